What follows belongs to an exercise in optimizing a design on an open flow for small area and a short achievable clock period; a production flow would make more cautious choices. In this exercise RTL edits were held to simulation tests only and were not proved equivalent to the original. The runs stand in the order in which they began. Some may have run side by side, so a run need not build on the results above it, and the first need not be the original design. Some runs may be left out. An edit can pass the tests and still lose a function that they never use.

<file path="flow/design.v">
package neuron_pkg;
    localparam int MODEL_PREC  = 10;
    localparam int STATE_BW    = MODEL_PREC + 8;
    localparam int CURRENT_BW  = 9;
    localparam int WEIGHT_BW   = 7;
    localparam int WEIGHT_PREC = 2;
    localparam int TABLE_ROWS  = 20;
    localparam int ROW_BW      = $clog2(TABLE_ROWS);
    localparam int INDEX_BW    = 8;
    localparam int CFG_ADDR_BW = 6;
    localparam int CFG_DATA_BW = 18;
    localparam int STEP_BW     = 6;
    localparam int STEP_RESET  = 40;
    localparam int OUT_BUS_BW  = 8;
    localparam int SUM_BW    = CURRENT_BW + 1;
    localparam int SQ_IN_BW  = MODEL_PREC / 2 + 8;
    localparam int V_SQ_BW   = 25;
    localparam int V_POLY_BW = MODEL_PREC + 11;
    localparam int DRIVE_BW  = CURRENT_BW + 1 + MODEL_PREC;
    localparam int DV_BW     = MODEL_PREC + 13;
    localparam int BV_BW     = MODEL_PREC + 9;
    localparam int DU_BW     = MODEL_PREC + 2;
    localparam int V_RESET       = -70;
    localparam int U_RESET       = -20;
    localparam int V_SPIKE       = 30;
    localparam int V_AFTER_SPIKE = -65;
    localparam int U_SPIKE_STEP  = 6;
    localparam int BIAS_140      = 140;
    localparam logic signed [STATE_BW-1:0] V_RESET_FX = STATE_BW'(V_RESET * (1 << MODEL_PREC));
    localparam logic signed [STATE_BW-1:0] U_RESET_FX = STATE_BW'(U_RESET * (1 << MODEL_PREC));
    localparam int CFG_BIAS_ADDR  = 0;
    localparam int CFG_STEP_ADDR  = 1;
    localparam int CFG_TABLE_BASE = 2;
    localparam int CFG_WORDS      = CFG_TABLE_BASE + 2 * TABLE_ROWS;
    typedef enum logic [2:0] {
        CFG_BIAS,
        CFG_STEP,
        CFG_INDEX,
        CFG_WEIGHT,
        CFG_NONE
    } cfg_kind_e;
    typedef struct packed {
        logic                   we;
        logic [CFG_ADDR_BW-1:0] addr;
        logic [CFG_DATA_BW-1:0] data;
    } cfg_write_t;
    typedef struct packed {
        logic                vld;
        logic [INDEX_BW-1:0] index;
    } axon_in_t;
    typedef struct packed {
        logic signed [STATE_BW-1:0] v;
        logic signed [STATE_BW-1:0] u;
    } neuron_state_t;
endpackage
`timescale 1ns/10ps
import neuron_pkg::*;
module synapse_decode (
    input  logic                         clk,
    input  logic                         rst,
    input  logic                         nc_reset,
    input  logic                         nc_evaluate,
    input  neuron_pkg::cfg_write_t cfg,
    input  neuron_pkg::axon_in_t axon,
    output logic signed [CURRENT_BW-1:0] syn_current,
    output logic signed [CURRENT_BW-1:0] bias_current
);
    neuron_pkg::cfg_kind_e cfg_kind;
    logic [CFG_ADDR_BW-1:0] cfg_offset;
    logic [ROW_BW-1:0]      cfg_row;
    logic [INDEX_BW-1:0]         table_i [TABLE_ROWS];
    logic signed [WEIGHT_BW-1:0] table_w [TABLE_ROWS];
    logic [TABLE_ROWS-1:0]       table_s;
    neuron_pkg::axon_in_t axon_q;
    logic [TABLE_ROWS-1:0]        row_match;
    logic signed [CURRENT_BW-1:0] syn_nxt;
    always_comb begin
        cfg_offset = cfg.addr - CFG_ADDR_BW'(CFG_TABLE_BASE);
        cfg_row    = ROW_BW'(cfg_offset >> 1);
        if (!cfg.we) begin
            cfg_kind = CFG_NONE;
        end else if (cfg.addr == CFG_ADDR_BW'(CFG_BIAS_ADDR)) begin
            cfg_kind = CFG_BIAS;
        end else if (cfg.addr == CFG_ADDR_BW'(CFG_STEP_ADDR)) begin
            cfg_kind = CFG_STEP;
        end else if (cfg.addr < CFG_ADDR_BW'(CFG_WORDS)) begin
            cfg_kind = cfg_offset[0] ? CFG_WEIGHT : CFG_INDEX;
        end else begin
            cfg_kind = CFG_NONE;
        end
    end
    always_ff @(posedge clk) begin
        if (rst) begin
            bias_current <= '0;
        end else if (cfg_kind == CFG_BIAS) begin
            bias_current <= CURRENT_BW'(cfg.data);
        end
    end
    always_ff @(posedge clk) begin
        if (rst) begin
            for (int r = 0; r < TABLE_ROWS; r++) begin
                table_i[r] <= '0;
                table_w[r] <= '0;
            end
        end else if (cfg_kind == CFG_INDEX) begin
            table_i[cfg_row] <= INDEX_BW'(cfg.data);
        end else if (cfg_kind == CFG_WEIGHT) begin
            table_w[cfg_row] <= WEIGHT_BW'(cfg.data);
        end
    end
    always_comb begin
        for (int r = 0; r < TABLE_ROWS; r++) begin
            row_match[r] = axon_q.vld && (axon_q.index == table_i[r]);
        end
    end
    always_comb begin
        syn_nxt = syn_current;
        for (int r = 0; r < TABLE_ROWS; r++) begin
            if (row_match[r]) begin
                if (table_s[r]) begin
                    syn_nxt = syn_nxt - CURRENT_BW'(table_w[r]);
                end else begin
                    syn_nxt = syn_nxt + CURRENT_BW'(table_w[r]);
                end
            end
        end
    end
    always_ff @(posedge clk) begin
        if (rst || nc_reset) begin
            axon_q      <= '0;
            syn_current <= '0;
            table_s     <= '0;
        end else begin
            axon_q.vld <= axon.vld;
            if (axon.vld) begin
                axon_q.index <= axon.index;
            end
            if (nc_evaluate || axon_q.vld) begin
                syn_current <= syn_nxt;
            end
            if (axon_q.vld) begin
                table_s <= table_s ^ row_match;
            end
        end
    end
endmodule
`timescale 1ns/10ps
import neuron_pkg::*;
module izh_execute (
    input  logic                         clk,
    input  logic                         rst,
    input  logic                         nc_reset,
    input  logic                         nc_evaluate,
    input  logic signed [CURRENT_BW-1:0] syn_current,
    input  logic signed [CURRENT_BW-1:0] bias_current,
    output logic                         spiking,
    output neuron_pkg::neuron_state_t state
);
    logic signed [STATE_BW-1:0]  v;
    logic signed [STATE_BW-1:0]  u;
    logic signed [STATE_BW-1:0]  v_nxt;
    logic signed [STATE_BW-1:0]  u_nxt;
    logic signed [SQ_IN_BW-1:0]  v_half;
    logic signed [V_SQ_BW-1:0]   v_sq;
    logic signed [V_POLY_BW-1:0] v_sq_k;
    logic signed [V_POLY_BW-1:0] v_x5;
    logic signed [SUM_BW-1:0]    i_sum;
    logic signed [DRIVE_BW-1:0]  drive;
    logic signed [DV_BW-1:0]     dv;
    logic signed [V_POLY_BW-1:0] v_raw;
    logic signed [BV_BW-1:0]     bv_mu;
    logic signed [DU_BW-1:0]     du;
    logic signed [STATE_BW-1:0]  u_raw;
    always_ff @(posedge clk) begin
        if (rst || nc_reset) begin
            v <= V_RESET_FX;
            u <= U_RESET_FX;
        end else if (nc_evaluate) begin
            v <= v_nxt;
            u <= u_nxt;
        end
    end
    always_comb begin
        v_half = SQ_IN_BW'(v >>> (MODEL_PREC / 2));
        v_sq   = V_SQ_BW'(v_half) * V_SQ_BW'(v_half);
        v_sq_k = V_POLY_BW'((v_sq >>> 5) + (v_sq >>> 7) + (v_sq >>> 10));
        v_x5   = (V_POLY_BW'(v) <<< 2) + V_POLY_BW'(v);
        i_sum  = SUM_BW'(bias_current) + SUM_BW'(syn_current);
        drive  = DRIVE_BW'(BIAS_140 * (1 << MODEL_PREC))
               + (DRIVE_BW'(i_sum) <<< (MODEL_PREC - WEIGHT_PREC));
        dv     = DV_BW'(v_sq_k) + DV_BW'(v_x5) - DV_BW'(u) + DV_BW'(drive);
        v_raw  = V_POLY_BW'(v) + V_POLY_BW'(dv >>> 2);
        spiking = nc_evaluate && ((v_raw >>> MODEL_PREC) > V_POLY_BW'(V_SPIKE));
        v_nxt   = spiking ? STATE_BW'(V_AFTER_SPIKE * (1 << MODEL_PREC)) : STATE_BW'(v_raw);
    end
    always_comb begin
        bv_mu = BV_BW'((v_raw >>> 3) + (v_raw >>> 4) + (v_raw >>> 6) - V_POLY_BW'(u));
        du    = DU_BW'((bv_mu >>> 8) + (bv_mu >>> 10));
        u_raw = STATE_BW'(du) + u;
        u_nxt = spiking ? u + STATE_BW'(U_SPIKE_STEP * (1 << MODEL_PREC)) : u_raw;
    end
    assign state = {v, u};
endmodule
`timescale 1ns/10ps
import neuron_pkg::*;
module spike_result #(
    parameter int NEURON_INDEX = 1
) (
    input  logic                  clk,
    input  logic                  rst,
    input  logic                  nc_reset,
    input  logic                  nc_evaluate,
    input  logic                  nc_warmup,
    input  logic                  out_granted,
    input  logic                  spiking,
    input  neuron_pkg::cfg_write_t cfg,
    output logic                  out_pending,
    output logic [OUT_BUS_BW-1:0] out_bus
);
    logic [STEP_BW-1:0] step_len;
    logic [STEP_BW-1:0] step_cntr;
    logic [STEP_BW-1:0] step_cntr_nxt;
    logic               out_level;
    logic               out_level_nxt;
    logic               pend;
    logic               upd_en;
    always_ff @(posedge clk) begin
        if (rst) begin
            step_len <= STEP_BW'(STEP_RESET);
        end else if (cfg.we && cfg.addr == CFG_ADDR_BW'(CFG_STEP_ADDR)) begin
            step_len <= STEP_BW'(cfg.data);
        end
    end
    assign upd_en = (nc_evaluate && !nc_warmup) || out_granted;
    always_comb begin
        if ((spiking && step_cntr == '0)
            || (!spiking && step_cntr == STEP_BW'(1))) begin
            out_level_nxt = 1'b1;
        end else if (out_granted) begin
            out_level_nxt = 1'b0;
        end else begin
            out_level_nxt = out_level;
        end
        step_cntr_nxt = step_cntr;
        if (spiking) begin
            step_cntr_nxt = step_len;
        end else if (step_cntr != '0) begin
            step_cntr_nxt = step_cntr - STEP_BW'(1);
        end
    end
    always_ff @(posedge clk) begin
        if (rst || nc_reset) begin
            out_level <= 1'b0;
            step_cntr <= '0;
        end else if (upd_en) begin
            out_level <= out_level_nxt;
            step_cntr <= step_cntr_nxt;
        end
    end
    always_ff @(posedge clk) begin
        if (rst || out_granted) begin
            pend <= 1'b0;
        end else if (nc_evaluate) begin
            pend <= 1'b1;
        end
    end
    assign out_pending = out_level && pend;
    assign out_bus = (out_pending && out_granted) ? OUT_BUS_BW'(NEURON_INDEX) : '0;
endmodule
`timescale 1ns/10ps
import neuron_pkg::*;
module neuron_top #(
    parameter int NEURON_INDEX = 1
) (
    input  logic                  clk,
    input  logic                  rst,
    input  logic                  cfg_we,
    input  logic [CFG_ADDR_BW-1:0] cfg_addr,
    input  logic [CFG_DATA_BW-1:0] cfg_data,
    input  logic                  axon_vld,
    input  logic [INDEX_BW-1:0]   axon_index,
    input  logic                  nc_evaluate,
    input  logic                  nc_reset,
    input  logic                  nc_warmup,
    input  logic                  out_granted,
    output logic                  neur_output,
    output logic                  out_pending,
    output logic [OUT_BUS_BW-1:0] out_bus,
    output logic [STATE_BW-1:0]   state_v,
    output logic [STATE_BW-1:0]   state_u
);
    neuron_pkg::cfg_write_t cfg;
    neuron_pkg::axon_in_t axon;
    neuron_pkg::neuron_state_t state;
    assign cfg     = {cfg_we, cfg_addr, cfg_data};
    assign axon    = {axon_vld, axon_index};
    assign state_v = state.v;
    assign state_u = state.u;
    logic signed [CURRENT_BW-1:0] syn_current;
    logic signed [CURRENT_BW-1:0] bias_current;
    synapse_decode synapse_decode_i (
        .clk          (clk),
        .rst          (rst),
        .nc_reset     (nc_reset),
        .nc_evaluate  (nc_evaluate),
        .cfg          (cfg),
        .axon         (axon),
        .syn_current  (syn_current),
        .bias_current (bias_current)
    );
    izh_execute izh_execute_i (
        .clk          (clk),
        .rst          (rst),
        .nc_reset     (nc_reset),
        .nc_evaluate  (nc_evaluate),
        .syn_current  (syn_current),
        .bias_current (bias_current),
        .spiking      (neur_output),
        .state        (state)
    );
    spike_result #(
        .NEURON_INDEX (NEURON_INDEX)
    ) spike_result_i (
        .clk          (clk),
        .rst          (rst),
        .nc_reset     (nc_reset),
        .nc_evaluate  (nc_evaluate),
        .nc_warmup    (nc_warmup),
        .out_granted  (out_granted),
        .spiking      (neur_output),
        .cfg          (cfg),
        .out_pending  (out_pending),
        .out_bus      (out_bus)
    );
endmodule
</file>
<file path="flow/run.sh">
#!/bin/bash
# synth_recipe.tcl (not shown) runs the flow's synth.tcl, then flattens the netlist and writes it again
# the make line also repeats each setting of config.mk as NAME=value (left out here)
make -C /OpenROAD-flow-scripts/flow DESIGN_CONFIG=/design/flow/config.mk WORK_HOME=/design/flow/orfs CLKGATE_MAP_FILE= SYNTH_SCRIPT=/design/flow/synth_recipe.tcl finish
</file>
<file path="flow/config.mk">
export PLATFORM = sky130hd
export DESIGN_NAME = neuron_top
export DESIGN_NICKNAME = neuron_top
export VERILOG_FILES = /design/flow/design.v
export SDC_FILE = /design/flow/constraint.sdc
export NUM_CORES = 4
export LEC_CHECK = 0
export CAP_MARGIN = 20
export CORE_MARGIN = 2
export CORE_UTILIZATION = 40
export SLEW_MARGIN = 20
</file>
<file path="flow/constraint.sdc">
create_clock -name core_clock -period 24.0 [get_ports {clk}]
set_input_delay 4.8000 -clock core_clock [delete_from_list [all_inputs] [get_ports {clk}]]
set_output_delay 4.8000 -clock core_clock [all_outputs]
set_load 0.01 [all_outputs]
</file>
==> results of run 1 <==
[area by class of cell]
type	count	share of cell area, %
Multi-Input combinational cell	3940	61.5
Sequential cell	397	20.5
Timing Repair Buffer	565	8.19
Tap cell	1500	3.51
Inverter	492	3.45
Clock buffer	66	2.48
Clock inverter	22	0.437
[Yosys cell counts (all sizes together), types with 139 or more instances]
library cell and count:
fa 286, and2 317, nand2 262, inv 488
nor3 154, xor2 161, nor2 436, ha 352
edfxtp 300, o21ai 139, a21oi 292, xnor2 473
[layer usage]
metal  GRT usage (%)  wire length [µm]  up-vias  share of wire, %
met5               0                14        -             0.011
met4            4.75              2840        2               2.3
met3            2.14              5890      160               4.7
met2            34.0             56700      828                46
met1            30.1             59000    17874                47
li1                -                 -    18064                 -
[cell usage in the layout, fill, tap and decap left out, types with 138 or more instances in the layout]
cell type  netlist  routed
edfxtp_1       300     300
nor3_1         150     138
xnor2_1        469     450
ha_1           352     342
xor2_1         158     152
buf_4           15     495
a21oi_1        287     266
nor2_1         436     429
inv_1          485     484
and2_1         317     316
nand2_1        261     260
fa_1           286     283
[flip-flops by register name (all words and copies together) (netlist names)]
name	flops
synapse_decode_i.table_i	160
synapse_decode_i.table_w	140
synapse_decode_i.table_s	20
izh_execute_i.u	18
izh_execute_i.v	18
synapse_decode_i.axon_q	9
synapse_decode_i.bias_current	9
synapse_decode_i.syn_current	9
spike_result_i.step_cntr	6
spike_result_i.step_len	6
spike_result_i.out_level	1
spike_result_i.pend	1
[logic make-up (layout without fill, tap and decap cells)]
group	Yosys count	after routing	synth area share, %
buf+inv	667	1145	5.70
other cells	1	7	0.00823
fa+ha+maj	649	649	22.5
compound gates	848	848	12.4
mux	174	174	4.14
flops	397	397	24.0
simple gates	1613	1613	18.2
xor+xnor	649	649	13.1
[stage by stage]
stage	TNS [ns]	setup WS [ns]	hold slack [ns]	instances	area (µm²)
2_1_floorplan	0	2.44	0.435	5004	45600
3_3_place_gp	-0.453	-0.453	0.446	6871	51000
3_5_place_dp	-0.685	-0.685	0.454	6871	51000
4_1_cts	0	0.0227	0.468	6961	52700
5_1_grt	-0.213	-0.213	0.476	6982	53500
6_report	0	1.05	0.461	6982	53500
[how the worst min path moves through the flow]
stage                                            start                                 endpoint  slack [ns]
2_1_floorplan  spike_result_i.step_len[5]$_SDFFE_PP1P_  spike_result_i.step_len[5]$_SDFFE_PP1P_        0.44
3_3_place_gp   spike_result_i.step_len[5]$_SDFFE_PP1P_  spike_result_i.step_len[5]$_SDFFE_PP1P_        0.45
3_5_place_dp   spike_result_i.step_len[5]$_SDFFE_PP1P_  spike_result_i.step_len[5]$_SDFFE_PP1P_        0.45
4_1_cts        spike_result_i.step_len[5]$_SDFFE_PP1P_  spike_result_i.step_len[5]$_SDFFE_PP1P_        0.47
5_1_grt        spike_result_i.step_len[5]$_SDFFE_PP1P_  spike_result_i.step_len[5]$_SDFFE_PP1P_        0.48
6_report       spike_result_i.step_len[5]$_SDFFE_PP1P_  spike_result_i.step_len[5]$_SDFFE_PP1P_        0.46
[repair_timing]
action | CTS | global route
setup buffers | 2 | 20
pin swaps | 5 | 70
resized for setup | 20 | 138
setup endpoints to repair | 1 | 1
==> flow_summary_export.csv, run 1 <==
group,metric,value,unit
synthesis,synth_area,45600,µm²
critical_path,crit_path_end,"synapse_decode_i.syn_current[8]$_SDFFE_PP0P_",
critical_path,path_depth,111,
sta,fin_crit,22.95,ns
synthesis,synth_ff_type,"edfxtp_1",
synthesis,ys_seq_area_share,24.0,%
floorplan,die_w,341,µm
final_layout,fill_cells,10678,
synthesis,synth_edf_count,300,
floorplan,core_area,113000,µm²
global_routing,antenna_found_initial,3,
critical_path,critPathMaxFanout,4,
clock_tree,clock_latency,0.62,ns
final_layout,num-nets-final,6121,
critical_path,path_common_cell,"xnor2_1",
sta,max-slew-margin-rel,24.8,%
route,wl_per_cell,17.8,µm
global_routing,grt_pass1_wl,194000,µm
route,wl,124000,µm
critical_path,crit_type,"reg2reg",
sta,fin_skew,0.0516,ns
synthesis,yosysTopAreaCell,"edfxtp_1",
clock_tree,htree_levels,2,
sta,fmax,0.0436,GHz
critical_path,crit_buf_inv,11,
floorplan,rows,123,
route,first_pass_iters,5,
critical_path,startpoint,"synapse_decode_i.table_w[0][0]$_SDFFCE_PN0P_",
critical_path,r2r-end,"synapse_decode_i.syn_current[8]$_SDFFE_PP0P_",
synthesis,synth_top_area_share,19.8,%
final_layout,synthToLayoutAreaGrowth,17.5,%
critical_path,ff2ff_path_depth,111,
final_layout,n_antenna_cell,0,
placed_design,io_buffers,69,
worst_hold_path,hold_depth,1,
route,drt-initial-drc-count,2253,
synthesis,ys_top_cells_by_area,"edfxtp_1 (20%), fa_1 (13%), ha_1 (9.7%)",
clock_tree,hold_buffers,0,
floorplan,io_pins,86,
floorplan,die_h,341,µm
route,dr_total_vias,36928,
clock_tree,numCtsBuffers,47,
synthesis,ys_seq_elements,397,
critical_path,crit_arrival,23.45,ns
sta,finalHoldViolCount,0,
synthesis,synth_warnings,3,
critical_path,reg2reg_slack,1.05,ns
critical_path,path_delay_family,"adder cells",
final_layout,final_util,47.5,%
placed_design,hpwl,92600,µm
sta,tightest_slew,1.12,ns
sta,drv_slew,0,
clock_tree,clkTransAtPathRegs,0.06,ns
synthesis,syn_avg_cell_area,9.12,µm²
floorplan,die_area,117000,µm²
critical_path,max_stage_delay,0.57,ns
route,viasPerCell,5.29,
synthesis,synthArstFlopShare,0,%
clock_tree,clockBufferDepth,3,
sta,setup_violations,0,
global_routing,track_usage,21.0,%
placed_design,routabilityCongestion,0.870,
floorplan,initial_core_util,40.4,%
critical_path,worstPathRequired,24.50,ns
global_routing,grt.overflow.total,0,
critical_path,reg2reg_from,"synapse_decode_i.table_w[0][0]$_SDFFCE_PN0P_",
clock_tree,cts-root-buf,"clkbuf_16",
worst_hold_path,hold_class,"reg2reg",
synthesis,synth_cell_types,125,
final_layout,multiInputGateArea,32900,µm²
route,drc,0,
critical_path,cp-start-kind,"flop",
clock_tree,cts_tree,"done",
clock_tree,clock_sinks,397,
job,max_cap_viol_count,0,
sta,min_period_over_period,95.6,%
outcome,status,"timing/DRC/antenna clean",
final_layout,seq_area,11000,µm²
critical_path,crit_slowest_cell,"or4_4",
global_routing,grt_pass1_vias,35290,
global_routing,grt_max_degree,66,
critical_path,endpoint_kind,"flop",
final_layout,drive_above_1_share,16.7,%
route,ant_nets,0,
synthesis,synthCells,4998,
Power of run 1 is not shown: default switching activity piles up to over one toggle a cycle in this logic, so the estimate is an artifact.
==> run 2, diff against run 1 <==
==> flow/design.v (replaced) <==
package neuron_pkg;
    localparam int MODEL_PREC  = 10;
    localparam int STATE_BW    = MODEL_PREC + 8;
    localparam int CURRENT_BW  = 9;
    localparam int WEIGHT_BW   = 7;
    localparam int WEIGHT_PREC = 2;
    localparam int TABLE_ROWS  = 20;
    localparam int ROW_BW      = $clog2(TABLE_ROWS);
    localparam int INDEX_BW    = 8;
    localparam int CFG_ADDR_BW = 6;
    localparam int CFG_DATA_BW = 18;
    localparam int STEP_BW     = 6;
    localparam int STEP_RESET  = 40;
    localparam int OUT_BUS_BW  = 8;
    localparam int SUM_BW    = CURRENT_BW + 1;
    localparam int SQ_IN_BW  = MODEL_PREC / 2 + 8;
    localparam int V_SQ_BW   = 25;
    localparam int V_POLY_BW = MODEL_PREC + 11;
    localparam int DRIVE_BW  = CURRENT_BW + 1 + MODEL_PREC;
    localparam int DV_BW     = MODEL_PREC + 13;
    localparam int BV_BW     = MODEL_PREC + 9;
    localparam int DU_BW     = MODEL_PREC + 2;
    localparam int V_RESET       = -70;
    localparam int U_RESET       = -20;
    localparam int V_SPIKE       = 30;
    localparam int V_AFTER_SPIKE = -65;
    localparam int U_SPIKE_STEP  = 6;
    localparam int BIAS_140      = 140;
    localparam logic signed [STATE_BW-1:0] V_RESET_FX = STATE_BW'(V_RESET * (1 << MODEL_PREC));
    localparam logic signed [STATE_BW-1:0] U_RESET_FX = STATE_BW'(U_RESET * (1 << MODEL_PREC));
    localparam int CFG_BIAS_ADDR  = 0;
    localparam int CFG_STEP_ADDR  = 1;
    localparam int CFG_TABLE_BASE = 2;
    localparam int CFG_WORDS      = CFG_TABLE_BASE + 2 * TABLE_ROWS;
    typedef enum logic [2:0] {
        CFG_BIAS,
        CFG_STEP,
        CFG_INDEX,
        CFG_WEIGHT,
        CFG_NONE
    } cfg_kind_e;
    typedef struct packed {
        logic                   we;
        logic [CFG_ADDR_BW-1:0] addr;
        logic [CFG_DATA_BW-1:0] data;
    } cfg_write_t;
    typedef struct packed {
        logic                vld;
        logic [INDEX_BW-1:0] index;
    } axon_in_t;
    typedef struct packed {
        logic signed [STATE_BW-1:0] v;
        logic signed [STATE_BW-1:0] u;
    } neuron_state_t;
endpackage
`timescale 1ns/10ps
module synapse_decode (
    input  logic              clk,
    input  logic              rst,
    input  logic              nc_reset,
    input  logic              cfg_we,
    input  logic [5:0]        cfg_addr,
    input  logic [17:0]       cfg_data,
    input  logic              axon_vld,
    input  logic [7:0]        axon_index,
    output logic [8:0]        syn_current,
    output logic [8:0]        bias_current
);
    logic [7:0]  table_i [20];
    logic [6:0]  table_w [20];
    logic [19:0] table_s;
    logic        axon_q_vld;
    logic [7:0]  axon_q_index;
    logic [19:0] row_match;
    logic [19:0] ms;
    logic [8:0]  syn_nxt;
    always_ff @(posedge clk) begin
        if (rst) begin
            bias_current <= '0;
        end else if (cfg_we && cfg_addr == 6'd0) begin
            bias_current <= cfg_data[8:0];
        end
    end
    always_ff @(posedge clk) begin
        for (int r = 0; r < 20; r++) begin
            if (rst) begin
                table_i[r] <= '0;
            end else if (cfg_we && cfg_addr == 6'(2 + 2 * r)) begin
                table_i[r] <= cfg_data[7:0];
            end
            if (rst) begin
                table_w[r] <= '0;
            end else if (cfg_we && cfg_addr == 6'(3 + 2 * r)) begin
                table_w[r] <= cfg_data[6:0];
            end
        end
    end
    always_comb begin
        for (int r = 0; r < 20; r++) begin
            row_match[r] = axon_q_vld && (axon_q_index == table_i[r]);
        end
    end
    assign ms = row_match & table_s;
    wire [6:0] mw0 = {7{row_match[0]}} & (table_w[0] ^ {7{table_s[0]}});
    wire [6:0] mw1 = {7{row_match[1]}} & (table_w[1] ^ {7{table_s[1]}});
    wire [6:0] mw2 = {7{row_match[2]}} & (table_w[2] ^ {7{table_s[2]}});
    wire [6:0] mw3 = {7{row_match[3]}} & (table_w[3] ^ {7{table_s[3]}});
    wire [6:0] mw4 = {7{row_match[4]}} & (table_w[4] ^ {7{table_s[4]}});
    wire [6:0] mw5 = {7{row_match[5]}} & (table_w[5] ^ {7{table_s[5]}});
    wire [6:0] mw6 = {7{row_match[6]}} & (table_w[6] ^ {7{table_s[6]}});
    wire [6:0] mw7 = {7{row_match[7]}} & (table_w[7] ^ {7{table_s[7]}});
    wire [6:0] mw8 = {7{row_match[8]}} & (table_w[8] ^ {7{table_s[8]}});
    wire [6:0] mw9 = {7{row_match[9]}} & (table_w[9] ^ {7{table_s[9]}});
    wire [6:0] mw10 = {7{row_match[10]}} & (table_w[10] ^ {7{table_s[10]}});
    wire [6:0] mw11 = {7{row_match[11]}} & (table_w[11] ^ {7{table_s[11]}});
    wire [6:0] mw12 = {7{row_match[12]}} & (table_w[12] ^ {7{table_s[12]}});
    wire [6:0] mw13 = {7{row_match[13]}} & (table_w[13] ^ {7{table_s[13]}});
    wire [6:0] mw14 = {7{row_match[14]}} & (table_w[14] ^ {7{table_s[14]}});
    wire [6:0] mw15 = {7{row_match[15]}} & (table_w[15] ^ {7{table_s[15]}});
    wire [6:0] mw16 = {7{row_match[16]}} & (table_w[16] ^ {7{table_s[16]}});
    wire [6:0] mw17 = {7{row_match[17]}} & (table_w[17] ^ {7{table_s[17]}});
    wire [6:0] mw18 = {7{row_match[18]}} & (table_w[18] ^ {7{table_s[18]}});
    wire [6:0] mw19 = {7{row_match[19]}} & (table_w[19] ^ {7{table_s[19]}});
    wire st_w0 = syn_current[0] ^ mw0[0] ^ ms[0];
    wire st_w1 = (syn_current[0] & mw0[0]) | (ms[0] & (syn_current[0] ^ mw0[0]));
    wire st_w2 = mw1[0] ^ ms[1] ^ mw2[0];
    wire st_w3 = (mw1[0] & ms[1]) | (mw2[0] & (mw1[0] ^ ms[1]));
    wire st_w4 = ms[2] ^ mw3[0] ^ ms[3];
    wire st_w5 = (ms[2] & mw3[0]) | (ms[3] & (ms[2] ^ mw3[0]));
    wire st_w6 = mw4[0] ^ ms[4] ^ mw5[0];
    wire st_w7 = (mw4[0] & ms[4]) | (mw5[0] & (mw4[0] ^ ms[4]));
    wire st_w8 = ms[5] ^ mw6[0] ^ ms[6];
    wire st_w9 = (ms[5] & mw6[0]) | (ms[6] & (ms[5] ^ mw6[0]));
    wire st_w10 = mw7[0] ^ ms[7] ^ mw8[0];
    wire st_w11 = (mw7[0] & ms[7]) | (mw8[0] & (mw7[0] ^ ms[7]));
    wire st_w12 = ms[8] ^ mw9[0];
    wire st_w13 = ms[8] & mw9[0];
    wire st_w14 = st_w0 ^ st_w2 ^ st_w4;
    wire st_w15 = (st_w0 & st_w2) | (st_w4 & (st_w0 ^ st_w2));
    wire st_w16 = st_w6 ^ st_w8 ^ st_w10;
    wire st_w17 = (st_w6 & st_w8) | (st_w10 & (st_w6 ^ st_w8));
    wire st_w18 = st_w12 ^ ms[9] ^ mw10[0];
    wire st_w19 = (st_w12 & ms[9]) | (mw10[0] & (st_w12 ^ ms[9]));
    wire st_w20 = ms[10] ^ mw11[0] ^ ms[11];
    wire st_w21 = (ms[10] & mw11[0]) | (ms[11] & (ms[10] ^ mw11[0]));
    wire st_w22 = mw12[0] ^ ms[12];
    wire st_w23 = mw12[0] & ms[12];
    wire st_w24 = st_w1 ^ st_w3 ^ st_w5;
    wire st_w25 = (st_w1 & st_w3) | (st_w5 & (st_w1 ^ st_w3));
    wire st_w26 = st_w7 ^ st_w9 ^ st_w11;
    wire st_w27 = (st_w7 & st_w9) | (st_w11 & (st_w7 ^ st_w9));
    wire st_w28 = st_w13 ^ syn_current[1] ^ mw0[1];
    wire st_w29 = (st_w13 & syn_current[1]) | (mw0[1] & (st_w13 ^ syn_current[1]));
    wire st_w30 = mw1[1] ^ mw2[1] ^ mw3[1];
    wire st_w31 = (mw1[1] & mw2[1]) | (mw3[1] & (mw1[1] ^ mw2[1]));
    wire st_w32 = mw4[1] ^ mw5[1] ^ mw6[1];
    wire st_w33 = (mw4[1] & mw5[1]) | (mw6[1] & (mw4[1] ^ mw5[1]));
    wire st_w34 = mw7[1] ^ mw8[1] ^ mw9[1];
    wire st_w35 = (mw7[1] & mw8[1]) | (mw9[1] & (mw7[1] ^ mw8[1]));
    wire st_w36 = mw10[1] ^ mw11[1] ^ mw12[1];
    wire st_w37 = (mw10[1] & mw11[1]) | (mw12[1] & (mw10[1] ^ mw11[1]));
    wire st_w38 = syn_current[2] ^ mw0[2] ^ mw1[2];
    wire st_w39 = (syn_current[2] & mw0[2]) | (mw1[2] & (syn_current[2] ^ mw0[2]));
    wire st_w40 = mw2[2] ^ mw3[2] ^ mw4[2];
    wire st_w41 = (mw2[2] & mw3[2]) | (mw4[2] & (mw2[2] ^ mw3[2]));
    wire st_w42 = mw5[2] ^ mw6[2] ^ mw7[2];
    wire st_w43 = (mw5[2] & mw6[2]) | (mw7[2] & (mw5[2] ^ mw6[2]));
    wire st_w44 = mw8[2] ^ mw9[2] ^ mw10[2];
    wire st_w45 = (mw8[2] & mw9[2]) | (mw10[2] & (mw8[2] ^ mw9[2]));
    wire st_w46 = mw11[2] ^ mw12[2];
    wire st_w47 = mw11[2] & mw12[2];
    wire st_w48 = syn_current[3] ^ mw0[3] ^ mw1[3];
    wire st_w49 = (syn_current[3] & mw0[3]) | (mw1[3] & (syn_current[3] ^ mw0[3]));
    wire st_w50 = mw2[3] ^ mw3[3] ^ mw4[3];
    wire st_w51 = (mw2[3] & mw3[3]) | (mw4[3] & (mw2[3] ^ mw3[3]));
    wire st_w52 = mw5[3] ^ mw6[3] ^ mw7[3];
    wire st_w53 = (mw5[3] & mw6[3]) | (mw7[3] & (mw5[3] ^ mw6[3]));
    wire st_w54 = mw8[3] ^ mw9[3];
    wire st_w55 = mw8[3] & mw9[3];
    wire st_w56 = syn_current[4] ^ mw0[4] ^ mw1[4];
    wire st_w57 = (syn_current[4] & mw0[4]) | (mw1[4] & (syn_current[4] ^ mw0[4]));
    wire st_w58 = mw2[4] ^ mw3[4] ^ mw4[4];
    wire st_w59 = (mw2[4] & mw3[4]) | (mw4[4] & (mw2[4] ^ mw3[4]));
    wire st_w60 = mw5[4] ^ mw6[4] ^ mw7[4];
    wire st_w61 = (mw5[4] & mw6[4]) | (mw7[4] & (mw5[4] ^ mw6[4]));
    wire st_w62 = syn_current[5] ^ mw0[5] ^ mw1[5];
    wire st_w63 = (syn_current[5] & mw0[5]) | (mw1[5] & (syn_current[5] ^ mw0[5]));
    wire st_w64 = mw2[5] ^ mw3[5] ^ mw4[5];
    wire st_w65 = (mw2[5] & mw3[5]) | (mw4[5] & (mw2[5] ^ mw3[5]));
    wire st_w66 = mw5[5] ^ mw6[5];
    wire st_w67 = mw5[5] & mw6[5];
    wire st_w68 = syn_current[6] ^ ~mw0[6] ^ ~mw1[6];
    wire st_w69 = (syn_current[6] & ~mw0[6]) | (~mw1[6] & (syn_current[6] ^ ~mw0[6]));
    wire st_w70 = ~mw2[6] ^ ~mw3[6] ^ ~mw4[6];
    wire st_w71 = (~mw2[6] & ~mw3[6]) | (~mw4[6] & (~mw2[6] ^ ~mw3[6]));
    wire st_w72 = ~mw5[6] ^ ~mw6[6];
    wire st_w73 = ~mw5[6] & ~mw6[6];
    wire st_w74 = st_w14 ^ st_w16 ^ st_w18;
    wire st_w75 = (st_w14 & st_w16) | (st_w18 & (st_w14 ^ st_w16));
    wire st_w76 = st_w20 ^ st_w22 ^ mw13[0];
    wire st_w77 = (st_w20 & st_w22) | (mw13[0] & (st_w20 ^ st_w22));
    wire st_w78 = ms[13] ^ mw14[0] ^ ms[14];
    wire st_w79 = (ms[13] & mw14[0]) | (ms[14] & (ms[13] ^ mw14[0]));
    wire st_w80 = st_w15 ^ st_w17 ^ st_w19;
    wire st_w81 = (st_w15 & st_w17) | (st_w19 & (st_w15 ^ st_w17));
    wire st_w82 = st_w21 ^ st_w23 ^ st_w24;
    wire st_w83 = (st_w21 & st_w23) | (st_w24 & (st_w21 ^ st_w23));
    wire st_w84 = st_w26 ^ st_w28 ^ st_w30;
    wire st_w85 = (st_w26 & st_w28) | (st_w30 & (st_w26 ^ st_w28));
    wire st_w86 = st_w32 ^ st_w34 ^ st_w36;
    wire st_w87 = (st_w32 & st_w34) | (st_w36 & (st_w32 ^ st_w34));
    wire st_w88 = mw13[1] ^ mw14[1];
    wire st_w89 = mw13[1] & mw14[1];
    wire st_w90 = st_w25 ^ st_w27 ^ st_w29;
    wire st_w91 = (st_w25 & st_w27) | (st_w29 & (st_w25 ^ st_w27));
    wire st_w92 = st_w31 ^ st_w33 ^ st_w35;
    wire st_w93 = (st_w31 & st_w33) | (st_w35 & (st_w31 ^ st_w33));
    wire st_w94 = st_w37 ^ st_w38 ^ st_w40;
    wire st_w95 = (st_w37 & st_w38) | (st_w40 & (st_w37 ^ st_w38));
    wire st_w96 = st_w42 ^ st_w44 ^ st_w46;
    wire st_w97 = (st_w42 & st_w44) | (st_w46 & (st_w42 ^ st_w44));
    wire st_w98 = mw13[2] ^ mw14[2] ^ mw15[2];
    wire st_w99 = (mw13[2] & mw14[2]) | (mw15[2] & (mw13[2] ^ mw14[2]));
    wire st_w100 = mw16[2] ^ mw17[2];
    wire st_w101 = mw16[2] & mw17[2];
    wire st_w102 = st_w39 ^ st_w41 ^ st_w43;
    wire st_w103 = (st_w39 & st_w41) | (st_w43 & (st_w39 ^ st_w41));
    wire st_w104 = st_w45 ^ st_w47 ^ st_w48;
    wire st_w105 = (st_w45 & st_w47) | (st_w48 & (st_w45 ^ st_w47));
    wire st_w106 = st_w50 ^ st_w52 ^ st_w54;
    wire st_w107 = (st_w50 & st_w52) | (st_w54 & (st_w50 ^ st_w52));
    wire st_w108 = mw10[3] ^ mw11[3] ^ mw12[3];
    wire st_w109 = (mw10[3] & mw11[3]) | (mw12[3] & (mw10[3] ^ mw11[3]));
    wire st_w110 = mw13[3] ^ mw14[3] ^ mw15[3];
    wire st_w111 = (mw13[3] & mw14[3]) | (mw15[3] & (mw13[3] ^ mw14[3]));
    wire st_w112 = mw16[3] ^ mw17[3] ^ mw18[3];
    wire st_w113 = (mw16[3] & mw17[3]) | (mw18[3] & (mw16[3] ^ mw17[3]));
    wire st_w114 = st_w49 ^ st_w51 ^ st_w53;
    wire st_w115 = (st_w49 & st_w51) | (st_w53 & (st_w49 ^ st_w51));
    wire st_w116 = st_w55 ^ st_w56 ^ st_w58;
    wire st_w117 = (st_w55 & st_w56) | (st_w58 & (st_w55 ^ st_w56));
    wire st_w118 = st_w60 ^ mw8[4] ^ mw9[4];
    wire st_w119 = (st_w60 & mw8[4]) | (mw9[4] & (st_w60 ^ mw8[4]));
    wire st_w120 = mw10[4] ^ mw11[4] ^ mw12[4];
    wire st_w121 = (mw10[4] & mw11[4]) | (mw12[4] & (mw10[4] ^ mw11[4]));
    wire st_w122 = mw13[4] ^ mw14[4] ^ mw15[4];
    wire st_w123 = (mw13[4] & mw14[4]) | (mw15[4] & (mw13[4] ^ mw14[4]));
    wire st_w124 = mw16[4] ^ mw17[4] ^ mw18[4];
    wire st_w125 = (mw16[4] & mw17[4]) | (mw18[4] & (mw16[4] ^ mw17[4]));
    wire st_w126 = st_w57 ^ st_w59 ^ st_w61;
    wire st_w127 = (st_w57 & st_w59) | (st_w61 & (st_w57 ^ st_w59));
    wire st_w128 = st_w62 ^ st_w64 ^ st_w66;
    wire st_w129 = (st_w62 & st_w64) | (st_w66 & (st_w62 ^ st_w64));
    wire st_w130 = mw7[5] ^ mw8[5] ^ mw9[5];
    wire st_w131 = (mw7[5] & mw8[5]) | (mw9[5] & (mw7[5] ^ mw8[5]));
    wire st_w132 = mw10[5] ^ mw11[5] ^ mw12[5];
    wire st_w133 = (mw10[5] & mw11[5]) | (mw12[5] & (mw10[5] ^ mw11[5]));
    wire st_w134 = mw13[5] ^ mw14[5] ^ mw15[5];
    wire st_w135 = (mw13[5] & mw14[5]) | (mw15[5] & (mw13[5] ^ mw14[5]));
    wire st_w136 = mw16[5] ^ mw17[5] ^ mw18[5];
    wire st_w137 = (mw16[5] & mw17[5]) | (mw18[5] & (mw16[5] ^ mw17[5]));
    wire st_w138 = st_w63 ^ st_w65 ^ st_w67;
    wire st_w139 = (st_w63 & st_w65) | (st_w67 & (st_w63 ^ st_w65));
    wire st_w140 = st_w68 ^ st_w70 ^ st_w72;
    wire st_w141 = (st_w68 & st_w70) | (st_w72 & (st_w68 ^ st_w70));
    wire st_w142 = ~mw7[6] ^ ~mw8[6] ^ ~mw9[6];
    wire st_w143 = (~mw7[6] & ~mw8[6]) | (~mw9[6] & (~mw7[6] ^ ~mw8[6]));
    wire st_w144 = ~mw10[6] ^ ~mw11[6] ^ ~mw12[6];
    wire st_w145 = (~mw10[6] & ~mw11[6]) | (~mw12[6] & (~mw10[6] ^ ~mw11[6]));
    wire st_w146 = ~mw13[6] ^ ~mw14[6] ^ ~mw15[6];
    wire st_w147 = (~mw13[6] & ~mw14[6]) | (~mw15[6] & (~mw13[6] ^ ~mw14[6]));
    wire st_w148 = ~mw16[6] ^ ~mw17[6] ^ ~mw18[6];
    wire st_w149 = (~mw16[6] & ~mw17[6]) | (~mw18[6] & (~mw16[6] ^ ~mw17[6]));
    wire st_w150 = st_w74 ^ st_w76 ^ st_w78;
    wire st_w151 = (st_w74 & st_w76) | (st_w78 & (st_w74 ^ st_w76));
    wire st_w152 = mw15[0] ^ ms[15] ^ mw16[0];
    wire st_w153 = (mw15[0] & ms[15]) | (mw16[0] & (mw15[0] ^ ms[15]));
    wire st_w154 = st_w75 ^ st_w77 ^ st_w79;
    wire st_w155 = (st_w75 & st_w77) | (st_w79 & (st_w75 ^ st_w77));
    wire st_w156 = st_w80 ^ st_w82 ^ st_w84;
    wire st_w157 = (st_w80 & st_w82) | (st_w84 & (st_w80 ^ st_w82));
    wire st_w158 = st_w86 ^ st_w88 ^ mw15[1];
    wire st_w159 = (st_w86 & st_w88) | (mw15[1] & (st_w86 ^ st_w88));
    wire st_w160 = st_w81 ^ st_w83 ^ st_w85;
    wire st_w161 = (st_w81 & st_w83) | (st_w85 & (st_w81 ^ st_w83));
    wire st_w162 = st_w87 ^ st_w89 ^ st_w90;
    wire st_w163 = (st_w87 & st_w89) | (st_w90 & (st_w87 ^ st_w89));
    wire st_w164 = st_w92 ^ st_w94 ^ st_w96;
    wire st_w165 = (st_w92 & st_w94) | (st_w96 & (st_w92 ^ st_w94));
    wire st_w166 = st_w98 ^ st_w100;
    wire st_w167 = st_w98 & st_w100;
    wire st_w168 = st_w91 ^ st_w93 ^ st_w95;
    wire st_w169 = (st_w91 & st_w93) | (st_w95 & (st_w91 ^ st_w93));
    wire st_w170 = st_w97 ^ st_w99 ^ st_w101;
    wire st_w171 = (st_w97 & st_w99) | (st_w101 & (st_w97 ^ st_w99));
    wire st_w172 = st_w102 ^ st_w104 ^ st_w106;
    wire st_w173 = (st_w102 & st_w104) | (st_w106 & (st_w102 ^ st_w104));
    wire st_w174 = st_w108 ^ st_w110 ^ st_w112;
    wire st_w175 = (st_w108 & st_w110) | (st_w112 & (st_w108 ^ st_w110));
    wire st_w176 = st_w103 ^ st_w105 ^ st_w107;
    wire st_w177 = (st_w103 & st_w105) | (st_w107 & (st_w103 ^ st_w105));
    wire st_w178 = st_w109 ^ st_w111 ^ st_w113;
    wire st_w179 = (st_w109 & st_w111) | (st_w113 & (st_w109 ^ st_w111));
    wire st_w180 = st_w114 ^ st_w116 ^ st_w118;
    wire st_w181 = (st_w114 & st_w116) | (st_w118 & (st_w114 ^ st_w116));
    wire st_w182 = st_w120 ^ st_w122 ^ st_w124;
    wire st_w183 = (st_w120 & st_w122) | (st_w124 & (st_w120 ^ st_w122));
    wire st_w184 = st_w115 ^ st_w117 ^ st_w119;
    wire st_w185 = (st_w115 & st_w117) | (st_w119 & (st_w115 ^ st_w117));
    wire st_w186 = st_w121 ^ st_w123 ^ st_w125;
    wire st_w187 = (st_w121 & st_w123) | (st_w125 & (st_w121 ^ st_w123));
    wire st_w188 = st_w126 ^ st_w128 ^ st_w130;
    wire st_w189 = (st_w126 & st_w128) | (st_w130 & (st_w126 ^ st_w128));
    wire st_w190 = st_w132 ^ st_w134 ^ st_w136;
    wire st_w191 = (st_w132 & st_w134) | (st_w136 & (st_w132 ^ st_w134));
    wire st_w192 = st_w127 ^ st_w129 ^ st_w131;
    wire st_w193 = (st_w127 & st_w129) | (st_w131 & (st_w127 ^ st_w129));
    wire st_w194 = st_w133 ^ st_w135 ^ st_w137;
    wire st_w195 = (st_w133 & st_w135) | (st_w137 & (st_w133 ^ st_w135));
    wire st_w196 = st_w138 ^ st_w140 ^ st_w142;
    wire st_w197 = (st_w138 & st_w140) | (st_w142 & (st_w138 ^ st_w140));
    wire st_w198 = st_w144 ^ st_w146 ^ st_w148;
    wire st_w199 = (st_w144 & st_w146) | (st_w148 & (st_w144 ^ st_w146));
    wire st_w200 = st_w139 ^ st_w141 ^ st_w143;
    wire st_w201 = (st_w139 & st_w141) | (st_w143 & (st_w139 ^ st_w141));
    wire st_w202 = st_w145 ^ st_w147 ^ st_w149;
    wire st_w203 = (st_w145 & st_w147) | (st_w149 & (st_w145 ^ st_w147));
    wire st_w204 = st_w69 ^ st_w71;
    wire st_w205 = st_w69 & st_w71;
    wire st_w206 = st_w150 ^ st_w152 ^ ms[16];
    wire st_w207 = (st_w150 & st_w152) | (ms[16] & (st_w150 ^ st_w152));
    wire st_w208 = mw17[0] ^ ms[17];
    wire st_w209 = mw17[0] & ms[17];
    wire st_w210 = st_w151 ^ st_w153 ^ st_w154;
    wire st_w211 = (st_w151 & st_w153) | (st_w154 & (st_w151 ^ st_w153));
    wire st_w212 = st_w156 ^ st_w158 ^ mw16[1];
    wire st_w213 = (st_w156 & st_w158) | (mw16[1] & (st_w156 ^ st_w158));
    wire st_w214 = mw17[1] ^ mw18[1];
    wire st_w215 = mw17[1] & mw18[1];
    wire st_w216 = st_w155 ^ st_w157 ^ st_w159;
    wire st_w217 = (st_w155 & st_w157) | (st_w159 & (st_w155 ^ st_w157));
    wire st_w218 = st_w160 ^ st_w162 ^ st_w164;
    wire st_w219 = (st_w160 & st_w162) | (st_w164 & (st_w160 ^ st_w162));
    wire st_w220 = st_w166 ^ mw18[2] ^ mw19[2];
    wire st_w221 = (st_w166 & mw18[2]) | (mw19[2] & (st_w166 ^ mw18[2]));
    wire st_w222 = st_w161 ^ st_w163 ^ st_w165;
    wire st_w223 = (st_w161 & st_w163) | (st_w165 & (st_w161 ^ st_w163));
    wire st_w224 = st_w167 ^ st_w168 ^ st_w170;
    wire st_w225 = (st_w167 & st_w168) | (st_w170 & (st_w167 ^ st_w168));
    wire st_w226 = st_w172 ^ st_w174 ^ mw19[3];
    wire st_w227 = (st_w172 & st_w174) | (mw19[3] & (st_w172 ^ st_w174));
    wire st_w228 = st_w169 ^ st_w171 ^ st_w173;
    wire st_w229 = (st_w169 & st_w171) | (st_w173 & (st_w169 ^ st_w171));
    wire st_w230 = st_w175 ^ st_w176 ^ st_w178;
    wire st_w231 = (st_w175 & st_w176) | (st_w178 & (st_w175 ^ st_w176));
    wire st_w232 = st_w180 ^ st_w182 ^ mw19[4];
    wire st_w233 = (st_w180 & st_w182) | (mw19[4] & (st_w180 ^ st_w182));
    wire st_w234 = st_w177 ^ st_w179 ^ st_w181;
    wire st_w235 = (st_w177 & st_w179) | (st_w181 & (st_w177 ^ st_w179));
    wire st_w236 = st_w183 ^ st_w184 ^ st_w186;
    wire st_w237 = (st_w183 & st_w184) | (st_w186 & (st_w183 ^ st_w184));
    wire st_w238 = st_w188 ^ st_w190 ^ mw19[5];
    wire st_w239 = (st_w188 & st_w190) | (mw19[5] & (st_w188 ^ st_w190));
    wire st_w240 = st_w185 ^ st_w187 ^ st_w189;
    wire st_w241 = (st_w185 & st_w187) | (st_w189 & (st_w185 ^ st_w187));
    wire st_w242 = st_w191 ^ st_w192 ^ st_w194;
    wire st_w243 = (st_w191 & st_w192) | (st_w194 & (st_w191 ^ st_w192));
    wire st_w244 = st_w196 ^ st_w198 ^ ~mw19[6];
    wire st_w245 = (st_w196 & st_w198) | (~mw19[6] & (st_w196 ^ st_w198));
    wire st_w246 = st_w193 ^ st_w195 ^ st_w197;
    wire st_w247 = (st_w193 & st_w195) | (st_w197 & (st_w193 ^ st_w195));
    wire st_w248 = st_w199 ^ st_w200 ^ st_w202;
    wire st_w249 = (st_w199 & st_w200) | (st_w202 & (st_w199 ^ st_w200));
    wire st_w250 = st_w204 ^ st_w73 ^ syn_current[7];
    wire st_w251 = (st_w204 & st_w73) | (syn_current[7] & (st_w204 ^ st_w73));
    wire st_w252 = st_w201 ^ st_w203 ^ st_w205;
    wire st_w253 = st_w206 ^ st_w208 ^ mw18[0];
    wire st_w254 = (st_w206 & st_w208) | (mw18[0] & (st_w206 ^ st_w208));
    wire st_w255 = st_w207 ^ st_w209 ^ st_w210;
    wire st_w256 = (st_w207 & st_w209) | (st_w210 & (st_w207 ^ st_w209));
    wire st_w257 = st_w212 ^ st_w214;
    wire st_w258 = st_w212 & st_w214;
    wire st_w259 = st_w211 ^ st_w213 ^ st_w215;
    wire st_w260 = (st_w211 & st_w213) | (st_w215 & (st_w211 ^ st_w213));
    wire st_w261 = st_w216 ^ st_w218 ^ st_w220;
    wire st_w262 = (st_w216 & st_w218) | (st_w220 & (st_w216 ^ st_w218));
    wire st_w263 = st_w217 ^ st_w219 ^ st_w221;
    wire st_w264 = (st_w217 & st_w219) | (st_w221 & (st_w217 ^ st_w219));
    wire st_w265 = st_w222 ^ st_w224 ^ st_w226;
    wire st_w266 = (st_w222 & st_w224) | (st_w226 & (st_w222 ^ st_w224));
    wire st_w267 = st_w223 ^ st_w225 ^ st_w227;
    wire st_w268 = (st_w223 & st_w225) | (st_w227 & (st_w223 ^ st_w225));
    wire st_w269 = st_w228 ^ st_w230 ^ st_w232;
    wire st_w270 = (st_w228 & st_w230) | (st_w232 & (st_w228 ^ st_w230));
    wire st_w271 = st_w229 ^ st_w231 ^ st_w233;
    wire st_w272 = (st_w229 & st_w231) | (st_w233 & (st_w229 ^ st_w231));
    wire st_w273 = st_w234 ^ st_w236 ^ st_w238;
    wire st_w274 = (st_w234 & st_w236) | (st_w238 & (st_w234 ^ st_w236));
    wire st_w275 = st_w235 ^ st_w237 ^ st_w239;
    wire st_w276 = (st_w235 & st_w237) | (st_w239 & (st_w235 ^ st_w237));
    wire st_w277 = st_w240 ^ st_w242 ^ st_w244;
    wire st_w278 = (st_w240 & st_w242) | (st_w244 & (st_w240 ^ st_w242));
    wire st_w279 = st_w241 ^ st_w243 ^ st_w245;
    wire st_w280 = (st_w241 & st_w243) | (st_w245 & (st_w241 ^ st_w243));
    wire st_w281 = st_w246 ^ st_w248 ^ st_w250;
    wire st_w282 = (st_w246 & st_w248) | (st_w250 & (st_w246 ^ st_w248));
    wire st_w283 = st_w247 ^ st_w249 ^ st_w251;
    wire st_w284 = st_w252 ^ syn_current[8] ^ 1'b1;
    wire st_w285 = st_w253 ^ ms[18];
    wire st_w286 = st_w253 & ms[18];
    wire st_w287 = st_w254 ^ st_w255 ^ st_w257;
    wire st_w288 = (st_w254 & st_w255) | (st_w257 & (st_w254 ^ st_w255));
    wire st_w289 = st_w256 ^ st_w258 ^ st_w259;
    wire st_w290 = (st_w256 & st_w258) | (st_w259 & (st_w256 ^ st_w258));
    wire st_w291 = st_w260 ^ st_w262 ^ st_w263;
    wire st_w292 = (st_w260 & st_w262) | (st_w263 & (st_w260 ^ st_w262));
    wire st_w293 = st_w264 ^ st_w266 ^ st_w267;
    wire st_w294 = (st_w264 & st_w266) | (st_w267 & (st_w264 ^ st_w266));
    wire st_w295 = st_w268 ^ st_w270 ^ st_w271;
    wire st_w296 = (st_w268 & st_w270) | (st_w271 & (st_w268 ^ st_w270));
    wire st_w297 = st_w272 ^ st_w274 ^ st_w275;
    wire st_w298 = (st_w272 & st_w274) | (st_w275 & (st_w272 ^ st_w274));
    wire st_w299 = st_w276 ^ st_w278 ^ st_w279;
    wire st_w300 = (st_w276 & st_w278) | (st_w279 & (st_w276 ^ st_w278));
    wire st_w301 = st_w280 ^ st_w282 ^ st_w283;
    wire st_w302 = st_w285 ^ mw19[0];
    wire st_w303 = st_w285 & mw19[0];
    wire st_w304 = st_w286 ^ st_w287 ^ mw19[1];
    wire st_w305 = (st_w286 & st_w287) | (mw19[1] & (st_w286 ^ st_w287));
    wire st_w306 = st_w288 ^ st_w289 ^ st_w261;
    wire st_w307 = (st_w288 & st_w289) | (st_w261 & (st_w288 ^ st_w289));
    wire st_w308 = st_w290 ^ st_w291 ^ st_w265;
    wire st_w309 = (st_w290 & st_w291) | (st_w265 & (st_w290 ^ st_w291));
    wire st_w310 = st_w292 ^ st_w293 ^ st_w269;
    wire st_w311 = (st_w292 & st_w293) | (st_w269 & (st_w292 ^ st_w293));
    wire st_w312 = st_w294 ^ st_w295 ^ st_w273;
    wire st_w313 = (st_w294 & st_w295) | (st_w273 & (st_w294 ^ st_w295));
    wire st_w314 = st_w296 ^ st_w297 ^ st_w277;
    wire st_w315 = (st_w296 & st_w297) | (st_w277 & (st_w296 ^ st_w297));
    wire st_w316 = st_w298 ^ st_w299 ^ st_w281;
    wire st_w317 = (st_w298 & st_w299) | (st_w281 & (st_w298 ^ st_w299));
    wire st_w318 = st_w300 ^ st_w301 ^ st_w284;
    wire [8:0] st_a = {st_w317, st_w315, st_w313, st_w311, st_w309, st_w307, st_w305, st_w303, st_w302};
    wire [8:0] st_b = {st_w318, st_w316, st_w314, st_w312, st_w310, st_w308, st_w306, st_w304, ms[19]};
    assign syn_nxt = st_a + st_b;
    always_ff @(posedge clk) begin
        axon_q_index <= axon_index;
        if (rst || nc_reset) begin
            axon_q_vld  <= 1'b0;
            syn_current <= '0;
            table_s     <= '0;
        end else begin
            axon_q_vld  <= axon_vld;
            syn_current <= syn_nxt;
            table_s     <= table_s ^ row_match;
        end
    end
endmodule
`timescale 1ns/10ps
module izh_step (
    input  logic        nc_evaluate,
    input  logic [17:0] v,
    input  logic [17:0] u,
    input  logic [19:0] q,
    input  logic [8:0]  syn_current,
    input  logic [8:0]  bias_current,
    output logic        spiking,
    output logic [20:0] v_raw,
    output logic [17:0] u_raw,
    output logic [24:0] sq
);
    logic [22:0] tsum;
    logic [18:0] bv;
    wire tt_w0 = q[8] ^ q[10] ^ q[13];
    wire tt_w1 = (q[8] & q[10]) | (q[13] & (q[8] ^ q[10]));
    wire tt_w2 = q[9] ^ q[11] ^ q[14];
    wire tt_w3 = (q[9] & q[11]) | (q[14] & (q[9] ^ q[11]));
    wire tt_w4 = v[6] ^ v[9];
    wire tt_w5 = v[6] & v[9];
    wire tt_w6 = q[10] ^ q[12] ^ q[15];
    wire tt_w7 = (q[10] & q[12]) | (q[15] & (q[10] ^ q[12]));
    wire tt_w8 = v[7] ^ v[10] ^ ~u[10];
    wire tt_w9 = (v[7] & v[10]) | (~u[10] & (v[7] ^ v[10]));
    wire tt_w10 = q[11] ^ q[13] ^ q[16];
    wire tt_w11 = (q[11] & q[13]) | (q[16] & (q[11] ^ q[13]));
    wire tt_w12 = v[8] ^ v[11] ^ ~u[11];
    wire tt_w13 = (v[8] & v[11]) | (~u[11] & (v[8] ^ v[11]));
    wire tt_w14 = q[12] ^ q[14] ^ q[17];
    wire tt_w15 = (q[12] & q[14]) | (q[17] & (q[12] ^ q[14]));
    wire tt_w16 = v[9] ^ v[12] ^ ~u[12];
    wire tt_w17 = (v[9] & v[12]) | (~u[12] & (v[9] ^ v[12]));
    wire tt_w18 = bias_current[4] ^ syn_current[4];
    wire tt_w19 = bias_current[4] & syn_current[4];
    wire tt_w20 = q[13] ^ q[15] ^ q[18];
    wire tt_w21 = (q[13] & q[15]) | (q[18] & (q[13] ^ q[15]));
    wire tt_w22 = v[10] ^ v[13] ^ ~u[13];
    wire tt_w23 = (v[10] & v[13]) | (~u[13] & (v[10] ^ v[13]));
    wire tt_w24 = bias_current[5] ^ syn_current[5] ^ 1'b1;
    wire tt_w25 = (bias_current[5] & syn_current[5]) | (1'b1 & (bias_current[5] ^ syn_current[5]));
    wire tt_w26 = q[14] ^ q[16] ^ ~q[19];
    wire tt_w27 = (q[14] & q[16]) | (~q[19] & (q[14] ^ q[16]));
    wire tt_w28 = v[11] ^ v[14] ^ ~u[14];
    wire tt_w29 = (v[11] & v[14]) | (~u[14] & (v[11] ^ v[14]));
    wire tt_w30 = bias_current[6] ^ syn_current[6] ^ 1'b1;
    wire tt_w31 = (bias_current[6] & syn_current[6]) | (1'b1 & (bias_current[6] ^ syn_current[6]));
    wire tt_w32 = q[15] ^ q[17] ^ v[12];
    wire tt_w33 = (q[15] & q[17]) | (v[12] & (q[15] ^ q[17]));
    wire tt_w34 = v[15] ^ ~u[15] ^ bias_current[7];
    wire tt_w35 = (v[15] & ~u[15]) | (bias_current[7] & (v[15] ^ ~u[15]));
    wire tt_w36 = syn_current[7] ^ 1'b1;
    wire tt_w37 = syn_current[7] & 1'b1;
    wire tt_w38 = q[16] ^ q[18] ^ v[13];
    wire tt_w39 = (q[16] & q[18]) | (v[13] & (q[16] ^ q[18]));
    wire tt_w40 = v[16] ^ ~u[16] ^ ~bias_current[8];
    wire tt_w41 = (v[16] & ~u[16]) | (~bias_current[8] & (v[16] ^ ~u[16]));
    wire tt_w42 = ~syn_current[8] ^ 1'b1;
    wire tt_w43 = ~syn_current[8] & 1'b1;
    wire tt_w44 = q[17] ^ ~q[19] ^ v[14];
    wire tt_w45 = (q[17] & ~q[19]) | (v[14] & (q[17] ^ ~q[19]));
    wire tt_w46 = q[0] ^ q[2] ^ q[5];
    wire tt_w47 = (q[0] & q[2]) | (q[5] & (q[0] ^ q[2]));
    wire tt_w48 = q[1] ^ q[3] ^ q[6];
    wire tt_w49 = (q[1] & q[3]) | (q[6] & (q[1] ^ q[3]));
    wire tt_w50 = q[2] ^ q[4] ^ q[7];
    wire tt_w51 = (q[2] & q[4]) | (q[7] & (q[2] ^ q[4]));
    wire tt_w52 = q[3] ^ q[5] ^ q[8];
    wire tt_w53 = (q[3] & q[5]) | (q[8] & (q[3] ^ q[5]));
    wire tt_w54 = v[0] ^ v[3];
    wire tt_w55 = v[0] & v[3];
    wire tt_w56 = q[4] ^ q[6] ^ q[9];
    wire tt_w57 = (q[4] & q[6]) | (q[9] & (q[4] ^ q[6]));
    wire tt_w58 = v[1] ^ v[4] ^ ~u[4];
    wire tt_w59 = (v[1] & v[4]) | (~u[4] & (v[1] ^ v[4]));
    wire tt_w60 = q[5] ^ q[7] ^ q[10];
    wire tt_w61 = (q[5] & q[7]) | (q[10] & (q[5] ^ q[7]));
    wire tt_w62 = v[2] ^ v[5] ^ ~u[5];
    wire tt_w63 = (v[2] & v[5]) | (~u[5] & (v[2] ^ v[5]));
    wire tt_w64 = q[6] ^ q[8] ^ q[11];
    wire tt_w65 = (q[6] & q[8]) | (q[11] & (q[6] ^ q[8]));
    wire tt_w66 = v[3] ^ v[6] ^ ~u[6];
    wire tt_w67 = (v[3] & v[6]) | (~u[6] & (v[3] ^ v[6]));
    wire tt_w68 = q[7] ^ q[9] ^ q[12];
    wire tt_w69 = (q[7] & q[9]) | (q[12] & (q[7] ^ q[9]));
    wire tt_w70 = v[4] ^ v[7] ^ ~u[7];
    wire tt_w71 = (v[4] & v[7]) | (~u[7] & (v[4] ^ v[7]));
    wire tt_w72 = tt_w0 ^ v[5] ^ v[8];
    wire tt_w73 = (tt_w0 & v[5]) | (v[8] & (tt_w0 ^ v[5]));
    wire tt_w74 = ~u[8] ^ bias_current[0] ^ syn_current[0];
    wire tt_w75 = (~u[8] & bias_current[0]) | (syn_current[0] & (~u[8] ^ bias_current[0]));
    wire tt_w76 = tt_w1 ^ tt_w2 ^ tt_w4;
    wire tt_w77 = (tt_w1 & tt_w2) | (tt_w4 & (tt_w1 ^ tt_w2));
    wire tt_w78 = ~u[9] ^ bias_current[1] ^ syn_current[1];
    wire tt_w79 = (~u[9] & bias_current[1]) | (syn_current[1] & (~u[9] ^ bias_current[1]));
    wire tt_w80 = tt_w3 ^ tt_w5 ^ tt_w6;
    wire tt_w81 = (tt_w3 & tt_w5) | (tt_w6 & (tt_w3 ^ tt_w5));
    wire tt_w82 = tt_w8 ^ bias_current[2] ^ syn_current[2];
    wire tt_w83 = (tt_w8 & bias_current[2]) | (syn_current[2] & (tt_w8 ^ bias_current[2]));
    wire tt_w84 = tt_w7 ^ tt_w9 ^ tt_w10;
    wire tt_w85 = (tt_w7 & tt_w9) | (tt_w10 & (tt_w7 ^ tt_w9));
    wire tt_w86 = tt_w12 ^ bias_current[3] ^ syn_current[3];
    wire tt_w87 = (tt_w12 & bias_current[3]) | (syn_current[3] & (tt_w12 ^ bias_current[3]));
    wire tt_w88 = tt_w11 ^ tt_w13 ^ tt_w14;
    wire tt_w89 = (tt_w11 & tt_w13) | (tt_w14 & (tt_w11 ^ tt_w13));
    wire tt_w90 = tt_w16 ^ tt_w18 ^ 1'b1;
    wire tt_w91 = (tt_w16 & tt_w18) | (1'b1 & (tt_w16 ^ tt_w18));
    wire tt_w92 = tt_w15 ^ tt_w17 ^ tt_w19;
    wire tt_w93 = (tt_w15 & tt_w17) | (tt_w19 & (tt_w15 ^ tt_w17));
    wire tt_w94 = tt_w20 ^ tt_w22 ^ tt_w24;
    wire tt_w95 = (tt_w20 & tt_w22) | (tt_w24 & (tt_w20 ^ tt_w22));
    wire tt_w96 = tt_w21 ^ tt_w23 ^ tt_w25;
    wire tt_w97 = (tt_w21 & tt_w23) | (tt_w25 & (tt_w21 ^ tt_w23));
    wire tt_w98 = tt_w26 ^ tt_w28 ^ tt_w30;
    wire tt_w99 = (tt_w26 & tt_w28) | (tt_w30 & (tt_w26 ^ tt_w28));
    wire tt_w100 = tt_w27 ^ tt_w29 ^ tt_w31;
    wire tt_w101 = (tt_w27 & tt_w29) | (tt_w31 & (tt_w27 ^ tt_w29));
    wire tt_w102 = tt_w32 ^ tt_w34 ^ tt_w36;
    wire tt_w103 = (tt_w32 & tt_w34) | (tt_w36 & (tt_w32 ^ tt_w34));
    wire tt_w104 = tt_w33 ^ tt_w35 ^ tt_w37;
    wire tt_w105 = (tt_w33 & tt_w35) | (tt_w37 & (tt_w33 ^ tt_w35));
    wire tt_w106 = tt_w38 ^ tt_w40 ^ tt_w42;
    wire tt_w107 = (tt_w38 & tt_w40) | (tt_w42 & (tt_w38 ^ tt_w40));
    wire tt_w108 = tt_w39 ^ tt_w41 ^ tt_w43;
    wire tt_w109 = (tt_w39 & tt_w41) | (tt_w43 & (tt_w39 ^ tt_w41));
    wire tt_w110 = tt_w44 ^ ~v[17] ^ u[17];
    wire tt_w111 = (tt_w44 & ~v[17]) | (u[17] & (tt_w44 ^ ~v[17]));
    wire tt_w112 = tt_w45 ^ q[18];
    wire tt_w113 = tt_w45 & q[18];
    wire tt_w114 = tt_w46 ^ v[0];
    wire tt_w115 = tt_w46 & v[0];
    wire tt_w116 = tt_w47 ^ tt_w48 ^ v[1];
    wire tt_w117 = (tt_w47 & tt_w48) | (v[1] & (tt_w47 ^ tt_w48));
    wire tt_w118 = tt_w49 ^ tt_w50 ^ v[2];
    wire tt_w119 = (tt_w49 & tt_w50) | (v[2] & (tt_w49 ^ tt_w50));
    wire tt_w120 = tt_w51 ^ tt_w52 ^ tt_w54;
    wire tt_w121 = (tt_w51 & tt_w52) | (tt_w54 & (tt_w51 ^ tt_w52));
    wire tt_w122 = tt_w53 ^ tt_w55 ^ tt_w56;
    wire tt_w123 = (tt_w53 & tt_w55) | (tt_w56 & (tt_w53 ^ tt_w55));
    wire tt_w124 = tt_w57 ^ tt_w59 ^ tt_w60;
    wire tt_w125 = (tt_w57 & tt_w59) | (tt_w60 & (tt_w57 ^ tt_w59));
    wire tt_w126 = tt_w61 ^ tt_w63 ^ tt_w64;
    wire tt_w127 = (tt_w61 & tt_w63) | (tt_w64 & (tt_w61 ^ tt_w63));
    wire tt_w128 = tt_w65 ^ tt_w67 ^ tt_w68;
    wire tt_w129 = (tt_w65 & tt_w67) | (tt_w68 & (tt_w65 ^ tt_w67));
    wire tt_w130 = tt_w69 ^ tt_w71 ^ tt_w72;
    wire tt_w131 = (tt_w69 & tt_w71) | (tt_w72 & (tt_w69 ^ tt_w71));
    wire tt_w132 = tt_w73 ^ tt_w75 ^ tt_w76;
    wire tt_w133 = (tt_w73 & tt_w75) | (tt_w76 & (tt_w73 ^ tt_w75));
    wire tt_w134 = tt_w77 ^ tt_w79 ^ tt_w80;
    wire tt_w135 = (tt_w77 & tt_w79) | (tt_w80 & (tt_w77 ^ tt_w79));
    wire tt_w136 = tt_w81 ^ tt_w83 ^ tt_w84;
    wire tt_w137 = (tt_w81 & tt_w83) | (tt_w84 & (tt_w81 ^ tt_w83));
    wire tt_w138 = tt_w85 ^ tt_w87 ^ tt_w88;
    wire tt_w139 = (tt_w85 & tt_w87) | (tt_w88 & (tt_w85 ^ tt_w87));
    wire tt_w140 = tt_w89 ^ tt_w91 ^ tt_w92;
    wire tt_w141 = (tt_w89 & tt_w91) | (tt_w92 & (tt_w89 ^ tt_w91));
    wire tt_w142 = tt_w93 ^ tt_w95 ^ tt_w96;
    wire tt_w143 = (tt_w93 & tt_w95) | (tt_w96 & (tt_w93 ^ tt_w95));
    wire tt_w144 = tt_w97 ^ tt_w99 ^ tt_w100;
    wire tt_w145 = (tt_w97 & tt_w99) | (tt_w100 & (tt_w97 ^ tt_w99));
    wire tt_w146 = tt_w101 ^ tt_w103 ^ tt_w104;
    wire tt_w147 = (tt_w101 & tt_w103) | (tt_w104 & (tt_w101 ^ tt_w103));
    wire tt_w148 = tt_w105 ^ tt_w107 ^ tt_w108;
    wire tt_w149 = (tt_w105 & tt_w107) | (tt_w108 & (tt_w105 ^ tt_w107));
    wire tt_w150 = tt_w109 ^ tt_w111 ^ tt_w112;
    wire tt_w151 = (tt_w109 & tt_w111) | (tt_w112 & (tt_w109 ^ tt_w111));
    wire tt_w152 = tt_w113 ^ ~q[19];
    wire tt_w153 = tt_w113 & ~q[19];
    wire tt_w154 = tt_w114 ^ ~u[0];
    wire tt_w155 = tt_w114 & ~u[0];
    wire tt_w156 = tt_w115 ^ tt_w116 ^ ~u[1];
    wire tt_w157 = (tt_w115 & tt_w116) | (~u[1] & (tt_w115 ^ tt_w116));
    wire tt_w158 = tt_w117 ^ tt_w118 ^ ~u[2];
    wire tt_w159 = (tt_w117 & tt_w118) | (~u[2] & (tt_w117 ^ tt_w118));
    wire tt_w160 = tt_w119 ^ tt_w120 ^ ~u[3];
    wire tt_w161 = (tt_w119 & tt_w120) | (~u[3] & (tt_w119 ^ tt_w120));
    wire tt_w162 = tt_w121 ^ tt_w122 ^ tt_w58;
    wire tt_w163 = (tt_w121 & tt_w122) | (tt_w58 & (tt_w121 ^ tt_w122));
    wire tt_w164 = tt_w123 ^ tt_w124 ^ tt_w62;
    wire tt_w165 = (tt_w123 & tt_w124) | (tt_w62 & (tt_w123 ^ tt_w124));
    wire tt_w166 = tt_w125 ^ tt_w126 ^ tt_w66;
    wire tt_w167 = (tt_w125 & tt_w126) | (tt_w66 & (tt_w125 ^ tt_w126));
    wire tt_w168 = tt_w127 ^ tt_w128 ^ tt_w70;
    wire tt_w169 = (tt_w127 & tt_w128) | (tt_w70 & (tt_w127 ^ tt_w128));
    wire tt_w170 = tt_w129 ^ tt_w130 ^ tt_w74;
    wire tt_w171 = (tt_w129 & tt_w130) | (tt_w74 & (tt_w129 ^ tt_w130));
    wire tt_w172 = tt_w131 ^ tt_w132 ^ tt_w78;
    wire tt_w173 = (tt_w131 & tt_w132) | (tt_w78 & (tt_w131 ^ tt_w132));
    wire tt_w174 = tt_w133 ^ tt_w134 ^ tt_w82;
    wire tt_w175 = (tt_w133 & tt_w134) | (tt_w82 & (tt_w133 ^ tt_w134));
    wire tt_w176 = tt_w135 ^ tt_w136 ^ tt_w86;
    wire tt_w177 = (tt_w135 & tt_w136) | (tt_w86 & (tt_w135 ^ tt_w136));
    wire tt_w178 = tt_w137 ^ tt_w138 ^ tt_w90;
    wire tt_w179 = (tt_w137 & tt_w138) | (tt_w90 & (tt_w137 ^ tt_w138));
    wire tt_w180 = tt_w139 ^ tt_w140 ^ tt_w94;
    wire tt_w181 = (tt_w139 & tt_w140) | (tt_w94 & (tt_w139 ^ tt_w140));
    wire tt_w182 = tt_w141 ^ tt_w142 ^ tt_w98;
    wire tt_w183 = (tt_w141 & tt_w142) | (tt_w98 & (tt_w141 ^ tt_w142));
    wire tt_w184 = tt_w143 ^ tt_w144 ^ tt_w102;
    wire tt_w185 = (tt_w143 & tt_w144) | (tt_w102 & (tt_w143 ^ tt_w144));
    wire tt_w186 = tt_w145 ^ tt_w146 ^ tt_w106;
    wire tt_w187 = (tt_w145 & tt_w146) | (tt_w106 & (tt_w145 ^ tt_w146));
    wire tt_w188 = tt_w147 ^ tt_w148 ^ tt_w110;
    wire tt_w189 = (tt_w147 & tt_w148) | (tt_w110 & (tt_w147 ^ tt_w148));
    wire tt_w190 = tt_w149 ^ tt_w150 ^ v[15];
    wire tt_w191 = (tt_w149 & tt_w150) | (v[15] & (tt_w149 ^ tt_w150));
    wire tt_w192 = tt_w151 ^ tt_w152 ^ v[16];
    wire tt_w193 = (tt_w151 & tt_w152) | (v[16] & (tt_w151 ^ tt_w152));
    wire tt_w194 = tt_w153 ^ ~v[17];
    wire tt_w195 = tt_w153 & ~v[17];
    wire [22:0] tt_a = {1'b1, tt_w195, tt_w193, tt_w191, tt_w189, tt_w187, tt_w185, tt_w183, tt_w181, tt_w179, tt_w177, tt_w175, tt_w173, tt_w171, tt_w169, tt_w167, tt_w165, tt_w163, tt_w161, tt_w159, tt_w157, tt_w155, tt_w154};
    wire [22:0] tt_b = {1'b0, 1'b1, tt_w194, tt_w192, tt_w190, tt_w188, tt_w186, tt_w184, tt_w182, tt_w180, tt_w178, tt_w176, tt_w174, tt_w172, tt_w170, tt_w168, tt_w166, tt_w164, tt_w162, tt_w160, tt_w158, tt_w156, 1'b1};
    assign tsum = tt_a + tt_b;
    assign v_raw = tsum[22:2];
    assign spiking = nc_evaluate && !v_raw[20] && ((|v_raw[19:15]) || (&v_raw[14:10]));
    wire bt_w0 = v_raw[3] ^ v_raw[4];
    wire bt_w1 = v_raw[3] & v_raw[4];
    wire bt_w2 = v_raw[4] ^ v_raw[5];
    wire bt_w3 = v_raw[4] & v_raw[5];
    wire bt_w4 = v_raw[5] ^ v_raw[6];
    wire bt_w5 = v_raw[5] & v_raw[6];
    wire bt_w6 = v_raw[6] ^ v_raw[7];
    wire bt_w7 = v_raw[6] & v_raw[7];
    wire bt_w8 = v_raw[7] ^ v_raw[8];
    wire bt_w9 = v_raw[7] & v_raw[8];
    wire bt_w10 = v_raw[8] ^ v_raw[9];
    wire bt_w11 = v_raw[8] & v_raw[9];
    wire bt_w12 = v_raw[9] ^ v_raw[10];
    wire bt_w13 = v_raw[9] & v_raw[10];
    wire bt_w14 = v_raw[10] ^ v_raw[11];
    wire bt_w15 = v_raw[10] & v_raw[11];
    wire bt_w16 = v_raw[11] ^ v_raw[12];
    wire bt_w17 = v_raw[11] & v_raw[12];
    wire bt_w18 = v_raw[12] ^ v_raw[13];
    wire bt_w19 = v_raw[12] & v_raw[13];
    wire bt_w20 = v_raw[13] ^ v_raw[14];
    wire bt_w21 = v_raw[13] & v_raw[14];
    wire bt_w22 = v_raw[14] ^ v_raw[15];
    wire bt_w23 = v_raw[14] & v_raw[15];
    wire bt_w24 = v_raw[15] ^ v_raw[16];
    wire bt_w25 = v_raw[15] & v_raw[16];
    wire bt_w26 = v_raw[16] ^ v_raw[17];
    wire bt_w27 = v_raw[16] & v_raw[17];
    wire bt_w28 = v_raw[17] ^ v_raw[18] ^ ~v_raw[20];
    wire bt_w29 = (v_raw[17] & v_raw[18]) | (~v_raw[20] & (v_raw[17] ^ v_raw[18]));
    wire bt_w30 = v_raw[18] ^ v_raw[19];
    wire bt_w31 = v_raw[18] & v_raw[19];
    wire bt_w32 = bt_w0 ^ v_raw[6];
    wire bt_w33 = bt_w0 & v_raw[6];
    wire bt_w34 = bt_w1 ^ bt_w2 ^ v_raw[7];
    wire bt_w35 = (bt_w1 & bt_w2) | (v_raw[7] & (bt_w1 ^ bt_w2));
    wire bt_w36 = bt_w3 ^ bt_w4 ^ v_raw[8];
    wire bt_w37 = (bt_w3 & bt_w4) | (v_raw[8] & (bt_w3 ^ bt_w4));
    wire bt_w38 = bt_w5 ^ bt_w6 ^ v_raw[9];
    wire bt_w39 = (bt_w5 & bt_w6) | (v_raw[9] & (bt_w5 ^ bt_w6));
    wire bt_w40 = bt_w7 ^ bt_w8 ^ v_raw[10];
    wire bt_w41 = (bt_w7 & bt_w8) | (v_raw[10] & (bt_w7 ^ bt_w8));
    wire bt_w42 = bt_w9 ^ bt_w10 ^ v_raw[11];
    wire bt_w43 = (bt_w9 & bt_w10) | (v_raw[11] & (bt_w9 ^ bt_w10));
    wire bt_w44 = bt_w11 ^ bt_w12 ^ v_raw[12];
    wire bt_w45 = (bt_w11 & bt_w12) | (v_raw[12] & (bt_w11 ^ bt_w12));
    wire bt_w46 = bt_w13 ^ bt_w14 ^ v_raw[13];
    wire bt_w47 = (bt_w13 & bt_w14) | (v_raw[13] & (bt_w13 ^ bt_w14));
    wire bt_w48 = bt_w15 ^ bt_w16 ^ v_raw[14];
    wire bt_w49 = (bt_w15 & bt_w16) | (v_raw[14] & (bt_w15 ^ bt_w16));
    wire bt_w50 = bt_w17 ^ bt_w18 ^ v_raw[15];
    wire bt_w51 = (bt_w17 & bt_w18) | (v_raw[15] & (bt_w17 ^ bt_w18));
    wire bt_w52 = bt_w19 ^ bt_w20 ^ v_raw[16];
    wire bt_w53 = (bt_w19 & bt_w20) | (v_raw[16] & (bt_w19 ^ bt_w20));
    wire bt_w54 = bt_w21 ^ bt_w22 ^ v_raw[17];
    wire bt_w55 = (bt_w21 & bt_w22) | (v_raw[17] & (bt_w21 ^ bt_w22));
    wire bt_w56 = bt_w23 ^ bt_w24 ^ v_raw[18];
    wire bt_w57 = (bt_w23 & bt_w24) | (v_raw[18] & (bt_w23 ^ bt_w24));
    wire bt_w58 = bt_w25 ^ bt_w26 ^ v_raw[19];
    wire bt_w59 = (bt_w25 & bt_w26) | (v_raw[19] & (bt_w25 ^ bt_w26));
    wire bt_w60 = bt_w27 ^ bt_w28 ^ ~u[14];
    wire bt_w61 = (bt_w27 & bt_w28) | (~u[14] & (bt_w27 ^ bt_w28));
    wire bt_w62 = bt_w29 ^ bt_w30 ^ ~u[15];
    wire bt_w63 = (bt_w29 & bt_w30) | (~u[15] & (bt_w29 ^ bt_w30));
    wire bt_w64 = bt_w31 ^ v_raw[19] ^ ~v_raw[20];
    wire bt_w65 = (bt_w31 & v_raw[19]) | (~v_raw[20] & (bt_w31 ^ v_raw[19]));
    wire bt_w66 = ~v_raw[20] ^ u[17];
    wire bt_w67 = ~v_raw[20] & u[17];
    wire bt_w68 = bt_w32 ^ ~u[0];
    wire bt_w69 = bt_w32 & ~u[0];
    wire bt_w70 = bt_w33 ^ bt_w34 ^ ~u[1];
    wire bt_w71 = (bt_w33 & bt_w34) | (~u[1] & (bt_w33 ^ bt_w34));
    wire bt_w72 = bt_w35 ^ bt_w36 ^ ~u[2];
    wire bt_w73 = (bt_w35 & bt_w36) | (~u[2] & (bt_w35 ^ bt_w36));
    wire bt_w74 = bt_w37 ^ bt_w38 ^ ~u[3];
    wire bt_w75 = (bt_w37 & bt_w38) | (~u[3] & (bt_w37 ^ bt_w38));
    wire bt_w76 = bt_w39 ^ bt_w40 ^ ~u[4];
    wire bt_w77 = (bt_w39 & bt_w40) | (~u[4] & (bt_w39 ^ bt_w40));
    wire bt_w78 = bt_w41 ^ bt_w42 ^ ~u[5];
    wire bt_w79 = (bt_w41 & bt_w42) | (~u[5] & (bt_w41 ^ bt_w42));
    wire bt_w80 = bt_w43 ^ bt_w44 ^ ~u[6];
    wire bt_w81 = (bt_w43 & bt_w44) | (~u[6] & (bt_w43 ^ bt_w44));
    wire bt_w82 = bt_w45 ^ bt_w46 ^ ~u[7];
    wire bt_w83 = (bt_w45 & bt_w46) | (~u[7] & (bt_w45 ^ bt_w46));
    wire bt_w84 = bt_w47 ^ bt_w48 ^ ~u[8];
    wire bt_w85 = (bt_w47 & bt_w48) | (~u[8] & (bt_w47 ^ bt_w48));
    wire bt_w86 = bt_w49 ^ bt_w50 ^ ~u[9];
    wire bt_w87 = (bt_w49 & bt_w50) | (~u[9] & (bt_w49 ^ bt_w50));
    wire bt_w88 = bt_w51 ^ bt_w52 ^ ~u[10];
    wire bt_w89 = (bt_w51 & bt_w52) | (~u[10] & (bt_w51 ^ bt_w52));
    wire bt_w90 = bt_w53 ^ bt_w54 ^ ~u[11];
    wire bt_w91 = (bt_w53 & bt_w54) | (~u[11] & (bt_w53 ^ bt_w54));
    wire bt_w92 = bt_w55 ^ bt_w56 ^ ~u[12];
    wire bt_w93 = (bt_w55 & bt_w56) | (~u[12] & (bt_w55 ^ bt_w56));
    wire bt_w94 = bt_w57 ^ bt_w58 ^ ~u[13];
    wire bt_w95 = (bt_w57 & bt_w58) | (~u[13] & (bt_w57 ^ bt_w58));
    wire bt_w96 = bt_w59 ^ bt_w60 ^ 1'b1;
    wire bt_w97 = (bt_w59 & bt_w60) | (1'b1 & (bt_w59 ^ bt_w60));
    wire bt_w98 = bt_w61 ^ bt_w62 ^ 1'b1;
    wire bt_w99 = (bt_w61 & bt_w62) | (1'b1 & (bt_w61 ^ bt_w62));
    wire bt_w100 = bt_w63 ^ bt_w64 ^ ~u[16];
    wire bt_w101 = (bt_w63 & bt_w64) | (~u[16] & (bt_w63 ^ bt_w64));
    wire bt_w102 = bt_w65 ^ bt_w66 ^ 1'b1;
    wire bt_w103 = (bt_w65 & bt_w66) | (1'b1 & (bt_w65 ^ bt_w66));
    wire [18:0] bt_a = {bt_w103, bt_w101, bt_w99, bt_w97, bt_w95, bt_w93, bt_w91, bt_w89, bt_w87, bt_w85, bt_w83, bt_w81, bt_w79, bt_w77, bt_w75, bt_w73, bt_w71, bt_w69, bt_w68};
    wire [18:0] bt_b = {bt_w67, bt_w102, bt_w100, bt_w98, bt_w96, bt_w94, bt_w92, bt_w90, bt_w88, bt_w86, bt_w84, bt_w82, bt_w80, bt_w78, bt_w76, bt_w74, bt_w72, bt_w70, 1'b1};
    assign bv = bt_a + bt_b;
    wire ct_w0 = u[8] ^ bv[16];
    wire ct_w1 = u[8] & bv[16];
    wire ct_w2 = u[9] ^ bv[17];
    wire ct_w3 = u[9] & bv[17];
    wire ct_w4 = u[0] ^ bv[8];
    wire ct_w5 = u[0] & bv[8];
    wire ct_w6 = u[1] ^ bv[9] ^ bv[11];
    wire ct_w7 = (u[1] & bv[9]) | (bv[11] & (u[1] ^ bv[9]));
    wire ct_w8 = u[2] ^ bv[10] ^ bv[12];
    wire ct_w9 = (u[2] & bv[10]) | (bv[12] & (u[2] ^ bv[10]));
    wire ct_w10 = u[3] ^ bv[11] ^ bv[13];
    wire ct_w11 = (u[3] & bv[11]) | (bv[13] & (u[3] ^ bv[11]));
    wire ct_w12 = u[4] ^ bv[12] ^ bv[14];
    wire ct_w13 = (u[4] & bv[12]) | (bv[14] & (u[4] ^ bv[12]));
    wire ct_w14 = u[5] ^ bv[13] ^ bv[15];
    wire ct_w15 = (u[5] & bv[13]) | (bv[15] & (u[5] ^ bv[13]));
    wire ct_w16 = u[6] ^ bv[14] ^ bv[16];
    wire ct_w17 = (u[6] & bv[14]) | (bv[16] & (u[6] ^ bv[14]));
    wire ct_w18 = u[7] ^ bv[15] ^ bv[17];
    wire ct_w19 = (u[7] & bv[15]) | (bv[17] & (u[7] ^ bv[15]));
    wire ct_w20 = ct_w0 ^ ~bv[18] ^ 1'b1;
    wire ct_w21 = (ct_w0 & ~bv[18]) | (1'b1 & (ct_w0 ^ ~bv[18]));
    wire ct_w22 = ct_w1 ^ ct_w2 ^ 1'b1;
    wire ct_w23 = (ct_w1 & ct_w2) | (1'b1 & (ct_w1 ^ ct_w2));
    wire ct_w24 = ct_w3 ^ u[10] ^ ~bv[18];
    wire ct_w25 = (ct_w3 & u[10]) | (~bv[18] & (ct_w3 ^ u[10]));
    wire ct_w26 = u[11] ^ 1'b1;
    wire ct_w27 = u[11] & 1'b1;
    wire ct_w28 = u[12] ^ 1'b1;
    wire ct_w29 = u[12] & 1'b1;
    wire ct_w30 = u[13] ^ 1'b1;
    wire ct_w31 = u[13] & 1'b1;
    wire ct_w32 = u[14] ^ 1'b1;
    wire ct_w33 = u[14] & 1'b1;
    wire ct_w34 = u[15] ^ 1'b1;
    wire ct_w35 = u[15] & 1'b1;
    wire ct_w36 = u[16] ^ 1'b1;
    wire ct_w37 = u[16] & 1'b1;
    wire ct_w38 = u[17] ^ 1'b1;
    wire [17:0] ct_a = {ct_w37, ct_w35, ct_w33, ct_w31, ct_w29, ct_w27, ct_w25, ct_w23, ct_w21, ct_w19, ct_w17, ct_w15, ct_w13, ct_w11, ct_w9, ct_w7, ct_w5, ct_w4};
    wire [17:0] ct_b = {ct_w38, ct_w36, ct_w34, ct_w32, ct_w30, ct_w28, ct_w26, ct_w24, ct_w22, ct_w20, ct_w18, ct_w16, ct_w14, ct_w12, ct_w10, ct_w8, ct_w6, bv[10]};
    assign u_raw = ct_a + ct_b;
    wire qt_w0 = (v_raw[5] & v_raw[16]) ^ (v_raw[6] & v_raw[15]);
    wire qt_w1 = (v_raw[5] & v_raw[16]) & (v_raw[6] & v_raw[15]);
    wire qt_w2 = ~(v_raw[17] & v_raw[5]) ^ (v_raw[6] & v_raw[16]) ^ (v_raw[7] & v_raw[15]);
    wire qt_w3 = (~(v_raw[17] & v_raw[5]) & (v_raw[6] & v_raw[16])) | ((v_raw[7] & v_raw[15]) & (~(v_raw[17] & v_raw[5]) ^ (v_raw[6] & v_raw[16])));
    wire qt_w4 = ~(v_raw[17] & v_raw[6]) ^ (v_raw[7] & v_raw[16]) ^ (v_raw[8] & v_raw[15]);
    wire qt_w5 = (~(v_raw[17] & v_raw[6]) & (v_raw[7] & v_raw[16])) | ((v_raw[8] & v_raw[15]) & (~(v_raw[17] & v_raw[6]) ^ (v_raw[7] & v_raw[16])));
    wire qt_w6 = (v_raw[5] & v_raw[12]) ^ (v_raw[6] & v_raw[11]);
    wire qt_w7 = (v_raw[5] & v_raw[12]) & (v_raw[6] & v_raw[11]);
    wire qt_w8 = (v_raw[5] & v_raw[13]) ^ (v_raw[6] & v_raw[12]);
    wire qt_w9 = (v_raw[5] & v_raw[13]) & (v_raw[6] & v_raw[12]);
    wire qt_w10 = (v_raw[5] & v_raw[14]) ^ (v_raw[6] & v_raw[13]) ^ (v_raw[7] & v_raw[12]);
    wire qt_w11 = ((v_raw[5] & v_raw[14]) & (v_raw[6] & v_raw[13])) | ((v_raw[7] & v_raw[12]) & ((v_raw[5] & v_raw[14]) ^ (v_raw[6] & v_raw[13])));
    wire qt_w12 = (v_raw[8] & v_raw[11]) ^ (v_raw[9] & v_raw[10]);
    wire qt_w13 = (v_raw[8] & v_raw[11]) & (v_raw[9] & v_raw[10]);
    wire qt_w14 = (v_raw[5] & v_raw[15]) ^ (v_raw[6] & v_raw[14]) ^ (v_raw[7] & v_raw[13]);
    wire qt_w15 = ((v_raw[5] & v_raw[15]) & (v_raw[6] & v_raw[14])) | ((v_raw[7] & v_raw[13]) & ((v_raw[5] & v_raw[15]) ^ (v_raw[6] & v_raw[14])));
    wire qt_w16 = (v_raw[8] & v_raw[12]) ^ (v_raw[9] & v_raw[11]);
    wire qt_w17 = (v_raw[8] & v_raw[12]) & (v_raw[9] & v_raw[11]);
    wire qt_w18 = qt_w0 ^ (v_raw[7] & v_raw[14]) ^ (v_raw[8] & v_raw[13]);
    wire qt_w19 = (qt_w0 & (v_raw[7] & v_raw[14])) | ((v_raw[8] & v_raw[13]) & (qt_w0 ^ (v_raw[7] & v_raw[14])));
    wire qt_w20 = (v_raw[9] & v_raw[12]) ^ (v_raw[10] & v_raw[11]) ^ v_raw[11];
    wire qt_w21 = ((v_raw[9] & v_raw[12]) & (v_raw[10] & v_raw[11])) | (v_raw[11] & ((v_raw[9] & v_raw[12]) ^ (v_raw[10] & v_raw[11])));
    wire qt_w22 = qt_w1 ^ qt_w2 ^ (v_raw[8] & v_raw[14]);
    wire qt_w23 = (qt_w1 & qt_w2) | ((v_raw[8] & v_raw[14]) & (qt_w1 ^ qt_w2));
    wire qt_w24 = (v_raw[9] & v_raw[13]) ^ (v_raw[10] & v_raw[12]) ^ 1'b1;
    wire qt_w25 = ((v_raw[9] & v_raw[13]) & (v_raw[10] & v_raw[12])) | (1'b1 & ((v_raw[9] & v_raw[13]) ^ (v_raw[10] & v_raw[12])));
    wire qt_w26 = qt_w3 ^ qt_w4 ^ (v_raw[9] & v_raw[14]);
    wire qt_w27 = (qt_w3 & qt_w4) | ((v_raw[9] & v_raw[14]) & (qt_w3 ^ qt_w4));
    wire qt_w28 = (v_raw[10] & v_raw[13]) ^ (v_raw[11] & v_raw[12]) ^ v_raw[12];
    wire qt_w29 = ((v_raw[10] & v_raw[13]) & (v_raw[11] & v_raw[12])) | (v_raw[12] & ((v_raw[10] & v_raw[13]) ^ (v_raw[11] & v_raw[12])));
    wire qt_w30 = qt_w5 ^ ~(v_raw[17] & v_raw[7]) ^ (v_raw[8] & v_raw[16]);
    wire qt_w31 = (qt_w5 & ~(v_raw[17] & v_raw[7])) | ((v_raw[8] & v_raw[16]) & (qt_w5 ^ ~(v_raw[17] & v_raw[7])));
    wire qt_w32 = (v_raw[9] & v_raw[15]) ^ (v_raw[10] & v_raw[14]) ^ (v_raw[11] & v_raw[13]);
    wire qt_w33 = ((v_raw[9] & v_raw[15]) & (v_raw[10] & v_raw[14])) | ((v_raw[11] & v_raw[13]) & ((v_raw[9] & v_raw[15]) ^ (v_raw[10] & v_raw[14])));
    wire qt_w34 = ~(v_raw[17] & v_raw[8]) ^ (v_raw[9] & v_raw[16]) ^ (v_raw[10] & v_raw[15]);
    wire qt_w35 = (~(v_raw[17] & v_raw[8]) & (v_raw[9] & v_raw[16])) | ((v_raw[10] & v_raw[15]) & (~(v_raw[17] & v_raw[8]) ^ (v_raw[9] & v_raw[16])));
    wire qt_w36 = (v_raw[11] & v_raw[14]) ^ (v_raw[12] & v_raw[13]) ^ v_raw[13];
    wire qt_w37 = ((v_raw[11] & v_raw[14]) & (v_raw[12] & v_raw[13])) | (v_raw[13] & ((v_raw[11] & v_raw[14]) ^ (v_raw[12] & v_raw[13])));
    wire qt_w38 = ~(v_raw[17] & v_raw[9]) ^ (v_raw[10] & v_raw[16]) ^ (v_raw[11] & v_raw[15]);
    wire qt_w39 = (~(v_raw[17] & v_raw[9]) & (v_raw[10] & v_raw[16])) | ((v_raw[11] & v_raw[15]) & (~(v_raw[17] & v_raw[9]) ^ (v_raw[10] & v_raw[16])));
    wire qt_w40 = ~(v_raw[17] & v_raw[10]) ^ (v_raw[11] & v_raw[16]) ^ (v_raw[12] & v_raw[15]);
    wire qt_w41 = (~(v_raw[17] & v_raw[10]) & (v_raw[11] & v_raw[16])) | ((v_raw[12] & v_raw[15]) & (~(v_raw[17] & v_raw[10]) ^ (v_raw[11] & v_raw[16])));
    wire qt_w42 = (v_raw[5] & v_raw[10]) ^ (v_raw[6] & v_raw[9]);
    wire qt_w43 = (v_raw[5] & v_raw[10]) & (v_raw[6] & v_raw[9]);
    wire qt_w44 = (v_raw[5] & v_raw[11]) ^ (v_raw[6] & v_raw[10]);
    wire qt_w45 = (v_raw[5] & v_raw[11]) & (v_raw[6] & v_raw[10]);
    wire qt_w46 = qt_w6 ^ (v_raw[7] & v_raw[10]) ^ (v_raw[8] & v_raw[9]);
    wire qt_w47 = (qt_w6 & (v_raw[7] & v_raw[10])) | ((v_raw[8] & v_raw[9]) & (qt_w6 ^ (v_raw[7] & v_raw[10])));
    wire qt_w48 = qt_w7 ^ qt_w8 ^ (v_raw[7] & v_raw[11]);
    wire qt_w49 = (qt_w7 & qt_w8) | ((v_raw[7] & v_raw[11]) & (qt_w7 ^ qt_w8));
    wire qt_w50 = qt_w9 ^ qt_w10 ^ qt_w12;
    wire qt_w51 = (qt_w9 & qt_w10) | (qt_w12 & (qt_w9 ^ qt_w10));
    wire qt_w52 = qt_w11 ^ qt_w13 ^ qt_w14;
    wire qt_w53 = (qt_w11 & qt_w13) | (qt_w14 & (qt_w11 ^ qt_w13));
    wire qt_w54 = qt_w15 ^ qt_w17 ^ qt_w18;
    wire qt_w55 = (qt_w15 & qt_w17) | (qt_w18 & (qt_w15 ^ qt_w17));
    wire qt_w56 = qt_w19 ^ qt_w21 ^ qt_w22;
    wire qt_w57 = (qt_w19 & qt_w21) | (qt_w22 & (qt_w19 ^ qt_w21));
    wire qt_w58 = qt_w23 ^ qt_w25 ^ qt_w26;
    wire qt_w59 = (qt_w23 & qt_w25) | (qt_w26 & (qt_w23 ^ qt_w25));
    wire qt_w60 = qt_w27 ^ qt_w29 ^ qt_w30;
    wire qt_w61 = (qt_w27 & qt_w29) | (qt_w30 & (qt_w27 ^ qt_w29));
    wire qt_w62 = qt_w31 ^ qt_w33 ^ qt_w34;
    wire qt_w63 = (qt_w31 & qt_w33) | (qt_w34 & (qt_w31 ^ qt_w33));
    wire qt_w64 = qt_w35 ^ qt_w37 ^ qt_w38;
    wire qt_w65 = (qt_w35 & qt_w37) | (qt_w38 & (qt_w35 ^ qt_w37));
    wire qt_w66 = qt_w39 ^ qt_w40 ^ (v_raw[13] & v_raw[14]);
    wire qt_w67 = (qt_w39 & qt_w40) | ((v_raw[13] & v_raw[14]) & (qt_w39 ^ qt_w40));
    wire qt_w68 = qt_w41 ^ ~(v_raw[17] & v_raw[11]) ^ (v_raw[12] & v_raw[16]);
    wire qt_w69 = (qt_w41 & ~(v_raw[17] & v_raw[11])) | ((v_raw[12] & v_raw[16]) & (qt_w41 ^ ~(v_raw[17] & v_raw[11])));
    wire qt_w70 = ~(v_raw[17] & v_raw[12]) ^ (v_raw[13] & v_raw[16]) ^ (v_raw[14] & v_raw[15]);
    wire qt_w71 = (~(v_raw[17] & v_raw[12]) & (v_raw[13] & v_raw[16])) | ((v_raw[14] & v_raw[15]) & (~(v_raw[17] & v_raw[12]) ^ (v_raw[13] & v_raw[16])));
    wire qt_w72 = (v_raw[5] & v_raw[8]) ^ (v_raw[6] & v_raw[7]);
    wire qt_w73 = (v_raw[5] & v_raw[8]) & (v_raw[6] & v_raw[7]);
    wire qt_w74 = (v_raw[5] & v_raw[9]) ^ (v_raw[6] & v_raw[8]);
    wire qt_w75 = (v_raw[5] & v_raw[9]) & (v_raw[6] & v_raw[8]);
    wire qt_w76 = qt_w42 ^ (v_raw[7] & v_raw[8]) ^ v_raw[8];
    wire qt_w77 = (qt_w42 & (v_raw[7] & v_raw[8])) | (v_raw[8] & (qt_w42 ^ (v_raw[7] & v_raw[8])));
    wire qt_w78 = qt_w43 ^ qt_w44 ^ (v_raw[7] & v_raw[9]);
    wire qt_w79 = (qt_w43 & qt_w44) | ((v_raw[7] & v_raw[9]) & (qt_w43 ^ qt_w44));
    wire qt_w80 = qt_w45 ^ qt_w46 ^ v_raw[9];
    wire qt_w81 = (qt_w45 & qt_w46) | (v_raw[9] & (qt_w45 ^ qt_w46));
    wire qt_w82 = qt_w47 ^ qt_w48 ^ (v_raw[8] & v_raw[10]);
    wire qt_w83 = (qt_w47 & qt_w48) | ((v_raw[8] & v_raw[10]) & (qt_w47 ^ qt_w48));
    wire qt_w84 = qt_w49 ^ qt_w50 ^ v_raw[10];
    wire qt_w85 = (qt_w49 & qt_w50) | (v_raw[10] & (qt_w49 ^ qt_w50));
    wire qt_w86 = qt_w51 ^ qt_w52 ^ qt_w16;
    wire qt_w87 = (qt_w51 & qt_w52) | (qt_w16 & (qt_w51 ^ qt_w52));
    wire qt_w88 = qt_w53 ^ qt_w54 ^ qt_w20;
    wire qt_w89 = (qt_w53 & qt_w54) | (qt_w20 & (qt_w53 ^ qt_w54));
    wire qt_w90 = qt_w55 ^ qt_w56 ^ qt_w24;
    wire qt_w91 = (qt_w55 & qt_w56) | (qt_w24 & (qt_w55 ^ qt_w56));
    wire qt_w92 = qt_w57 ^ qt_w58 ^ qt_w28;
    wire qt_w93 = (qt_w57 & qt_w58) | (qt_w28 & (qt_w57 ^ qt_w58));
    wire qt_w94 = qt_w59 ^ qt_w60 ^ qt_w32;
    wire qt_w95 = (qt_w59 & qt_w60) | (qt_w32 & (qt_w59 ^ qt_w60));
    wire qt_w96 = qt_w61 ^ qt_w62 ^ qt_w36;
    wire qt_w97 = (qt_w61 & qt_w62) | (qt_w36 & (qt_w61 ^ qt_w62));
    wire qt_w98 = qt_w63 ^ qt_w64 ^ (v_raw[12] & v_raw[14]);
    wire qt_w99 = (qt_w63 & qt_w64) | ((v_raw[12] & v_raw[14]) & (qt_w63 ^ qt_w64));
    wire qt_w100 = qt_w65 ^ qt_w66 ^ v_raw[14];
    wire qt_w101 = (qt_w65 & qt_w66) | (v_raw[14] & (qt_w65 ^ qt_w66));
    wire qt_w102 = qt_w67 ^ qt_w68 ^ (v_raw[13] & v_raw[15]);
    wire qt_w103 = (qt_w67 & qt_w68) | ((v_raw[13] & v_raw[15]) & (qt_w67 ^ qt_w68));
    wire qt_w104 = qt_w69 ^ qt_w70 ^ v_raw[15];
    wire qt_w105 = (qt_w69 & qt_w70) | (v_raw[15] & (qt_w69 ^ qt_w70));
    wire qt_w106 = qt_w71 ^ ~(v_raw[17] & v_raw[13]) ^ (v_raw[14] & v_raw[16]);
    wire qt_w107 = (qt_w71 & ~(v_raw[17] & v_raw[13])) | ((v_raw[14] & v_raw[16]) & (qt_w71 ^ ~(v_raw[17] & v_raw[13])));
    wire qt_w108 = ~(v_raw[17] & v_raw[14]) ^ (v_raw[15] & v_raw[16]) ^ v_raw[16];
    wire qt_w109 = (~(v_raw[17] & v_raw[14]) & (v_raw[15] & v_raw[16])) | (v_raw[16] & (~(v_raw[17] & v_raw[14]) ^ (v_raw[15] & v_raw[16])));
    wire [24:0] qt_a = {~(v_raw[17] & v_raw[16]), qt_w109, qt_w107, qt_w105, qt_w103, qt_w101, qt_w99, qt_w97, qt_w95, qt_w93, qt_w91, qt_w89, qt_w87, qt_w85, qt_w83, qt_w81, qt_w79, qt_w77, qt_w75, qt_w73, qt_w72, (v_raw[5] & v_raw[7]), (v_raw[5] & v_raw[6]), 1'b0, v_raw[5]};
    wire [24:0] qt_b = {v_raw[17], ~(v_raw[17] & v_raw[15]), qt_w108, qt_w106, qt_w104, qt_w102, qt_w100, qt_w98, qt_w96, qt_w94, qt_w92, qt_w90, qt_w88, qt_w86, qt_w84, qt_w82, qt_w80, qt_w78, qt_w76, qt_w74, v_raw[7], 1'b0, v_raw[6], 1'b0, 1'b0};
    assign sq = qt_a + qt_b;
endmodule
module izh_execute (
    input  logic        clk,
    input  logic        rst,
    input  logic        nc_reset,
    input  logic        nc_evaluate,
    input  logic [8:0]  syn_current,
    input  logic [8:0]  bias_current,
    output logic        spiking,
    output logic [17:0] v,
    output logic [17:0] u
);
    logic [19:0] q;
    logic [20:0] v_raw;
    logic [17:0] u_raw;
    logic [24:0] sq;
    izh_step izh_step_i (
        .nc_evaluate  (nc_evaluate),
        .v            (v),
        .u            (u),
        .q            (q),
        .syn_current  (syn_current),
        .bias_current (bias_current),
        .spiking      (spiking),
        .v_raw        (v_raw),
        .u_raw        (u_raw),
        .sq           (sq)
    );
    always_ff @(posedge clk) begin
        if (rst || nc_reset) begin
            v <= 18'h2e800;
            u <= 18'h3b000;
            q <= 20'h26480;
        end else if (nc_evaluate) begin
            if (spiking) begin
                v <= 18'h2fc00;
                u <= u + 18'd6144;
                q <= 20'h21020;
            end else begin
                v <= v_raw[17:0];
                u <= u_raw;
                q <= sq[24:5];
            end
        end
    end
endmodule
`timescale 1ns/10ps
module spike_result #(
    parameter int NEURON_INDEX = 1
) (
    input  logic       clk,
    input  logic       rst,
    input  logic       nc_reset,
    input  logic       nc_evaluate,
    input  logic       nc_warmup,
    input  logic       out_granted,
    input  logic       spiking,
    input  logic       cfg_we,
    input  logic [5:0] cfg_addr,
    input  logic [5:0] cfg_data,
    output logic       out_pending,
    output logic [7:0] out_bus
);
    logic [5:0] step_len;
    logic [5:0] step_cntr;
    logic [5:0] step_cntr_nxt;
    logic       out_level;
    logic       out_level_nxt;
    logic       pend;
    logic       upd_en;
    always_ff @(posedge clk) begin
        if (rst) begin
            step_len <= 6'd40;
        end else if (cfg_we && cfg_addr == 6'd1) begin
            step_len <= cfg_data;
        end
    end
    assign upd_en = (nc_evaluate && !nc_warmup) || out_granted;
    always_comb begin
        if ((spiking && step_cntr == '0)
            || (!spiking && step_cntr == 6'd1)) begin
            out_level_nxt = 1'b1;
        end else if (out_granted) begin
            out_level_nxt = 1'b0;
        end else begin
            out_level_nxt = out_level;
        end
        step_cntr_nxt = step_cntr;
        if (spiking) begin
            step_cntr_nxt = step_len;
        end else if (step_cntr != '0) begin
            step_cntr_nxt = step_cntr - 6'd1;
        end
    end
    always_ff @(posedge clk) begin
        if (rst || nc_reset) begin
            out_level <= 1'b0;
            step_cntr <= '0;
        end else if (upd_en) begin
            out_level <= out_level_nxt;
            step_cntr <= step_cntr_nxt;
        end
    end
    always_ff @(posedge clk) begin
        if (rst || out_granted) begin
            pend <= 1'b0;
        end else if (nc_evaluate) begin
            pend <= 1'b1;
        end
    end
    assign out_pending = out_level && pend;
    assign out_bus = (out_pending && out_granted) ? 8'(NEURON_INDEX) : '0;
endmodule
`timescale 1ns/10ps
module neuron_top #(
    parameter int NEURON_INDEX = 1
) (
    input  logic        clk,
    input  logic        rst,
    input  logic        cfg_we,
    input  logic [5:0]  cfg_addr,
    input  logic [17:0] cfg_data,
    input  logic        axon_vld,
    input  logic [7:0]  axon_index,
    input  logic        nc_evaluate,
    input  logic        nc_reset,
    input  logic        nc_warmup,
    input  logic        out_granted,
    output logic        neur_output,
    output logic        out_pending,
    output logic [7:0]  out_bus,
    output logic [17:0] state_v,
    output logic [17:0] state_u
);
    logic [8:0] syn_current;
    logic [8:0] bias_current;
    synapse_decode synapse_decode_i (
        .clk          (clk),
        .rst          (rst),
        .nc_reset     (nc_reset),
        .cfg_we       (cfg_we),
        .cfg_addr     (cfg_addr),
        .cfg_data     (cfg_data),
        .axon_vld     (axon_vld),
        .axon_index   (axon_index),
        .syn_current  (syn_current),
        .bias_current (bias_current)
    );
    izh_execute izh_execute_i (
        .clk          (clk),
        .rst          (rst),
        .nc_reset     (nc_reset),
        .nc_evaluate  (nc_evaluate),
        .syn_current  (syn_current),
        .bias_current (bias_current),
        .spiking      (neur_output),
        .v            (state_v),
        .u            (state_u)
    );
    spike_result #(
        .NEURON_INDEX (NEURON_INDEX)
    ) spike_result_i (
        .clk          (clk),
        .rst          (rst),
        .nc_reset     (nc_reset),
        .nc_evaluate  (nc_evaluate),
        .nc_warmup    (nc_warmup),
        .out_granted  (out_granted),
        .spiking      (neur_output),
        .cfg_we       (cfg_we),
        .cfg_addr     (cfg_addr),
        .cfg_data     (cfg_data[5:0]),
        .out_pending  (out_pending),
        .out_bus      (out_bus)
    );
endmodule
==> run 2 against run 1 <==
  * Cell area decreased by 35%
  * Final cell count down 32%
  * Area after synthesis down 30%
  * Register-to-register slack better by 12 ns
  * Setup slack gained 10 ns
  * Via count is 35% lower
  * Routed wire length shrank 30%
  * Utilization down 3.1 points
==> flow_summary_export.csv, run 2 <==
group,metric,value,unit
global_routing,grt_max_degree,153,
critical_path,crit_type,"reg2out",
route,wl_per_cell,18.3,µm
clock_tree,htree_levels,2,
final_layout,synthToLayoutAreaGrowth,9.90,%
route,viasPerCell,5.10,
final_layout,largest_register,"synapse_decode_i.table_i",
global_routing,grt.overflow.total,0,
placed_design,io_buffers,69,
route,ant_nets,0,
synthesis,ys_top_cells_by_area,"dfxtp_1 (26%), fa_1 (20%), ha_1 (6.9%)",
route,first_pass_iters,5,
clock_tree,clock_sinks,417,
floorplan,die_w,286,µm
clock_tree,ctsResizeCount,0,
outcome,status,"timing/DRC/antenna clean",
final_layout,reg_top3,"synapse_decode_i.table_i (160), synapse_decode_i.table_w (140)",
synthesis,syn_avg_cell_area,8.63,µm²
placed_design,hpwl,59800,µm
global_routing,grt_pass1_wl,136000,µm
critical_path,critPathMaxFanout,11,
sta,holdWs,0.453,ns
critical_path,cp-start-kind,"flop",
floorplan,io_pins,86,
synthesis,synthArstFlopShare,0,%
final_layout,fill_cells,7819,
route,drc,0,
clock_tree,clockBufferDepth,3,
critical_path,crit_arrival,7.69,ns
worst_hold_path,hold_class,"reg2reg",
clock_tree,clock_latency,0.64,ns
synthesis,synth_cell_types,76,
final_layout,postLayoutCellArea,35000,µm²
placed_design,pre_cts_ws,12.29,ns
floorplan,rows,103,
clock_tree,hold_buffers,0,
sta,tns,0,ns
placed_design,routabilityCongestion,0.876,
clock_tree,cts_tree,"done",
sta,tightest_slew,1.08,ns
sta,max-slew-margin-rel,27.7,%
floorplan,die_area,82000,µm²
sta,fmax,0.0800,GHz
synthesis,synth_ff_type,"dfxtp_1",
sta,fin_ws,11.51,ns
synthesis,ys_seq_area_share,26.2,%
floorplan,initial_core_util,40.4,%
synthesis,synthCells,3695,
clock_tree,postCtsSetupBuffers,0,
clock_tree,numCtsBuffers,48,
synthesis,synth_edf_count,0,
global_routing,track_usage,21.2,%
critical_path,endpoint_kind,"primary output",
critical_path,worstPathRequired,19.20,ns
final_layout,num-nets-final,4178,
clock_tree,clkTransAtPathRegs,0.06,ns
sta,fin_crit,12.49,ns
final_layout,seq_area,8350,µm²
synthesis,ys_seq_elements,417,
sta,rsz0062_at_grt,"false",
synthesis,synth_most_common_cell,"inv_1",
sta,min_period_over_period,52.1,%
final_layout,drive_above_1_share,4.67,%
sta,fin_skew,0.0802,ns
final_layout,final_common_cell,"inv_1",
placed_design,dpl_cell_area,33400,µm²
route,dr_total_vias,24137,
sta,finalHoldViolCount,0,
sta,setup_violations,0,
synthesis,synth_top_area_share,26.2,%
floorplan,core_area,79000,µm²
floorplan,die_h,286,µm
synthesis,yosysTopAreaCell,"dfxtp_1",
global_routing,antenna_found_initial,2,
synthesis,synth_common_cells,"inv_1 (477), dfxtp_1 (417), nand2_1 (391)",
global_routing,grt_pass1_vias,23417,
final_layout,largest_reg_flops,160,
route,wl,86700,µm
synthesis,synth_warnings,5,
job,max_cap_viol_count,0,
clock_tree,cts-root-buf,"clkbuf_16",
final_layout,final_cell_mix,"inv_1 (477), dfxtp_1 (417), nand2_1 (391)",
synthesis,synth_area,31900,µm²
sta,drv_slew,0,
final_layout,multiInputGateArea,20900,µm²
route,drt-initial-drc-count,1681,
==> run 2: changes by cell type in the layout (fill, tap and decap cells not counted), sizes merged, moves of 129 or more <==
| cell | delta |
|---|---|
| and2 | -266 |
| buf | -448 |
| dfxtp | +320 |
| edfxtp | -300 |
| ha | -175 |
| nand2 | +129 |
| nand3 | +186 |
| nor2 | -182 |
| xnor2 | -275 |
==> run 2: final cells by class <==
cell class                      count  share of cell area [%]
Multi-Input combinational cell   2583                    59.6
Sequential cell                   417                    23.8
Inverter                          482                    5.16
Clock buffer                       65                    3.78
Tap cell                         1050                    3.75
Timing Repair Buffer              116                    2.88
Clock inverter                     21                   0.964
Antenna cell                        1                 0.00714
==> run 2: cell families after synthesis <==
| group | share of synthesized area (%) |
|---|---|
| and+or+nand+nor | 16.0 |
| buffers and inverters | 8.50 |
| adders and majority gates | 26.6 |
| AOI/OAI and AO/OA | 8.77 |
| DFF | 26.2 |
| xor gates and xnor gates | 10.2 |
| muxes | 3.70 |
| other | 0.0118 |
==> run 2: per-layer routing <==
metal / global-route usage (%) / wire length, µm / up-vias
met5: 0 / 8 / -
met4: 5.39 / 1930 / 2
met3: 2.58 / 4310 / 112
met2: 34.6 / 40400 / 514
met1: 29.7 / 40000 / 11793
li1: - / - / 11716
==> run 2: critical path, stage by stage, from the launching register on <==
cell             delay, ns
dfxtp_1               0.50
inv_1                 0.12
fa_1                  0.46
fa_1                  0.55
inv_1                 0.05
fa_1                  0.47
inv_1                 0.05
fa_1                  0.49
inv_1                 0.04
ha_1                  0.41
nand4_1               0.27
o21ai_0               0.37
a21oi_1               0.17
xnor2_1               0.77
inv_1                 0.53
ha_1                  0.47
nand2_1               0.18
o31ai_4               0.12
o31ai_1               0.28
buf_4                 0.23
inv_1                 0.05
clkdlybuf4s50_1       0.47
==> run 2: stage by stage <==
step,cells,util (%)
2_1_floorplan,3701,-
3_5_place_dp,4648,42.2
3_3_place_gp,4648,42.2
5_1_grt,4734,44.4
4_1_cts,4734,44.4
6_report,4735,44.4
==> run 2: final timing paths <==
check / startpoint / end / slack (ns) / cells after the start
max reg2reg: izh_execute_i.q[8]$_SDFFE_PP0P_ / izh_execute_i.u[16]$_SDFFE_PP1P_ / 12.60 / 38
max: izh_execute_i.q[8]$_SDFFE_PP0P_ / neur_output / 11.51 / 21
min reg2reg: synapse_decode_i.bias_current[6]$_SDFFE_PP0P_ / synapse_decode_i.bias_current[6]$_SDFFE_PP0P_ / 0.45 / 2
min: synapse_decode_i.bias_current[6]$_SDFFE_PP0P_ / synapse_decode_i.bias_current[6]$_SDFFE_PP0P_ / 0.45 / 2
Power of run 2 is left out for the same reason.
--- run 3: outline of the changes from run 2 ---
flow/design.v: 1112 -> 1121 lines; modules unchanged: 3
  synapse_decode: edited, 402 -> 388 lines, not shown
  izh_step: edited, 478 -> 501 lines, shown in part
==> module izh_step as of run 3, first 41 of 501 lines <==
module izh_step (
    input  logic        nc_evaluate,
    input  logic [17:0] v,
    input  logic [17:0] u,
    input  logic [19:0] q,
    input  logic [8:0]  syn_current,
    input  logic [8:0]  bias_current,
    output logic        spiking,
    output logic [20:0] v_raw,
    output logic [17:0] u_raw,
    output logic [24:0] sq
);
    logic [22:0] tsum;
    logic [22:0] dsum;
    wire tt_w0 = q[8] ^ q[10] ^ q[13];
    wire tt_w1 = (q[8] & q[10]) | (q[13] & (q[8] ^ q[10]));
    wire tt_w2 = q[9] ^ q[11] ^ q[14];
    wire tt_w3 = (q[9] & q[11]) | (q[14] & (q[9] ^ q[11]));
    wire tt_w4 = v[6] ^ v[9];
    wire tt_w5 = v[6] & v[9];
    wire tt_w6 = q[10] ^ q[12] ^ q[15];
    wire tt_w7 = (q[10] & q[12]) | (q[15] & (q[10] ^ q[12]));
    wire tt_w8 = v[7] ^ v[10] ^ ~u[10];
    wire tt_w9 = (v[7] & v[10]) | (~u[10] & (v[7] ^ v[10]));
    wire tt_w10 = q[11] ^ q[13] ^ q[16];
    wire tt_w11 = (q[11] & q[13]) | (q[16] & (q[11] ^ q[13]));
    wire tt_w12 = v[8] ^ v[11] ^ ~u[11];
    wire tt_w13 = (v[8] & v[11]) | (~u[11] & (v[8] ^ v[11]));
    wire tt_w14 = 1'b1 ^ q[12] ^ q[14];
    wire tt_w15 = (1'b1 & q[12]) | (q[14] & (1'b1 ^ q[12]));
    wire tt_w16 = q[17] ^ v[9] ^ v[12];
    wire tt_w17 = (q[17] & v[9]) | (v[12] & (q[17] ^ v[9]));
    wire tt_w18 = ~u[12] ^ bias_current[4];
    wire tt_w19 = ~u[12] & bias_current[4];
    wire tt_w20 = 1'b1 ^ q[13] ^ q[15];
    wire tt_w21 = (1'b1 & q[13]) | (q[15] & (1'b1 ^ q[13]));
    wire tt_w22 = q[18] ^ v[10] ^ v[13];
    wire tt_w23 = (q[18] & v[10]) | (v[13] & (q[18] ^ v[10]));
    wire tt_w24 = ~u[13] ^ bias_current[5] ^ syn_current[5];
    wire tt_w25 = (~u[13] & bias_current[5]) | (syn_current[5] & (~u[13] ^ bias_current[5]));
    wire tt_w26 = 1'b1 ^ q[14] ^ q[16];
==> run 3 against run 2 <==
  * Global-route usage increased by 0.29 points
  * Worst hold slack improved by 0.0023 ns
  * Cell area decreased by 0.98%
  * Non-clock buffer count increased by 2
  * Area after synthesis decreased by 1.4%
  * First-iteration DRC count increased by 2.9%
  * Critical path type is now in2out
  * Critical endpoint unchanged
==> flow_summary_export.csv, run 3 <==
group,metric,value,unit
outcome,status,"timing/DRC/antenna clean",
clock_tree,htree_levels,2,
global_routing,grt_pass1_wl,136000,µm
clock_tree,numCtsBuffers,48,
critical_path,startpoint,"nc_evaluate",
floorplan,io_pins,86,
worst_hold_path,hold_class,"reg2reg",
floorplan,die_h,284,µm
critical_path,endpoint_kind,"primary output",
sta,max-slew-margin-rel,25.2,%
route,dr_wl_met2,42000,µm
floorplan,core_area,77600,µm²
global_routing,track_usage,21.5,%
final_layout,final_cell_mix,"inv_1 (446), nand2_1 (428), dfxtp_1 (417)",
critical_path,critPathMaxFanout,13,
route,first_pass_iters,7,
sta,min_period_over_period,48.6,%
clock_tree,hold_buffers,0,
route,ant_nets,0,
floorplan,die_area,80800,µm²
final_layout,final_common_cell,"inv_1",
final_layout,largest_register,"synapse_decode_i.table_i",
floorplan,die_w,284,µm
floorplan,initial_core_util,40.5,%
placed_design,hpwl,60300,µm
global_routing,grt_pass1_vias,23133,
clock_tree,cts_tree,"done",
route,met3_length,4160,µm
clock_tree,ctsResizeCount,0,
route,routedLengthMet1,38700,µm
synthesis,synth_top_area_share,26.6,%
placed_design,io_buffers,69,
synthesis,synthCells,3565,
route,wl,86600,µm
synthesis,synth_most_common_cell,"inv_1",
route,drt-initial-drc-count,1730,
synthesis,synth_edf_count,0,
sta,setup_violations,0,
sta,tightest_slew,1.12,ns
clock_tree,cts-root-buf,"clkbuf_16",
final_layout,drive_above_1_share,5.07,%
route,wl_per_cell,18.8,µm
clock_tree,clockBufferDepth,3,
sta,drv_slew,0,
global_routing,grt.overflow.total,0,
final_layout,num-nets-final,4068,
clock_tree,clkTransAtPathRegs,0.06,ns
sta,rsz0062_at_grt,"false",
floorplan,rows,102,
critical_path,reg2reg_slack,13.50,ns
critical_path,crit_arrival,6.86,ns
clock_tree,clock_latency,0.63,ns
route,highest_layer,"met4",
critical_path,crit_type,"in2out",
sta,holdWs,0.456,ns
global_routing,grt_max_degree,141,
synthesis,synth_cell_types,74,
synthesis,synth_warnings,5,
route,dr_total_vias,23379,
synthesis,ys_top_cells_by_area,"dfxtp_1 (27%), fa_1 (23%), inv_1 (5.3%)",
sta,tns,0,ns
global_routing,antenna_found_initial,0,
synthesis,synth_ff_type,"dfxtp_1",
sta,fin_skew,0.0588,ns
worst_hold_path,worstHoldStart,"synapse_decode_i.bias_current[0]$_SDFFE_PP0P_",
critical_path,worstPathRequired,19.20,ns
clock_tree,postCtsSetupBuffers,0,
clock_tree,clock_sinks,417,
sta,fin_crit,11.66,ns
final_layout,reg_top3,"synapse_decode_i.table_i (160), synapse_decode_i.table_w (140)",
synthesis,ys_seq_area_share,26.6,%
critical_path,cp-start-kind,"primary input",
route,viasPerCell,5.07,
synthesis,synth_common_cells,"inv_1 (446), nand2_1 (428), dfxtp_1 (417)",
final_layout,synthToLayoutAreaGrowth,10.4,%
final_layout,largest_reg_flops,160,
synthesis,yosysTopAreaCell,"dfxtp_1",
route,drc,0,
sta,finalHoldViolCount,0,
critical_path,reg2reg_from,"izh_execute_i.u[9]$_SDFFE_PP0P_",
synthesis,synth_area,31400,µm²
synthesis,synthArstFlopShare,0,%
job,max_cap_viol_count,0,
placed_design,routabilityCongestion,0.890,
synthesis,syn_avg_cell_area,8.81,µm²
sta,fmax,0.0858,GHz
synthesis,ys_seq_elements,417,
[run 3: changes by cell type in the layout (fill, tap and decap cells not counted), sizes merged, moves of 10 or more]
cell,previous run,this run
nand3,266,242
a21oi,297,266
nand2,391,428
ha,177,133
inv,483,449
nor3,43,30
a21o,23,13
fa,313,361
[run 3: cell type report]
type                            instances  area, µm²
Antenna cell                            1       2.50
Clock buffer                           69       1400
Clock inverter                         20        275
Fill cell                            7726      42900
Inverter                              450       1690
Multi-Input combinational cell       2499      20700
Sequential cell                       417       8350
Tap cell                             1040       1300
Timing Repair Buffer                  118       1030
[run 3: layer usage]
| metal | global-route usage (%) | vias up |
|---|---|---|
| li1 | - | 11228 |
| met1 | 29.2 | 11500 |
| met2 | 36.6 | 543 |
| met3 | 2.73 | 108 |
| met4 | 4.55 | 0 |
| met5 | 0 | - |
[run 3: kinds of logic (layout without fill, tap and decap cells)]
logic type / count (synthesis) / in the layout / synth area share, %
and+or+nand+nor: 1120 / 1120 / 15.9
buffers and inverters: 655 / 657 / 7.97
adders and majority gates: 494 / 494 / 28.3
DFF: 417 / 417 / 26.6
AOI/OAI and AO/OA: 394 / 394 / 7.21
xor gates and xnor gates: 370 / 370 / 10.4
muxes: 114 / 114 / 3.64
other: 1 / 8 / 0.0119
[run 3: path summary, 6_finish.rpt]
path                                                                       to  depth (start not counted)
worst min-delay path            synapse_decode_i.bias_current[0]$_SDFFE_PP0P_                          2
worst max register to register               izh_execute_i.u[15]$_SDFFE_PP1P_                         34
worst max-delay path                                              neur_output                          4
worst min register to register  synapse_decode_i.bias_current[0]$_SDFFE_PP0P_                          2
[run 3: worst max-delay path, stage by stage]
cell	delay (ns)
clkdlybuf4s50_1	0.68
nand2_1	0.26
inv_1	0.46
clkdlybuf4s50_1	0.66
[run 3: per-stage QoR]
stage	cell area, µm²	std cells	setup WS [ns]	utilization, %
6_report	34700	4614	12.34	44.7
5_1_grt	34700	4613	12.25	44.7
4_1_cts	34700	4613	12.30	44.7
3_5_place_dp	33000	4524	12.31	42.5
3_3_place_gp	33000	4524	12.29	42.5
2_1_floorplan	31400	3571	13.76	-
Power of run 3 is left out for the same reason.
==> run 4, diff against run 3 <==
==> flow/flow/run.sh (new file) <==
#!/bin/bash
# The standard layout, with timing repair aimed at a shorter period than the clock's
# (SETUP_SLACK_MARGIN) and drive-strength buffers on the ports.
set -euo pipefail
export SETUP_SLACK_MARGIN=12.5
export BUFFER_PORTS_ARGS="-buffer_cell sky130_fd_sc_hd__buf_2"
bash standard.sh > standard.log 2>&1
==> flow/standard.sh (new file) <==
#!/bin/bash
# synth_recipe.tcl (not shown) runs the flow's synth.tcl, then flattens the netlist and writes it again
# the make line also repeats each setting of config.mk as NAME=value (left out here)
make -C /OpenROAD-flow-scripts/flow DESIGN_CONFIG=/design/flow/config.mk WORK_HOME=/design/flow/orfs CLKGATE_MAP_FILE= SYNTH_SCRIPT=/design/flow/synth_recipe.tcl "${@:-finish}"
removed: flow/run.sh
==> run 4 against run 3 <==
  * Worst hold slack got worse by 0.0014 ns
  * Critical path depth unchanged
  * Routed wire length hardly changed
  * Flip-flop and latch count is the same
  * Non-clock buffer count down 3
  * Cell area decreased by 0.95%
  * First-iteration DRC count decreased by 11%
  * Sequential share of layout area grew 0.23 points
  * Utilization is 0.42 points lower
  * Largest cell class unchanged
  * Synthesized cell count is the same
==> flow_summary_export.csv, run 4 <==
group,metric,value,unit
floorplan,die_h,284,µm
clock_tree,clock_latency,0.62,ns
synthesis,ys_seq_area_share,26.6,%
synthesis,synth_area,31400,µm²
critical_path,cp-start-kind,"primary input",
clock_tree,htree_levels,2,
critical_path,worstPathRequired,19.20,ns
route,dr_wl_met2,42000,µm
synthesis,synth_warnings,5,
critical_path,endpoint_kind,"primary output",
floorplan,core_area,77600,µm²
critical_path,crit_type,"in2out",
critical_path,max_stage_delay,0.45,ns
final_layout,n_antenna_cell,0,
final_layout,num-nets-final,4065,
route,ant_nets,0,
final_layout,finalNonFillerCells,4607,
final_layout,drive_above_1_share,6.70,%
sta,min_period_over_period,45.8,%
final_layout,final_cell_mix,"inv_1 (446), nand2_1 (428), dfxtp_1 (417)",
global_routing,track_usage,21.5,%
clock_tree,cts_tree,"done",
critical_path,crit_arrival,6.20,ns
final_layout,final_common_cell,"inv_1",
outcome,status,"timing/DRC/antenna clean",
route,drt-initial-drc-count,1545,
sta,tightest_slew,1.07,ns
critical_path,path_delay_family,"buffers and inverters",
floorplan,rows,102,
sta,max-slew-margin-rel,28.6,%
synthesis,synth_cell_types,74,
final_layout,seq_area,8350,µm²
synthesis,synthArstFlopShare,0,%
final_layout,largest_reg_flops,160,
critical_path,path_common_cell,"buf_2",
final_layout,largest_register,"synapse_decode_i.table_i",
critical_path,cp_cell_sequence,"buf_2, nand2_1, inv_1, buf_2",
floorplan,initial_core_util,40.5,%
clock_tree,cts-root-buf,"clkbuf_16",
synthesis,ys_seq_elements,417,
route,dr_total_vias,23217,
final_layout,synthToLayoutAreaGrowth,9.37,%
critical_path,crit_slowest_cell,"inv_1",
synthesis,ys_top_cells_by_area,"dfxtp_1 (27%), fa_1 (23%), inv_1 (5.3%)",
placed_design,dp_cells,4521,
clock_tree,postCtsSetupBuffers,0,
sta,rsz0062_at_grt,"false",
clock_tree,clock_sinks,417,
synthesis,yosysTopAreaCell,"dfxtp_1",
route,met3_length,3590,µm
synthesis,synth_top_area_share,26.6,%
route,wl_per_cell,18.8,µm
sta,tns,0,ns
global_routing,antenna_found_initial,0,
critical_path,critPathMaxFanout,16,
clock_tree,numCtsBuffers,48,
job,max_cap_viol_count,0,
route,viasPerCell,5.04,
global_routing,grt_pass1_vias,23141,
synthesis,synth_most_common_cell,"inv_1",
route,wl,86600,µm
synthesis,synth_common_cells,"inv_1 (446), nand2_1 (428), dfxtp_1 (417)",
sta,fin_crit,11.00,ns
sta,finalHoldViolCount,0,
final_layout,multiInputGateArea,20700,µm²
critical_path,crit_buf_inv,3,
floorplan,die_w,284,µm
synthesis,synth_edf_count,0,
global_routing,grt.overflow.total,0,
placed_design,io_buffers,69,
route,highest_layer,"met4",
placed_design,routabilityCongestion,0.874,
synthesis,synth_ff_type,"dfxtp_1",
worst_hold_path,hold_class,"reg2reg",
clock_tree,clockBufferDepth,3,
route,drc,0,
floorplan,die_area,80800,µm²
route,routedLengthMet1,39100,µm
sta,setup_violations,0,
clock_tree,clkTransAtPathRegs,0.06,ns
placed_design,hpwl,60200,µm
final_layout,fill_cells,7759,
synthesis,syn_avg_cell_area,8.81,µm²
final_layout,reg_top3,"synapse_decode_i.table_i (160), synapse_decode_i.table_w (140)",
route,first_pass_iters,5,
sta,drv_slew,0,
global_routing,grt_pass1_wl,136000,µm
sta,fmax,0.0909,GHz
floorplan,io_pins,86,
synthesis,synthCells,3565,
sta,fin_skew,0.0396,ns
global_routing,grt_max_degree,132,
==> run 4: cell counts after synthesis <==
No cell type changed its count.
==> run 4: cell type report <==
cell class              instances  share of cell area (%)
clock inverters                21                   0.914
multi-input cells            2499                    60.1
clock buffers                  65                    3.94
flip-flops and latches        417                    24.3
repair buffers                115                    2.04
well taps                    1040                    3.79
inverters                     450                    4.93
==> run 4: kinds of logic after synthesis <==
group	synth area share (%)
AND/OR/NAND/NOR	15.9
buffers and inverters	7.97
adder cells (fa/ha/maj)	28.3
flip-flops	26.6
AO/OA/AOI/OAI	7.21
XOR/XNOR	10.4
multiplexers	3.64
other	0.0119
==> run 4: worst paths after layout <==
check,startpoint,end,slack [ns],depth (start not counted)
setup / recovery,nc_evaluate,neur_output,13.00,4
setup reg to reg,izh_execute_i.u[9]$_SDFFE_PP0P_,izh_execute_i.u[15]$_SDFFE_PP1P_,13.30,33
hold reg to reg,synapse_decode_i.bias_current[0]$_SDFFE_PP0P_,synapse_decode_i.bias_current[0]$_SDFFE_PP0P_,0.45,2
hold / removal,synapse_decode_i.bias_current[0]$_SDFFE_PP0P_,synapse_decode_i.bias_current[0]$_SDFFE_PP0P_,0.45,2
==> run 4: tightest hold or removal path, cell delays in order (launching register included) <==
cell	delay, ns
dfxtp_1	0.31
nand2_1	0.05
a21oi_1	0.05
==> run 4: repair_timing <==
item,in CTS,in global routing
gates resized for setup,0,2
hold buffers,0,0
setup endpoints to repair,0,4
==> run 4: per-layer routing <==
layer  GRT usage, %  vias to the layer above
met5              0                        -
met4           5.39                        0
met3           2.19                      101
met2           36.5                      496
met1           29.2                    11413
li1               -                    11207
==> run 4: metrics by stage <==
stage	setup WS, ns	cell area, µm²	util, %	hold WS, ns
CTS	12.82	34400	44.3	0.458
global route	12.72	34400	44.3	0.469
global placement	12.92	32700	42.1	0.442
detailed placement	12.88	32700	42.1	0.449
floorplan	13.76	31400	-	0.425
finish	13.00	34400	44.3	0.454
Power of run 4 is left out for the same reason.
==> run 5, diff against run 4 <==
--- a/flow/flow/run.sh
+++ b/flow/flow/run.sh
@@ -4,3 +4,3 @@
 set -euo pipefail
-export SETUP_SLACK_MARGIN=12.5
+export SETUP_SLACK_MARGIN=13.5
 export BUFFER_PORTS_ARGS="-buffer_cell sky130_fd_sc_hd__buf_2"
==> run 5 against run 4 <==
  * Clock skew about the same
  * Cell area increased by 0.55%
  * Maximum frequency up 6.1%
  * Setup slack improved by 0.64 ns
  * Critical path depth is the same
  * Register-to-register slack improved by 0.77 ns
  * Global-route usage about the same
  * Die area unchanged
  * Highest routed layer unchanged
  * Non-clock buffer count up 11
  * Flip-flop and latch count stayed put
  * Via count grew 0.37%
  * Utilization rose by 0.24 points
==> flow_summary_export.csv, run 5 <==
group,metric,value,unit
route,drt-initial-drc-count,1433,
worst_hold_path,hold_end,"synapse_decode_i.bias_current[0]$_SDFFE_PP0P_",
global_routing,antenna_found_initial,0,
final_layout,reg_top3,"synapse_decode_i.table_i (160), synapse_decode_i.table_w (140)",
synthesis,synthCells,3565,
critical_path,reg2reg_from,"izh_execute_i.u[7]$_SDFFE_PP0P_",
sta,max-slew-margin-rel,29.4,%
clock_tree,clock_latency,0.62,ns
synthesis,ys_top_cells_by_area,"dfxtp_1 (27%), fa_1 (23%), inv_1 (5.3%)",
final_layout,largest_register,"synapse_decode_i.table_i",
route,drc,0,
synthesis,synth_fa_ha_area_share,28.3,%
floorplan,die_h,284,µm
sta,tightest_slew,1.06,ns
worst_hold_path,hold_depth,2,
critical_path,crit_type,"in2out",
synthesis,syn_avg_cell_area,8.81,µm²
placed_design,routabilityCongestion,0.874,
synthesis,synth_area,31400,µm²
clock_tree,numCtsBuffers,48,
critical_path,ff2ff_path_depth,39,
critical_path,endpoint_kind,"primary output",
floorplan,die_w,284,µm
synthesis,ys_seq_area_share,26.6,%
final_layout,num-nets-final,4076,
sta,fin_ws,13.63,ns
synthesis,synthArstFlopShare,0,%
sta,finalHoldViolCount,0,
critical_path,reg2reg_slack,14.07,ns
synthesis,synth_comb_area_leader,"adder cells",
critical_path,r2r-end,"izh_execute_i.u[15]$_SDFFE_PP1P_",
worst_hold_path,hold_class,"reg2reg",
synthesis,synth_warnings,5,
synthesis,synth.area.mux_share,3.64,%
synthesis,synth_compound_area_share,7.21,%
synthesis,synth_top_area_share,26.6,%
final_layout,largest_reg_flops,160,
sta,fin_crit,10.37,ns
floorplan,io_pins,86,
route,wl,86700,µm
job,max_cap_viol_count,0,
final_layout,synthToLayoutAreaGrowth,9.97,%
floorplan,initial_core_util,40.5,%
synthesis,synth_cell_types,74,
final_layout,fill_cells,7747,
floorplan,die_area,80800,µm²
clock_tree,cts-root-buf,"clkbuf_16",
sta,fmax,0.0965,GHz
clock_tree,clkTransAtPathRegs,0.06,ns
final_layout,seq_area,8350,µm²
outcome,status,"timing/DRC/antenna clean",
placed_design,io_buffers,69,
critical_path,critPathMaxFanout,16,
clock_tree,htree_levels,2,
critical_path,crit_arrival,5.57,ns
sta,tns,0,ns
sta,rsz0062_at_grt,"false",
sta,fin_skew,0.0394,ns
route,first_pass_iters,9,
placed_design,pre_cts_ws,12.88,ns
clock_tree,cts_tree,"done",
route,ant_nets,0,
global_routing,grt.overflow.total,0,
global_routing,grt_max_degree,132,
worst_hold_path,worstHoldStart,"synapse_decode_i.bias_current[0]$_SDFFE_PP0P_",
global_routing,grt_pass1_vias,23146,
synthesis,synth_most_common_cell,"inv_1",
sta,min_period_over_period,43.2,%
critical_path,worstPathRequired,19.20,ns
final_layout,final_cell_mix,"inv_1 (442), nand2_1 (427), dfxtp_1 (416)",
final_layout,drive_above_1_share,7.35,%
clock_tree,clockBufferDepth,3,
synthesis,synthSimpleGateAreaFrac,15.9,%
sta,setup_violations,0,
synthesis,synth_ff_type,"dfxtp_1",
sta,drv_slew,0,
final_layout,n_antenna_cell,0,
placed_design,hpwl,60200,µm
global_routing,grt_pass1_wl,136000,µm
synthesis,ys_seq_elements,417,
synthesis,synth_edf_count,0,
route,wl_per_cell,18.8,µm
floorplan,core_area,77600,µm²
synthesis,synthXorXnorAreaFrac,10.4,%
floorplan,rows,102,
final_layout,final_common_cell,"inv_1",
critical_path,cp-start-kind,"primary input",
final_layout,multiInputGateArea,20700,µm²
synthesis,yosysTopAreaCell,"dfxtp_1",
clock_tree,clock_sinks,417,
synthesis,synth_common_cells,"inv_1 (446), nand2_1 (428), dfxtp_1 (417)",
route,viasPerCell,5.05,
global_routing,track_usage,21.5,%
route,dr_total_vias,23303,
[run 5: cell types whose count changed in the layout (fill, tap and decap cells not counted), sizes merged]
| cell | previous run | this run |
|---|---|---|
| buf | 115 | 126 |
| inv | 450 | 447 |
| clkinvlp | 4 | 7 |
[run 5: area by class of cell]
class                   instances  share of cell area (%)
clock buffers                  65                    3.92
clock inverters                21                   0.909
inverters                     450                    4.94
multi-input cells            2499                    60.0
flip-flops and latches        417                    24.2
well taps                    1040                    3.77
repair buffers                126                    2.27
[run 5: how the worst max path moves through the flow]
stage	from	to	slack (ns)
2_1_floorplan	nc_evaluate	neur_output	13.76
6_report	nc_evaluate	neur_output	13.63
5_1_grt	izh_execute_i.u[5]$_SDFFE_PP0P_	izh_execute_i.u[15]$_SDFFE_PP1P_	13.50
4_1_cts	izh_execute_i.u[9]$_SDFFE_PP0P_	izh_execute_i.u[15]$_SDFFE_PP1P_	13.47
3_3_place_gp	izh_execute_i.u[9]$_SDFFE_PP0P_	izh_execute_i.u[15]$_SDFFE_PP1P_	12.92
3_5_place_dp	izh_execute_i.u[9]$_SDFFE_PP0P_	izh_execute_i.u[15]$_SDFFE_PP1P_	12.88
[run 5: cell families (layout without fill, tap and decap cells)]
kind of cell | after synthesis | in the layout
AOI/OAI and AO/OA | 394 | 394
xor gates and xnor gates | 370 | 370
adders and majority gates | 494 | 494
buffers and inverters | 655 | 662
DFF | 417 | 417
muxes | 114 | 114
other | 1 | 7
and+or+nand+nor | 1120 | 1120
[run 5: timing repair]
| action | in CTS | in global routing |
|---|---|---|
| cloned | 0 | 0 |
| hold buffers | 0 | 0 |
| resized for setup | 5 | 18 |
| setup endpoints to repair | 8 | 8 |
| hold endpoints to repair | 0 | 0 |
| setup buffers | 1 | 10 |
[run 5: metrics by stage]
step	utilization (%)	hold slack, ns	std cells	instance area [µm²]
after floorplan	-	0.425	3571	31400
after global placement	42.1	0.442	4521	32700
after detailed placement	42.1	0.449	4521	32700
after CTS	44.3	0.458	4608	34400
after global routing	44.5	0.469	4618	34600
final	44.5	0.454	4618	34600
[run 5: routing by layer]
layer / part of all wire [%] / track usage, % / wire length (µm)
met1: 45 / 29.2 / 39100
met2: 48 / 36.5 / 42000
met3: 4.2 / 2.18 / 3610
met4: 2.3 / 5.43 / 2000
met5: 0 / 0 / 0
[run 5: worst max-delay path, stage by stage]
cell and delay [ns]:
buf_4 0.26, nand2_2 0.20, clkinvlp_4 0.14, buf_2 0.15
Power of run 5 is left out for the same reason.
==> run 6, diff against run 5 <==
--- a/flow/flow/run.sh
+++ b/flow/flow/run.sh
@@ -4,3 +4,3 @@
 set -euo pipefail
-export SETUP_SLACK_MARGIN=13.5
+export SETUP_SLACK_MARGIN=14
 export BUFFER_PORTS_ARGS="-buffer_cell sky130_fd_sc_hd__buf_2"
==> run 6 against run 5 <==
  * Count of clock-buffer cells in the layout grew 6
  * Critical path type unchanged
  * Setup slack improved by 0.34 ns
  * Critical path depth grew 1
  * Flip-flop and latch count unchanged
  * Die area unchanged
  * Maximum frequency up 3.4%
  * Global-route usage barely moved
  * Clock skew is 0.015 ns lower
  * Still clean on timing, DRC and antenna
==> flow_summary_export.csv, run 6 <==
group,metric,value,unit
outcome,status,"timing/DRC/antenna clean",
critical_path,reg2reg_slack,14.43,ns
clock_tree,clock_latency,0.60,ns
synthesis,synthCells,3565,
critical_path,r2r-end,"izh_execute_i.u[15]$_SDFFE_PP1P_",
synthesis,ys_seq_area_share,26.6,%
clock_tree,cts_tree,"done",
synthesis,synth_warnings,5,
global_routing,grt_max_degree,144,
critical_path,endpoint_kind,"primary output",
final_layout,num-nets-final,4090,
critical_path,cp-start-kind,"primary input",
sta,min_period_over_period,41.8,%
route,wl,86800,µm
floorplan,rows,102,
clock_tree,clkTransAtPathRegs,0.06,ns
final_layout,n_antenna_cell,0,
sta,finalHoldViolCount,0,
sta,tns,0,ns
route,viasPerCell,5.07,
clock_tree,clock_sinks,417,
global_routing,antenna_found_initial,0,
sta,fin_ws,13.97,ns
final_layout,final_common_cell,"inv_1",
synthesis,synthSimpleGateAreaFrac,15.9,%
sta,drv_slew,0,
synthesis,ys_top_cells_by_area,"dfxtp_1 (27%), fa_1 (23%), inv_1 (5.3%)",
final_layout,largest_reg_flops,160,
global_routing,grt_pass1_vias,23296,
sta,fin_skew,0.0247,ns
final_layout,reg_top3,"synapse_decode_i.table_i (160), synapse_decode_i.table_w (140)",
route,drt-initial-drc-count,1497,
global_routing,grt.overflow.total,0,
critical_path,crit_type,"in2out",
synthesis,syn_avg_cell_area,8.81,µm²
floorplan,core_area,77600,µm²
job,max_cap_viol_count,0,
synthesis,synth_edf_count,0,
worst_hold_path,hold_depth,2,
sta,max-slew-margin-rel,28.5,%
route,drc,0,
synthesis,synth_most_common_cell,"inv_1",
clock_tree,cts-root-buf,"clkbuf_16",
floorplan,die_area,80800,µm²
sta,rsz0062_at_grt,"true",
global_routing,track_usage,21.5,%
worst_hold_path,worstHoldStart,"synapse_decode_i.bias_current[0]$_SDFFE_PP0P_",
synthesis,synth_area,31400,µm²
critical_path,ff2ff_path_depth,39,
synthesis,yosysTopAreaCell,"dfxtp_1",
synthesis,synth_comb_area_leader,"adder cells",
floorplan,io_pins,86,
critical_path,worstPathRequired,19.20,ns
critical_path,reg2reg_from,"izh_execute_i.u[5]$_SDFFE_PP0P_",
clock_tree,clockBufferDepth,3,
final_layout,drive_above_1_share,8.18,%
clock_tree,numCtsBuffers,48,
placed_design,pre_cts_ws,12.85,ns
final_layout,synthToLayoutAreaGrowth,10.5,%
sta,fin_crit,10.03,ns
final_layout,largest_register,"synapse_decode_i.table_i",
route,ant_nets,0,
clock_tree,htree_levels,2,
sta,tightest_slew,1.07,ns
synthesis,synth_common_cells,"inv_1 (446), nand2_1 (428), dfxtp_1 (417)",
placed_design,hpwl,60300,µm
synthesis,synth.area.mux_share,3.64,%
route,dr_total_vias,23488,
critical_path,critPathMaxFanout,2,
clock_tree,hold_buffers,0,
floorplan,initial_core_util,40.5,%
worst_hold_path,hold_end,"synapse_decode_i.bias_current[0]$_SDFFE_PP0P_",
placed_design,routabilityCongestion,0.899,
placed_design,io_buffers,69,
synthesis,synth_fa_ha_area_share,28.3,%
synthesis,ys_seq_elements,417,
final_layout,final_cell_mix,"inv_1 (441), nand2_1 (427), dfxtp_1 (412)",
synthesis,synth_cell_types,74,
floorplan,die_w,284,µm
route,wl_per_cell,18.7,µm
global_routing,grt_pass1_wl,136000,µm
sta,setup_violations,0,
sta,fmax,0.0997,GHz
critical_path,crit_arrival,5.23,ns
worst_hold_path,hold_class,"reg2reg",
synthesis,synth_compound_area_share,7.21,%
synthesis,synthXorXnorAreaFrac,10.4,%
route,first_pass_iters,6,
synthesis,synth_ff_type,"dfxtp_1",
synthesis,synth_top_area_share,26.6,%
floorplan,die_h,284,µm
synthesis,synthArstFlopShare,0,%
## run 6: what timing repair did
item	CTS	global route
setup endpoints to repair	26	8
resized for setup	24	29
setup buffers	7	17
pin swaps	1	8
gates cloned	1	0
## run 6: cell families after synthesis
family,Yosys count
AO/OA/AOI/OAI,394
XOR/XNOR,370
adder cells (fa/ha/maj),494
buffers and inverters,655
flip-flops,417
multiplexers,114
other,1
AND/OR/NAND/NOR,1120
## run 6: stage by stage
stage / hold WS [ns] / cells / area [µm²] / utilization (%)
after floorplan: 0.425 / 3571 / 31500 / -
after detailed placement: 0.446 / 4521 / 32700 / 42.1
after global placement: 0.438 / 4521 / 32700 / 42.1
after CTS: 0.456 / 4617 / 34500 / 44.5
final: 0.454 / 4634 / 34700 / 44.8
after global routing: 0.477 / 4634 / 34700 / 44.8
## run 6: cell type report
type / count / area (µm²)
Clock buffer: 71 / 1440
Clock inverter: 17 / 176
Fill cell: 7711 / 42900
Inverter: 450 / 1720
Multi-Input combinational cell: 2499 / 20800
Sequential cell: 417 / 8350
Tap cell: 1040 / 1300
Timing Repair Buffer: 140 / 960
## run 6: how the worst max path moves through the flow
stage / startpoint / to / slack (ns) / depth (start not counted)
after CTS: nc_evaluate / neur_output / 13.97 / 5
after detailed placement: izh_execute_i.u[9]$_SDFFE_PP0P_ / izh_execute_i.u[15]$_SDFFE_PP1P_ / 12.85 / 38
after global placement: izh_execute_i.u[9]$_SDFFE_PP0P_ / izh_execute_i.u[15]$_SDFFE_PP1P_ / 12.83 / 38
after global routing: izh_execute_i.u[15]$_SDFFE_PP1P_ / neur_output / 13.94 / 15
final: nc_evaluate / neur_output / 13.97 / 5
after floorplan: nc_evaluate / neur_output / 14.02 / 4
## run 6: metal layers
metal / up-vias / routed length (µm) / track usage [%]
met2: 531 / 41700 / 36.1
met3: 121 / 4390 / 2.54
met5: - / 0 / 0
met4: 0 / 2400 / 6.16
li1: 11253 / - / -
met1: 11583 / 38300 / 29.1
## run 6: worst max-delay path, cell delays in order
cell and delay [ns]:
buf_12 0.10, buf_12 0.12, nand2_8 0.06, inv_8 0.03, buf_6 0.11
Power of run 6 is left out for the same reason.
==> run 7, diff against run 6 <==
--- a/flow/config.mk
+++ b/flow/config.mk
@@ -7,2 +7,3 @@
 export LEC_CHECK = 0
+export ABC_AREA = 1
 export CAP_MARGIN = 20
==> run 7 against run 6 <==
  * Utilization fell by 0.68 points
  * Setup slack improved by 0.042 ns
  * Register-to-register slack improved by 0.18 ns
  * Global-route usage rose by 0.81 points
  * Still clean on timing, DRC and antenna
  * Critical path depth fell by 1
  * Flip-flop and latch count did not move
  * Maximum frequency rose by 0.42%
  * Clock skew rose by 0.033 ns
  * Routed wire length rose by 4.6%
==> flow_summary_export.csv, run 7 <==
group,metric,value,unit
critical_path,cp-start-kind,"primary input",
final_layout,finalNonFillerCells,5106,
sta,fin_crit,9.99,ns
floorplan,die_area,81800,µm²
sta,drv_slew,0,
critical_path,critPathMaxFanout,11,
critical_path,r2r-end,"izh_execute_i.q[18]$_SDFFE_PP0P_",
synthesis,synth_top_area_share,26.3,%
final_layout,final_common_cell,"nor2_1",
synthesis,ys_seq_elements,417,
outcome,status,"timing/DRC/antenna clean",
route,drc,0,
global_routing,antenna_found_initial,2,
placed_design,io_buffers,69,
floorplan,initial_core_util,40.3,%
clock_tree,cts-root-buf,"clkbuf_16",
sta,tns,0,ns
critical_path,reg2reg_from,"izh_execute_i.u[4]$_SDFFE_PP0P_",
sta,fin_skew,0.0579,ns
synthesis,ys_seq_area_share,26.3,%
synthesis,ys_top_cells_by_area,"dfxtp_1 (26%), fa_1 (23%), nor2_1 (10%)",
placed_design,routabilityCongestion,0.906,
route,viasPerCell,4.93,
synthesis,synth_cell_types,59,
placed_design,hpwl,64400,µm
final_layout,fill_cells,7907,
clock_tree,numCtsBuffers,48,
final_layout,final_cell_mix,"nor2_1 (845), inv_1 (641), dfxtp_1 (413)",
clock_tree,clock_latency,0.63,ns
critical_path,crit_type,"in2out",
route,first_pass_iters,8,
synthesis,synthCells,4015,
route,wl,90800,µm
synthesis,synth_edf_count,0,
floorplan,core_area,78900,µm²
critical_path,crit_path_end,"neur_output",
floorplan,rows,103,
final_layout,largest_reg_flops,160,
route,drt-initial-drc-count,1931,
worst_hold_path,hold_class,"reg2reg",
sta,holdWs,0.464,ns
sta,tightest_slew,1.01,ns
floorplan,die_w,286,µm
route,dr_total_vias,25173,
route,ant_nets,0,
critical_path,worstPathRequired,19.20,ns
final_layout,reg_top3,"synapse_decode_i.table_i (160), synapse_decode_i.table_w (140)",
clock_tree,clockBufferDepth,3,
critical_path,startpoint,"nc_evaluate",
synthesis,synth_warnings,5,
synthesis,synth_ff_type,"dfxtp_1",
global_routing,grt_pass1_vias,24991,
clock_tree,clkTransAtPathRegs,0.06,ns
global_routing,grt_pass1_wl,142000,µm
sta,setup_violations,0,
final_layout,drive_above_1_share,6.11,%
clock_tree,cts_tree,"done",
placed_design,dp_cells,5011,
final_layout,num-nets-final,4554,
sta,rsz0062_at_grt,"false",
job,max_cap_viol_count,0,
final_layout,postLayoutCellArea,34800,µm²
synthesis,synth_most_common_cell,"nor2_1",
floorplan,die_h,286,µm
final_layout,largest_register,"synapse_decode_i.table_i",
global_routing,grt_max_degree,136,
synthesis,synth_common_cells,"nor2_1 (846), inv_1 (643), dfxtp_1 (417)",
critical_path,endpoint_kind,"primary output",
synthesis,yosysTopAreaCell,"dfxtp_1",
sta,fmax,0.100,GHz
sta,max-slew-margin-rel,32.4,%
sta,finalHoldViolCount,0,
critical_path,ff2ff_path_depth,36,
synthesis,synthArstFlopShare,0,%
critical_path,crit_arrival,5.19,ns
clock_tree,clock_sinks,417,
final_layout,n_antenna_cell,0,
global_routing,track_usage,22.3,%
floorplan,io_pins,86,
global_routing,grt.overflow.total,0,
sta,min_period_over_period,41.6,%
route,wl_per_cell,17.8,µm
synthesis,synth_area,31800,µm²
synthesis,syn_avg_cell_area,7.92,µm²
critical_path,reg2reg_slack,14.61,ns
clock_tree,htree_levels,2,
placed_design,dpl_cell_area,33000,µm²
clock_tree,hold_buffers,0,
final_layout,synthToLayoutAreaGrowth,9.32,%
[run 7: cell types whose count changed after synthesis, sizes merged, moves of 19 or more]
cell / delta
nor2: +592
o21ai: +333
inv: +205
nand3: -174
a21oi: -124
mux2i: -113
xnor2: -91
clkbuf: -59
and2: -45
o22ai: +26
xor2: -26
nor4: -21
a221oi: +20
clkinv: +19
[run 7: final cells by class]
| class | instances | area, µm² | share of cell area [%] |
|---|---|---|---|
| Clock buffer | 72 | 1380 | 3.97 |
| Clock inverter | 14 | 249 | 0.716 |
| Inverter | 674 | 2560 | 7.35 |
| Multi-Input combinational cell | 2777 | 20300 | 58.4 |
| Sequential cell | 417 | 8350 | 24.0 |
| Tap cell | 1050 | 1310 | 3.78 |
| Timing Repair Buffer | 102 | 626 | 1.80 |
[run 7: kinds of logic (layout without fill, tap and decap cells)]
kind of cell               Yosys count  after routing  share of synthesized area (%)
AOI/OAI and AO/OA                  617            617                           10.6
xor gates and xnor gates           253            253                           7.10
adders and majority gates          494            494                           28.0
buffers and inverters              827            862                           10.1
DFF                                417            417                           26.3
other                                1              7                         0.0118
and+or+nand+nor                   1406           1406                           18.0
[run 7: how the worst min path moves through the flow]
stage	endpoint	from	depth (start not counted)
after floorplan	spike_result_i.step_len[3]$_SDFFE_PP1P_	spike_result_i.step_len[3]$_SDFFE_PP1P_	2
after global placement	spike_result_i.step_len[5]$_SDFFE_PP1P_	spike_result_i.step_len[5]$_SDFFE_PP1P_	2
after detailed placement	spike_result_i.step_len[3]$_SDFFE_PP1P_	spike_result_i.step_len[3]$_SDFFE_PP1P_	2
after CTS	synapse_decode_i.bias_current[8]$_SDFFE_PP0P_	synapse_decode_i.bias_current[8]$_SDFFE_PP0P_	2
after global routing	izh_execute_i.q[15]$_SDFFE_PP0P_	izh_execute_i.q[15]$_SDFFE_PP0P_	2
final	spike_result_i.step_len[3]$_SDFFE_PP1P_	spike_result_i.step_len[3]$_SDFFE_PP1P_	2
[run 7: critical path, stage by stage]
cell,delay [ns]
buf_16,0.13
nand2_8,0.08
clkinv_8,0.05
buf_6,0.11
[run 7: metrics by stage]
| step | setup slack [ns] | util (%) |
|---|---|---|
| after floorplan | 14.13 | - |
| after global placement | 13.33 | 41.8 |
| after detailed placement | 13.34 | 41.8 |
| after CTS | 14.01 | 44.0 |
| after global routing | 13.99 | 44.1 |
| final | 14.01 | 44.1 |
[run 7: timing repair]
action	in CTS	in global routing
setup endpoints to repair	1	13
gates cloned	0	0
pin swaps	1	0
resized for setup	11	9
setup buffers	2	7
[run 7: per-layer routing]
| layer | up-vias | track usage, % | share of wire [%] |
|---|---|---|---|
| li1 | 12371 | - | - |
| met1 | 12013 | 29.2 | 44 |
| met2 | 634 | 37.2 | 47 |
| met3 | 155 | 3.27 | 5.7 |
| met4 | 0 | 8.42 | 3.9 |
| met5 | - | 0 | 0 |
Power of run 7 is left out for the same reason.
==> run 8, diff against run 7 <==
--- a/flow/config.mk
+++ b/flow/config.mk
@@ -7,6 +7,5 @@
 export LEC_CHECK = 0
-export ABC_AREA = 1
 export CAP_MARGIN = 20
 export CORE_MARGIN = 2
-export CORE_UTILIZATION = 40
+export CORE_UTILIZATION = 65
 export SLEW_MARGIN = 20
==> run 8 against run 7 <==
  * Sequential share of layout area is 0.45 points higher
  * Non-clock buffer count is 34 higher
  * Routed wire length is 3.3% lower
  * Flip-flop and latch count stayed put
  * Maximum frequency is 0.81% lower
  * Count of clock-buffer cells in the layout is 3 lower
  * Die area is 39% lower
  * Area after synthesis is 1.2% lower
  * Setup slack worse by 0.082 ns
  * Global-route usage is 13 points higher
  * Critical path depth is 1 higher
==> flow_summary_export.csv, run 8 <==
group,metric,value,unit
placed_design,pre_cts_ws,12.67,ns
sta,max-slew-margin-rel,21.5,%
final_layout,final_cell_mix,"inv_1 (440), nand2_1 (427), dfxtp_1 (412)",
global_routing,grt_max_degree,167,
sta,min_period_over_period,41.9,%
synthesis,synth_cell_types,74,
route,viasPerCell,5.79,
synthesis,synth_most_common_cell,"inv_1",
placed_design,routabilityCongestion,0.964,
sta,tightest_slew,1.17,ns
final_layout,largest_reg_flops,160,
global_routing,antenna_found_initial,0,
final_layout,largest_register,"synapse_decode_i.table_i",
final_layout,num-nets-final,4084,
sta,holdWs,0.455,ns
global_routing,met2_usage,62.0,%
worst_hold_path,worstHoldStart,"synapse_decode_i.bias_current[2]$_SDFFE_PP0P_",
placed_design,hpwl,61700,µm
synthesis,synth_area,31400,µm²
route,dr_total_vias,24302,
clock_tree,clkTransAtPathRegs,0.05,ns
clock_tree,cts_tree,"done",
outcome,status,"timing/DRC/antenna clean",
synthesis,syn_avg_cell_area,8.81,µm²
floorplan,io_pins,86,
critical_path,ff2ff_path_depth,31,
placed_design,io_buffers,69,
sta,fin_skew,0.0443,ns
sta,fin_crit,10.07,ns
floorplan,initial_core_util,65.8,%
sta,fmax,0.0993,GHz
synthesis,synth_common_cells,"inv_1 (446), nand2_1 (428), dfxtp_1 (417)",
route,wl,87800,µm
global_routing,track_usage,35.7,%
global_routing,grtUsageMet1,44.0,%
floorplan,rows,80,
clock_tree,cts-root-buf,"clkbuf_16",
critical_path,worstPathRequired,19.20,ns
floorplan,die_w,224,µm
critical_path,crit_type,"in2out",
final_layout,n_antenna_cell,0,
clock_tree,clock_sinks,417,
sta,drv_slew,0,
final_layout,final_common_cell,"inv_1",
final_layout,synthToLayoutAreaGrowth,8.63,%
synthesis,ys_top_cells_by_area,"dfxtp_1 (27%), fa_1 (23%), inv_1 (5.3%)",
clock_tree,numCtsBuffers,46,
floorplan,die_h,224,µm
global_routing,grt_pass1_vias,24547,
synthesis,synthArstFlopShare,0,%
critical_path,cp-start-kind,"primary input",
global_routing,grt_use_met3,4.35,%
critical_path,crit_arrival,5.27,ns
global_routing,grt_pass1_wl,137000,µm
clock_tree,clockBufferDepth,3,
worst_hold_path,hold_depth,2,
sta,setup_violations,0,
floorplan,core_area,47700,µm²
clock_tree,hold_buffers,0,
route,drt-initial-drc-count,1794,
clock_tree,clock_latency,0.62,ns
synthesis,ys_seq_elements,417,
route,ant_nets,0,
global_routing,grt.overflow.total,0,
route,wl_per_cell,20.9,µm
final_layout,drive_above_1_share,7.89,%
synthesis,synth_top_area_share,26.6,%
job,max_cap_viol_count,0,
synthesis,synth_warnings,5,
synthesis,yosysTopAreaCell,"dfxtp_1",
clock_tree,htree_levels,2,
synthesis,synth_edf_count,0,
route,drc,0,
sta,finalHoldViolCount,0,
critical_path,r2r-end,"izh_execute_i.u[15]$_SDFFE_PP1P_",
critical_path,reg2reg_slack,14.32,ns
synthesis,ys_seq_area_share,26.6,%
synthesis,synthCells,3565,
critical_path,critPathMaxFanout,2,
global_routing,top_usage_layer,"met2",
sta,fin_ws,13.93,ns
critical_path,endpoint_kind,"primary output",
floorplan,die_area,50100,µm²
final_layout,reg_top3,"synapse_decode_i.table_i (160), synapse_decode_i.table_w (140)",
worst_hold_path,hold_class,"reg2reg",
sta,rsz0062_at_grt,"true",
synthesis,synth_ff_type,"dfxtp_1",
route,first_pass_iters,6,
worst_hold_path,hold_end,"synapse_decode_i.bias_current[2]$_SDFFE_PP0P_",
critical_path,reg2reg_from,"izh_execute_i.q[9]$_SDFFE_PP0P_",
sta,tns,0,ns
-- run 8: cell types whose count changed after synthesis, sizes merged, moves of 59 or more --
cell | previous run | this run
nor2 | 852 | 260
o21ai | 373 | 40
inv | 653 | 448
nand3 | 68 | 242
a21oi | 142 | 266
mux2i | 0 | 113
xnor2 | 99 | 190
clkbuf | 88 | 147
-- run 8: what timing repair did --
item | in CTS | in global routing
gates cloned | 1 | 0
endpoints found under the setup margin | 15 | 11
pin swaps | 2 | 5
resized for setup | 28 | 24
setup buffers | 10 | 12
-- run 8: layer usage --
| layer | wire [µm] | part of all wire, % |
|---|---|---|
| met2 | 43700 | 50 |
| met3 | 5120 | 5.8 |
| met1 | 34200 | 39 |
| met5 | 0 | 0 |
| met4 | 4760 | 5.4 |
-- run 8: through the flow --
stage	instance area (µm²)	cells	utilization, %
floorplan	31500	3571	-
detailed placement	32100	4094	67.3
global route	34100	4200	71.5
CTS	34000	4188	71.1
finish	34100	4200	71.5
global placement	32100	4094	67.3
-- run 8: kinds of logic after synthesis --
logic type,after synthesis,share of synthesized area [%]
flip-flops,417,26.6
other,1,0.0119
multiplexers,114,3.64
buffers and inverters,655,7.97
AO/OA/AOI/OAI,394,7.21
adder cells (fa/ha/maj),494,28.3
XOR/XNOR,370,10.4
AND/OR/NAND/NOR,1120,15.9
-- run 8: final cells by class --
class | instances | area [µm²]
multi-input combinational | 2499 | 20800
fill | 3719 | 13600
sequential | 417 | 8350
inverter | 450 | 1710
clock buffer | 69 | 1370
timing repair buffer | 136 | 928
tap | 615 | 769
clock inverter | 14 | 214
-- run 8: how the worst max path moves through the flow --
stage / depth (start not counted) / endpoint / startpoint / slack, ns
2_1_floorplan: 4 / neur_output / nc_evaluate / 14.02
3_3_place_gp: 35 / izh_execute_i.u[15]$_SDFFE_PP1P_ / izh_execute_i.q[8]$_SDFFE_PP0P_ / 12.79
3_5_place_dp: 35 / izh_execute_i.u[15]$_SDFFE_PP1P_ / izh_execute_i.q[8]$_SDFFE_PP0P_ / 12.67
4_1_cts: 5 / neur_output / nc_evaluate / 13.93
5_1_grt: 5 / neur_output / nc_evaluate / 13.93
6_report: 5 / neur_output / nc_evaluate / 13.93
-- run 8: worst max-delay path, cell delays in order --
cell	delay (ns)
buf_8	0.10
buf_12	0.13
nand2_8	0.07
inv_8	0.05
buf_6	0.12
Power of run 8 is left out for the same reason.
==> run 9, diff against run 8 <==
--- a/flow/config.mk
+++ b/flow/config.mk
@@ -9,3 +9,5 @@
 export CORE_MARGIN = 2
-export CORE_UTILIZATION = 65
+export CORE_UTILIZATION = 40
+export CTS_BUF_LIST = sky130_fd_sc_hd__clkbuf_8
+export CTS_CLUSTER_SIZE = 25
 export SLEW_MARGIN = 20
==> run 9 against run 8 <==
  * Still clean
  * Global-route usage is 14 points lower
  * Via count is 2.5% lower
  * Sequential share of layout area is 0.46 points lower
  * Final cell count is 12% higher
  * Critical path depth stayed put
  * Utilization is 27 points lower
  * Maximum frequency is 0.43% higher
  * Flip-flop and latch count stayed put
  * Cell area is 2.0% higher
  * Count of clock-buffer cells in the layout is 33 higher
  * Register-to-register slack better by 0.14 ns
  * Clock skew is 0.011 ns higher
==> flow_summary_export.csv, run 9 <==
group,metric,value,unit
global_routing,antenna_found_initial,0,
global_routing,grt_pass1_vias,23672,
synthesis,ys_seq_elements,417,
sta,max-slew-margin-rel,26.9,%
placed_design,hpwl,60300,µm
critical_path,path_common_cell,"buf_12",
clock_tree,clock_latency,0.70,ns
critical_path,path_delay_family,"buffers and inverters",
clock_tree,cts_tree,"done",
synthesis,synthArstFlopShare,0,%
clock_tree,htree_levels,3,
synthesis,synth_cell_types,74,
outcome,status,"timing/DRC/antenna clean",
synthesis,ys_seq_area_share,26.6,%
global_routing,grt_max_degree,144,
synthesis,synth_ff_type,"dfxtp_1",
synthesis,synth_warnings,5,
final_layout,final_common_cell,"inv_1",
sta,rsz0062_at_grt,"true",
global_routing,grt.overflow.total,0,
sta,min_period_over_period,41.8,%
critical_path,cp-start-kind,"primary input",
route,dr_total_vias,23684,
floorplan,die_h,284,µm
route,drc,0,
final_layout,largest_reg_flops,160,
critical_path,crit_slowest_cell,"buf_12",
final_layout,reg_top3,"synapse_decode_i.table_i (160), synapse_decode_i.table_w (140)",
synthesis,synth_edf_count,0,
synthesis,yosysTopAreaCell,"dfxtp_1",
route,drt-initial-drc-count,1515,
clock_tree,clockBufferDepth,3,
critical_path,crit_buf_inv,4,
synthesis,synth_common_cells,"inv_1 (446), nand2_1 (428), dfxtp_1 (417)",
floorplan,io_pins,86,
clock_tree,numCtsBuffers,79,
final_layout,final_cell_mix,"inv_1 (468), nand2_1 (427), dfxtp_1 (410)",
placed_design,io_buffers,69,
synthesis,synth_top_area_share,26.6,%
floorplan,initial_core_util,40.5,%
critical_path,crit_arrival,5.22,ns
sta,fmax,0.0998,GHz
route,ant_nets,0,
clock_tree,clock_sinks,417,
floorplan,die_area,80800,µm²
sta,setup_violations,0,
final_layout,drive_above_1_share,9.10,%
floorplan,core_area,77600,µm²
job,max_cap_viol_count,0,
route,first_pass_iters,5,
clock_tree,cts-root-buf,"clkbuf_8",
synthesis,ys_top_cells_by_area,"dfxtp_1 (27%), fa_1 (23%), inv_1 (5.3%)",
global_routing,grt_pass1_wl,137000,µm
final_layout,largest_register,"synapse_decode_i.table_i",
clock_tree,clkTransAtPathRegs,0.06,ns
floorplan,die_w,284,µm
synthesis,synth_most_common_cell,"inv_1",
worst_hold_path,hold_class,"reg2reg",
route,wl_per_cell,18.7,µm
sta,drv_slew,0,
final_layout,n_antenna_cell,0,
critical_path,max_stage_delay,0.12,ns
sta,tns,0,ns
critical_path,cp_cell_sequence,"buf_12, buf_12, nand2_8, inv_8, buf_6",
global_routing,track_usage,21.8,%
final_layout,num-nets-final,4121,
synthesis,synth_area,31400,µm²
route,viasPerCell,5.05,
critical_path,worstPathRequired,19.20,ns
route,wl,87600,µm
sta,tightest_slew,1.09,ns
synthesis,syn_avg_cell_area,8.81,µm²
final_layout,synthToLayoutAreaGrowth,10.8,%
sta,finalHoldViolCount,0,
sta,fin_skew,0.0556,ns
critical_path,endpoint_kind,"primary output",
sta,fin_crit,10.02,ns
synthesis,synthCells,3565,
placed_design,routabilityCongestion,0.899,
critical_path,critPathMaxFanout,2,
floorplan,rows,102,
critical_path,crit_type,"in2out",
-- run 9: final cells by class --
type	count	area, µm²
repair buffers	140	960
multi-input cells	2499	20800
well taps	1040	1300
flip-flops and latches	417	8360
fillers	7758	42800
clock buffers	102	1400
clock inverters	40	248
inverters	450	1720
-- run 9: layer usage --
layer	wire, µm	GRT usage, %
met2	41900	36.3
met1	38700	29.0
met5	0	0
met4	2600	6.89
met3	4370	3.23
-- run 9: final timing paths --
| kind | startpoint | end | slack, ns | depth (start not counted) |
|---|---|---|---|---|
| min | synapse_decode_i.bias_current[0]$_SDFFE_PP0P_ | synapse_decode_i.bias_current[0]$_SDFFE_PP0P_ | 0.46 | 2 |
| max reg2reg | izh_execute_i.q[11]$_SDFFE_PP0P_ | izh_execute_i.u[16]$_SDFFE_PP1P_ | 14.46 | 34 |
| max | nc_evaluate | neur_output | 13.98 | 5 |
| min reg2reg | synapse_decode_i.bias_current[0]$_SDFFE_PP0P_ | synapse_decode_i.bias_current[0]$_SDFFE_PP0P_ | 0.46 | 2 |
-- run 9: cell families (layout without fill, tap and decap cells) --
group	count (synthesis)	in the layout	share of synthesized area, %
fa+ha+maj	494	494	28.3
xor+xnor	370	370	10.4
other cells	1	7	0.0119
buf+inv	655	732	7.97
mux	114	114	3.64
flops	417	417	26.6
compound gates	394	394	7.21
simple gates	1120	1120	15.9
-- run 9: worst min-delay path, stage by stage (launching register included) --
cell and delay, ns:
dfxtp_1 0.31, nand2_1 0.05, a21oi_1 0.05
-- run 9: per-stage QoR --
| stage | area (µm²) | setup slack, ns | hold slack [ns] | instances | utilization [%] |
|---|---|---|---|---|---|
| floorplan | 31500 | 14.02 | 0.425 | 3571 | - |
| CTS | 34500 | 13.97 | 0.456 | 4671 | 44.5 |
| finish | 34800 | 13.98 | 0.455 | 4688 | 44.9 |
| detailed placement | 32700 | 12.85 | 0.446 | 4521 | 42.1 |
| global route | 34800 | 13.90 | 0.478 | 4688 | 44.9 |
| global placement | 32700 | 12.83 | 0.438 | 4521 | 42.1 |
-- run 9: repair_timing --
action,4_1_cts,5_1_grt
cloned,1,0
hold buffers,0,0
gates resized for setup,24,38
setup buffers,7,17
setup endpoints to repair,26,8
pin swaps,2,9
Power of run 9 is left out for the same reason.
==> run 10, diff against run 9 <==
--- a/flow/config.mk
+++ b/flow/config.mk
@@ -10,4 +10,5 @@
 export CORE_UTILIZATION = 40
-export CTS_BUF_LIST = sky130_fd_sc_hd__clkbuf_8
-export CTS_CLUSTER_SIZE = 25
+export CTS_BUF_LIST = sky130_fd_sc_hd__clkbuf_8 sky130_fd_sc_hd__clkbuf_16
+export CTS_CLUSTER_DIAMETER = 60
+export CTS_CLUSTER_SIZE = 30
 export SLEW_MARGIN = 20
==> run 10 against run 9 <==
  * Critical path depth unchanged
  * Synthesized cell count unchanged
  * Count of clock-buffer cells in the layout down 63
  * Cell area down 0.94%
  * Clock skew down 0.021 ns
  * First-iteration DRC count up 1.1%
  * Sequential share of layout area up 0.22 points
  * Still clean
  * Non-clock buffer count up 1
  * Flip-flop and latch count unchanged
==> flow_summary_export.csv, run 10 <==
group,metric,value,unit
final_layout,largest_register,"synapse_decode_i.table_i",
global_routing,grt_pass1_vias,23214,
sta,tightest_slew,1.07,ns
clock_tree,cts_tree,"done",
synthesis,synth_warnings,5,
clock_tree,htree_levels,2,
sta,rsz0062_at_grt,"true",
synthesis,syn_avg_cell_area,8.81,µm²
critical_path,worstPathRequired,19.20,ns
global_routing,track_usage,21.5,%
route,drt-initial-drc-count,1532,
clock_tree,clock_latency,0.60,ns
sta,fmax,0.0997,GHz
synthesis,synth_area,31400,µm²
clock_tree,clockBufferDepth,3,
final_layout,num-nets-final,4080,
job,max_cap_viol_count,0,
global_routing,grt.overflow.total,0,
critical_path,cp-start-kind,"primary input",
route,wl,86700,µm
outcome,status,"timing/DRC/antenna clean",
synthesis,ys_seq_area_share,26.6,%
sta,drv_slew,0,
sta,min_period_over_period,41.8,%
critical_path,endpoint_kind,"primary output",
floorplan,die_h,284,µm
sta,fin_skew,0.0347,ns
route,ant_nets,0,
sta,finalHoldViolCount,0,
synthesis,ys_seq_elements,417,
critical_path,crit_slowest_cell,"buf_12",
critical_path,cp_cell_sequence,"buf_12, buf_12, nand2_8, inv_8, buf_6",
floorplan,initial_core_util,40.5,%
route,first_pass_iters,5,
synthesis,synthCells,3565,
sta,tns,0,ns
clock_tree,cts-root-buf,"clkbuf_16",
synthesis,synth_top_area_share,26.6,%
synthesis,synth_common_cells,"inv_1 (446), nand2_1 (428), dfxtp_1 (417)",
final_layout,drive_above_1_share,7.92,%
final_layout,synthToLayoutAreaGrowth,9.71,%
placed_design,io_buffers,69,
final_layout,n_antenna_cell,0,
final_layout,reg_top3,"synapse_decode_i.table_i (160), synapse_decode_i.table_w (140)",
clock_tree,clkTransAtPathRegs,0.07,ns
sta,holdWs,0.458,ns
critical_path,crit_arrival,5.23,ns
global_routing,grt_pass1_wl,136000,µm
synthesis,yosysTopAreaCell,"dfxtp_1",
synthesis,synthArstFlopShare,0,%
final_layout,final_cell_mix,"inv_1 (440), nand2_1 (427), dfxtp_1 (412)",
global_routing,grt_max_degree,144,
critical_path,path_common_cell,"buf_12",
worst_hold_path,hold_class,"reg2reg",
floorplan,io_pins,86,
floorplan,die_w,284,µm
critical_path,max_stage_delay,0.12,ns
critical_path,crit_type,"in2out",
synthesis,ys_top_cells_by_area,"dfxtp_1 (27%), fa_1 (23%), inv_1 (5.3%)",
final_layout,largest_reg_flops,160,
route,dr_total_vias,23401,
route,wl_per_cell,18.8,µm
final_layout,final_common_cell,"inv_1",
clock_tree,numCtsBuffers,37,
critical_path,critPathMaxFanout,2,
route,drc,0,
synthesis,synth_ff_type,"dfxtp_1",
clock_tree,clock_sinks,417,
final_layout,final_util,44.4,%
placed_design,hpwl,60300,µm
sta,fin_crit,10.03,ns
synthesis,synth_edf_count,0,
floorplan,die_area,80800,µm²
placed_design,routabilityCongestion,0.899,
synthesis,synth_most_common_cell,"inv_1",
synthesis,synth_cell_types,74,
floorplan,rows,102,
sta,setup_violations,0,
route,viasPerCell,5.07,
sta,max-slew-margin-rel,28.2,%
floorplan,core_area,77600,µm²
global_routing,antenna_found_initial,0,
==> run 10: cell counts after synthesis <==
No cell type changed its count.
==> run 10: kinds of logic (layout without fill, tap and decap cells) <==
logic type	Yosys count	in the layout	share of synthesized area [%]
AND/OR/NAND/NOR	1120	1120	15.9
buffers and inverters	655	657	7.97
adder cells (fa/ha/maj)	494	494	28.3
flip-flops	417	417	26.6
AO/OA/AOI/OAI	394	394	7.21
XOR/XNOR	370	370	10.4
multiplexers	114	114	3.64
other	1	7	0.0119
==> run 10: worst paths after layout <==
kind / to / slack (ns) / startpoint / cells past startpoint
worst max-delay path: neur_output / 13.97 / nc_evaluate / 5
worst min-delay path: synapse_decode_i.bias_current[5]$_SDFFE_PP0P_ / 0.46 / synapse_decode_i.bias_current[5]$_SDFFE_PP0P_ / 2
worst max register to register: izh_execute_i.u[16]$_SDFFE_PP1P_ / 14.46 / izh_execute_i.q[8]$_SDFFE_PP0P_ / 34
worst min register to register: synapse_decode_i.bias_current[5]$_SDFFE_PP0P_ / 0.46 / synapse_decode_i.bias_current[5]$_SDFFE_PP0P_ / 2
==> run 10: routing by layer <==
layer	share of wire (%)	up-vias	track usage, %
met5	0	-	0
met4	3.0	0	6.12
met3	5.1	119	3.01
met2	48	538	35.9
met1	44	11500	29.0
li1	-	11244	-
==> run 10: timing repair <==
action | CTS | global route
hold buffers | 0 | 0
endpoints found under the setup margin | 26 | 8
setup buffers | 7 | 18
pin swaps | 1 | 8
gates cloned | 1 | 0
gates resized for setup | 24 | 30
==> run 10: critical path, delay by kind of cell <==
kind                   cells  cell delay (ns)
buffers and inverters      4             0.36
AND/OR/NAND/NOR            1             0.06
==> run 10: through the flow <==
| stage | cell area, µm² | worst slack [ns] | cells |
|---|---|---|---|
| after floorplan | 31500 | 14.02 | 3571 |
| after global placement | 32700 | 12.83 | 4521 |
| after detailed placement | 32700 | 12.85 | 4521 |
| after CTS | 34200 | 13.97 | 4595 |
| after global routing | 34500 | 13.95 | 4613 |
| final | 34500 | 13.97 | 4613 |
==> run 10: area by class of cell <==
cell class,count,area (µm²)
timing repair buffer,141,967
sequential,417,8350
multi-input combinational,2499,20800
clock inverter,27,380
inverter,450,1720
tap,1040,1300
clock buffer,39,965
fill,7741,43100
Power of run 10 is left out for the same reason.
==> run 11, diff against run 10 <==
==> flow/design.v (replaced) <==
package neuron_pkg;
    localparam int MODEL_PREC  = 10;
    localparam int STATE_BW    = MODEL_PREC + 8;
    localparam int CURRENT_BW  = 9;
    localparam int WEIGHT_BW   = 7;
    localparam int WEIGHT_PREC = 2;
    localparam int TABLE_ROWS  = 20;
    localparam int ROW_BW      = $clog2(TABLE_ROWS);
    localparam int INDEX_BW    = 8;
    localparam int CFG_ADDR_BW = 6;
    localparam int CFG_DATA_BW = 18;
    localparam int STEP_BW     = 6;
    localparam int STEP_RESET  = 40;
    localparam int OUT_BUS_BW  = 8;
    localparam int SUM_BW    = CURRENT_BW + 1;
    localparam int SQ_IN_BW  = MODEL_PREC / 2 + 8;
    localparam int V_SQ_BW   = 25;
    localparam int V_POLY_BW = MODEL_PREC + 11;
    localparam int DRIVE_BW  = CURRENT_BW + 1 + MODEL_PREC;
    localparam int DV_BW     = MODEL_PREC + 13;
    localparam int BV_BW     = MODEL_PREC + 9;
    localparam int DU_BW     = MODEL_PREC + 2;
    localparam int V_RESET       = -70;
    localparam int U_RESET       = -20;
    localparam int V_SPIKE       = 30;
    localparam int V_AFTER_SPIKE = -65;
    localparam int U_SPIKE_STEP  = 6;
    localparam int BIAS_140      = 140;
    localparam logic signed [STATE_BW-1:0] V_RESET_FX = STATE_BW'(V_RESET * (1 << MODEL_PREC));
    localparam logic signed [STATE_BW-1:0] U_RESET_FX = STATE_BW'(U_RESET * (1 << MODEL_PREC));
    localparam int CFG_BIAS_ADDR  = 0;
    localparam int CFG_STEP_ADDR  = 1;
    localparam int CFG_TABLE_BASE = 2;
    localparam int CFG_WORDS      = CFG_TABLE_BASE + 2 * TABLE_ROWS;
    typedef enum logic [2:0] {
        CFG_BIAS,
        CFG_STEP,
        CFG_INDEX,
        CFG_WEIGHT,
        CFG_NONE
    } cfg_kind_e;
    typedef struct packed {
        logic                   we;
        logic [CFG_ADDR_BW-1:0] addr;
        logic [CFG_DATA_BW-1:0] data;
    } cfg_write_t;
    typedef struct packed {
        logic                vld;
        logic [INDEX_BW-1:0] index;
    } axon_in_t;
    typedef struct packed {
        logic signed [STATE_BW-1:0] v;
        logic signed [STATE_BW-1:0] u;
    } neuron_state_t;
endpackage
`timescale 1ns/10ps
module synapse_decode (
    input  logic              clk,
    input  logic              rst,
    input  logic              nc_reset,
    input  logic              cfg_we,
    input  logic [5:0]        cfg_addr,
    input  logic [17:0]       cfg_data,
    input  logic              axon_vld,
    input  logic [7:0]        axon_index,
    output logic [8:0]        syn_current,
    output logic [8:0]        bias_current
);
    logic [7:0]  table_i [20];
    logic [6:0]  table_w [20];
    logic [19:0] table_s;
    logic        axon_q_vld;
    logic [7:0]  axon_q_index;
    logic [19:0] row_match;
    logic [19:0] ms;
    logic [8:0]  syn_nxt;
    always_ff @(posedge clk) begin
        if (rst) begin
            bias_current <= '0;
        end else if (cfg_we && cfg_addr == 6'd0) begin
            bias_current <= cfg_data[8:0];
        end
    end
    always_ff @(posedge clk) begin
        for (int r = 0; r < 20; r++) begin
            if (rst) begin
                table_i[r] <= '0;
            end else if (cfg_we && cfg_addr == 6'(2 + 2 * r)) begin
                table_i[r] <= cfg_data[7:0];
            end
            if (rst) begin
                table_w[r] <= '0;
            end else if (cfg_we && cfg_addr == 6'(3 + 2 * r)) begin
                table_w[r] <= cfg_data[6:0];
            end
        end
    end
    always_comb begin
        for (int r = 0; r < 20; r++) begin
            row_match[r] = axon_q_vld && (axon_q_index == table_i[r]);
        end
    end
    assign ms = row_match & table_s;
    wire [6:0] mw0 = {7{row_match[0]}} & (table_w[0] ^ {7{table_s[0]}});
    wire [6:0] mw1 = {7{row_match[1]}} & (table_w[1] ^ {7{table_s[1]}});
    wire [6:0] mw2 = {7{row_match[2]}} & (table_w[2] ^ {7{table_s[2]}});
    wire [6:0] mw3 = {7{row_match[3]}} & (table_w[3] ^ {7{table_s[3]}});
    wire [6:0] mw4 = {7{row_match[4]}} & (table_w[4] ^ {7{table_s[4]}});
    wire [6:0] mw5 = {7{row_match[5]}} & (table_w[5] ^ {7{table_s[5]}});
    wire [6:0] mw6 = {7{row_match[6]}} & (table_w[6] ^ {7{table_s[6]}});
    wire [6:0] mw7 = {7{row_match[7]}} & (table_w[7] ^ {7{table_s[7]}});
    wire [6:0] mw8 = {7{row_match[8]}} & (table_w[8] ^ {7{table_s[8]}});
    wire [6:0] mw9 = {7{row_match[9]}} & (table_w[9] ^ {7{table_s[9]}});
    wire [6:0] mw10 = {7{row_match[10]}} & (table_w[10] ^ {7{table_s[10]}});
    wire [6:0] mw11 = {7{row_match[11]}} & (table_w[11] ^ {7{table_s[11]}});
    wire [6:0] mw12 = {7{row_match[12]}} & (table_w[12] ^ {7{table_s[12]}});
    wire [6:0] mw13 = {7{row_match[13]}} & (table_w[13] ^ {7{table_s[13]}});
    wire [6:0] mw14 = {7{row_match[14]}} & (table_w[14] ^ {7{table_s[14]}});
    wire [6:0] mw15 = {7{row_match[15]}} & (table_w[15] ^ {7{table_s[15]}});
    wire [6:0] mw16 = {7{row_match[16]}} & (table_w[16] ^ {7{table_s[16]}});
    wire [6:0] mw17 = {7{row_match[17]}} & (table_w[17] ^ {7{table_s[17]}});
    wire [6:0] mw18 = {7{row_match[18]}} & (table_w[18] ^ {7{table_s[18]}});
    wire [6:0] mw19 = {7{row_match[19]}} & (table_w[19] ^ {7{table_s[19]}});
    wire st_s0, st_c0;
    csa_fa st_fa0 (.a(syn_current[0]), .b(mw0[0]), .c(ms[0]), .s(st_s0), .co(st_c0));
    wire st_s1, st_c1;
    csa_fa st_fa1 (.a(mw1[0]), .b(ms[1]), .c(mw2[0]), .s(st_s1), .co(st_c1));
    wire st_s2, st_c2;
    csa_fa st_fa2 (.a(ms[2]), .b(mw3[0]), .c(ms[3]), .s(st_s2), .co(st_c2));
    wire st_s3, st_c3;
    csa_fa st_fa3 (.a(mw4[0]), .b(ms[4]), .c(mw5[0]), .s(st_s3), .co(st_c3));
    wire st_s4, st_c4;
    csa_fa st_fa4 (.a(ms[5]), .b(mw6[0]), .c(ms[6]), .s(st_s4), .co(st_c4));
    wire st_s5, st_c5;
    csa_fa st_fa5 (.a(mw7[0]), .b(ms[7]), .c(mw8[0]), .s(st_s5), .co(st_c5));
    wire st_s6, st_c6;
    csa_fa st_fa6 (.a(ms[8]), .b(mw9[0]), .c(ms[9]), .s(st_s6), .co(st_c6));
    wire st_s7, st_c7;
    csa_fa st_fa7 (.a(mw10[0]), .b(ms[10]), .c(mw11[0]), .s(st_s7), .co(st_c7));
    wire st_s8, st_c8;
    csa_fa st_fa8 (.a(ms[11]), .b(mw12[0]), .c(ms[12]), .s(st_s8), .co(st_c8));
    wire st_s9, st_c9;
    csa_fa st_fa9 (.a(mw13[0]), .b(ms[13]), .c(mw14[0]), .s(st_s9), .co(st_c9));
    wire st_s10, st_c10;
    csa_fa st_fa10 (.a(ms[14]), .b(mw15[0]), .c(ms[15]), .s(st_s10), .co(st_c10));
    wire st_s11, st_c11;
    csa_fa st_fa11 (.a(mw16[0]), .b(ms[16]), .c(mw17[0]), .s(st_s11), .co(st_c11));
    wire st_s12, st_c12;
    csa_fa st_fa12 (.a(ms[17]), .b(mw18[0]), .c(ms[18]), .s(st_s12), .co(st_c12));
    wire st_s13, st_c13;
    csa_fa st_fa13 (.a(mw19[0]), .b(ms[19]), .c(st_s0), .s(st_s13), .co(st_c13));
    wire st_s14, st_c14;
    csa_fa st_fa14 (.a(st_s1), .b(st_s2), .c(st_s3), .s(st_s14), .co(st_c14));
    wire st_s15, st_c15;
    csa_fa st_fa15 (.a(st_s4), .b(st_s5), .c(st_s6), .s(st_s15), .co(st_c15));
    wire st_s16, st_c16;
    csa_fa st_fa16 (.a(st_s7), .b(st_s8), .c(st_s9), .s(st_s16), .co(st_c16));
    wire st_s17, st_c17;
    csa_fa st_fa17 (.a(st_s10), .b(st_s11), .c(st_s12), .s(st_s17), .co(st_c17));
    wire st_s18, st_c18;
    csa_fa st_fa18 (.a(st_s13), .b(st_s14), .c(st_s15), .s(st_s18), .co(st_c18));
    wire st_s19, st_c19;
    csa_fa st_fa19 (.a(st_s16), .b(st_s17), .c(st_s18), .s(st_s19), .co(st_c19));
    wire st_s20, st_c20;
    csa_fa st_fa20 (.a(syn_current[1]), .b(mw0[1]), .c(mw1[1]), .s(st_s20), .co(st_c20));
    wire st_s21, st_c21;
    csa_fa st_fa21 (.a(mw2[1]), .b(mw3[1]), .c(mw4[1]), .s(st_s21), .co(st_c21));
    wire st_s22, st_c22;
    csa_fa st_fa22 (.a(mw5[1]), .b(mw6[1]), .c(mw7[1]), .s(st_s22), .co(st_c22));
    wire st_s23, st_c23;
    csa_fa st_fa23 (.a(mw8[1]), .b(mw9[1]), .c(mw10[1]), .s(st_s23), .co(st_c23));
    wire st_s24, st_c24;
    csa_fa st_fa24 (.a(mw11[1]), .b(mw12[1]), .c(mw13[1]), .s(st_s24), .co(st_c24));
    wire st_s25, st_c25;
    csa_fa st_fa25 (.a(mw14[1]), .b(mw15[1]), .c(mw16[1]), .s(st_s25), .co(st_c25));
    wire st_s26, st_c26;
    csa_fa st_fa26 (.a(mw17[1]), .b(mw18[1]), .c(mw19[1]), .s(st_s26), .co(st_c26));
    wire st_s27, st_c27;
    csa_fa st_fa27 (.a(st_c0), .b(st_c1), .c(st_c2), .s(st_s27), .co(st_c27));
    wire st_s28, st_c28;
    csa_fa st_fa28 (.a(st_c3), .b(st_c4), .c(st_c5), .s(st_s28), .co(st_c28));
    wire st_s29, st_c29;
    csa_fa st_fa29 (.a(st_c6), .b(st_c7), .c(st_c8), .s(st_s29), .co(st_c29));
    wire st_s30, st_c30;
    csa_fa st_fa30 (.a(st_c9), .b(st_c10), .c(st_c11), .s(st_s30), .co(st_c30));
    wire st_s31, st_c31;
    csa_fa st_fa31 (.a(st_c12), .b(st_s20), .c(st_s21), .s(st_s31), .co(st_c31));
    wire st_s32, st_c32;
    csa_fa st_fa32 (.a(st_s22), .b(st_s23), .c(st_s24), .s(st_s32), .co(st_c32));
    wire st_s33, st_c33;
    csa_fa st_fa33 (.a(st_s25), .b(st_s26), .c(st_c13), .s(st_s33), .co(st_c33));
    wire st_s34, st_c34;
    csa_fa st_fa34 (.a(st_c14), .b(st_c15), .c(st_c16), .s(st_s34), .co(st_c34));
    wire st_s35, st_c35;
    csa_fa st_fa35 (.a(st_c17), .b(st_s27), .c(st_s28), .s(st_s35), .co(st_c35));
    wire st_s36, st_c36;
    csa_fa st_fa36 (.a(st_s29), .b(st_s30), .c(st_s31), .s(st_s36), .co(st_c36));
    wire st_s37, st_c37;
    csa_fa st_fa37 (.a(st_s32), .b(st_c18), .c(st_s33), .s(st_s37), .co(st_c37));
    wire st_s38, st_c38;
    csa_fa st_fa38 (.a(st_s34), .b(st_s35), .c(st_s36), .s(st_s38), .co(st_c38));
    wire st_s39, st_c39;
    csa_fa st_fa39 (.a(st_c19), .b(st_s37), .c(st_s38), .s(st_s39), .co(st_c39));
    wire st_s40, st_c40;
    csa_fa st_fa40 (.a(syn_current[2]), .b(mw0[2]), .c(mw1[2]), .s(st_s40), .co(st_c40));
    wire st_s41, st_c41;
    csa_fa st_fa41 (.a(mw2[2]), .b(mw3[2]), .c(mw4[2]), .s(st_s41), .co(st_c41));
    wire st_s42, st_c42;
    csa_fa st_fa42 (.a(mw5[2]), .b(mw6[2]), .c(mw7[2]), .s(st_s42), .co(st_c42));
    wire st_s43, st_c43;
    csa_fa st_fa43 (.a(mw8[2]), .b(mw9[2]), .c(mw10[2]), .s(st_s43), .co(st_c43));
    wire st_s44, st_c44;
    csa_fa st_fa44 (.a(mw11[2]), .b(mw12[2]), .c(mw13[2]), .s(st_s44), .co(st_c44));
    wire st_s45, st_c45;
    csa_fa st_fa45 (.a(mw14[2]), .b(mw15[2]), .c(mw16[2]), .s(st_s45), .co(st_c45));
    wire st_s46, st_c46;
    csa_fa st_fa46 (.a(mw17[2]), .b(mw18[2]), .c(mw19[2]), .s(st_s46), .co(st_c46));
    wire st_s47, st_c47;
    csa_fa st_fa47 (.a(st_c20), .b(st_c21), .c(st_c22), .s(st_s47), .co(st_c47));
    wire st_s48, st_c48;
    csa_fa st_fa48 (.a(st_c23), .b(st_c24), .c(st_c25), .s(st_s48), .co(st_c48));
    wire st_s49, st_c49;
    csa_fa st_fa49 (.a(st_c26), .b(st_s40), .c(st_s41), .s(st_s49), .co(st_c49));
    wire st_s50, st_c50;
    csa_fa st_fa50 (.a(st_s42), .b(st_s43), .c(st_s44), .s(st_s50), .co(st_c50));
    wire st_s51, st_c51;
    csa_fa st_fa51 (.a(st_s45), .b(st_s46), .c(st_c27), .s(st_s51), .co(st_c51));
    wire st_s52, st_c52;
    csa_fa st_fa52 (.a(st_c28), .b(st_c29), .c(st_c30), .s(st_s52), .co(st_c52));
    wire st_s53, st_c53;
    csa_fa st_fa53 (.a(st_c31), .b(st_c32), .c(st_s47), .s(st_s53), .co(st_c53));
    wire st_s54, st_c54;
    csa_fa st_fa54 (.a(st_s48), .b(st_s49), .c(st_s50), .s(st_s54), .co(st_c54));
    wire st_s55, st_c55;
    csa_fa st_fa55 (.a(st_c33), .b(st_c34), .c(st_c35), .s(st_s55), .co(st_c55));
    wire st_s56, st_c56;
    csa_fa st_fa56 (.a(st_s51), .b(st_s52), .c(st_c36), .s(st_s56), .co(st_c56));
    wire st_s57, st_c57;
    csa_fa st_fa57 (.a(st_s53), .b(st_s54), .c(st_c37), .s(st_s57), .co(st_c57));
    wire st_s58, st_c58;
    csa_fa st_fa58 (.a(st_s55), .b(st_c38), .c(st_s56), .s(st_s58), .co(st_c58));
    wire st_s59, st_c59;
    csa_fa st_fa59 (.a(st_s57), .b(st_c39), .c(st_s58), .s(st_s59), .co(st_c59));
    wire st_s60, st_c60;
    csa_fa st_fa60 (.a(syn_current[3]), .b(mw0[3]), .c(mw1[3]), .s(st_s60), .co(st_c60));
    wire st_s61, st_c61;
    csa_fa st_fa61 (.a(mw2[3]), .b(mw3[3]), .c(mw4[3]), .s(st_s61), .co(st_c61));
    wire st_s62, st_c62;
    csa_fa st_fa62 (.a(mw5[3]), .b(mw6[3]), .c(mw7[3]), .s(st_s62), .co(st_c62));
    wire st_s63, st_c63;
    csa_fa st_fa63 (.a(mw8[3]), .b(mw9[3]), .c(mw10[3]), .s(st_s63), .co(st_c63));
    wire st_s64, st_c64;
    csa_fa st_fa64 (.a(mw11[3]), .b(mw12[3]), .c(mw13[3]), .s(st_s64), .co(st_c64));
    wire st_s65, st_c65;
    csa_fa st_fa65 (.a(mw14[3]), .b(mw15[3]), .c(mw16[3]), .s(st_s65), .co(st_c65));
    wire st_s66, st_c66;
    csa_fa st_fa66 (.a(mw17[3]), .b(mw18[3]), .c(mw19[3]), .s(st_s66), .co(st_c66));
    wire st_s67, st_c67;
    csa_fa st_fa67 (.a(st_c40), .b(st_c41), .c(st_c42), .s(st_s67), .co(st_c67));
    wire st_s68, st_c68;
    csa_fa st_fa68 (.a(st_c43), .b(st_c44), .c(st_c45), .s(st_s68), .co(st_c68));
    wire st_s69, st_c69;
    csa_fa st_fa69 (.a(st_c46), .b(st_s60), .c(st_s61), .s(st_s69), .co(st_c69));
    wire st_s70, st_c70;
    csa_fa st_fa70 (.a(st_s62), .b(st_s63), .c(st_s64), .s(st_s70), .co(st_c70));
    wire st_s71, st_c71;
    csa_fa st_fa71 (.a(st_s65), .b(st_s66), .c(st_c47), .s(st_s71), .co(st_c71));
    wire st_s72, st_c72;
    csa_fa st_fa72 (.a(st_c48), .b(st_c49), .c(st_c50), .s(st_s72), .co(st_c72));
    wire st_s73, st_c73;
    csa_fa st_fa73 (.a(st_s67), .b(st_s68), .c(st_s69), .s(st_s73), .co(st_c73));
    wire st_s74, st_c74;
    csa_fa st_fa74 (.a(st_s70), .b(st_c51), .c(st_c52), .s(st_s74), .co(st_c74));
    wire st_s75, st_c75;
    csa_fa st_fa75 (.a(st_c53), .b(st_s71), .c(st_c54), .s(st_s75), .co(st_c75));
    wire st_s76, st_c76;
    csa_fa st_fa76 (.a(st_s72), .b(st_s73), .c(st_c55), .s(st_s76), .co(st_c76));
    wire st_s77, st_c77;
    csa_fa st_fa77 (.a(st_s74), .b(st_c56), .c(st_s75), .s(st_s77), .co(st_c77));
    wire st_s78, st_c78;
    csa_fa st_fa78 (.a(st_s76), .b(st_c57), .c(st_c58), .s(st_s78), .co(st_c78));
    wire st_s79, st_c79;
    csa_fa st_fa79 (.a(st_s77), .b(st_s78), .c(st_c59), .s(st_s79), .co(st_c79));
    wire st_s80, st_c80;
    csa_fa st_fa80 (.a(syn_current[4]), .b(mw0[4]), .c(mw1[4]), .s(st_s80), .co(st_c80));
    wire st_s81, st_c81;
    csa_fa st_fa81 (.a(mw2[4]), .b(mw3[4]), .c(mw4[4]), .s(st_s81), .co(st_c81));
    wire st_s82, st_c82;
    csa_fa st_fa82 (.a(mw5[4]), .b(mw6[4]), .c(mw7[4]), .s(st_s82), .co(st_c82));
    wire st_s83, st_c83;
    csa_fa st_fa83 (.a(mw8[4]), .b(mw9[4]), .c(mw10[4]), .s(st_s83), .co(st_c83));
    wire st_s84, st_c84;
    csa_fa st_fa84 (.a(mw11[4]), .b(mw12[4]), .c(mw13[4]), .s(st_s84), .co(st_c84));
    wire st_s85, st_c85;
    csa_fa st_fa85 (.a(mw14[4]), .b(mw15[4]), .c(mw16[4]), .s(st_s85), .co(st_c85));
    wire st_s86, st_c86;
    csa_fa st_fa86 (.a(mw17[4]), .b(mw18[4]), .c(mw19[4]), .s(st_s86), .co(st_c86));
    wire st_s87, st_c87;
    csa_fa st_fa87 (.a(st_c60), .b(st_c61), .c(st_c62), .s(st_s87), .co(st_c87));
    wire st_s88, st_c88;
    csa_fa st_fa88 (.a(st_c63), .b(st_c64), .c(st_c65), .s(st_s88), .co(st_c88));
    wire st_s89, st_c89;
    csa_fa st_fa89 (.a(st_c66), .b(st_s80), .c(st_s81), .s(st_s89), .co(st_c89));
    wire st_s90, st_c90;
    csa_fa st_fa90 (.a(st_s82), .b(st_s83), .c(st_s84), .s(st_s90), .co(st_c90));
    wire st_s91, st_c91;
    csa_fa st_fa91 (.a(st_s85), .b(st_s86), .c(st_c67), .s(st_s91), .co(st_c91));
    wire st_s92, st_c92;
    csa_fa st_fa92 (.a(st_c68), .b(st_c69), .c(st_c70), .s(st_s92), .co(st_c92));
    wire st_s93, st_c93;
    csa_fa st_fa93 (.a(st_s87), .b(st_s88), .c(st_s89), .s(st_s93), .co(st_c93));
    wire st_s94, st_c94;
    csa_fa st_fa94 (.a(st_s90), .b(st_c71), .c(st_c72), .s(st_s94), .co(st_c94));
    wire st_s95, st_c95;
    csa_fa st_fa95 (.a(st_s91), .b(st_c73), .c(st_s92), .s(st_s95), .co(st_c95));
    wire st_s96, st_c96;
    csa_fa st_fa96 (.a(st_s93), .b(st_c74), .c(st_c75), .s(st_s96), .co(st_c96));
    wire st_s97, st_c97;
    csa_fa st_fa97 (.a(st_s94), .b(st_s95), .c(st_c76), .s(st_s97), .co(st_c97));
    wire st_s98, st_c98;
    csa_fa st_fa98 (.a(st_c77), .b(st_s96), .c(st_s97), .s(st_s98), .co(st_c98));
    wire st_s99, st_c99;
    csa_fa st_fa99 (.a(st_c78), .b(st_s98), .c(st_c79), .s(st_s99), .co(st_c99));
    wire st_s100, st_c100;
    csa_fa st_fa100 (.a(syn_current[5]), .b(mw0[5]), .c(mw1[5]), .s(st_s100), .co(st_c100));
    wire st_s101, st_c101;
    csa_fa st_fa101 (.a(mw2[5]), .b(mw3[5]), .c(mw4[5]), .s(st_s101), .co(st_c101));
    wire st_s102, st_c102;
    csa_fa st_fa102 (.a(mw5[5]), .b(mw6[5]), .c(mw7[5]), .s(st_s102), .co(st_c102));
    wire st_s103, st_c103;
    csa_fa st_fa103 (.a(mw8[5]), .b(mw9[5]), .c(mw10[5]), .s(st_s103), .co(st_c103));
    wire st_s104, st_c104;
    csa_fa st_fa104 (.a(mw11[5]), .b(mw12[5]), .c(mw13[5]), .s(st_s104), .co(st_c104));
    wire st_s105, st_c105;
    csa_fa st_fa105 (.a(mw14[5]), .b(mw15[5]), .c(mw16[5]), .s(st_s105), .co(st_c105));
    wire st_s106, st_c106;
    csa_fa st_fa106 (.a(mw17[5]), .b(mw18[5]), .c(mw19[5]), .s(st_s106), .co(st_c106));
    wire st_s107, st_c107;
    csa_fa st_fa107 (.a(st_c80), .b(st_c81), .c(st_c82), .s(st_s107), .co(st_c107));
    wire st_s108, st_c108;
    csa_fa st_fa108 (.a(st_c83), .b(st_c84), .c(st_c85), .s(st_s108), .co(st_c108));
    wire st_s109, st_c109;
    csa_fa st_fa109 (.a(st_c86), .b(st_s100), .c(st_s101), .s(st_s109), .co(st_c109));
    wire st_s110, st_c110;
    csa_fa st_fa110 (.a(st_s102), .b(st_s103), .c(st_s104), .s(st_s110), .co(st_c110));
    wire st_s111, st_c111;
    csa_fa st_fa111 (.a(st_s105), .b(st_s106), .c(st_c87), .s(st_s111), .co(st_c111));
    wire st_s112, st_c112;
    csa_fa st_fa112 (.a(st_c88), .b(st_c89), .c(st_c90), .s(st_s112), .co(st_c112));
    wire st_s113, st_c113;
    csa_fa st_fa113 (.a(st_s107), .b(st_s108), .c(st_s109), .s(st_s113), .co(st_c113));
    wire st_s114, st_c114;
    csa_fa st_fa114 (.a(st_s110), .b(st_c91), .c(st_c92), .s(st_s114), .co(st_c114));
    wire st_s115, st_c115;
    csa_fa st_fa115 (.a(st_s111), .b(st_c93), .c(st_s112), .s(st_s115), .co(st_c115));
    wire st_s116, st_c116;
    csa_fa st_fa116 (.a(st_s113), .b(st_c94), .c(st_c95), .s(st_s116), .co(st_c116));
    wire st_s117, st_c117;
    csa_fa st_fa117 (.a(st_s114), .b(st_s115), .c(st_c96), .s(st_s117), .co(st_c117));
    wire st_s118, st_c118;
    csa_fa st_fa118 (.a(st_s116), .b(st_c97), .c(st_s117), .s(st_s118), .co(st_c118));
    wire st_s119, st_c119;
    csa_fa st_fa119 (.a(st_c98), .b(st_s118), .c(st_c99), .s(st_s119), .co(st_c119));
    wire st_s120, st_c120;
    csa_fa st_fa120 (.a(syn_current[6]), .b(~mw0[6]), .c(~mw1[6]), .s(st_s120), .co(st_c120));
    wire st_s121, st_c121;
    csa_fa st_fa121 (.a(~mw2[6]), .b(~mw3[6]), .c(~mw4[6]), .s(st_s121), .co(st_c121));
    wire st_s122, st_c122;
    csa_fa st_fa122 (.a(~mw5[6]), .b(~mw6[6]), .c(~mw7[6]), .s(st_s122), .co(st_c122));
    wire st_s123, st_c123;
    csa_fa st_fa123 (.a(~mw8[6]), .b(~mw9[6]), .c(~mw10[6]), .s(st_s123), .co(st_c123));
    wire st_s124, st_c124;
    csa_fa st_fa124 (.a(~mw11[6]), .b(~mw12[6]), .c(~mw13[6]), .s(st_s124), .co(st_c124));
    wire st_s125, st_c125;
    csa_fa st_fa125 (.a(~mw14[6]), .b(~mw15[6]), .c(~mw16[6]), .s(st_s125), .co(st_c125));
    wire st_s126, st_c126;
    csa_fa st_fa126 (.a(~mw17[6]), .b(~mw18[6]), .c(~mw19[6]), .s(st_s126), .co(st_c126));
    wire st_s127, st_c127;
    csa_fa st_fa127 (.a(st_c100), .b(st_c101), .c(st_c102), .s(st_s127), .co(st_c127));
    wire st_s128, st_c128;
    csa_fa st_fa128 (.a(st_c103), .b(st_c104), .c(st_c105), .s(st_s128), .co(st_c128));
    wire st_s129, st_c129;
    csa_fa st_fa129 (.a(st_c106), .b(st_s120), .c(st_s121), .s(st_s129), .co(st_c129));
    wire st_s130, st_c130;
    csa_fa st_fa130 (.a(st_s122), .b(st_s123), .c(st_s124), .s(st_s130), .co(st_c130));
    wire st_s131, st_c131;
    csa_fa st_fa131 (.a(st_s125), .b(st_s126), .c(st_c107), .s(st_s131), .co(st_c131));
    wire st_s132, st_c132;
    csa_fa st_fa132 (.a(st_c108), .b(st_c109), .c(st_c110), .s(st_s132), .co(st_c132));
    wire st_s133, st_c133;
    csa_fa st_fa133 (.a(st_s127), .b(st_s128), .c(st_s129), .s(st_s133), .co(st_c133));
    wire st_s134, st_c134;
    csa_fa st_fa134 (.a(st_s130), .b(st_c111), .c(st_c112), .s(st_s134), .co(st_c134));
    wire st_s135, st_c135;
    csa_fa st_fa135 (.a(st_s131), .b(st_c113), .c(st_s132), .s(st_s135), .co(st_c135));
    wire st_s136, st_c136;
    csa_fa st_fa136 (.a(st_s133), .b(st_c114), .c(st_c115), .s(st_s136), .co(st_c136));
    wire st_s137, st_c137;
    csa_fa st_fa137 (.a(st_s134), .b(st_s135), .c(st_c116), .s(st_s137), .co(st_c137));
    wire st_s138, st_c138;
    csa_fa st_fa138 (.a(st_s136), .b(st_c117), .c(st_s137), .s(st_s138), .co(st_c138));
    wire st_s139, st_c139;
    csa_fa st_fa139 (.a(st_c118), .b(st_s138), .c(st_c119), .s(st_s139), .co(st_c139));
    wire st_s140, st_c140;
    csa_fa st_fa140 (.a(syn_current[7]), .b(st_c120), .c(st_c121), .s(st_s140), .co(st_c140));
    wire st_s141, st_c141;
    csa_fa st_fa141 (.a(st_c122), .b(st_c123), .c(st_c124), .s(st_s141), .co(st_c141));
    wire st_s142, st_c142;
    csa_fa st_fa142 (.a(st_c125), .b(st_c126), .c(st_c127), .s(st_s142), .co(st_c142));
    wire st_s143, st_c143;
    csa_fa st_fa143 (.a(st_c128), .b(st_c129), .c(st_c130), .s(st_s143), .co(st_c143));
    wire st_s144, st_c144;
    csa_fa st_fa144 (.a(st_s140), .b(st_s141), .c(st_c131), .s(st_s144), .co(st_c144));
    wire st_s145, st_c145;
    csa_fa st_fa145 (.a(st_c132), .b(st_s142), .c(st_c133), .s(st_s145), .co(st_c145));
    wire st_s146, st_c146;
    csa_fa st_fa146 (.a(st_s143), .b(st_c134), .c(st_s144), .s(st_s146), .co(st_c146));
    wire st_s147, st_c147;
    csa_fa st_fa147 (.a(st_c135), .b(st_s145), .c(st_c136), .s(st_s147), .co(st_c147));
    wire st_s148, st_c148;
    csa_fa st_fa148 (.a(st_s146), .b(st_c137), .c(st_s147), .s(st_s148), .co(st_c148));
    wire st_s149, st_c149;
    csa_fa st_fa149 (.a(st_c138), .b(st_s148), .c(st_c139), .s(st_s149), .co(st_c149));
    wire st_w0 = ~(syn_current[8] ^ st_c140);
    wire st_w1 = st_c141 ^ st_c142 ^ st_c143;
    wire st_w2 = st_w0 ^ st_c144 ^ st_c145;
    wire st_w3 = st_w1 ^ st_c146 ^ st_w2;
    wire st_w4 = st_c147 ^ st_w3 ^ st_c148;
    wire [8:0] st_a = {st_c149, st_s149, st_s139, st_s119, st_s99, st_s79, st_s59, st_s39, st_s19};
    wire [8:0] st_b = {st_w4, 1'b0, 1'b0, 1'b0, 1'b0, 1'b0, 1'b0, 1'b0, 1'b0};
    assign syn_nxt = st_a + st_b;
    always_ff @(posedge clk) begin
        axon_q_index <= axon_index;
        if (rst || nc_reset) begin
            axon_q_vld  <= 1'b0;
            syn_current <= '0;
            table_s     <= '0;
        end else begin
            axon_q_vld  <= axon_vld;
            syn_current <= syn_nxt;
            table_s     <= table_s ^ row_match;
        end
    end
endmodule
`timescale 1ns/10ps
module csa_fa (
    input  logic a,
    input  logic b,
    input  logic c,
    output logic s,
    output logic co
);
    assign s  = a ^ b ^ c;
    assign co = (a & b) | (c & (a ^ b));
endmodule
module csa_ha (
    input  logic a,
    input  logic b,
    output logic s,
    output logic co
);
    assign s  = a ^ b;
    assign co = a & b;
endmodule
module izh_step (
    input  logic        nc_evaluate,
    input  logic [17:0] v,
    input  logic [17:0] u,
    input  logic [19:0] q,
    input  logic [8:0]  syn_current,
    input  logic [8:0]  bias_current,
    output logic        spiking,
    output logic [20:0] v_raw,
    output logic [17:0] u_raw,
    output logic [24:0] sq
);
    logic [22:0] tsum;
    logic [22:0] dsum;
    wire tt_s0, tt_c0;
    csa_fa tt_fa0 (.a(q[8]), .b(q[10]), .c(q[13]), .s(tt_s0), .co(tt_c0));
    wire tt_s1, tt_c1;
    csa_fa tt_fa1 (.a(q[9]), .b(q[11]), .c(q[14]), .s(tt_s1), .co(tt_c1));
    wire tt_s2, tt_c2;
    csa_ha tt_ha2 (.a(v[6]), .b(v[9]), .s(tt_s2), .co(tt_c2));
    wire tt_s3, tt_c3;
    csa_fa tt_fa3 (.a(q[10]), .b(q[12]), .c(q[15]), .s(tt_s3), .co(tt_c3));
    wire tt_s4, tt_c4;
    csa_fa tt_fa4 (.a(v[7]), .b(v[10]), .c(~u[10]), .s(tt_s4), .co(tt_c4));
    wire tt_s5, tt_c5;
    csa_fa tt_fa5 (.a(q[11]), .b(q[13]), .c(q[16]), .s(tt_s5), .co(tt_c5));
    wire tt_s6, tt_c6;
    csa_fa tt_fa6 (.a(v[8]), .b(v[11]), .c(~u[11]), .s(tt_s6), .co(tt_c6));
    wire tt_w0 = ~(q[12] ^ q[14]);
    wire tt_w1 = q[12] | q[14];
    wire tt_s8, tt_c8;
    csa_fa tt_fa8 (.a(q[17]), .b(v[9]), .c(v[12]), .s(tt_s8), .co(tt_c8));
    wire tt_s9, tt_c9;
    csa_ha tt_ha9 (.a(~u[12]), .b(bias_current[4]), .s(tt_s9), .co(tt_c9));
    wire tt_w2 = ~(q[13] ^ q[15]);
    wire tt_w3 = q[13] | q[15];
    wire tt_s11, tt_c11;
    csa_fa tt_fa11 (.a(q[18]), .b(v[10]), .c(v[13]), .s(tt_s11), .co(tt_c11));
    wire tt_s12, tt_c12;
    csa_fa tt_fa12 (.a(~u[13]), .b(bias_current[5]), .c(syn_current[5]), .s(tt_s12), .co(tt_c12));
    wire tt_w4 = ~(q[14] ^ q[16]);
    wire tt_w5 = q[14] | q[16];
    wire tt_s14, tt_c14;
    csa_fa tt_fa14 (.a(~q[19]), .b(v[11]), .c(v[14]), .s(tt_s14), .co(tt_c14));
    wire tt_s15, tt_c15;
    csa_fa tt_fa15 (.a(~u[14]), .b(bias_current[6]), .c(syn_current[6]), .s(tt_s15), .co(tt_c15));
    wire tt_w6 = ~(q[15] ^ q[17]);
    wire tt_w7 = q[15] | q[17];
    wire tt_s17, tt_c17;
    csa_fa tt_fa17 (.a(v[12]), .b(v[15]), .c(~u[15]), .s(tt_s17), .co(tt_c17));
    wire tt_s18, tt_c18;
    csa_ha tt_ha18 (.a(bias_current[7]), .b(syn_current[7]), .s(tt_s18), .co(tt_c18));
    wire tt_w8 = ~(q[16] ^ q[18]);
    wire tt_w9 = q[16] | q[18];
    wire tt_s20, tt_c20;
    csa_fa tt_fa20 (.a(v[13]), .b(v[16]), .c(~u[16]), .s(tt_s20), .co(tt_c20));
    wire tt_s21, tt_c21;
    csa_ha tt_ha21 (.a(~bias_current[8]), .b(~syn_current[8]), .s(tt_s21), .co(tt_c21));
    wire tt_s22, tt_c22;
    csa_fa tt_fa22 (.a(q[17]), .b(~q[19]), .c(v[14]), .s(tt_s22), .co(tt_c22));
    wire tt_w10 = ~(q[0] ^ q[2]);
    wire tt_w11 = q[0] | q[2];
    wire tt_s24, tt_c24;
    csa_fa tt_fa24 (.a(q[1]), .b(q[3]), .c(q[6]), .s(tt_s24), .co(tt_c24));
    wire tt_s25, tt_c25;
    csa_fa tt_fa25 (.a(q[2]), .b(q[4]), .c(q[7]), .s(tt_s25), .co(tt_c25));
    wire tt_s26, tt_c26;
    csa_fa tt_fa26 (.a(q[3]), .b(q[5]), .c(q[8]), .s(tt_s26), .co(tt_c26));
    wire tt_s27, tt_c27;
    csa_ha tt_ha27 (.a(v[0]), .b(v[3]), .s(tt_s27), .co(tt_c27));
    wire tt_s28, tt_c28;
    csa_fa tt_fa28 (.a(q[4]), .b(q[6]), .c(q[9]), .s(tt_s28), .co(tt_c28));
    wire tt_s29, tt_c29;
    csa_fa tt_fa29 (.a(v[1]), .b(v[4]), .c(~u[4]), .s(tt_s29), .co(tt_c29));
    wire tt_s30, tt_c30;
    csa_fa tt_fa30 (.a(q[5]), .b(q[7]), .c(q[10]), .s(tt_s30), .co(tt_c30));
    wire tt_s31, tt_c31;
    csa_fa tt_fa31 (.a(v[2]), .b(v[5]), .c(~u[5]), .s(tt_s31), .co(tt_c31));
    wire tt_s32, tt_c32;
    csa_fa tt_fa32 (.a(q[6]), .b(q[8]), .c(q[11]), .s(tt_s32), .co(tt_c32));
    wire tt_s33, tt_c33;
    csa_fa tt_fa33 (.a(v[3]), .b(v[6]), .c(~u[6]), .s(tt_s33), .co(tt_c33));
    wire tt_s34, tt_c34;
    csa_fa tt_fa34 (.a(q[7]), .b(q[9]), .c(q[12]), .s(tt_s34), .co(tt_c34));
    wire tt_s35, tt_c35;
    csa_fa tt_fa35 (.a(v[4]), .b(v[7]), .c(~u[7]), .s(tt_s35), .co(tt_c35));
    wire tt_s36, tt_c36;
    csa_fa tt_fa36 (.a(v[5]), .b(v[8]), .c(~u[8]), .s(tt_s36), .co(tt_c36));
    wire tt_s37, tt_c37;
    csa_fa tt_fa37 (.a(bias_current[0]), .b(syn_current[0]), .c(tt_s0), .s(tt_s37), .co(tt_c37));
    wire tt_s38, tt_c38;
    csa_fa tt_fa38 (.a(~u[9]), .b(bias_current[1]), .c(syn_current[1]), .s(tt_s38), .co(tt_c38));
    wire tt_s39, tt_c39;
    csa_fa tt_fa39 (.a(tt_s2), .b(tt_c0), .c(tt_s1), .s(tt_s39), .co(tt_c39));
    wire tt_s40, tt_c40;
    csa_fa tt_fa40 (.a(bias_current[2]), .b(syn_current[2]), .c(tt_c2), .s(tt_s40), .co(tt_c40));
    wire tt_s41, tt_c41;
    csa_fa tt_fa41 (.a(tt_c1), .b(tt_s3), .c(tt_s4), .s(tt_s41), .co(tt_c41));
    wire tt_s42, tt_c42;
    csa_fa tt_fa42 (.a(bias_current[3]), .b(syn_current[3]), .c(tt_c3), .s(tt_s42), .co(tt_c42));
    wire tt_s43, tt_c43;
    csa_fa tt_fa43 (.a(tt_c4), .b(tt_s5), .c(tt_s6), .s(tt_s43), .co(tt_c43));
    wire tt_s44, tt_c44;
    csa_fa tt_fa44 (.a(syn_current[4]), .b(tt_s9), .c(tt_c5), .s(tt_s44), .co(tt_c44));
    wire tt_s45, tt_c45;
    csa_fa tt_fa45 (.a(tt_c6), .b(tt_w0), .c(tt_s8), .s(tt_s45), .co(tt_c45));
    wire tt_s46, tt_c46;
    csa_fa tt_fa46 (.a(tt_c9), .b(tt_w1), .c(tt_c8), .s(tt_s46), .co(tt_c46));
    wire tt_s47, tt_c47;
    csa_fa tt_fa47 (.a(tt_w2), .b(tt_s11), .c(tt_s12), .s(tt_s47), .co(tt_c47));
    wire tt_s48, tt_c48;
    csa_fa tt_fa48 (.a(tt_w3), .b(tt_c11), .c(tt_c12), .s(tt_s48), .co(tt_c48));
    wire tt_s49, tt_c49;
    csa_fa tt_fa49 (.a(tt_w4), .b(tt_s14), .c(tt_s15), .s(tt_s49), .co(tt_c49));
    wire tt_s50, tt_c50;
    csa_fa tt_fa50 (.a(tt_s18), .b(tt_w5), .c(tt_c14), .s(tt_s50), .co(tt_c50));
    wire tt_s51, tt_c51;
    csa_fa tt_fa51 (.a(tt_c15), .b(tt_w6), .c(tt_s17), .s(tt_s51), .co(tt_c51));
    wire tt_s52, tt_c52;
    csa_fa tt_fa52 (.a(tt_c18), .b(tt_s21), .c(tt_w7), .s(tt_s52), .co(tt_c52));
    wire tt_s53, tt_c53;
    csa_fa tt_fa53 (.a(tt_c17), .b(tt_w8), .c(tt_s20), .s(tt_s53), .co(tt_c53));
    wire tt_s54, tt_c54;
    csa_fa tt_fa54 (.a(~v[17]), .b(u[17]), .c(tt_c21), .s(tt_s54), .co(tt_c54));
    wire tt_s55, tt_c55;
    csa_fa tt_fa55 (.a(tt_w9), .b(tt_c20), .c(tt_s22), .s(tt_s55), .co(tt_c55));
    wire tt_s56, tt_c56;
    csa_ha tt_ha56 (.a(q[18]), .b(v[15]), .s(tt_s56), .co(tt_c56));
    wire tt_s57, tt_c57;
    csa_ha tt_ha57 (.a(q[5]), .b(v[0]), .s(tt_s57), .co(tt_c57));
    wire tt_s58, tt_c58;
    csa_fa tt_fa58 (.a(v[1]), .b(~u[1]), .c(tt_w11), .s(tt_s58), .co(tt_c58));
    wire tt_s59, tt_c59;
    csa_fa tt_fa59 (.a(v[2]), .b(~u[2]), .c(tt_c24), .s(tt_s59), .co(tt_c59));
    wire tt_s60, tt_c60;
    csa_fa tt_fa60 (.a(~u[3]), .b(tt_s27), .c(tt_c25), .s(tt_s60), .co(tt_c60));
    wire tt_s61, tt_c61;
    csa_fa tt_fa61 (.a(tt_c27), .b(tt_c26), .c(tt_s28), .s(tt_s61), .co(tt_c61));
    wire tt_s62, tt_c62;
    csa_fa tt_fa62 (.a(tt_c28), .b(tt_c29), .c(tt_s30), .s(tt_s62), .co(tt_c62));
    wire tt_s63, tt_c63;
    csa_fa tt_fa63 (.a(tt_c30), .b(tt_c31), .c(tt_s32), .s(tt_s63), .co(tt_c63));
    wire tt_s64, tt_c64;
    csa_fa tt_fa64 (.a(tt_c32), .b(tt_c33), .c(tt_s34), .s(tt_s64), .co(tt_c64));
    wire tt_s65, tt_c65;
    csa_fa tt_fa65 (.a(tt_c34), .b(tt_c35), .c(tt_s36), .s(tt_s65), .co(tt_c65));
    wire tt_s66, tt_c66;
    csa_fa tt_fa66 (.a(tt_c36), .b(tt_s38), .c(tt_c37), .s(tt_s66), .co(tt_c66));
    wire tt_s67, tt_c67;
    csa_fa tt_fa67 (.a(tt_c38), .b(tt_s40), .c(tt_c39), .s(tt_s67), .co(tt_c67));
    wire tt_s68, tt_c68;
    csa_fa tt_fa68 (.a(tt_c40), .b(tt_c41), .c(tt_s42), .s(tt_s68), .co(tt_c68));
    wire tt_s69, tt_c69;
    csa_fa tt_fa69 (.a(tt_c42), .b(tt_c43), .c(tt_s44), .s(tt_s69), .co(tt_c69));
    wire tt_s70, tt_c70;
    csa_fa tt_fa70 (.a(tt_c44), .b(tt_c45), .c(tt_s46), .s(tt_s70), .co(tt_c70));
    wire tt_s71, tt_c71;
    csa_fa tt_fa71 (.a(tt_c46), .b(tt_c47), .c(tt_s48), .s(tt_s71), .co(tt_c71));
    wire tt_s72, tt_c72;
    csa_fa tt_fa72 (.a(tt_c48), .b(tt_c49), .c(tt_s50), .s(tt_s72), .co(tt_c72));
    wire tt_s73, tt_c73;
    csa_fa tt_fa73 (.a(tt_c50), .b(tt_c51), .c(tt_s52), .s(tt_s73), .co(tt_c73));
    wire tt_s74, tt_c74;
    csa_fa tt_fa74 (.a(tt_s54), .b(tt_c52), .c(tt_c53), .s(tt_s74), .co(tt_c74));
    wire tt_s75, tt_c75;
    csa_fa tt_fa75 (.a(tt_s56), .b(tt_c22), .c(tt_c54), .s(tt_s75), .co(tt_c75));
    wire tt_s76, tt_c76;
    csa_ha tt_ha76 (.a(~q[19]), .b(v[16]), .s(tt_s76), .co(tt_c76));
    wire tt_s77, tt_c77;
    csa_ha tt_ha77 (.a(~u[0]), .b(tt_s57), .s(tt_s77), .co(tt_c77));
    wire tt_s78, tt_c78;
    csa_fa tt_fa78 (.a(tt_c57), .b(tt_s24), .c(tt_s58), .s(tt_s78), .co(tt_c78));
    wire tt_s79, tt_c79;
    csa_fa tt_fa79 (.a(tt_s25), .b(tt_c58), .c(tt_s59), .s(tt_s79), .co(tt_c79));
    wire tt_s80, tt_c80;
    csa_fa tt_fa80 (.a(tt_s26), .b(tt_c59), .c(tt_s60), .s(tt_s80), .co(tt_c80));
    wire tt_s81, tt_c81;
    csa_fa tt_fa81 (.a(tt_s29), .b(tt_c60), .c(tt_s61), .s(tt_s81), .co(tt_c81));
    wire tt_s82, tt_c82;
    csa_fa tt_fa82 (.a(tt_s31), .b(tt_c61), .c(tt_s62), .s(tt_s82), .co(tt_c82));
    wire tt_s83, tt_c83;
    csa_fa tt_fa83 (.a(tt_s33), .b(tt_c62), .c(tt_s63), .s(tt_s83), .co(tt_c83));
    wire tt_s84, tt_c84;
    csa_fa tt_fa84 (.a(tt_s35), .b(tt_c63), .c(tt_s64), .s(tt_s84), .co(tt_c84));
    wire tt_s85, tt_c85;
    csa_fa tt_fa85 (.a(tt_c64), .b(tt_s65), .c(tt_s37), .s(tt_s85), .co(tt_c85));
    wire tt_s86, tt_c86;
    csa_fa tt_fa86 (.a(tt_c65), .b(tt_s39), .c(tt_s66), .s(tt_s86), .co(tt_c86));
    wire tt_s87, tt_c87;
    csa_fa tt_fa87 (.a(tt_s41), .b(tt_c66), .c(tt_s67), .s(tt_s87), .co(tt_c87));
    wire tt_s88, tt_c88;
    csa_fa tt_fa88 (.a(tt_s43), .b(tt_c67), .c(tt_s68), .s(tt_s88), .co(tt_c88));
    wire tt_s89, tt_c89;
    csa_fa tt_fa89 (.a(tt_s45), .b(tt_c68), .c(tt_s69), .s(tt_s89), .co(tt_c89));
    wire tt_s90, tt_c90;
    csa_fa tt_fa90 (.a(tt_s47), .b(tt_c69), .c(tt_s70), .s(tt_s90), .co(tt_c90));
    wire tt_s91, tt_c91;
    csa_fa tt_fa91 (.a(tt_s49), .b(tt_c70), .c(tt_s71), .s(tt_s91), .co(tt_c91));
    wire tt_s92, tt_c92;
    csa_fa tt_fa92 (.a(tt_s51), .b(tt_c71), .c(tt_s72), .s(tt_s92), .co(tt_c92));
    wire tt_s93, tt_c93;
    csa_fa tt_fa93 (.a(tt_s53), .b(tt_c72), .c(tt_s73), .s(tt_s93), .co(tt_c93));
    wire tt_s94, tt_c94;
    csa_fa tt_fa94 (.a(tt_s55), .b(tt_c73), .c(tt_s74), .s(tt_s94), .co(tt_c94));
    wire tt_s95, tt_c95;
    csa_fa tt_fa95 (.a(tt_c55), .b(tt_s75), .c(tt_c74), .s(tt_s95), .co(tt_c95));
    wire tt_s96, tt_c96;
    csa_fa tt_fa96 (.a(tt_c56), .b(tt_s76), .c(tt_c75), .s(tt_s96), .co(tt_c96));
    wire tt_s97, tt_c97;
    csa_ha tt_ha97 (.a(~v[17]), .b(tt_c76), .s(tt_s97), .co(tt_c97));
    wire [22:0] tt_a = {1'b1, tt_c97, tt_c96, tt_c95, tt_c94, tt_c93, tt_c92, tt_c91, tt_c90, tt_c89, tt_c88, tt_c87, tt_c86, tt_c85, tt_c84, tt_c83, tt_c82, tt_c81, tt_c80, tt_c79, tt_c78, tt_c77, tt_s77};
    wire [22:0] tt_b = {1'b0, 1'b1, tt_s97, tt_s96, tt_s95, tt_s94, tt_s93, tt_s92, tt_s91, tt_s90, tt_s89, tt_s88, tt_s87, tt_s86, tt_s85, tt_s84, tt_s83, tt_s82, tt_s81, tt_s80, tt_s79, tt_s78, tt_w10};
    assign tsum = tt_a + tt_b;
    assign v_raw = tsum[22:2];
    wire dt_w0 = ~tt_a[12];
    wire dt_w1 = tt_a[12];
    wire dt_s1, dt_c1;
    csa_ha dt_ha1 (.a(tt_a[13]), .b(tt_b[13]), .s(dt_s1), .co(dt_c1));
    wire dt_s2, dt_c2;
    csa_ha dt_ha2 (.a(tt_a[14]), .b(tt_b[14]), .s(dt_s2), .co(dt_c2));
    wire dt_s3, dt_c3;
    csa_ha dt_ha3 (.a(tt_a[15]), .b(tt_b[15]), .s(dt_s3), .co(dt_c3));
    wire dt_s4, dt_c4;
    csa_ha dt_ha4 (.a(tt_a[16]), .b(tt_b[16]), .s(dt_s4), .co(dt_c4));
    wire dt_w2 = ~(tt_a[17] ^ tt_b[17]);
    wire dt_w3 = tt_a[17] | tt_b[17];
    wire dt_w4 = ~(tt_a[18] ^ tt_b[18]);
    wire dt_w5 = tt_a[18] | tt_b[18];
    wire dt_w6 = ~(tt_a[19] ^ tt_b[19]);
    wire dt_w7 = tt_a[19] | tt_b[19];
    wire dt_w8 = ~(tt_a[20] ^ tt_b[20]);
    wire dt_w9 = tt_a[20] | tt_b[20];
    wire dt_w10 = ~(tt_a[21] ^ tt_b[21]);
    wire dt_w11 = tt_a[21] | tt_b[21];
    wire dt_w12 = ~(tt_a[22] ^ tt_b[22]);
    wire [22:0] dt_a = {dt_w11, dt_w9, dt_w7, dt_w5, dt_w3, dt_c4, dt_c3, dt_c2, dt_c1, dt_w1, dt_w0, tt_a[11], tt_a[10], tt_a[9], tt_a[8], tt_a[7], tt_a[6], tt_a[5], tt_a[4], tt_a[3], tt_a[2], tt_a[1], tt_a[0]};
    wire [22:0] dt_b = {dt_w12, dt_w10, dt_w8, dt_w6, dt_w4, dt_w2, dt_s4, dt_s3, dt_s2, dt_s1, tt_b[12], tt_b[11], tt_b[10], tt_b[9], tt_b[8], tt_b[7], tt_b[6], tt_b[5], tt_b[4], tt_b[3], tt_b[2], tt_b[1], tt_b[0]};
    assign dsum = dt_a + dt_b;
    assign spiking = nc_evaluate && !dsum[22];
    wire [9:0]  lo8  = v_raw[10:3] + v_raw[11:4] + v_raw[13:6] + {2'b0, ~u[7:0]} + 10'd1;
    wire [11:0] lo10 = v_raw[12:3] + v_raw[13:4] + v_raw[15:6] + {2'b0, ~u[9:0]} + 12'd1;
    wire ct_s0, ct_c0;
    csa_fa ct_fa0 (.a(u[0]), .b(~u[8]), .c(~u[10]), .s(ct_s0), .co(ct_c0));
    wire ct_s1, ct_c1;
    csa_fa ct_fa1 (.a(ct_s0), .b(v_raw[11]), .c(v_raw[12]), .s(ct_s1), .co(ct_c1));
    wire ct_s2, ct_c2;
    csa_fa ct_fa2 (.a(v_raw[14]), .b(v_raw[13]), .c(v_raw[14]), .s(ct_s2), .co(ct_c2));
    wire ct_s3, ct_c3;
    csa_fa ct_fa3 (.a(v_raw[16]), .b(ct_s1), .c(ct_s2), .s(ct_s3), .co(ct_c3));
    wire ct_s4, ct_c4;
    csa_fa ct_fa4 (.a(ct_s3), .b(lo8[8]), .c(lo10[10]), .s(ct_s4), .co(ct_c4));
    wire ct_s5, ct_c5;
    csa_fa ct_fa5 (.a(u[1]), .b(~u[9]), .c(~u[11]), .s(ct_s5), .co(ct_c5));
    wire ct_s6, ct_c6;
    csa_fa ct_fa6 (.a(ct_c0), .b(ct_s5), .c(v_raw[12]), .s(ct_s6), .co(ct_c6));
    wire ct_s7, ct_c7;
    csa_fa ct_fa7 (.a(v_raw[13]), .b(v_raw[15]), .c(v_raw[14]), .s(ct_s7), .co(ct_c7));
    wire ct_s8, ct_c8;
    csa_fa ct_fa8 (.a(v_raw[15]), .b(v_raw[17]), .c(ct_c1), .s(ct_s8), .co(ct_c8));
    wire ct_s9, ct_c9;
    csa_fa ct_fa9 (.a(ct_c2), .b(ct_s6), .c(ct_s7), .s(ct_s9), .co(ct_c9));
    wire ct_s10, ct_c10;
    csa_fa ct_fa10 (.a(ct_c3), .b(ct_s8), .c(ct_s9), .s(ct_s10), .co(ct_c10));
    wire ct_s11, ct_c11;
    csa_fa ct_fa11 (.a(ct_s10), .b(lo8[9]), .c(lo10[11]), .s(ct_s11), .co(ct_c11));
    wire ct_s12, ct_c12;
    csa_fa ct_fa12 (.a(u[2]), .b(~u[10]), .c(~u[12]), .s(ct_s12), .co(ct_c12));
    wire ct_s13, ct_c13;
    csa_fa ct_fa13 (.a(ct_c5), .b(ct_s12), .c(v_raw[13]), .s(ct_s13), .co(ct_c13));
    wire ct_s14, ct_c14;
    csa_fa ct_fa14 (.a(v_raw[14]), .b(v_raw[16]), .c(v_raw[15]), .s(ct_s14), .co(ct_c14));
    wire ct_s15, ct_c15;
    csa_fa ct_fa15 (.a(v_raw[16]), .b(v_raw[18]), .c(ct_c6), .s(ct_s15), .co(ct_c15));
    wire ct_s16, ct_c16;
    csa_fa ct_fa16 (.a(ct_c7), .b(ct_s13), .c(ct_s14), .s(ct_s16), .co(ct_c16));
    wire ct_s17, ct_c17;
    csa_fa ct_fa17 (.a(ct_c8), .b(ct_c9), .c(ct_s15), .s(ct_s17), .co(ct_c17));
    wire ct_s18, ct_c18;
    csa_fa ct_fa18 (.a(ct_s16), .b(ct_c10), .c(ct_s17), .s(ct_s18), .co(ct_c18));
    wire ct_s19, ct_c19;
    csa_fa ct_fa19 (.a(u[3]), .b(~u[11]), .c(~u[13]), .s(ct_s19), .co(ct_c19));
    wire ct_s20, ct_c20;
    csa_fa ct_fa20 (.a(ct_c12), .b(ct_s19), .c(v_raw[14]), .s(ct_s20), .co(ct_c20));
    wire ct_s21, ct_c21;
    csa_fa ct_fa21 (.a(v_raw[15]), .b(v_raw[17]), .c(v_raw[16]), .s(ct_s21), .co(ct_c21));
    wire ct_s22, ct_c22;
    csa_fa ct_fa22 (.a(v_raw[17]), .b(v_raw[19]), .c(ct_c13), .s(ct_s22), .co(ct_c22));
    wire ct_s23, ct_c23;
    csa_fa ct_fa23 (.a(ct_c14), .b(ct_s20), .c(ct_s21), .s(ct_s23), .co(ct_c23));
    wire ct_s24, ct_c24;
    csa_fa ct_fa24 (.a(ct_c15), .b(ct_c16), .c(ct_s22), .s(ct_s24), .co(ct_c24));
    wire ct_s25, ct_c25;
    csa_fa ct_fa25 (.a(ct_s23), .b(ct_c17), .c(ct_s24), .s(ct_s25), .co(ct_c25));
    wire ct_w0 = ~(u[4] ^ ~u[12]);
    wire ct_w1 = u[4] | ~u[12];
    wire ct_s27, ct_c27;
    csa_fa ct_fa27 (.a(~u[14]), .b(ct_c19), .c(ct_w0), .s(ct_s27), .co(ct_c27));
    wire ct_s28, ct_c28;
    csa_fa ct_fa28 (.a(ct_s27), .b(v_raw[15]), .c(v_raw[16]), .s(ct_s28), .co(ct_c28));
    wire ct_s29, ct_c29;
    csa_fa ct_fa29 (.a(v_raw[18]), .b(v_raw[17]), .c(v_raw[18]), .s(ct_s29), .co(ct_c29));
    wire ct_s30, ct_c30;
    csa_fa ct_fa30 (.a(~v_raw[20]), .b(ct_c20), .c(ct_c21), .s(ct_s30), .co(ct_c30));
    wire ct_s31, ct_c31;
    csa_fa ct_fa31 (.a(ct_s28), .b(ct_s29), .c(ct_c22), .s(ct_s31), .co(ct_c31));
    wire ct_s32, ct_c32;
    csa_fa ct_fa32 (.a(ct_c23), .b(ct_s30), .c(ct_c24), .s(ct_s32), .co(ct_c32));
    wire ct_s33, ct_c33;
    csa_fa ct_fa33 (.a(ct_s31), .b(ct_c25), .c(ct_s32), .s(ct_s33), .co(ct_c33));
    wire ct_w2 = ~(u[5] ^ ~u[13]);
    wire ct_w3 = u[5] | ~u[13];
    wire ct_s35, ct_c35;
    csa_fa ct_fa35 (.a(~u[15]), .b(ct_w1), .c(ct_w2), .s(ct_s35), .co(ct_c35));
    wire ct_s36, ct_c36;
    csa_fa ct_fa36 (.a(ct_c27), .b(ct_s35), .c(v_raw[16]), .s(ct_s36), .co(ct_c36));
    wire ct_s37, ct_c37;
    csa_fa ct_fa37 (.a(v_raw[17]), .b(v_raw[19]), .c(v_raw[18]), .s(ct_s37), .co(ct_c37));
    wire ct_s38, ct_c38;
    csa_fa ct_fa38 (.a(v_raw[19]), .b(ct_c28), .c(ct_c29), .s(ct_s38), .co(ct_c38));
    wire ct_s39, ct_c39;
    csa_fa ct_fa39 (.a(ct_s36), .b(ct_s37), .c(ct_c30), .s(ct_s39), .co(ct_c39));
    wire ct_s40, ct_c40;
    csa_fa ct_fa40 (.a(ct_s38), .b(ct_c31), .c(ct_s39), .s(ct_s40), .co(ct_c40));
    wire ct_s41, ct_c41;
    csa_fa ct_fa41 (.a(ct_c32), .b(ct_s40), .c(ct_c33), .s(ct_s41), .co(ct_c41));
    wire ct_w4 = ~(u[6] ^ ~u[14]);
    wire ct_w5 = u[6] | ~u[14];
    wire ct_s43, ct_c43;
    csa_fa ct_fa43 (.a(~u[16]), .b(ct_w3), .c(ct_w4), .s(ct_s43), .co(ct_c43));
    wire ct_s44, ct_c44;
    csa_fa ct_fa44 (.a(ct_c35), .b(ct_s43), .c(v_raw[17]), .s(ct_s44), .co(ct_c44));
    wire ct_s45, ct_c45;
    csa_fa ct_fa45 (.a(v_raw[18]), .b(~v_raw[20]), .c(v_raw[19]), .s(ct_s45), .co(ct_c45));
    wire ct_s46, ct_c46;
    csa_fa ct_fa46 (.a(~v_raw[20]), .b(ct_c36), .c(ct_c37), .s(ct_s46), .co(ct_c46));
    wire ct_s47, ct_c47;
    csa_fa ct_fa47 (.a(ct_s44), .b(ct_s45), .c(ct_c38), .s(ct_s47), .co(ct_c47));
    wire ct_s48, ct_c48;
    csa_fa ct_fa48 (.a(ct_s46), .b(ct_c39), .c(ct_s47), .s(ct_s48), .co(ct_c48));
    wire ct_s49, ct_c49;
    csa_fa ct_fa49 (.a(ct_c40), .b(ct_s48), .c(ct_c41), .s(ct_s49), .co(ct_c49));
    wire ct_s50, ct_c50;
    csa_fa ct_fa50 (.a(u[7]), .b(~u[15]), .c(u[17]), .s(ct_s50), .co(ct_c50));
    wire ct_s51, ct_c51;
    csa_fa ct_fa51 (.a(ct_w5), .b(ct_s50), .c(ct_c43), .s(ct_s51), .co(ct_c51));
    wire ct_s52, ct_c52;
    csa_fa ct_fa52 (.a(ct_s51), .b(v_raw[18]), .c(v_raw[19]), .s(ct_s52), .co(ct_c52));
    wire ct_s53, ct_c53;
    csa_fa ct_fa53 (.a(~v_raw[20]), .b(ct_c44), .c(ct_c45), .s(ct_s53), .co(ct_c53));
    wire ct_s54, ct_c54;
    csa_fa ct_fa54 (.a(ct_s52), .b(ct_c46), .c(ct_s53), .s(ct_s54), .co(ct_c54));
    wire ct_s55, ct_c55;
    csa_fa ct_fa55 (.a(ct_c47), .b(ct_s54), .c(ct_c48), .s(ct_s55), .co(ct_c55));
    wire ct_w6 = ~(u[8] ^ ~u[16]);
    wire ct_w7 = u[8] | ~u[16];
    wire ct_s57, ct_c57;
    csa_fa ct_fa57 (.a(ct_c50), .b(ct_w6), .c(ct_c51), .s(ct_s57), .co(ct_c57));
    wire ct_s58, ct_c58;
    csa_fa ct_fa58 (.a(ct_s57), .b(v_raw[19]), .c(~v_raw[20]), .s(ct_s58), .co(ct_c58));
    wire ct_s59, ct_c59;
    csa_fa ct_fa59 (.a(ct_c52), .b(ct_s58), .c(ct_c53), .s(ct_s59), .co(ct_c59));
    wire ct_s60, ct_c60;
    csa_fa ct_fa60 (.a(ct_c54), .b(ct_s59), .c(ct_c55), .s(ct_s60), .co(ct_c60));
    wire ct_s61, ct_c61;
    csa_fa ct_fa61 (.a(u[9]), .b(u[17]), .c(ct_w7), .s(ct_s61), .co(ct_c61));
    wire ct_s62, ct_c62;
    csa_fa ct_fa62 (.a(ct_s61), .b(ct_c57), .c(~v_raw[20]), .s(ct_s62), .co(ct_c62));
    wire ct_s63, ct_c63;
    csa_fa ct_fa63 (.a(ct_c58), .b(ct_s62), .c(ct_c59), .s(ct_s63), .co(ct_c63));
    wire ct_s64, ct_c64;
    csa_fa ct_fa64 (.a(u[10]), .b(ct_c61), .c(ct_c62), .s(ct_s64), .co(ct_c64));
    wire ct_w8 = ~(u[11] ^ ct_c64);
    wire ct_w9 = u[11] | ct_c64;
    wire ct_w10 = ~(u[12] ^ ct_w9);
    wire ct_w11 = u[12] | ct_w9;
    wire ct_w12 = ~(u[13] ^ ct_w11);
    wire ct_w13 = u[13] | ct_w11;
    wire ct_w14 = ~(u[14] ^ ct_w13);
    wire ct_w15 = u[14] | ct_w13;
    wire ct_w16 = ~(u[15] ^ ct_w15);
    wire ct_w17 = u[15] | ct_w15;
    wire ct_w18 = ~(u[16] ^ ct_w17);
    wire ct_w19 = u[16] | ct_w17;
    wire ct_w20 = ~(u[17] ^ ct_w19);
    wire [17:0] ct_a = {ct_w20, ct_w18, ct_w16, ct_w14, ct_w12, ct_w10, ct_w8, ct_c63, ct_c60, ct_s60, ct_c49, ct_s49, ct_s41, ct_s33, ct_c18, ct_c11, ct_c4, ct_s4};
    wire [17:0] ct_b = {1'b0, 1'b0, 1'b0, 1'b0, 1'b0, 1'b0, 1'b0, ct_s64, ct_s63, 1'b0, ct_s55, 1'b0, 1'b0, 1'b0, ct_s25, ct_s18, ct_s11, 1'b0};
    assign u_raw = ct_a + ct_b;
    wire qt_s0, qt_c0;
    csa_fa qt_fa0 (.a((v_raw[5] & v_raw[8])), .b((v_raw[6] & v_raw[7])), .c(v_raw[7]), .s(qt_s0), .co(qt_c0));
    wire qt_s1, qt_c1;
    csa_fa qt_fa1 (.a((v_raw[5] & v_raw[9])), .b((v_raw[6] & v_raw[8])), .c(qt_c0), .s(qt_s1), .co(qt_c1));
    wire qt_s2, qt_c2;
    csa_fa qt_fa2 (.a((v_raw[5] & v_raw[10])), .b((v_raw[6] & v_raw[9])), .c((v_raw[7] & v_raw[8])), .s(qt_s2), .co(qt_c2));
    wire qt_s3, qt_c3;
    csa_fa qt_fa3 (.a(v_raw[8]), .b(qt_s2), .c(qt_c1), .s(qt_s3), .co(qt_c3));
    wire qt_s4, qt_c4;
    csa_fa qt_fa4 (.a((v_raw[5] & v_raw[11])), .b((v_raw[6] & v_raw[10])), .c((v_raw[7] & v_raw[9])), .s(qt_s4), .co(qt_c4));
    wire qt_s5, qt_c5;
    csa_fa qt_fa5 (.a(qt_c2), .b(qt_s4), .c(qt_c3), .s(qt_s5), .co(qt_c5));
    wire qt_s6, qt_c6;
    csa_fa qt_fa6 (.a((v_raw[5] & v_raw[12])), .b((v_raw[6] & v_raw[11])), .c((v_raw[7] & v_raw[10])), .s(qt_s6), .co(qt_c6));
    wire qt_s7, qt_c7;
    csa_fa qt_fa7 (.a((v_raw[8] & v_raw[9])), .b(v_raw[9]), .c(qt_c4), .s(qt_s7), .co(qt_c7));
    wire qt_s8, qt_c8;
    csa_fa qt_fa8 (.a(qt_s6), .b(qt_s7), .c(qt_c5), .s(qt_s8), .co(qt_c8));
    wire qt_s9, qt_c9;
    csa_fa qt_fa9 (.a((v_raw[5] & v_raw[13])), .b((v_raw[6] & v_raw[12])), .c((v_raw[7] & v_raw[11])), .s(qt_s9), .co(qt_c9));
    wire qt_s10, qt_c10;
    csa_fa qt_fa10 (.a((v_raw[8] & v_raw[10])), .b(qt_c6), .c(qt_s9), .s(qt_s10), .co(qt_c10));
    wire qt_s11, qt_c11;
    csa_fa qt_fa11 (.a(qt_c7), .b(qt_s10), .c(qt_c8), .s(qt_s11), .co(qt_c11));
    wire qt_s12, qt_c12;
    csa_fa qt_fa12 (.a((v_raw[5] & v_raw[14])), .b((v_raw[6] & v_raw[13])), .c((v_raw[7] & v_raw[12])), .s(qt_s12), .co(qt_c12));
    wire qt_s13, qt_c13;
    csa_fa qt_fa13 (.a((v_raw[8] & v_raw[11])), .b((v_raw[9] & v_raw[10])), .c(v_raw[10]), .s(qt_s13), .co(qt_c13));
    wire qt_s14, qt_c14;
    csa_fa qt_fa14 (.a(qt_c9), .b(qt_s12), .c(qt_s13), .s(qt_s14), .co(qt_c14));
    wire qt_s15, qt_c15;
    csa_fa qt_fa15 (.a(qt_c10), .b(qt_s14), .c(qt_c11), .s(qt_s15), .co(qt_c15));
    wire qt_s16, qt_c16;
    csa_fa qt_fa16 (.a((v_raw[5] & v_raw[15])), .b((v_raw[6] & v_raw[14])), .c((v_raw[7] & v_raw[13])), .s(qt_s16), .co(qt_c16));
    wire qt_s17, qt_c17;
    csa_fa qt_fa17 (.a((v_raw[8] & v_raw[12])), .b((v_raw[9] & v_raw[11])), .c(qt_c12), .s(qt_s17), .co(qt_c17));
    wire qt_s18, qt_c18;
    csa_fa qt_fa18 (.a(qt_c13), .b(qt_s16), .c(qt_c14), .s(qt_s18), .co(qt_c18));
    wire qt_s19, qt_c19;
    csa_fa qt_fa19 (.a(qt_s17), .b(qt_s18), .c(qt_c15), .s(qt_s19), .co(qt_c19));
    wire qt_s20, qt_c20;
    csa_fa qt_fa20 (.a((v_raw[5] & v_raw[16])), .b((v_raw[6] & v_raw[15])), .c((v_raw[7] & v_raw[14])), .s(qt_s20), .co(qt_c20));
    wire qt_s21, qt_c21;
    csa_fa qt_fa21 (.a((v_raw[8] & v_raw[13])), .b((v_raw[9] & v_raw[12])), .c((v_raw[10] & v_raw[11])), .s(qt_s21), .co(qt_c21));
    wire qt_s22, qt_c22;
    csa_fa qt_fa22 (.a(v_raw[11]), .b(qt_c16), .c(qt_s20), .s(qt_s22), .co(qt_c22));
    wire qt_s23, qt_c23;
    csa_fa qt_fa23 (.a(qt_s21), .b(qt_c17), .c(qt_s22), .s(qt_s23), .co(qt_c23));
    wire qt_s24, qt_c24;
    csa_fa qt_fa24 (.a(qt_c18), .b(qt_s23), .c(qt_c19), .s(qt_s24), .co(qt_c24));
    wire qt_w0 = ~(~(v_raw[17] & v_raw[5]) ^ (v_raw[6] & v_raw[16]));
    wire qt_w1 = ~(v_raw[17] & v_raw[5]) | (v_raw[6] & v_raw[16]);
    wire qt_s26, qt_c26;
    csa_fa qt_fa26 (.a((v_raw[7] & v_raw[15])), .b((v_raw[8] & v_raw[14])), .c((v_raw[9] & v_raw[13])), .s(qt_s26), .co(qt_c26));
    wire qt_s27, qt_c27;
    csa_fa qt_fa27 (.a((v_raw[10] & v_raw[12])), .b(qt_c20), .c(qt_c21), .s(qt_s27), .co(qt_c27));
    wire qt_s28, qt_c28;
    csa_fa qt_fa28 (.a(qt_w0), .b(qt_s26), .c(qt_c22), .s(qt_s28), .co(qt_c28));
    wire qt_s29, qt_c29;
    csa_fa qt_fa29 (.a(qt_s27), .b(qt_c23), .c(qt_s28), .s(qt_s29), .co(qt_c29));
    wire qt_s30, qt_c30;
    csa_fa qt_fa30 (.a(~(v_raw[17] & v_raw[6])), .b((v_raw[7] & v_raw[16])), .c((v_raw[8] & v_raw[15])), .s(qt_s30), .co(qt_c30));
    wire qt_s31, qt_c31;
    csa_fa qt_fa31 (.a((v_raw[9] & v_raw[14])), .b((v_raw[10] & v_raw[13])), .c((v_raw[11] & v_raw[12])), .s(qt_s31), .co(qt_c31));
    wire qt_s32, qt_c32;
    csa_fa qt_fa32 (.a(v_raw[12]), .b(qt_w1), .c(qt_c26), .s(qt_s32), .co(qt_c32));
    wire qt_s33, qt_c33;
    csa_fa qt_fa33 (.a(qt_s30), .b(qt_s31), .c(qt_c27), .s(qt_s33), .co(qt_c33));
    wire qt_s34, qt_c34;
    csa_fa qt_fa34 (.a(qt_s32), .b(qt_c28), .c(qt_s33), .s(qt_s34), .co(qt_c34));
    wire qt_s35, qt_c35;
    csa_fa qt_fa35 (.a(~(v_raw[17] & v_raw[7])), .b((v_raw[8] & v_raw[16])), .c((v_raw[9] & v_raw[15])), .s(qt_s35), .co(qt_c35));
    wire qt_s36, qt_c36;
    csa_fa qt_fa36 (.a((v_raw[10] & v_raw[14])), .b((v_raw[11] & v_raw[13])), .c(qt_c30), .s(qt_s36), .co(qt_c36));
    wire qt_s37, qt_c37;
    csa_fa qt_fa37 (.a(qt_c31), .b(qt_s35), .c(qt_c32), .s(qt_s37), .co(qt_c37));
    wire qt_s38, qt_c38;
    csa_fa qt_fa38 (.a(qt_s36), .b(qt_c33), .c(qt_s37), .s(qt_s38), .co(qt_c38));
    wire qt_s39, qt_c39;
    csa_fa qt_fa39 (.a(~(v_raw[17] & v_raw[8])), .b((v_raw[9] & v_raw[16])), .c((v_raw[10] & v_raw[15])), .s(qt_s39), .co(qt_c39));
    wire qt_s40, qt_c40;
    csa_fa qt_fa40 (.a((v_raw[11] & v_raw[14])), .b((v_raw[12] & v_raw[13])), .c(v_raw[13]), .s(qt_s40), .co(qt_c40));
    wire qt_s41, qt_c41;
    csa_fa qt_fa41 (.a(qt_c35), .b(qt_s39), .c(qt_s40), .s(qt_s41), .co(qt_c41));
    wire qt_s42, qt_c42;
    csa_fa qt_fa42 (.a(qt_c36), .b(qt_s41), .c(qt_c37), .s(qt_s42), .co(qt_c42));
    wire qt_s43, qt_c43;
    csa_fa qt_fa43 (.a(~(v_raw[17] & v_raw[9])), .b((v_raw[10] & v_raw[16])), .c((v_raw[11] & v_raw[15])), .s(qt_s43), .co(qt_c43));
    wire qt_s44, qt_c44;
    csa_fa qt_fa44 (.a((v_raw[12] & v_raw[14])), .b(qt_c39), .c(qt_c40), .s(qt_s44), .co(qt_c44));
    wire qt_s45, qt_c45;
    csa_fa qt_fa45 (.a(qt_s43), .b(qt_c41), .c(qt_s44), .s(qt_s45), .co(qt_c45));
    wire qt_s46, qt_c46;
    csa_fa qt_fa46 (.a(~(v_raw[17] & v_raw[10])), .b((v_raw[11] & v_raw[16])), .c((v_raw[12] & v_raw[15])), .s(qt_s46), .co(qt_c46));
    wire qt_s47, qt_c47;
    csa_fa qt_fa47 (.a((v_raw[13] & v_raw[14])), .b(v_raw[14]), .c(qt_c43), .s(qt_s47), .co(qt_c47));
    wire qt_s48, qt_c48;
    csa_fa qt_fa48 (.a(qt_s46), .b(qt_c44), .c(qt_s47), .s(qt_s48), .co(qt_c48));
    wire qt_s49, qt_c49;
    csa_fa qt_fa49 (.a(~(v_raw[17] & v_raw[11])), .b((v_raw[12] & v_raw[16])), .c((v_raw[13] & v_raw[15])), .s(qt_s49), .co(qt_c49));
    wire qt_s50, qt_c50;
    csa_fa qt_fa50 (.a(qt_c46), .b(qt_s49), .c(qt_c47), .s(qt_s50), .co(qt_c50));
    wire qt_s51, qt_c51;
    csa_fa qt_fa51 (.a(~(v_raw[17] & v_raw[12])), .b((v_raw[13] & v_raw[16])), .c((v_raw[14] & v_raw[15])), .s(qt_s51), .co(qt_c51));
    wire qt_s52, qt_c52;
    csa_fa qt_fa52 (.a(v_raw[15]), .b(qt_c49), .c(qt_s51), .s(qt_s52), .co(qt_c52));
    wire qt_s53, qt_c53;
    csa_fa qt_fa53 (.a(~(v_raw[17] & v_raw[13])), .b((v_raw[14] & v_raw[16])), .c(qt_c51), .s(qt_s53), .co(qt_c53));
    wire qt_s54, qt_c54;
    csa_fa qt_fa54 (.a(~(v_raw[17] & v_raw[14])), .b((v_raw[15] & v_raw[16])), .c(v_raw[16]), .s(qt_s54), .co(qt_c54));
    wire [24:0] qt_a = {~(v_raw[17] & v_raw[16]), ~(v_raw[17] & v_raw[15]), qt_c53, qt_c52, qt_c50, qt_c48, qt_c45, qt_c42, qt_c38, qt_c34, qt_c29, qt_c24, qt_s24, qt_s19, qt_s15, qt_s11, qt_s8, qt_s5, qt_s3, qt_s1, qt_s0, (v_raw[5] & v_raw[7]), (v_raw[5] & v_raw[6]), 1'b0, v_raw[5]};
    wire [24:0] qt_b = {v_raw[17], qt_c54, qt_s54, qt_s53, qt_s52, qt_s50, qt_s48, qt_s45, qt_s42, qt_s38, qt_s34, qt_s29, 1'b0, 1'b0, 1'b0, 1'b0, 1'b0, 1'b0, 1'b0, 1'b0, 1'b0, 1'b0, v_raw[6], 1'b0, 1'b0};
    assign sq = qt_a + qt_b;
endmodule
module izh_execute (
    input  logic        clk,
    input  logic        rst,
    input  logic        nc_reset,
    input  logic        nc_evaluate,
    input  logic [8:0]  syn_current,
    input  logic [8:0]  bias_current,
    output logic        spiking,
    output logic [17:0] v,
    output logic [17:0] u
);
    logic [19:0] q;
    logic [20:0] v_raw;
    logic [17:0] u_raw;
    logic [24:0] sq;
    izh_step izh_step_i (
        .nc_evaluate  (nc_evaluate),
        .v            (v),
        .u            (u),
        .q            (q),
        .syn_current  (syn_current),
        .bias_current (bias_current),
        .spiking      (spiking),
        .v_raw        (v_raw),
        .u_raw        (u_raw),
        .sq           (sq)
    );
    always_ff @(posedge clk) begin
        if (rst || nc_reset) begin
            v <= 18'h2e800;
            u <= 18'h3b000;
            q <= 20'h26480;
        end else if (nc_evaluate) begin
            if (spiking) begin
                v <= 18'h2fc00;
                u <= u + 18'd6144;
                q <= 20'h21020;
            end else begin
                v <= v_raw[17:0];
                u <= u_raw;
                q <= sq[24:5];
            end
        end
    end
endmodule
`timescale 1ns/10ps
module spike_result #(
    parameter int NEURON_INDEX = 1
) (
    input  logic       clk,
    input  logic       rst,
    input  logic       nc_reset,
    input  logic       nc_evaluate,
    input  logic       nc_warmup,
    input  logic       out_granted,
    input  logic       spiking,
    input  logic       cfg_we,
    input  logic [5:0] cfg_addr,
    input  logic [5:0] cfg_data,
    output logic       out_pending,
    output logic [7:0] out_bus
);
    logic [5:0] step_len;
    logic [5:0] step_cntr;
    logic [5:0] step_cntr_nxt;
    logic       out_level;
    logic       out_level_nxt;
    logic       pend;
    logic       upd_en;
    always_ff @(posedge clk) begin
        if (rst) begin
            step_len <= 6'd40;
        end else if (cfg_we && cfg_addr == 6'd1) begin
            step_len <= cfg_data;
        end
    end
    assign upd_en = (nc_evaluate && !nc_warmup) || out_granted;
    always_comb begin
        if ((spiking && step_cntr == '0)
            || (!spiking && step_cntr == 6'd1)) begin
            out_level_nxt = 1'b1;
        end else if (out_granted) begin
            out_level_nxt = 1'b0;
        end else begin
            out_level_nxt = out_level;
        end
        step_cntr_nxt = step_cntr;
        if (spiking) begin
            step_cntr_nxt = step_len;
        end else if (step_cntr != '0) begin
            step_cntr_nxt = step_cntr - 6'd1;
        end
    end
    always_ff @(posedge clk) begin
        if (rst || nc_reset) begin
            out_level <= 1'b0;
            step_cntr <= '0;
        end else if (upd_en) begin
            out_level <= out_level_nxt;
            step_cntr <= step_cntr_nxt;
        end
    end
    always_ff @(posedge clk) begin
        if (rst || out_granted) begin
            pend <= 1'b0;
        end else if (nc_evaluate) begin
            pend <= 1'b1;
        end
    end
    assign out_pending = out_level && pend;
    assign out_bus = (out_pending && out_granted) ? 8'(NEURON_INDEX) : '0;
endmodule
`timescale 1ns/10ps
module neuron_top #(
    parameter int NEURON_INDEX = 1
) (
    input  logic        clk,
    input  logic        rst,
    input  logic        cfg_we,
    input  logic [5:0]  cfg_addr,
    input  logic [17:0] cfg_data,
    input  logic        axon_vld,
    input  logic [7:0]  axon_index,
    input  logic        nc_evaluate,
    input  logic        nc_reset,
    input  logic        nc_warmup,
    input  logic        out_granted,
    output logic        neur_output,
    output logic        out_pending,
    output logic [7:0]  out_bus,
    output logic [17:0] state_v,
    output logic [17:0] state_u
);
    logic [8:0] syn_current;
    logic [8:0] bias_current;
    synapse_decode synapse_decode_i (
        .clk          (clk),
        .rst          (rst),
        .nc_reset     (nc_reset),
        .cfg_we       (cfg_we),
        .cfg_addr     (cfg_addr),
        .cfg_data     (cfg_data),
        .axon_vld     (axon_vld),
        .axon_index   (axon_index),
        .syn_current  (syn_current),
        .bias_current (bias_current)
    );
    izh_execute izh_execute_i (
        .clk          (clk),
        .rst          (rst),
        .nc_reset     (nc_reset),
        .nc_evaluate  (nc_evaluate),
        .syn_current  (syn_current),
        .bias_current (bias_current),
        .spiking      (neur_output),
        .v            (state_v),
        .u            (state_u)
    );
    spike_result #(
        .NEURON_INDEX (NEURON_INDEX)
    ) spike_result_i (
        .clk          (clk),
        .rst          (rst),
        .nc_reset     (nc_reset),
        .nc_evaluate  (nc_evaluate),
        .nc_warmup    (nc_warmup),
        .out_granted  (out_granted),
        .spiking      (neur_output),
        .cfg_we       (cfg_we),
        .cfg_addr     (cfg_addr),
        .cfg_data     (cfg_data[5:0]),
        .out_pending  (out_pending),
        .out_bus      (out_bus)
    );
endmodule
--- a/flow/config.mk
+++ b/flow/config.mk
@@ -10,5 +10,4 @@
 export CORE_UTILIZATION = 40
-export CTS_BUF_LIST = sky130_fd_sc_hd__clkbuf_8 sky130_fd_sc_hd__clkbuf_16
-export CTS_CLUSTER_DIAMETER = 60
-export CTS_CLUSTER_SIZE = 30
 export SLEW_MARGIN = 20
+export SYNTH_HIERARCHICAL = 1
+export SYNTH_MINIMUM_KEEP_SIZE = 0
==> run 11 against run 10 <==
  * Routed wire length is 4.5% lower
  * Die area shrank 2.4%
  * Count of clock-buffer cells in the layout rose by 31
  * Global-route usage down 0.25 points
  * Cell area shrank 2.3%
  * Setup slack worse by 0.11 ns
  * Critical path depth decreased by 1
  * Final cell count decreased by 7.7%
  * Clock skew shrank 0.010 ns
  * Worst hold slack about the same
==> flow_summary_export.csv, run 11 <==
group,metric,value,unit
critical_path,reg2reg_slack,14.54,ns
sta,max-slew-margin-rel,29.9,%
final_layout,largest_reg_flops,160,
sta,finalHoldViolCount,0,
final_layout,largest_register,"synapse_decode_i.table_i",
sta,fin_crit,10.13,ns
final_layout,reg_top3,"synapse_decode_i.table_i (160), synapse_decode_i.table_w (140)",
job,max_cap_viol_count,0,
placed_design,pre_cts_ws,13.13,ns
global_routing,grt_max_degree,98,
critical_path,ff2ff_path_depth,31,
floorplan,core_area,75900,µm²
sta,rsz0062_at_grt,"true",
sta,setup_violations,0,
sta,drv_slew,0,
final_layout,num-nets-final,3716,
clock_tree,clock_latency,0.61,ns
critical_path,endpoint_kind,"primary output",
sta,fin_skew,0.0245,ns
synthesis,synth_warnings,11,
critical_path,r2r-end,"izh_execute_i.u[15]$_SDFFE_PP1P_",
clock_tree,hold_buffers,0,
final_layout,fill_cells,7282,
route,ant_nets,0,
route,wl_per_cell,19.4,µm
critical_path,cp_cell_sequence,"buf_16, and3_4, buf_12, buf_6",
final_layout,synthToLayoutAreaGrowth,9.81,%
final_layout,final_cell_mix,"dfxtp_1 (414), nor2_1 (380), fa_1 (359)",
sta,tns,0,ns
sta,fin_ws,13.87,ns
critical_path,critPathMaxFanout,2,
clock_tree,cts_tree,"done",
route,dr_total_vias,21951,
floorplan,die_w,281,µm
final_layout,final_common_cell,"dfxtp_1",
floorplan,die_h,281,µm
clock_tree,clock_sinks,417,
clock_tree,clkTransAtPathRegs,0.06,ns
critical_path,cp-start-kind,"primary input",
sta,min_period_over_period,42.2,%
global_routing,antenna_found_initial,1,
route,wl,82700,µm
floorplan,initial_core_util,40.4,%
clock_tree,clockBufferDepth,3,
worst_hold_path,hold_end,"synapse_decode_i.bias_current[8]$_SDFFE_PP0P_",
critical_path,path_delay_family,"buffers and inverters",
floorplan,die_area,78900,µm²
route,viasPerCell,5.15,
worst_hold_path,hold_class,"reg2reg",
placed_design,io_buffers,69,
outcome,status,"timing/DRC/antenna clean",
critical_path,crit_type,"in2out",
clock_tree,numCtsBuffers,49,
clock_tree,cts-root-buf,"clkbuf_16",
sta,tightest_slew,1.05,ns
critical_path,worstPathRequired,19.20,ns
critical_path,reg2reg_from,"izh_execute_i.u[13]$_SDFFE_PP1P_",
global_routing,track_usage,21.2,%
global_routing,grt_pass1_wl,129000,µm
critical_path,startpoint,"nc_evaluate",
route,first_pass_iters,5,
sta,fmax,0.0987,GHz
global_routing,grt.overflow.total,0,
final_layout,drive_above_1_share,8.58,%
critical_path,crit_slowest_cell,"and3_4",
synthesis,synth_area,30700,µm²
route,drc,0,
placed_design,hpwl,56400,µm
critical_path,max_stage_delay,0.19,ns
route,drt-initial-drc-count,1458,
floorplan,rows,101,
worst_hold_path,worstHoldStart,"synapse_decode_i.bias_current[8]$_SDFFE_PP0P_",
sta,holdWs,0.457,ns
clock_tree,htree_levels,2,
worst_hold_path,hold_depth,2,
global_routing,grt_pass1_vias,21876,
critical_path,crit_buf_inv,3,
floorplan,io_pins,86,
synthesis,syn_avg_cell_area,9.52,µm²
critical_path,crit_arrival,5.33,ns
placed_design,routabilityCongestion,0.849,
synthesis,synthCells,3221,
[run 11: cell type report]
type                            count  area [µm²]  area share [%]
Multi-Input combinational cell   2457       20900            62.2
Tap cell                         1030        1290            3.83
Timing Repair Buffer              123         898            2.67
Sequential cell                   417        8350            24.8
Clock inverter                     18         238           0.706
Inverter                          143         541            1.61
Antenna cell                        1        2.50         0.00743
Clock buffer                       70        1410            4.17
[run 11: routing by layer]
metal	global-route usage, %	share of wire [%]
met1	29.3	45
met2	35.2	48
met3	2.92	5.0
met4	4.85	1.8
met5	0	0
[run 11: worst min-delay path: cells and delay by family (launching register included)]
| family | cells | cell delay (ns) |
|---|---|---|
| flip-flops | 1 | 0.31 |
| AND/OR/NAND/NOR | 1 | 0.05 |
| AO/OA/AOI/OAI | 1 | 0.05 |
[run 11: worst max-delay path by stage]
| stage | endpoint | slack, ns | cells past startpoint |
|---|---|---|---|
| final | neur_output | 13.87 | 4 |
| after global routing | neur_output | 13.87 | 4 |
| after CTS | neur_output | 13.88 | 4 |
| after detailed placement | neur_output | 13.13 | 4 |
| after global placement | neur_output | 13.13 | 4 |
| after floorplan | out_bus[0] | 14.03 | 2 |
[run 11: metrics by stage]
step / cell area (µm²) / utilization (%) / cells
2_1_floorplan: 30700 / - / 3227
3_3_place_gp: 31800 / 41.8 / 4161
3_5_place_dp: 31800 / 41.8 / 4161
4_1_cts: 33600 / 44.2 / 4256
5_1_grt: 33700 / 44.3 / 4259
6_report: 33700 / 44.3 / 4259
[run 11: timing repair]
item / in CTS / in global routing
pin swaps: 2 / 0
setup buffers: 4 / 2
setup endpoints to repair: 2 / 13
gates cloned: 3 / 0
gates resized for setup: 14 / 13
Power of run 11 is left out for the same reason.
==> run 12, diff against run 11 <==
==> flow/design.v: back to that of run 3 <==
--- a/flow/config.mk
+++ b/flow/config.mk
@@ -10,4 +10,4 @@
 export CORE_UTILIZATION = 40
+export CTS_CLUSTER_DIAMETER = 100
+export CTS_CLUSTER_SIZE = 30
 export SLEW_MARGIN = 20
-export SYNTH_HIERARCHICAL = 1
-export SYNTH_MINIMUM_KEEP_SIZE = 0
==> run 12 against run 11 <==
  * Still clean
  * Register-to-register slack got worse by 0.08 ns
  * Clock skew up 0.032 ns
  * Worst hold slack gained 0.00096 ns
  * Cell area increased by 0.48%
  * Count of clock-buffer cells in the layout fell by 46
  * Maximum frequency rose by 1.0%
  * Non-clock buffer count is 14 higher
  * Utilization down 0.73 points
==> flow_summary_export.csv, run 12 <==
group,metric,value,unit
sta,max-slew-margin-rel,27.9,%
sta,min_period_over_period,41.8,%
final_layout,largest_register,"synapse_decode_i.table_i",
sta,fin_ws,13.97,ns
clock_tree,cts-root-buf,"clkbuf_16",
route,wl_per_cell,18.8,µm
synthesis,ys_seq_elements,417,
clock_tree,clockBufferDepth,3,
synthesis,ys_seq_area_share,26.6,%
global_routing,grt.overflow.total,0,
final_layout,reg_top3,"synapse_decode_i.table_i (160), synapse_decode_i.table_w (140)",
clock_tree,htree_levels,1,
sta,drv_slew,0,
floorplan,initial_core_util,40.5,%
final_layout,n_antenna_cell,0,
global_routing,track_usage,21.3,%
sta,fmax,0.0997,GHz
final_layout,largest_reg_flops,160,
floorplan,rows,102,
synthesis,synthArstFlopShare,0,%
route,drc,0,
final_layout,num-nets-final,4061,
global_routing,grt_max_degree,144,
synthesis,synth_warnings,5,
route,viasPerCell,5.08,
synthesis,ys_top_cells_by_area,"dfxtp_1 (27%), fa_1 (23%), inv_1 (5.3%)",
clock_tree,cts_tree,"done",
sta,fin_crit,10.03,ns
critical_path,crit_type,"in2out",
synthesis,synth_edf_count,0,
final_layout,fill_cells,7804,
clock_tree,numCtsBuffers,22,
placed_design,routabilityCongestion,0.899,
clock_tree,clkTransAtPathRegs,0.08,ns
route,dr_total_vias,23245,
final_layout,final_cell_mix,"inv_1 (441), nand2_1 (427), dfxtp_1 (413)",
synthesis,synth_ff_type,"dfxtp_1",
route,drt-initial-drc-count,1517,
synthesis,synth_common_cells,"inv_1 (446), nand2_1 (428), dfxtp_1 (417)",
synthesis,yosysTopAreaCell,"dfxtp_1",
route,wl,86200,µm
floorplan,io_pins,86,
final_layout,drive_above_1_share,6.87,%
global_routing,met2_usage,36.6,%
global_routing,antenna_found_initial,0,
sta,tightest_slew,1.07,ns
critical_path,cp-start-kind,"primary input",
critical_path,endpoint_kind,"primary output",
floorplan,die_h,284,µm
global_routing,top_usage_layer,"met2",
placed_design,hpwl,60300,µm
global_routing,grt_pass1_wl,135000,µm
critical_path,crit_arrival,5.23,ns
sta,fin_skew,0.0566,ns
route,ant_nets,0,
critical_path,max_stage_delay,0.12,ns
floorplan,core_area,77600,µm²
global_routing,grt_pass1_vias,23053,
synthesis,synth_cell_types,74,
critical_path,worstPathRequired,19.20,ns
sta,setup_violations,0,
synthesis,synth_top_area_share,26.6,%
synthesis,synthCells,3565,
clock_tree,clock_latency,0.62,ns
clock_tree,clock_sinks,417,
placed_design,pre_cts_ws,12.85,ns
synthesis,synth_most_common_cell,"inv_1",
critical_path,cp_cell_sequence,"buf_12, buf_12, nand2_8, inv_8, buf_6",
floorplan,die_area,80800,µm²
final_layout,synthToLayoutAreaGrowth,7.65,%
floorplan,die_w,284,µm
synthesis,synth_area,31400,µm²
synthesis,syn_avg_cell_area,8.81,µm²
sta,tns,0,ns
final_layout,final_common_cell,"inv_1",
worst_hold_path,hold_class,"reg2reg",
global_routing,grt_use_met3,1.77,%
sta,finalHoldViolCount,0,
critical_path,crit_slowest_cell,"buf_12",
placed_design,io_buffers,69,
job,max_cap_viol_count,0,
sta,rsz0062_at_grt,"true",
critical_path,critPathMaxFanout,2,
global_routing,grtUsageMet1,29.3,%
route,first_pass_iters,5,
critical_path,path_common_cell,"buf_12",
clock_tree,hold_buffers,0,
outcome,status,"timing/DRC/antenna clean",
-- run 12: final timing paths --
check	startpoint	end	slack, ns	depth (start not counted)
worst min register to register	synapse_decode_i.bias_current[2]$_SDFFE_PP0P_	synapse_decode_i.bias_current[2]$_SDFFE_PP0P_	0.46	2
worst max register to register	izh_execute_i.q[8]$_SDFFE_PP0P_	izh_execute_i.u[15]$_SDFFE_PP1P_	14.46	40
worst max-delay path	nc_evaluate	neur_output	13.97	5
worst min-delay path	synapse_decode_i.bias_current[2]$_SDFFE_PP0P_	synapse_decode_i.bias_current[2]$_SDFFE_PP0P_	0.46	2
-- run 12: critical path: cells and delay by family --
kind	cells	cell delay (ns)
buffers and inverters	4	0.36
and+or+nand+nor	1	0.06
-- run 12: cell families after synthesis --
group,after synthesis,synth area share [%]
and+or+nand+nor,1120,15.9
buffers and inverters,655,7.97
adders and majority gates,494,28.3
DFF,417,26.6
AOI/OAI and AO/OA,394,7.21
xor gates and xnor gates,370,10.4
muxes,114,3.64
other,1,0.0119
-- run 12: routing by layer --
metal	vias up	routed length [µm]
met1	11478	38700
met5	-	0
met4	0	1950
li1	11175	-
met3	95	3670
met2	497	41900
-- run 12: area by class of cell --
| cell class | instances | area [µm²] | share of cell area (%) |
|---|---|---|---|
| Multi-Input combinational cell | 2499 | 20800 | 61.4 |
| Sequential cell | 417 | 8350 | 24.7 |
| Inverter | 450 | 1720 | 5.08 |
| Tap cell | 1040 | 1300 | 3.85 |
| Timing Repair Buffer | 137 | 937 | 2.77 |
| Clock buffer | 24 | 558 | 1.65 |
| Clock inverter | 11 | 181 | 0.536 |
-- run 12: timing repair --
action	in CTS	in global routing
setup buffers	7	14
pin swaps	1	8
gates resized for setup	24	28
gates cloned	1	0
endpoints found under the setup margin	26	8
-- run 12: per-stage QoR --
stage / area, µm² / utilization (%) / hold slack, ns / cells
5_1_grt: 33800 / 43.6 / 0.481 / 4578
3_3_place_gp: 32700 / 42.1 / 0.438 / 4521
6_report: 33800 / 43.6 / 0.458 / 4578
2_1_floorplan: 31500 / - / 0.425 / 3571
3_5_place_dp: 32700 / 42.1 / 0.446 / 4521
4_1_cts: 33600 / 43.3 / 0.460 / 4564
Power of run 12 is left out for the same reason.
==> run 13, diff against run 12 <==
==> flow/design.v (replaced) <==
package neuron_pkg;
    localparam int MODEL_PREC  = 10;
    localparam int STATE_BW    = MODEL_PREC + 8;
    localparam int CURRENT_BW  = 9;
    localparam int WEIGHT_BW   = 7;
    localparam int WEIGHT_PREC = 2;
    localparam int TABLE_ROWS  = 20;
    localparam int ROW_BW      = $clog2(TABLE_ROWS);
    localparam int INDEX_BW    = 8;
    localparam int CFG_ADDR_BW = 6;
    localparam int CFG_DATA_BW = 18;
    localparam int STEP_BW     = 6;
    localparam int STEP_RESET  = 40;
    localparam int OUT_BUS_BW  = 8;
    localparam int SUM_BW    = CURRENT_BW + 1;
    localparam int SQ_IN_BW  = MODEL_PREC / 2 + 8;
    localparam int V_SQ_BW   = 25;
    localparam int V_POLY_BW = MODEL_PREC + 11;
    localparam int DRIVE_BW  = CURRENT_BW + 1 + MODEL_PREC;
    localparam int DV_BW     = MODEL_PREC + 13;
    localparam int BV_BW     = MODEL_PREC + 9;
    localparam int DU_BW     = MODEL_PREC + 2;
    localparam int V_RESET       = -70;
    localparam int U_RESET       = -20;
    localparam int V_SPIKE       = 30;
    localparam int V_AFTER_SPIKE = -65;
    localparam int U_SPIKE_STEP  = 6;
    localparam int BIAS_140      = 140;
    localparam logic signed [STATE_BW-1:0] V_RESET_FX = STATE_BW'(V_RESET * (1 << MODEL_PREC));
    localparam logic signed [STATE_BW-1:0] U_RESET_FX = STATE_BW'(U_RESET * (1 << MODEL_PREC));
    localparam int CFG_BIAS_ADDR  = 0;
    localparam int CFG_STEP_ADDR  = 1;
    localparam int CFG_TABLE_BASE = 2;
    localparam int CFG_WORDS      = CFG_TABLE_BASE + 2 * TABLE_ROWS;
    typedef enum logic [2:0] {
        CFG_BIAS,
        CFG_STEP,
        CFG_INDEX,
        CFG_WEIGHT,
        CFG_NONE
    } cfg_kind_e;
    typedef struct packed {
        logic                   we;
        logic [CFG_ADDR_BW-1:0] addr;
        logic [CFG_DATA_BW-1:0] data;
    } cfg_write_t;
    typedef struct packed {
        logic                vld;
        logic [INDEX_BW-1:0] index;
    } axon_in_t;
    typedef struct packed {
        logic signed [STATE_BW-1:0] v;
        logic signed [STATE_BW-1:0] u;
    } neuron_state_t;
endpackage
`timescale 1ns/10ps
module synapse_decode (
    input  logic              clk,
    input  logic              rst,
    input  logic              nc_reset,
    input  logic              cfg_we,
    input  logic [5:0]        cfg_addr,
    input  logic [17:0]       cfg_data,
    input  logic              axon_vld,
    input  logic [7:0]        axon_index,
    output logic [8:0]        syn_current,
    output logic [8:0]        bias_current
);
    logic [7:0]  table_i [20];
    logic [6:0]  table_w [20];
    logic [19:0] table_s;
    logic        axon_q_vld;
    logic [7:0]  axon_q_index;
    logic [19:0] row_match;
    logic [19:0] ms;
    logic [8:0]  syn_nxt;
    logic [7:0]  wdata;
    assign wdata = rst ? 8'd0 : cfg_data[7:0];
    always_ff @(posedge clk) begin
        if (rst) begin
            bias_current <= '0;
        end else if (cfg_we && cfg_addr == 6'd0) begin
            bias_current <= cfg_data[8:0];
        end
    end
    always_ff @(posedge clk) begin
        for (int r = 0; r < 20; r++) begin
            if (rst || (cfg_we && cfg_addr == 6'(2 + 2 * r))) begin
                table_i[r] <= wdata;
            end
            if (rst || (cfg_we && cfg_addr == 6'(3 + 2 * r))) begin
                table_w[r] <= wdata[6:0];
            end
        end
    end
    always_comb begin
        for (int r = 0; r < 20; r++) begin
            row_match[r] = axon_q_vld && (axon_q_index == table_i[r]);
        end
    end
    assign ms = row_match & table_s;
    wire [6:0] mw0 = {7{row_match[0]}} & (table_w[0] ^ {7{table_s[0]}});
    wire [6:0] mw1 = {7{row_match[1]}} & (table_w[1] ^ {7{table_s[1]}});
    wire [6:0] mw2 = {7{row_match[2]}} & (table_w[2] ^ {7{table_s[2]}});
    wire [6:0] mw3 = {7{row_match[3]}} & (table_w[3] ^ {7{table_s[3]}});
    wire [6:0] mw4 = {7{row_match[4]}} & (table_w[4] ^ {7{table_s[4]}});
    wire [6:0] mw5 = {7{row_match[5]}} & (table_w[5] ^ {7{table_s[5]}});
    wire [6:0] mw6 = {7{row_match[6]}} & (table_w[6] ^ {7{table_s[6]}});
    wire [6:0] mw7 = {7{row_match[7]}} & (table_w[7] ^ {7{table_s[7]}});
    wire [6:0] mw8 = {7{row_match[8]}} & (table_w[8] ^ {7{table_s[8]}});
    wire [6:0] mw9 = {7{row_match[9]}} & (table_w[9] ^ {7{table_s[9]}});
    wire [6:0] mw10 = {7{row_match[10]}} & (table_w[10] ^ {7{table_s[10]}});
    wire [6:0] mw11 = {7{row_match[11]}} & (table_w[11] ^ {7{table_s[11]}});
    wire [6:0] mw12 = {7{row_match[12]}} & (table_w[12] ^ {7{table_s[12]}});
    wire [6:0] mw13 = {7{row_match[13]}} & (table_w[13] ^ {7{table_s[13]}});
    wire [6:0] mw14 = {7{row_match[14]}} & (table_w[14] ^ {7{table_s[14]}});
    wire [6:0] mw15 = {7{row_match[15]}} & (table_w[15] ^ {7{table_s[15]}});
    wire [6:0] mw16 = {7{row_match[16]}} & (table_w[16] ^ {7{table_s[16]}});
    wire [6:0] mw17 = {7{row_match[17]}} & (table_w[17] ^ {7{table_s[17]}});
    wire [6:0] mw18 = {7{row_match[18]}} & (table_w[18] ^ {7{table_s[18]}});
    wire [6:0] mw19 = {7{row_match[19]}} & (table_w[19] ^ {7{table_s[19]}});
    wire st_s0, st_c0;
    csa_fa st_fa0 (.a(syn_current[0]), .b(mw0[0]), .c(ms[0]), .s(st_s0), .co(st_c0));
    wire st_s1, st_c1;
    csa_fa st_fa1 (.a(mw1[0]), .b(ms[1]), .c(mw2[0]), .s(st_s1), .co(st_c1));
    wire st_s2, st_c2;
    csa_fa st_fa2 (.a(ms[2]), .b(mw3[0]), .c(ms[3]), .s(st_s2), .co(st_c2));
    wire st_s3, st_c3;
    csa_fa st_fa3 (.a(mw4[0]), .b(ms[4]), .c(mw5[0]), .s(st_s3), .co(st_c3));
    wire st_s4, st_c4;
    csa_fa st_fa4 (.a(ms[5]), .b(mw6[0]), .c(ms[6]), .s(st_s4), .co(st_c4));
    wire st_s5, st_c5;
    csa_fa st_fa5 (.a(mw7[0]), .b(ms[7]), .c(mw8[0]), .s(st_s5), .co(st_c5));
    wire st_s6, st_c6;
    csa_fa st_fa6 (.a(ms[8]), .b(mw9[0]), .c(ms[9]), .s(st_s6), .co(st_c6));
    wire st_s7, st_c7;
    csa_fa st_fa7 (.a(mw10[0]), .b(ms[10]), .c(mw11[0]), .s(st_s7), .co(st_c7));
    wire st_s8, st_c8;
    csa_fa st_fa8 (.a(ms[11]), .b(mw12[0]), .c(ms[12]), .s(st_s8), .co(st_c8));
    wire st_s9, st_c9;
    csa_fa st_fa9 (.a(mw13[0]), .b(ms[13]), .c(mw14[0]), .s(st_s9), .co(st_c9));
    wire st_s10, st_c10;
    csa_fa st_fa10 (.a(ms[14]), .b(mw15[0]), .c(ms[15]), .s(st_s10), .co(st_c10));
    wire st_s11, st_c11;
    csa_fa st_fa11 (.a(mw16[0]), .b(ms[16]), .c(mw17[0]), .s(st_s11), .co(st_c11));
    wire st_s12, st_c12;
    csa_fa st_fa12 (.a(ms[17]), .b(mw18[0]), .c(ms[18]), .s(st_s12), .co(st_c12));
    wire st_s13, st_c13;
    csa_fa st_fa13 (.a(mw19[0]), .b(ms[19]), .c(st_s0), .s(st_s13), .co(st_c13));
    wire st_s14, st_c14;
    csa_fa st_fa14 (.a(st_s1), .b(st_s2), .c(st_s3), .s(st_s14), .co(st_c14));
    wire st_s15, st_c15;
    csa_fa st_fa15 (.a(st_s4), .b(st_s5), .c(st_s6), .s(st_s15), .co(st_c15));
    wire st_s16, st_c16;
    csa_fa st_fa16 (.a(st_s7), .b(st_s8), .c(st_s9), .s(st_s16), .co(st_c16));
    wire st_s17, st_c17;
    csa_fa st_fa17 (.a(st_s10), .b(st_s11), .c(st_s12), .s(st_s17), .co(st_c17));
    wire st_s18, st_c18;
    csa_fa st_fa18 (.a(st_s13), .b(st_s14), .c(st_s15), .s(st_s18), .co(st_c18));
    wire st_s19, st_c19;
    csa_fa st_fa19 (.a(st_s16), .b(st_s17), .c(st_s18), .s(st_s19), .co(st_c19));
    wire st_s20, st_c20;
    csa_fa st_fa20 (.a(syn_current[1]), .b(mw0[1]), .c(mw1[1]), .s(st_s20), .co(st_c20));
    wire st_s21, st_c21;
    csa_fa st_fa21 (.a(mw2[1]), .b(mw3[1]), .c(mw4[1]), .s(st_s21), .co(st_c21));
    wire st_s22, st_c22;
    csa_fa st_fa22 (.a(mw5[1]), .b(mw6[1]), .c(mw7[1]), .s(st_s22), .co(st_c22));
    wire st_s23, st_c23;
    csa_fa st_fa23 (.a(mw8[1]), .b(mw9[1]), .c(mw10[1]), .s(st_s23), .co(st_c23));
    wire st_s24, st_c24;
    csa_fa st_fa24 (.a(mw11[1]), .b(mw12[1]), .c(mw13[1]), .s(st_s24), .co(st_c24));
    wire st_s25, st_c25;
    csa_fa st_fa25 (.a(mw14[1]), .b(mw15[1]), .c(mw16[1]), .s(st_s25), .co(st_c25));
    wire st_s26, st_c26;
    csa_fa st_fa26 (.a(mw17[1]), .b(mw18[1]), .c(mw19[1]), .s(st_s26), .co(st_c26));
    wire st_s27, st_c27;
    csa_fa st_fa27 (.a(st_c0), .b(st_c1), .c(st_c2), .s(st_s27), .co(st_c27));
    wire st_s28, st_c28;
    csa_fa st_fa28 (.a(st_c3), .b(st_c4), .c(st_c5), .s(st_s28), .co(st_c28));
    wire st_s29, st_c29;
    csa_fa st_fa29 (.a(st_c6), .b(st_c7), .c(st_c8), .s(st_s29), .co(st_c29));
    wire st_s30, st_c30;
    csa_fa st_fa30 (.a(st_c9), .b(st_c10), .c(st_c11), .s(st_s30), .co(st_c30));
    wire st_s31, st_c31;
    csa_fa st_fa31 (.a(st_c12), .b(st_s20), .c(st_s21), .s(st_s31), .co(st_c31));
    wire st_s32, st_c32;
    csa_fa st_fa32 (.a(st_s22), .b(st_s23), .c(st_s24), .s(st_s32), .co(st_c32));
    wire st_s33, st_c33;
    csa_fa st_fa33 (.a(st_s25), .b(st_s26), .c(st_c13), .s(st_s33), .co(st_c33));
    wire st_s34, st_c34;
    csa_fa st_fa34 (.a(st_c14), .b(st_c15), .c(st_c16), .s(st_s34), .co(st_c34));
    wire st_s35, st_c35;
    csa_fa st_fa35 (.a(st_c17), .b(st_s27), .c(st_s28), .s(st_s35), .co(st_c35));
    wire st_s36, st_c36;
    csa_fa st_fa36 (.a(st_s29), .b(st_s30), .c(st_s31), .s(st_s36), .co(st_c36));
    wire st_s37, st_c37;
    csa_fa st_fa37 (.a(st_s32), .b(st_c18), .c(st_s33), .s(st_s37), .co(st_c37));
    wire st_s38, st_c38;
    csa_fa st_fa38 (.a(st_s34), .b(st_s35), .c(st_s36), .s(st_s38), .co(st_c38));
    wire st_s39, st_c39;
    csa_fa st_fa39 (.a(st_c19), .b(st_s37), .c(st_s38), .s(st_s39), .co(st_c39));
    wire st_s40, st_c40;
    csa_fa st_fa40 (.a(syn_current[2]), .b(mw0[2]), .c(mw1[2]), .s(st_s40), .co(st_c40));
    wire st_s41, st_c41;
    csa_fa st_fa41 (.a(mw2[2]), .b(mw3[2]), .c(mw4[2]), .s(st_s41), .co(st_c41));
    wire st_s42, st_c42;
    csa_fa st_fa42 (.a(mw5[2]), .b(mw6[2]), .c(mw7[2]), .s(st_s42), .co(st_c42));
    wire st_s43, st_c43;
    csa_fa st_fa43 (.a(mw8[2]), .b(mw9[2]), .c(mw10[2]), .s(st_s43), .co(st_c43));
    wire st_s44, st_c44;
    csa_fa st_fa44 (.a(mw11[2]), .b(mw12[2]), .c(mw13[2]), .s(st_s44), .co(st_c44));
    wire st_s45, st_c45;
    csa_fa st_fa45 (.a(mw14[2]), .b(mw15[2]), .c(mw16[2]), .s(st_s45), .co(st_c45));
    wire st_s46, st_c46;
    csa_fa st_fa46 (.a(mw17[2]), .b(mw18[2]), .c(mw19[2]), .s(st_s46), .co(st_c46));
    wire st_s47, st_c47;
    csa_fa st_fa47 (.a(st_c20), .b(st_c21), .c(st_c22), .s(st_s47), .co(st_c47));
    wire st_s48, st_c48;
    csa_fa st_fa48 (.a(st_c23), .b(st_c24), .c(st_c25), .s(st_s48), .co(st_c48));
    wire st_s49, st_c49;
    csa_fa st_fa49 (.a(st_c26), .b(st_s40), .c(st_s41), .s(st_s49), .co(st_c49));
    wire st_s50, st_c50;
    csa_fa st_fa50 (.a(st_s42), .b(st_s43), .c(st_s44), .s(st_s50), .co(st_c50));
    wire st_s51, st_c51;
    csa_fa st_fa51 (.a(st_s45), .b(st_s46), .c(st_c27), .s(st_s51), .co(st_c51));
    wire st_s52, st_c52;
    csa_fa st_fa52 (.a(st_c28), .b(st_c29), .c(st_c30), .s(st_s52), .co(st_c52));
    wire st_s53, st_c53;
    csa_fa st_fa53 (.a(st_c31), .b(st_c32), .c(st_s47), .s(st_s53), .co(st_c53));
    wire st_s54, st_c54;
    csa_fa st_fa54 (.a(st_s48), .b(st_s49), .c(st_s50), .s(st_s54), .co(st_c54));
    wire st_s55, st_c55;
    csa_fa st_fa55 (.a(st_c33), .b(st_c34), .c(st_c35), .s(st_s55), .co(st_c55));
    wire st_s56, st_c56;
    csa_fa st_fa56 (.a(st_s51), .b(st_s52), .c(st_c36), .s(st_s56), .co(st_c56));
    wire st_s57, st_c57;
    csa_fa st_fa57 (.a(st_s53), .b(st_s54), .c(st_c37), .s(st_s57), .co(st_c57));
    wire st_s58, st_c58;
    csa_fa st_fa58 (.a(st_s55), .b(st_c38), .c(st_s56), .s(st_s58), .co(st_c58));
    wire st_s59, st_c59;
    csa_fa st_fa59 (.a(st_s57), .b(st_c39), .c(st_s58), .s(st_s59), .co(st_c59));
    wire st_s60, st_c60;
    csa_fa st_fa60 (.a(syn_current[3]), .b(mw0[3]), .c(mw1[3]), .s(st_s60), .co(st_c60));
    wire st_s61, st_c61;
    csa_fa st_fa61 (.a(mw2[3]), .b(mw3[3]), .c(mw4[3]), .s(st_s61), .co(st_c61));
    wire st_s62, st_c62;
    csa_fa st_fa62 (.a(mw5[3]), .b(mw6[3]), .c(mw7[3]), .s(st_s62), .co(st_c62));
    wire st_s63, st_c63;
    csa_fa st_fa63 (.a(mw8[3]), .b(mw9[3]), .c(mw10[3]), .s(st_s63), .co(st_c63));
    wire st_s64, st_c64;
    csa_fa st_fa64 (.a(mw11[3]), .b(mw12[3]), .c(mw13[3]), .s(st_s64), .co(st_c64));
    wire st_s65, st_c65;
    csa_fa st_fa65 (.a(mw14[3]), .b(mw15[3]), .c(mw16[3]), .s(st_s65), .co(st_c65));
    wire st_s66, st_c66;
    csa_fa st_fa66 (.a(mw17[3]), .b(mw18[3]), .c(mw19[3]), .s(st_s66), .co(st_c66));
    wire st_s67, st_c67;
    csa_fa st_fa67 (.a(st_c40), .b(st_c41), .c(st_c42), .s(st_s67), .co(st_c67));
    wire st_s68, st_c68;
    csa_fa st_fa68 (.a(st_c43), .b(st_c44), .c(st_c45), .s(st_s68), .co(st_c68));
    wire st_s69, st_c69;
    csa_fa st_fa69 (.a(st_c46), .b(st_s60), .c(st_s61), .s(st_s69), .co(st_c69));
    wire st_s70, st_c70;
    csa_fa st_fa70 (.a(st_s62), .b(st_s63), .c(st_s64), .s(st_s70), .co(st_c70));
    wire st_s71, st_c71;
    csa_fa st_fa71 (.a(st_s65), .b(st_s66), .c(st_c47), .s(st_s71), .co(st_c71));
    wire st_s72, st_c72;
    csa_fa st_fa72 (.a(st_c48), .b(st_c49), .c(st_c50), .s(st_s72), .co(st_c72));
    wire st_s73, st_c73;
    csa_fa st_fa73 (.a(st_s67), .b(st_s68), .c(st_s69), .s(st_s73), .co(st_c73));
    wire st_s74, st_c74;
    csa_fa st_fa74 (.a(st_s70), .b(st_c51), .c(st_c52), .s(st_s74), .co(st_c74));
    wire st_s75, st_c75;
    csa_fa st_fa75 (.a(st_c53), .b(st_s71), .c(st_c54), .s(st_s75), .co(st_c75));
    wire st_s76, st_c76;
    csa_fa st_fa76 (.a(st_s72), .b(st_s73), .c(st_c55), .s(st_s76), .co(st_c76));
    wire st_s77, st_c77;
    csa_fa st_fa77 (.a(st_s74), .b(st_c56), .c(st_s75), .s(st_s77), .co(st_c77));
    wire st_s78, st_c78;
    csa_fa st_fa78 (.a(st_s76), .b(st_c57), .c(st_c58), .s(st_s78), .co(st_c78));
    wire st_s79, st_c79;
    csa_fa st_fa79 (.a(st_s77), .b(st_s78), .c(st_c59), .s(st_s79), .co(st_c79));
    wire st_s80, st_c80;
    csa_fa st_fa80 (.a(syn_current[4]), .b(mw0[4]), .c(mw1[4]), .s(st_s80), .co(st_c80));
    wire st_s81, st_c81;
    csa_fa st_fa81 (.a(mw2[4]), .b(mw3[4]), .c(mw4[4]), .s(st_s81), .co(st_c81));
    wire st_s82, st_c82;
    csa_fa st_fa82 (.a(mw5[4]), .b(mw6[4]), .c(mw7[4]), .s(st_s82), .co(st_c82));
    wire st_s83, st_c83;
    csa_fa st_fa83 (.a(mw8[4]), .b(mw9[4]), .c(mw10[4]), .s(st_s83), .co(st_c83));
    wire st_s84, st_c84;
    csa_fa st_fa84 (.a(mw11[4]), .b(mw12[4]), .c(mw13[4]), .s(st_s84), .co(st_c84));
    wire st_s85, st_c85;
    csa_fa st_fa85 (.a(mw14[4]), .b(mw15[4]), .c(mw16[4]), .s(st_s85), .co(st_c85));
    wire st_s86, st_c86;
    csa_fa st_fa86 (.a(mw17[4]), .b(mw18[4]), .c(mw19[4]), .s(st_s86), .co(st_c86));
    wire st_s87, st_c87;
    csa_fa st_fa87 (.a(st_c60), .b(st_c61), .c(st_c62), .s(st_s87), .co(st_c87));
    wire st_s88, st_c88;
    csa_fa st_fa88 (.a(st_c63), .b(st_c64), .c(st_c65), .s(st_s88), .co(st_c88));
    wire st_s89, st_c89;
    csa_fa st_fa89 (.a(st_c66), .b(st_s80), .c(st_s81), .s(st_s89), .co(st_c89));
    wire st_s90, st_c90;
    csa_fa st_fa90 (.a(st_s82), .b(st_s83), .c(st_s84), .s(st_s90), .co(st_c90));
    wire st_s91, st_c91;
    csa_fa st_fa91 (.a(st_s85), .b(st_s86), .c(st_c67), .s(st_s91), .co(st_c91));
    wire st_s92, st_c92;
    csa_fa st_fa92 (.a(st_c68), .b(st_c69), .c(st_c70), .s(st_s92), .co(st_c92));
    wire st_s93, st_c93;
    csa_fa st_fa93 (.a(st_s87), .b(st_s88), .c(st_s89), .s(st_s93), .co(st_c93));
    wire st_s94, st_c94;
    csa_fa st_fa94 (.a(st_s90), .b(st_c71), .c(st_c72), .s(st_s94), .co(st_c94));
    wire st_s95, st_c95;
    csa_fa st_fa95 (.a(st_s91), .b(st_c73), .c(st_s92), .s(st_s95), .co(st_c95));
    wire st_s96, st_c96;
    csa_fa st_fa96 (.a(st_s93), .b(st_c74), .c(st_c75), .s(st_s96), .co(st_c96));
    wire st_s97, st_c97;
    csa_fa st_fa97 (.a(st_s94), .b(st_s95), .c(st_c76), .s(st_s97), .co(st_c97));
    wire st_s98, st_c98;
    csa_fa st_fa98 (.a(st_c77), .b(st_s96), .c(st_s97), .s(st_s98), .co(st_c98));
    wire st_s99, st_c99;
    csa_fa st_fa99 (.a(st_c78), .b(st_s98), .c(st_c79), .s(st_s99), .co(st_c99));
    wire st_s100, st_c100;
    csa_fa st_fa100 (.a(syn_current[5]), .b(mw0[5]), .c(mw1[5]), .s(st_s100), .co(st_c100));
    wire st_s101, st_c101;
    csa_fa st_fa101 (.a(mw2[5]), .b(mw3[5]), .c(mw4[5]), .s(st_s101), .co(st_c101));
    wire st_s102, st_c102;
    csa_fa st_fa102 (.a(mw5[5]), .b(mw6[5]), .c(mw7[5]), .s(st_s102), .co(st_c102));
    wire st_s103, st_c103;
    csa_fa st_fa103 (.a(mw8[5]), .b(mw9[5]), .c(mw10[5]), .s(st_s103), .co(st_c103));
    wire st_s104, st_c104;
    csa_fa st_fa104 (.a(mw11[5]), .b(mw12[5]), .c(mw13[5]), .s(st_s104), .co(st_c104));
    wire st_s105, st_c105;
    csa_fa st_fa105 (.a(mw14[5]), .b(mw15[5]), .c(mw16[5]), .s(st_s105), .co(st_c105));
    wire st_s106, st_c106;
    csa_fa st_fa106 (.a(mw17[5]), .b(mw18[5]), .c(mw19[5]), .s(st_s106), .co(st_c106));
    wire st_s107, st_c107;
    csa_fa st_fa107 (.a(st_c80), .b(st_c81), .c(st_c82), .s(st_s107), .co(st_c107));
    wire st_s108, st_c108;
    csa_fa st_fa108 (.a(st_c83), .b(st_c84), .c(st_c85), .s(st_s108), .co(st_c108));
    wire st_s109, st_c109;
    csa_fa st_fa109 (.a(st_c86), .b(st_s100), .c(st_s101), .s(st_s109), .co(st_c109));
    wire st_s110, st_c110;
    csa_fa st_fa110 (.a(st_s102), .b(st_s103), .c(st_s104), .s(st_s110), .co(st_c110));
    wire st_s111, st_c111;
    csa_fa st_fa111 (.a(st_s105), .b(st_s106), .c(st_c87), .s(st_s111), .co(st_c111));
    wire st_s112, st_c112;
    csa_fa st_fa112 (.a(st_c88), .b(st_c89), .c(st_c90), .s(st_s112), .co(st_c112));
    wire st_s113, st_c113;
    csa_fa st_fa113 (.a(st_s107), .b(st_s108), .c(st_s109), .s(st_s113), .co(st_c113));
    wire st_s114, st_c114;
    csa_fa st_fa114 (.a(st_s110), .b(st_c91), .c(st_c92), .s(st_s114), .co(st_c114));
    wire st_s115, st_c115;
    csa_fa st_fa115 (.a(st_s111), .b(st_c93), .c(st_s112), .s(st_s115), .co(st_c115));
    wire st_s116, st_c116;
    csa_fa st_fa116 (.a(st_s113), .b(st_c94), .c(st_c95), .s(st_s116), .co(st_c116));
    wire st_s117, st_c117;
    csa_fa st_fa117 (.a(st_s114), .b(st_s115), .c(st_c96), .s(st_s117), .co(st_c117));
    wire st_s118, st_c118;
    csa_fa st_fa118 (.a(st_s116), .b(st_c97), .c(st_s117), .s(st_s118), .co(st_c118));
    wire st_s119, st_c119;
    csa_fa st_fa119 (.a(st_c98), .b(st_s118), .c(st_c99), .s(st_s119), .co(st_c119));
    wire st_s120, st_c120;
    csa_fa st_fa120 (.a(syn_current[6]), .b(~mw0[6]), .c(~mw1[6]), .s(st_s120), .co(st_c120));
    wire st_s121, st_c121;
    csa_fa st_fa121 (.a(~mw2[6]), .b(~mw3[6]), .c(~mw4[6]), .s(st_s121), .co(st_c121));
    wire st_s122, st_c122;
    csa_fa st_fa122 (.a(~mw5[6]), .b(~mw6[6]), .c(~mw7[6]), .s(st_s122), .co(st_c122));
    wire st_s123, st_c123;
    csa_fa st_fa123 (.a(~mw8[6]), .b(~mw9[6]), .c(~mw10[6]), .s(st_s123), .co(st_c123));
    wire st_s124, st_c124;
    csa_fa st_fa124 (.a(~mw11[6]), .b(~mw12[6]), .c(~mw13[6]), .s(st_s124), .co(st_c124));
    wire st_s125, st_c125;
    csa_fa st_fa125 (.a(~mw14[6]), .b(~mw15[6]), .c(~mw16[6]), .s(st_s125), .co(st_c125));
    wire st_s126, st_c126;
    csa_fa st_fa126 (.a(~mw17[6]), .b(~mw18[6]), .c(~mw19[6]), .s(st_s126), .co(st_c126));
    wire st_s127, st_c127;
    csa_fa st_fa127 (.a(st_c100), .b(st_c101), .c(st_c102), .s(st_s127), .co(st_c127));
    wire st_s128, st_c128;
    csa_fa st_fa128 (.a(st_c103), .b(st_c104), .c(st_c105), .s(st_s128), .co(st_c128));
    wire st_s129, st_c129;
    csa_fa st_fa129 (.a(st_c106), .b(st_s120), .c(st_s121), .s(st_s129), .co(st_c129));
    wire st_s130, st_c130;
    csa_fa st_fa130 (.a(st_s122), .b(st_s123), .c(st_s124), .s(st_s130), .co(st_c130));
    wire st_s131, st_c131;
    csa_fa st_fa131 (.a(st_s125), .b(st_s126), .c(st_c107), .s(st_s131), .co(st_c131));
    wire st_s132, st_c132;
    csa_fa st_fa132 (.a(st_c108), .b(st_c109), .c(st_c110), .s(st_s132), .co(st_c132));
    wire st_s133, st_c133;
    csa_fa st_fa133 (.a(st_s127), .b(st_s128), .c(st_s129), .s(st_s133), .co(st_c133));
    wire st_s134, st_c134;
    csa_fa st_fa134 (.a(st_s130), .b(st_c111), .c(st_c112), .s(st_s134), .co(st_c134));
    wire st_s135, st_c135;
    csa_fa st_fa135 (.a(st_s131), .b(st_c113), .c(st_s132), .s(st_s135), .co(st_c135));
    wire st_s136, st_c136;
    csa_fa st_fa136 (.a(st_s133), .b(st_c114), .c(st_c115), .s(st_s136), .co(st_c136));
    wire st_s137, st_c137;
    csa_fa st_fa137 (.a(st_s134), .b(st_s135), .c(st_c116), .s(st_s137), .co(st_c137));
    wire st_s138, st_c138;
    csa_fa st_fa138 (.a(st_s136), .b(st_c117), .c(st_s137), .s(st_s138), .co(st_c138));
    wire st_s139, st_c139;
    csa_fa st_fa139 (.a(st_c118), .b(st_s138), .c(st_c119), .s(st_s139), .co(st_c139));
    wire st_s140, st_c140;
    csa_fa st_fa140 (.a(syn_current[7]), .b(st_c120), .c(st_c121), .s(st_s140), .co(st_c140));
    wire st_s141, st_c141;
    csa_fa st_fa141 (.a(st_c122), .b(st_c123), .c(st_c124), .s(st_s141), .co(st_c141));
    wire st_s142, st_c142;
    csa_fa st_fa142 (.a(st_c125), .b(st_c126), .c(st_c127), .s(st_s142), .co(st_c142));
    wire st_s143, st_c143;
    csa_fa st_fa143 (.a(st_c128), .b(st_c129), .c(st_c130), .s(st_s143), .co(st_c143));
    wire st_s144, st_c144;
    csa_fa st_fa144 (.a(st_s140), .b(st_s141), .c(st_c131), .s(st_s144), .co(st_c144));
    wire st_s145, st_c145;
    csa_fa st_fa145 (.a(st_c132), .b(st_s142), .c(st_c133), .s(st_s145), .co(st_c145));
    wire st_s146, st_c146;
    csa_fa st_fa146 (.a(st_s143), .b(st_c134), .c(st_s144), .s(st_s146), .co(st_c146));
    wire st_s147, st_c147;
    csa_fa st_fa147 (.a(st_c135), .b(st_s145), .c(st_c136), .s(st_s147), .co(st_c147));
    wire st_s148, st_c148;
    csa_fa st_fa148 (.a(st_s146), .b(st_c137), .c(st_s147), .s(st_s148), .co(st_c148));
    wire st_s149, st_c149;
    csa_fa st_fa149 (.a(st_c138), .b(st_s148), .c(st_c139), .s(st_s149), .co(st_c149));
    wire st_w0 = ~(syn_current[8] ^ st_c140);
    wire st_w1 = st_c141 ^ st_c142 ^ st_c143;
    wire st_w2 = st_w0 ^ st_c144 ^ st_c145;
    wire st_w3 = st_w1 ^ st_c146 ^ st_w2;
    wire st_w4 = st_c147 ^ st_w3 ^ st_c148;
    wire [8:0] st_a = {st_c149, st_s149, st_s139, st_s119, st_s99, st_s79, st_s59, st_s39, st_s19};
    wire [8:0] st_b = {st_w4, 1'b0, 1'b0, 1'b0, 1'b0, 1'b0, 1'b0, 1'b0, 1'b0};
    assign syn_nxt = st_a + st_b;
    always_ff @(posedge clk) begin
        axon_q_index <= axon_index;
        if (rst || nc_reset) begin
            axon_q_vld  <= 1'b0;
            syn_current <= '0;
            table_s     <= '0;
        end else begin
            axon_q_vld  <= axon_vld;
            syn_current <= syn_nxt;
            table_s     <= table_s ^ row_match;
        end
    end
endmodule
`timescale 1ns/10ps
module csa_fa (
    input  logic a,
    input  logic b,
    input  logic c,
    output logic s,
    output logic co
);
    assign s  = a ^ b ^ c;
    assign co = (a & b) | (c & (a ^ b));
endmodule
module csa_ha (
    input  logic a,
    input  logic b,
    output logic s,
    output logic co
);
    assign s  = a ^ b;
    assign co = a & b;
endmodule
module izh_step (
    input  logic        nc_evaluate,
    input  logic [17:0] v,
    input  logic [17:0] u,
    input  logic [19:0] q,
    input  logic [8:0]  syn_current,
    input  logic [8:0]  bias_current,
    output logic        spiking,
    output logic [20:0] v_raw,
    output logic [17:0] u_raw,
    output logic [24:0] sq
);
    logic [22:0] tsum;
    logic [22:0] dsum;
    wire tt_s0, tt_c0;
    csa_fa tt_fa0 (.a(q[8]), .b(q[10]), .c(q[13]), .s(tt_s0), .co(tt_c0));
    wire tt_s1, tt_c1;
    csa_fa tt_fa1 (.a(q[9]), .b(q[11]), .c(q[14]), .s(tt_s1), .co(tt_c1));
    wire tt_s2, tt_c2;
    csa_ha tt_ha2 (.a(v[6]), .b(v[9]), .s(tt_s2), .co(tt_c2));
    wire tt_s3, tt_c3;
    csa_fa tt_fa3 (.a(q[10]), .b(q[12]), .c(q[15]), .s(tt_s3), .co(tt_c3));
    wire tt_s4, tt_c4;
    csa_fa tt_fa4 (.a(v[7]), .b(v[10]), .c(~u[10]), .s(tt_s4), .co(tt_c4));
    wire tt_s5, tt_c5;
    csa_fa tt_fa5 (.a(q[11]), .b(q[13]), .c(q[16]), .s(tt_s5), .co(tt_c5));
    wire tt_s6, tt_c6;
    csa_fa tt_fa6 (.a(v[8]), .b(v[11]), .c(~u[11]), .s(tt_s6), .co(tt_c6));
    wire tt_w0 = ~(q[12] ^ q[14]);
    wire tt_w1 = q[12] | q[14];
    wire tt_s8, tt_c8;
    csa_fa tt_fa8 (.a(q[17]), .b(v[9]), .c(v[12]), .s(tt_s8), .co(tt_c8));
    wire tt_s9, tt_c9;
    csa_ha tt_ha9 (.a(~u[12]), .b(bias_current[4]), .s(tt_s9), .co(tt_c9));
    wire tt_w2 = ~(q[13] ^ q[15]);
    wire tt_w3 = q[13] | q[15];
    wire tt_s11, tt_c11;
    csa_fa tt_fa11 (.a(q[18]), .b(v[10]), .c(v[13]), .s(tt_s11), .co(tt_c11));
    wire tt_s12, tt_c12;
    csa_fa tt_fa12 (.a(~u[13]), .b(bias_current[5]), .c(syn_current[5]), .s(tt_s12), .co(tt_c12));
    wire tt_w4 = ~(q[14] ^ q[16]);
    wire tt_w5 = q[14] | q[16];
    wire tt_s14, tt_c14;
    csa_fa tt_fa14 (.a(~q[19]), .b(v[11]), .c(v[14]), .s(tt_s14), .co(tt_c14));
    wire tt_s15, tt_c15;
    csa_fa tt_fa15 (.a(~u[14]), .b(bias_current[6]), .c(syn_current[6]), .s(tt_s15), .co(tt_c15));
    wire tt_w6 = ~(q[15] ^ q[17]);
    wire tt_w7 = q[15] | q[17];
    wire tt_s17, tt_c17;
    csa_fa tt_fa17 (.a(v[12]), .b(v[15]), .c(~u[15]), .s(tt_s17), .co(tt_c17));
    wire tt_s18, tt_c18;
    csa_ha tt_ha18 (.a(bias_current[7]), .b(syn_current[7]), .s(tt_s18), .co(tt_c18));
    wire tt_w8 = ~(q[16] ^ q[18]);
    wire tt_w9 = q[16] | q[18];
    wire tt_s20, tt_c20;
    csa_fa tt_fa20 (.a(v[13]), .b(v[16]), .c(~u[16]), .s(tt_s20), .co(tt_c20));
    wire tt_s21, tt_c21;
    csa_ha tt_ha21 (.a(~bias_current[8]), .b(~syn_current[8]), .s(tt_s21), .co(tt_c21));
    wire tt_s22, tt_c22;
    csa_fa tt_fa22 (.a(q[17]), .b(~q[19]), .c(v[14]), .s(tt_s22), .co(tt_c22));
    wire tt_w10 = ~(q[0] ^ q[2]);
    wire tt_w11 = q[0] | q[2];
    wire tt_s24, tt_c24;
    csa_fa tt_fa24 (.a(q[1]), .b(q[3]), .c(q[6]), .s(tt_s24), .co(tt_c24));
    wire tt_s25, tt_c25;
    csa_fa tt_fa25 (.a(q[2]), .b(q[4]), .c(q[7]), .s(tt_s25), .co(tt_c25));
    wire tt_s26, tt_c26;
    csa_fa tt_fa26 (.a(q[3]), .b(q[5]), .c(q[8]), .s(tt_s26), .co(tt_c26));
    wire tt_s27, tt_c27;
    csa_ha tt_ha27 (.a(v[0]), .b(v[3]), .s(tt_s27), .co(tt_c27));
    wire tt_s28, tt_c28;
    csa_fa tt_fa28 (.a(q[4]), .b(q[6]), .c(q[9]), .s(tt_s28), .co(tt_c28));
    wire tt_s29, tt_c29;
    csa_fa tt_fa29 (.a(v[1]), .b(v[4]), .c(~u[4]), .s(tt_s29), .co(tt_c29));
    wire tt_s30, tt_c30;
    csa_fa tt_fa30 (.a(q[5]), .b(q[7]), .c(q[10]), .s(tt_s30), .co(tt_c30));
    wire tt_s31, tt_c31;
    csa_fa tt_fa31 (.a(v[2]), .b(v[5]), .c(~u[5]), .s(tt_s31), .co(tt_c31));
    wire tt_s32, tt_c32;
    csa_fa tt_fa32 (.a(q[6]), .b(q[8]), .c(q[11]), .s(tt_s32), .co(tt_c32));
    wire tt_s33, tt_c33;
    csa_fa tt_fa33 (.a(v[3]), .b(v[6]), .c(~u[6]), .s(tt_s33), .co(tt_c33));
    wire tt_s34, tt_c34;
    csa_fa tt_fa34 (.a(q[7]), .b(q[9]), .c(q[12]), .s(tt_s34), .co(tt_c34));
    wire tt_s35, tt_c35;
    csa_fa tt_fa35 (.a(v[4]), .b(v[7]), .c(~u[7]), .s(tt_s35), .co(tt_c35));
    wire tt_s36, tt_c36;
    csa_fa tt_fa36 (.a(v[5]), .b(v[8]), .c(~u[8]), .s(tt_s36), .co(tt_c36));
    wire tt_s37, tt_c37;
    csa_fa tt_fa37 (.a(bias_current[0]), .b(syn_current[0]), .c(tt_s0), .s(tt_s37), .co(tt_c37));
    wire tt_s38, tt_c38;
    csa_fa tt_fa38 (.a(~u[9]), .b(bias_current[1]), .c(syn_current[1]), .s(tt_s38), .co(tt_c38));
    wire tt_s39, tt_c39;
    csa_fa tt_fa39 (.a(tt_s2), .b(tt_c0), .c(tt_s1), .s(tt_s39), .co(tt_c39));
    wire tt_s40, tt_c40;
    csa_fa tt_fa40 (.a(bias_current[2]), .b(syn_current[2]), .c(tt_c2), .s(tt_s40), .co(tt_c40));
    wire tt_s41, tt_c41;
    csa_fa tt_fa41 (.a(tt_c1), .b(tt_s3), .c(tt_s4), .s(tt_s41), .co(tt_c41));
    wire tt_s42, tt_c42;
    csa_fa tt_fa42 (.a(bias_current[3]), .b(syn_current[3]), .c(tt_c3), .s(tt_s42), .co(tt_c42));
    wire tt_s43, tt_c43;
    csa_fa tt_fa43 (.a(tt_c4), .b(tt_s5), .c(tt_s6), .s(tt_s43), .co(tt_c43));
    wire tt_s44, tt_c44;
    csa_fa tt_fa44 (.a(syn_current[4]), .b(tt_s9), .c(tt_c5), .s(tt_s44), .co(tt_c44));
    wire tt_s45, tt_c45;
    csa_fa tt_fa45 (.a(tt_c6), .b(tt_w0), .c(tt_s8), .s(tt_s45), .co(tt_c45));
    wire tt_s46, tt_c46;
    csa_fa tt_fa46 (.a(tt_c9), .b(tt_w1), .c(tt_c8), .s(tt_s46), .co(tt_c46));
    wire tt_s47, tt_c47;
    csa_fa tt_fa47 (.a(tt_w2), .b(tt_s11), .c(tt_s12), .s(tt_s47), .co(tt_c47));
    wire tt_s48, tt_c48;
    csa_fa tt_fa48 (.a(tt_w3), .b(tt_c11), .c(tt_c12), .s(tt_s48), .co(tt_c48));
    wire tt_s49, tt_c49;
    csa_fa tt_fa49 (.a(tt_w4), .b(tt_s14), .c(tt_s15), .s(tt_s49), .co(tt_c49));
    wire tt_s50, tt_c50;
    csa_fa tt_fa50 (.a(tt_s18), .b(tt_w5), .c(tt_c14), .s(tt_s50), .co(tt_c50));
    wire tt_s51, tt_c51;
    csa_fa tt_fa51 (.a(tt_c15), .b(tt_w6), .c(tt_s17), .s(tt_s51), .co(tt_c51));
    wire tt_s52, tt_c52;
    csa_fa tt_fa52 (.a(tt_c18), .b(tt_s21), .c(tt_w7), .s(tt_s52), .co(tt_c52));
    wire tt_s53, tt_c53;
    csa_fa tt_fa53 (.a(tt_c17), .b(tt_w8), .c(tt_s20), .s(tt_s53), .co(tt_c53));
    wire tt_s54, tt_c54;
    csa_fa tt_fa54 (.a(~v[17]), .b(u[17]), .c(tt_c21), .s(tt_s54), .co(tt_c54));
    wire tt_s55, tt_c55;
    csa_fa tt_fa55 (.a(tt_w9), .b(tt_c20), .c(tt_s22), .s(tt_s55), .co(tt_c55));
    wire tt_s56, tt_c56;
    csa_ha tt_ha56 (.a(q[18]), .b(v[15]), .s(tt_s56), .co(tt_c56));
    wire tt_s57, tt_c57;
    csa_ha tt_ha57 (.a(q[5]), .b(v[0]), .s(tt_s57), .co(tt_c57));
    wire tt_s58, tt_c58;
    csa_fa tt_fa58 (.a(v[1]), .b(~u[1]), .c(tt_w11), .s(tt_s58), .co(tt_c58));
    wire tt_s59, tt_c59;
    csa_fa tt_fa59 (.a(v[2]), .b(~u[2]), .c(tt_c24), .s(tt_s59), .co(tt_c59));
    wire tt_s60, tt_c60;
    csa_fa tt_fa60 (.a(~u[3]), .b(tt_s27), .c(tt_c25), .s(tt_s60), .co(tt_c60));
    wire tt_s61, tt_c61;
    csa_fa tt_fa61 (.a(tt_c27), .b(tt_c26), .c(tt_s28), .s(tt_s61), .co(tt_c61));
    wire tt_s62, tt_c62;
    csa_fa tt_fa62 (.a(tt_c28), .b(tt_c29), .c(tt_s30), .s(tt_s62), .co(tt_c62));
    wire tt_s63, tt_c63;
    csa_fa tt_fa63 (.a(tt_c30), .b(tt_c31), .c(tt_s32), .s(tt_s63), .co(tt_c63));
    wire tt_s64, tt_c64;
    csa_fa tt_fa64 (.a(tt_c32), .b(tt_c33), .c(tt_s34), .s(tt_s64), .co(tt_c64));
    wire tt_s65, tt_c65;
    csa_fa tt_fa65 (.a(tt_c34), .b(tt_c35), .c(tt_s36), .s(tt_s65), .co(tt_c65));
    wire tt_s66, tt_c66;
    csa_fa tt_fa66 (.a(tt_c36), .b(tt_s38), .c(tt_c37), .s(tt_s66), .co(tt_c66));
    wire tt_s67, tt_c67;
    csa_fa tt_fa67 (.a(tt_c38), .b(tt_s40), .c(tt_c39), .s(tt_s67), .co(tt_c67));
    wire tt_s68, tt_c68;
    csa_fa tt_fa68 (.a(tt_c40), .b(tt_c41), .c(tt_s42), .s(tt_s68), .co(tt_c68));
    wire tt_s69, tt_c69;
    csa_fa tt_fa69 (.a(tt_c42), .b(tt_c43), .c(tt_s44), .s(tt_s69), .co(tt_c69));
    wire tt_s70, tt_c70;
    csa_fa tt_fa70 (.a(tt_c44), .b(tt_c45), .c(tt_s46), .s(tt_s70), .co(tt_c70));
    wire tt_s71, tt_c71;
    csa_fa tt_fa71 (.a(tt_c46), .b(tt_c47), .c(tt_s48), .s(tt_s71), .co(tt_c71));
    wire tt_s72, tt_c72;
    csa_fa tt_fa72 (.a(tt_c48), .b(tt_c49), .c(tt_s50), .s(tt_s72), .co(tt_c72));
    wire tt_s73, tt_c73;
    csa_fa tt_fa73 (.a(tt_c50), .b(tt_c51), .c(tt_s52), .s(tt_s73), .co(tt_c73));
    wire tt_s74, tt_c74;
    csa_fa tt_fa74 (.a(tt_s54), .b(tt_c52), .c(tt_c53), .s(tt_s74), .co(tt_c74));
    wire tt_s75, tt_c75;
    csa_fa tt_fa75 (.a(tt_s56), .b(tt_c22), .c(tt_c54), .s(tt_s75), .co(tt_c75));
    wire tt_s76, tt_c76;
    csa_ha tt_ha76 (.a(~q[19]), .b(v[16]), .s(tt_s76), .co(tt_c76));
    wire tt_s77, tt_c77;
    csa_ha tt_ha77 (.a(~u[0]), .b(tt_s57), .s(tt_s77), .co(tt_c77));
    wire tt_s78, tt_c78;
    csa_fa tt_fa78 (.a(tt_c57), .b(tt_s24), .c(tt_s58), .s(tt_s78), .co(tt_c78));
    wire tt_s79, tt_c79;
    csa_fa tt_fa79 (.a(tt_s25), .b(tt_c58), .c(tt_s59), .s(tt_s79), .co(tt_c79));
    wire tt_s80, tt_c80;
    csa_fa tt_fa80 (.a(tt_s26), .b(tt_c59), .c(tt_s60), .s(tt_s80), .co(tt_c80));
    wire tt_s81, tt_c81;
    csa_fa tt_fa81 (.a(tt_s29), .b(tt_c60), .c(tt_s61), .s(tt_s81), .co(tt_c81));
    wire tt_s82, tt_c82;
    csa_fa tt_fa82 (.a(tt_s31), .b(tt_c61), .c(tt_s62), .s(tt_s82), .co(tt_c82));
    wire tt_s83, tt_c83;
    csa_fa tt_fa83 (.a(tt_s33), .b(tt_c62), .c(tt_s63), .s(tt_s83), .co(tt_c83));
    wire tt_s84, tt_c84;
    csa_fa tt_fa84 (.a(tt_s35), .b(tt_c63), .c(tt_s64), .s(tt_s84), .co(tt_c84));
    wire tt_s85, tt_c85;
    csa_fa tt_fa85 (.a(tt_c64), .b(tt_s65), .c(tt_s37), .s(tt_s85), .co(tt_c85));
    wire tt_s86, tt_c86;
    csa_fa tt_fa86 (.a(tt_c65), .b(tt_s39), .c(tt_s66), .s(tt_s86), .co(tt_c86));
    wire tt_s87, tt_c87;
    csa_fa tt_fa87 (.a(tt_s41), .b(tt_c66), .c(tt_s67), .s(tt_s87), .co(tt_c87));
    wire tt_s88, tt_c88;
    csa_fa tt_fa88 (.a(tt_s43), .b(tt_c67), .c(tt_s68), .s(tt_s88), .co(tt_c88));
    wire tt_s89, tt_c89;
    csa_fa tt_fa89 (.a(tt_s45), .b(tt_c68), .c(tt_s69), .s(tt_s89), .co(tt_c89));
    wire tt_s90, tt_c90;
    csa_fa tt_fa90 (.a(tt_s47), .b(tt_c69), .c(tt_s70), .s(tt_s90), .co(tt_c90));
    wire tt_s91, tt_c91;
    csa_fa tt_fa91 (.a(tt_s49), .b(tt_c70), .c(tt_s71), .s(tt_s91), .co(tt_c91));
    wire tt_s92, tt_c92;
    csa_fa tt_fa92 (.a(tt_s51), .b(tt_c71), .c(tt_s72), .s(tt_s92), .co(tt_c92));
    wire tt_s93, tt_c93;
    csa_fa tt_fa93 (.a(tt_s53), .b(tt_c72), .c(tt_s73), .s(tt_s93), .co(tt_c93));
    wire tt_s94, tt_c94;
    csa_fa tt_fa94 (.a(tt_s55), .b(tt_c73), .c(tt_s74), .s(tt_s94), .co(tt_c94));
    wire tt_s95, tt_c95;
    csa_fa tt_fa95 (.a(tt_c55), .b(tt_s75), .c(tt_c74), .s(tt_s95), .co(tt_c95));
    wire tt_s96, tt_c96;
    csa_fa tt_fa96 (.a(tt_c56), .b(tt_s76), .c(tt_c75), .s(tt_s96), .co(tt_c96));
    wire tt_s97, tt_c97;
    csa_ha tt_ha97 (.a(~v[17]), .b(tt_c76), .s(tt_s97), .co(tt_c97));
    wire [22:0] tt_a = {1'b1, tt_c97, tt_c96, tt_c95, tt_c94, tt_c93, tt_c92, tt_c91, tt_c90, tt_c89, tt_c88, tt_c87, tt_c86, tt_c85, tt_c84, tt_c83, tt_c82, tt_c81, tt_c80, tt_c79, tt_c78, tt_c77, tt_s77};
    wire [22:0] tt_b = {1'b0, 1'b1, tt_s97, tt_s96, tt_s95, tt_s94, tt_s93, tt_s92, tt_s91, tt_s90, tt_s89, tt_s88, tt_s87, tt_s86, tt_s85, tt_s84, tt_s83, tt_s82, tt_s81, tt_s80, tt_s79, tt_s78, tt_w10};
    assign tsum = tt_a + tt_b;
    assign v_raw = tsum[22:2];
    wire dt_w0 = ~tt_a[12];
    wire dt_w1 = tt_a[12];
    wire dt_s1, dt_c1;
    csa_ha dt_ha1 (.a(tt_a[13]), .b(tt_b[13]), .s(dt_s1), .co(dt_c1));
    wire dt_s2, dt_c2;
    csa_ha dt_ha2 (.a(tt_a[14]), .b(tt_b[14]), .s(dt_s2), .co(dt_c2));
    wire dt_s3, dt_c3;
    csa_ha dt_ha3 (.a(tt_a[15]), .b(tt_b[15]), .s(dt_s3), .co(dt_c3));
    wire dt_s4, dt_c4;
    csa_ha dt_ha4 (.a(tt_a[16]), .b(tt_b[16]), .s(dt_s4), .co(dt_c4));
    wire dt_w2 = ~(tt_a[17] ^ tt_b[17]);
    wire dt_w3 = tt_a[17] | tt_b[17];
    wire dt_w4 = ~(tt_a[18] ^ tt_b[18]);
    wire dt_w5 = tt_a[18] | tt_b[18];
    wire dt_w6 = ~(tt_a[19] ^ tt_b[19]);
    wire dt_w7 = tt_a[19] | tt_b[19];
    wire dt_w8 = ~(tt_a[20] ^ tt_b[20]);
    wire dt_w9 = tt_a[20] | tt_b[20];
    wire dt_w10 = ~(tt_a[21] ^ tt_b[21]);
    wire dt_w11 = tt_a[21] | tt_b[21];
    wire dt_w12 = ~(tt_a[22] ^ tt_b[22]);
    wire [22:0] dt_a = {dt_w11, dt_w9, dt_w7, dt_w5, dt_w3, dt_c4, dt_c3, dt_c2, dt_c1, dt_w1, dt_w0, tt_a[11], tt_a[10], tt_a[9], tt_a[8], tt_a[7], tt_a[6], tt_a[5], tt_a[4], tt_a[3], tt_a[2], tt_a[1], tt_a[0]};
    wire [22:0] dt_b = {dt_w12, dt_w10, dt_w8, dt_w6, dt_w4, dt_w2, dt_s4, dt_s3, dt_s2, dt_s1, tt_b[12], tt_b[11], tt_b[10], tt_b[9], tt_b[8], tt_b[7], tt_b[6], tt_b[5], tt_b[4], tt_b[3], tt_b[2], tt_b[1], tt_b[0]};
    assign dsum = dt_a + dt_b;
    assign spiking = nc_evaluate && !dsum[22];
    wire [9:0]  lo8  = v_raw[10:3] + v_raw[11:4] + v_raw[13:6] + {2'b0, ~u[7:0]} + 10'd1;
    wire [11:0] lo10 = v_raw[12:3] + v_raw[13:4] + v_raw[15:6] + {2'b0, ~u[9:0]} + 12'd1;
    wire ct_s0, ct_c0;
    csa_fa ct_fa0 (.a(u[0]), .b(~u[8]), .c(~u[10]), .s(ct_s0), .co(ct_c0));
    wire ct_s1, ct_c1;
    csa_fa ct_fa1 (.a(ct_s0), .b(v_raw[11]), .c(v_raw[12]), .s(ct_s1), .co(ct_c1));
    wire ct_s2, ct_c2;
    csa_fa ct_fa2 (.a(v_raw[14]), .b(v_raw[13]), .c(v_raw[14]), .s(ct_s2), .co(ct_c2));
    wire ct_s3, ct_c3;
    csa_fa ct_fa3 (.a(v_raw[16]), .b(ct_s1), .c(ct_s2), .s(ct_s3), .co(ct_c3));
    wire ct_s4, ct_c4;
    csa_fa ct_fa4 (.a(ct_s3), .b(lo8[8]), .c(lo10[10]), .s(ct_s4), .co(ct_c4));
    wire ct_s5, ct_c5;
    csa_fa ct_fa5 (.a(u[1]), .b(~u[9]), .c(~u[11]), .s(ct_s5), .co(ct_c5));
    wire ct_s6, ct_c6;
    csa_fa ct_fa6 (.a(ct_c0), .b(ct_s5), .c(v_raw[12]), .s(ct_s6), .co(ct_c6));
    wire ct_s7, ct_c7;
    csa_fa ct_fa7 (.a(v_raw[13]), .b(v_raw[15]), .c(v_raw[14]), .s(ct_s7), .co(ct_c7));
    wire ct_s8, ct_c8;
    csa_fa ct_fa8 (.a(v_raw[15]), .b(v_raw[17]), .c(ct_c1), .s(ct_s8), .co(ct_c8));
    wire ct_s9, ct_c9;
    csa_fa ct_fa9 (.a(ct_c2), .b(ct_s6), .c(ct_s7), .s(ct_s9), .co(ct_c9));
    wire ct_s10, ct_c10;
    csa_fa ct_fa10 (.a(ct_c3), .b(ct_s8), .c(ct_s9), .s(ct_s10), .co(ct_c10));
    wire ct_s11, ct_c11;
    csa_fa ct_fa11 (.a(ct_s10), .b(lo8[9]), .c(lo10[11]), .s(ct_s11), .co(ct_c11));
    wire ct_s12, ct_c12;
    csa_fa ct_fa12 (.a(u[2]), .b(~u[10]), .c(~u[12]), .s(ct_s12), .co(ct_c12));
    wire ct_s13, ct_c13;
    csa_fa ct_fa13 (.a(ct_c5), .b(ct_s12), .c(v_raw[13]), .s(ct_s13), .co(ct_c13));
    wire ct_s14, ct_c14;
    csa_fa ct_fa14 (.a(v_raw[14]), .b(v_raw[16]), .c(v_raw[15]), .s(ct_s14), .co(ct_c14));
    wire ct_s15, ct_c15;
    csa_fa ct_fa15 (.a(v_raw[16]), .b(v_raw[18]), .c(ct_c6), .s(ct_s15), .co(ct_c15));
    wire ct_s16, ct_c16;
    csa_fa ct_fa16 (.a(ct_c7), .b(ct_s13), .c(ct_s14), .s(ct_s16), .co(ct_c16));
    wire ct_s17, ct_c17;
    csa_fa ct_fa17 (.a(ct_c8), .b(ct_c9), .c(ct_s15), .s(ct_s17), .co(ct_c17));
    wire ct_s18, ct_c18;
    csa_fa ct_fa18 (.a(ct_s16), .b(ct_c10), .c(ct_s17), .s(ct_s18), .co(ct_c18));
    wire ct_s19, ct_c19;
    csa_fa ct_fa19 (.a(u[3]), .b(~u[11]), .c(~u[13]), .s(ct_s19), .co(ct_c19));
    wire ct_s20, ct_c20;
    csa_fa ct_fa20 (.a(ct_c12), .b(ct_s19), .c(v_raw[14]), .s(ct_s20), .co(ct_c20));
    wire ct_s21, ct_c21;
    csa_fa ct_fa21 (.a(v_raw[15]), .b(v_raw[17]), .c(v_raw[16]), .s(ct_s21), .co(ct_c21));
    wire ct_s22, ct_c22;
    csa_fa ct_fa22 (.a(v_raw[17]), .b(v_raw[19]), .c(ct_c13), .s(ct_s22), .co(ct_c22));
    wire ct_s23, ct_c23;
    csa_fa ct_fa23 (.a(ct_c14), .b(ct_s20), .c(ct_s21), .s(ct_s23), .co(ct_c23));
    wire ct_s24, ct_c24;
    csa_fa ct_fa24 (.a(ct_c15), .b(ct_c16), .c(ct_s22), .s(ct_s24), .co(ct_c24));
    wire ct_s25, ct_c25;
    csa_fa ct_fa25 (.a(ct_s23), .b(ct_c17), .c(ct_s24), .s(ct_s25), .co(ct_c25));
    wire ct_w0 = ~(u[4] ^ ~u[12]);
    wire ct_w1 = u[4] | ~u[12];
    wire ct_s27, ct_c27;
    csa_fa ct_fa27 (.a(~u[14]), .b(ct_c19), .c(ct_w0), .s(ct_s27), .co(ct_c27));
    wire ct_s28, ct_c28;
    csa_fa ct_fa28 (.a(ct_s27), .b(v_raw[15]), .c(v_raw[16]), .s(ct_s28), .co(ct_c28));
    wire ct_s29, ct_c29;
    csa_fa ct_fa29 (.a(v_raw[18]), .b(v_raw[17]), .c(v_raw[18]), .s(ct_s29), .co(ct_c29));
    wire ct_s30, ct_c30;
    csa_fa ct_fa30 (.a(~v_raw[20]), .b(ct_c20), .c(ct_c21), .s(ct_s30), .co(ct_c30));
    wire ct_s31, ct_c31;
    csa_fa ct_fa31 (.a(ct_s28), .b(ct_s29), .c(ct_c22), .s(ct_s31), .co(ct_c31));
    wire ct_s32, ct_c32;
    csa_fa ct_fa32 (.a(ct_c23), .b(ct_s30), .c(ct_c24), .s(ct_s32), .co(ct_c32));
    wire ct_s33, ct_c33;
    csa_fa ct_fa33 (.a(ct_s31), .b(ct_c25), .c(ct_s32), .s(ct_s33), .co(ct_c33));
    wire ct_w2 = ~(u[5] ^ ~u[13]);
    wire ct_w3 = u[5] | ~u[13];
    wire ct_s35, ct_c35;
    csa_fa ct_fa35 (.a(~u[15]), .b(ct_w1), .c(ct_w2), .s(ct_s35), .co(ct_c35));
    wire ct_s36, ct_c36;
    csa_fa ct_fa36 (.a(ct_c27), .b(ct_s35), .c(v_raw[16]), .s(ct_s36), .co(ct_c36));
    wire ct_s37, ct_c37;
    csa_fa ct_fa37 (.a(v_raw[17]), .b(v_raw[19]), .c(v_raw[18]), .s(ct_s37), .co(ct_c37));
    wire ct_s38, ct_c38;
    csa_fa ct_fa38 (.a(v_raw[19]), .b(ct_c28), .c(ct_c29), .s(ct_s38), .co(ct_c38));
    wire ct_s39, ct_c39;
    csa_fa ct_fa39 (.a(ct_s36), .b(ct_s37), .c(ct_c30), .s(ct_s39), .co(ct_c39));
    wire ct_s40, ct_c40;
    csa_fa ct_fa40 (.a(ct_s38), .b(ct_c31), .c(ct_s39), .s(ct_s40), .co(ct_c40));
    wire ct_s41, ct_c41;
    csa_fa ct_fa41 (.a(ct_c32), .b(ct_s40), .c(ct_c33), .s(ct_s41), .co(ct_c41));
    wire ct_w4 = ~(u[6] ^ ~u[14]);
    wire ct_w5 = u[6] | ~u[14];
    wire ct_s43, ct_c43;
    csa_fa ct_fa43 (.a(~u[16]), .b(ct_w3), .c(ct_w4), .s(ct_s43), .co(ct_c43));
    wire ct_s44, ct_c44;
    csa_fa ct_fa44 (.a(ct_c35), .b(ct_s43), .c(v_raw[17]), .s(ct_s44), .co(ct_c44));
    wire ct_s45, ct_c45;
    csa_fa ct_fa45 (.a(v_raw[18]), .b(~v_raw[20]), .c(v_raw[19]), .s(ct_s45), .co(ct_c45));
    wire ct_s46, ct_c46;
    csa_fa ct_fa46 (.a(~v_raw[20]), .b(ct_c36), .c(ct_c37), .s(ct_s46), .co(ct_c46));
    wire ct_s47, ct_c47;
    csa_fa ct_fa47 (.a(ct_s44), .b(ct_s45), .c(ct_c38), .s(ct_s47), .co(ct_c47));
    wire ct_s48, ct_c48;
    csa_fa ct_fa48 (.a(ct_s46), .b(ct_c39), .c(ct_s47), .s(ct_s48), .co(ct_c48));
    wire ct_s49, ct_c49;
    csa_fa ct_fa49 (.a(ct_c40), .b(ct_s48), .c(ct_c41), .s(ct_s49), .co(ct_c49));
    wire ct_s50, ct_c50;
    csa_fa ct_fa50 (.a(u[7]), .b(~u[15]), .c(u[17]), .s(ct_s50), .co(ct_c50));
    wire ct_s51, ct_c51;
    csa_fa ct_fa51 (.a(ct_w5), .b(ct_s50), .c(ct_c43), .s(ct_s51), .co(ct_c51));
    wire ct_s52, ct_c52;
    csa_fa ct_fa52 (.a(ct_s51), .b(v_raw[18]), .c(v_raw[19]), .s(ct_s52), .co(ct_c52));
    wire ct_s53, ct_c53;
    csa_fa ct_fa53 (.a(~v_raw[20]), .b(ct_c44), .c(ct_c45), .s(ct_s53), .co(ct_c53));
    wire ct_s54, ct_c54;
    csa_fa ct_fa54 (.a(ct_s52), .b(ct_c46), .c(ct_s53), .s(ct_s54), .co(ct_c54));
    wire ct_s55, ct_c55;
    csa_fa ct_fa55 (.a(ct_c47), .b(ct_s54), .c(ct_c48), .s(ct_s55), .co(ct_c55));
    wire ct_w6 = ~(u[8] ^ ~u[16]);
    wire ct_w7 = u[8] | ~u[16];
    wire ct_s57, ct_c57;
    csa_fa ct_fa57 (.a(ct_c50), .b(ct_w6), .c(ct_c51), .s(ct_s57), .co(ct_c57));
    wire ct_s58, ct_c58;
    csa_fa ct_fa58 (.a(ct_s57), .b(v_raw[19]), .c(~v_raw[20]), .s(ct_s58), .co(ct_c58));
    wire ct_s59, ct_c59;
    csa_fa ct_fa59 (.a(ct_c52), .b(ct_s58), .c(ct_c53), .s(ct_s59), .co(ct_c59));
    wire ct_s60, ct_c60;
    csa_fa ct_fa60 (.a(ct_c54), .b(ct_s59), .c(ct_c55), .s(ct_s60), .co(ct_c60));
    wire ct_s61, ct_c61;
    csa_fa ct_fa61 (.a(u[9]), .b(u[17]), .c(ct_w7), .s(ct_s61), .co(ct_c61));
    wire ct_s62, ct_c62;
    csa_fa ct_fa62 (.a(ct_s61), .b(ct_c57), .c(~v_raw[20]), .s(ct_s62), .co(ct_c62));
    wire ct_s63, ct_c63;
    csa_fa ct_fa63 (.a(ct_c58), .b(ct_s62), .c(ct_c59), .s(ct_s63), .co(ct_c63));
    wire ct_s64, ct_c64;
    csa_fa ct_fa64 (.a(u[10]), .b(ct_c61), .c(ct_c62), .s(ct_s64), .co(ct_c64));
    wire ct_w8 = ~(u[11] ^ ct_c64);
    wire ct_w9 = u[11] | ct_c64;
    wire ct_w10 = ~(u[12] ^ ct_w9);
    wire ct_w11 = u[12] | ct_w9;
    wire ct_w12 = ~(u[13] ^ ct_w11);
    wire ct_w13 = u[13] | ct_w11;
    wire ct_w14 = ~(u[14] ^ ct_w13);
    wire ct_w15 = u[14] | ct_w13;
    wire ct_w16 = ~(u[15] ^ ct_w15);
    wire ct_w17 = u[15] | ct_w15;
    wire ct_w18 = ~(u[16] ^ ct_w17);
    wire ct_w19 = u[16] | ct_w17;
    wire ct_w20 = ~(u[17] ^ ct_w19);
    wire [17:0] ct_a = {ct_w20, ct_w18, ct_w16, ct_w14, ct_w12, ct_w10, ct_w8, ct_c63, ct_c60, ct_s60, ct_c49, ct_s49, ct_s41, ct_s33, ct_c18, ct_c11, ct_c4, ct_s4};
    wire [17:0] ct_b = {1'b0, 1'b0, 1'b0, 1'b0, 1'b0, 1'b0, 1'b0, ct_s64, ct_s63, 1'b0, ct_s55, 1'b0, 1'b0, 1'b0, ct_s25, ct_s18, ct_s11, 1'b0};
    assign u_raw = ct_a + ct_b;
    wire qt_s0, qt_c0;
    csa_fa qt_fa0 (.a((v_raw[5] & v_raw[8])), .b((v_raw[6] & v_raw[7])), .c(v_raw[7]), .s(qt_s0), .co(qt_c0));
    wire qt_s1, qt_c1;
    csa_fa qt_fa1 (.a((v_raw[5] & v_raw[9])), .b((v_raw[6] & v_raw[8])), .c(qt_c0), .s(qt_s1), .co(qt_c1));
    wire qt_s2, qt_c2;
    csa_fa qt_fa2 (.a((v_raw[5] & v_raw[10])), .b((v_raw[6] & v_raw[9])), .c((v_raw[7] & v_raw[8])), .s(qt_s2), .co(qt_c2));
    wire qt_s3, qt_c3;
    csa_fa qt_fa3 (.a(v_raw[8]), .b(qt_s2), .c(qt_c1), .s(qt_s3), .co(qt_c3));
    wire qt_s4, qt_c4;
    csa_fa qt_fa4 (.a((v_raw[5] & v_raw[11])), .b((v_raw[6] & v_raw[10])), .c((v_raw[7] & v_raw[9])), .s(qt_s4), .co(qt_c4));
    wire qt_s5, qt_c5;
    csa_fa qt_fa5 (.a(qt_c2), .b(qt_s4), .c(qt_c3), .s(qt_s5), .co(qt_c5));
    wire qt_s6, qt_c6;
    csa_fa qt_fa6 (.a((v_raw[5] & v_raw[12])), .b((v_raw[6] & v_raw[11])), .c((v_raw[7] & v_raw[10])), .s(qt_s6), .co(qt_c6));
    wire qt_s7, qt_c7;
    csa_fa qt_fa7 (.a((v_raw[8] & v_raw[9])), .b(v_raw[9]), .c(qt_c4), .s(qt_s7), .co(qt_c7));
    wire qt_s8, qt_c8;
    csa_fa qt_fa8 (.a(qt_s6), .b(qt_s7), .c(qt_c5), .s(qt_s8), .co(qt_c8));
    wire qt_s9, qt_c9;
    csa_fa qt_fa9 (.a((v_raw[5] & v_raw[13])), .b((v_raw[6] & v_raw[12])), .c((v_raw[7] & v_raw[11])), .s(qt_s9), .co(qt_c9));
    wire qt_s10, qt_c10;
    csa_fa qt_fa10 (.a((v_raw[8] & v_raw[10])), .b(qt_c6), .c(qt_s9), .s(qt_s10), .co(qt_c10));
    wire qt_s11, qt_c11;
    csa_fa qt_fa11 (.a(qt_c7), .b(qt_s10), .c(qt_c8), .s(qt_s11), .co(qt_c11));
    wire qt_s12, qt_c12;
    csa_fa qt_fa12 (.a((v_raw[5] & v_raw[14])), .b((v_raw[6] & v_raw[13])), .c((v_raw[7] & v_raw[12])), .s(qt_s12), .co(qt_c12));
    wire qt_s13, qt_c13;
    csa_fa qt_fa13 (.a((v_raw[8] & v_raw[11])), .b((v_raw[9] & v_raw[10])), .c(v_raw[10]), .s(qt_s13), .co(qt_c13));
    wire qt_s14, qt_c14;
    csa_fa qt_fa14 (.a(qt_c9), .b(qt_s12), .c(qt_s13), .s(qt_s14), .co(qt_c14));
    wire qt_s15, qt_c15;
    csa_fa qt_fa15 (.a(qt_c10), .b(qt_s14), .c(qt_c11), .s(qt_s15), .co(qt_c15));
    wire qt_s16, qt_c16;
    csa_fa qt_fa16 (.a((v_raw[5] & v_raw[15])), .b((v_raw[6] & v_raw[14])), .c((v_raw[7] & v_raw[13])), .s(qt_s16), .co(qt_c16));
    wire qt_s17, qt_c17;
    csa_fa qt_fa17 (.a((v_raw[8] & v_raw[12])), .b((v_raw[9] & v_raw[11])), .c(qt_c12), .s(qt_s17), .co(qt_c17));
    wire qt_s18, qt_c18;
    csa_fa qt_fa18 (.a(qt_c13), .b(qt_s16), .c(qt_c14), .s(qt_s18), .co(qt_c18));
    wire qt_s19, qt_c19;
    csa_fa qt_fa19 (.a(qt_s17), .b(qt_s18), .c(qt_c15), .s(qt_s19), .co(qt_c19));
    wire qt_s20, qt_c20;
    csa_fa qt_fa20 (.a((v_raw[5] & v_raw[16])), .b((v_raw[6] & v_raw[15])), .c((v_raw[7] & v_raw[14])), .s(qt_s20), .co(qt_c20));
    wire qt_s21, qt_c21;
    csa_fa qt_fa21 (.a((v_raw[8] & v_raw[13])), .b((v_raw[9] & v_raw[12])), .c((v_raw[10] & v_raw[11])), .s(qt_s21), .co(qt_c21));
    wire qt_s22, qt_c22;
    csa_fa qt_fa22 (.a(v_raw[11]), .b(qt_c16), .c(qt_s20), .s(qt_s22), .co(qt_c22));
    wire qt_s23, qt_c23;
    csa_fa qt_fa23 (.a(qt_s21), .b(qt_c17), .c(qt_s22), .s(qt_s23), .co(qt_c23));
    wire qt_s24, qt_c24;
    csa_fa qt_fa24 (.a(qt_c18), .b(qt_s23), .c(qt_c19), .s(qt_s24), .co(qt_c24));
    wire qt_w0 = ~(~(v_raw[17] & v_raw[5]) ^ (v_raw[6] & v_raw[16]));
    wire qt_w1 = ~(v_raw[17] & v_raw[5]) | (v_raw[6] & v_raw[16]);
    wire qt_s26, qt_c26;
    csa_fa qt_fa26 (.a((v_raw[7] & v_raw[15])), .b((v_raw[8] & v_raw[14])), .c((v_raw[9] & v_raw[13])), .s(qt_s26), .co(qt_c26));
    wire qt_s27, qt_c27;
    csa_fa qt_fa27 (.a((v_raw[10] & v_raw[12])), .b(qt_c20), .c(qt_c21), .s(qt_s27), .co(qt_c27));
    wire qt_s28, qt_c28;
    csa_fa qt_fa28 (.a(qt_w0), .b(qt_s26), .c(qt_c22), .s(qt_s28), .co(qt_c28));
    wire qt_s29, qt_c29;
    csa_fa qt_fa29 (.a(qt_s27), .b(qt_c23), .c(qt_s28), .s(qt_s29), .co(qt_c29));
    wire qt_s30, qt_c30;
    csa_fa qt_fa30 (.a(~(v_raw[17] & v_raw[6])), .b((v_raw[7] & v_raw[16])), .c((v_raw[8] & v_raw[15])), .s(qt_s30), .co(qt_c30));
    wire qt_s31, qt_c31;
    csa_fa qt_fa31 (.a((v_raw[9] & v_raw[14])), .b((v_raw[10] & v_raw[13])), .c((v_raw[11] & v_raw[12])), .s(qt_s31), .co(qt_c31));
    wire qt_s32, qt_c32;
    csa_fa qt_fa32 (.a(v_raw[12]), .b(qt_w1), .c(qt_c26), .s(qt_s32), .co(qt_c32));
    wire qt_s33, qt_c33;
    csa_fa qt_fa33 (.a(qt_s30), .b(qt_s31), .c(qt_c27), .s(qt_s33), .co(qt_c33));
    wire qt_s34, qt_c34;
    csa_fa qt_fa34 (.a(qt_s32), .b(qt_c28), .c(qt_s33), .s(qt_s34), .co(qt_c34));
    wire qt_s35, qt_c35;
    csa_fa qt_fa35 (.a(~(v_raw[17] & v_raw[7])), .b((v_raw[8] & v_raw[16])), .c((v_raw[9] & v_raw[15])), .s(qt_s35), .co(qt_c35));
    wire qt_s36, qt_c36;
    csa_fa qt_fa36 (.a((v_raw[10] & v_raw[14])), .b((v_raw[11] & v_raw[13])), .c(qt_c30), .s(qt_s36), .co(qt_c36));
    wire qt_s37, qt_c37;
    csa_fa qt_fa37 (.a(qt_c31), .b(qt_s35), .c(qt_c32), .s(qt_s37), .co(qt_c37));
    wire qt_s38, qt_c38;
    csa_fa qt_fa38 (.a(qt_s36), .b(qt_c33), .c(qt_s37), .s(qt_s38), .co(qt_c38));
    wire qt_s39, qt_c39;
    csa_fa qt_fa39 (.a(~(v_raw[17] & v_raw[8])), .b((v_raw[9] & v_raw[16])), .c((v_raw[10] & v_raw[15])), .s(qt_s39), .co(qt_c39));
    wire qt_s40, qt_c40;
    csa_fa qt_fa40 (.a((v_raw[11] & v_raw[14])), .b((v_raw[12] & v_raw[13])), .c(v_raw[13]), .s(qt_s40), .co(qt_c40));
    wire qt_s41, qt_c41;
    csa_fa qt_fa41 (.a(qt_c35), .b(qt_s39), .c(qt_s40), .s(qt_s41), .co(qt_c41));
    wire qt_s42, qt_c42;
    csa_fa qt_fa42 (.a(qt_c36), .b(qt_s41), .c(qt_c37), .s(qt_s42), .co(qt_c42));
    wire qt_s43, qt_c43;
    csa_fa qt_fa43 (.a(~(v_raw[17] & v_raw[9])), .b((v_raw[10] & v_raw[16])), .c((v_raw[11] & v_raw[15])), .s(qt_s43), .co(qt_c43));
    wire qt_s44, qt_c44;
    csa_fa qt_fa44 (.a((v_raw[12] & v_raw[14])), .b(qt_c39), .c(qt_c40), .s(qt_s44), .co(qt_c44));
    wire qt_s45, qt_c45;
    csa_fa qt_fa45 (.a(qt_s43), .b(qt_c41), .c(qt_s44), .s(qt_s45), .co(qt_c45));
    wire qt_s46, qt_c46;
    csa_fa qt_fa46 (.a(~(v_raw[17] & v_raw[10])), .b((v_raw[11] & v_raw[16])), .c((v_raw[12] & v_raw[15])), .s(qt_s46), .co(qt_c46));
    wire qt_s47, qt_c47;
    csa_fa qt_fa47 (.a((v_raw[13] & v_raw[14])), .b(v_raw[14]), .c(qt_c43), .s(qt_s47), .co(qt_c47));
    wire qt_s48, qt_c48;
    csa_fa qt_fa48 (.a(qt_s46), .b(qt_c44), .c(qt_s47), .s(qt_s48), .co(qt_c48));
    wire qt_s49, qt_c49;
    csa_fa qt_fa49 (.a(~(v_raw[17] & v_raw[11])), .b((v_raw[12] & v_raw[16])), .c((v_raw[13] & v_raw[15])), .s(qt_s49), .co(qt_c49));
    wire qt_s50, qt_c50;
    csa_fa qt_fa50 (.a(qt_c46), .b(qt_s49), .c(qt_c47), .s(qt_s50), .co(qt_c50));
    wire qt_s51, qt_c51;
    csa_fa qt_fa51 (.a(~(v_raw[17] & v_raw[12])), .b((v_raw[13] & v_raw[16])), .c((v_raw[14] & v_raw[15])), .s(qt_s51), .co(qt_c51));
    wire qt_s52, qt_c52;
    csa_fa qt_fa52 (.a(v_raw[15]), .b(qt_c49), .c(qt_s51), .s(qt_s52), .co(qt_c52));
    wire qt_s53, qt_c53;
    csa_fa qt_fa53 (.a(~(v_raw[17] & v_raw[13])), .b((v_raw[14] & v_raw[16])), .c(qt_c51), .s(qt_s53), .co(qt_c53));
    wire qt_s54, qt_c54;
    csa_fa qt_fa54 (.a(~(v_raw[17] & v_raw[14])), .b((v_raw[15] & v_raw[16])), .c(v_raw[16]), .s(qt_s54), .co(qt_c54));
    wire [24:0] qt_a = {~(v_raw[17] & v_raw[16]), ~(v_raw[17] & v_raw[15]), qt_c53, qt_c52, qt_c50, qt_c48, qt_c45, qt_c42, qt_c38, qt_c34, qt_c29, qt_c24, qt_s24, qt_s19, qt_s15, qt_s11, qt_s8, qt_s5, qt_s3, qt_s1, qt_s0, (v_raw[5] & v_raw[7]), (v_raw[5] & v_raw[6]), 1'b0, v_raw[5]};
    wire [24:0] qt_b = {v_raw[17], qt_c54, qt_s54, qt_s53, qt_s52, qt_s50, qt_s48, qt_s45, qt_s42, qt_s38, qt_s34, qt_s29, 1'b0, 1'b0, 1'b0, 1'b0, 1'b0, 1'b0, 1'b0, 1'b0, 1'b0, 1'b0, v_raw[6], 1'b0, 1'b0};
    assign sq = qt_a + qt_b;
endmodule
module izh_execute (
    input  logic        clk,
    input  logic        rst,
    input  logic        nc_reset,
    input  logic        nc_evaluate,
    input  logic [8:0]  syn_current,
    input  logic [8:0]  bias_current,
    output logic        spiking,
    output logic [17:0] v,
    output logic [17:0] u
);
    logic [19:0] q;
    logic [20:0] v_raw;
    logic [17:0] u_raw;
    logic [24:0] sq;
    izh_step izh_step_i (
        .nc_evaluate  (nc_evaluate),
        .v            (v),
        .u            (u),
        .q            (q),
        .syn_current  (syn_current),
        .bias_current (bias_current),
        .spiking      (spiking),
        .v_raw        (v_raw),
        .u_raw        (u_raw),
        .sq           (sq)
    );
    always_ff @(posedge clk) begin
        if (rst || nc_reset) begin
            v <= 18'h2e800;
            u <= 18'h3b000;
            q <= 20'h26480;
        end else if (nc_evaluate) begin
            if (spiking) begin
                v <= 18'h2fc00;
                u <= u + 18'd6144;
                q <= 20'h21020;
            end else begin
                v <= v_raw[17:0];
                u <= u_raw;
                q <= sq[24:5];
            end
        end
    end
endmodule
`timescale 1ns/10ps
module spike_result #(
    parameter int NEURON_INDEX = 1
) (
    input  logic       clk,
    input  logic       rst,
    input  logic       nc_reset,
    input  logic       nc_evaluate,
    input  logic       nc_warmup,
    input  logic       out_granted,
    input  logic       spiking,
    input  logic       cfg_we,
    input  logic [5:0] cfg_addr,
    input  logic [5:0] cfg_data,
    output logic       out_pending,
    output logic [7:0] out_bus
);
    logic [5:0] step_len;
    logic [5:0] step_cntr;
    logic [5:0] step_cntr_nxt;
    logic       out_level;
    logic       out_level_nxt;
    logic       pend;
    logic       upd_en;
    always_ff @(posedge clk) begin
        if (rst) begin
            step_len <= 6'd40;
        end else if (cfg_we && cfg_addr == 6'd1) begin
            step_len <= cfg_data;
        end
    end
    assign upd_en = (nc_evaluate && !nc_warmup) || out_granted;
    always_comb begin
        if ((spiking && step_cntr == '0)
            || (!spiking && step_cntr == 6'd1)) begin
            out_level_nxt = 1'b1;
        end else if (out_granted) begin
            out_level_nxt = 1'b0;
        end else begin
            out_level_nxt = out_level;
        end
        step_cntr_nxt = step_cntr;
        if (spiking) begin
            step_cntr_nxt = step_len;
        end else if (step_cntr != '0) begin
            step_cntr_nxt = step_cntr - 6'd1;
        end
    end
    always_ff @(posedge clk) begin
        if (rst || nc_reset) begin
            out_level <= 1'b0;
            step_cntr <= '0;
        end else if (upd_en) begin
            out_level <= out_level_nxt;
            step_cntr <= step_cntr_nxt;
        end
    end
    always_ff @(posedge clk) begin
        if (rst || out_granted) begin
            pend <= 1'b0;
        end else if (nc_evaluate) begin
            pend <= 1'b1;
        end
    end
    assign out_pending = out_level && pend;
    assign out_bus = (out_pending && out_granted) ? 8'(NEURON_INDEX) : '0;
endmodule
`timescale 1ns/10ps
module neuron_top #(
    parameter int NEURON_INDEX = 1
) (
    input  logic        clk,
    input  logic        rst,
    input  logic        cfg_we,
    input  logic [5:0]  cfg_addr,
    input  logic [17:0] cfg_data,
    input  logic        axon_vld,
    input  logic [7:0]  axon_index,
    input  logic        nc_evaluate,
    input  logic        nc_reset,
    input  logic        nc_warmup,
    input  logic        out_granted,
    output logic        neur_output,
    output logic        out_pending,
    output logic [7:0]  out_bus,
    output logic [17:0] state_v,
    output logic [17:0] state_u
);
    logic [8:0] syn_current;
    logic [8:0] bias_current;
    synapse_decode synapse_decode_i (
        .clk          (clk),
        .rst          (rst),
        .nc_reset     (nc_reset),
        .cfg_we       (cfg_we),
        .cfg_addr     (cfg_addr),
        .cfg_data     (cfg_data),
        .axon_vld     (axon_vld),
        .axon_index   (axon_index),
        .syn_current  (syn_current),
        .bias_current (bias_current)
    );
    izh_execute izh_execute_i (
        .clk          (clk),
        .rst          (rst),
        .nc_reset     (nc_reset),
        .nc_evaluate  (nc_evaluate),
        .syn_current  (syn_current),
        .bias_current (bias_current),
        .spiking      (neur_output),
        .v            (state_v),
        .u            (state_u)
    );
    spike_result #(
        .NEURON_INDEX (NEURON_INDEX)
    ) spike_result_i (
        .clk          (clk),
        .rst          (rst),
        .nc_reset     (nc_reset),
        .nc_evaluate  (nc_evaluate),
        .nc_warmup    (nc_warmup),
        .out_granted  (out_granted),
        .spiking      (neur_output),
        .cfg_we       (cfg_we),
        .cfg_addr     (cfg_addr),
        .cfg_data     (cfg_data[5:0]),
        .out_pending  (out_pending),
        .out_bus      (out_bus)
    );
endmodule
--- a/flow/config.mk
+++ b/flow/config.mk
@@ -10,4 +10,4 @@
 export CORE_UTILIZATION = 40
-export CTS_CLUSTER_DIAMETER = 100
-export CTS_CLUSTER_SIZE = 30
 export SLEW_MARGIN = 20
+export SYNTH_HIERARCHICAL = 1
+export SYNTH_MINIMUM_KEEP_SIZE = 0
==> run 13 against run 12 <==
  * Still clean on timing, DRC and antenna
  * Synthesized cell count down 35%
  * First-iteration DRC count fell by 21%
  * Critical path depth unchanged
  * Global-route usage shrank 1.6 points
  * Worst hold slack improved by 0.020 ns
  * Count of clock-buffer cells in the layout is 37 higher
  * Die area down 7.9%
  * Utilization rose by 1.6 points
  * Cell area fell by 4.4%
  * Area after synthesis decreased by 8.0%
  * Clock skew decreased by 0.011 ns
  * Register-to-register slack worse by 0.06 ns
  * Highest routed layer unchanged
==> flow_summary_export.csv, run 13 <==
group,metric,value,unit
job,max_cap_viol_count,0,
worst_hold_path,hold_class,"reg2reg",
final_layout,final_cell_mix,"fa_1 (359), edfxtp_1 (300), nor2_1 (237)",
critical_path,cp_cell_sequence,"buf_16, nand3_4, o21ai_4, buf_12, buf_6",
sta,finalHoldViolCount,0,
sta,max-slew-margin-rel,29.1,%
clock_tree,cts_tree,"done",
final_layout,largest_reg_flops,160,
floorplan,die_w,273,µm
clock_tree,htree_levels,2,
floorplan,die_h,273,µm
route,wl_per_cell,20.9,µm
route,wl,70900,µm
critical_path,crit_type,"in2out",
sta,min_period_over_period,42.2,%
sta,tns,0,ns
critical_path,worstPathRequired,19.20,ns
sta,fin_skew,0.0460,ns
floorplan,rows,98,
critical_path,cp-start-kind,"primary input",
floorplan,die_area,74500,µm²
placed_design,routabilityCongestion,0.821,
outcome,status,"timing/DRC/antenna clean",
clock_tree,numCtsBuffers,48,
global_routing,grt.overflow.total,0,
clock_tree,clock_sinks,417,
sta,tightest_slew,1.06,ns
global_routing,grt_max_degree,43,
critical_path,max_stage_delay,0.16,ns
clock_tree,cts-root-buf,"clkbuf_16",
critical_path,endpoint_kind,"primary output",
route,ant_nets,0,
clock_tree,clock_latency,0.60,ns
synthesis,synth_warnings,11,
critical_path,crit_slowest_cell,"o21ai_4",
route,drt-initial-drc-count,1199,
critical_path,crit_arrival,5.34,ns
clock_tree,clockBufferDepth,3,
final_layout,drive_above_1_share,12.5,%
synthesis,synth_area,28900,µm²
placed_design,hpwl,51400,µm
global_routing,antenna_found_initial,0,
final_layout,final_util,45.2,%
floorplan,core_area,71500,µm²
synthesis,synthCells,2309,
global_routing,grt_pass1_wl,110000,µm
clock_tree,clkTransAtPathRegs,0.06,ns
sta,rsz0062_at_grt,"true",
final_layout,n_antenna_cell,0,
floorplan,initial_core_util,40.5,%
sta,fin_crit,10.14,ns
route,dr_total_vias,17329,
final_layout,largest_register,"synapse_decode_i.table_i",
global_routing,grt_pass1_vias,18452,
sta,drv_slew,0,
route,viasPerCell,5.12,
clock_tree,hold_buffers,0,
route,first_pass_iters,5,
critical_path,critPathMaxFanout,4,
placed_design,io_buffers,69,
final_layout,reg_top3,"synapse_decode_i.table_i (160), synapse_decode_i.table_w (140)",
final_layout,final_common_cell,"fa_1",
final_layout,fill_cells,6445,
sta,setup_violations,0,
route,drc,0,
sta,fmax,0.0987,GHz
global_routing,track_usage,19.7,%
synthesis,syn_avg_cell_area,12.5,µm²
final_layout,num-nets-final,2928,
floorplan,io_pins,86,
final_layout,synthToLayoutAreaGrowth,11.8,%
==> run 13: worst max-delay path: cells and delay by family <==
kind	cells	cell delay (ns)
buffers and inverters	3	0.30
AND/OR/NAND/NOR	1	0.07
AO/OA/AOI/OAI	1	0.16
==> run 13: repair_timing <==
action / in CTS / in global routing
pin swaps: 3 / 1
setup buffers: 15 / 19
endpoints found under the hold margin: 0 / 0
cloned: 3 / 0
setup endpoints to repair: 8 / 11
resized for setup: 27 / 35
==> run 13: path summary, 6_finish.rpt <==
check	cells after the start	start	slack, ns	end
setup reg to reg	33	izh_execute_i.v[9]$_SDFFE_PP0P_	14.40	izh_execute_i.u[15]$_SDFFE_PP1P_
setup / recovery	5	nc_evaluate	13.86	neur_output
hold reg to reg	2	synapse_decode_i.bias_current[7]$_SDFFE_PP0P_	0.48	synapse_decode_i.bias_current[7]$_SDFFE_PP0P_
hold / removal	2	synapse_decode_i.bias_current[7]$_SDFFE_PP0P_	0.48	synapse_decode_i.bias_current[7]$_SDFFE_PP0P_
==> run 13: area by class of cell <==
cell class              count  area, µm²  share of cell area, %
multi-input cells        1648      16700                   51.5
flip-flops and latches    417      11400                   35.2
clock buffers              61       1260                   3.90
well taps                 950       1190                   3.68
repair buffers            141       1020                   3.15
inverters                 148        586                   1.81
clock inverters            22        254                  0.786
==> run 13: metal layers <==
metal	part of all wire [%]	track usage, %	vias to the layer above	wire length [µm]
met1	45	27.2	8957	32000
met2	49	32.9	375	34500
met5	0	0	-	0
li1	-	-	7889	-
met4	2.2	5.32	0	1590
met3	4.0	2.06	108	2850
==> run 13: metrics by stage <==
stage          instance area (µm²)  std cells  setup WS [ns]  hold WS, ns
2_1_floorplan                28900       2315          14.03        0.436
3_3_place_gp                 30200       3267          13.05        0.457
3_5_place_dp                 30200       3267          13.02        0.471
4_1_cts                      32100       3368          13.87        0.480
5_1_grt                      32300       3387          13.85        0.508
6_report                     32300       3387          13.86        0.478
Power of run 13 is left out for the same reason.
==> run 14, diff against run 13 <==
--- a/flow/config.mk
+++ b/flow/config.mk
@@ -10,2 +10,4 @@
 export CORE_UTILIZATION = 40
+export CTS_CLUSTER_DIAMETER = 100
+export CTS_CLUSTER_SIZE = 30
 export SLEW_MARGIN = 20
==> run 14 against run 13 <==
  * Via count shrank 0.12%
  * Clock skew shrank 0.013 ns
  * Final cell count shrank 1.3%
  * Largest cell class unchanged
  * Die area is the same
  * First-iteration DRC count grew 9.7%
  * Routed wire length shrank 0.83%
  * Setup slack is essentially flat
  * Flip-flop and latch count is the same
==> flow_summary_export.csv, run 14 <==
group,metric,value,unit
outcome,status,"timing/DRC/antenna clean",
placed_design,io_buffers,69,
global_routing,grt_pass1_vias,18078,
clock_tree,hold_buffers,0,
worst_hold_path,worstHoldStart,"synapse_decode_i.bias_current[7]$_SDFFE_PP0P_",
route,drc,0,
sta,fmax,0.0987,GHz
clock_tree,clkTransAtPathRegs,0.11,ns
sta,fin_crit,10.13,ns
sta,tightest_slew,1.05,ns
floorplan,io_pins,86,
critical_path,reg2reg_slack,14.35,ns
final_layout,multiInputGateArea,16600,µm²
critical_path,reg2reg_from,"izh_execute_i.v[9]$_SDFFE_PP0P_",
global_routing,track_usage,19.4,%
sta,finalHoldViolCount,0,
global_routing,grt_pass1_wl,109000,µm
synthesis,synth_warnings,11,
route,ant_nets,0,
final_layout,num-nets-final,2901,
clock_tree,htree_levels,1,
route,drt-initial-drc-count,1315,
placed_design,hpwl,51400,µm
sta,max-slew-margin-rel,30.3,%
critical_path,ff2ff_path_depth,33,
placed_design,routabilityCongestion,0.821,
job,max_cap_viol_count,0,
sta,rsz0062_at_grt,"true",
clock_tree,cts_tree,"done",
clock_tree,cts-root-buf,"clkbuf_16",
clock_tree,clockBufferDepth,3,
floorplan,initial_core_util,40.5,%
critical_path,endpoint_kind,"primary output",
floorplan,die_w,273,µm
worst_hold_path,hold_end,"synapse_decode_i.bias_current[7]$_SDFFE_PP0P_",
final_layout,reg_top3,"synapse_decode_i.table_i (160), synapse_decode_i.table_w (140)",
synthesis,synth_area,28900,µm²
global_routing,antenna_found_initial,0,
final_layout,largest_reg_flops,160,
final_layout,drive_above_1_share,11.5,%
critical_path,startpoint,"nc_evaluate",
final_layout,seq_area,11400,µm²
sta,setup_violations,0,
sta,drv_slew,0,
clock_tree,clock_latency,0.61,ns
synthesis,syn_avg_cell_area,12.5,µm²
floorplan,die_area,74500,µm²
route,first_pass_iters,6,
sta,fin_skew,0.0331,ns
synthesis,synthCells,2309,
floorplan,die_h,273,µm
clock_tree,clock_sinks,417,
final_layout,final_cell_mix,"fa_1 (359), edfxtp_1 (300), nor2_1 (237)",
worst_hold_path,hold_depth,2,
critical_path,worstPathRequired,19.20,ns
route,wl_per_cell,21.0,µm
critical_path,critPathMaxFanout,4,
route,dr_total_vias,17308,
route,wl,70300,µm
global_routing,grt_max_degree,43,
sta,min_period_over_period,42.2,%
final_layout,fill_cells,6520,
final_layout,largest_register,"synapse_decode_i.table_i",
final_layout,n_antenna_cell,0,
final_layout,synthToLayoutAreaGrowth,9.47,%
clock_tree,numCtsBuffers,23,
sta,tns,0,ns
route,viasPerCell,5.18,
critical_path,crit_arrival,5.33,ns
critical_path,cp-start-kind,"primary input",
floorplan,rows,98,
critical_path,crit_type,"in2out",
worst_hold_path,hold_class,"reg2reg",
final_layout,final_common_cell,"fa_1",
critical_path,r2r-end,"izh_execute_i.u[15]$_SDFFE_PP1P_",
global_routing,grt.overflow.total,0,
floorplan,core_area,71500,µm²
-- run 14: timing repair --
action | 4_1_cts | 5_1_grt
setup endpoints to repair | 8 | 10
cloned | 3 | 0
hold endpoints to repair | 0 | 0
gates resized for setup | 27 | 35
pin swaps | 3 | 1
setup buffers | 14 | 18
-- run 14: metrics by stage --
stage	hold WS [ns]	area [µm²]	util (%)	std cells	setup slack, ns
after CTS	0.489	31400	44.0	3326	13.87
final	0.486	31700	44.3	3344	13.87
after global routing	0.517	31700	44.3	3344	13.84
after global placement	0.457	30200	42.3	3267	13.05
after detailed placement	0.471	30200	42.3	3267	13.02
after floorplan	0.436	28900	-	2315	14.03
-- run 14: area by class of cell --
cell class,count,share of cell area [%]
clock inverter,14,0.775
tap,950,3.75
clock buffer,28,1.94
sequential,417,35.9
timing repair buffer,139,3.17
inverter,148,1.85
multi-input combinational,1648,52.6
-- run 14: worst max-delay path, cell delays in order --
cell	delay, ns
buf_16	0.09
nand3_4	0.07
o21ai_4	0.16
buf_12	0.12
buf_6	0.09
-- run 14: worst max path at each step --
| stage | slack (ns) | depth (start not counted) | endpoint |
|---|---|---|---|
| final | 13.87 | 5 | neur_output |
| after floorplan | 14.03 | 2 | out_bus[0] |
| after global placement | 13.05 | 5 | neur_output |
| after detailed placement | 13.02 | 5 | neur_output |
| after CTS | 13.87 | 5 | neur_output |
| after global routing | 13.84 | 5 | neur_output |
-- run 14: routing by layer --
layer	global-route usage, %	up-vias	part of all wire [%]
met3	1.73	90	4.3
met5	0	-	0
li1	-	7822	-
met2	32.8	407	49
met4	4.55	0	2.2
met1	27.0	8989	45
Power of run 14 is left out for the same reason.
==> run 15, diff against run 14 <==
--- a/flow/design.v
+++ b/flow/design.v
@@ -463,3 +463,2 @@
 module izh_step (
-    input  logic        nc_evaluate,
     input  logic [17:0] v,
@@ -469,3 +468,3 @@
     input  logic [8:0]  bias_current,
-    output logic        spiking,
+    output logic        spike_raw,
     output logic [20:0] v_raw,
@@ -700,3 +699,3 @@
     assign dsum = dt_a + dt_b;
-    assign spiking = nc_evaluate && !dsum[22];
+    assign spike_raw = !dsum[22];
     wire [9:0]  lo8  = v_raw[10:3] + v_raw[11:4] + v_raw[13:6] + {2'b0, ~u[7:0]} + 10'd1;
@@ -978,4 +977,4 @@
     logic [24:0] sq;
+    logic        spike_raw;
     izh_step izh_step_i (
-        .nc_evaluate  (nc_evaluate),
         .v            (v),
@@ -985,3 +984,3 @@
         .bias_current (bias_current),
-        .spiking      (spiking),
+        .spike_raw    (spike_raw),
         .v_raw        (v_raw),
@@ -990,2 +989,3 @@
     );
+    assign spiking = nc_evaluate && spike_raw;
     always_ff @(posedge clk) begin
@@ -996,3 +996,3 @@
         end else if (nc_evaluate) begin
-            if (spiking) begin
+            if (spike_raw) begin
                 v <= 18'h2fc00;
==> run 15 against run 14 <==
  * Flip-flop and latch count unchanged
  * Critical path depth decreased by 2
  * Synthesized cell count increased by 1.4%
  * Final cell count increased by 0.90%
  * Clock skew increased by 0.015 ns
  * Cell area increased by 0.12%
  * Via count increased by 1.8%
  * Count of clock-buffer cells in the layout increased by 1
  * Global-route usage increased by 0.27 points
  * Maximum frequency increased by 1.4%
  * Setup slack improved by 0.14 ns
  * Non-clock buffer count decreased by 4
  * Critical path type unchanged
  * Largest cell class unchanged
==> flow_summary_export.csv, run 15 <==
group,metric,value,unit
final_layout,largest_register,"synapse_decode_i.table_i",
placed_design,hpwl,52900,µm
critical_path,ff2ff_path_depth,31,
sta,tightest_slew,0.917,ns
outcome,status,"timing/DRC/antenna clean",
synthesis,synthCells,2342,
route,wl,72100,µm
sta,max-slew-margin-rel,38.9,%
route,drt-initial-drc-count,1179,
route,first_pass_iters,5,
worst_hold_path,hold_depth,2,
global_routing,grt_max_degree,70,
critical_path,crit_arrival,5.20,ns
clock_tree,clock_latency,0.62,ns
global_routing,grt_pass1_vias,18360,
clock_tree,clkTransAtPathRegs,0.12,ns
sta,tns,0,ns
final_layout,largest_reg_flops,160,
floorplan,core_area,71900,µm²
sta,finalHoldViolCount,0,
route,dr_total_vias,17615,
final_layout,reg_top3,"synapse_decode_i.table_i (160), synapse_decode_i.table_w (140)",
floorplan,rows,98,
placed_design,dp_cells,3296,
clock_tree,numCtsBuffers,23,
route,ant_nets,0,
route,wl_per_cell,21.4,µm
final_layout,synthToLayoutAreaGrowth,8.73,%
sta,rsz0062_at_grt,"true",
route,drc,0,
floorplan,die_h,274,µm
global_routing,track_usage,19.6,%
sta,fin_crit,10.0,ns
clock_tree,hold_buffers,0,
floorplan,die_area,75100,µm²
clock_tree,clockBufferDepth,3,
critical_path,crit_type,"in2out",
global_routing,grt_pass1_wl,111000,µm
floorplan,io_pins,86,
clock_tree,clock_sinks,417,
sta,fmax,0.100,GHz
final_layout,finalNonFillerCells,3374,
final_layout,fill_cells,6605,
final_layout,final_common_cell,"fa_1",
final_layout,num-nets-final,2930,
placed_design,routabilityCongestion,0.856,
global_routing,antenna_found_initial,0,
clock_tree,cts-root-buf,"clkbuf_16",
sta,min_period_over_period,41.6,%
route,viasPerCell,5.22,
synthesis,synth_area,29200,µm²
final_layout,drive_above_1_share,11.8,%
synthesis,synth_warnings,11,
job,max_cap_viol_count,0,
synthesis,syn_avg_cell_area,12.4,µm²
final_layout,final_cell_mix,"fa_1 (359), edfxtp_1 (300), nor2_1 (251)",
floorplan,initial_core_util,40.6,%
critical_path,cp-start-kind,"primary input",
worst_hold_path,hold_class,"reg2reg",
sta,setup_violations,0,
critical_path,worstPathRequired,19.20,ns
floorplan,die_w,274,µm
placed_design,io_buffers,69,
critical_path,critPathMaxFanout,12,
clock_tree,htree_levels,1,
critical_path,endpoint_kind,"primary output",
final_layout,final_util,44.1,%
clock_tree,cts_tree,"done",
sta,drv_slew,0,
sta,fin_skew,0.0486,ns
global_routing,grt.overflow.total,0,
## run 15: worst max-delay path, cell delays in order
cell	delay [ns]
buf_16	0.14
and2_4	0.15
buf_6	0.11
## run 15: path summary, 6_finish.rpt
check                                                      from                                       endpoint  slack (ns)
setup / recovery                                    nc_evaluate                                    neur_output       14.00
hold / removal    synapse_decode_i.bias_current[8]$_SDFFE_PP0P_  synapse_decode_i.bias_current[8]$_SDFFE_PP0P_        0.48
setup reg to reg               izh_execute_i.u[12]$_SDFFE_PP1P_               izh_execute_i.u[16]$_SDFFE_PP1P_       14.45
hold reg to reg   synapse_decode_i.bias_current[8]$_SDFFE_PP0P_  synapse_decode_i.bias_current[8]$_SDFFE_PP0P_        0.48
## run 15: timing repair
action,CTS,global route
pin swaps,2,5
setup buffers,7,26
endpoints found under the setup margin,6,13
resized for setup,23,48
gates cloned,2,0
## run 15: layout make-up
type	count	area (µm²)	share of cell area [%]
multi-input cells	1685	16900	53.2
flip-flops and latches	417	11400	35.9
well taps	950	1190	3.75
repair buffers	135	918	2.90
clock buffers	29	598	1.89
inverters	144	569	1.80
clock inverters	13	181	0.572
diodes	1	2.50	0.00789
## run 15: per-stage QoR
stage | area, µm² | setup slack (ns) | hold slack (ns)
after floorplan | 29200 | 14.03 | 0.436
after global placement | 30400 | 13.07 | 0.456
after detailed placement | 30400 | 13.07 | 0.460
after CTS | 31400 | 13.97 | 0.477
after global routing | 31700 | 13.93 | 0.527
final | 31700 | 14.00 | 0.480
## run 15: routing by layer
metal	global-route usage [%]	routed length, µm	vias to the layer above
met3	2.10	3110	86
met5	0	0	-
met2	32.7	34900	405
met1	27.7	32500	9173
met4	4.29	1620	0
li1	-	-	7951
Power of run 15 is left out for the same reason.
==> run 16, diff against run 15 <==
--- a/flow/config.mk
+++ b/flow/config.mk
@@ -7,2 +7,3 @@
 export LEC_CHECK = 0
+export ABC_AREA = 1
 export CAP_MARGIN = 20
==> run 16 against run 15 <==
  * Maximum frequency decreased by 0.15%
  * Sequential share of layout area decreased by 0.96 points
  * Via count increased by 15%
  * Flip-flop and latch count unchanged
  * Count of clock-buffer cells in the layout increased by 3
  * Non-clock buffer count decreased by 32
  * Area after synthesis increased by 3.9%
  * Synthesized cell count increased by 20%
  * Critical endpoint unchanged
  * Highest routed layer unchanged
==> flow_summary_export.csv, run 16 <==
group,metric,value,unit
outcome,status,"timing/DRC/antenna clean",
floorplan,die_area,77900,µm²
final_layout,final_util,43.5,%
clock_tree,htree_levels,1,
sta,rsz0062_at_grt,"true",
sta,setup_violations,0,
sta,min_period_over_period,41.7,%
global_routing,grt_pass1_wl,125000,µm
clock_tree,clock_sinks,417,
sta,tightest_slew,1.07,ns
sta,max-slew-margin-rel,27.9,%
placed_design,io_buffers,69,
worst_hold_path,hold_class,"reg2reg",
clock_tree,cts_tree,"done",
synthesis,synth_area,30300,µm²
floorplan,core_area,74700,µm²
placed_design,routabilityCongestion,0.924,
global_routing,grt_pass1_vias,20650,
critical_path,cp-start-kind,"primary input",
route,viasPerCell,5.27,
clock_tree,clockBufferDepth,3,
synthesis,synth_warnings,11,
final_layout,largest_register,"synapse_decode_i.table_i",
global_routing,grt.overflow.total,0,
job,max_cap_viol_count,0,
route,wl,81000,µm
synthesis,synthCells,2820,
synthesis,syn_avg_cell_area,10.7,µm²
placed_design,hpwl,61300,µm
final_layout,finalNonFillerCells,3845,
final_layout,reg_top3,"synapse_decode_i.table_i (160), synapse_decode_i.table_w (140)",
final_layout,largest_reg_flops,160,
floorplan,io_pins,86,
global_routing,track_usage,21.1,%
final_layout,final_common_cell,"nand2_1",
route,first_pass_iters,5,
route,ant_nets,0,
sta,drv_slew,0,
clock_tree,clock_latency,0.62,ns
floorplan,rows,100,
clock_tree,numCtsBuffers,23,
placed_design,dp_cells,3793,
route,dr_total_vias,20256,
floorplan,initial_core_util,40.5,%
route,wl_per_cell,21.1,µm
critical_path,critPathMaxFanout,2,
floorplan,die_w,279,µm
floorplan,die_h,279,µm
clock_tree,clkTransAtPathRegs,0.09,ns
final_layout,n_antenna_cell,0,
sta,fmax,0.0999,GHz
critical_path,crit_type,"in2out",
global_routing,grt_max_degree,50,
sta,finalHoldViolCount,0,
final_layout,num-nets-final,3383,
final_layout,synthToLayoutAreaGrowth,7.37,%
sta,fin_crit,10.01,ns
critical_path,crit_arrival,5.21,ns
sta,tns,0,ns
clock_tree,cts-root-buf,"clkbuf_16",
sta,fin_skew,0.0531,ns
final_layout,drive_above_1_share,9.32,%
final_layout,fill_cells,6978,
final_layout,final_cell_mix,"nand2_1 (396), fa_1 (359), edfxtp_1 (300)",
global_routing,antenna_found_initial,1,
critical_path,endpoint_kind,"primary output",
route,drt-initial-drc-count,1621,
critical_path,worstPathRequired,19.20,ns
route,drc,0,
[run 16: critical path, stage by stage]
cell	delay [ns]
buf_16	0.12
nand2_8	0.06
clkinvlp_4	0.10
buf_6	0.13
[run 16: repair_timing]
item | 4_1_cts | 5_1_grt
setup buffers | 4 | 5
pin swaps | 0 | 4
setup endpoints to repair | 1 | 9
hold buffers | 0 | 0
resized for setup | 13 | 17
[run 16: stage by stage]
stage                     hold WS (ns)  setup slack, ns  cell area [µm²]
final                            0.465            13.99            32500
after global routing             0.497            13.98            32500
after CTS                        0.473            13.99            32400
after detailed placement         0.458            13.25            31500
after global placement           0.459            13.25            31500
after floorplan                  0.425            14.17            30300
[run 16: per-layer routing]
layer / wire length, µm / global-route usage [%]
met1: 33900 / 27.7
met2: 40600 / 37.3
met3: 3850 / 1.95
met4: 2580 / 6.04
met5: 0 / 0
[run 16: cell type report]
cell class	count	area, µm²	share of cell area (%)
Clock inverter	10	185	0.570
Timing Repair Buffer	103	629	1.94
Tap cell	969	1210	3.73
Sequential cell	417	11400	34.9
Inverter	311	1180	3.62
Clock buffer	32	631	1.94
Multi-Input combinational cell	2003	17300	53.3
[run 16: final timing paths]
kind,slack [ns],from,endpoint,cells past startpoint
min reg2reg,0.47,spike_result_i.step_len[2]$_SDFFE_PP0P_,spike_result_i.step_len[2]$_SDFFE_PP0P_,2
max reg2reg,14.68,izh_execute_i.u[11]$_SDFFE_PP0P_,izh_execute_i.u[13]$_SDFFE_PP1P_,27
min,0.47,spike_result_i.step_len[2]$_SDFFE_PP0P_,spike_result_i.step_len[2]$_SDFFE_PP0P_,2
max,13.99,nc_evaluate,neur_output,4
Power of run 16 is left out for the same reason.
==> run 17, diff against run 16 <==
--- a/flow/config.mk
+++ b/flow/config.mk
@@ -7,4 +7,3 @@
 export LEC_CHECK = 0
-export ABC_AREA = 1
-export CAP_MARGIN = 20
+export CAP_MARGIN = 0
 export CORE_MARGIN = 2
@@ -13,3 +12,3 @@
 export CTS_CLUSTER_SIZE = 30
-export SLEW_MARGIN = 20
+export SLEW_MARGIN = 0
 export SYNTH_HIERARCHICAL = 1
==> run 17 against run 16 <==
  * Die area shrank 3.7%
  * Clock skew shrank 0.0046 ns
  * Still clean
  * Routed wire length shrank 11%
  * Maximum frequency grew 0.15%
  * Global-route usage shrank 1.5 points
  * Worst hold slack gained 0.014 ns
  * Sequential share of layout area grew 0.96 points
  * Count of clock-buffer cells in the layout shrank 3
==> flow_summary_export.csv, run 17 <==
group,metric,value,unit
critical_path,endpoint_kind,"primary output",
final_layout,synthToLayoutAreaGrowth,8.73,%
final_layout,finalNonFillerCells,3374,
route,drc,0,
final_layout,num-nets-final,2930,
route,drt-initial-drc-count,1179,
critical_path,crit_arrival,5.20,ns
floorplan,io_pins,86,
route,wl_per_cell,21.4,µm
route,ant_nets,0,
synthesis,synth_area,29200,µm²
synthesis,synth_warnings,11,
critical_path,cp-start-kind,"primary input",
sta,fin_crit,10.0,ns
critical_path,crit_type,"in2out",
route,viasPerCell,5.22,
synthesis,syn_avg_cell_area,12.4,µm²
placed_design,dp_cells,3296,
clock_tree,htree_levels,1,
sta,tightest_slew,0.917,ns
clock_tree,clkTransAtPathRegs,0.12,ns
clock_tree,numCtsBuffers,23,
synthesis,synthCells,2342,
global_routing,grt_pass1_vias,18360,
sta,rsz0062_at_grt,"true",
sta,max-slew-margin-rel,38.9,%
route,dr_total_vias,17615,
placed_design,io_buffers,69,
sta,tns,0,ns
floorplan,rows,98,
floorplan,die_area,75100,µm²
sta,fmax,0.100,GHz
sta,finalHoldViolCount,0,
global_routing,grt.overflow.total,0,
job,max_cap_viol_count,0,
clock_tree,clockBufferDepth,3,
final_layout,reg_top3,"synapse_decode_i.table_i (160), synapse_decode_i.table_w (140)",
critical_path,worstPathRequired,19.20,ns
clock_tree,clock_sinks,417,
floorplan,die_h,274,µm
final_layout,drive_above_1_share,11.8,%
floorplan,die_w,274,µm
route,wl,72100,µm
final_layout,largest_register,"synapse_decode_i.table_i",
sta,min_period_over_period,41.6,%
final_layout,largest_reg_flops,160,
placed_design,routabilityCongestion,0.856,
critical_path,critPathMaxFanout,12,
global_routing,track_usage,19.6,%
final_layout,final_common_cell,"fa_1",
route,first_pass_iters,5,
floorplan,initial_core_util,40.6,%
global_routing,grt_max_degree,70,
final_layout,fill_cells,6605,
sta,fin_skew,0.0486,ns
final_layout,final_cell_mix,"fa_1 (359), edfxtp_1 (300), nor2_1 (251)",
global_routing,antenna_found_initial,0,
clock_tree,clock_latency,0.62,ns
outcome,status,"timing/DRC/antenna clean",
floorplan,core_area,71900,µm²
sta,drv_slew,0,
worst_hold_path,hold_class,"reg2reg",
clock_tree,cts_tree,"done",
placed_design,hpwl,52900,µm
clock_tree,cts-root-buf,"clkbuf_16",
sta,setup_violations,0,
global_routing,grt_pass1_wl,111000,µm
[run 17: layout make-up]
type,count,area [µm²],area share (%)
repair buffers,135,918,2.90
diodes,1,2.50,0.00789
well taps,950,1190,3.75
inverters,144,569,1.80
flip-flops and latches,417,11400,35.9
multi-input cells,1685,16900,53.2
clock buffers,29,598,1.89
clock inverters,13,181,0.572
[run 17: metal layers]
layer  vias up  wire length (µm)  track usage [%]
li1       7951                 -                -
met1      9173             32500             27.7
met2       405             34900             32.7
met3        86              3110             2.10
met4         0              1620             4.29
met5         -                 0                0
[run 17: worst paths after layout]
kind	start	endpoint	slack [ns]	depth (start not counted)
min reg2reg	synapse_decode_i.bias_current[8]$_SDFFE_PP0P_	synapse_decode_i.bias_current[8]$_SDFFE_PP0P_	0.48	2
max reg2reg	izh_execute_i.u[12]$_SDFFE_PP1P_	izh_execute_i.u[16]$_SDFFE_PP1P_	14.45	31
min	synapse_decode_i.bias_current[8]$_SDFFE_PP0P_	synapse_decode_i.bias_current[8]$_SDFFE_PP0P_	0.48	2
max	nc_evaluate	neur_output	14.00	3
[run 17: worst max-delay path, stage by stage]
cell and delay [ns]:
buf_16 0.14, and2_4 0.15, buf_6 0.11
[run 17: what timing repair did]
item / 4_1_cts / 5_1_grt
hold buffers: 0 / 0
setup endpoints to repair: 6 / 13
pin swaps: 2 / 5
cloned: 2 / 0
setup buffers: 7 / 26
gates resized for setup: 23 / 48
[run 17: through the flow]
stage,hold WS [ns],util [%],setup slack (ns),area [µm²]
after global placement,0.456,42.3,13.07,30400
after CTS,0.477,43.7,13.97,31400
after detailed placement,0.460,42.3,13.07,30400
after global routing,0.527,44.1,13.93,31700
after floorplan,0.436,-,14.03,29200
final,0.480,44.1,14.00,31700
Power of run 17 is left out for the same reason.
==> run 18, diff against run 17 <==
--- a/flow/config.mk
+++ b/flow/config.mk
@@ -7,8 +7,9 @@
 export LEC_CHECK = 0
-export CAP_MARGIN = 0
+export CAP_MARGIN = 20
 export CORE_MARGIN = 2
-export CORE_UTILIZATION = 40
+export CORE_UTILIZATION = 60
 export CTS_CLUSTER_DIAMETER = 100
 export CTS_CLUSTER_SIZE = 30
-export SLEW_MARGIN = 0
+export PLACE_DENSITY = 0.7
+export SLEW_MARGIN = 20
 export SYNTH_HIERARCHICAL = 1
==> run 18 against run 17 <==
  * Highest routed layer unchanged
  * Area after synthesis is the same
  * Critical endpoint is now out_bus[0]
  * Register-to-register slack barely moved
  * Count of clock-buffer cells in the layout shrank 1
  * Clock skew shrank 0.020 ns
  * Largest cell class unchanged
  * Via count increased by 0.77%
  * Final cell count shrank 10%
==> flow_summary_export.csv, run 18 <==
group,metric,value,unit
clock_tree,cts_tree,"done",
route,first_pass_iters,4,
floorplan,core_area,47800,µm²
synthesis,synth_warnings,11,
worst_hold_path,hold_depth,2,
route,drt-initial-drc-count,1336,
placed_design,io_buffers,69,
critical_path,critPathMaxFanout,8,
critical_path,cp-start-kind,"primary input",
route,wl,69000,µm
critical_path,worstPathRequired,19.20,ns
clock_tree,clockBufferDepth,3,
floorplan,die_w,224,µm
clock_tree,clock_sinks,417,
floorplan,die_area,50400,µm²
critical_path,reg2reg_slack,14.45,ns
placed_design,routabilityCongestion,0.896,
global_routing,antenna_found_initial,3,
worst_hold_path,worstHoldStart,"synapse_decode_i.bias_current[8]$_SDFFE_PP0P_",
final_layout,final_cell_mix,"fa_1 (359), edfxtp_1 (300), nor2_1 (252)",
clock_tree,clkTransAtPathRegs,0.11,ns
floorplan,rows,80,
route,drc,0,
sta,holdWs,0.490,ns
clock_tree,clock_latency,0.58,ns
synthesis,synth_area,29200,µm²
final_layout,final_common_cell,"fa_1",
final_layout,multiInputGateArea,16900,µm²
route,dr_total_vias,17750,
job,max_cap_viol_count,0,
sta,setup_violations,0,
synthesis,synthCells,2342,
final_layout,synthToLayoutAreaGrowth,6.84,%
sta,drv_slew,0,
route,ant_nets,0,
sta,fin_skew,0.0285,ns
critical_path,crit_type,"in2out",
route,viasPerCell,5.86,
worst_hold_path,hold_class,"reg2reg",
global_routing,grt_max_degree,67,
clock_tree,numCtsBuffers,21,
critical_path,ff2ff_path_depth,33,
placed_design,pre_cts_ws,13.14,ns
placed_design,hpwl,49700,µm
sta,tns,0,ns
global_routing,track_usage,28.4,%
synthesis,syn_avg_cell_area,12.4,µm²
critical_path,crit_arrival,5.19,ns
sta,fin_crit,9.99,ns
global_routing,grt_pass1_vias,18423,
final_layout,largest_register,"synapse_decode_i.table_i",
final_layout,largest_reg_flops,160,
worst_hold_path,hold_end,"synapse_decode_i.bias_current[8]$_SDFFE_PP0P_",
sta,finalHoldViolCount,0,
clock_tree,htree_levels,1,
floorplan,die_h,224,µm
critical_path,r2r-end,"izh_execute_i.q[19]$_SDFFE_PP0P_",
sta,min_period_over_period,41.6,%
sta,tightest_slew,0.958,ns
final_layout,fill_cells,3589,
clock_tree,cts-root-buf,"clkbuf_16",
global_routing,grt.overflow.total,0,
sta,rsz0062_at_grt,"true",
final_layout,num-nets-final,2920,
sta,max-slew-margin-rel,36.1,%
critical_path,reg2reg_from,"izh_execute_i.u[4]$_SDFFE_PP0P_",
final_layout,seq_area,11400,µm²
floorplan,io_pins,86,
global_routing,grt_pass1_wl,107000,µm
critical_path,endpoint_kind,"primary output",
sta,fin_ws,14.01,ns
outcome,status,"timing/DRC/antenna clean",
final_layout,drive_above_1_share,11.2,%
sta,fmax,0.100,GHz
final_layout,reg_top3,"synapse_decode_i.table_i (160), synapse_decode_i.table_w (140)",
clock_tree,hold_buffers,0,
floorplan,initial_core_util,60.9,%
route,wl_per_cell,22.8,µm
## run 18: stage by stage
stage / std cells / area (µm²) / utilization (%)
finish: 3029 / 31100 / 65.1
global route: 3027 / 31100 / 65.1
CTS: 3004 / 30800 / 64.4
detailed placement: 2963 / 30000 / 62.7
global placement: 2963 / 30000 / 62.7
floorplan: 2348 / 29200 / -
## run 18: area by class of cell
| type | count | share of cell area [%] |
|---|---|---|
| well taps | 615 | 2.47 |
| clock inverters | 10 | 0.522 |
| multi-input cells | 1685 | 54.2 |
| repair buffers | 127 | 2.74 |
| inverters | 144 | 1.78 |
| flip-flops and latches | 417 | 36.5 |
| clock buffers | 28 | 1.77 |
| diodes | 3 | 0.0241 |
## run 18: per-layer routing
metal	wire length (µm)	global-route usage [%]	share of wire (%)
met5	0	0	0
met4	1960	7.56	2.8
met3	4960	4.89	7.2
met2	32400	45.3	47
met1	29600	40.7	43
## run 18: critical path, cell delays in order
cell	delay, ns
buf_8	0.10
and3_4	0.17
buf_2	0.12
## run 18: worst max path at each step
stage / start / endpoint / slack [ns] / cells past startpoint
final: out_granted / out_bus[0] / 14.01 / 3
after CTS: nc_evaluate / neur_output / 13.95 / 3
after global routing: izh_execute_i.u[4]$_SDFFE_PP0P_ / izh_execute_i.q[19]$_SDFFE_PP0P_ / 13.95 / 33
after detailed placement: nc_evaluate / neur_output / 13.14 / 3
after global placement: nc_evaluate / neur_output / 13.14 / 3
after floorplan: nc_evaluate / neur_output / 14.03 / 2
## run 18: timing repair
item	4_1_cts	5_1_grt
setup endpoints to repair	4	14
resized for setup	17	49
pin swaps	2	7
setup buffers	2	21
cloned	1	1
Power of run 18 is left out for the same reason.
==> run 19, diff against run 18 <==
--- a/flow/design.v
+++ b/flow/design.v
@@ -969,3 +969,3 @@
     input  logic [8:0]  bias_current,
-    output logic        spiking,
+    output logic        spike_raw,
     output logic [17:0] v,
@@ -977,3 +977,2 @@
     logic [24:0] sq;
-    logic        spike_raw;
     izh_step izh_step_i (
@@ -989,3 +988,2 @@
     );
-    assign spiking = nc_evaluate && spike_raw;
     always_ff @(posedge clk) begin
@@ -1018,3 +1016,3 @@
     input  logic       out_granted,
-    input  logic       spiking,
+    input  logic       spike_raw,
     input  logic       cfg_we,
@@ -1032,2 +1030,6 @@
     logic       upd_en;
+    logic       spiking;
+    logic       out_level_d;
+    logic       pend_d;
+    logic       pending_q;
     always_ff @(posedge clk) begin
@@ -1039,2 +1041,3 @@
     end
+    assign spiking = nc_evaluate && spike_raw;
     assign upd_en = (nc_evaluate && !nc_warmup) || out_granted;
@@ -1056,20 +1059,30 @@
     end
-    always_ff @(posedge clk) begin
+    always_comb begin
         if (rst || nc_reset) begin
-            out_level <= 1'b0;
-            step_cntr <= '0;
+            out_level_d = 1'b0;
         end else if (upd_en) begin
-            out_level <= out_level_nxt;
-            step_cntr <= step_cntr_nxt;
+            out_level_d = out_level_nxt;
+        end else begin
+            out_level_d = out_level;
         end
-    end
-    always_ff @(posedge clk) begin
         if (rst || out_granted) begin
-            pend <= 1'b0;
+            pend_d = 1'b0;
         end else if (nc_evaluate) begin
-            pend <= 1'b1;
+            pend_d = 1'b1;
+        end else begin
+            pend_d = pend;
         end
     end
-    assign out_pending = out_level && pend;
-    assign out_bus = (out_pending && out_granted) ? 8'(NEURON_INDEX) : '0;
+    always_ff @(posedge clk) begin
+        if (rst || nc_reset) begin
+            step_cntr <= '0;
+        end else if (upd_en) begin
+            step_cntr <= step_cntr_nxt;
+        end
+        out_level <= out_level_d;
+        pend      <= pend_d;
+        pending_q <= out_level_d && pend_d;
+    end
+    assign out_pending = pending_q;
+    assign out_bus = (pending_q && out_granted) ? 8'(NEURON_INDEX) : '0;
 endmodule
@@ -1098,2 +1111,3 @@
     logic [8:0] bias_current;
+    logic       spike_raw;
     synapse_decode synapse_decode_i (
@@ -1117,3 +1131,3 @@
         .bias_current (bias_current),
-        .spiking      (neur_output),
+        .spike_raw    (spike_raw),
         .v            (state_v),
@@ -1121,2 +1135,3 @@
     );
+    assign neur_output = nc_evaluate && spike_raw;
     spike_result #(
@@ -1130,3 +1145,3 @@
         .out_granted  (out_granted),
-        .spiking      (neur_output),
+        .spike_raw    (spike_raw),
         .cfg_we       (cfg_we),
==> run 19 against run 18 <==
  * Routed wire length up 1.8%
  * Sequential share of layout area down 0.11 points
  * Global-route usage up 0.39 points
  * Area after synthesis up 0.15%
  * Utilization up 0.27 points
  * Critical path type unchanged
==> flow_summary_export.csv, run 19 <==
group,metric,value,unit
outcome,status,"timing/DRC/antenna clean",
floorplan,io_pins,86,
sta,fin_skew,0.0284,ns
final_layout,largest_reg_flops,160,
sta,max-slew-margin-rel,28.9,%
route,viasPerCell,5.91,
clock_tree,clock_latency,0.58,ns
sta,min_period_over_period,41.6,%
route,ant_nets,0,
sta,setup_violations,0,
synthesis,synth_warnings,11,
final_layout,reg_top3,"synapse_decode_i.table_i (160), synapse_decode_i.table_w (140)",
global_routing,antenna_found_initial,0,
final_layout,final_util,65.4,%
sta,fin_crit,9.98,ns
critical_path,critPathMaxFanout,7,
worst_hold_path,hold_class,"reg2reg",
global_routing,grt.overflow.total,0,
synthesis,synthCells,2350,
critical_path,crit_buf_inv,2,
final_layout,largest_register,"synapse_decode_i.table_i",
final_layout,num-nets-final,2939,
route,drt-initial-drc-count,1484,
critical_path,path_delay_family,"buffers and inverters",
route,first_pass_iters,5,
clock_tree,clockBufferDepth,3,
critical_path,worstPathRequired,19.20,ns
global_routing,grt_pass1_vias,18629,
critical_path,ff2ff_path_depth,32,
placed_design,io_buffers,69,
clock_tree,numCtsBuffers,21,
sta,finalHoldViolCount,0,
critical_path,crit_slowest_cell,"buf_4",
sta,tightest_slew,1.07,ns
critical_path,max_stage_delay,0.13,ns
placed_design,hpwl,51300,µm
final_layout,fill_cells,3640,
clock_tree,clock_sinks,418,
final_layout,seq_area,11400,µm²
critical_path,cp_cell_sequence,"buf_4, and2_4, buf_6",
critical_path,crit_type,"in2out",
floorplan,initial_core_util,61.0,%
final_layout,final_cell_mix,"fa_1 (359), edfxtp_1 (300), nor2_1 (252)",
placed_design,pre_cts_ws,13.60,ns
clock_tree,cts_tree,"done",
global_routing,track_usage,28.8,%
final_layout,synthToLayoutAreaGrowth,7.13,%
sta,tns,0,ns
clock_tree,clkTransAtPathRegs,0.11,ns
sta,drv_slew,0,
worst_hold_path,hold_depth,2,
critical_path,endpoint_kind,"primary output",
route,wl,70200,µm
sta,holdWs,0.477,ns
critical_path,path_depth,3,
critical_path,crit_arrival,5.18,ns
route,dr_total_vias,18013,
synthesis,synth_area,29200,µm²
route,wl_per_cell,23.0,µm
sta,rsz0062_at_grt,"false",
final_layout,drive_above_1_share,11.4,%
placed_design,routabilityCongestion,0.904,
floorplan,die_area,50400,µm²
final_layout,final_common_cell,"fa_1",
floorplan,die_h,225,µm
final_layout,multiInputGateArea,16900,µm²
global_routing,grt_max_degree,45,
clock_tree,cts-root-buf,"clkbuf_16",
critical_path,cp-start-kind,"primary input",
synthesis,syn_avg_cell_area,12.4,µm²
floorplan,rows,80,
global_routing,grt_pass1_wl,108000,µm
sta,fin_ws,14.02,ns
job,max_cap_viol_count,0,
floorplan,die_w,225,µm
clock_tree,htree_levels,1,
sta,fmax,0.100,GHz
route,drc,0,
floorplan,core_area,47800,µm²
run 19: changes by cell type in the layout (fill, tap and decap cells not counted), moves of 4 or more:
cell,change
o21ai_0,-4
buf_4,+13
nand4_1,+4
dfxtp_2,-4
dfxtp_1,+5
run 19: repair_timing:
action / in CTS / in global routing
endpoints found under the setup margin: 6 / 13
hold buffers: 0 / 0
gates resized for setup: 22 / 40
setup buffers: 3 / 31
pin swaps: 0 / 6
cloned: 1 / 1
run 19: stage by stage:
stage / cells / instance area (µm²)
floorplan: 2356 / 29200
global placement: 2971 / 30100
detailed placement: 2971 / 30100
CTS: 3013 / 30900
global route: 3045 / 31300
finish: 3046 / 31300
run 19: path summary, 6_finish.rpt:
| check | from | endpoint | slack, ns |
|---|---|---|---|
| setup reg to reg | izh_execute_i.u[10]$_SDFFE_PP0P_ | izh_execute_i.q[19]$_SDFFE_PP0P_ | 14.34 |
| hold reg to reg | synapse_decode_i.bias_current[8]$_SDFFE_PP0P_ | synapse_decode_i.bias_current[8]$_SDFFE_PP0P_ | 0.48 |
| setup / recovery | out_granted | out_bus[0] | 14.02 |
| hold / removal | synapse_decode_i.bias_current[8]$_SDFFE_PP0P_ | synapse_decode_i.bias_current[8]$_SDFFE_PP0P_ | 0.48 |
run 19: area by class of cell:
class	instances	share of cell area [%]
Antenna cell	1	0.00800
Clock buffer	28	1.76
Clock inverter	10	0.516
Inverter	147	1.85
Multi-Input combinational cell	1690	54.0
Sequential cell	418	36.4
Tap cell	615	2.46
Timing Repair Buffer	137	2.94
run 19: tightest hold or removal path: cells and delay by family, from the launching register on:
kind               cells  cell delay [ns]
DFF                    1             0.33
AOI/OAI and AO/OA      1             0.05
and+or+nand+nor        1             0.06
run 19: layer usage:
layer / share of wire [%] / wire [µm] / up-vias / global-route usage, %
met4: 2.5 / 1720 / 0 / 7.18
met2: 49 / 34300 / 599 / 48.2
li1: - / - / 7993 / -
met3: 6.2 / 4330 / 115 / 3.46
met5: 0 / 0 / - / 0
met1: 43 / 29900 / 9306 / 40.5
Power of run 19 is left out for the same reason.
==> run 20, diff against run 19 <==
--- a/flow/config.mk
+++ b/flow/config.mk
@@ -9,6 +9,6 @@
 export CORE_MARGIN = 2
-export CORE_UTILIZATION = 60
+export CORE_UTILIZATION = 75
 export CTS_CLUSTER_DIAMETER = 100
 export CTS_CLUSTER_SIZE = 30
-export PLACE_DENSITY = 0.7
+export PLACE_DENSITY = 0.85
 export SLEW_MARGIN = 20
==> run 20 against run 19 <==
  * Register-to-register slack worse by 0.14 ns
  * Non-clock buffer count shrank 11
  * Worst hold slack improved by 0.0037 ns
  * Die area decreased by 20%
  * Maximum frequency barely moved
  * Cell area shrank 0.84%
  * Routed wire length up 1.4%
  * Area after synthesis did not move
  * Critical path depth unchanged
  * Global-route usage up 7.5 points
  * Clock skew grew 0.013 ns
  * Utilization is 15 points higher
  * Highest routed layer is now met5
==> flow_summary_export.csv, run 20 <==
group,metric,value,unit
outcome,status,"timing/DRC/antenna clean",
critical_path,crit_arrival,5.19,ns
global_routing,track_usage,36.3,%
critical_path,max_stage_delay,0.14,ns
synthesis,synthCells,2350,
route,wl_per_cell,24.3,µm
floorplan,rows,72,
sta,drv_slew,0,
global_routing,grt_pass1_wl,110000,µm
sta,finalHoldViolCount,0,
route,dr_total_vias,18607,
clock_tree,clockBufferDepth,3,
final_layout,synthToLayoutAreaGrowth,6.24,%
critical_path,path_delay_family,"buffers and inverters",
final_layout,largest_reg_flops,160,
global_routing,grt.overflow.total,0,
sta,fin_skew,0.0411,ns
clock_tree,htree_levels,1,
sta,rsz0062_at_grt,"true",
final_layout,final_cell_mix,"fa_1 (359), edfxtp_1 (300), nor2_1 (252)",
synthesis,synth_area,29200,µm²
clock_tree,clkTransAtPathRegs,0.11,ns
global_routing,top_usage_layer,"met2",
worst_hold_path,hold_class,"reg2reg",
route,viasPerCell,6.34,
global_routing,met2_usage,60.1,%
final_layout,drive_above_1_share,11.0,%
global_routing,grt_pass1_vias,19749,
critical_path,critPathMaxFanout,7,
clock_tree,hold_buffers,0,
synthesis,syn_avg_cell_area,12.4,µm²
global_routing,grt_max_degree,61,
critical_path,startpoint,"out_granted",
route,ant_nets,0,
floorplan,die_area,40500,µm²
route,drc,0,
floorplan,io_pins,86,
global_routing,grtUsageMet1,48.2,%
placed_design,io_buffers,69,
global_routing,grt_use_met3,7.30,%
worst_hold_path,worstHoldStart,"synapse_decode_i.bias_current[7]$_SDFFE_PP0P_",
critical_path,worstPathRequired,19.20,ns
sta,setup_violations,0,
synthesis,synth_warnings,11,
floorplan,die_h,201,µm
critical_path,cp-start-kind,"primary input",
route,drt-initial-drc-count,1934,
clock_tree,cts-root-buf,"clkbuf_16",
final_layout,final_common_cell,"fa_1",
placed_design,routabilityCongestion,0.922,
final_layout,reg_top3,"synapse_decode_i.table_i (160), synapse_decode_i.table_w (140)",
clock_tree,cts_tree,"done",
sta,max-slew-margin-rel,22.9,%
floorplan,core_area,38600,µm²
floorplan,initial_core_util,75.7,%
critical_path,endpoint_kind,"primary output",
critical_path,cp_cell_sequence,"buf_4, and2_4, buf_6",
critical_path,reg2reg_from,"izh_execute_i.u[11]$_SDFFE_PP0P_",
placed_design,hpwl,51000,µm
job,max_cap_viol_count,0,
clock_tree,numCtsBuffers,20,
sta,fmax,0.100,GHz
clock_tree,clock_sinks,418,
final_layout,num-nets-final,2927,
critical_path,crit_type,"in2out",
critical_path,crit_slowest_cell,"buf_4",
final_layout,largest_register,"synapse_decode_i.table_i",
floorplan,die_w,201,µm
sta,tns,0,ns
route,wl,71200,µm
sta,min_period_over_period,41.6,%
critical_path,crit_buf_inv,2,
route,first_pass_iters,6,
sta,fin_crit,9.99,ns
sta,tightest_slew,1.16,ns
clock_tree,clock_latency,0.59,ns
global_routing,antenna_found_initial,2,
==> run 20: changes by cell type in the layout (fill, tap and decap cells not counted), sizes merged <==
cell,change
buf,-11
bufbuf,-1
clkbuf,+1
inv,-2
clkinvlp,-1
bufinv,+1
==> run 20: routing by layer <==
| layer | wire [µm] | vias to the layer above |
|---|---|---|
| met3 | 6600 | 223 |
| met4 | 3060 | 2 |
| met5 | 11 | - |
| li1 | - | 7957 |
| met1 | 26600 | 9406 |
| met2 | 35000 | 1019 |
==> run 20: worst paths after layout <==
| check | endpoint | slack (ns) | depth (start not counted) |
|---|---|---|---|
| setup reg to reg | izh_execute_i.u[16]$_SDFFE_PP1P_ | 14.20 | 32 |
| hold / removal | synapse_decode_i.bias_current[7]$_SDFFE_PP0P_ | 0.48 | 2 |
| hold reg to reg | synapse_decode_i.bias_current[7]$_SDFFE_PP0P_ | 0.48 | 2 |
| setup / recovery | out_bus[0] | 14.01 | 3 |
==> run 20: layout make-up <==
class                   count  area (µm²)
inverters                 147         577
clock inverters             8         154
diodes                      1        2.50
multi-input cells        1690       16900
flip-flops and latches    418       11400
fillers                  2199        7540
well taps                 518         648
repair buffers            126         832
clock buffers              28         531
==> run 20: through the flow <==
step                util, %  std cells  hold slack, ns  setup WS (ns)  area (µm²)
floorplan                 -       2356           0.427          14.23       29200
global placement       77.6       2873           0.446          13.64       29900
detailed placement     77.6       2873           0.462          13.62       29900
CTS                    79.6       2915           0.479          13.75       30700
global route           80.4       2936           0.505          13.86       31000
finish                 80.4       2936           0.480          14.01       31000
==> run 20: repair_timing <==
action / in CTS / in global routing
resized for setup: 12 / 50
gates cloned: 0 / 2
setup endpoints to repair: 6 / 13
pin swaps: 0 / 4
setup buffers: 6 / 18
==> run 20: worst register-to-register path, delay by kind of cell, from the launching register on <==
| family | cells | cell delay [ns] |
|---|---|---|
| DFF | 1 | 0.43 |
| adders and majority gates | 13 | 5.61 |
| buffers and inverters | 3 | 0.62 |
| AOI/OAI and AO/OA | 8 | 1.80 |
| xor gates and xnor gates | 2 | 0.44 |
| and+or+nand+nor | 6 | 0.76 |
Power of run 20 is left out for the same reason.
==> run 21, diff against run 20 <==
--- a/flow/flow/run.sh
+++ b/flow/flow/run.sh
@@ -4,3 +4,3 @@
 set -euo pipefail
-export SETUP_SLACK_MARGIN=14
+export SETUP_SLACK_MARGIN=14.5
 export BUFFER_PORTS_ARGS="-buffer_cell sky130_fd_sc_hd__buf_2"
--- a/flow/config.mk
+++ b/flow/config.mk
@@ -9,6 +9,6 @@
 export CORE_MARGIN = 2
-export CORE_UTILIZATION = 75
+export CORE_UTILIZATION = 60
 export CTS_CLUSTER_DIAMETER = 100
 export CTS_CLUSTER_SIZE = 30
-export PLACE_DENSITY = 0.85
+export PLACE_DENSITY = 0.7
 export SLEW_MARGIN = 20
==> run 21 against run 20 <==
  * Sequential share of layout area down 0.73 points
  * Critical path depth unchanged
  * Cell area up 2.3%
  * First-iteration DRC count down 29%
  * Maximum frequency up 0.37%
  * Utilization down 14 points
  * Critical endpoint is now neur_output
  * Highest routed layer is now met4
==> flow_summary_export.csv, run 21 <==
group,metric,value,unit
clock_tree,clock_latency,0.59,ns
global_routing,grt.overflow.total,0,
route,viasPerCell,5.92,
final_layout,reg_top3,"synapse_decode_i.table_i (160), synapse_decode_i.table_w (140)",
route,drt-initial-drc-count,1367,
clock_tree,htree_levels,1,
synthesis,synth_area,29200,µm²
sta,rsz0062_at_grt,"true",
sta,drv_slew,0,
floorplan,initial_core_util,61.0,%
final_layout,final_cell_mix,"fa_1 (357), edfxtp_1 (300), nor2_1 (250)",
clock_tree,cts-root-buf,"clkbuf_16",
critical_path,cp-start-kind,"primary input",
final_layout,synthToLayoutAreaGrowth,8.69,%
synthesis,synthCells,2350,
sta,setup_violations,0,
synthesis,syn_avg_cell_area,12.4,µm²
clock_tree,clock_sinks,418,
critical_path,endpoint_kind,"primary output",
route,ant_nets,0,
placed_design,hpwl,51300,µm
critical_path,crit_type,"in2out",
critical_path,path_delay_family,"buffers and inverters",
floorplan,die_w,225,µm
final_layout,drive_above_1_share,14.3,%
final_layout,largest_register,"synapse_decode_i.table_i",
critical_path,max_stage_delay,0.14,ns
global_routing,grt_max_degree,48,
global_routing,track_usage,28.9,%
floorplan,io_pins,86,
critical_path,worstPathRequired,19.20,ns
final_layout,final_common_cell,"fa_1",
final_layout,largest_reg_flops,160,
clock_tree,hold_buffers,0,
route,first_pass_iters,5,
job,max_cap_viol_count,0,
route,drc,0,
critical_path,crit_arrival,5.15,ns
floorplan,die_h,225,µm
sta,tns,0,ns
placed_design,routabilityCongestion,0.893,
sta,tightest_slew,1.11,ns
route,wl_per_cell,23.2,µm
floorplan,core_area,47800,µm²
global_routing,grt_pass1_wl,109000,µm
clock_tree,numCtsBuffers,21,
sta,fin_skew,0.0345,ns
floorplan,rows,80,
clock_tree,clockBufferDepth,3,
sta,fin_crit,9.95,ns
synthesis,synth_warnings,11,
sta,finalHoldViolCount,0,
worst_hold_path,hold_class,"reg2reg",
route,dr_total_vias,18176,
final_layout,num-nets-final,2965,
route,wl,71300,µm
outcome,status,"timing/DRC/antenna clean",
sta,fmax,0.100,GHz
sta,max-slew-margin-rel,25.9,%
clock_tree,clkTransAtPathRegs,0.11,ns
global_routing,antenna_found_initial,0,
critical_path,cp_cell_sequence,"buf_16, and2_4, buf_6",
sta,min_period_over_period,41.5,%
critical_path,critPathMaxFanout,2,
critical_path,crit_buf_inv,2,
global_routing,grt_pass1_vias,18704,
clock_tree,cts_tree,"done",
placed_design,io_buffers,69,
floorplan,die_area,50400,µm²
critical_path,crit_slowest_cell,"and2_4",
run 21: final timing paths:
| check | start | slack [ns] | to | depth (start not counted) |
|---|---|---|---|---|
| max | nc_evaluate | 14.05 | neur_output | 3 |
| min | synapse_decode_i.bias_current[8]$_SDFFE_PP0P_ | 0.47 | synapse_decode_i.bias_current[8]$_SDFFE_PP0P_ | 2 |
| max reg2reg | izh_execute_i.u[12]$_SDFFE_PP1P_ | 14.79 | izh_execute_i.u[17]$_SDFFE_PP1P_ | 32 |
| min reg2reg | synapse_decode_i.bias_current[8]$_SDFFE_PP0P_ | 0.47 | synapse_decode_i.bias_current[8]$_SDFFE_PP0P_ | 2 |
run 21: cell type report:
| class | count | area (µm²) |
|---|---|---|
| Multi-Input combinational cell | 1690 | 17000 |
| Fill cell | 3537 | 16100 |
| Sequential cell | 418 | 11400 |
| Timing Repair Buffer | 163 | 1160 |
| Tap cell | 615 | 769 |
| Clock buffer | 30 | 601 |
| Inverter | 147 | 598 |
| Clock inverter | 8 | 130 |
| Antenna cell | 1 | 2.50 |
run 21: routing by layer:
metal | vias up | part of all wire (%) | GRT usage (%)
met1 | 9317 | 41 | 39.9
met3 | 157 | 7.6 | 5.40
met4 | 0 | 3.4 | 9.02
li1 | 8046 | - | -
met2 | 656 | 48 | 47.1
met5 | - | 0 | 0
run 21: tightest hold or removal path: cells and delay by family (launching register included):
kind	cells	cell delay, ns
and+or+nand+nor	1	0.05
DFF	1	0.33
AOI/OAI and AO/OA	1	0.05
run 21: repair_timing:
item | 4_1_cts | 5_1_grt
gates cloned | 1 | 1
pin swaps | 4 | 11
setup buffers | 15 | 45
setup endpoints to repair | 16 | 15
resized for setup | 56 | 76
run 21: through the flow:
step | util [%] | cells | cell area [µm²] | setup slack [ns] | hold slack (ns)
floorplan | - | 2356 | 29200 | 14.26 | 0.427
global placement | 62.8 | 2971 | 30100 | 13.58 | 0.454
detailed placement | 62.8 | 2971 | 30100 | 13.58 | 0.461
CTS | 65.1 | 3025 | 31100 | 14.05 | 0.476
global route | 66.3 | 3071 | 31700 | 14.04 | 0.508
finish | 66.3 | 3072 | 31700 | 14.05 | 0.474
Power of run 21 is left out for the same reason.
==> run 22, diff against run 21 <==
--- a/flow/flow/run.sh
+++ b/flow/flow/run.sh
@@ -4,3 +4,3 @@
 set -euo pipefail
-export SETUP_SLACK_MARGIN=14.5
+export SETUP_SLACK_MARGIN=14.2
 export BUFFER_PORTS_ARGS="-buffer_cell sky130_fd_sc_hd__buf_2"
==> run 22 against run 21 <==
  * Die area did not move
  * Non-clock buffer count shrank 26
  * Utilization shrank 0.77 points
  * Count of clock-buffer cells in the layout down 2
  * Flip-flop and latch count stayed put
  * Area after synthesis unchanged
  * Global-route usage down 0.099 points
  * Register-to-register slack got worse by 0.23 ns
  * Via count decreased by 1.2%
  * Worst hold slack improved by 0.0027 ns
  * Clock skew shrank 0.0070 ns
  * Final cell count decreased by 0.85%
  * Largest cell class unchanged
==> flow_summary_export.csv, run 22 <==
group,metric,value,unit
floorplan,die_h,225,µm
final_layout,multiInputGateArea,17000,µm²
clock_tree,clkTransAtPathRegs,0.11,ns
outcome,status,"timing/DRC/antenna clean",
clock_tree,cts_tree,"done",
final_layout,drive_above_1_share,12.2,%
route,wl,70400,µm
sta,rsz0062_at_grt,"true",
floorplan,core_area,47800,µm²
route,drc,0,
final_layout,reg_top3,"synapse_decode_i.table_i (160), synapse_decode_i.table_w (140)",
global_routing,grt_max_degree,45,
clock_tree,clock_latency,0.59,ns
critical_path,endpoint_kind,"primary output",
final_layout,synthToLayoutAreaGrowth,7.43,%
floorplan,rows,80,
sta,fin_ws,14.04,ns
clock_tree,numCtsBuffers,21,
final_layout,final_common_cell,"fa_1",
sta,fmax,0.100,GHz
critical_path,crit_buf_inv,2,
sta,fin_skew,0.0275,ns
final_layout,seq_area,11400,µm²
clock_tree,clock_sinks,418,
floorplan,die_w,225,µm
floorplan,initial_core_util,61.0,%
global_routing,grt_pass1_vias,18727,
job,max_cap_viol_count,0,
clock_tree,clockBufferDepth,3,
critical_path,max_stage_delay,0.14,ns
worst_hold_path,hold_class,"reg2reg",
sta,drv_slew,0,
final_layout,fill_cells,3615,
sta,max-slew-margin-rel,28.8,%
global_routing,track_usage,28.8,%
critical_path,cp-start-kind,"primary input",
synthesis,synth_area,29200,µm²
sta,finalHoldViolCount,0,
critical_path,critPathMaxFanout,2,
sta,fin_crit,9.96,ns
placed_design,routabilityCongestion,0.904,
global_routing,antenna_found_initial,0,
final_layout,largest_register,"synapse_decode_i.table_i",
clock_tree,hold_buffers,0,
placed_design,io_buffers,69,
sta,min_period_over_period,41.5,%
synthesis,syn_avg_cell_area,12.4,µm²
critical_path,path_delay_family,"buffers and inverters",
sta,tns,0,ns
clock_tree,cts-root-buf,"clkbuf_16",
placed_design,hpwl,51300,µm
synthesis,synthCells,2350,
sta,tightest_slew,1.07,ns
final_layout,final_cell_mix,"fa_1 (359), edfxtp_1 (300), nor2_1 (252)",
floorplan,die_area,50400,µm²
route,drt-initial-drc-count,1573,
placed_design,pre_cts_ws,13.60,ns
sta,setup_violations,0,
critical_path,crit_slowest_cell,"and2_4",
global_routing,grt_pass1_wl,109000,µm
floorplan,io_pins,86,
critical_path,cp_cell_sequence,"buf_16, and2_4, buf_6",
route,viasPerCell,5.89,
sta,holdWs,0.476,ns
critical_path,crit_type,"in2out",
route,dr_total_vias,17949,
critical_path,worstPathRequired,19.20,ns
final_layout,largest_reg_flops,160,
global_routing,grt.overflow.total,0,
synthesis,synth_warnings,11,
route,ant_nets,0,
critical_path,crit_arrival,5.16,ns
route,first_pass_iters,5,
final_layout,num-nets-final,2939,
route,wl_per_cell,23.1,µm
clock_tree,htree_levels,1,
run 22: through the flow:
step	utilization (%)	instances	area, µm²
after detailed placement	62.8	2971	30100
final	65.6	3046	31400
after CTS	64.8	3022	31000
after floorplan	-	2356	29200
after global routing	65.5	3045	31400
after global placement	62.8	2971	30100
run 22: routing by layer:
layer	global-route usage, %	vias to the layer above	part of all wire, %
met4	7.26	0	2.5
met3	3.40	105	6.1
met2	48.3	595	49
met1	40.6	9271	42
met5	0	-	0
li1	-	7978	-
run 22: final timing paths:
check	slack, ns	cells past startpoint	startpoint	to
worst max-delay path	14.04	3	nc_evaluate	neur_output
worst min-delay path	0.48	2	synapse_decode_i.bias_current[8]$_SDFFE_PP0P_	synapse_decode_i.bias_current[8]$_SDFFE_PP0P_
worst max register to register	14.56	32	izh_execute_i.u[10]$_SDFFE_PP0P_	izh_execute_i.q[19]$_SDFFE_PP0P_
worst min register to register	0.48	2	synapse_decode_i.bias_current[8]$_SDFFE_PP0P_	synapse_decode_i.bias_current[8]$_SDFFE_PP0P_
run 22: layout make-up:
| cell class | count | area share, % |
|---|---|---|
| antenna | 1 | 0.00798 |
| multi-input combinational | 1690 | 54.1 |
| tap | 615 | 2.45 |
| timing repair buffer | 137 | 2.98 |
| clock inverter | 10 | 0.515 |
| clock buffer | 28 | 1.76 |
| inverter | 147 | 1.86 |
| sequential | 418 | 36.4 |
run 22: what timing repair did:
item,4_1_cts,5_1_grt
setup endpoints to repair,12,16
gates resized for setup,33,56
setup buffers,12,22
endpoints found under the hold margin,0,0
gates cloned,1,1
pin swaps,0,7
run 22: worst register-to-register path, delay by kind of cell, from the launching register on:
kind / cells / cell delay [ns]
AND/OR/NAND/NOR: 5 / 1.01
AO/OA/AOI/OAI: 8 / 1.34
flip-flops: 1 / 0.37
XOR/XNOR: 2 / 0.40
buffers and inverters: 3 / 0.46
adder cells (fa/ha/maj): 14 / 5.67
Power of run 22 is left out for the same reason.
==> run 23, diff against run 22 <==
--- a/flow/design.v
+++ b/flow/design.v
@@ -707,129 +707,115 @@
     wire ct_s2, ct_c2;
-    csa_fa ct_fa2 (.a(v_raw[14]), .b(v_raw[13]), .c(v_raw[14]), .s(ct_s2), .co(ct_c2));
+    csa_fa ct_fa2 (.a(v_raw[13]), .b(v_raw[16]), .c(ct_s1), .s(ct_s2), .co(ct_c2));
     wire ct_s3, ct_c3;
-    csa_fa ct_fa3 (.a(v_raw[16]), .b(ct_s1), .c(ct_s2), .s(ct_s3), .co(ct_c3));
+    csa_fa ct_fa3 (.a(ct_s2), .b(lo8[8]), .c(lo10[10]), .s(ct_s3), .co(ct_c3));
     wire ct_s4, ct_c4;
-    csa_fa ct_fa4 (.a(ct_s3), .b(lo8[8]), .c(lo10[10]), .s(ct_s4), .co(ct_c4));
+    csa_fa ct_fa4 (.a(u[1]), .b(~u[9]), .c(~u[11]), .s(ct_s4), .co(ct_c4));
     wire ct_s5, ct_c5;
-    csa_fa ct_fa5 (.a(u[1]), .b(~u[9]), .c(~u[11]), .s(ct_s5), .co(ct_c5));
+    csa_fa ct_fa5 (.a(ct_c0), .b(ct_s4), .c(v_raw[12]), .s(ct_s5), .co(ct_c5));
     wire ct_s6, ct_c6;
-    csa_fa ct_fa6 (.a(ct_c0), .b(ct_s5), .c(v_raw[12]), .s(ct_s6), .co(ct_c6));
+    csa_fa ct_fa6 (.a(v_raw[13]), .b(v_raw[14]), .c(v_raw[14]), .s(ct_s6), .co(ct_c6));
     wire ct_s7, ct_c7;
-    csa_fa ct_fa7 (.a(v_raw[13]), .b(v_raw[15]), .c(v_raw[14]), .s(ct_s7), .co(ct_c7));
+    csa_fa ct_fa7 (.a(v_raw[17]), .b(ct_c1), .c(ct_s5), .s(ct_s7), .co(ct_c7));
     wire ct_s8, ct_c8;
-    csa_fa ct_fa8 (.a(v_raw[15]), .b(v_raw[17]), .c(ct_c1), .s(ct_s8), .co(ct_c8));
+    csa_fa ct_fa8 (.a(ct_s6), .b(ct_c2), .c(ct_s7), .s(ct_s8), .co(ct_c8));
     wire ct_s9, ct_c9;
-    csa_fa ct_fa9 (.a(ct_c2), .b(ct_s6), .c(ct_s7), .s(ct_s9), .co(ct_c9));
+    csa_fa ct_fa9 (.a(ct_s8), .b(lo8[9]), .c(lo10[11]), .s(ct_s9), .co(ct_c9));
     wire ct_s10, ct_c10;
-    csa_fa ct_fa10 (.a(ct_c3), .b(ct_s8), .c(ct_s9), .s(ct_s10), .co(ct_c10));
+    csa_fa ct_fa10 (.a(u[2]), .b(~u[10]), .c(~u[12]), .s(ct_s10), .co(ct_c10));
     wire ct_s11, ct_c11;
-    csa_fa ct_fa11 (.a(ct_s10), .b(lo8[9]), .c(lo10[11]), .s(ct_s11), .co(ct_c11));
+    csa_fa ct_fa11 (.a(ct_c4), .b(ct_s10), .c(v_raw[13]), .s(ct_s11), .co(ct_c11));
     wire ct_s12, ct_c12;
-    csa_fa ct_fa12 (.a(u[2]), .b(~u[10]), .c(~u[12]), .s(ct_s12), .co(ct_c12));
+    csa_fa ct_fa12 (.a(v_raw[14]), .b(v_raw[15]), .c(v_raw[15]), .s(ct_s12), .co(ct_c12));
     wire ct_s13, ct_c13;
-    csa_fa ct_fa13 (.a(ct_c5), .b(ct_s12), .c(v_raw[13]), .s(ct_s13), .co(ct_c13));
+    csa_fa ct_fa13 (.a(v_raw[18]), .b(ct_c5), .c(ct_c6), .s(ct_s13), .co(ct_c13));
     wire ct_s14, ct_c14;
-    csa_fa ct_fa14 (.a(v_raw[14]), .b(v_raw[16]), .c(v_raw[15]), .s(ct_s14), .co(ct_c14));
+    csa_fa ct_fa14 (.a(ct_s11), .b(ct_s12), .c(ct_c7), .s(ct_s14), .co(ct_c14));
     wire ct_s15, ct_c15;
-    csa_fa ct_fa15 (.a(v_raw[16]), .b(v_raw[18]), .c(ct_c6), .s(ct_s15), .co(ct_c15));
+    csa_fa ct_fa15 (.a(ct_s13), .b(ct_c8), .c(ct_s14), .s(ct_s15), .co(ct_c15));
     wire ct_s16, ct_c16;
-    csa_fa ct_fa16 (.a(ct_c7), .b(ct_s13), .c(ct_s14), .s(ct_s16), .co(ct_c16));
+    csa_fa ct_fa16 (.a(u[3]), .b(~u[11]), .c(~u[13]), .s(ct_s16), .co(ct_c16));
     wire ct_s17, ct_c17;
-    csa_fa ct_fa17 (.a(ct_c8), .b(ct_c9), .c(ct_s15), .s(ct_s17), .co(ct_c17));
+    csa_fa ct_fa17 (.a(ct_c10), .b(ct_s16), .c(v_raw[14]), .s(ct_s17), .co(ct_c17));
     wire ct_s18, ct_c18;
-    csa_fa ct_fa18 (.a(ct_s16), .b(ct_c10), .c(ct_s17), .s(ct_s18), .co(ct_c18));
+    csa_fa ct_fa18 (.a(v_raw[15]), .b(v_raw[16]), .c(v_raw[16]), .s(ct_s18), .co(ct_c18));
     wire ct_s19, ct_c19;
-    csa_fa ct_fa19 (.a(u[3]), .b(~u[11]), .c(~u[13]), .s(ct_s19), .co(ct_c19));
+    csa_fa ct_fa19 (.a(v_raw[19]), .b(ct_c11), .c(ct_c12), .s(ct_s19), .co(ct_c19));
     wire ct_s20, ct_c20;
-    csa_fa ct_fa20 (.a(ct_c12), .b(ct_s19), .c(v_raw[14]), .s(ct_s20), .co(ct_c20));
+    csa_fa ct_fa20 (.a(ct_s17), .b(ct_s18), .c(ct_c13), .s(ct_s20), .co(ct_c20));
     wire ct_s21, ct_c21;
-    csa_fa ct_fa21 (.a(v_raw[15]), .b(v_raw[17]), .c(v_raw[16]), .s(ct_s21), .co(ct_c21));
-    wire ct_s22, ct_c22;
-    csa_fa ct_fa22 (.a(v_raw[17]), .b(v_raw[19]), .c(ct_c13), .s(ct_s22), .co(ct_c22));
+    csa_fa ct_fa21 (.a(ct_s19), .b(ct_c14), .c(ct_s20), .s(ct_s21), .co(ct_c21));
+    wire ct_w0 = ~(u[4] ^ ~u[12]);
+    wire ct_w1 = u[4] | ~u[12];
     wire ct_s23, ct_c23;
-    csa_fa ct_fa23 (.a(ct_c14), .b(ct_s20), .c(ct_s21), .s(ct_s23), .co(ct_c23));
+    csa_fa ct_fa23 (.a(~u[14]), .b(ct_c16), .c(ct_w0), .s(ct_s23), .co(ct_c23));
     wire ct_s24, ct_c24;
-    csa_fa ct_fa24 (.a(ct_c15), .b(ct_c16), .c(ct_s22), .s(ct_s24), .co(ct_c24));
+    csa_fa ct_fa24 (.a(ct_s23), .b(v_raw[15]), .c(v_raw[16]), .s(ct_s24), .co(ct_c24));
     wire ct_s25, ct_c25;
-    csa_fa ct_fa25 (.a(ct_s23), .b(ct_c17), .c(ct_s24), .s(ct_s25), .co(ct_c25));
-    wire ct_w0 = ~(u[4] ^ ~u[12]);
-    wire ct_w1 = u[4] | ~u[12];
+    csa_fa ct_fa25 (.a(v_raw[17]), .b(v_raw[17]), .c(~v_raw[20]), .s(ct_s25), .co(ct_c25));
+    wire ct_s26, ct_c26;
+    csa_fa ct_fa26 (.a(ct_c17), .b(ct_c18), .c(ct_s24), .s(ct_s26), .co(ct_c26));
     wire ct_s27, ct_c27;
-    csa_fa ct_fa27 (.a(~u[14]), .b(ct_c19), .c(ct_w0), .s(ct_s27), .co(ct_c27));
+    csa_fa ct_fa27 (.a(ct_s25), .b(ct_c19), .c(ct_s26), .s(ct_s27), .co(ct_c27));
     wire ct_s28, ct_c28;
-    csa_fa ct_fa28 (.a(ct_s27), .b(v_raw[15]), .c(v_raw[16]), .s(ct_s28), .co(ct_c28));
-    wire ct_s29, ct_c29;
-    csa_fa ct_fa29 (.a(v_raw[18]), .b(v_raw[17]), .c(v_raw[18]), .s(ct_s29), .co(ct_c29));
+    csa_fa ct_fa28 (.a(ct_c20), .b(ct_s27), .c(ct_c21), .s(ct_s28), .co(ct_c28));
+    wire ct_w2 = ~(u[5] ^ ~u[13]);
+    wire ct_w3 = u[5] | ~u[13];
     wire ct_s30, ct_c30;
-    csa_fa ct_fa30 (.a(~v_raw[20]), .b(ct_c20), .c(ct_c21), .s(ct_s30), .co(ct_c30));
+    csa_fa ct_fa30 (.a(~u[15]), .b(ct_w1), .c(ct_w2), .s(ct_s30), .co(ct_c30));
     wire ct_s31, ct_c31;
-    csa_fa ct_fa31 (.a(ct_s28), .b(ct_s29), .c(ct_c22), .s(ct_s31), .co(ct_c31));
+    csa_fa ct_fa31 (.a(ct_c23), .b(ct_s30), .c(v_raw[16]), .s(ct_s31), .co(ct_c31));
     wire ct_s32, ct_c32;
-    csa_fa ct_fa32 (.a(ct_c23), .b(ct_s30), .c(ct_c24), .s(ct_s32), .co(ct_c32));
+    csa_fa ct_fa32 (.a(v_raw[17]), .b(v_raw[18]), .c(v_raw[18]), .s(ct_s32), .co(ct_c32));
     wire ct_s33, ct_c33;
-    csa_fa ct_fa33 (.a(ct_s31), .b(ct_c25), .c(ct_s32), .s(ct_s33), .co(ct_c33));
-    wire ct_w2 = ~(u[5] ^ ~u[13]);
-    wire ct_w3 = u[5] | ~u[13];
+    csa_fa ct_fa33 (.a(ct_c24), .b(ct_c25), .c(ct_s31), .s(ct_s33), .co(ct_c33));
+    wire ct_s34, ct_c34;
+    csa_fa ct_fa34 (.a(ct_s32), .b(ct_c26), .c(ct_s33), .s(ct_s34), .co(ct_c34));
     wire ct_s35, ct_c35;
-    csa_fa ct_fa35 (.a(~u[15]), .b(ct_w1), .c(ct_w2), .s(ct_s35), .co(ct_c35));
-    wire ct_s36, ct_c36;
-    csa_fa ct_fa36 (.a(ct_c27), .b(ct_s35), .c(v_raw[16]), .s(ct_s36), .co(ct_c36));
+    csa_fa ct_fa35 (.a(ct_c27), .b(ct_s34), .c(ct_c28), .s(ct_s35), .co(ct_c35));
+    wire ct_w4 = ~(u[6] ^ ~u[14]);
+    wire ct_w5 = u[6] | ~u[14];
     wire ct_s37, ct_c37;
-    csa_fa ct_fa37 (.a(v_raw[17]), .b(v_raw[19]), .c(v_raw[18]), .s(ct_s37), .co(ct_c37));
+    csa_fa ct_fa37 (.a(~u[16]), .b(ct_w3), .c(ct_w4), .s(ct_s37), .co(ct_c37));
     wire ct_s38, ct_c38;
-    csa_fa ct_fa38 (.a(v_raw[19]), .b(ct_c28), .c(ct_c29), .s(ct_s38), .co(ct_c38));
+    csa_fa ct_fa38 (.a(ct_c30), .b(ct_s37), .c(v_raw[17]), .s(ct_s38), .co(ct_c38));
     wire ct_s39, ct_c39;
-    csa_fa ct_fa39 (.a(ct_s36), .b(ct_s37), .c(ct_c30), .s(ct_s39), .co(ct_c39));
+    csa_fa ct_fa39 (.a(v_raw[18]), .b(v_raw[19]), .c(v_raw[19]), .s(ct_s39), .co(ct_c39));
     wire ct_s40, ct_c40;
-    csa_fa ct_fa40 (.a(ct_s38), .b(ct_c31), .c(ct_s39), .s(ct_s40), .co(ct_c40));
+    csa_fa ct_fa40 (.a(ct_c31), .b(ct_c32), .c(ct_s38), .s(ct_s40), .co(ct_c40));
     wire ct_s41, ct_c41;
-    csa_fa ct_fa41 (.a(ct_c32), .b(ct_s40), .c(ct_c33), .s(ct_s41), .co(ct_c41));
-    wire ct_w4 = ~(u[6] ^ ~u[14]);
-    wire ct_w5 = u[6] | ~u[14];
+    csa_fa ct_fa41 (.a(ct_s39), .b(ct_c33), .c(ct_s40), .s(ct_s41), .co(ct_c41));
+    wire ct_s42, ct_c42;
+    csa_fa ct_fa42 (.a(ct_c34), .b(ct_s41), .c(ct_c35), .s(ct_s42), .co(ct_c42));
     wire ct_s43, ct_c43;
-    csa_fa ct_fa43 (.a(~u[16]), .b(ct_w3), .c(ct_w4), .s(ct_s43), .co(ct_c43));
+    csa_fa ct_fa43 (.a(u[7]), .b(~u[15]), .c(u[17]), .s(ct_s43), .co(ct_c43));
     wire ct_s44, ct_c44;
-    csa_fa ct_fa44 (.a(ct_c35), .b(ct_s43), .c(v_raw[17]), .s(ct_s44), .co(ct_c44));
+    csa_fa ct_fa44 (.a(ct_w5), .b(ct_s43), .c(ct_c37), .s(ct_s44), .co(ct_c44));
     wire ct_s45, ct_c45;
-    csa_fa ct_fa45 (.a(v_raw[18]), .b(~v_raw[20]), .c(v_raw[19]), .s(ct_s45), .co(ct_c45));
+    csa_fa ct_fa45 (.a(ct_s44), .b(v_raw[18]), .c(v_raw[19]), .s(ct_s45), .co(ct_c45));
     wire ct_s46, ct_c46;
-    csa_fa ct_fa46 (.a(~v_raw[20]), .b(ct_c36), .c(ct_c37), .s(ct_s46), .co(ct_c46));
+    csa_fa ct_fa46 (.a(~v_raw[20]), .b(~v_raw[20]), .c(ct_c38), .s(ct_s46), .co(ct_c46));
     wire ct_s47, ct_c47;
-    csa_fa ct_fa47 (.a(ct_s44), .b(ct_s45), .c(ct_c38), .s(ct_s47), .co(ct_c47));
+    csa_fa ct_fa47 (.a(ct_c39), .b(ct_s45), .c(ct_c40), .s(ct_s47), .co(ct_c47));
     wire ct_s48, ct_c48;
-    csa_fa ct_fa48 (.a(ct_s46), .b(ct_c39), .c(ct_s47), .s(ct_s48), .co(ct_c48));
-    wire ct_s49, ct_c49;
-    csa_fa ct_fa49 (.a(ct_c40), .b(ct_s48), .c(ct_c41), .s(ct_s49), .co(ct_c49));
+    csa_fa ct_fa48 (.a(ct_s46), .b(ct_c41), .c(ct_s47), .s(ct_s48), .co(ct_c48));
+    wire ct_w6 = ~(u[8] ^ ~u[16]);
+    wire ct_w7 = u[8] | ~u[16];
     wire ct_s50, ct_c50;
-    csa_fa ct_fa50 (.a(u[7]), .b(~u[15]), .c(u[17]), .s(ct_s50), .co(ct_c50));
+    csa_fa ct_fa50 (.a(ct_c43), .b(ct_w6), .c(ct_c44), .s(ct_s50), .co(ct_c50));
     wire ct_s51, ct_c51;
-    csa_fa ct_fa51 (.a(ct_w5), .b(ct_s50), .c(ct_c43), .s(ct_s51), .co(ct_c51));
+    csa_fa ct_fa51 (.a(ct_s50), .b(v_raw[19]), .c(~v_raw[20]), .s(ct_s51), .co(ct_c51));
     wire ct_s52, ct_c52;
-    csa_fa ct_fa52 (.a(ct_s51), .b(v_raw[18]), .c(v_raw[19]), .s(ct_s52), .co(ct_c52));
+    csa_fa ct_fa52 (.a(ct_c45), .b(ct_s51), .c(ct_c46), .s(ct_s52), .co(ct_c52));
     wire ct_s53, ct_c53;
-    csa_fa ct_fa53 (.a(~v_raw[20]), .b(ct_c44), .c(ct_c45), .s(ct_s53), .co(ct_c53));
+    csa_fa ct_fa53 (.a(ct_c47), .b(ct_s52), .c(ct_c48), .s(ct_s53), .co(ct_c53));
     wire ct_s54, ct_c54;
-    csa_fa ct_fa54 (.a(ct_s52), .b(ct_c46), .c(ct_s53), .s(ct_s54), .co(ct_c54));
+    csa_fa ct_fa54 (.a(u[9]), .b(u[17]), .c(ct_w7), .s(ct_s54), .co(ct_c54));
     wire ct_s55, ct_c55;
-    csa_fa ct_fa55 (.a(ct_c47), .b(ct_s54), .c(ct_c48), .s(ct_s55), .co(ct_c55));
-    wire ct_w6 = ~(u[8] ^ ~u[16]);
-    wire ct_w7 = u[8] | ~u[16];
+    csa_fa ct_fa55 (.a(ct_s54), .b(ct_c50), .c(~v_raw[20]), .s(ct_s55), .co(ct_c55));
+    wire ct_s56, ct_c56;
+    csa_fa ct_fa56 (.a(ct_c51), .b(ct_s55), .c(ct_c52), .s(ct_s56), .co(ct_c56));
     wire ct_s57, ct_c57;
-    csa_fa ct_fa57 (.a(ct_c50), .b(ct_w6), .c(ct_c51), .s(ct_s57), .co(ct_c57));
-    wire ct_s58, ct_c58;
-    csa_fa ct_fa58 (.a(ct_s57), .b(v_raw[19]), .c(~v_raw[20]), .s(ct_s58), .co(ct_c58));
-    wire ct_s59, ct_c59;
-    csa_fa ct_fa59 (.a(ct_c52), .b(ct_s58), .c(ct_c53), .s(ct_s59), .co(ct_c59));
-    wire ct_s60, ct_c60;
-    csa_fa ct_fa60 (.a(ct_c54), .b(ct_s59), .c(ct_c55), .s(ct_s60), .co(ct_c60));
-    wire ct_s61, ct_c61;
-    csa_fa ct_fa61 (.a(u[9]), .b(u[17]), .c(ct_w7), .s(ct_s61), .co(ct_c61));
-    wire ct_s62, ct_c62;
-    csa_fa ct_fa62 (.a(ct_s61), .b(ct_c57), .c(~v_raw[20]), .s(ct_s62), .co(ct_c62));
-    wire ct_s63, ct_c63;
-    csa_fa ct_fa63 (.a(ct_c58), .b(ct_s62), .c(ct_c59), .s(ct_s63), .co(ct_c63));
-    wire ct_s64, ct_c64;
-    csa_fa ct_fa64 (.a(u[10]), .b(ct_c61), .c(ct_c62), .s(ct_s64), .co(ct_c64));
-    wire ct_w8 = ~(u[11] ^ ct_c64);
-    wire ct_w9 = u[11] | ct_c64;
+    csa_fa ct_fa57 (.a(u[10]), .b(ct_c54), .c(ct_c55), .s(ct_s57), .co(ct_c57));
+    wire ct_w8 = ~(u[11] ^ ct_c57);
+    wire ct_w9 = u[11] | ct_c57;
     wire ct_w10 = ~(u[12] ^ ct_w9);
@@ -845,4 +831,4 @@
     wire ct_w20 = ~(u[17] ^ ct_w19);
-    wire [17:0] ct_a = {ct_w20, ct_w18, ct_w16, ct_w14, ct_w12, ct_w10, ct_w8, ct_c63, ct_c60, ct_s60, ct_c49, ct_s49, ct_s41, ct_s33, ct_c18, ct_c11, ct_c4, ct_s4};
-    wire [17:0] ct_b = {1'b0, 1'b0, 1'b0, 1'b0, 1'b0, 1'b0, 1'b0, ct_s64, ct_s63, 1'b0, ct_s55, 1'b0, 1'b0, 1'b0, ct_s25, ct_s18, ct_s11, 1'b0};
+    wire [17:0] ct_a = {ct_w20, ct_w18, ct_w16, ct_w14, ct_w12, ct_w10, ct_w8, ct_c56, ct_c53, ct_s53, ct_c42, ct_s42, ct_s35, ct_s28, ct_c15, ct_c9, ct_c3, ct_s3};
+    wire [17:0] ct_b = {1'b0, 1'b0, 1'b0, 1'b0, 1'b0, 1'b0, 1'b0, ct_s57, ct_s56, 1'b0, ct_s48, 1'b0, 1'b0, 1'b0, ct_s21, ct_s15, ct_s9, 1'b0};
     assign u_raw = ct_a + ct_b;
--- a/flow/flow/run.sh
+++ b/flow/flow/run.sh
@@ -4,3 +4,3 @@
 set -euo pipefail
-export SETUP_SLACK_MARGIN=14.2
+export SETUP_SLACK_MARGIN=14
 export BUFFER_PORTS_ARGS="-buffer_cell sky130_fd_sc_hd__buf_2"
==> run 23 against run 22 <==
  * Now fails the layout checks on antenna rules
  * First-iteration DRC count is 21% lower
  * Utilization is 0.45 points lower
  * Final cell count is 0.20% lower
  * Maximum frequency is 0.25% lower
  * Register-to-register slack worse by 0.20 ns
  * Via count is 0.17% lower
  * Global-route usage is 0.39 points lower
  * Synthesized cell count is 0.30% lower
  * Sequential share of layout area is 0.29 points higher
  * Clock skew is 0.031 ns higher
  * Critical endpoint is now out_bus[0]
==> flow_summary_export.csv, run 23 <==
group,metric,value,unit
route,drc,0,
outcome,violations,"antenna rules",
job,max_cap_viol_count,0,
clock_tree,clkTransAtPathRegs,0.11,ns
global_routing,grt_pass1_wl,106000,µm
final_layout,largest_register,"synapse_decode_i.table_i",
route,first_pass_iters,7,
final_layout,reg_top3,"synapse_decode_i.table_i (160), synapse_decode_i.table_w (140)",
route,wl_per_cell,23.0,µm
sta,finalHoldViolCount,0,
placed_design,hpwl,50200,µm
final_layout,synthToLayoutAreaGrowth,6.99,%
critical_path,cp-start-kind,"primary input",
sta,max-slew-margin-rel,26.1,%
clock_tree,clock_latency,0.61,ns
sta,fin_crit,9.98,ns
global_routing,grt_max_degree,71,
route,ant_nets,1,
global_routing,antenna_found_initial,1,
sta,setup_violations,0,
route,dr_total_vias,17919,
critical_path,r2r-end,"izh_execute_i.q[19]$_SDFFE_PP0P_",
final_layout,final_common_cell,"fa_1",
final_layout,fill_cells,3542,
floorplan,rows,80,
outcome,status,"failed layout checks",
floorplan,core_area,47700,µm²
clock_tree,clockBufferDepth,3,
worst_hold_path,hold_end,"synapse_decode_i.bias_current[8]$_SDFFE_PP0P_",
global_routing,grt_pass1_vias,18279,
route,viasPerCell,5.89,
critical_path,reg2reg_from,"izh_execute_i.u[10]$_SDFFE_PP0P_",
clock_tree,hold_buffers,0,
floorplan,die_area,50200,µm²
critical_path,ff2ff_path_depth,32,
synthesis,synth_warnings,11,
clock_tree,cts-root-buf,"clkbuf_16",
floorplan,die_h,224,µm
floorplan,die_w,224,µm
synthesis,synthCells,2343,
sta,rsz0062_at_grt,"false",
synthesis,syn_avg_cell_area,12.4,µm²
final_layout,drive_above_1_share,11.0,%
critical_path,critPathMaxFanout,7,
final_layout,seq_area,11400,µm²
critical_path,reg2reg_slack,14.36,ns
sta,tightest_slew,1.11,ns
final_layout,num-nets-final,2922,
placed_design,dpl_cell_area,29900,µm²
critical_path,endpoint_kind,"primary output",
sta,min_period_over_period,41.6,%
final_layout,multiInputGateArea,16700,µm²
final_layout,postLayoutCellArea,31100,µm²
floorplan,initial_core_util,60.9,%
sta,fmax,0.100,GHz
route,drt-initial-drc-count,1239,
worst_hold_path,hold_depth,2,
sta,tns,0,ns
sta,fin_skew,0.0587,ns
placed_design,io_buffers,69,
critical_path,crit_arrival,5.18,ns
final_layout,final_cell_mix,"fa_1 (348), edfxtp_1 (300), nor2_1 (254)",
worst_hold_path,worstHoldStart,"synapse_decode_i.bias_current[8]$_SDFFE_PP0P_",
clock_tree,htree_levels,1,
final_layout,largest_reg_flops,160,
sta,drv_slew,0,
global_routing,track_usage,28.4,%
worst_hold_path,hold_class,"reg2reg",
global_routing,grt.overflow.total,0,
placed_design,routabilityCongestion,0.891,
clock_tree,cts_tree,"done",
clock_tree,clock_sinks,418,
synthesis,synth_area,29100,µm²
floorplan,io_pins,86,
critical_path,crit_type,"in2out",
route,wl,69800,µm
critical_path,worstPathRequired,19.20,ns
clock_tree,numCtsBuffers,20,
==> run 23: layer usage <==
metal  global-route usage [%]  routed length (µm)  share of wire, %
met1                     40.5               30000                43
met2                     46.2               33300                48
met3                     4.25                4540               6.5
met4                     7.70                1970               2.8
met5                        0                   0                 0
==> run 23: area by class of cell <==
| cell class | count | area share [%] |
|---|---|---|
| multi-input combinational | 1683 | 53.8 |
| sequential | 418 | 36.7 |
| timing repair buffer | 135 | 2.94 |
| tap | 615 | 2.48 |
| inverter | 147 | 1.86 |
| clock buffer | 27 | 1.69 |
| clock inverter | 9 | 0.523 |
| antenna | 6 | 0.0483 |
==> run 23: how the worst max path moves through the flow <==
stage	startpoint	end	slack, ns
4_1_cts	izh_execute_i.u[14]$_SDFFE_PP0P_	neur_output	13.98
6_report	out_granted	out_bus[0]	14.02
3_5_place_dp	izh_execute_i.u[4]$_SDFFE_PP0P_	izh_execute_i.q[19]$_SDFFE_PP0P_	13.58
5_1_grt	izh_execute_i.u[13]$_SDFFE_PP1P_	neur_output	13.97
3_3_place_gp	nc_evaluate	neur_output	13.60
2_1_floorplan	out_granted	out_bus[0]	14.23
==> run 23: what timing repair did <==
action,CTS,global route
setup buffers,4,27
pin swaps,2,3
gates cloned,1,1
gates resized for setup,21,34
endpoints found under the setup margin,7,12
==> run 23: worst max-delay path, cell delays in order <==
cell    delay [ns]
buf_4         0.14
and2_4        0.13
buf_6         0.11
==> run 23: stage by stage <==
step	cells	setup WS [ns]	hold WS, ns	utilization [%]
after global placement	2965	13.60	0.450	62.7
after floorplan	2349	14.23	0.427	-
final	3040	14.02	0.471	65.1
after CTS	3006	13.98	0.473	64.5
after global routing	3035	13.97	0.515	65.1
after detailed placement	2965	13.58	0.458	62.7
Power of run 23 is left out for the same reason.
==> run 24, diff against run 23 <==
--- a/flow/config.mk
+++ b/flow/config.mk
@@ -9,6 +9,5 @@
 export CORE_MARGIN = 2
-export CORE_UTILIZATION = 60
+export CORE_UTILIZATION = 40
 export CTS_CLUSTER_DIAMETER = 100
 export CTS_CLUSTER_SIZE = 30
-export PLACE_DENSITY = 0.7
 export SLEW_MARGIN = 20
==> run 24 against run 23 <==
  * Now clean on timing, DRC and antenna
  * Synthesized cell count unchanged
  * Via count decreased by 2.2%
  * Count of clock-buffer cells in the layout increased by 2
  * Area after synthesis unchanged
  * Flip-flop and latch count unchanged
  * Maximum frequency decreased by 0.13%
  * Worst hold slack improved by 0.011 ns
  * Setup slack got worse by 0.013 ns
  * Cell area increased by 1.6%
  * Final cell count increased by 11%
  * Global-route usage decreased by 9.0 points
  * Critical path type unchanged
==> flow_summary_export.csv, run 24 <==
group,metric,value,unit
floorplan,core_area,71700,µm²
clock_tree,numCtsBuffers,23,
worst_hold_path,hold_class,"reg2reg",
sta,tns,0,ns
global_routing,grt_max_degree,60,
floorplan,rows,98,
sta,fmax,0.100,GHz
route,drt-initial-drc-count,1229,
global_routing,track_usage,19.4,%
job,max_cap_viol_count,0,
route,dr_total_vias,17517,
route,wl_per_cell,21.2,µm
synthesis,synth_area,29100,µm²
clock_tree,clockBufferDepth,3,
route,wl,71600,µm
final_layout,largest_reg_flops,160,
final_layout,largest_register,"synapse_decode_i.table_i",
clock_tree,clkTransAtPathRegs,0.11,ns
global_routing,grt.overflow.total,0,
critical_path,critPathMaxFanout,7,
sta,min_period_over_period,41.6,%
sta,rsz0062_at_grt,"false",
sta,fin_crit,9.99,ns
critical_path,ff2ff_path_depth,33,
route,first_pass_iters,5,
final_layout,num-nets-final,2922,
route,drc,0,
synthesis,synthCells,2343,
sta,max-slew-margin-rel,31.8,%
sta,finalHoldViolCount,0,
sta,setup_violations,0,
sta,tightest_slew,1.02,ns
global_routing,grt_pass1_wl,110000,µm
final_layout,n_antenna_cell,0,
placed_design,routabilityCongestion,0.844,
route,ant_nets,0,
critical_path,crit_arrival,5.19,ns
worst_hold_path,hold_depth,2,
outcome,status,"timing/DRC/antenna clean",
synthesis,synth_warnings,11,
sta,fin_skew,0.0574,ns
floorplan,io_pins,86,
final_layout,drive_above_1_share,11.3,%
floorplan,die_area,74800,µm²
clock_tree,cts_tree,"done",
global_routing,antenna_found_initial,0,
critical_path,cp-start-kind,"primary input",
final_layout,reg_top3,"synapse_decode_i.table_i (160), synapse_decode_i.table_w (140)",
floorplan,initial_core_util,40.5,%
critical_path,crit_type,"in2out",
clock_tree,clock_latency,0.61,ns
global_routing,grt_pass1_vias,18289,
route,viasPerCell,5.19,
clock_tree,cts-root-buf,"clkbuf_16",
final_layout,synthToLayoutAreaGrowth,8.68,%
floorplan,die_h,274,µm
final_layout,final_cell_mix,"fa_1 (352), edfxtp_1 (300), nor2_1 (254)",
critical_path,endpoint_kind,"primary output",
placed_design,io_buffers,69,
synthesis,syn_avg_cell_area,12.4,µm²
sta,drv_slew,0,
critical_path,worstPathRequired,19.20,ns
clock_tree,hold_buffers,0,
clock_tree,htree_levels,1,
placed_design,hpwl,52700,µm
floorplan,die_w,274,µm
final_layout,final_common_cell,"fa_1",
clock_tree,clock_sinks,418,
-- run 24: changes by cell type in the layout (fill, tap and decap cells not counted), sizes merged --
cell      before  now
inv          146  145
clkinvlp       7    8
clkinv         2    5
clkbuf        27   29
bufinv         1    2
buf          134  131
diode          6    0
-- run 24: through the flow --
stage                     instances  setup slack (ns)  util (%)  cell area (µm²)  hold WS, ns
after floorplan                2349             14.23         -            29100        0.427
after detailed placement       3299             13.61      42.3            30400        0.463
after global placement         3299             13.62      42.3            30400        0.455
after global routing           3372             13.99      44.0            31600        0.522
after CTS                      3344             13.98      43.6            31300        0.484
final                          3372             14.01      44.0            31600        0.482
-- run 24: final cells by class --
cell class,instances,area [µm²]
clock buffer,29,598
clock inverter,13,196
fill,6577,40200
inverter,147,581
multi-input combinational,1683,16700
sequential,418,11400
tap,950,1190
timing repair buffer,132,897
-- run 24: final timing paths --
| check | slack (ns) | to | startpoint |
|---|---|---|---|
| worst min register to register | 0.48 | synapse_decode_i.bias_current[8]$_SDFFE_PP0P_ | synapse_decode_i.bias_current[8]$_SDFFE_PP0P_ |
| worst max-delay path | 14.01 | out_bus[0] | out_granted |
| worst min-delay path | 0.48 | synapse_decode_i.bias_current[8]$_SDFFE_PP0P_ | synapse_decode_i.bias_current[8]$_SDFFE_PP0P_ |
| worst max register to register | 14.40 | izh_execute_i.q[19]$_SDFFE_PP0P_ | izh_execute_i.u[5]$_SDFFE_PP0P_ |
-- run 24: timing repair --
| item | 4_1_cts | 5_1_grt |
|---|---|---|
| pin swaps | 1 | 5 |
| setup buffers | 2 | 27 |
| gates cloned | 1 | 1 |
| hold endpoints to repair | 0 | 0 |
| resized for setup | 21 | 39 |
| endpoints found under the setup margin | 5 | 12 |
-- run 24: critical path, stage by stage --
cell    delay [ns]
buf_4         0.14
and2_4        0.14
buf_6         0.11
-- run 24: routing by layer --
layer  vias up  GRT usage [%]  share of wire, %
li1       7964              -                 -
met4         0           4.46               2.5
met5         -              0                 0
met3        89           1.97               3.9
met2       419           33.1                49
met1      9045           26.7                44
Power of run 24 is left out for the same reason.
==> run 25, diff against run 24 <==
--- a/flow/config.mk
+++ b/flow/config.mk
@@ -12,2 +12,3 @@
 export CTS_CLUSTER_SIZE = 30
+export GPL_TIMING_DRIVEN = 0
 export SLEW_MARGIN = 20
==> run 25 against run 24 <==
  * Die area unchanged
  * Clock skew decreased by 0.022 ns
  * Sequential share of layout area down 0.63 points
  * Register-to-register slack lost 0.11 ns
  * Worst hold slack worse by 0.016 ns
  * Non-clock buffer count grew 65
  * Maximum frequency about the same
  * Setup slack got worse by 0.0060 ns
  * Critical path type unchanged
  * Highest routed layer unchanged
==> flow_summary_export.csv, run 25 <==
group,metric,value,unit
critical_path,critPathMaxFanout,11,
critical_path,path_delay_family,"buffers and inverters",
final_layout,synthToLayoutAreaGrowth,10.7,%
critical_path,cp_cell_sequence,"buf_6, and2_4, buf_6",
global_routing,grt.overflow.total,0,
sta,tns,0,ns
final_layout,largest_reg_flops,160,
global_routing,grt_pass1_vias,18877,
route,dr_total_vias,17865,
clock_tree,cts-root-buf,"clkbuf_16",
floorplan,initial_core_util,40.5,%
final_layout,reg_top3,"synapse_decode_i.table_i (160), synapse_decode_i.table_w (140)",
synthesis,synthCells,2343,
critical_path,max_stage_delay,0.16,ns
global_routing,grt_max_degree,32,
floorplan,die_w,274,µm
critical_path,endpoint_kind,"primary output",
floorplan,die_area,74800,µm²
placed_design,dp_cells,3378,
critical_path,crit_arrival,5.20,ns
synthesis,synth_warnings,11,
critical_path,crit_type,"in2out",
critical_path,crit_slowest_cell,"and2_4",
sta,tightest_slew,0.962,ns
sta,finalHoldViolCount,0,
route,drc,0,
route,drt-initial-drc-count,1305,
route,wl,75100,µm
placed_design,io_buffers,69,
sta,fin_skew,0.0358,ns
placed_design,hpwl,59000,µm
clock_tree,clockBufferDepth,3,
sta,setup_violations,0,
final_layout,drive_above_1_share,11.7,%
final_layout,largest_register,"synapse_decode_i.table_i",
sta,fin_crit,10.0,ns
route,viasPerCell,5.19,
final_layout,finalNonFillerCells,3439,
clock_tree,clock_latency,0.63,ns
global_routing,track_usage,20.4,%
sta,min_period_over_period,41.7,%
floorplan,die_h,274,µm
global_routing,antenna_found_initial,3,
critical_path,path_common_cell,"buf_6",
floorplan,core_area,71700,µm²
sta,fmax,0.100,GHz
clock_tree,htree_levels,1,
critical_path,crit_buf_inv,2,
clock_tree,numCtsBuffers,24,
clock_tree,clkTransAtPathRegs,0.11,ns
floorplan,io_pins,86,
route,first_pass_iters,5,
worst_hold_path,hold_class,"reg2reg",
clock_tree,cts_tree,"done",
synthesis,synth_area,29100,µm²
critical_path,worstPathRequired,19.20,ns
sta,rsz0062_at_grt,"true",
clock_tree,hold_buffers,0,
critical_path,cp-start-kind,"primary input",
route,ant_nets,0,
job,max_cap_viol_count,0,
global_routing,grt_pass1_wl,115000,µm
route,wl_per_cell,21.8,µm
sta,max-slew-margin-rel,35.9,%
sta,drv_slew,0,
final_layout,final_cell_mix,"fa_1 (352), edfxtp_1 (300), nor2_1 (255)",
synthesis,syn_avg_cell_area,12.4,µm²
final_layout,final_common_cell,"fa_1",
placed_design,routabilityCongestion,0.870,
final_layout,num-nets-final,2987,
outcome,status,"timing/DRC/antenna clean",
clock_tree,clock_sinks,418,
floorplan,rows,98,
final_layout,fill_cells,6509,
==> run 25: routing by layer <==
| layer | global-route usage [%] | routed length, µm | vias up |
|---|---|---|---|
| li1 | - | - | 8096 |
| met3 | 1.91 | 3720 | 86 |
| met5 | 0 | 0 | - |
| met2 | 34.3 | 36000 | 492 |
| met4 | 4.75 | 1710 | 0 |
| met1 | 28.8 | 33700 | 9191 |
==> run 25: final timing paths <==
| check | startpoint | to | slack, ns | cells past startpoint |
|---|---|---|---|---|
| setup / recovery | nc_evaluate | neur_output | 14.00 | 3 |
| hold reg to reg | synapse_decode_i.bias_current[8]$_SDFFE_PP0P_ | synapse_decode_i.bias_current[8]$_SDFFE_PP0P_ | 0.47 | 2 |
| setup reg to reg | izh_execute_i.u[8]$_SDFFE_PP0P_ | izh_execute_i.q[19]$_SDFFE_PP0P_ | 14.29 | 32 |
| hold / removal | synapse_decode_i.bias_current[8]$_SDFFE_PP0P_ | synapse_decode_i.bias_current[8]$_SDFFE_PP0P_ | 0.47 | 2 |
==> run 25: cell type report <==
cell class / instances / area (µm²) / share of cell area [%]
Antenna cell: 1 / 2.50 / 0.00778
Buffer: 102 / 597 / 1.86
Clock buffer: 29 / 619 / 1.93
Clock inverter: 15 / 275 / 0.856
Inverter: 147 / 571 / 1.77
Multi-Input combinational cell: 1682 / 16800 / 52.1
Sequential cell: 418 / 11400 / 35.5
Tap cell: 950 / 1190 / 3.70
Timing Repair Buffer: 95 / 731 / 2.27
==> run 25: tightest hold or removal path: stages, from the launching register on <==
cell and delay (ns):
dfxtp_1 0.33, nand2_1 0.05, a21oi_1 0.05
==> run 25: per-stage QoR <==
step	utilization [%]	setup slack [ns]	hold WS [ns]	cell area, µm²
2_1_floorplan	-	14.23	0.427	29100
3_3_place_gp	42.7	13.63	0.453	30600
3_5_place_dp	43.1	13.46	0.451	30900
4_1_cts	44.6	14.00	0.467	32000
5_1_grt	44.8	13.93	0.490	32200
6_report	44.8	14.00	0.466	32200
==> run 25: timing repair <==
item,in CTS,in global routing
resized for setup,37,38
setup buffers,6,10
endpoints found under the setup margin,7,13
cloned,0,0
pin swaps,1,6
Power of run 25 is left out for the same reason.
==> run 26, diff against run 25 <==
--- a/flow/flow/run.sh
+++ b/flow/flow/run.sh
@@ -5,3 +5,3 @@
 export SETUP_SLACK_MARGIN=14
-export BUFFER_PORTS_ARGS="-buffer_cell sky130_fd_sc_hd__buf_2"
+export BUFFER_PORTS_ARGS="-buffer_cell sky130_fd_sc_hd__buf_1"
 bash standard.sh > standard.log 2>&1
--- a/flow/config.mk
+++ b/flow/config.mk
@@ -12,3 +12,2 @@
 export CTS_CLUSTER_SIZE = 30
-export GPL_TIMING_DRIVEN = 0
 export SLEW_MARGIN = 20
==> run 26 against run 25 <==
  * Cell area decreased by 2.1%
  * Die area unchanged
  * Via count decreased by 2.8%
  * Largest cell class unchanged
  * Synthesized cell count unchanged
  * Area after synthesis unchanged
  * Worst hold slack improved by 0.0097 ns
  * Non-clock buffer count decreased by 74
  * Still clean
  * Final cell count decreased by 2.1%
  * Maximum frequency decreased by 0.47%
  * Count of clock-buffer cells in the layout increased by 3
  * Critical path depth increased by 1
  * Sequential share of layout area increased by 0.73 points
==> flow_summary_export.csv, run 26 <==
group,metric,value,unit
sta,tns,0,ns
floorplan,io_pins,86,
final_layout,synthToLayoutAreaGrowth,8.37,%
critical_path,reg2reg_from,"izh_execute_i.u[10]$_SDFFE_PP0P_",
critical_path,path_delay_family,"buffers and inverters",
critical_path,cp-start-kind,"primary input",
synthesis,syn_avg_cell_area,12.4,µm²
clock_tree,clockBufferDepth,3,
global_routing,grt_pass1_wl,109000,µm
clock_tree,clkTransAtPathRegs,0.09,ns
critical_path,cp_cell_sequence,"buf_8, buf_12, and2_4, buf_6",
critical_path,crit_arrival,5.25,ns
global_routing,grt.overflow.total,0,
floorplan,die_w,274,µm
clock_tree,cts-root-buf,"clkbuf_16",
sta,drv_slew,0,
floorplan,initial_core_util,40.5,%
floorplan,die_h,274,µm
sta,tightest_slew,1.08,ns
sta,fin_skew,0.0701,ns
floorplan,core_area,71700,µm²
global_routing,grt_max_degree,58,
critical_path,reg2reg_slack,14.40,ns
synthesis,synth_warnings,11,
critical_path,crit_slowest_cell,"and2_4",
job,max_cap_viol_count,0,
final_layout,final_cell_mix,"fa_1 (352), edfxtp_1 (300), nor2_1 (253)",
floorplan,rows,98,
route,ant_nets,0,
sta,holdWs,0.476,ns
route,drc,0,
critical_path,endpoint_kind,"primary output",
route,wl_per_cell,21.1,µm
sta,setup_violations,0,
clock_tree,numCtsBuffers,24,
placed_design,hpwl,52500,µm
route,dr_total_vias,17371,
final_layout,reg_top3,"synapse_decode_i.table_i (160), synapse_decode_i.table_w (140)",
final_layout,num-nets-final,2914,
final_layout,drive_above_1_share,8.65,%
final_layout,largest_reg_flops,160,
sta,finalHoldViolCount,0,
outcome,status,"timing/DRC/antenna clean",
sta,max-slew-margin-rel,28.1,%
critical_path,crit_buf_inv,3,
critical_path,startpoint,"nc_evaluate",
critical_path,critPathMaxFanout,2,
sta,fin_crit,10.05,ns
sta,fmax,0.0995,GHz
clock_tree,hold_buffers,0,
clock_tree,htree_levels,1,
global_routing,track_usage,19.3,%
sta,rsz0062_at_grt,"true",
sta,min_period_over_period,41.9,%
route,first_pass_iters,5,
synthesis,synthCells,2343,
clock_tree,cts_tree,"done",
critical_path,crit_type,"in2out",
placed_design,routabilityCongestion,0.857,
critical_path,max_stage_delay,0.12,ns
clock_tree,clock_sinks,418,
floorplan,die_area,74800,µm²
final_layout,final_common_cell,"fa_1",
route,wl,71100,µm
route,drt-initial-drc-count,1116,
final_layout,largest_register,"synapse_decode_i.table_i",
global_routing,antenna_found_initial,0,
clock_tree,clock_latency,0.64,ns
worst_hold_path,worstHoldStart,"synapse_decode_i.bias_current[8]$_SDFFE_PP0P_",
critical_path,worstPathRequired,19.20,ns
route,viasPerCell,5.16,
placed_design,io_buffers,69,
synthesis,synth_area,29100,µm²
global_routing,grt_pass1_vias,18026,
worst_hold_path,hold_class,"reg2reg",
## run 26: through the flow
stage / cells / utilization, % / cell area [µm²] / setup WS [ns]
final: 3366 / 43.9 / 31500 / 13.95
after global routing: 3365 / 43.9 / 31500 / 13.95
after CTS: 3349 / 43.6 / 31300 / 13.93
after detailed placement: 3300 / 42.2 / 30300 / 13.68
after global placement: 3300 / 42.2 / 30300 / 13.69
after floorplan: 2349 / - / 29100 / 14.23
## run 26: worst paths after layout
check,endpoint,depth (start not counted)
setup reg to reg,izh_execute_i.q[19]$_SDFFE_PP0P_,31
setup / recovery,neur_output,4
hold reg to reg,synapse_decode_i.bias_current[8]$_SDFFE_PP0P_,2
hold / removal,synapse_decode_i.bias_current[8]$_SDFFE_PP0P_,2
## run 26: worst min-delay path, delay by kind of cell, from the launching register on
family,cells,cell delay (ns)
flip-flops,1,0.33
AND/OR/NAND/NOR,1,0.05
AO/OA/AOI/OAI,1,0.05
## run 26: timing repair
item | 4_1_cts | 5_1_grt
resized for setup | 22 | 43
setup buffers | 4 | 15
endpoints found under the setup margin | 5 | 12
cloned | 1 | 1
pin swaps | 0 | 4
## run 26: cell type report
cell class                      instances  area [µm²]
Fill cell                            6571       40200
Multi-Input combinational cell       1683       16700
Sequential cell                       418       11400
Tap cell                              950        1190
Timing Repair Buffer                  123         737
Clock buffer                           32         672
Inverter                              147         567
Clock inverter                         12         188
Antenna cell                            1        2.50
## run 26: routing by layer
layer / GRT usage [%] / vias up / routed length, µm
li1: - / 7952 / -
met1: 26.4 / 8945 / 31300
met2: 33.1 / 392 / 35200
met3: 2.51 / 82 / 3160
met4: 4.04 / 0 / 1490
met5: 0 / - / 0
Power of run 26 is left out for the same reason.

## port drivers added, routing unchanged
Ports are ideal in the flow. The routed layouts listed here were re-timed in OpenROAD.
Step 1 sets driving cells, clkbuf_16 on the clock port and buf_2 on the other inputs (assumed; they add their load-dependent delay and slew).
Step 2, shift: input delay + t, output delay - t, t = (earliest + latest rising clock arrival at the registers) / 2. This alone moves slack from input paths to output paths.
Slacks: ideal ports / drivers / drivers and shift; pairs: ideal ports / drivers.
run	shift t [ns]	slack for setup (ns)	worst setup path after step 2	worst register clock-pin slew, ns	cell pins on the clock port's net
run 1	0.663	1.054 / 1.054 / 1.054	register to register	0.07 / 0.07	1
run 2	0.665	11.507 / 11.444 / 12.109	register to output	0.07 / 0.07	1
run 3	0.662	12.342 / 12.311 / 12.311	input to output	0.07 / 0.07	1
run 4	0.665	12.997 / 12.969 / 12.969	input to output	0.07 / 0.07	1
run 5	0.663	13.634 / 13.604 / 13.604	input to output	0.07 / 0.07	1
run 6	0.655	13.972 / 13.926 / 13.926	input to output	0.07 / 0.07	1
run 7	0.668	14.014 / 13.949 / 13.949	input to output	0.06 / 0.06	1
run 8	0.657	13.932 / 13.893 / 13.893	input to output	0.07 / 0.07	1
run 9	0.737	13.975 / 13.929 / 13.929	input to output	0.07 / 0.07	1
run 10	0.649	13.974 / 13.928 / 13.928	input to output	0.10 / 0.10	1
run 11	0.663	13.868 / 13.782 / 13.782	input to output	0.06 / 0.06	1
run 12	0.644	13.972 / 13.926 / 13.926	input to output	0.12 / 0.12	1
run 13	0.643	13.865 / 13.752 / 13.752	input to output	0.06 / 0.06	1
run 14	0.655	13.865 / 13.741 / 13.741	input to output	0.11 / 0.11	1
run 15	0.664	14.004 / 13.893 / 13.893	input to output	0.12 / 0.12	1
run 16	0.659	13.990 / 13.926 / 13.926	input to output	0.12 / 0.12	1
run 17	0.664	14.004 / 13.893 / 13.893	input to output	0.12 / 0.12	1
run 18	0.625	14.011 / 13.920 / 13.920	input to output	0.12 / 0.12	1
run 19	0.630	14.019 / 13.959 / 13.959	input to output	0.12 / 0.12	1
run 20	0.629	14.010 / 13.950 / 13.950	input to output	0.12 / 0.12	1
run 21	0.631	14.047 / 13.954 / 13.954	input to output	0.12 / 0.12	1
run 22	0.633	14.045 / 13.966 / 13.966	input to output	0.12 / 0.12	1
run 23	0.639	14.019 / 13.942 / 13.942	input to output	0.12 / 0.12	1
run 24	0.646	14.006 / 13.913 / 13.913	input to output	0.11 / 0.11	1
run 25	0.670	14.000 / 13.966 / 13.966	input to output	0.12 / 0.12	1
run 26	0.663	13.953 / 13.905 / 13.905	input to output	0.12 / 0.12	1
The setup slack of run 14, which loses most, moves by -0.124 ns with the drivers and by -0.124 ns with both steps.
